What follows belongs to an exercise in optimizing a design on an open flow for small area, a short achievable clock period and few clock cycles per item; a production flow would make more cautious choices.
RTL that was checked went through simulation tests only; none was proved equivalent to the original.
The runs stand in the order in which they began. Some may have run side by side, so a run need not build on the results above it, and the first need not be the original design.
The series may have gaps, and a smaller design here may also do less where the tests do not look.
Only the layout flow was run in run 3; the RTL was not checked for function there.

==> flow/design.v <==
`default_nettype none
package pee_pkg;
	localparam int DEFAULT_STACK_DEPTH = 16;
	localparam int WORD_W = 32;
	localparam int SYM_W = 8;
	localparam int DIV_STEPS = WORD_W;
	localparam int STEP_W = $clog2(DIV_STEPS);
	localparam logic [SYM_W-1:0] SYM_ZERO  = 8'h30;
	localparam logic [SYM_W-1:0] SYM_NINE  = 8'h39;
	localparam logic [SYM_W-1:0] SYM_PLUS  = 8'h2B;
	localparam logic [SYM_W-1:0] SYM_MINUS = 8'h2D;
	localparam logic [SYM_W-1:0] SYM_TIMES = 8'h2A;
	localparam logic [SYM_W-1:0] SYM_SLASH = 8'h2F;
	localparam logic [WORD_W-1:0] EMPTY_VALUE = '1;
	typedef enum logic [2:0] {
		ST_IDLE,
		ST_POP_A,
		ST_POP_B,
		ST_EXEC,
		ST_DIV,
		ST_DPUSH,
		ST_TOP,
		ST_EMIT
	} seq_state_t;
endpackage
`default_nettype wire
`default_nettype none
module postfix_expression_evaluator #(
	parameter int STACK_DEPTH = pee_pkg::DEFAULT_STACK_DEPTH
) (
	input  wire logic        clk,
	input  wire logic        arst_n,
	input  wire logic        s_axis_tvalid,
	output logic             s_axis_tready,
	input  wire logic [7:0]  s_axis_tdata,    
	input  wire logic        s_axis_tlast,    
	output logic             m_axis_tvalid,
	input  wire logic        m_axis_tready,
	output logic [31:0]      m_axis_tdata,    
	output logic [1:0]       m_axis_tuser     
);
	localparam int DEPTH_W = $clog2(STACK_DEPTH + 1);
	localparam int IDX_W = $clog2(STACK_DEPTH);
	pee_pkg::seq_state_t state_q, state_d;
	logic [pee_pkg::WORD_W-1:0] mem [STACK_DEPTH];
	logic [pee_pkg::WORD_W-1:0] rd_q;
	logic [DEPTH_W-1:0] depth_q;
	logic div_zero_q, overflow_q;
	logic [pee_pkg::SYM_W-1:0] sym_q;
	logic last_q;
	logic empty_q;
	logic [pee_pkg::WORD_W-1:0] a_q;
	logic [pee_pkg::WORD_W-1:0] quo_q, rem_q, dvs_q;
	logic neg_q;
	logic [pee_pkg::STEP_W-1:0] cnt_q;
	logic out_valid_q, out_dz_q, out_ov_q;
	logic [pee_pkg::WORD_W-1:0] out_value_q;
	logic accept, is_digit, depth_zero, stack_full;
	logic push_req, pop_req, rd_en;
	logic [pee_pkg::WORD_W-1:0] push_val;
	logic [IDX_W-1:0] top_idx;
	logic [pee_pkg::WORD_W-1:0] b_val, un, ud;
	logic [pee_pkg::WORD_W:0] shifted;
	logic [pee_pkg::WORD_W+1:0] diff;
	logic div_last_step, out_free, op_simple, div_by_zero;
	logic [pee_pkg::WORD_W-1:0] product;
	assign accept = s_axis_tvalid && s_axis_tready;
	assign is_digit = (s_axis_tdata >= pee_pkg::SYM_ZERO) && (s_axis_tdata <= pee_pkg::SYM_NINE);
	assign depth_zero = (depth_q == '0);
	assign stack_full = (depth_q == DEPTH_W'(STACK_DEPTH));
	assign top_idx = IDX_W'(depth_q - DEPTH_W'(1));
	assign b_val = empty_q ? pee_pkg::EMPTY_VALUE : rd_q;
	assign product = b_val * a_q;
	assign un = b_val[pee_pkg::WORD_W-1] ? (pee_pkg::WORD_W'(0) - b_val) : b_val;
	assign ud = a_q[pee_pkg::WORD_W-1] ? (pee_pkg::WORD_W'(0) - a_q) : a_q;
	assign shifted = {rem_q, quo_q[pee_pkg::WORD_W-1]};
	assign diff = {1'b0, shifted} - {2'b00, dvs_q};
	assign div_last_step = (cnt_q == pee_pkg::STEP_W'(pee_pkg::DIV_STEPS - 1));
	assign out_free = !out_valid_q || m_axis_tready;
	assign op_simple = (sym_q == pee_pkg::SYM_PLUS) || (sym_q == pee_pkg::SYM_MINUS) || (sym_q == pee_pkg::SYM_TIMES);
	assign div_by_zero = (sym_q == pee_pkg::SYM_SLASH) && (a_q == '0);
	always_comb begin
		state_d = state_q;
		case (state_q)
			pee_pkg::ST_IDLE: begin
				if (accept) begin
					if (!is_digit) begin
						state_d = pee_pkg::ST_POP_A;
					end else if (s_axis_tlast) begin
						state_d = pee_pkg::ST_TOP;
					end
				end
			end
			pee_pkg::ST_POP_A: state_d = pee_pkg::ST_POP_B;
			pee_pkg::ST_POP_B: state_d = pee_pkg::ST_EXEC;
			pee_pkg::ST_EXEC: begin
				if ((sym_q == pee_pkg::SYM_SLASH) && (a_q != '0)) begin
					state_d = pee_pkg::ST_DIV;
				end else if (last_q) begin
					state_d = pee_pkg::ST_TOP;
				end else begin
					state_d = pee_pkg::ST_IDLE;
				end
			end
			pee_pkg::ST_DIV: begin
				if (div_last_step) begin
					state_d = pee_pkg::ST_DPUSH;
				end
			end
			pee_pkg::ST_DPUSH: state_d = last_q ? pee_pkg::ST_TOP : pee_pkg::ST_IDLE;
			pee_pkg::ST_TOP: state_d = pee_pkg::ST_EMIT;
			pee_pkg::ST_EMIT: begin
				if (out_free) begin
					state_d = pee_pkg::ST_IDLE;
				end
			end
			default: state_d = pee_pkg::ST_IDLE;
		endcase
	end
	always_comb begin
		s_axis_tready = 1'b0;
		push_req = 1'b0;
		push_val = '0;
		pop_req = 1'b0;
		rd_en = 1'b0;
		case (state_q)
			pee_pkg::ST_IDLE: begin
				s_axis_tready = 1'b1;
				push_req = s_axis_tvalid && is_digit;
				push_val = {{(pee_pkg::WORD_W - pee_pkg::SYM_W){1'b0}}, s_axis_tdata - pee_pkg::SYM_ZERO};
			end
			pee_pkg::ST_POP_A, pee_pkg::ST_POP_B, pee_pkg::ST_TOP: begin
				pop_req = !depth_zero;
				rd_en = !depth_zero;
			end
			pee_pkg::ST_EXEC: begin
				push_req = op_simple || div_by_zero;
				if (sym_q == pee_pkg::SYM_PLUS) begin
					push_val = b_val + a_q;
				end else if (sym_q == pee_pkg::SYM_MINUS) begin
					push_val = b_val - a_q;
				end else if (sym_q == pee_pkg::SYM_TIMES) begin
					push_val = product;
				end else begin
					push_val = '0;
				end
			end
			pee_pkg::ST_DPUSH: begin
				push_req = 1'b1;
				push_val = neg_q ? (pee_pkg::WORD_W'(0) - quo_q) : quo_q;
			end
			default: begin
				push_req = 1'b0;
			end
		endcase
	end
	always_ff @(posedge clk) begin
		if (push_req && !stack_full) begin
			mem[depth_q[IDX_W-1:0]] <= push_val;
		end
		if (rd_en) begin
			rd_q <= mem[top_idx];
		end
	end
	always_ff @(posedge clk or negedge arst_n) begin
		if (!arst_n) begin
			state_q <= pee_pkg::ST_IDLE;
			depth_q <= '0;
			div_zero_q <= 1'b0;
			overflow_q <= 1'b0;
			out_valid_q <= 1'b0;
		end else begin
			state_q <= state_d;
			if (push_req) begin
				if (stack_full) begin
					overflow_q <= 1'b1;
				end else begin
					depth_q <= depth_q + DEPTH_W'(1);
				end
			end else if (pop_req) begin
				depth_q <= depth_q - DEPTH_W'(1);
			end
			if ((state_q == pee_pkg::ST_EXEC) && div_by_zero) begin
				div_zero_q <= 1'b1;
			end
			if ((state_q == pee_pkg::ST_EMIT) && out_free) begin
				out_valid_q <= 1'b1;
				depth_q <= '0;
				div_zero_q <= 1'b0;
				overflow_q <= 1'b0;
			end else if (out_valid_q && m_axis_tready) begin
				out_valid_q <= 1'b0;
			end
		end
	end
	always_ff @(posedge clk) begin
		case (state_q)
			pee_pkg::ST_IDLE: begin
				if (accept) begin
					sym_q <= s_axis_tdata;
					last_q <= s_axis_tlast;
				end
			end
			pee_pkg::ST_POP_A, pee_pkg::ST_TOP: begin
				empty_q <= depth_zero;
			end
			pee_pkg::ST_POP_B: begin
				a_q <= empty_q ? pee_pkg::EMPTY_VALUE : rd_q;
				empty_q <= depth_zero;
			end
			pee_pkg::ST_EXEC: begin
				quo_q <= un;
				dvs_q <= ud;
				rem_q <= '0;
				neg_q <= b_val[pee_pkg::WORD_W-1] ^ a_q[pee_pkg::WORD_W-1];
				cnt_q <= '0;
			end
			pee_pkg::ST_DIV: begin
				cnt_q <= cnt_q + pee_pkg::STEP_W'(1);
				if (!diff[pee_pkg::WORD_W+1]) begin
					rem_q <= diff[pee_pkg::WORD_W-1:0];
					quo_q <= {quo_q[pee_pkg::WORD_W-2:0], 1'b1};
				end else begin
					rem_q <= shifted[pee_pkg::WORD_W-1:0];
					quo_q <= {quo_q[pee_pkg::WORD_W-2:0], 1'b0};
				end
			end
			pee_pkg::ST_EMIT: begin
				if (out_free) begin
					out_value_q <= empty_q ? pee_pkg::EMPTY_VALUE : rd_q;
					out_dz_q <= div_zero_q;
					out_ov_q <= overflow_q;
				end
			end
			default: begin
				cnt_q <= cnt_q;
			end
		endcase
	end
	assign m_axis_tvalid = out_valid_q;
	assign m_axis_tdata = out_value_q;
	assign m_axis_tuser = {out_ov_q, out_dz_q};
endmodule
`default_nettype wire
==> flow/run.sh <==
#!/bin/bash
# synth_recipe.tcl (not shown) runs the flow's synth.tcl, then flattens the netlist and writes it again
# the make line also repeats each setting of config.mk as NAME=value (left out here)
make -C /OpenROAD-flow-scripts/flow DESIGN_CONFIG=/design/flow/config.mk WORK_HOME=/design/flow/orfs CLKGATE_MAP_FILE= SYNTH_SCRIPT=/design/flow/synth_recipe.tcl finish
==> flow/config.mk <==
export PLATFORM = sky130hd
export DESIGN_NAME = postfix_expression_evaluator
export DESIGN_NICKNAME = postfix_expression_evaluator
export VERILOG_FILES = /design/flow/design.v
export SDC_FILE = /design/flow/constraint.sdc
export NUM_CORES = 4
export LEC_CHECK = 0
export CAP_MARGIN = 20
export CORE_MARGIN = 2
export CORE_UTILIZATION = 40
export SLEW_MARGIN = 20
==> flow/constraint.sdc <==
create_clock -name core_clock -period 10.0 [get_ports {clk}]
set_input_delay 2.0000 -clock core_clock [delete_from_list [all_inputs] [get_ports {clk}]]
set_output_delay 2.0000 -clock core_clock [all_outputs]
set_load 0.01 [all_outputs]
==> impl_metrics.prom, run 1 <==
# TYPE chip_impl_metric gauge
chip_impl_metric{name="dieHeight",unit="um"} 357
chip_impl_metric{name="detailedRoute.firstIterationViolations",unit=""} 3991
chip_impl_metric{name="num_vias",unit=""} 33900
chip_impl_metric{name="drt_pass_1_iters",unit=""} 8
chip_impl_metric{name="worst-endpoint-arrival",unit="ns"} 9.81
chip_impl_metric{name="number_of_endpoints_failing_setup_at_the_final_stage",unit=""} 0
chip_impl_info{name="clockRootBuffer",value="clkbuf_16"} 1
chip_impl_info{name="commonest_cells_after_routing_fill_and_taps_aside",value="edfxtp_1 (722), inv_1 (507), nor2_1 (444)"} 1
chip_impl_info{name="post-synth-top-area-cell",value="edfxtp_1"} 1
chip_impl_metric{name="finalCritPeriodShare",unit="%"} 93.1
chip_impl_metric{name="clk_transition_reported_paths",unit="ns"} 0.06
chip_impl_metric{name="final_wtd_congestion",unit=""} 0.980
chip_impl_metric{name="grt_antenna_before_repair",unit=""} 2
chip_impl_info{name="dominantRegCellSynth",value="edfxtp_1"} 1
chip_impl_info{name="cp_cell_sequence",value="buf_12 -> nor2_1 -> clkinv_1 -> buf_4 -> ha_1 -> fa_1 -> inv_1 -> fa_1 -> fa_1 -> fa_1 -> fa_1 -> fa_1 -> fa_1 -> fa_1 -> inv_1 -> ha_1 -> a21o_1 -> a2111oi_0 -> nor3_1 -> nand3b_1 -> a22oi_1 -> buf_4"} 1
chip_impl_metric{name="synth.avg_cell_area",unit="um2"} 12.0
chip_impl_info{name="min-delay-path-class",value="flip-flop to flip-flop"} 1
chip_impl_metric{name="buffer_ports.inserted",unit=""} 48
chip_impl_metric{name="slew_of_the_pin_with_the_lowest_slew_margin",unit="ns"} 1.10
chip_impl_metric{name="grt_max_degree",unit=""} 70
chip_impl_metric{name="fmax",unit="MHz"} 107
chip_impl_metric{name="cts_buffers",unit=""} 79
chip_impl_info{name="timing.hold.worst.start",value="overflow_q$_DFFE_PN0P_"} 1
chip_impl_metric{name="placement.setup.worst_slack",unit="ns"} 0.925
chip_impl_info{name="cp_top_family",value="adder cells"} 1
chip_impl_metric{name="yosys_warnings",unit=""} 1
chip_impl_info{name="critical_setup_path_class",value="flip-flop to flip-flop"} 1
chip_impl_metric{name="timing.final.max_slew_violations",unit=""} 0
chip_impl_metric{name="first_global_vias",unit=""} 34900
chip_impl_metric{name="layout-drive-gt1-share",unit="%"} 11.7
chip_impl_info{name="netlist_top_cells_area",value="edfxtp_1 (43%), fa_1 (16%), mux4_2 (7.2%), ha_1 (5.7%), inv_1 (3.8%)"} 1
chip_impl_metric{name="nets",unit=""} 4885
chip_impl_metric{name="grt_first_pass_wirelength",unit="mm"} 234
chip_impl_metric{name="dieArea",unit="um2"} 128000
chip_impl_metric{name="postSynthNetCount",unit=""} 4819
chip_impl_metric{name="cts_repair_resize_count",unit=""} 0
chip_impl_metric{name="timing.max_slew.rel_slack",unit="%"} 26.8
chip_impl_metric{name="timing.final.crit_period",unit="ns"} 9.31
chip_impl_info{name="sort_of_element_at_the_start_of_the_critical_path",value="flip-flop"} 1
chip_impl_metric{name="insertion_delay",unit="ns"} 0.68
chip_impl_info{name="end_kind",value="flip-flop"} 1
chip_impl_metric{name="async_reset_ff_share",unit="%"} 1.50
chip_impl_metric{name="timing.critical_path.slowest_cell_delay",unit="ns"} 0.86
chip_impl_metric{name="drt_drc_violations_left",unit=""} 0
chip_impl_metric{name="area_growth",unit="%"} 11.2
chip_impl_metric{name="design.core.area",unit="um2"} 124000
chip_impl_metric{name="cp.depth",unit=""} 22
chip_impl_metric{name="layout_setup_ws",unit="ns"} 0.690
chip_impl_metric{name="hold_viol",unit=""} 0
chip_impl_metric{name="netlist_instances",unit=""} 4167
chip_impl_info{name="worstSetupStartpoint",value="empty_q$_DFFE_PP_"} 1
chip_impl_metric{name="timing.setup.tns",unit="ns"} 0
chip_impl_metric{name="route.detailed.vias_per_inst",unit=""} 5.71
chip_impl_metric{name="cts-hold-fix-buffers",unit=""} 0
chip_impl_metric{name="antenna_left",unit=""} 0
chip_impl_metric{name="rows",unit=""} 129
chip_impl_metric{name="die_w",unit="um"} 357
chip_impl_metric{name="number_of_synthesized_flops_with_an_enable_pin",unit=""} 722
chip_impl_metric{name="groute.usage.overall",unit="%"} 25.1
chip_impl_info{name="setup_repair_after_global_routing_missed_its_margin",value="false"} 1
chip_impl_info{name="critPathMostFrequentCell",value="fa_1"} 1
chip_impl_info{name="crit-reg2reg-launch",value="empty_q$_DFFE_PP_"} 1
chip_impl_metric{name="min_delay_path_depth",unit=""} 0
chip_impl_metric{name="critPathBufInv",unit=""} 6
chip_impl_metric{name="finalWirelength",unit="mm"} 158
chip_impl_metric{name="post_synthesis_register_bit_count",unit=""} 733
chip_impl_metric{name="cp_data_required_time",unit="ns"} 10.49
chip_impl_metric{name="boundaryPins",unit=""} 49
chip_impl_metric{name="post_cts_buffers",unit=""} 0
chip_impl_metric{name="number_of_buffers_on_the_longest_clock_path",unit=""} 3
chip_impl_metric{name="finalClockSkew",unit="ns"} 0.0451
chip_impl_metric{name="ys_seq_area_share",unit="%"} 44.0
chip_impl_info{name="mostFrequentLayoutCell",value="edfxtp_1"} 1
chip_impl_metric{name="netlist.area_leader.share",unit="%"} 43.4
chip_impl_metric{name="initial_util",unit="%"} 40.3
chip_impl_info{name="run_status",value="timing/DRC/antenna clean"} 1
chip_impl_metric{name="unique_masters_post_synth",unit=""} 83
chip_impl_metric{name="timing.reg2reg.worst_path_depth",unit=""} 22
chip_impl_metric{name="maxCapViolations",unit=""} 0
chip_impl_metric{name="detailedPlacementHpwl",unit="mm"} 113
chip_impl_metric{name="cts.sinks",unit=""} 733
chip_impl_info{name="cts_tree",value="done"} 1
chip_impl_info{name="critical-path-slowest-cell",value="nor2_1"} 1
chip_impl_metric{name="average_wire_per_standard_cell",unit="um"} 26.7
chip_impl_metric{name="htree_num_levels",unit=""} 3
chip_impl_metric{name="crit_fanout",unit=""} 53
chip_impl_metric{name="post_synth_instance_area",unit="um2"} 49900
chip_impl_metric{name="final.fill_count",unit=""} 11300
chip_impl_metric{name="gr-total-overflow",unit=""} 0
==> sequential cells by signal, summed over array words and instances (netlist names), 3 cells and up <==
register,flops
state_q,3
sym_q,8
rd_q,32
cnt_q,5
quo_q,32
dvs_q,32
out_value_q,32
rem_q,32
a_q,32
depth_q,5
mem,512
==> worst paths after layout <==
kind / slack, ns / endpoint
setup / recovery: 0.69 / mem[8][31]$_DFFE_PP_
hold / removal: 0.45 / out_ov_q$_DFFE_PP_
setup reg to reg: 0.69 / mem[8][31]$_DFFE_PP_
hold reg to reg: 0.45 / out_ov_q$_DFFE_PP_
max in group asynchronous: 7.87 / depth_q[0]$_DFFE_PN0P_
min in group asynchronous: 1.72 / depth_q[0]$_DFFE_PN0P_
==> final cells by class <==
class | count | area (um2) | area share [%]
Timing Repair Buffer | 187 | 1540 | 2.77
Inverter | 527 | 1980 | 3.56
Antenna cell | 1 | 2.50 | 0.00450
Sequential cell | 733 | 22000 | 39.5
Clock inverter | 45 | 517 | 0.930
Tap cell | 1637 | 2050 | 3.69
Clock buffer | 98 | 2110 | 3.80
Multi-Input combinational cell | 2705 | 25400 | 45.7
==> metrics by stage <==
step / hold slack (ns) / util (%) / instance area [um2] / std cells
2_1_floorplan: 0.419 / - / 49900 / 4167
3_3_place_gp: 0.433 / 42.7 / 52900 / 5788
3_5_place_dp: 0.444 / 42.7 / 52900 / 5789
4_1_cts: 0.457 / 44.8 / 55500 / 5932
5_1_grt: 0.473 / 44.9 / 55600 / 5932
6_report: 0.453 / 44.9 / 55600 / 5933
==> cell usage after synthesis (20+ instances only) <==
cell	n
a21oi_1	144
a21o_1	26
o31ai_1	26
edfxtp_1	722
nor2_1	451
nor3_1	32
o22ai_1	21
mux4_2	160
xor2_1	56
nand2b_1	21
o21ai_0	160
a211oi_1	20
inv_1	509
clkbuf_1	186
fa_1	411
nand3_1	38
nand2_1	379
and2_1	30
ha_1	228
xnor2_1	172
==> metal layers <==
layer  global-route usage [%]  up-vias  wire length (um)
met5                        0        -                 0
met4                     11.0        0              7800
met3                     4.49      365             13600
met2                     40.2     1595             72800
met1                     33.6    17400             64000
li1                         -    14600                 -
==> cells by family after synthesis <==
group | count (synthesis) | synth area share, %
multiplexers | 167 | 7.35
flip-flops | 733 | 44.0
adder cells (fa/ha/maj) | 639 | 22.2
buffers and inverters | 729 | 5.51
AO/OA/AOI/OAI | 584 | 7.53
AND/OR/NAND/NOR | 1087 | 9.47
XOR/XNOR | 228 | 4.00
Testbench counts, summed over its fixed seeds: cycles 97,541, items 1,920.
Power of run 1 is not shown: the default activity estimate is doubtful for this run.
==> run 2: changes to the inputs <==
==> flow/design.v (replaced) <==
`default_nettype none
package pee_pkg;
	localparam int DEFAULT_STACK_DEPTH = 16;
	localparam int WORD_W = 32;
	localparam int SYM_W = 8;
	localparam logic [SYM_W-1:0] SYM_ZERO  = 8'h30;
	localparam logic [SYM_W-1:0] SYM_NINE  = 8'h39;
	localparam logic [SYM_W-1:0] SYM_PLUS  = 8'h2B;
	localparam logic [SYM_W-1:0] SYM_MINUS = 8'h2D;
	localparam logic [SYM_W-1:0] SYM_TIMES = 8'h2A;
	localparam logic [SYM_W-1:0] SYM_SLASH = 8'h2F;
	typedef enum logic [3:0] {
		ST_CLEAR,
		ST_IDLE,
		ST_POP2,
		ST_MUL,
		ST_DIVB,
		ST_DIV1,
		ST_DIV2,
		ST_DIVF,
		ST_EMITW
	} seq_state_t;
endpackage
`default_nettype wire
`default_nettype none
module postfix_expression_evaluator #(
	parameter int STACK_DEPTH = pee_pkg::DEFAULT_STACK_DEPTH
) (
	input  wire logic        clk,
	input  wire logic        arst_n,
	input  wire logic        s_axis_tvalid,
	output logic             s_axis_tready,
	input  wire logic [7:0]  s_axis_tdata,    
	input  wire logic        s_axis_tlast,    
	output logic             m_axis_tvalid,
	input  wire logic        m_axis_tready,
	output logic [31:0]      m_axis_tdata,    
	output logic [1:0]       m_axis_tuser     
);
	localparam int MEM_N = STACK_DEPTH - 2;
	localparam int DEPTH_W = $clog2(STACK_DEPTH + 1);
	localparam int IDX_W = $clog2(MEM_N);
	localparam int W = pee_pkg::WORD_W;
	pee_pkg::seq_state_t state_q, state_d;
	logic in_v, in_last, in_dig, in_add, in_sub, in_mul, in_div;
	logic [3:0] in_val;
	logic idle, take, acc_in;
	logic [W-1:0] t_q, n_q, w_q;
	logic [W-1:0] mem [MEM_N];
	logic [DEPTH_W-1:0] d_q;
	logic [4:0] cnt_q;
	logic prev_q, neg_q, cur_last_q, dz_q, ov_q;
	logic out_v_q, out_dz_q, out_ov_q;
	logic [W-1:0] out_val_q;
	assign idle = (state_q == pee_pkg::ST_IDLE);
	assign s_axis_tready = !in_v || idle;
	assign acc_in = s_axis_tvalid && s_axis_tready;
	assign take = in_v && idle;
	always_ff @(posedge clk or negedge arst_n) begin
		if (!arst_n) begin
			in_v <= 1'b0;
		end else if (acc_in) begin
			in_v <= 1'b1;
		end else if (take) begin
			in_v <= 1'b0;
		end
	end
	always_ff @(posedge clk) begin
		if (acc_in) begin
			in_last <= s_axis_tlast;
			in_dig <= (s_axis_tdata >= pee_pkg::SYM_ZERO) && (s_axis_tdata <= pee_pkg::SYM_NINE);
			in_add <= (s_axis_tdata == pee_pkg::SYM_PLUS);
			in_sub <= (s_axis_tdata == pee_pkg::SYM_MINUS);
			in_mul <= (s_axis_tdata == pee_pkg::SYM_TIMES);
			in_div <= (s_axis_tdata == pee_pkg::SYM_SLASH);
			in_val <= s_axis_tdata[3:0];
		end
	end
	logic [W-1:0] popv;
	logic [DEPTH_W-1:0] d_binop, d_pop;
	logic full, ge2, ge3;
	logic [IDX_W-1:0] rd_idx, wr_idx;
	assign full = (d_q == DEPTH_W'(STACK_DEPTH));
	assign ge2 = (d_q >= DEPTH_W'(2));
	assign ge3 = (d_q >= DEPTH_W'(3));
	assign rd_idx = IDX_W'(d_q - DEPTH_W'(3));
	assign wr_idx = IDX_W'(d_q - DEPTH_W'(2));
	assign popv = ge3 ? mem[rd_idx] : '1;
	assign d_binop = ge2 ? (d_q - DEPTH_W'(1)) : DEPTH_W'(1);
	assign d_pop = (d_q != '0) ? (d_q - DEPTH_W'(1)) : '0;
	localparam logic [1:0] X_ZERO = 2'd0, X_N = 2'd1, X_W = 2'd2;
	localparam logic [1:0] Y_ZERO = 2'd0, Y_T = 2'd1, Y_N = 2'd2, Y_N2 = 2'd3;
	logic [1:0] x_sel, y_sel;
	logic inv;
	logic [W-1:0] x_op, y_op, sum;
	logic cout;
	logic bp;
	logic [2:0] bd;
	logic [1:0] b_sel;
	logic b_neg, mul_done;
	assign bp = idle ? 1'b0 : prev_q;
	assign bd = {t_q[1], t_q[0], bp};
	always_comb begin
		case (bd)
			3'b001, 3'b010: begin b_sel = Y_N;    b_neg = 1'b0; end
			3'b011:         begin b_sel = Y_N2;   b_neg = 1'b0; end
			3'b100:         begin b_sel = Y_N2;   b_neg = 1'b1; end
			3'b101, 3'b110: begin b_sel = Y_N;    b_neg = 1'b1; end
			default:        begin b_sel = Y_ZERO; b_neg = 1'b0; end
		endcase
	end
	assign mul_done = (&t_q[W-1:1]) || !(|t_q[W-1:1]);
	always_comb begin
		x_sel = X_N;
		y_sel = Y_T;
		inv = 1'b0;
		case (state_q)
			pee_pkg::ST_IDLE: begin
				if (in_mul) begin
					x_sel = X_ZERO;
					y_sel = b_sel;
					inv = b_neg;
				end else if (in_div) begin
					x_sel = X_ZERO;
					y_sel = Y_N;
					inv = n_q[W-1];
				end else begin
					inv = in_sub;
				end
			end
			pee_pkg::ST_MUL: begin
				x_sel = X_W;
				y_sel = b_sel;
				inv = b_neg;
			end
			pee_pkg::ST_DIVB: begin
				x_sel = X_ZERO;
				y_sel = Y_T;
				inv = t_q[W-1];
			end
			pee_pkg::ST_DIV1: begin
				x_sel = X_W;
				y_sel = Y_N2;
				inv = 1'b1;
			end
			pee_pkg::ST_DIV2: begin
				x_sel = X_W;
				y_sel = Y_N;
				inv = 1'b1;
			end
			pee_pkg::ST_DIVF: begin
				x_sel = X_ZERO;
				y_sel = Y_T;
				inv = neg_q;
			end
			default: ;
		endcase
	end
	always_comb begin
		case (x_sel)
			X_N: x_op = n_q;
			X_W: x_op = w_q;
			default: x_op = '0;
		endcase
		case (y_sel)
			Y_T: y_op = t_q;
			Y_N: y_op = n_q;
			Y_N2: y_op = {n_q[W-2:0], 1'b0};
			default: y_op = '0;
		endcase
	end
	assign {cout, sum} = {1'b0, x_op} + {1'b0, y_op ^ {W{inv}}} + {{W{1'b0}}, inv};
	logic b_small, a_small, a_zero;
	logic [4:0] mb, ma, q5;
	logic [W-1:0] sdiv;
	assign b_small = (&n_q[W-1:4]) || !(|n_q[W-1:4]);
	assign a_small = (&t_q[W-1:4]) || !(|t_q[W-1:4]);
	assign a_zero = (t_q == '0);
	assign mb = n_q[4] ? (5'd0 - n_q[4:0]) : n_q[4:0];
	assign ma = t_q[4] ? (5'd0 - t_q[4:0]) : t_q[4:0];
	assign q5 = a_small ? (mb / ma) : 5'd0;
	assign sdiv = (n_q[W-1] ^ t_q[W-1]) ? (W'(0) - {{(W-5){1'b0}}, q5}) : {{(W-5){1'b0}}, q5};
	logic [W-1:0] t_d, n_d, w_d;
	logic [DEPTH_W-1:0] d_d;
	logic [4:0] cnt_d;
	logic prev_d, neg_d;
	logic wr_en, dz_set, ov_set, fin, last_now, emit_ok, emit, clear;
	assign emit_ok = !out_v_q || m_axis_tready;
	assign last_now = idle ? in_last : cur_last_q;
	always_comb begin
		state_d = state_q;
		t_d = t_q;
		n_d = n_q;
		w_d = w_q;
		d_d = d_q;
		cnt_d = cnt_q;
		prev_d = prev_q;
		neg_d = neg_q;
		wr_en = 1'b0;
		dz_set = 1'b0;
		ov_set = 1'b0;
		fin = 1'b0;
		case (state_q)
			pee_pkg::ST_CLEAR: begin
				state_d = pee_pkg::ST_IDLE;
			end
			pee_pkg::ST_IDLE: begin
				if (in_v) begin
					if (in_dig) begin
						if (full) begin
							ov_set = 1'b1;
						end else begin
							t_d = {{(W-4){1'b0}}, in_val};
							n_d = t_q;
							wr_en = ge2;
							d_d = d_q + DEPTH_W'(1);
						end
						fin = 1'b1;
					end else if (in_add || in_sub) begin
						t_d = sum;
						n_d = popv;
						d_d = d_binop;
						fin = 1'b1;
					end else if (in_mul) begin
						if (mul_done) begin
							t_d = sum;
							n_d = popv;
							d_d = d_binop;
							fin = 1'b1;
						end else begin
							w_d = sum;
							t_d = {{2{t_q[W-1]}}, t_q[W-1:2]};
							n_d = {n_q[W-3:0], 2'b00};
							prev_d = t_q[1];
							state_d = pee_pkg::ST_MUL;
						end
					end else if (in_div) begin
						if (a_zero) begin
							t_d = '0;
							dz_set = 1'b1;
							n_d = popv;
							d_d = d_binop;
							fin = 1'b1;
						end else if (b_small) begin
							t_d = sdiv;
							n_d = popv;
							d_d = d_binop;
							fin = 1'b1;
						end else begin
							w_d = sum;
							neg_d = t_q[W-1] ^ n_q[W-1];
							state_d = pee_pkg::ST_DIVB;
						end
					end else begin
						t_d = n_q;
						n_d = popv;
						d_d = d_pop;
						state_d = pee_pkg::ST_POP2;
					end
				end
			end
			pee_pkg::ST_POP2: begin
				t_d = n_q;
				n_d = popv;
				d_d = d_pop;
				fin = 1'b1;
			end
			pee_pkg::ST_MUL: begin
				if (mul_done) begin
					t_d = sum;
					n_d = popv;
					d_d = d_binop;
					fin = 1'b1;
				end else begin
					w_d = sum;
					t_d = {{2{t_q[W-1]}}, t_q[W-1:2]};
					n_d = {n_q[W-3:0], 2'b00};
					prev_d = t_q[1];
				end
			end
			pee_pkg::ST_DIVB: begin
				n_d = sum;
				t_d = '0;
				cnt_d = '0;
				state_d = pee_pkg::ST_DIV1;
			end
			pee_pkg::ST_DIV1: begin
				if (!n_q[W-1] && cout) begin
					n_d = {n_q[W-2:0], 1'b0};
					cnt_d = cnt_q + 5'd1;
				end else begin
					state_d = pee_pkg::ST_DIV2;
				end
			end
			pee_pkg::ST_DIV2: begin
				if (cout) begin
					w_d = sum;
				end
				t_d = {t_q[W-2:0], cout};
				n_d = {1'b0, n_q[W-1:1]};
				cnt_d = cnt_q - 5'd1;
				if (cnt_q == '0) begin
					state_d = pee_pkg::ST_DIVF;
				end
			end
			pee_pkg::ST_DIVF: begin
				t_d = sum;
				n_d = popv;
				d_d = d_binop;
				fin = 1'b1;
			end
			default: ;
		endcase
	end
	always_comb begin
		emit = 1'b0;
		clear = (state_q == pee_pkg::ST_CLEAR);
		if (fin) begin
			if (last_now && emit_ok) begin
				emit = 1'b1;
				clear = 1'b1;
			end
		end else if (state_q == pee_pkg::ST_EMITW && emit_ok) begin
			emit = 1'b1;
			clear = 1'b1;
		end
	end
	always_ff @(posedge clk or negedge arst_n) begin
		if (!arst_n) begin
			state_q <= pee_pkg::ST_CLEAR;
			d_q <= '0;
			dz_q <= 1'b0;
			ov_q <= 1'b0;
			out_v_q <= 1'b0;
		end else begin
			if (fin) begin
				state_q <= (last_now && !emit_ok) ? pee_pkg::ST_EMITW : pee_pkg::ST_IDLE;
			end else if (emit) begin
				state_q <= pee_pkg::ST_IDLE;
			end else begin
				state_q <= state_d;
			end
			if (clear) begin
				d_q <= '0;
				dz_q <= 1'b0;
				ov_q <= 1'b0;
			end else begin
				d_q <= d_d;
				dz_q <= dz_q | dz_set;
				ov_q <= ov_q | ov_set;
			end
			if (emit) begin
				out_v_q <= 1'b1;
			end else if (m_axis_tready) begin
				out_v_q <= 1'b0;
			end
		end
	end
	always_ff @(posedge clk) begin
		t_q <= clear ? '1 : t_d;
		n_q <= clear ? '1 : n_d;
		w_q <= w_d;
		cnt_q <= cnt_d;
		prev_q <= prev_d;
		neg_q <= neg_d;
		if (take) begin
			cur_last_q <= in_last;
		end
		if (wr_en) begin
			mem[wr_idx] <= n_q;
		end
		if (emit) begin
			out_val_q <= (state_q == pee_pkg::ST_EMITW) ? t_q : t_d;
			out_dz_q <= dz_q | dz_set;
			out_ov_q <= ov_q | ov_set;
		end
	end
	assign m_axis_tvalid = out_v_q;
	assign m_axis_tdata = out_val_q;
	assign m_axis_tuser = {out_ov_q, out_dz_q};
endmodule
`default_nettype wire
==> run 2 against run 1 <==
Still clean. Die area shrank 31%. Worst hold slack better by 0.057 ns. Count of clock-buffer cells in the layout down 13. Worst setup slack improved by 0.30 ns. First-iteration DRC count decreased by 5.9%. Synthesized cell count is 29% lower. Sequential share of layout area up 6.4 points. Global-route usage up 2.7 points. Register-to-register slack improved by 0.30 ns. Via count down 20%.
==> impl_metrics.prom, run 2 <==
# TYPE chip_impl_metric gauge
chip_impl_metric{name="timing.max_slew.rel_slack",unit="%"} 18.9
chip_impl_info{name="dominantRegCellSynth",value="edfxtp_1"} 1
chip_impl_metric{name="critPathBufInv",unit=""} 4
chip_impl_metric{name="timing.critical_path.slowest_cell_delay",unit="ns"} 0.59
chip_impl_metric{name="cts_buffers",unit=""} 70
chip_impl_info{name="critical_setup_path_class",value="flip-flop to flip-flop"} 1
chip_impl_info{name="commonest_cells_after_routing_fill_and_taps_aside",value="edfxtp_1 (532), nor2_1 (235), nand2_1 (227)"} 1
chip_impl_metric{name="async_reset_ff_share",unit="%"} 2.13
chip_impl_metric{name="hold_viol",unit=""} 0
chip_impl_metric{name="number_of_buffers_on_the_longest_clock_path",unit=""} 3
chip_impl_metric{name="synthXorXnorAreaFrac",unit="%"} 2.00
chip_impl_info{name="end_kind",value="flip-flop"} 1
chip_impl_metric{name="average_wire_per_standard_cell",unit="um"} 29.6
chip_impl_metric{name="yosys_warnings",unit=""} 1
chip_impl_metric{name="area_growth",unit="%"} 12.4
chip_impl_metric{name="die_w",unit="um"} 296
chip_impl_metric{name="dieArea",unit="um2"} 87600
chip_impl_metric{name="netlist.area_leader.share",unit="%"} 46.8
chip_impl_info{name="cts_tree",value="done"} 1
chip_impl_metric{name="cp_data_required_time",unit="ns"} 10.38
chip_impl_metric{name="antenna_left",unit=""} 0
chip_impl_info{name="combinational_family_with_the_most_area_after_synthesis",value="compound AO/OA/AOI/OAI gates"} 1
chip_impl_metric{name="crit_fanout",unit=""} 12
chip_impl_metric{name="route.detailed.vias_per_inst",unit=""} 6.53
chip_impl_metric{name="clk_transition_reported_paths",unit="ns"} 0.06
chip_impl_info{name="sort_of_element_at_the_start_of_the_critical_path",value="flip-flop"} 1
chip_impl_metric{name="insertion_delay",unit="ns"} 0.65
chip_impl_metric{name="timing.final.crit_period",unit="ns"} 9.01
chip_impl_metric{name="number_of_synthesized_flops_with_an_enable_pin",unit=""} 532
chip_impl_metric{name="rows",unit=""} 107
chip_impl_metric{name="finalWirelength",unit="mm"} 122
chip_impl_metric{name="post_synthesis_register_bit_count",unit=""} 609
chip_impl_metric{name="number_of_endpoints_failing_setup_at_the_final_stage",unit=""} 0
chip_impl_metric{name="drt_pass_1_iters",unit=""} 9
chip_impl_info{name="clockRootBuffer",value="clkbuf_16"} 1
chip_impl_metric{name="fmax",unit="MHz"} 111
chip_impl_metric{name="largest_register_ffs",unit=""} 448
chip_impl_info{name="synthTopCellsByCount",value="edfxtp_1 (532), nor2_1 (254), nand2_1 (228)"} 1
chip_impl_metric{name="cts.sinks",unit=""} 609
chip_impl_info{name="critical-path-slowest-cell",value="a41o_1"} 1
chip_impl_metric{name="buffer_ports.inserted",unit=""} 48
chip_impl_info{name="min-delay-path-class",value="flip-flop to flip-flop"} 1
chip_impl_metric{name="cp.depth",unit=""} 34
chip_impl_metric{name="fin_cells",unit=""} 4137
chip_impl_metric{name="share_of_the_synthesized_area_in_compound_gates_ao_oa_aoi_oai",unit="%"} 16.4
chip_impl_metric{name="min_delay_path_depth",unit=""} 0
chip_impl_metric{name="timing.setup.tns",unit="ns"} 0
chip_impl_metric{name="timing.final.max_slew_violations",unit=""} 0
chip_impl_info{name="run_status",value="timing/DRC/antenna clean"} 1
chip_impl_metric{name="grt_antenna_before_repair",unit=""} 4
chip_impl_info{name="synth.most_common_cell",value="edfxtp_1"} 1
chip_impl_metric{name="netlist_instances",unit=""} 2974
chip_impl_metric{name="grt_max_degree",unit=""} 62
chip_impl_info{name="cp_top_family",value="compound AO/OA/AOI/OAI gates"} 1
chip_impl_metric{name="design.core.area",unit="um2"} 84900
chip_impl_info{name="setup_repair_after_global_routing_missed_its_margin",value="false"} 1
chip_impl_metric{name="finalClockSkew",unit="ns"} 0.0335
chip_impl_metric{name="final.fill_count",unit=""} 7824
chip_impl_metric{name="postSynthNetCount",unit=""} 3053
chip_impl_metric{name="gr-total-overflow",unit=""} 0
chip_impl_metric{name="share_of_synthesized_area_spent_on_multiplexers",unit="%"} 12.1
chip_impl_metric{name="maxCapViolations",unit=""} 0
chip_impl_metric{name="post_cts_buffers",unit=""} 0
chip_impl_info{name="netlist_top_cells_area",value="edfxtp_1 (47%), mux4_2 (8.5%), dfxtp_1 (3.8%), a21oi_1 (3.2%), nor2_1 (2.8%)"} 1
chip_impl_metric{name="finalCritPeriodShare",unit="%"} 90.1
chip_impl_metric{name="drt_drc_violations_left",unit=""} 0
chip_impl_metric{name="synth_fa_ha_area_share",unit="%"} 2.47
chip_impl_metric{name="grt_first_pass_wirelength",unit="mm"} 179
chip_impl_metric{name="groute.usage.overall",unit="%"} 27.8
chip_impl_metric{name="unique_masters_post_synth",unit=""} 103
chip_impl_info{name="critPathMostFrequentCell",value="o21ai_0"} 1
chip_impl_metric{name="detailedPlacementHpwl",unit="mm"} 76.6
chip_impl_info{name="mostFrequentLayoutCell",value="edfxtp_1"} 1
chip_impl_info{name="post-synth-top-area-cell",value="edfxtp_1"} 1
chip_impl_metric{name="ys_seq_area_share",unit="%"} 51.6
chip_impl_metric{name="nets",unit=""} 3019
chip_impl_metric{name="dieHeight",unit="um"} 296
chip_impl_metric{name="numPlacedInstances",unit=""} 4006
chip_impl_metric{name="boundaryPins",unit=""} 49
chip_impl_metric{name="cts-hold-fix-buffers",unit=""} 0
chip_impl_metric{name="htree_num_levels",unit=""} 3
chip_impl_metric{name="cts_repair_resize_count",unit=""} 0
chip_impl_metric{name="num_vias",unit=""} 27000
chip_impl_metric{name="detailedRoute.firstIterationViolations",unit=""} 3754
chip_impl_metric{name="worst-endpoint-arrival",unit="ns"} 9.38
chip_impl_metric{name="final_wtd_congestion",unit=""} 0.990
chip_impl_metric{name="yosys.area_share.simple",unit="%"} 11.7
chip_impl_metric{name="first_global_vias",unit=""} 26300
chip_impl_metric{name="layout-drive-gt1-share",unit="%"} 16.3
chip_impl_metric{name="post_synth_instance_area",unit="um2"} 34100
chip_impl_metric{name="slew_of_the_pin_with_the_lowest_slew_margin",unit="ns"} 1.21
chip_impl_metric{name="synth.avg_cell_area",unit="um2"} 11.5
chip_impl_metric{name="initial_util",unit="%"} 40.2
chip_impl_metric{name="timing.reg2reg.worst_path_depth",unit=""} 34
[run 2: through the flow]
step / util [%] / worst slack (ns) / hold slack (ns) / cell area, um2
2_1_floorplan: - / 1.96 / 0.426 / 34100
3_3_place_gp: 42.4 / 1.03 / 0.486 / 35900
3_5_place_dp: 42.4 / 0.795 / 0.492 / 36000
4_1_cts: 45.1 / 0.770 / 0.516 / 38300
5_1_grt: 45.2 / 0.279 / 0.536 / 38300
6_report: 45.2 / 0.994 / 0.510 / 38300
[run 2: final cells by class]
type	count	area, um2	area share (%)
diodes	2	5.00	0.0131
multi-input cells	2051	15500	40.4
flip-flops and latches	609	17600	45.9
clock buffers	85	1820	4.74
well taps	1144	1430	3.73
inverters	51	191	0.499
repair buffers	157	1330	3.46
clock inverters	38	482	1.26
[run 2: cell families (layout without fill, tap and decap cells)]
kind of cell	after synthesis	after routing
AOI/OAI and AO/OA	831	831
and+or+nand+nor	830	830
DFF	609	609
buffers and inverters	314	331
muxes	246	246
xor gates and xnor gates	78	78
adders and majority gates	66	66
other	0	2
[run 2: worst paths after layout]
| path | start | endpoint | slack, ns |
|---|---|---|---|
| max reg2reg | t_q[0]$_SDFF_PN1_ | out_val_q[15]$_DFFE_PP_ | 0.99 |
| min | in_last$_DFFE_PP_ | cur_last_q$_DFFE_PP_ | 0.51 |
| min in group asynchronous | arst_n | d_q[1]$_DFFE_PN0P_ | 1.87 |
| min reg2reg | in_last$_DFFE_PP_ | cur_last_q$_DFFE_PP_ | 0.51 |
| max in group asynchronous | arst_n | d_q[0]$_DFFE_PN0P_ | 7.47 |
| max | t_q[0]$_SDFF_PN1_ | out_val_q[15]$_DFFE_PP_ | 0.99 |
[run 2: layer usage]
metal | vias up | wire length [um] | GRT usage (%)
li1 | 11400 | - | -
met1 | 13300 | 47500 | 36.8
met2 | 1815 | 54800 | 43.1
met3 | 440 | 12600 | 5.49
met4 | 2 | 7510 | 14.9
met5 | - | 10 | 0
[run 2: worst register-to-register path: cells and delay by family (launching register included)]
kind	cells	cell delay, ns
flip-flops	1	0.58
multiplexers	4	1.18
buffers and inverters	4	0.93
adder cells (fa/ha/maj)	5	1.55
AND/OR/NAND/NOR	3	0.59
AO/OA/AOI/OAI	18	3.96
Testbench counts for the RTL of run 2, summed over its fixed seeds: cycles 20,242, items 1,920.
Power of run 2 is not shown: default switching activity piles up to over one toggle a cycle in this logic, so the estimate is an artifact.
==> run 3: changes to the inputs <==
==> flow/design.v (replaced) <==
`default_nettype none
package pee_pkg;
	localparam int DEFAULT_STACK_DEPTH = 16;
	localparam int WORD_W = 32;
	localparam int SYM_W = 8;
	localparam logic [SYM_W-1:0] SYM_ZERO  = 8'h30;
	localparam logic [SYM_W-1:0] SYM_NINE  = 8'h39;
	localparam logic [SYM_W-1:0] SYM_PLUS  = 8'h2B;
	localparam logic [SYM_W-1:0] SYM_MINUS = 8'h2D;
	localparam logic [SYM_W-1:0] SYM_TIMES = 8'h2A;
	localparam logic [SYM_W-1:0] SYM_SLASH = 8'h2F;
	typedef enum logic [3:0] {
		ST_CLEAR,
		ST_IDLE,
		ST_POP2,
		ST_MUL,
		ST_DIVB,
		ST_DIV1,
		ST_DIV2,
		ST_DIVF
	} seq_state_t;
endpackage
`default_nettype wire
`default_nettype none
module postfix_expression_evaluator #(
	parameter int STACK_DEPTH = pee_pkg::DEFAULT_STACK_DEPTH
) (
	input  wire logic        clk,
	input  wire logic        arst_n,
	input  wire logic        s_axis_tvalid,
	output logic             s_axis_tready,
	input  wire logic [7:0]  s_axis_tdata,    
	input  wire logic        s_axis_tlast,    
	output logic             m_axis_tvalid,
	input  wire logic        m_axis_tready,
	output logic [31:0]      m_axis_tdata,    
	output logic [1:0]       m_axis_tuser     
);
	localparam int MEM_N = STACK_DEPTH - 2;
	localparam int DEPTH_W = $clog2(STACK_DEPTH + 1);
	localparam int IDX_W = $clog2(MEM_N);
	localparam int W = pee_pkg::WORD_W;
	localparam int SYMB = 10;   
	pee_pkg::seq_state_t state_q, state_d;
	logic h_v, s_v;
	logic [SYMB-1:0] h_q, s_q, in_dec;
	logic push, take, idle;
	logic in_last, in_dig, in_add, in_sub, in_mul, in_div;
	logic [3:0] in_val;
	assign in_dec = {s_axis_tlast,
		(s_axis_tdata >= pee_pkg::SYM_ZERO) && (s_axis_tdata <= pee_pkg::SYM_NINE),
		s_axis_tdata == pee_pkg::SYM_PLUS,
		s_axis_tdata == pee_pkg::SYM_MINUS,
		s_axis_tdata == pee_pkg::SYM_TIMES,
		s_axis_tdata == pee_pkg::SYM_SLASH,
		s_axis_tdata[3:0]};
	assign s_axis_tready = !s_v;
	assign push = s_axis_tvalid && !s_v;
	assign {in_last, in_dig, in_add, in_sub, in_mul, in_div, in_val} = h_q;
	always_ff @(posedge clk or negedge arst_n) begin
		if (!arst_n) begin
			h_v <= 1'b0;
			s_v <= 1'b0;
		end else if (take) begin
			h_v <= s_v || push;
			s_v <= 1'b0;
		end else if (push) begin
			h_v <= 1'b1;
			s_v <= h_v;
		end
	end
	always_ff @(posedge clk) begin
		if (take) begin
			h_q <= s_v ? s_q : in_dec;
		end else if (push && !h_v) begin
			h_q <= in_dec;
		end
		if (push && h_v && !take) begin
			s_q <= in_dec;
		end
	end
	logic [W-1:0] t_q, n_q, w_q;
	logic [W-1:0] mem [MEM_N];
	logic [DEPTH_W-1:0] d_q;
	logic [4:0] cnt_q;
	logic prev_q, neg_q, cur_last_q, dz_q, ov_q, outp_q;
	assign idle = (state_q == pee_pkg::ST_IDLE);
	logic st_clear, pend;
	assign st_clear = (state_q == pee_pkg::ST_CLEAR);
	assign pend = idle && outp_q;
	assign take = h_v && idle && (!outp_q || (m_axis_tready && in_dig));
	logic [W-1:0] popv;
	logic pop_ones;
	logic [DEPTH_W-1:0] d_binop, d_pop;
	logic full, ge2, ge3;
	logic [IDX_W-1:0] rd_idx, wr_idx;
	assign full = (d_q == DEPTH_W'(STACK_DEPTH));
	assign ge2 = (d_q >= DEPTH_W'(2));
	assign ge3 = (d_q >= DEPTH_W'(3));
	assign rd_idx = IDX_W'(d_q - DEPTH_W'(3));
	assign wr_idx = IDX_W'(d_q - DEPTH_W'(2));
	assign popv = mem[rd_idx] | {W{pop_ones}};
	assign d_binop = ge2 ? (d_q - DEPTH_W'(1)) : DEPTH_W'(1);
	assign d_pop = (d_q != '0) ? (d_q - DEPTH_W'(1)) : '0;
	logic bp, b_one, b_two, b_neg, mul_done;
	assign bp = idle ? 1'b0 : prev_q;
	assign b_one = t_q[0] ^ bp;
	assign b_two = (t_q[1] & !t_q[0] & !bp) | (!t_q[1] & t_q[0] & bp);
	assign b_neg = t_q[1] & !(t_q[0] & bp);
	assign mul_done = (&t_q[W-1:1]) || !(|t_q[W-1:1]);
	logic b_small, a_small, a_zero;
	logic [4:0] mb, ma, q5;
	logic [5:0] sdiv6;
	assign b_small = (&n_q[W-1:4]) || !(|n_q[W-1:4]);
	assign a_small = (&t_q[W-1:4]) || !(|t_q[W-1:4]);
	assign a_zero = (t_q == '0);
	assign mb = n_q[4] ? (5'd0 - n_q[4:0]) : n_q[4:0];
	assign ma = t_q[4] ? (5'd0 - t_q[4:0]) : t_q[4:0];
	logic [9:0] sd_key;
	assign sd_key = {mb, ma};
	assign q5[0] = (sd_key == 10'd33)
		| (sd_key == 10'd66)
		| (sd_key == 10'd97)
		| (sd_key == 10'd98)
		| (sd_key == 10'd99)
		| (sd_key == 10'd131)
		| (sd_key == 10'd132)
		| (sd_key == 10'd161)
		| (sd_key == 10'd163)
		| (sd_key == 10'd164)
		| (sd_key == 10'd165)
		| (sd_key == 10'd194)
		| (sd_key == 10'd196)
		| (sd_key == 10'd197)
		| (sd_key == 10'd198)
		| (sd_key == 10'd225)
		| (sd_key == 10'd226)
		| (sd_key == 10'd228)
		| (sd_key == 10'd229)
		| (sd_key == 10'd230)
		| (sd_key == 10'd231)
		| (sd_key == 10'd261)
		| (sd_key == 10'd262)
		| (sd_key == 10'd263)
		| (sd_key == 10'd264)
		| (sd_key == 10'd289)
		| (sd_key == 10'd291)
		| (sd_key == 10'd293)
		| (sd_key == 10'd294)
		| (sd_key == 10'd295)
		| (sd_key == 10'd296)
		| (sd_key == 10'd297)
		| (sd_key == 10'd322)
		| (sd_key == 10'd323)
		| (sd_key == 10'd326)
		| (sd_key == 10'd327)
		| (sd_key == 10'd328)
		| (sd_key == 10'd329)
		| (sd_key == 10'd330)
		| (sd_key == 10'd353)
		| (sd_key == 10'd354)
		| (sd_key == 10'd355)
		| (sd_key == 10'd358)
		| (sd_key == 10'd359)
		| (sd_key == 10'd360)
		| (sd_key == 10'd361)
		| (sd_key == 10'd362)
		| (sd_key == 10'd363)
		| (sd_key == 10'd388)
		| (sd_key == 10'd391)
		| (sd_key == 10'd392)
		| (sd_key == 10'd393)
		| (sd_key == 10'd394)
		| (sd_key == 10'd395)
		| (sd_key == 10'd396)
		| (sd_key == 10'd417)
		| (sd_key == 10'd420)
		| (sd_key == 10'd423)
		| (sd_key == 10'd424)
		| (sd_key == 10'd425)
		| (sd_key == 10'd426)
		| (sd_key == 10'd427)
		| (sd_key == 10'd428)
		| (sd_key == 10'd429)
		| (sd_key == 10'd450)
		| (sd_key == 10'd452)
		| (sd_key == 10'd456)
		| (sd_key == 10'd457)
		| (sd_key == 10'd458)
		| (sd_key == 10'd459)
		| (sd_key == 10'd460)
		| (sd_key == 10'd461)
		| (sd_key == 10'd462)
		| (sd_key == 10'd481)
		| (sd_key == 10'd482)
		| (sd_key == 10'd483)
		| (sd_key == 10'd484)
		| (sd_key == 10'd485)
		| (sd_key == 10'd488)
		| (sd_key == 10'd489)
		| (sd_key == 10'd490)
		| (sd_key == 10'd491)
		| (sd_key == 10'd492)
		| (sd_key == 10'd493)
		| (sd_key == 10'd494)
		| (sd_key == 10'd495)
		| (sd_key == 10'd515)
		| (sd_key == 10'd517)
		| (sd_key == 10'd521)
		| (sd_key == 10'd522)
		| (sd_key == 10'd523)
		| (sd_key == 10'd524)
		| (sd_key == 10'd525)
		| (sd_key == 10'd526)
		| (sd_key == 10'd527)
		| (sd_key == 10'd528);
	assign q5[1] = (sd_key == 10'd65)
		| (sd_key == 10'd97)
		| (sd_key == 10'd130)
		| (sd_key == 10'd162)
		| (sd_key == 10'd193)
		| (sd_key == 10'd194)
		| (sd_key == 10'd195)
		| (sd_key == 10'd225)
		| (sd_key == 10'd226)
		| (sd_key == 10'd227)
		| (sd_key == 10'd259)
		| (sd_key == 10'd260)
		| (sd_key == 10'd291)
		| (sd_key == 10'd292)
		| (sd_key == 10'd321)
		| (sd_key == 10'd323)
		| (sd_key == 10'd324)
		| (sd_key == 10'd325)
		| (sd_key == 10'd353)
		| (sd_key == 10'd355)
		| (sd_key == 10'd356)
		| (sd_key == 10'd357)
		| (sd_key == 10'd386)
		| (sd_key == 10'd388)
		| (sd_key == 10'd389)
		| (sd_key == 10'd390)
		| (sd_key == 10'd418)
		| (sd_key == 10'd420)
		| (sd_key == 10'd421)
		| (sd_key == 10'd422)
		| (sd_key == 10'd449)
		| (sd_key == 10'd450)
		| (sd_key == 10'd452)
		| (sd_key == 10'd453)
		| (sd_key == 10'd454)
		| (sd_key == 10'd455)
		| (sd_key == 10'd481)
		| (sd_key == 10'd482)
		| (sd_key == 10'd484)
		| (sd_key == 10'd485)
		| (sd_key == 10'd486)
		| (sd_key == 10'd487)
		| (sd_key == 10'd517)
		| (sd_key == 10'd518)
		| (sd_key == 10'd519)
		| (sd_key == 10'd520);
	assign q5[2] = (sd_key == 10'd129)
		| (sd_key == 10'd161)
		| (sd_key == 10'd193)
		| (sd_key == 10'd225)
		| (sd_key == 10'd258)
		| (sd_key == 10'd290)
		| (sd_key == 10'd322)
		| (sd_key == 10'd354)
		| (sd_key == 10'd385)
		| (sd_key == 10'd386)
		| (sd_key == 10'd387)
		| (sd_key == 10'd417)
		| (sd_key == 10'd418)
		| (sd_key == 10'd419)
		| (sd_key == 10'd449)
		| (sd_key == 10'd450)
		| (sd_key == 10'd451)
		| (sd_key == 10'd481)
		| (sd_key == 10'd482)
		| (sd_key == 10'd483)
		| (sd_key == 10'd515)
		| (sd_key == 10'd516);
	assign q5[3] = (sd_key == 10'd257)
		| (sd_key == 10'd289)
		| (sd_key == 10'd321)
		| (sd_key == 10'd353)
		| (sd_key == 10'd385)
		| (sd_key == 10'd417)
		| (sd_key == 10'd449)
		| (sd_key == 10'd481)
		| (sd_key == 10'd514);
	assign q5[4] = (sd_key == 10'd513);
	assign sdiv6 = !a_small ? 6'd0 : (n_q[W-1] ^ t_q[W-1]) ? (6'd0 - {1'b0, q5}) : {1'b0, q5};
	logic xs_n, xs_w;                       
	logic ys_t, ys_n, ys_n2, inv;           
	logic ts_sum, ts_n, ts_sh, ts_q, ts_sm;  
	logic ns_t, ns_pop, ns_sum, ns_l2, ns_l1, ns_r1;
	logic w_en;
	logic [5:0] s6;
	logic [DEPTH_W-1:0] d_d;
	logic [4:0] cnt_d;
	logic prev_d, neg_d;
	logic wr_en, dz_set, ov_set, fin, last_now, clr_flags, t_en, n_en;
	logic [W-1:0] x_op, y_op, sum;
	logic cout;
	logic op_dig, op_bin, op_mul, op_div, op_oth;
	assign last_now = idle ? in_last : cur_last_q;
	assign op_dig = take && in_dig;
	assign op_bin = take && (in_add || in_sub);
	assign op_mul = (take && in_mul) || (state_q == pee_pkg::ST_MUL);
	assign op_div = take && in_div;
	assign op_oth = take && !(in_dig || in_add || in_sub || in_mul || in_div);
	always_comb begin
		xs_n = 1'b0; xs_w = 1'b0;
		ys_t = 1'b0; ys_n = 1'b0; ys_n2 = 1'b0; inv = 1'b0;
		ts_sum = 1'b0; ts_n = 1'b0; ts_sh = 1'b0; ts_q = 1'b0; ts_sm = 1'b0;
		ns_t = 1'b0; ns_pop = 1'b0; ns_sum = 1'b0; ns_l2 = 1'b0; ns_l1 = 1'b0; ns_r1 = 1'b0;
		w_en = 1'b0;
		s6 = 6'd0;
		pop_ones = !ge3;
		state_d = state_q;
		d_d = d_q;
		cnt_d = cnt_q;
		prev_d = prev_q;
		neg_d = neg_q;
		wr_en = 1'b0;
		dz_set = 1'b0;
		ov_set = 1'b0;
		fin = 1'b0;
		clr_flags = 1'b0;
		case (state_q)
			pee_pkg::ST_CLEAR: begin
				ts_sm = 1'b1;
				s6 = 6'h3F;
				ns_pop = 1'b1;
				pop_ones = 1'b1;
				d_d = '0;
				clr_flags = 1'b1;
				state_d = pee_pkg::ST_IDLE;
			end
			pee_pkg::ST_IDLE: begin
				if (pend) begin
					ts_sm = 1'b1;
					s6 = (h_v && in_dig) ? {2'b00, in_val} : 6'h3F;
					ns_pop = 1'b1;
					pop_ones = 1'b1;
					d_d = (h_v && in_dig) ? DEPTH_W'(1) : DEPTH_W'(0);
					clr_flags = 1'b1;
					fin = h_v && in_dig;
				end else if (h_v) begin
					if (in_dig) begin
						if (full) begin
							ov_set = 1'b1;
						end else begin
							ts_sm = 1'b1;
							s6 = {2'b00, in_val};
							ns_t = 1'b1;
							wr_en = ge2;
							d_d = d_q + DEPTH_W'(1);
						end
						fin = 1'b1;
					end else if (in_add || in_sub) begin
						xs_n = 1'b1;
						ys_t = 1'b1;
						inv = in_sub;
						ts_sum = 1'b1;
						ns_pop = 1'b1;
						d_d = d_binop;
						fin = 1'b1;
					end else if (in_mul) begin
						ys_n = b_one;
						ys_n2 = b_two;
						inv = b_neg;
						if (mul_done) begin
							ts_sum = 1'b1;
							ns_pop = 1'b1;
							d_d = d_binop;
							fin = 1'b1;
						end else begin
							w_en = 1'b1;
							ts_sh = 1'b1;
							ns_l2 = 1'b1;
							prev_d = t_q[1];
							state_d = pee_pkg::ST_MUL;
						end
					end else if (in_div) begin
						ys_n = 1'b1;
						inv = n_q[W-1];
						if (a_zero || b_small) begin
							ts_sm = 1'b1;
							s6 = sdiv6;
							dz_set = a_zero;
							ns_pop = 1'b1;
							d_d = d_binop;
							fin = 1'b1;
						end else begin
							w_en = 1'b1;
							neg_d = t_q[W-1] ^ n_q[W-1];
							state_d = pee_pkg::ST_DIVB;
						end
					end else begin
						ts_n = 1'b1;
						ns_pop = 1'b1;
						d_d = d_pop;
						state_d = pee_pkg::ST_POP2;
					end
				end
			end
			pee_pkg::ST_POP2: begin
				ts_n = 1'b1;
				ns_pop = 1'b1;
				d_d = d_pop;
				fin = 1'b1;
			end
			pee_pkg::ST_MUL: begin
				xs_w = 1'b1;
				ys_n = b_one;
				ys_n2 = b_two;
				inv = b_neg;
				if (mul_done) begin
					ts_sum = 1'b1;
					ns_pop = 1'b1;
					d_d = d_binop;
					fin = 1'b1;
				end else begin
					w_en = 1'b1;
					ts_sh = 1'b1;
					ns_l2 = 1'b1;
					prev_d = t_q[1];
				end
			end
			pee_pkg::ST_DIVB: begin
				ys_t = 1'b1;
				inv = t_q[W-1];
				ns_sum = 1'b1;
				ts_sm = 1'b1;
				s6 = 6'd0;
				cnt_d = '0;
				state_d = pee_pkg::ST_DIV1;
			end
			pee_pkg::ST_DIV1: begin
				xs_w = 1'b1;
				ys_n2 = 1'b1;
				inv = 1'b1;
				if (!n_q[W-1] && cout) begin
					ns_l1 = 1'b1;
					cnt_d = cnt_q + 5'd1;
				end else begin
					state_d = pee_pkg::ST_DIV2;
				end
			end
			pee_pkg::ST_DIV2: begin
				xs_w = 1'b1;
				ys_n = 1'b1;
				inv = 1'b1;
				w_en = cout;
				ts_q = 1'b1;
				ns_r1 = 1'b1;
				cnt_d = cnt_q - 5'd1;
				if (cnt_q == '0) begin
					state_d = pee_pkg::ST_DIVF;
				end
			end
			pee_pkg::ST_DIVF: begin
				ys_t = 1'b1;
				inv = neg_q;
				ts_sum = 1'b1;
				ns_pop = 1'b1;
				d_d = d_binop;
				fin = 1'b1;
			end
			default: ;
		endcase
		if (fin) begin
			state_d = pee_pkg::ST_IDLE;
		end
	end
	assign x_op = ({W{xs_n}} & n_q) | ({W{xs_w}} & w_q);
	assign y_op = ({W{ys_t}} & t_q) | ({W{ys_n}} & n_q) | ({W{ys_n2}} & {n_q[W-2:0], 1'b0});
	assign {cout, sum} = {1'b0, x_op} + {1'b0, y_op ^ {W{inv}}} + {{W{1'b0}}, inv};
	assign t_en = pend ? m_axis_tready : 1'b1;
	assign n_en = t_en;
	always_ff @(posedge clk or negedge arst_n) begin
		if (!arst_n) begin
			state_q <= pee_pkg::ST_CLEAR;
			d_q <= '0;
			dz_q <= 1'b0;
			ov_q <= 1'b0;
			outp_q <= 1'b0;
		end else begin
			state_q <= state_d;
			if (t_en) begin
				d_q <= d_d;
			end
			if (clr_flags && t_en) begin
				dz_q <= 1'b0;
				ov_q <= 1'b0;
			end else begin
				dz_q <= dz_q | dz_set;
				ov_q <= ov_q | ov_set;
			end
			if (fin && last_now && t_en) begin
				outp_q <= 1'b1;
			end else if (m_axis_tready) begin
				outp_q <= 1'b0;
			end
		end
	end
	always_ff @(posedge clk) begin
		if (t_en) begin
			t_q <= ({W{ts_sum}} & sum)
				| ({W{ts_n}} & n_q)
				| ({W{ts_sh}} & {{2{t_q[W-1]}}, t_q[W-1:2]})
				| ({W{ts_q}} & {t_q[W-2:0], cout})
				| ({W{ts_sm}} & {{(W-6){s6[5]}}, s6})
				| ({W{!(ts_sum | ts_n | ts_sh | ts_q | ts_sm)}} & t_q);
		end
		if (n_en) begin
			n_q <= ({W{ns_t}} & t_q)
				| ({W{ns_pop}} & popv)
				| ({W{ns_sum}} & sum)
				| ({W{ns_l2}} & {n_q[W-3:0], 2'b00})
				| ({W{ns_l1}} & {n_q[W-2:0], 1'b0})
				| ({W{ns_r1}} & {1'b0, n_q[W-1:1]})
				| ({W{!(ns_t | ns_pop | ns_sum | ns_l2 | ns_l1 | ns_r1)}} & n_q);
		end
		if (w_en) begin
			w_q <= sum;
		end
		cnt_q <= cnt_d;
		prev_q <= prev_d;
		neg_q <= neg_d;
		if (take) begin
			cur_last_q <= in_last;
		end
		if (wr_en) begin
			mem[wr_idx] <= n_q;
		end
	end
	assign m_axis_tvalid = outp_q;
	assign m_axis_tdata = t_q;
	assign m_axis_tuser = {ov_q, dz_q};
endmodule
`default_nettype wire
--- a/flow/config.mk
+++ b/flow/config.mk
@@ -7,2 +7,3 @@
 export LEC_CHECK = 0
+export ABC_CLOCK_PERIOD_IN_PS = 3000
 export CAP_MARGIN = 20
@@ -10,2 +11,3 @@
 export CORE_UTILIZATION = 40
+export SETUP_SLACK_MARGIN = 5
 export SLEW_MARGIN = 20
==> run 3 against run 2 <==
Still clean on timing, DRC and antenna. First-iteration DRC count down 21%. Sequential cell count down 24. Maximum frequency up 70%. Non-clock buffer count up 61. Global-route usage down 3.5 points. Register-to-register slack better by 3.7 ns. Count of clock-buffer cells in the layout down 11. Critical path depth down 13. Wire length down 22%. Area after synthesis down 12%. Sequential share of layout area up 3.2 points. Synthesized cell count down 22%. Largest cell class unchanged. Highest routed layer is now met4.
==> impl_metrics.prom, run 3 <==
# TYPE chip_impl_metric gauge
chip_impl_info{name="run_status",value="timing/DRC/antenna clean"} 1
chip_impl_metric{name="final.fill_count",unit=""} 6514
chip_impl_metric{name="boundaryPins",unit=""} 49
chip_impl_metric{name="finalCritPeriodShare",unit="%"} 53.0
chip_impl_metric{name="number_of_buffers_on_the_longest_clock_path",unit=""} 3
chip_impl_metric{name="hold_viol",unit=""} 0
chip_impl_metric{name="met3_usage",unit="%"} 4.48
chip_impl_metric{name="detailedRoute.firstIterationViolations",unit=""} 2950
chip_impl_metric{name="yosys_warnings",unit=""} 1
chip_impl_metric{name="first_global_vias",unit=""} 21800
chip_impl_metric{name="design.core.area",unit="um2"} 74300
chip_impl_metric{name="buffer_ports.inserted",unit=""} 48
chip_impl_info{name="worstReg2RegEnd",value="cnt_q[0]$_SDFFCE_PP0P_"} 1
chip_impl_metric{name="unique_masters_post_synth",unit=""} 95
chip_impl_metric{name="use_met1",unit="%"} 33.4
chip_impl_metric{name="timing.max_slew.rel_slack",unit="%"} 23.0
chip_impl_metric{name="grt_antenna_before_repair",unit=""} 0
chip_impl_metric{name="timing.setup.tns",unit="ns"} 0
chip_impl_metric{name="die_w",unit="um"} 278
chip_impl_metric{name="synth.avg_cell_area",unit="um2"} 12.9
chip_impl_metric{name="slew_of_the_pin_with_the_lowest_slew_margin",unit="ns"} 1.16
chip_impl_metric{name="htree_num_levels",unit=""} 2
chip_impl_metric{name="timing.final.crit_period",unit="ns"} 5.30
chip_impl_metric{name="dpl-instance-area",unit="um2"} 31700
chip_impl_metric{name="multi_input_area",unit="um2"} 12600
chip_impl_metric{name="numPlacedInstances",unit=""} 3216
chip_impl_metric{name="async_reset_ff_share",unit="%"} 2.22
chip_impl_metric{name="dieHeight",unit="um"} 278
chip_impl_info{name="crit-reg2reg-launch",value="state_q[2]$_DFFE_PN0P_"} 1
chip_impl_info{name="grt_most_used_layer",value="met2"} 1
chip_impl_metric{name="crit_fanout",unit=""} 6
chip_impl_metric{name="netlist.area_leader.share",unit="%"} 57.2
chip_impl_metric{name="antenna_left",unit=""} 0
chip_impl_metric{name="cts-hold-fix-buffers",unit=""} 0
chip_impl_metric{name="postSynthNetCount",unit=""} 2397
chip_impl_info{name="cp_cell_sequence",value="or3b_4 -> and2_4 -> ha_4 -> nand3b_1 -> nand2_4 -> buf_4 -> a32o_4 -> buf_12 -> buf_4 -> a222oi_1 -> xnor2_1 -> ha_1 -> nand3_2 -> nor2_4 -> nand3_1 -> nor3b_2 -> buf_4 -> o31ai_4 -> and2_4 -> or3_4 -> a21oi_4"} 1
chip_impl_metric{name="dieArea",unit="um2"} 77300
chip_impl_info{name="sort_of_element_at_the_start_of_the_critical_path",value="flip-flop"} 1
chip_impl_metric{name="ys_seq_area_share",unit="%"} 58.3
chip_impl_metric{name="fmax",unit="MHz"} 189
chip_impl_metric{name="finalWirelength",unit="mm"} 96.0
chip_impl_info{name="post-synth-top-area-cell",value="edfxtp_1"} 1
chip_impl_metric{name="nets",unit=""} 2490
chip_impl_info{name="critical_setup_path_class",value="flip-flop to flip-flop"} 1
chip_impl_info{name="min-delay-path-class",value="flip-flop to flip-flop"} 1
chip_impl_metric{name="num_antenna_cells",unit=""} 0
chip_impl_metric{name="timing.reg2reg.worst_path_depth",unit=""} 21
chip_impl_metric{name="number_of_synthesized_flops_with_an_enable_pin",unit=""} 572
chip_impl_metric{name="layout-drive-gt1-share",unit="%"} 22.2
chip_impl_metric{name="timing.final.max_slew_violations",unit=""} 0
chip_impl_metric{name="cts.sinks",unit=""} 585
chip_impl_metric{name="largest_register_ffs",unit=""} 448
chip_impl_metric{name="drt_drc_violations_left",unit=""} 0
chip_impl_metric{name="rows",unit=""} 100
chip_impl_info{name="netlist_top_cells_area",value="edfxtp_1 (57%), mux4_2 (7.3%), a222oi_1 (3.1%), nand2_1 (3.0%), ha_1 (2.1%)"} 1
chip_impl_metric{name="grt_first_pass_wirelength",unit="mm"} 142
chip_impl_metric{name="clk_transition_reported_paths",unit="ns"} 0.06
chip_impl_metric{name="cp_data_required_time",unit="ns"} 10.31
chip_impl_metric{name="drt_pass_1_iters",unit=""} 10
chip_impl_metric{name="num_vias",unit=""} 22200
chip_impl_metric{name="insertion_delay",unit="ns"} 0.67
chip_impl_info{name="mostFrequentLayoutCell",value="edfxtp_1"} 1
chip_impl_metric{name="r2r_setup_slack",unit="ns"} 4.70
chip_impl_info{name="cts_tree",value="done"} 1
chip_impl_info{name="clockRootBuffer",value="clkbuf_16"} 1
chip_impl_metric{name="maxCapViolations",unit=""} 0
chip_impl_metric{name="min_delay_path_depth",unit=""} 0
chip_impl_info{name="end_kind",value="flip-flop"} 1
chip_impl_metric{name="timing.critical_path.slowest_cell_delay",unit="ns"} 0.49
chip_impl_metric{name="gr-total-overflow",unit=""} 0
chip_impl_metric{name="regArea",unit="um2"} 17500
chip_impl_metric{name="number_of_endpoints_failing_setup_at_the_final_stage",unit=""} 0
chip_impl_info{name="synthTopCellsByCount",value="edfxtp_1 (572), nand2_1 (239), clkbuf_1 (148)"} 1
chip_impl_info{name="commonest_cells_after_routing_fill_and_taps_aside",value="edfxtp_1 (572), nand2_1 (230), buf_4 (138)"} 1
chip_impl_metric{name="post_synth_instance_area",unit="um2"} 30000
chip_impl_metric{name="average_wire_per_standard_cell",unit="um"} 27.8
chip_impl_metric{name="finalClockSkew",unit="ns"} 0.0541
chip_impl_metric{name="worst-endpoint-arrival",unit="ns"} 5.61
chip_impl_metric{name="initial_util",unit="%"} 40.4
chip_impl_info{name="critPathMostFrequentCell",value="buf_4"} 1
chip_impl_metric{name="groute.usage.overall",unit="%"} 24.2
chip_impl_metric{name="final_wtd_congestion",unit=""} 0.922
chip_impl_metric{name="gr-usage-met2",unit="%"} 38.3
chip_impl_info{name="critical-path-slowest-cell",value="dfrtp_4"} 1
chip_impl_metric{name="post_synthesis_register_bit_count",unit=""} 585
chip_impl_info{name="min_delay_worst_endpoint",value="cur_last_q$_DFFE_PP_"} 1
chip_impl_metric{name="area_growth",unit="%"} 18.8
chip_impl_metric{name="fin_cells",unit=""} 3446
chip_impl_metric{name="route.detailed.vias_per_inst",unit=""} 6.45
chip_impl_metric{name="grt_max_degree",unit=""} 104
chip_impl_info{name="synth.most_common_cell",value="edfxtp_1"} 1
chip_impl_metric{name="netlist_instances",unit=""} 2332
chip_impl_info{name="timing.hold.worst.start",value="h_q[9]$_DFFE_PP_"} 1
chip_impl_metric{name="cts_buffers",unit=""} 61
chip_impl_info{name="setup_repair_after_global_routing_missed_its_margin",value="true"} 1
chip_impl_info{name="dominantRegCellSynth",value="edfxtp_1"} 1
chip_impl_metric{name="final_design_area_no_fill",unit="um2"} 35700
chip_impl_metric{name="detailedPlacementHpwl",unit="mm"} 56.3
run 3: cell count changes in the layout (fill, tap and decap cells not counted), moves of 40 or more:
cell      delta
a21oi_1    -151
o21ai_0     -96
nor2_1     -113
dfxtp_1     -62
a222oi_1    +85
mux2i_1     -43
edfxtp_1    +40
run 3: worst max-delay path by stage:
| stage | startpoint | to | slack (ns) |
|---|---|---|---|
| after global placement | state_q[2]$_DFFE_PN0P_ | n_q[25]$_DFFE_PP_ | 3.44 |
| after detailed placement | state_q[2]$_DFFE_PN0P_ | n_q[25]$_DFFE_PP_ | 3.16 |
| final | state_q[2]$_DFFE_PN0P_ | cnt_q[0]$_SDFFCE_PP0P_ | 4.70 |
| after CTS | state_q[2]$_DFFE_PN0P_ | n_q[26]$_DFFE_PP_ | 4.83 |
| after floorplan | t_q[0]$_DFFE_PP_ | n_q[26]$_DFFE_PP_ | 5.00 |
| after global routing | state_q[2]$_DFFE_PN0P_ | cnt_q[0]$_SDFFCE_PP0P_ | 4.51 |
run 3: worst max-delay path, delay by kind of cell (launching register included):
kind | cells | cell delay [ns]
AND/OR/NAND/NOR | 10 | 2.05
AO/OA/AOI/OAI | 4 | 0.97
adder cells (fa/ha/maj) | 2 | 0.70
buffers and inverters | 4 | 0.63
flip-flops | 1 | 0.49
XOR/XNOR | 1 | 0.12
run 3: final cells by class:
cell class                 count  share of cell area, %
clock buffer                  74                   4.42
timing repair buffer         218                   5.92
multi-input combinational   1512                   35.2
inverter                      47                  0.516
clock inverter                41                   1.39
tap                          969                   3.40
sequential                   585                   49.1
run 3: kinds of logic after synthesis:
kind of cell / count (synthesis) / synth area share, %
buffers and inverters: 239 / 3.15
AO/OA/AOI/OAI: 607 / 15.2
XOR/XNOR: 78 / 2.30
flip-flops: 585 / 58.3
AND/OR/NAND/NOR: 634 / 10.2
multiplexers: 137 / 8.63
adder cells (fa/ha/maj): 52 / 2.22
run 3: routing by layer:
layer	routed length, um	vias up
met4	3830	0
li1	-	9547
met3	8210	227
met2	44700	1172
met1	39200	11300
met5	0	-
run 3: metrics by stage:
step | worst slack, ns | hold slack, ns | util [%]
final | 4.70 | 0.461 | 48.0
after global routing | 4.51 | 0.466 | 48.0
after CTS | 4.83 | 0.462 | 47.0
after detailed placement | 3.16 | 0.450 | 42.6
after global placement | 3.44 | 0.443 | 42.6
after floorplan | 5.00 | 0.426 | -
run 3: timing repair:
item                                    4_1_cts  5_1_grt
cloned                                        9        2
gates resized for setup                     123       83
pin swaps                                    59       82
endpoints found under the setup margin      126      100
setup buffers                                64       39
Power of run 3 is not shown: the default activity estimate is doubtful for this run.
==> run 4: changes to the inputs <==
--- a/flow/design.v
+++ b/flow/design.v
@@ -11,12 +11,2 @@
 	localparam logic [SYM_W-1:0] SYM_SLASH = 8'h2F;
-	typedef enum logic [3:0] {
-		ST_CLEAR,
-		ST_IDLE,
-		ST_POP2,
-		ST_MUL,
-		ST_DIVB,
-		ST_DIV1,
-		ST_DIV2,
-		ST_DIVF
-	} seq_state_t;
 endpackage
@@ -43,7 +33,6 @@
 	localparam int SYMB = 10;   
-	pee_pkg::seq_state_t state_q, state_d;
 	logic h_v, s_v;
 	logic [SYMB-1:0] h_q, s_q, in_dec;
-	logic push, take, idle;
-	logic in_last, in_dig, in_add, in_sub, in_mul, in_div;
+	logic push, take;
+	logic in_last, in_dig, in_add, in_sub, in_mul, in_div, in_oth, in_as;
 	logic [3:0] in_val;
@@ -59,2 +48,4 @@
 	assign {in_last, in_dig, in_add, in_sub, in_mul, in_div, in_val} = h_q;
+	assign in_oth = !(in_dig || in_add || in_sub || in_mul || in_div);
+	assign in_as = in_add || in_sub;
 	always_ff @(posedge clk or negedge arst_n) begin
@@ -81,2 +72,3 @@
 	end
+	logic st_clear, st_idle, st_pop2, st_mul, st_divb, st_div1, st_div2, st_divf;
 	logic [W-1:0] t_q, n_q, w_q;
@@ -86,7 +78,2 @@
 	logic prev_q, neg_q, cur_last_q, dz_q, ov_q, outp_q;
-	assign idle = (state_q == pee_pkg::ST_IDLE);
-	logic st_clear, pend;
-	assign st_clear = (state_q == pee_pkg::ST_CLEAR);
-	assign pend = idle && outp_q;
-	assign take = h_v && idle && (!outp_q || (m_axis_tready && in_dig));
 	logic [W-1:0] popv;
@@ -104,9 +91,8 @@
 	assign d_pop = (d_q != '0) ? (d_q - DEPTH_W'(1)) : '0;
-	logic bp, b_one, b_two, b_neg, mul_done;
-	assign bp = idle ? 1'b0 : prev_q;
-	assign b_one = t_q[0] ^ bp;
-	assign b_two = (t_q[1] & !t_q[0] & !bp) | (!t_q[1] & t_q[0] & bp);
-	assign b_neg = t_q[1] & !(t_q[0] & bp);
+	logic b_one, b_two, b_neg, mul_done;
+	assign b_one = t_q[0] ^ prev_q;
+	assign b_two = (t_q[1] & !t_q[0] & !prev_q) | (!t_q[1] & t_q[0] & prev_q);
+	assign b_neg = t_q[1] & !(t_q[0] & prev_q);
 	assign mul_done = (&t_q[W-1:1]) || !(|t_q[W-1:1]);
-	logic b_small, a_small, a_zero;
+	logic b_small, a_small, a_zero, div_fast;
 	logic [4:0] mb, ma, q5;
@@ -116,2 +102,3 @@
 	assign a_zero = (t_q == '0);
+	assign div_fast = a_zero || b_small;
 	assign mb = n_q[4] ? (5'd0 - n_q[4:0]) : n_q[4:0];
@@ -295,194 +282,80 @@
 	assign sdiv6 = !a_small ? 6'd0 : (n_q[W-1] ^ t_q[W-1]) ? (6'd0 - {1'b0, q5}) : {1'b0, q5};
-	logic xs_n, xs_w;                       
-	logic ys_t, ys_n, ys_n2, inv;           
-	logic ts_sum, ts_n, ts_sh, ts_q, ts_sm;  
-	logic ns_t, ns_pop, ns_sum, ns_l2, ns_l1, ns_r1;
+	logic xs_n, xs_w, ys_t, ys_n, ys_n2, inv;
+	logic [W-1:0] x_op, y_op, sum;
+	logic cout;
+	assign xs_n = st_idle && in_as;
+	assign xs_w = st_mul || st_div1 || st_div2;
+	assign ys_t = (st_idle && in_as) || st_divb || st_divf;
+	assign ys_n = (st_idle && ((in_mul && t_q[0]) || in_div)) || (st_mul && b_one) || st_div2;
+	assign ys_n2 = (st_idle && in_mul && t_q[1] && !t_q[0]) || (st_mul && b_two) || st_div1;
+	assign inv = (st_idle && (in_sub || (in_mul && t_q[1]) || (in_div && n_q[W-1])))
+		|| (st_mul && b_neg) || (st_divb && t_q[W-1]) || st_div1 || st_div2 || (st_divf && neg_q);
+	assign x_op = ({W{xs_n}} & n_q) | ({W{xs_w}} & w_q);
+	assign y_op = ({W{ys_t}} & t_q) | ({W{ys_n}} & n_q) | ({W{ys_n2}} & {n_q[W-2:0], 1'b0});
+	assign {cout, sum} = {1'b0, x_op} + {1'b0, y_op ^ {W{inv}}} + {{W{1'b0}}, inv};
+	logic pend, go, taken, p_dig, g_dig, g_push, g_bin, g_mstep, g_dslow, g_oth;
+	logic m_fin, m_step, d_ok, en, fin, last_now, clr;
+	assign pend = st_idle && outp_q;
+	assign go = st_idle && h_v && !outp_q;
+	assign taken = outp_q && m_axis_tready;
+	assign p_dig = pend && h_v && in_dig;
+	assign take = go || (p_dig && m_axis_tready);
+	assign g_dig = go && in_dig;
+	assign g_push = g_dig && !full;
+	assign g_mstep = go && in_mul && !mul_done;
+	assign g_dslow = go && in_div && !div_fast;
+	assign g_oth = go && in_oth;
+	assign g_bin = go && (in_as || (in_mul && mul_done) || (in_div && div_fast));
+	assign m_fin = st_mul && mul_done;
+	assign m_step = st_mul && !mul_done;
+	assign d_ok = !n_q[W-1] && cout;
+	assign clr = st_clear || (pend && !p_dig);
+	assign en = !pend || m_axis_tready;
+	assign fin = p_dig || g_dig || g_bin || st_pop2 || m_fin || st_divf;
+	assign last_now = st_idle ? in_last : cur_last_q;
+	logic ts_sum, ts_n, ts_sh, ts_q, ts_sm, ts_hold;
+	logic ns_t, ns_pop, ns_sum, ns_l2, ns_l1, ns_r1, ns_hold;
 	logic w_en;
 	logic [5:0] s6;
+	assign ts_sum = (go && (in_as || (in_mul && mul_done))) || m_fin || st_divf;
+	assign ts_n = g_oth || st_pop2;
+	assign ts_sh = g_mstep || m_step;
+	assign ts_q = st_div2;
+	assign ts_sm = clr || p_dig || g_push || (go && in_div && div_fast) || st_divb;
+	assign ts_hold = !(ts_sum || ts_n || ts_sh || ts_q || ts_sm);
+	assign s6 = clr ? 6'h3F : (st_idle && in_dig) ? {2'b00, in_val} : (st_idle && in_div) ? sdiv6 : 6'd0;
+	assign ns_t = g_push;
+	assign ns_pop = clr || p_dig || g_bin || g_oth || st_pop2 || m_fin || st_divf;
+	assign ns_sum = st_divb;
+	assign ns_l2 = g_mstep || m_step;
+	assign ns_l1 = st_div1 && d_ok;
+	assign ns_r1 = st_div2;
+	assign ns_hold = !(ns_t || ns_pop || ns_sum || ns_l2 || ns_l1 || ns_r1);
+	assign pop_ones = !ge3 || clr || p_dig;
+	assign w_en = g_mstep || m_step || g_dslow || (st_div2 && cout);
 	logic [DEPTH_W-1:0] d_d;
-	logic [4:0] cnt_d;
-	logic prev_d, neg_d;
-	logic wr_en, dz_set, ov_set, fin, last_now, clr_flags, t_en, n_en;
-	logic [W-1:0] x_op, y_op, sum;
-	logic cout;
-	logic op_dig, op_bin, op_mul, op_div, op_oth;
-	assign last_now = idle ? in_last : cur_last_q;
-	assign op_dig = take && in_dig;
-	assign op_bin = take && (in_add || in_sub);
-	assign op_mul = (take && in_mul) || (state_q == pee_pkg::ST_MUL);
-	assign op_div = take && in_div;
-	assign op_oth = take && !(in_dig || in_add || in_sub || in_mul || in_div);
 	always_comb begin
-		xs_n = 1'b0; xs_w = 1'b0;
-		ys_t = 1'b0; ys_n = 1'b0; ys_n2 = 1'b0; inv = 1'b0;
-		ts_sum = 1'b0; ts_n = 1'b0; ts_sh = 1'b0; ts_q = 1'b0; ts_sm = 1'b0;
-		ns_t = 1'b0; ns_pop = 1'b0; ns_sum = 1'b0; ns_l2 = 1'b0; ns_l1 = 1'b0; ns_r1 = 1'b0;
-		w_en = 1'b0;
-		s6 = 6'd0;
-		pop_ones = !ge3;
-		state_d = state_q;
 		d_d = d_q;
-		cnt_d = cnt_q;
-		prev_d = prev_q;
-		neg_d = neg_q;
-		wr_en = 1'b0;
-		dz_set = 1'b0;
-		ov_set = 1'b0;
-		fin = 1'b0;
-		clr_flags = 1'b0;
-		case (state_q)
-			pee_pkg::ST_CLEAR: begin
-				ts_sm = 1'b1;
-				s6 = 6'h3F;
-				ns_pop = 1'b1;
-				pop_ones = 1'b1;
-				d_d = '0;
-				clr_flags = 1'b1;
-				state_d = pee_pkg::ST_IDLE;
-			end
-			pee_pkg::ST_IDLE: begin
-				if (pend) begin
-					ts_sm = 1'b1;
-					s6 = (h_v && in_dig) ? {2'b00, in_val} : 6'h3F;
-					ns_pop = 1'b1;
-					pop_ones = 1'b1;
-					d_d = (h_v && in_dig) ? DEPTH_W'(1) : DEPTH_W'(0);
-					clr_flags = 1'b1;
-					fin = h_v && in_dig;
-				end else if (h_v) begin
-					if (in_dig) begin
-						if (full) begin
-							ov_set = 1'b1;
-						end else begin
-							ts_sm = 1'b1;
-							s6 = {2'b00, in_val};
-							ns_t = 1'b1;
-							wr_en = ge2;
-							d_d = d_q + DEPTH_W'(1);
-						end
-						fin = 1'b1;
-					end else if (in_add || in_sub) begin
-						xs_n = 1'b1;
-						ys_t = 1'b1;
-						inv = in_sub;
-						ts_sum = 1'b1;
-						ns_pop = 1'b1;
-						d_d = d_binop;
-						fin = 1'b1;
-					end else if (in_mul) begin
-						ys_n = b_one;
-						ys_n2 = b_two;
-						inv = b_neg;
-						if (mul_done) begin
-							ts_sum = 1'b1;
-							ns_pop = 1'b1;
-							d_d = d_binop;
-							fin = 1'b1;
-						end else begin
-							w_en = 1'b1;
-							ts_sh = 1'b1;
-							ns_l2 = 1'b1;
-							prev_d = t_q[1];
-							state_d = pee_pkg::ST_MUL;
-						end
-					end else if (in_div) begin
-						ys_n = 1'b1;
-						inv = n_q[W-1];
-						if (a_zero || b_small) begin
-							ts_sm = 1'b1;
-							s6 = sdiv6;
-							dz_set = a_zero;
-							ns_pop = 1'b1;
-							d_d = d_binop;
-							fin = 1'b1;
-						end else begin
-							w_en = 1'b1;
-							neg_d = t_q[W-1] ^ n_q[W-1];
-							state_d = pee_pkg::ST_DIVB;
-						end
-					end else begin
-						ts_n = 1'b1;
-						ns_pop = 1'b1;
-						d_d = d_pop;
-						state_d = pee_pkg::ST_POP2;
-					end
-				end
-			end
-			pee_pkg::ST_POP2: begin
-				ts_n = 1'b1;
-				ns_pop = 1'b1;
-				d_d = d_pop;
-				fin = 1'b1;
-			end
-			pee_pkg::ST_MUL: begin
-				xs_w = 1'b1;
-				ys_n = b_one;
-				ys_n2 = b_two;
-				inv = b_neg;
-				if (mul_done) begin
-					ts_sum = 1'b1;
-					ns_pop = 1'b1;
-					d_d = d_binop;
-					fin = 1'b1;
-				end else begin
-					w_en = 1'b1;
-					ts_sh = 1'b1;
-					ns_l2 = 1'b1;
-					prev_d = t_q[1];
-				end
-			end
-			pee_pkg::ST_DIVB: begin
-				ys_t = 1'b1;
-				inv = t_q[W-1];
-				ns_sum = 1'b1;
-				ts_sm = 1'b1;
-				s6 = 6'd0;
-				cnt_d = '0;
-				state_d = pee_pkg::ST_DIV1;
-			end
-			pee_pkg::ST_DIV1: begin
-				xs_w = 1'b1;
-				ys_n2 = 1'b1;
-				inv = 1'b1;
-				if (!n_q[W-1] && cout) begin
-					ns_l1 = 1'b1;
-					cnt_d = cnt_q + 5'd1;
-				end else begin
-					state_d = pee_pkg::ST_DIV2;
-				end
-			end
-			pee_pkg::ST_DIV2: begin
-				xs_w = 1'b1;
-				ys_n = 1'b1;
-				inv = 1'b1;
-				w_en = cout;
-				ts_q = 1'b1;
-				ns_r1 = 1'b1;
-				cnt_d = cnt_q - 5'd1;
-				if (cnt_q == '0) begin
-					state_d = pee_pkg::ST_DIVF;
-				end
-			end
-			pee_pkg::ST_DIVF: begin
-				ys_t = 1'b1;
-				inv = neg_q;
-				ts_sum = 1'b1;
-				ns_pop = 1'b1;
-				d_d = d_binop;
-				fin = 1'b1;
-			end
-			default: ;
-		endcase
-		if (fin) begin
-			state_d = pee_pkg::ST_IDLE;
+		if (clr) begin
+			d_d = '0;
+		end else if (p_dig) begin
+			d_d = DEPTH_W'(1);
+		end else if (g_push) begin
+			d_d = d_q + DEPTH_W'(1);
+		end else if (g_bin || m_fin || st_divf) begin
+			d_d = d_binop;
+		end else if (g_oth || st_pop2) begin
+			d_d = d_pop;
 		end
 	end
-	assign x_op = ({W{xs_n}} & n_q) | ({W{xs_w}} & w_q);
-	assign y_op = ({W{ys_t}} & t_q) | ({W{ys_n}} & n_q) | ({W{ys_n2}} & {n_q[W-2:0], 1'b0});
-	assign {cout, sum} = {1'b0, x_op} + {1'b0, y_op ^ {W{inv}}} + {{W{1'b0}}, inv};
-	assign t_en = pend ? m_axis_tready : 1'b1;
-	assign n_en = t_en;
 	always_ff @(posedge clk or negedge arst_n) begin
 		if (!arst_n) begin
-			state_q <= pee_pkg::ST_CLEAR;
+			st_clear <= 1'b1;
+			st_idle <= 1'b0;
+			st_pop2 <= 1'b0;
+			st_mul <= 1'b0;
+			st_divb <= 1'b0;
+			st_div1 <= 1'b0;
+			st_div2 <= 1'b0;
+			st_divf <= 1'b0;
 			d_q <= '0;
@@ -492,7 +365,14 @@
 		end else begin
-			state_q <= state_d;
-			if (t_en) begin
+			st_clear <= 1'b0;
+			st_idle <= st_clear || (st_idle && !(g_mstep || g_dslow || g_oth)) || st_pop2 || m_fin || st_divf;
+			st_pop2 <= g_oth;
+			st_mul <= g_mstep || m_step;
+			st_divb <= g_dslow;
+			st_div1 <= st_divb || (st_div1 && d_ok);
+			st_div2 <= (st_div1 && !d_ok) || (st_div2 && (cnt_q != 5'd1));
+			st_divf <= st_div2 && (cnt_q == 5'd1);
+			if (en) begin
 				d_q <= d_d;
 			end
-			if (clr_flags && t_en) begin
+			if (st_clear || taken) begin
 				dz_q <= 1'b0;
@@ -500,6 +380,6 @@
 			end else begin
-				dz_q <= dz_q | dz_set;
-				ov_q <= ov_q | ov_set;
+				dz_q <= dz_q || (go && in_div && a_zero);
+				ov_q <= ov_q || (g_dig && full);
 			end
-			if (fin && last_now && t_en) begin
+			if (fin && last_now && en) begin
 				outp_q <= 1'b1;
@@ -511,3 +391,3 @@
 	always_ff @(posedge clk) begin
-		if (t_en) begin
+		if (en) begin
 			t_q <= ({W{ts_sum}} & sum)
@@ -517,5 +397,3 @@
 				| ({W{ts_sm}} & {{(W-6){s6[5]}}, s6})
-				| ({W{!(ts_sum | ts_n | ts_sh | ts_q | ts_sm)}} & t_q);
-		end
-		if (n_en) begin
+				| ({W{ts_hold}} & t_q);
 			n_q <= ({W{ns_t}} & t_q)
@@ -526,3 +404,3 @@
 				| ({W{ns_r1}} & {1'b0, n_q[W-1:1]})
-				| ({W{!(ns_t | ns_pop | ns_sum | ns_l2 | ns_l1 | ns_r1)}} & n_q);
+				| ({W{ns_hold}} & n_q);
 		end
@@ -531,5 +409,15 @@
 		end
-		cnt_q <= cnt_d;
-		prev_q <= prev_d;
-		neg_q <= neg_d;
+		if (st_divb) begin
+			cnt_q <= '0;
+		end else if (st_div1) begin
+			cnt_q <= cnt_q + 5'd1;
+		end else if (st_div2) begin
+			cnt_q <= cnt_q - 5'd1;
+		end
+		if (g_mstep || m_step) begin
+			prev_q <= t_q[1];
+		end
+		if (g_dslow) begin
+			neg_q <= t_q[W-1] ^ n_q[W-1];
+		end
 		if (take) begin
@@ -537,3 +425,3 @@
 		end
-		if (wr_en) begin
+		if (g_push && ge2) begin
 			mem[wr_idx] <= n_q;
--- a/flow/config.mk
+++ b/flow/config.mk
@@ -10,3 +10,3 @@
 export CORE_MARGIN = 2
-export CORE_UTILIZATION = 40
+export CORE_UTILIZATION = 55
 export SETUP_SLACK_MARGIN = 5
==> run 4 against run 3 <==
Synthesized cell count shrank 6.9%. Count of clock-buffer cells in the layout shrank 1. Global-route usage grew 6.9 points. Via count shrank 6.2%. Area after synthesis shrank 1.8%. Worst setup slack gained 0.41 ns. Die area shrank 28%. First-iteration DRC count grew 5.9%. Critical path depth shrank 3. Core utilization grew 16 points. Register-to-register slack gained 0.41 ns.
==> impl_metrics.prom, run 4 <==
# TYPE chip_impl_metric gauge
chip_impl_metric{name="netlist.area_leader.share",unit="%"} 57.7
chip_impl_metric{name="initial_util",unit="%"} 55.9
chip_impl_metric{name="timing.setup.tns",unit="ns"} 0
chip_impl_metric{name="design.core.area",unit="um2"} 52800
chip_impl_info{name="sort_of_element_at_the_start_of_the_critical_path",value="flip-flop"} 1
chip_impl_metric{name="use_met1",unit="%"} 43.3
chip_impl_metric{name="worst-endpoint-arrival",unit="ns"} 5.27
chip_impl_metric{name="num_vias",unit=""} 20900
chip_impl_metric{name="cp_data_required_time",unit="ns"} 10.38
chip_impl_metric{name="netlist_instances",unit=""} 2172
chip_impl_metric{name="min_delay_path_depth",unit=""} 1
chip_impl_metric{name="worst_hold_slack",unit="ns"} 0.490
chip_impl_info{name="dominantRegCellSynth",value="edfxtp_1"} 1
chip_impl_info{name="crit-reg2reg-launch",value="t_q[0]$_DFFE_PP_"} 1
chip_impl_metric{name="regArea",unit="um2"} 17600
chip_impl_metric{name="multi_input_area",unit="um2"} 11500
chip_impl_metric{name="number_of_buffers_on_the_longest_clock_path",unit=""} 3
chip_impl_metric{name="cts.sinks",unit=""} 590
chip_impl_info{name="mostFrequentLayoutCell",value="edfxtp_1"} 1
chip_impl_info{name="synthTopCellsByCount",value="edfxtp_1 (567), nand2_1 (181), clkbuf_1 (145)"} 1
chip_impl_metric{name="dieArea",unit="um2"} 55500
chip_impl_metric{name="clk_transition_reported_paths",unit="ns"} 0.06
chip_impl_info{name="commonest_cells_after_routing_fill_and_taps_aside",value="edfxtp_1 (567), nand2_1 (177), mux4_2 (118)"} 1
chip_impl_metric{name="hold_viol",unit=""} 0
chip_impl_metric{name="drt_pass_1_iters",unit=""} 9
chip_impl_metric{name="fin_cells",unit=""} 2943
chip_impl_metric{name="nets",unit=""} 2269
chip_impl_metric{name="htree_num_levels",unit=""} 2
chip_impl_metric{name="area_growth",unit="%"} 14.6
chip_impl_metric{name="layout-drive-gt1-share",unit="%"} 20.1
chip_impl_metric{name="crit_fanout",unit=""} 8
chip_impl_info{name="worstReg2RegEnd",value="n_q[31]$_DFFE_PP_"} 1
chip_impl_metric{name="final.fill_count",unit=""} 3864
chip_impl_metric{name="boundaryPins",unit=""} 49
chip_impl_metric{name="drt_drc_violations_left",unit=""} 0
chip_impl_metric{name="detailedRoute.firstIterationViolations",unit=""} 3124
chip_impl_metric{name="met3_usage",unit="%"} 4.63
chip_impl_metric{name="finalWirelength",unit="mm"} 88.4
chip_impl_metric{name="buffer_ports.inserted",unit=""} 48
chip_impl_metric{name="insertion_delay",unit="ns"} 0.63
chip_impl_metric{name="fmax",unit="MHz"} 204
chip_impl_info{name="clockRootBuffer",value="clkbuf_16"} 1
chip_impl_metric{name="postSynthNetCount",unit=""} 2235
chip_impl_metric{name="numPlacedInstances",unit=""} 2791
chip_impl_metric{name="synth.avg_cell_area",unit="um2"} 13.6
chip_impl_info{name="end_kind",value="flip-flop"} 1
chip_impl_metric{name="gr-total-overflow",unit=""} 0
chip_impl_metric{name="number_of_endpoints_failing_setup_at_the_final_stage",unit=""} 0
chip_impl_info{name="critical_setup_path_class",value="flip-flop to flip-flop"} 1
chip_impl_metric{name="largest_register_ffs",unit=""} 448
chip_impl_metric{name="finalCritPeriodShare",unit="%"} 49.0
chip_impl_metric{name="groute.usage.overall",unit="%"} 31.1
chip_impl_metric{name="r2r_setup_slack",unit="ns"} 5.10
chip_impl_metric{name="timing.final.max_slew_violations",unit=""} 0
chip_impl_metric{name="final_wtd_congestion",unit=""} 0.942
chip_impl_metric{name="grt_max_degree",unit=""} 65
chip_impl_metric{name="cts_buffers",unit=""} 60
chip_impl_metric{name="gr-usage-met2",unit="%"} 49.5
chip_impl_metric{name="first_global_vias",unit=""} 20100
chip_impl_info{name="netlist_top_cells_area",value="edfxtp_1 (58%), mux4_2 (9.0%), a222oi_1 (3.1%), nand2_1 (2.3%), ha_1 (2.1%)"} 1
chip_impl_metric{name="average_wire_per_standard_cell",unit="um"} 30.0
chip_impl_metric{name="timing.reg2reg.worst_path_depth",unit=""} 18
chip_impl_metric{name="post_synthesis_register_bit_count",unit=""} 590
chip_impl_info{name="min-delay-path-class",value="flip-flop to flip-flop"} 1
chip_impl_info{name="run_status",value="timing/DRC/antenna clean"} 1
chip_impl_metric{name="rows",unit=""} 84
chip_impl_metric{name="antenna_left",unit=""} 0
chip_impl_metric{name="finalClockSkew",unit="ns"} 0.0179
chip_impl_metric{name="die_w",unit="um"} 236
chip_impl_metric{name="slew_of_the_pin_with_the_lowest_slew_margin",unit="ns"} 1.12
chip_impl_metric{name="final_design_area_no_fill",unit="um2"} 33800
chip_impl_metric{name="timing.max_slew.rel_slack",unit="%"} 25.0
chip_impl_metric{name="yosys_warnings",unit=""} 1
chip_impl_metric{name="number_of_synthesized_flops_with_an_enable_pin",unit=""} 567
chip_impl_metric{name="detailedPlacementHpwl",unit="mm"} 52.5
chip_impl_metric{name="post_synth_instance_area",unit="um2"} 29500
chip_impl_metric{name="grt_antenna_before_repair",unit=""} 1
chip_impl_metric{name="unique_masters_post_synth",unit=""} 88
chip_impl_info{name="cts_tree",value="done"} 1
chip_impl_info{name="setup_repair_after_global_routing_missed_its_margin",value="true"} 1
chip_impl_info{name="synth.most_common_cell",value="edfxtp_1"} 1
chip_impl_metric{name="grt_first_pass_wirelength",unit="mm"} 130
chip_impl_metric{name="ys_seq_area_share",unit="%"} 59.6
chip_impl_metric{name="dpl-instance-area",unit="um2"} 30900
chip_impl_info{name="timing.hold.worst.start",value="ov_q$_DFF_PN0_"} 1
chip_impl_metric{name="maxCapViolations",unit=""} 0
chip_impl_info{name="post-synth-top-area-cell",value="edfxtp_1"} 1
chip_impl_metric{name="timing.final.crit_period",unit="ns"} 4.90
chip_impl_metric{name="route.detailed.vias_per_inst",unit=""} 7.09
chip_impl_metric{name="num_antenna_cells",unit=""} 0
chip_impl_info{name="min_delay_worst_endpoint",value="ov_q$_DFF_PN0_"} 1
chip_impl_metric{name="async_reset_ff_share",unit="%"} 3.05
chip_impl_metric{name="cts-hold-fix-buffers",unit=""} 0
chip_impl_metric{name="dieHeight",unit="um"} 236
chip_impl_info{name="grt_most_used_layer",value="met2"} 1
==> run 4: changes by cell type after synthesis, sizes merged, moves of 18 or more <==
cell / before / now
nand2: 239 / 181
mux2: 5 / 38
nor2: 144 / 114
a211oi: 46 / 25
mux4: 97 / 118
o21ai: 105 / 84
nand3: 38 / 56
==> run 4: cells by family after synthesis <==
family / after synthesis / share of synthesized area [%]
xor gates and xnor gates: 79 / 2.35
DFF: 590 / 59.6
muxes: 174 / 11.1
AOI/OAI and AO/OA: 494 / 12.7
and+or+nand+nor: 554 / 9.10
adders and majority gates: 50 / 2.15
buffers and inverters: 230 / 3.06
other: 1 / 0.0127
==> run 4: layer usage <==
metal  vias up  part of all wire, %
met3       252                  9.1
met4         0                  4.3
met5         -                    0
li1       8853                    -
met2      1268                   47
met1     10500                   39
==> run 4: area by class of cell <==
type | count | area share, %
clock buffer | 73 | 4.59
sequential | 590 | 52.0
inverter | 46 | 0.533
timing repair buffer | 155 | 4.66
multi-input combinational | 1353 | 34.1
tap | 688 | 2.55
clock inverter | 38 | 1.49
==> run 4: critical path, cell delays in order, from the launching register on <==
cell and delay (ns):
edfxtp_1 0.45, buf_12 0.18, ha_4 0.22, a221o_1 0.32, o21bai_4 0.24, buf_12 0.17
a222oi_1 0.35, xnor2_1 0.17, ha_2 0.34, a21o_1 0.21, a311oi_2 0.27, a21oi_2 0.13
a31oi_2 0.24, nor3b_4 0.28, a211oi_2 0.10, buf_4 0.17, or2_4 0.33, buf_12 0.16
a221o_1 0.29
==> run 4: per-stage QoR <==
| stage | util [%] | worst slack, ns |
|---|---|---|
| CTS | 62.8 | 4.93 |
| floorplan | - | 3.74 |
| global route | 64.1 | 4.95 |
| detailed placement | 58.5 | 4.28 |
| finish | 64.1 | 5.10 |
| global placement | 58.5 | 4.34 |
==> run 4: worst max-delay path by stage <==
stage,from,to,slack (ns)
after global routing,t_q[0]$_DFFE_PP_,n_q[31]$_DFFE_PP_,4.95
after CTS,t_q[0]$_DFFE_PP_,n_q[15]$_DFFE_PP_,4.93
after floorplan,d_q[0]$_DFFE_PN0P_,mem[0][0]$_DFFE_PP_,3.74
after global placement,t_q[0]$_DFFE_PP_,n_q[15]$_DFFE_PP_,4.34
final,t_q[0]$_DFFE_PP_,n_q[31]$_DFFE_PP_,5.10
after detailed placement,t_q[0]$_DFFE_PP_,n_q[15]$_DFFE_PP_,4.28
==> run 4: timing repair <==
item / 4_1_cts / 5_1_grt
cloned: 2 / 8
gates resized for setup: 30 / 50
setup buffers: 8 / 22
pin swaps: 9 / 29
setup endpoints to repair: 81 / 97
Testbench counts for the RTL of run 4, summed over its fixed seeds: cycles 20,242, items 1,920.
Power of run 4 is not shown: the default activity estimate is doubtful for this run.
==> run 5: changes to the inputs <==
--- a/flow/design.v
+++ b/flow/design.v
@@ -62,8 +62,6 @@
 	end
+	logic [SYMB-1:0] h_nx;
+	assign h_nx = take ? (s_v ? s_q : in_dec) : (h_v ? h_q : in_dec);
 	always_ff @(posedge clk) begin
-		if (take) begin
-			h_q <= s_v ? s_q : in_dec;
-		end else if (push && !h_v) begin
-			h_q <= in_dec;
-		end
+		h_q <= h_nx;
 		if (push && h_v && !take) begin
@@ -72,3 +70,3 @@
 	end
-	logic st_clear, st_idle, st_pop2, st_mul, st_divb, st_div1, st_div2, st_divf;
+	logic st_clear, st_idle, st_pop2, st_mul, st_divb, st_divc, st_div1, st_div2, st_divf;
 	logic [W-1:0] t_q, n_q, w_q;
@@ -77,3 +75,3 @@
 	logic [4:0] cnt_q;
-	logic prev_q, neg_q, cur_last_q, dz_q, ov_q, outp_q;
+	logic neg_q, cur_last_q, dz_q, ov_q, outp_q;
 	logic [W-1:0] popv;
@@ -91,6 +89,3 @@
 	assign d_pop = (d_q != '0) ? (d_q - DEPTH_W'(1)) : '0;
-	logic b_one, b_two, b_neg, mul_done;
-	assign b_one = t_q[0] ^ prev_q;
-	assign b_two = (t_q[1] & !t_q[0] & !prev_q) | (!t_q[1] & t_q[0] & prev_q);
-	assign b_neg = t_q[1] & !(t_q[0] & prev_q);
+	logic mul_done;
 	assign mul_done = (&t_q[W-1:1]) || !(|t_q[W-1:1]);
@@ -285,9 +280,2 @@
 	logic cout;
-	assign xs_n = st_idle && in_as;
-	assign xs_w = st_mul || st_div1 || st_div2;
-	assign ys_t = (st_idle && in_as) || st_divb || st_divf;
-	assign ys_n = (st_idle && ((in_mul && t_q[0]) || in_div)) || (st_mul && b_one) || st_div2;
-	assign ys_n2 = (st_idle && in_mul && t_q[1] && !t_q[0]) || (st_mul && b_two) || st_div1;
-	assign inv = (st_idle && (in_sub || (in_mul && t_q[1]) || (in_div && n_q[W-1])))
-		|| (st_mul && b_neg) || (st_divb && t_q[W-1]) || st_div1 || st_div2 || (st_divf && neg_q);
 	assign x_op = ({W{xs_n}} & n_q) | ({W{xs_w}} & w_q);
@@ -316,6 +304,6 @@
 	logic ts_sum, ts_n, ts_sh, ts_q, ts_sm, ts_hold;
-	logic ns_t, ns_pop, ns_sum, ns_l2, ns_l1, ns_r1, ns_hold;
+	logic ns_t, ns_pop, ns_l2, ns_l1, ns_r1, ns_hold;
 	logic w_en;
 	logic [5:0] s6;
-	assign ts_sum = (go && (in_as || (in_mul && mul_done))) || m_fin || st_divf;
+	assign ts_sum = (go && (in_as || (in_mul && mul_done))) || m_fin || st_divb || st_divf;
 	assign ts_n = g_oth || st_pop2;
@@ -323,14 +311,52 @@
 	assign ts_q = st_div2;
-	assign ts_sm = clr || p_dig || g_push || (go && in_div && div_fast) || st_divb;
+	assign ts_sm = clr || p_dig || g_push || (go && in_div && div_fast) || st_divc;
 	assign ts_hold = !(ts_sum || ts_n || ts_sh || ts_q || ts_sm);
 	assign s6 = clr ? 6'h3F : (st_idle && in_dig) ? {2'b00, in_val} : (st_idle && in_div) ? sdiv6 : 6'd0;
-	assign ns_t = g_push;
+	assign ns_t = g_push || st_divc;
 	assign ns_pop = clr || p_dig || g_bin || g_oth || st_pop2 || m_fin || st_divf;
-	assign ns_sum = st_divb;
-	assign ns_l2 = g_mstep || m_step;
-	assign ns_l1 = st_div1 && d_ok;
+		assign ns_l2 = g_mstep || m_step;
+	assign ns_l1 = st_div1 && !n_q[W-1];
 	assign ns_r1 = st_div2;
-	assign ns_hold = !(ns_t || ns_pop || ns_sum || ns_l2 || ns_l1 || ns_r1);
+	assign ns_hold = !(ns_t || ns_pop || ns_l2 || ns_l1 || ns_r1);
 	assign pop_ones = !ge3 || clr || p_dig;
 	assign w_en = g_mstep || m_step || g_dslow || (st_div2 && cout);
+	logic nst_idle, nst_pop2, nst_mul, nst_divb, nst_divc, nst_div1, nst_div2, nst_divf;
+	assign nst_idle = st_clear || (st_idle && !(g_mstep || g_dslow || g_oth)) || st_pop2 || m_fin || st_divf;
+	assign nst_pop2 = g_oth;
+	assign nst_mul = g_mstep || m_step;
+	assign nst_divb = g_dslow;
+	assign nst_divc = st_divb;
+	assign nst_div1 = st_divc || (st_div1 && d_ok);
+	assign nst_div2 = (st_div1 && !d_ok) || (st_div2 && (cnt_q != 5'd0));
+	assign nst_divf = st_div2 && (cnt_q == 5'd0);
+	logic [W-1:0] t_d, n_d, t_nx, n_nx;
+	assign t_d = ({W{ts_sum}} & sum)
+		| ({W{ts_n}} & n_q)
+		| ({W{ts_sh}} & {{2{t_q[W-1]}}, t_q[W-1:2]})
+		| ({W{ts_q}} & {t_q[W-2:0], cout})
+		| ({W{ts_sm}} & {{(W-6){s6[5]}}, s6})
+		| ({W{ts_hold}} & t_q);
+	assign n_d = ({W{ns_t}} & t_q)
+		| ({W{ns_pop}} & popv)
+		| ({W{ns_l2}} & {n_q[W-3:0], 2'b00})
+		| ({W{ns_l1}} & {n_q[W-2:0], 1'b0})
+		| ({W{ns_r1}} & {1'b0, n_q[W-1:1]})
+		| ({W{ns_hold}} & n_q);
+	assign t_nx = en ? t_d : t_q;
+	assign n_nx = en ? n_d : n_q;
+	logic nh_add, nh_sub, nh_mul, nh_div, nh_as;
+	assign {nh_add, nh_sub, nh_mul, nh_div} = h_nx[7:4];
+	assign nh_as = nh_add || nh_sub;
+	always_ff @(posedge clk) begin
+		xs_n <= nst_idle && nh_as;
+		xs_w <= nst_mul || nst_div1 || nst_div2;
+		ys_t <= (nst_idle && nh_as) || nst_divb || nst_divf;
+		ys_n <= (nst_idle && ((nh_mul && t_nx[0]) || nh_div)) || (nst_mul && (t_q[2] ^ t_q[1])) || nst_div2;
+		ys_n2 <= (nst_idle && nh_mul && t_nx[1] && !t_nx[0])
+			|| (nst_mul && ((t_q[3] && !t_q[2] && !t_q[1]) || (!t_q[3] && t_q[2] && t_q[1])))
+			|| nst_div1;
+		inv <= (nst_idle && (nh_sub || (nh_mul && t_nx[1]) || (nh_div && n_nx[W-1])))
+			|| (nst_mul && t_q[3] && !(t_q[2] && t_q[1]))
+			|| (nst_divb && t_q[W-1]) || nst_div1 || nst_div2 || (nst_divf && neg_q);
+	end
 	logic [DEPTH_W-1:0] d_d;
@@ -357,2 +383,3 @@
 			st_divb <= 1'b0;
+			st_divc <= 1'b0;
 			st_div1 <= 1'b0;
@@ -366,9 +393,10 @@
 			st_clear <= 1'b0;
-			st_idle <= st_clear || (st_idle && !(g_mstep || g_dslow || g_oth)) || st_pop2 || m_fin || st_divf;
-			st_pop2 <= g_oth;
-			st_mul <= g_mstep || m_step;
-			st_divb <= g_dslow;
-			st_div1 <= st_divb || (st_div1 && d_ok);
-			st_div2 <= (st_div1 && !d_ok) || (st_div2 && (cnt_q != 5'd1));
-			st_divf <= st_div2 && (cnt_q == 5'd1);
+			st_idle <= nst_idle;
+			st_pop2 <= nst_pop2;
+			st_mul <= nst_mul;
+			st_divb <= nst_divb;
+			st_divc <= nst_divc;
+			st_div1 <= nst_div1;
+			st_div2 <= nst_div2;
+			st_divf <= nst_divf;
 			if (en) begin
@@ -391,17 +419,4 @@
 	always_ff @(posedge clk) begin
-		if (en) begin
-			t_q <= ({W{ts_sum}} & sum)
-				| ({W{ts_n}} & n_q)
-				| ({W{ts_sh}} & {{2{t_q[W-1]}}, t_q[W-1:2]})
-				| ({W{ts_q}} & {t_q[W-2:0], cout})
-				| ({W{ts_sm}} & {{(W-6){s6[5]}}, s6})
-				| ({W{ts_hold}} & t_q);
-			n_q <= ({W{ns_t}} & t_q)
-				| ({W{ns_pop}} & popv)
-				| ({W{ns_sum}} & sum)
-				| ({W{ns_l2}} & {n_q[W-3:0], 2'b00})
-				| ({W{ns_l1}} & {n_q[W-2:0], 1'b0})
-				| ({W{ns_r1}} & {1'b0, n_q[W-1:1]})
-				| ({W{ns_hold}} & n_q);
-		end
+		t_q <= t_nx;
+		n_q <= n_nx;
 		if (w_en) begin
@@ -409,5 +424,5 @@
 		end
-		if (st_divb) begin
+		if (st_divc) begin
 			cnt_q <= '0;
-		end else if (st_div1) begin
+		end else if (st_div1 && !n_q[W-1]) begin
 			cnt_q <= cnt_q + 5'd1;
@@ -416,5 +431,2 @@
 		end
-		if (g_mstep || m_step) begin
-			prev_q <= t_q[1];
-		end
 		if (g_dslow) begin
--- a/flow/config.mk
+++ b/flow/config.mk
@@ -8,3 +8,3 @@
 export ABC_CLOCK_PERIOD_IN_PS = 3000
-export CAP_MARGIN = 20
+export CAP_MARGIN = 35
 export CORE_MARGIN = 2
@@ -12,2 +12,2 @@
 export SETUP_SLACK_MARGIN = 5
-export SLEW_MARGIN = 20
+export SLEW_MARGIN = 35
==> run 5 against run 4 <==
Area after synthesis shrank 2.0%. Global-route usage shrank 1.6 points. Worst hold slack lost 0.086 ns. Still clean. First-iteration DRC count shrank 17%. Synthesized cell count shrank 6.1%. Critical path depth shrank 6. Clock skew grew 0.0054 ns. Via count shrank 8.1%.
==> impl_metrics.prom, run 5 <==
# TYPE chip_impl_metric gauge
chip_impl_metric{name="post_synth_instance_area",unit="um2"} 28900
chip_impl_info{name="end_kind",value="flip-flop"} 1
chip_impl_metric{name="share_of_synthesized_area_spent_on_multiplexers",unit="%"} 11.5
chip_impl_metric{name="slew_of_the_pin_with_the_lowest_slew_margin",unit="ns"} 0.950
chip_impl_metric{name="rows",unit=""} 84
chip_impl_metric{name="route.detailed.vias_per_inst",unit=""} 6.86
chip_impl_metric{name="nets",unit=""} 2114
chip_impl_info{name="mostFrequentLayoutCell",value="edfxtp_1"} 1
chip_impl_metric{name="antenna_left",unit=""} 0
chip_impl_metric{name="ys_seq_area_share",unit="%"} 61.0
chip_impl_metric{name="final.fill_count",unit=""} 3882
chip_impl_metric{name="number_of_synthesized_flops_with_an_enable_pin",unit=""} 559
chip_impl_info{name="sort_of_element_at_the_start_of_the_critical_path",value="flip-flop"} 1
chip_impl_info{name="critical_setup_path_class",value="flip-flop to flip-flop"} 1
chip_impl_metric{name="grt_max_degree",unit=""} 59
chip_impl_metric{name="buffer_ports.inserted",unit=""} 48
chip_impl_metric{name="cts.sinks",unit=""} 596
chip_impl_metric{name="finish.utilization",unit="%"} 62.2
chip_impl_metric{name="cp_data_required_time",unit="ns"} 10.50
chip_impl_metric{name="cts_buffers",unit=""} 60
chip_impl_metric{name="die_w",unit="um"} 233
chip_impl_metric{name="detailedRoute.firstIterationViolations",unit=""} 2592
chip_impl_info{name="clockRootBuffer",value="clkbuf_16"} 1
chip_impl_metric{name="finalWirelength",unit="mm"} 79.4
chip_impl_metric{name="crit_fanout",unit=""} 36
chip_impl_metric{name="grt_first_pass_wirelength",unit="mm"} 119
chip_impl_info{name="commonest_cells_after_routing_fill_and_taps_aside",value="edfxtp_1 (559), nand2_1 (195), mux4_2 (128)"} 1
chip_impl_metric{name="num_antenna_cells",unit=""} 0
chip_impl_info{name="post-synth-top-area-cell",value="edfxtp_1"} 1
chip_impl_metric{name="unique_masters_post_synth",unit=""} 91
chip_impl_metric{name="timing.final.max_slew_violations",unit=""} 0
chip_impl_info{name="synth.most_common_cell",value="edfxtp_1"} 1
chip_impl_metric{name="timing.setup.tns",unit="ns"} 0
chip_impl_metric{name="drt_drc_violations_left",unit=""} 0
chip_impl_metric{name="fmax",unit="MHz"} 211
chip_impl_info{name="run_status",value="timing/DRC/antenna clean"} 1
chip_impl_metric{name="layout_setup_ws",unit="ns"} 5.27
chip_impl_metric{name="design.core.area",unit="um2"} 52200
chip_impl_metric{name="number_of_endpoints_failing_setup_at_the_final_stage",unit=""} 0
chip_impl_metric{name="worst-endpoint-arrival",unit="ns"} 5.23
chip_impl_metric{name="finalClockSkew",unit="ns"} 0.0233
chip_impl_metric{name="maxCapViolations",unit=""} 0
chip_impl_info{name="dominantRegCellSynth",value="edfxtp_1"} 1
chip_impl_metric{name="number_of_buffers_on_the_longest_clock_path",unit=""} 3
chip_impl_metric{name="timing.final.crit_period",unit="ns"} 4.73
chip_impl_metric{name="placement.setup.worst_slack",unit="ns"} 4.92
chip_impl_metric{name="finalCritPeriodShare",unit="%"} 47.3
chip_impl_metric{name="area_growth",unit="%"} 12.4
chip_impl_metric{name="synthXorXnorAreaFrac",unit="%"} 2.45
chip_impl_metric{name="first_global_vias",unit=""} 18700
chip_impl_info{name="netlist_top_cells_area",value="edfxtp_1 (58%), mux4_2 (10%), a222oi_1 (3.2%), nand2_1 (2.5%), ha_1 (2.1%)"} 1
chip_impl_info{name="synthTopCellsByCount",value="edfxtp_1 (559), nand2_1 (196), clkbuf_1 (129)"} 1
chip_impl_metric{name="yosys.area_share.simple",unit="%"} 8.46
chip_impl_metric{name="average_wire_per_standard_cell",unit="um"} 28.5
chip_impl_metric{name="grt_antenna_before_repair",unit=""} 1
chip_impl_metric{name="async_reset_ff_share",unit="%"} 3.19
chip_impl_metric{name="timing.max_slew.rel_slack",unit="%"} 36.6
chip_impl_metric{name="hold_viol",unit=""} 0
chip_impl_metric{name="share_of_the_synthesized_area_in_compound_gates_ao_oa_aoi_oai",unit="%"} 11.5
chip_impl_metric{name="num_vias",unit=""} 19200
chip_impl_metric{name="insertion_delay",unit="ns"} 0.64
chip_impl_metric{name="yosys_warnings",unit=""} 1
chip_impl_metric{name="synth.avg_cell_area",unit="um2"} 14.2
chip_impl_metric{name="final_design_area_no_fill",unit="um2"} 32500
chip_impl_metric{name="post_synthesis_register_bit_count",unit=""} 596
chip_impl_metric{name="largest_register_ffs",unit=""} 448
chip_impl_metric{name="boundaryPins",unit=""} 49
chip_impl_metric{name="initial_util",unit="%"} 55.3
chip_impl_metric{name="dieArea",unit="um2"} 54400
chip_impl_metric{name="drt_pass_1_iters",unit=""} 14
chip_impl_metric{name="groute.usage.overall",unit="%"} 29.5
chip_impl_metric{name="dieHeight",unit="um"} 233
chip_impl_metric{name="clk_transition_reported_paths",unit="ns"} 0.06
chip_impl_info{name="combinational_family_with_the_most_area_after_synthesis",value="multiplexers"} 1
chip_impl_metric{name="dpl-instance-area",unit="um2"} 30200
chip_impl_metric{name="final_wtd_congestion",unit=""} 0.895
chip_impl_info{name="cts_tree",value="done"} 1
chip_impl_metric{name="synth_fa_ha_area_share",unit="%"} 2.22
chip_impl_metric{name="postSynthNetCount",unit=""} 2103
chip_impl_metric{name="netlist_instances",unit=""} 2040
chip_impl_info{name="min-delay-path-class",value="flip-flop to flip-flop"} 1
chip_impl_metric{name="layout-drive-gt1-share",unit="%"} 17.3
chip_impl_metric{name="htree_num_levels",unit=""} 2
chip_impl_metric{name="netlist.area_leader.share",unit="%"} 58.1
chip_impl_metric{name="detailedPlacementHpwl",unit="mm"} 45.8
chip_impl_metric{name="gr-total-overflow",unit=""} 0
chip_impl_info{name="setup_repair_after_global_routing_missed_its_margin",value="false"} 1
==> run 5: changes by cell type after synthesis, moves of 10 or more <==
| cell | delta |
|---|---|
| clkbuf_1 | -16 |
| a31oi_1 | -16 |
| nand4_1 | +22 |
| nand3_1 | -18 |
| dfxtp_1 | +13 |
| and3_1 | -18 |
| mux4_2 | +10 |
| nand2_1 | +15 |
| a211oi_1 | -16 |
| a21oi_1 | -11 |
| a21o_1 | +12 |
| nor2_1 | -45 |
| nor4_1 | -13 |
| mux2i_1 | -13 |
==> run 5: routing by layer <==
layer / track usage (%) / vias up / wire [um]
li1: - / 8294 / -
met1: 42.4 / 9818 / 33500
met2: 47.3 / 894 / 37800
met3: 3.81 / 154 / 5830
met4: 8.96 / 0 / 2310
met5: 0 / - / 0
==> run 5: area by class of cell <==
type	instances	area, um2	area share, %
clock inverter	43	553	1.70
timing repair buffer	112	1080	3.31
sequential	596	17600	54.3
inverter	48	180	0.555
multi-input combinational	1233	10600	32.8
tap	688	861	2.65
clock buffer	71	1540	4.75
==> run 5: path summary, 6_finish.rpt <==
kind	slack, ns	depth (start not counted)	from	to
worst max-delay path	5.27	12	n_q[4]$_DFFE_PN_	inv$_DFF_P_
worst min-delay path	0.40	0	st_divb$_DFF_PN0_	st_divc$_DFF_PN0_
worst max register to register	5.27	12	n_q[4]$_DFFE_PN_	inv$_DFF_P_
worst min register to register	0.40	0	st_divb$_DFF_PN0_	st_divc$_DFF_PN0_
max in group asynchronous	8.23	1	arst_n	d_q[0]$_DFFE_PN0P_
min in group asynchronous	1.35	1	arst_n	st_divc$_DFF_PN0_
==> run 5: what timing repair did <==
item	CTS	global route
gates resized for setup	1	5
setup buffers	1	0
hold buffers	0	0
setup endpoints to repair	1	1
pin swaps	0	0
==> run 5: worst max-delay path, cell delays in order, from the launching register on <==
cell and delay [ns]:
edfxtp_1 0.86, buf_4 0.46, nand4_1 0.15, or4_1 0.61, nor4_1 0.66, o311ai_1 0.23, nand2_1 0.18, or3_1 0.13
buf_4 0.33, nor4_2 0.12, o21ai_0 0.25, a21boi_0 0.12, or4b_1 0.50
==> run 5: cell families after synthesis <==
| logic type | after synthesis |
|---|---|
| buffers and inverters | 211 |
| xor gates and xnor gates | 78 |
| other | 1 |
| muxes | 168 |
| AOI/OAI and AO/OA | 440 |
| and+or+nand+nor | 496 |
| adders and majority gates | 50 |
| DFF | 596 |
==> run 5: stage by stage <==
| step | hold slack, ns | cells |
|---|---|---|
| 6_report | 0.404 | 2791 |
| 2_1_floorplan | 0.366 | 2040 |
| 3_5_place_dp | 0.392 | 2660 |
| 5_1_grt | 0.422 | 2791 |
| 3_3_place_gp | 0.380 | 2658 |
| 4_1_cts | 0.389 | 2775 |
Testbench counts for the RTL of run 5, summed over its fixed seeds: cycles 20,462, items 1,920.
Power of run 5 is not shown: the default activity estimate is doubtful for this run.
==> run 6: changes to the inputs <==
--- a/flow/design.v
+++ b/flow/design.v
@@ -331,11 +331,11 @@
 	assign nst_divf = st_div2 && (cnt_q == 5'd0);
-	logic [W-1:0] t_d, n_d, t_nx, n_nx;
-	assign t_d = ({W{ts_sum}} & sum)
-		| ({W{ts_n}} & n_q)
+	logic [W-1:0] t_oth, t_nx, n_nx;
+	assign t_oth = ({W{ts_n}} & n_q)
 		| ({W{ts_sh}} & {{2{t_q[W-1]}}, t_q[W-1:2]})
 		| ({W{ts_q}} & {t_q[W-2:0], cout})
-		| ({W{ts_sm}} & {{(W-6){s6[5]}}, s6})
-		| ({W{ts_hold}} & t_q);
-	assign n_d = ({W{ns_t}} & t_q)
-		| ({W{ns_pop}} & popv)
+		| ({W{ts_sm && en}} & {{(W-6){s6[5]}}, s6})
+		| ({W{ts_hold || !en}} & t_q);
+	assign t_nx = ts_sum ? sum : t_oth;
+	assign n_nx = ({W{ns_t}} & t_q)
+		| ({W{ns_pop && en}} & popv)
 		| ({W{ns_l2}} & {n_q[W-3:0], 2'b00})
@@ -343,5 +343,3 @@
 		| ({W{ns_r1}} & {1'b0, n_q[W-1:1]})
-		| ({W{ns_hold}} & n_q);
-	assign t_nx = en ? t_d : t_q;
-	assign n_nx = en ? n_d : n_q;
+		| ({W{ns_hold || !en}} & n_q);
 	logic nh_add, nh_sub, nh_mul, nh_div, nh_as;
==> flow/flow/run.sh (new file) <==
#!/bin/bash
set -euo pipefail
bash standard.sh SETUP_SLACK_MARGIN=7 finish > standard_flow.log 2>&1
==> flow/standard.sh (new file) <==
#!/bin/bash
# synth_recipe.tcl (not shown) runs the flow's synth.tcl, then flattens the netlist and writes it again
# the make line also repeats each setting of config.mk as NAME=value (left out here)
make -C /OpenROAD-flow-scripts/flow DESIGN_CONFIG=/design/flow/config.mk WORK_HOME=/design/flow/orfs CLKGATE_MAP_FILE= SYNTH_SCRIPT=/design/flow/synth_recipe.tcl "${@:-finish}"
--- a/flow/config.mk
+++ b/flow/config.mk
@@ -11,3 +11,2 @@
 export CORE_UTILIZATION = 55
-export SETUP_SLACK_MARGIN = 5
 export SLEW_MARGIN = 35
removed: flow/run.sh
==> run 6 against run 5 <==
Critical path depth increased by 4. Critical path type unchanged. Clock skew increased by 0.011 ns. Still clean. Area after synthesis decreased by 1.6%. Sequential share of layout area decreased by 5.9 points. Register-to-register slack improved by 0.80 ns. Worst setup slack improved by 0.80 ns. Wire length increased by 8.4%.
==> impl_metrics.prom, run 6 <==
# TYPE chip_impl_metric gauge
chip_impl_info{name="run_status",value="timing/DRC/antenna clean"} 1
chip_impl_metric{name="first_global_vias",unit=""} 19400
chip_impl_metric{name="nets",unit=""} 2316
chip_impl_metric{name="worst_hold_slack",unit="ns"} 0.460
chip_impl_metric{name="htree_num_levels",unit=""} 2
chip_impl_metric{name="crit_fanout",unit=""} 7
chip_impl_metric{name="number_of_endpoints_failing_setup_at_the_final_stage",unit=""} 0
chip_impl_metric{name="num_vias",unit=""} 20200
chip_impl_metric{name="clk_transition_reported_paths",unit="ns"} 0.06
chip_impl_info{name="netlist_top_cells_area",value="edfxtp_1 (53%), mux4_2 (10%), dfxtp_1 (5.6%), a222oi_1 (3.2%), ha_1 (2.1%)"} 1
chip_impl_metric{name="slew_of_the_pin_with_the_lowest_slew_margin",unit="ns"} 0.933
chip_impl_metric{name="design.core.area",unit="um2"} 51200
chip_impl_metric{name="drt-met1-wl",unit="mm"} 33.8
chip_impl_metric{name="die_w",unit="um"} 231
chip_impl_metric{name="layout-drive-gt1-share",unit="%"} 36.5
chip_impl_metric{name="detailroute.wirelength.met3",unit="mm"} 6.72
chip_impl_metric{name="final.fill_count",unit=""} 3450
chip_impl_metric{name="num_antenna_cells",unit=""} 0
chip_impl_metric{name="grt_first_pass_wirelength",unit="mm"} 125
chip_impl_metric{name="area_growth",unit="%"} 25.0
chip_impl_metric{name="insertion_delay",unit="ns"} 0.64
chip_impl_info{name="synthTopCellsByCount",value="edfxtp_1 (498), nand2_1 (146), clkbuf_1 (133)"} 1
chip_impl_metric{name="number_of_synthesized_flops_with_an_enable_pin",unit=""} 498
chip_impl_info{name="clockRootBuffer",value="clkbuf_16"} 1
chip_impl_metric{name="ys_seq_area_share",unit="%"} 59.8
chip_impl_metric{name="timing.final.max_slew_violations",unit=""} 0
chip_impl_info{name="critical_setup_path_class",value="flip-flop to flip-flop"} 1
chip_impl_metric{name="finalClockSkew",unit="ns"} 0.0345
chip_impl_metric{name="finalWirelength",unit="mm"} 86.1
chip_impl_metric{name="drt_drc_violations_left",unit=""} 0
chip_impl_info{name="commonest_cells_after_routing_fill_and_taps_aside",value="edfxtp_1 (498), buf_4 (196), nand2_1 (137)"} 1
chip_impl_metric{name="hold_viol",unit=""} 0
chip_impl_metric{name="postSynthNetCount",unit=""} 2089
chip_impl_metric{name="netlist.area_leader.share",unit="%"} 52.6
chip_impl_info{name="dominantRegCellSynth",value="edfxtp_1"} 1
chip_impl_metric{name="post_synthesis_register_bit_count",unit=""} 596
chip_impl_info{name="min-delay-path-class",value="flip-flop to flip-flop"} 1
chip_impl_info{name="synth.most_common_cell",value="edfxtp_1"} 1
chip_impl_metric{name="cp_data_required_time",unit="ns"} 10.41
chip_impl_metric{name="groute.usage.overall",unit="%"} 31.3
chip_impl_metric{name="async_reset_ff_share",unit="%"} 3.19
chip_impl_info{name="setup_repair_after_global_routing_missed_its_margin",value="true"} 1
chip_impl_metric{name="rows",unit=""} 83
chip_impl_metric{name="worst-endpoint-arrival",unit="ns"} 4.34
chip_impl_metric{name="final_wtd_congestion",unit=""} 0.912
chip_impl_metric{name="netlist_instances",unit=""} 2026
chip_impl_metric{name="drt_pass_1_iters",unit=""} 12
chip_impl_metric{name="met2WireLength",unit="mm"} 42.8
chip_impl_metric{name="post_synth_instance_area",unit="um2"} 28400
chip_impl_metric{name="antenna_left",unit=""} 0
chip_impl_metric{name="maxCapViolations",unit=""} 0
chip_impl_metric{name="number_of_buffers_on_the_longest_clock_path",unit=""} 3
chip_impl_info{name="sort_of_element_at_the_start_of_the_critical_path",value="flip-flop"} 1
chip_impl_metric{name="detailedRoute.firstIterationViolations",unit=""} 2653
chip_impl_metric{name="boundaryPins",unit=""} 49
chip_impl_info{name="cts_tree",value="done"} 1
chip_impl_metric{name="fmax",unit="MHz"} 254
chip_impl_info{name="end_kind",value="flip-flop"} 1
chip_impl_metric{name="dieArea",unit="um2"} 53500
chip_impl_metric{name="buffer_ports.inserted",unit=""} 48
chip_impl_metric{name="timing.setup.tns",unit="ns"} 0
chip_impl_metric{name="timing.max_slew.rel_slack",unit="%"} 37.5
chip_impl_metric{name="initial_util",unit="%"} 55.5
chip_impl_metric{name="grt_antenna_before_repair",unit=""} 2
chip_impl_metric{name="detailedPlacementHpwl",unit="mm"} 45.0
chip_impl_metric{name="gr-total-overflow",unit=""} 0
chip_impl_metric{name="average_wire_per_standard_cell",unit="um"} 28.9
chip_impl_metric{name="finalCritPeriodShare",unit="%"} 39.3
chip_impl_metric{name="timing.final.crit_period",unit="ns"} 3.93
chip_impl_metric{name="synth.avg_cell_area",unit="um2"} 14.0
chip_impl_metric{name="largest_register_ffs",unit=""} 448
chip_impl_metric{name="cts.sinks",unit=""} 596
chip_impl_metric{name="grt_max_degree",unit=""} 65
chip_impl_metric{name="yosys_warnings",unit=""} 1
chip_impl_metric{name="cts_buffers",unit=""} 60
chip_impl_metric{name="route.detailed.vias_per_inst",unit=""} 6.78
chip_impl_info{name="post-synth-top-area-cell",value="edfxtp_1"} 1
chip_impl_metric{name="finish.utilization",unit="%"} 69.4
chip_impl_metric{name="unique_masters_post_synth",unit=""} 85
chip_impl_metric{name="dieHeight",unit="um"} 231
chip_impl_info{name="mostFrequentLayoutCell",value="edfxtp_1"} 1
chip_impl_info{name="dr.max_layer_used",value="met4"} 1
-- run 6: timing repair --
action / in CTS / in global routing
resized for setup: 367 / 185
endpoints found under the hold margin: 0 / 0
hold buffers: 0 / 0
gates cloned: 6 / 6
endpoints found under the setup margin: 633 / 447
setup buffers: 141 / 86
pin swaps: 56 / 109
-- run 6: final cells by class --
class	instances	area, um2	share of cell area, %
Clock buffer	73	1550	4.36
Timing Repair Buffer	330	3370	9.47
Clock inverter	37	332	0.933
Tap cell	680	851	2.39
Sequential cell	596	17200	48.4
Multi-Input combinational cell	1233	12100	34.0
Inverter	32	154	0.433
-- run 6: worst paths after layout --
| path | from | to | slack [ns] | depth (start not counted) |
|---|---|---|---|---|
| max in group asynchronous | arst_n | d_q[0]$_DFFE_PN0P_ | 8.28 | 1 |
| worst min-delay path | h_q[9]$_DFFE_PN_ | cur_last_q$_DFFE_PN_ | 0.46 | 0 |
| worst min register to register | h_q[9]$_DFFE_PN_ | cur_last_q$_DFFE_PN_ | 0.46 | 0 |
| min in group asynchronous | arst_n | d_q[1]$_DFFE_PN0P_ | 1.34 | 1 |
| worst max register to register | ys_t$_DFF_P_ | w_q[28]$_DFFE_PP_ | 6.07 | 16 |
| worst max-delay path | ys_t$_DFF_P_ | w_q[28]$_DFFE_PP_ | 6.07 | 16 |
-- run 6: logic make-up (layout without fill, tap and decap cells) --
group / count (synthesis) / after routing / synth area share (%)
adder cells (fa/ha/maj): 50 / 50 / 2.25
XOR/XNOR: 82 / 82 / 2.59
buffers and inverters: 200 / 472 / 2.87
AO/OA/AOI/OAI: 472 / 473 / 12.9
other: 1 / 1 / 0.0132
multiplexers: 169 / 169 / 11.7
flip-flops: 596 / 596 / 59.8
AND/OR/NAND/NOR: 456 / 458 / 7.77
-- run 6: layer usage --
metal | up-vias | global-route usage, %
met1 | 10300 | 43.0
met5 | - | 0
met2 | 1053 | 52.7
li1 | 8665 | -
met3 | 191 | 3.90
met4 | 0 | 9.58
-- run 6: stage by stage --
stage               cell area [um2]  cells  setup WS (ns)
CTS                           33900   2889           6.16
global route                  35600   2981           5.96
detailed placement            29900   2632           5.29
finish                        35600   2981           6.07
global placement              29900   2632           5.35
floorplan                     29100   2026           6.31
-- run 6: worst max-delay path: stages (launching register included) --
cell	delay [ns]
dfxtp_4	0.36
buf_4	0.15
clkbuf_16	0.14
a222oi_1	0.36
xnor2_1	0.17
fa_2	0.38
a21o_1	0.21
a221oi_4	0.37
o31ai_4	0.12
a21oi_2	0.19
o31a_1	0.22
o21ai_2	0.10
a31oi_4	0.17
o21bai_4	0.11
buf_6	0.14
a211o_4	0.36
buf_12	0.15
Testbench counts for the RTL of run 6, summed over its fixed seeds: cycles 20,462, items 1,920.
Power of run 6 is not shown: the default activity estimate is doubtful for this run.
==> run 7: changes to the inputs <==
--- a/flow/design.v
+++ b/flow/design.v
@@ -321,3 +321,3 @@
 	assign pop_ones = !ge3 || clr || p_dig;
-	assign w_en = g_mstep || m_step || g_dslow || (st_div2 && cout);
+	assign w_en = g_mstep || m_step || g_dslow || st_div2;
 	logic nst_idle, nst_pop2, nst_mul, nst_divb, nst_divc, nst_div1, nst_div2, nst_divf;
@@ -357,3 +357,3 @@
 			|| (nst_mul && t_q[3] && !(t_q[2] && t_q[1]))
-			|| (nst_divb && t_q[W-1]) || nst_div1 || nst_div2 || (nst_divf && neg_q);
+			|| (nst_divb && t_q[W-1]) || nst_div1 || (nst_div2 && (st_div1 || cout)) || (nst_divf && neg_q);
 	end
==> run 7 against run 6 <==
Non-clock buffer count decreased by 41. Register-to-register slack improved by 0.03 ns. Still clean on timing, DRC and antenna. Critical endpoint is now t_q[30]$_DFF_P_. Largest cell class unchanged. Sequential share of layout area increased by 0.61 points. Wire length decreased by 3.3%.
==> impl_metrics.prom, run 7 <==
# TYPE chip_impl_metric gauge
chip_impl_info{name="timing.hold.worst.start",value="st_divb$_DFF_PN0_"} 1
chip_impl_metric{name="finalWirelength",unit="mm"} 83.3
chip_impl_info{name="min-delay-path-class",value="flip-flop to flip-flop"} 1
chip_impl_metric{name="timing.final.max_slew_violations",unit=""} 0
chip_impl_metric{name="timing.max_slew.rel_slack",unit="%"} 30.6
chip_impl_metric{name="insertion_delay",unit="ns"} 0.64
chip_impl_metric{name="number_of_synthesized_flops_with_an_enable_pin",unit=""} 498
chip_impl_metric{name="final_design_area_no_fill",unit="um2"} 35100
chip_impl_metric{name="finalCritPeriodShare",unit="%"} 39.0
chip_impl_metric{name="fmax",unit="MHz"} 256
chip_impl_metric{name="finalClockSkew",unit="ns"} 0.0327
chip_impl_metric{name="cts_buffers",unit=""} 61
chip_impl_metric{name="route.detailed.vias_per_inst",unit=""} 6.77
chip_impl_metric{name="groute.usage.overall",unit="%"} 30.9
chip_impl_metric{name="rows",unit=""} 83
chip_impl_metric{name="grt_first_pass_wirelength",unit="mm"} 124
chip_impl_metric{name="met3_usage",unit="%"} 3.40
chip_impl_info{name="critPathMostFrequentCell",value="xnor2_1"} 1
chip_impl_metric{name="detailedRoute.firstIterationViolations",unit=""} 2905
chip_impl_metric{name="r2r_setup_slack",unit="ns"} 6.10
chip_impl_metric{name="postSynthNetCount",unit=""} 2111
chip_impl_metric{name="synth.avg_cell_area",unit="um2"} 13.9
chip_impl_metric{name="drt_drc_violations_left",unit=""} 0
chip_impl_metric{name="area_growth",unit="%"} 23.6
chip_impl_metric{name="num_vias",unit=""} 20100
chip_impl_info{name="dominantRegCellSynth",value="edfxtp_1"} 1
chip_impl_metric{name="cts.sinks",unit=""} 596
chip_impl_info{name="grt_most_used_layer",value="met2"} 1
chip_impl_metric{name="dieHeight",unit="um"} 231
chip_impl_info{name="end_kind",value="flip-flop"} 1
chip_impl_metric{name="slew_of_the_pin_with_the_lowest_slew_margin",unit="ns"} 1.03
chip_impl_metric{name="netlist.area_leader.share",unit="%"} 52.6
chip_impl_metric{name="grt_antenna_before_repair",unit=""} 0
chip_impl_info{name="synthTopCellsByCount",value="edfxtp_1 (498), nand2_1 (152), mux4_2 (128)"} 1
chip_impl_metric{name="timing.setup.tns",unit="ns"} 0
chip_impl_metric{name="die_w",unit="um"} 231
chip_impl_metric{name="final.fill_count",unit=""} 3501
chip_impl_metric{name="timing.reg2reg.worst_path_depth",unit=""} 14
chip_impl_info{name="cts_tree",value="done"} 1
chip_impl_metric{name="final_wtd_congestion",unit=""} 0.941
chip_impl_metric{name="async_reset_ff_share",unit="%"} 3.19
chip_impl_info{name="worstReg2RegEnd",value="t_q[30]$_DFF_P_"} 1
chip_impl_metric{name="netlist_instances",unit=""} 2048
chip_impl_metric{name="ys_seq_area_share",unit="%"} 59.8
chip_impl_metric{name="number_of_endpoints_failing_setup_at_the_final_stage",unit=""} 0
chip_impl_metric{name="detailedPlacementHpwl",unit="mm"} 44.0
chip_impl_metric{name="boundaryPins",unit=""} 49
chip_impl_info{name="post-synth-top-area-cell",value="edfxtp_1"} 1
chip_impl_metric{name="yosys_warnings",unit=""} 1
chip_impl_metric{name="largest_register_ffs",unit=""} 448
chip_impl_metric{name="initial_util",unit="%"} 55.5
chip_impl_metric{name="design.core.area",unit="um2"} 51200
chip_impl_metric{name="grt_max_degree",unit=""} 108
chip_impl_info{name="setup_repair_after_global_routing_missed_its_margin",value="true"} 1
chip_impl_metric{name="post_synthesis_register_bit_count",unit=""} 596
chip_impl_info{name="clockRootBuffer",value="clkbuf_16"} 1
chip_impl_metric{name="min_delay_path_depth",unit=""} 0
chip_impl_metric{name="worst_hold_slack",unit="ns"} 0.435
chip_impl_info{name="run_status",value="timing/DRC/antenna clean"} 1
chip_impl_metric{name="drt_pass_1_iters",unit=""} 10
chip_impl_metric{name="unique_masters_post_synth",unit=""} 95
chip_impl_metric{name="gr-total-overflow",unit=""} 0
chip_impl_info{name="critical_setup_path_class",value="flip-flop to flip-flop"} 1
chip_impl_info{name="sort_of_element_at_the_start_of_the_critical_path",value="flip-flop"} 1
chip_impl_metric{name="use_met1",unit="%"} 43.8
chip_impl_metric{name="buffer_ports.inserted",unit=""} 48
chip_impl_metric{name="number_of_buffers_on_the_longest_clock_path",unit=""} 3
chip_impl_info{name="critical-path-slowest-cell",value="dfxtp_4"} 1
chip_impl_metric{name="crit_fanout",unit=""} 8
chip_impl_info{name="mostFrequentLayoutCell",value="edfxtp_1"} 1
chip_impl_info{name="crit-reg2reg-launch",value="ys_t$_DFF_P_"} 1
chip_impl_info{name="commonest_cells_after_routing_fill_and_taps_aside",value="edfxtp_1 (498), buf_4 (146), nand2_1 (142)"} 1
chip_impl_metric{name="hold_viol",unit=""} 0
chip_impl_metric{name="timing.critical_path.slowest_cell_delay",unit="ns"} 0.38
chip_impl_metric{name="dpl-instance-area",unit="um2"} 29800
chip_impl_metric{name="clk_transition_reported_paths",unit="ns"} 0.06
chip_impl_metric{name="post_synth_instance_area",unit="um2"} 28400
chip_impl_metric{name="dieArea",unit="um2"} 53500
chip_impl_metric{name="worst-endpoint-arrival",unit="ns"} 4.45
chip_impl_metric{name="htree_num_levels",unit=""} 2
chip_impl_metric{name="first_global_vias",unit=""} 19800
chip_impl_metric{name="maxCapViolations",unit=""} 0
chip_impl_info{name="cp_cell_sequence",value="buf_12 -> a222oi_1 -> xnor2_1 -> fa_2 -> a21o_1 -> a221o_1 -> a211oi_4 -> o21ai_4 -> a22o_4 -> o41a_1 -> a221oi_2 -> xnor2_1 -> nor2_1 -> a41oi_1"} 1
chip_impl_metric{name="cp_data_required_time",unit="ns"} 10.55
chip_impl_metric{name="num_antenna_cells",unit=""} 0
chip_impl_metric{name="antenna_left",unit=""} 0
chip_impl_metric{name="gr-usage-met2",unit="%"} 49.7
chip_impl_metric{name="timing.final.crit_period",unit="ns"} 3.90
chip_impl_metric{name="nets",unit=""} 2306
chip_impl_info{name="synth.most_common_cell",value="edfxtp_1"} 1
chip_impl_metric{name="average_wire_per_standard_cell",unit="um"} 28.0
chip_impl_metric{name="layout-drive-gt1-share",unit="%"} 34.7
chip_impl_info{name="netlist_top_cells_area",value="edfxtp_1 (53%), mux4_2 (10%), dfxtp_1 (5.6%), a222oi_1 (3.2%), ha_1 (2.1%)"} 1
chip_impl_metric{name="cts-hold-fix-buffers",unit=""} 0
chip_impl_info{name="min_delay_worst_endpoint",value="st_divc$_DFF_PN0_"} 1
-- run 7: cell types whose count changed after synthesis, sizes merged, moves of 8 or more --
| cell | delta |
|---|---|
| clkbuf | -16 |
| nand2b | +9 |
| nor2 | +19 |
| nand3 | -10 |
| a21o | -10 |
| buf | +8 |
| nand4 | +13 |
-- run 7: routing by layer --
layer	share of wire, %	wire [um]
met5	0	0
met4	3.5	2910
met3	7.0	5820
met2	48	40000
met1	42	34600
-- run 7: final cells by class --
cell class                      count  area [um2]  area share, %
Sequential cell                   596       17200           49.0
Clock inverter                     38         365           1.04
Timing Repair Buffer              289        2910           8.29
Clock buffer                       74        1600           4.54
Tap cell                          680         851           2.42
Multi-Input combinational cell   1256       12000           34.2
Inverter                           39         168          0.477
-- run 7: worst max-delay path, delay by kind of cell, from the launching register on --
family / cells / cell delay, ns
AO/OA/AOI/OAI: 9 / 2.45
flip-flops: 1 / 0.38
XOR/XNOR: 2 / 0.37
adder cells (fa/ha/maj): 1 / 0.37
buffers and inverters: 1 / 0.15
AND/OR/NAND/NOR: 1 / 0.09
-- run 7: stage by stage --
step | std cells | setup WS (ns) | util, %
finish | 2972 | 6.10 | 68.6
global route | 2972 | 5.94 | 68.6
CTS | 2917 | 6.16 | 66.4
detailed placement | 2658 | 5.44 | 58.1
global placement | 2657 | 5.55 | 58.1
floorplan | 2048 | 6.29 | -
-- run 7: worst max-delay path by stage --
stage / end / slack (ns) / start
final: t_q[30]$_DFF_P_ / 6.10 / ys_t$_DFF_P_
after global routing: t_q[30]$_DFF_P_ / 5.94 / ys_t$_DFF_P_
after CTS: t_q[30]$_DFF_P_ / 6.16 / ys_t$_DFF_P_
after detailed placement: t_q[23]$_DFF_P_ / 5.44 / t_q[0]$_DFF_P_
after global placement: t_q[19]$_DFF_P_ / 5.55 / t_q[0]$_DFF_P_
after floorplan: t_q[30]$_DFF_P_ / 6.29 / t_q[4]$_DFF_P_
-- run 7: cell families after synthesis --
kind of cell | Yosys count | share of synthesized area, %
flip-flops | 596 | 59.8
AO/OA/AOI/OAI | 470 | 12.6
buffers and inverters | 199 | 2.89
XOR/XNOR | 75 | 2.34
other | 1 | 0.0132
adder cells (fa/ha/maj) | 50 | 2.25
AND/OR/NAND/NOR | 493 | 8.52
multiplexers | 164 | 11.6
-- run 7: repair_timing --
action | 4_1_cts | 5_1_grt
cloned | 7 | 2
endpoints found under the setup margin | 635 | 298
setup buffers | 140 | 52
pin swaps | 69 | 61
gates resized for setup | 455 | 140
Testbench counts for the RTL of run 7, summed over its fixed seeds: cycles 20,462, items 1,920.
Power of run 7 is not shown: the default activity estimate is doubtful for this run.
==> run 8: changes to the inputs <==
==> flow/flow/run.sh (replaced) <==
#!/bin/bash
set -euo pipefail
bash standard.sh SETUP_SLACK_MARGIN=6 finish > standard_flow.log 2>&1
==> run 8 against run 7 <==
Register-to-register slack got worse by 0.07 ns. Non-clock buffer count shrank 152. Wire length down 6.7%. Synthesized cell count unchanged. Sequential share of layout area rose by 3.8 points. Maximum frequency shrank 1.9%. Clock skew increased by 0.021 ns. Global-route usage is 2.1 points lower. Count of clock-buffer cells in the layout grew 4. First-iteration DRC count shrank 14%.
==> impl_metrics.prom, run 8 <==
# TYPE chip_impl_metric gauge
chip_impl_info{name="post-synth-top-area-cell",value="edfxtp_1"} 1
chip_impl_metric{name="r2r_setup_slack",unit="ns"} 6.02
chip_impl_metric{name="number_of_endpoints_failing_setup_at_the_final_stage",unit=""} 0
chip_impl_metric{name="nets",unit=""} 2151
chip_impl_info{name="sort_of_element_at_the_start_of_the_critical_path",value="flip-flop"} 1
chip_impl_metric{name="netlist_instances",unit=""} 2048
chip_impl_metric{name="clk_transition_reported_paths",unit="ns"} 0.06
chip_impl_metric{name="final_wtd_congestion",unit=""} 0.900
chip_impl_metric{name="die_w",unit="um"} 231
chip_impl_metric{name="cts-hold-fix-buffers",unit=""} 0
chip_impl_metric{name="finalWirelength",unit="mm"} 77.7
chip_impl_metric{name="timing.reg2reg.worst_path_depth",unit=""} 14
chip_impl_metric{name="ys_seq_area_share",unit="%"} 59.8
chip_impl_metric{name="timing.final.max_slew_violations",unit=""} 0
chip_impl_metric{name="number_of_synthesized_flops_with_an_enable_pin",unit=""} 498
chip_impl_metric{name="min_delay_path_depth",unit=""} 0
chip_impl_metric{name="num_antenna_cells",unit=""} 0
chip_impl_info{name="critical_setup_path_class",value="flip-flop to flip-flop"} 1
chip_impl_metric{name="crit_fanout",unit=""} 7
chip_impl_info{name="commonest_cells_after_routing_fill_and_taps_aside",value="edfxtp_1 (498), nand2_1 (152), mux4_2 (128)"} 1
chip_impl_metric{name="cts.sinks",unit=""} 596
chip_impl_metric{name="finalClockSkew",unit="ns"} 0.0537
chip_impl_info{name="worstSetupStartpoint",value="ys_t$_DFF_P_"} 1
chip_impl_info{name="min-delay-path-class",value="flip-flop to flip-flop"} 1
chip_impl_metric{name="met3_usage",unit="%"} 3.06
chip_impl_info{name="mostFrequentLayoutCell",value="edfxtp_1"} 1
chip_impl_metric{name="insertion_delay",unit="ns"} 0.64
chip_impl_metric{name="hold_viol",unit=""} 0
chip_impl_metric{name="grt_antenna_before_repair",unit=""} 0
chip_impl_metric{name="gr-total-overflow",unit=""} 0
chip_impl_metric{name="worst-endpoint-arrival",unit="ns"} 4.53
chip_impl_metric{name="drt_drc_violations_left",unit=""} 0
chip_impl_metric{name="postSynthNetCount",unit=""} 2111
chip_impl_metric{name="initial_util",unit="%"} 55.5
chip_impl_metric{name="detailedPlacementHpwl",unit="mm"} 45.4
chip_impl_metric{name="fmax",unit="MHz"} 252
chip_impl_metric{name="post_synth_instance_area",unit="um2"} 28400
chip_impl_metric{name="number_of_buffers_on_the_longest_clock_path",unit=""} 3
chip_impl_metric{name="groute.usage.overall",unit="%"} 28.8
chip_impl_metric{name="finalCritPeriodShare",unit="%"} 39.8
chip_impl_info{name="crit-reg2reg-launch",value="ys_t$_DFF_P_"} 1
chip_impl_metric{name="first_global_vias",unit=""} 18800
chip_impl_metric{name="slew_of_the_pin_with_the_lowest_slew_margin",unit="ns"} 0.819
chip_impl_metric{name="timing.setup.tns",unit="ns"} 0
chip_impl_info{name="run_status",value="timing/DRC/antenna clean"} 1
chip_impl_info{name="netlist_top_cells_area",value="edfxtp_1 (53%), mux4_2 (10%), dfxtp_1 (5.6%), a222oi_1 (3.2%), ha_1 (2.1%)"} 1
chip_impl_metric{name="unique_masters_post_synth",unit=""} 95
chip_impl_metric{name="fin_cells",unit=""} 2819
chip_impl_metric{name="largest_register_ffs",unit=""} 448
chip_impl_metric{name="layout-drive-gt1-share",unit="%"} 21.3
chip_impl_metric{name="yosys_warnings",unit=""} 1
chip_impl_info{name="dominantRegCellSynth",value="edfxtp_1"} 1
chip_impl_metric{name="numPlacedInstances",unit=""} 2665
chip_impl_metric{name="grt_max_degree",unit=""} 70
chip_impl_info{name="end_kind",value="flip-flop"} 1
chip_impl_metric{name="timing.final.crit_period",unit="ns"} 3.98
chip_impl_metric{name="maxCapViolations",unit=""} 0
chip_impl_metric{name="timing.max_slew.rel_slack",unit="%"} 45.4
chip_impl_metric{name="grt_first_pass_wirelength",unit="mm"} 116
chip_impl_metric{name="num_vias",unit=""} 19200
chip_impl_metric{name="design.core.area",unit="um2"} 51200
chip_impl_metric{name="cts_buffers",unit=""} 60
chip_impl_metric{name="dieHeight",unit="um"} 231
chip_impl_metric{name="async_reset_ff_share",unit="%"} 3.19
chip_impl_metric{name="detailedRoute.firstIterationViolations",unit=""} 2488
chip_impl_info{name="clockRootBuffer",value="clkbuf_16"} 1
chip_impl_metric{name="antenna_left",unit=""} 0
chip_impl_metric{name="average_wire_per_standard_cell",unit="um"} 27.6
chip_impl_metric{name="gr-usage-met2",unit="%"} 47.3
chip_impl_info{name="setup_repair_after_global_routing_missed_its_margin",value="true"} 1
chip_impl_metric{name="finish.utilization",unit="%"} 63.2
chip_impl_metric{name="netlist.area_leader.share",unit="%"} 52.6
chip_impl_info{name="synth.most_common_cell",value="edfxtp_1"} 1
chip_impl_metric{name="use_met1",unit="%"} 40.8
chip_impl_info{name="setup.worst_path.end",value="t_q[30]$_DFF_P_"} 1
chip_impl_metric{name="cp_data_required_time",unit="ns"} 10.56
chip_impl_metric{name="post_synthesis_register_bit_count",unit=""} 596
chip_impl_metric{name="buffer_ports.inserted",unit=""} 48
chip_impl_info{name="cts_tree",value="done"} 1
chip_impl_metric{name="area_growth",unit="%"} 13.9
chip_impl_metric{name="final.fill_count",unit=""} 3798
chip_impl_metric{name="boundaryPins",unit=""} 49
chip_impl_metric{name="dieArea",unit="um2"} 53500
chip_impl_metric{name="rows",unit=""} 83
chip_impl_metric{name="route.detailed.vias_per_inst",unit=""} 6.81
chip_impl_metric{name="htree_num_levels",unit=""} 2
chip_impl_metric{name="drt_pass_1_iters",unit=""} 9
chip_impl_info{name="synthTopCellsByCount",value="edfxtp_1 (498), nand2_1 (152), mux4_2 (128)"} 1
chip_impl_info{name="grt_most_used_layer",value="met2"} 1
chip_impl_info{name="worstReg2RegEnd",value="t_q[30]$_DFF_P_"} 1
chip_impl_metric{name="synth.avg_cell_area",unit="um2"} 13.9
-- run 8: cell types whose count changed in the layout (fill, tap and decap cells not counted), moves of 12 or more --
cell	delta
dfxtp_1	+27
buf_6	-95
nor2_1	+13
xnor2_2	-13
dfxtp_2	+12
dfxtp_4	-39
xnor2_1	+17
clkdlybuf4s50_1	+44
buf_4	-76
-- run 8: metal layers --
metal / wire length (um) / up-vias / share of wire (%)
met5: 0 / - / 0
met4: 1980 / 0 / 2.6
met3: 5990 / 142 / 7.7
met2: 37300 / 922 / 48
met1: 32500 / 9771 / 42
li1: - / 8350 / -
-- run 8: final cells by class --
cell class | instances | area [um2] | share of cell area (%)
inverters | 39 | 154 | 0.475
clock inverters | 35 | 317 | 0.978
clock buffers | 78 | 1600 | 4.94
flip-flops and latches | 596 | 17100 | 52.8
multi-input cells | 1254 | 11000 | 34.0
well taps | 680 | 851 | 2.63
repair buffers | 137 | 1360 | 4.19
-- run 8: cells by family after synthesis --
group,synth area share (%)
compound gates,12.6
xor+xnor,2.34
other cells,0.0132
buf+inv,2.89
simple gates,8.52
fa+ha+maj,2.25
mux,11.6
flops,59.8
-- run 8: worst min path at each step --
stage	start	end	slack, ns
after global routing	st_divb$_DFF_PN0_	st_divc$_DFF_PN0_	0.42
after detailed placement	st_divb$_DFF_PN0_	st_divc$_DFF_PN0_	0.40
final	st_divb$_DFF_PN0_	st_divc$_DFF_PN0_	0.41
after CTS	st_divb$_DFF_PN0_	st_divc$_DFF_PN0_	0.41
after global placement	st_divb$_DFF_PN0_	st_divc$_DFF_PN0_	0.39
after floorplan	st_divb$_DFF_PN0_	st_divc$_DFF_PN0_	0.37
-- run 8: worst max-delay path, stage by stage, from the launching register on --
cell and delay (ns):
dfxtp_4 0.38, clkbuf_16 0.17, a222oi_1 0.37, xnor2_1 0.15, ha_1 0.39, and3_1 0.21
a221o_1 0.37, a211oi_4 0.35, o21ai_4 0.11, a22o_1 0.26, o41a_1 0.44, a221oi_2 0.28
xnor2_1 0.19, nor2_1 0.08, a41oi_1 0.19
-- run 8: what timing repair did --
item,4_1_cts,5_1_grt
setup buffers,8,27
gates cloned,1,4
resized for setup,45,47
setup endpoints to repair,50,40
pin swaps,7,33
-- run 8: metrics by stage --
stage	cell area [um2]	worst slack, ns	hold slack (ns)
after CTS	31900	6.00	0.413
after global placement	29700	5.15	0.392
after floorplan	28500	5.74	0.369
after global routing	32400	5.86	0.420
final	32400	6.02	0.412
after detailed placement	29700	5.16	0.399
Power of run 8 is not shown: the default activity estimate is doubtful for this run.
==> run 9: changes to the inputs <==
--- a/flow/design.v
+++ b/flow/design.v
@@ -282,3 +282,25 @@
 	assign y_op = ({W{ys_t}} & t_q) | ({W{ys_n}} & n_q) | ({W{ys_n2}} & {n_q[W-2:0], 1'b0});
-	assign {cout, sum} = {1'b0, x_op} + {1'b0, y_op ^ {W{inv}}} + {{W{1'b0}}, inv};
+	logic [W-1:0] y_x, pg_p, pg_g;
+	logic [W:0] kg [0:6];
+	logic [W:0] kp [0:6];
+	assign y_x = y_op ^ {W{inv}};
+	assign pg_p = x_op ^ y_x;
+	assign pg_g = x_op & y_x;
+	always_comb begin
+		kg[0] = {pg_g, inv};
+		kp[0] = {pg_p, 1'b0};
+		for (int l = 0; l < 6; l++) begin
+			for (int i = 0; i <= W; i++) begin
+				if (i >= (1 << l)) begin
+					kg[l+1][i] = kg[l][i] | (kp[l][i] & kg[l][i - (1 << l)]);
+					kp[l+1][i] = kp[l][i] & kp[l][i - (1 << l)];
+				end else begin
+					kg[l+1][i] = kg[l][i];
+					kp[l+1][i] = kp[l][i];
+				end
+			end
+		end
+	end
+	assign sum = pg_p ^ kg[6][W-1:0];
+	assign cout = kg[6][W];
 	logic pend, go, taken, p_dig, g_dig, g_push, g_bin, g_mstep, g_dslow, g_oth;
--- a/flow/config.mk
+++ b/flow/config.mk
@@ -11,2 +11,3 @@
 export CORE_UTILIZATION = 55
+export CTS_BUF_LIST = sky130_fd_sc_hd__clkbuf_8
 export SLEW_MARGIN = 35
==> run 9 against run 8 <==
Still clean on timing, DRC and antenna. Worst hold slack worse by 0.0097 ns. Critical path depth is 13 lower. Wire length up 2.8%. Area after synthesis shrank 0.50%. Final area fell by 1.3%. Critical endpoint is now m_axis_tdata[22]. Largest cell class unchanged.
==> impl_metrics.prom, run 9 <==
# TYPE chip_impl_metric gauge
chip_impl_info{name="critical_setup_path_class",value="flip-flop to primary output"} 1
chip_impl_metric{name="met3_usage",unit="%"} 4.93
chip_impl_metric{name="finalClockSkew",unit="ns"} 0.0363
chip_impl_info{name="sort_of_element_at_the_start_of_the_critical_path",value="flip-flop"} 1
chip_impl_metric{name="hold_viol",unit=""} 0
chip_impl_info{name="min-delay-path-class",value="flip-flop to flip-flop"} 1
chip_impl_metric{name="yosys_warnings",unit=""} 3
chip_impl_info{name="cp_top_family",value="buffers and inverters"} 1
chip_impl_metric{name="buffer_ports.inserted",unit=""} 48
chip_impl_metric{name="timing.max_slew.rel_slack",unit="%"} 35.4
chip_impl_metric{name="rows",unit=""} 83
chip_impl_metric{name="critPathBufInv",unit=""} 1
chip_impl_metric{name="cts-hold-fix-buffers",unit=""} 0
chip_impl_metric{name="grt_max_degree",unit=""} 63
chip_impl_metric{name="insertion_delay",unit="ns"} 0.71
chip_impl_metric{name="groute.usage.overall",unit="%"} 30.1
chip_impl_info{name="cts_tree",value="done"} 1
chip_impl_metric{name="netlist_instances",unit=""} 2020
chip_impl_metric{name="grt_antenna_before_repair",unit=""} 2
chip_impl_metric{name="post_synth_instance_area",unit="um2"} 28300
chip_impl_info{name="commonest_cells_after_routing_fill_and_taps_aside",value="edfxtp_1 (498), nand2_1 (159), mux4_2 (127)"} 1
chip_impl_metric{name="dieHeight",unit="um"} 231
chip_impl_metric{name="finish.utilization",unit="%"} 62.6
chip_impl_metric{name="die_w",unit="um"} 231
chip_impl_metric{name="finalWirelength",unit="mm"} 79.9
chip_impl_info{name="post-synth-top-area-cell",value="edfxtp_1"} 1
chip_impl_metric{name="number_of_buffers_on_the_longest_clock_path",unit=""} 3
chip_impl_metric{name="fmax",unit="MHz"} 252
chip_impl_info{name="clockRootBuffer",value="clkbuf_8"} 1
chip_impl_info{name="critical-path-slowest-cell",value="clkdlybuf4s50_1"} 1
chip_impl_metric{name="r2r_setup_slack",unit="ns"} 6.13
chip_impl_metric{name="layout-drive-gt1-share",unit="%"} 21.9
chip_impl_metric{name="grt_first_pass_wirelength",unit="mm"} 120
chip_impl_metric{name="num_vias",unit=""} 19300
chip_impl_metric{name="number_of_synthesized_flops_with_an_enable_pin",unit=""} 498
chip_impl_metric{name="cp_data_required_time",unit="ns"} 8.00
chip_impl_metric{name="dieArea",unit="um2"} 53300
chip_impl_metric{name="drt_drc_violations_left",unit=""} 0
chip_impl_metric{name="post_synthesis_register_bit_count",unit=""} 596
chip_impl_info{name="cp_cell_sequence",value="clkdlybuf4s50_1"} 1
chip_impl_metric{name="unique_masters_post_synth",unit=""} 92
chip_impl_metric{name="netlist.area_leader.share",unit="%"} 52.9
chip_impl_metric{name="htree_num_levels",unit=""} 3
chip_impl_info{name="synth.most_common_cell",value="edfxtp_1"} 1
chip_impl_info{name="grt_most_used_layer",value="met2"} 1
chip_impl_metric{name="timing.critical_path.slowest_cell_delay",unit="ns"} 0.64
chip_impl_info{name="mostFrequentLayoutCell",value="edfxtp_1"} 1
chip_impl_metric{name="number_of_endpoints_failing_setup_at_the_final_stage",unit=""} 0
chip_impl_metric{name="timing.setup.tns",unit="ns"} 0
chip_impl_metric{name="final_design_area_no_fill",unit="um2"} 32000
chip_impl_metric{name="cts.sinks",unit=""} 596
chip_impl_metric{name="ys_seq_area_share",unit="%"} 60.1
chip_impl_metric{name="maxCapViolations",unit=""} 0
chip_impl_metric{name="area_growth",unit="%"} 13.0
chip_impl_metric{name="drt_pass_1_iters",unit=""} 10
chip_impl_metric{name="largest_register_ffs",unit=""} 448
chip_impl_metric{name="boundaryPins",unit=""} 49
chip_impl_metric{name="gr-total-overflow",unit=""} 0
chip_impl_metric{name="route.detailed.vias_per_inst",unit=""} 6.78
chip_impl_info{name="synthTopCellsByCount",value="edfxtp_1 (498), nand2_1 (159), mux4_2 (127)"} 1
chip_impl_metric{name="detailedRoute.firstIterationViolations",unit=""} 2680
chip_impl_metric{name="nets",unit=""} 2164
chip_impl_metric{name="cts_buffers",unit=""} 97
chip_impl_metric{name="timing.final.crit_period",unit="ns"} 3.98
chip_impl_info{name="netlist_top_cells_area",value="edfxtp_1 (53%), mux4_2 (10%), dfxtp_1 (5.6%), a222oi_1 (3.3%), ha_1 (2.3%)"} 1
chip_impl_info{name="setup_repair_after_global_routing_missed_its_margin",value="false"} 1
chip_impl_metric{name="postSynthNetCount",unit=""} 2085
chip_impl_metric{name="worst-endpoint-arrival",unit="ns"} 1.98
chip_impl_metric{name="initial_util",unit="%"} 55.4
chip_impl_info{name="run_status",value="timing/DRC/antenna clean"} 1
chip_impl_info{name="end_kind",value="primary output"} 1
chip_impl_metric{name="dpl-instance-area",unit="um2"} 29600
chip_impl_metric{name="antenna_left",unit=""} 0
chip_impl_metric{name="average_wire_per_standard_cell",unit="um"} 28.1
chip_impl_metric{name="gr-usage-met2",unit="%"} 47.4
chip_impl_metric{name="slew_of_the_pin_with_the_lowest_slew_margin",unit="ns"} 0.966
chip_impl_info{name="dominantRegCellSynth",value="edfxtp_1"} 1
chip_impl_metric{name="synth.avg_cell_area",unit="um2"} 14.0
chip_impl_metric{name="async_reset_ff_share",unit="%"} 3.19
chip_impl_metric{name="first_global_vias",unit=""} 19400
chip_impl_metric{name="finalCritPeriodShare",unit="%"} 39.8
chip_impl_metric{name="clk_transition_reported_paths",unit="ns"} 0.07
chip_impl_metric{name="use_met1",unit="%"} 42.5
chip_impl_metric{name="crit_fanout",unit=""} 8
chip_impl_metric{name="detailedPlacementHpwl",unit="mm"} 45.7
chip_impl_metric{name="design.core.area",unit="um2"} 51100
chip_impl_metric{name="timing.final.max_slew_violations",unit=""} 0
chip_impl_metric{name="final_wtd_congestion",unit=""} 0.894
[run 9: stage by stage]
step | cells | hold slack [ns] | setup slack [ns]
floorplan | 2020 | 0.348 | 5.63
global route | 2846 | 0.417 | 5.93
detailed placement | 2643 | 0.382 | 5.07
global placement | 2642 | 0.371 | 5.08
CTS | 2819 | 0.398 | 6.00
finish | 2847 | 0.402 | 6.02
[run 9: worst paths after layout]
path | from | end | cells after the start
min in group asynchronous | arst_n | st_pop2$_DFF_PN0_ | 1
max | t_q[22]$_DFF_P_ | m_axis_tdata[22] | 1
min reg2reg | st_divb$_DFF_PN0_ | st_divc$_DFF_PN0_ | 0
max in group asynchronous | arst_n | d_q[0]$_DFFE_PN0P_ | 1
min | st_divb$_DFF_PN0_ | st_divc$_DFF_PN0_ | 0
max reg2reg | ys_n$_DFF_P_ | ys_n2$_DFF_P_ | 14
[run 9: layout make-up]
cell class                 instances  area (um2)
tap                              680         851
sequential                       596       17100
antenna                            1        2.50
clock buffer                      97        1340
fill                            3920       19100
timing repair buffer             139        1270
inverter                          37         150
multi-input combinational       1228       10900
clock inverter                    69         350
[run 9: metal layers]
metal	part of all wire (%)	vias to the layer above
li1	-	8347
met1	41	9851
met2	48	931
met3	8.2	161
met4	3.0	0
met5	0	-
[run 9: logic make-up after synthesis]
group	after synthesis	share of synthesized area [%]
DFF	596	60.1
and+or+nand+nor	471	8.31
AOI/OAI and AO/OA	457	12.2
buffers and inverters	197	2.83
muxes	165	11.6
xor gates and xnor gates	81	2.57
adders and majority gates	52	2.33
other	1	0.0133
[run 9: what timing repair did]
item,4_1_cts,5_1_grt
pin swaps,5,10
setup buffers,9,25
resized for setup,53,46
setup endpoints to repair,72,72
gates cloned,1,2
Testbench counts for the RTL of run 9, summed over its fixed seeds: cycles 20,462, items 1,920.
Power of run 9 is not shown: the default activity estimate is doubtful for this run.
==> run 10: changes to the inputs <==
--- a/flow/design.v
+++ b/flow/design.v
@@ -70,3 +70,3 @@
 	end
-	logic st_clear, st_idle, st_pop2, st_mul, st_divb, st_divc, st_div1, st_div2, st_divf;
+	logic st_clear, st_idle, st_pop2, st_mul, st_divb, st_div1, st_div2, st_divf;
 	logic [W-1:0] t_q, n_q, w_q;
@@ -86,3 +86,8 @@
 	assign wr_idx = IDX_W'(d_q - DEPTH_W'(2));
-	assign popv = mem[rd_idx] | {W{pop_ones}};
+	always_comb begin
+		popv = {W{pop_ones}};
+		for (int i = 0; i < MEM_N; i++) begin
+			popv = popv | ({W{rd_idx == IDX_W'(i)}} & mem[i]);
+		end
+	end
 	assign d_binop = ge2 ? (d_q - DEPTH_W'(1)) : DEPTH_W'(1);
@@ -329,3 +334,3 @@
 	logic [5:0] s6;
-	assign ts_sum = (go && (in_as || (in_mul && mul_done))) || m_fin || st_divb || st_divf;
+	assign ts_sum = (go && (in_as || (in_mul && mul_done))) || g_dslow || m_fin || st_divf;
 	assign ts_n = g_oth || st_pop2;
@@ -333,6 +338,6 @@
 	assign ts_q = st_div2;
-	assign ts_sm = clr || p_dig || g_push || (go && in_div && div_fast) || st_divc;
+	assign ts_sm = clr || p_dig || g_push || (go && in_div && div_fast) || st_divb;
 	assign ts_hold = !(ts_sum || ts_n || ts_sh || ts_q || ts_sm);
 	assign s6 = clr ? 6'h3F : (st_idle && in_dig) ? {2'b00, in_val} : (st_idle && in_div) ? sdiv6 : 6'd0;
-	assign ns_t = g_push || st_divc;
+	assign ns_t = g_push || st_divb;
 	assign ns_pop = clr || p_dig || g_bin || g_oth || st_pop2 || m_fin || st_divf;
@@ -343,4 +348,4 @@
 	assign pop_ones = !ge3 || clr || p_dig;
-	assign w_en = g_mstep || m_step || g_dslow || st_div2;
-	logic nst_idle, nst_pop2, nst_mul, nst_divb, nst_divc, nst_div1, nst_div2, nst_divf;
+	assign w_en = g_mstep || m_step || st_divb || st_div2;
+	logic nst_idle, nst_pop2, nst_mul, nst_divb, nst_div1, nst_div2, nst_divf;
 	assign nst_idle = st_clear || (st_idle && !(g_mstep || g_dslow || g_oth)) || st_pop2 || m_fin || st_divf;
@@ -349,4 +354,3 @@
 	assign nst_divb = g_dslow;
-	assign nst_divc = st_divb;
-	assign nst_div1 = st_divc || (st_div1 && d_ok);
+	assign nst_div1 = st_divb || (st_div1 && d_ok);
 	assign nst_div2 = (st_div1 && !d_ok) || (st_div2 && (cnt_q != 5'd0));
@@ -372,4 +376,4 @@
 		xs_w <= nst_mul || nst_div1 || nst_div2;
-		ys_t <= (nst_idle && nh_as) || nst_divb || nst_divf;
-		ys_n <= (nst_idle && ((nh_mul && t_nx[0]) || nh_div)) || (nst_mul && (t_q[2] ^ t_q[1])) || nst_div2;
+		ys_t <= (nst_idle && (nh_as || nh_div)) || nst_divf;
+		ys_n <= (nst_idle && nh_mul && t_nx[0]) || (nst_mul && (t_q[2] ^ t_q[1])) || nst_divb || nst_div2;
 		ys_n2 <= (nst_idle && nh_mul && t_nx[1] && !t_nx[0])
@@ -377,5 +381,5 @@
 			|| nst_div1;
-		inv <= (nst_idle && (nh_sub || (nh_mul && t_nx[1]) || (nh_div && n_nx[W-1])))
+		inv <= (nst_idle && (nh_sub || (nh_mul && t_nx[1]) || (nh_div && t_nx[W-1])))
 			|| (nst_mul && t_q[3] && !(t_q[2] && t_q[1]))
-			|| (nst_divb && t_q[W-1]) || nst_div1 || (nst_div2 && (st_div1 || cout)) || (nst_divf && neg_q);
+			|| (nst_divb && n_q[W-1]) || nst_div1 || (nst_div2 && (st_div1 || cout)) || (nst_divf && neg_q);
 	end
@@ -403,3 +407,2 @@
 			st_divb <= 1'b0;
-			st_divc <= 1'b0;
 			st_div1 <= 1'b0;
@@ -417,3 +420,2 @@
 			st_divb <= nst_divb;
-			st_divc <= nst_divc;
 			st_div1 <= nst_div1;
@@ -444,3 +446,3 @@
 		end
-		if (st_divc) begin
+		if (st_divb) begin
 			cnt_q <= '0;
==> run 10 against run 9 <==
Register-to-register slack worse by 0.04 ns. Maximum frequency up 0.23%. Final area down 4.7%.
==> impl_metrics.prom, run 10 <==
# TYPE chip_impl_metric gauge
chip_impl_info{name="setup.worst_path.end",value="m_axis_tdata[3]"} 1
chip_impl_metric{name="post_synth_instance_area",unit="um2"} 27400
chip_impl_info{name="cp_cell_sequence",value="clkdlybuf4s50_1"} 1
chip_impl_metric{name="timing.reg2reg.worst_path_depth",unit=""} 13
chip_impl_metric{name="ys_seq_area_share",unit="%"} 62.0
chip_impl_metric{name="antenna_left",unit=""} 0
chip_impl_info{name="worstSetupStartpoint",value="t_q[3]$_DFF_P_"} 1
chip_impl_metric{name="yosys_warnings",unit=""} 3
chip_impl_info{name="setup_repair_after_global_routing_missed_its_margin",value="true"} 1
chip_impl_metric{name="timing.critical_path.slowest_cell_delay",unit="ns"} 0.65
chip_impl_metric{name="layout-drive-gt1-share",unit="%"} 11.9
chip_impl_metric{name="grt_first_pass_wirelength",unit="mm"} 123
chip_impl_metric{name="area_growth",unit="%"} 11.3
chip_impl_info{name="synth.most_common_cell",value="edfxtp_1"} 1
chip_impl_metric{name="finalCritPeriodShare",unit="%"} 39.7
chip_impl_metric{name="netlist.area_leader.share",unit="%"} 54.6
chip_impl_info{name="post-synth-top-area-cell",value="edfxtp_1"} 1
chip_impl_metric{name="initial_util",unit="%"} 55.8
chip_impl_metric{name="grt_max_degree",unit=""} 72
chip_impl_metric{name="first_global_vias",unit=""} 19600
chip_impl_metric{name="finalWirelength",unit="mm"} 83.8
chip_impl_metric{name="dieArea",unit="um2"} 51600
chip_impl_metric{name="finish.utilization",unit="%"} 62.1
chip_impl_metric{name="slew_of_the_pin_with_the_lowest_slew_margin",unit="ns"} 0.896
chip_impl_metric{name="numPlacedInstances",unit=""} 2798
chip_impl_metric{name="layout_setup_ws",unit="ns"} 6.03
chip_impl_metric{name="fmax",unit="MHz"} 252
chip_impl_metric{name="regArea",unit="um2"} 17000
chip_impl_metric{name="num_antenna_cells",unit=""} 0
chip_impl_info{name="clockRootBuffer",value="clkbuf_8"} 1
chip_impl_metric{name="average_wire_per_standard_cell",unit="um"} 28.2
chip_impl_info{name="commonest_cells_after_routing_fill_and_taps_aside",value="edfxtp_1 (498), nand2_1 (215), nor2_1 (131)"} 1
chip_impl_metric{name="htree_num_levels",unit=""} 3
chip_impl_metric{name="async_reset_ff_share",unit="%"} 3.03
chip_impl_metric{name="r2r_setup_slack",unit="ns"} 6.09
chip_impl_metric{name="number_of_endpoints_failing_setup_at_the_final_stage",unit=""} 0
chip_impl_info{name="cts_tree",value="done"} 1
chip_impl_metric{name="number_of_synthesized_flops_with_an_enable_pin",unit=""} 498
chip_impl_metric{name="multi_input_area",unit="um2"} 9750
chip_impl_info{name="critical-path-slowest-cell",value="dfxtp_2"} 1
chip_impl_metric{name="cts-hold-fix-buffers",unit=""} 0
chip_impl_metric{name="critPathBufInv",unit=""} 1
chip_impl_info{name="crit-reg2reg-launch",value="n_q[4]$_DFF_P_"} 1
chip_impl_metric{name="gr-total-overflow",unit=""} 0
chip_impl_metric{name="boundaryPins",unit=""} 49
chip_impl_info{name="cp_top_family",value="flip-flops"} 1
chip_impl_metric{name="number_of_buffers_on_the_longest_clock_path",unit=""} 3
chip_impl_metric{name="cts_buffers",unit=""} 96
chip_impl_info{name="critical_setup_path_class",value="flip-flop to primary output"} 1
chip_impl_metric{name="route.detailed.vias_per_inst",unit=""} 6.83
chip_impl_metric{name="rows",unit=""} 81
chip_impl_metric{name="die_w",unit="um"} 227
chip_impl_info{name="sort_of_element_at_the_start_of_the_critical_path",value="flip-flop"} 1
chip_impl_metric{name="drt_pass_1_iters",unit=""} 10
chip_impl_metric{name="timing.final.crit_period",unit="ns"} 3.97
chip_impl_metric{name="buffer_ports.inserted",unit=""} 48
chip_impl_metric{name="detailedRoute.firstIterationViolations",unit=""} 2601
chip_impl_metric{name="dieHeight",unit="um"} 227
chip_impl_info{name="netlist_top_cells_area",value="edfxtp_1 (55%), dfxtp_1 (5.8%), a222oi_1 (4.5%), nand2_1 (2.9%), a22oi_1 (2.7%)"} 1
chip_impl_metric{name="post_synthesis_register_bit_count",unit=""} 595
chip_impl_metric{name="num_vias",unit=""} 20300
chip_impl_metric{name="hold_viol",unit=""} 0
chip_impl_metric{name="timing.max_slew.rel_slack",unit="%"} 40.2
chip_impl_metric{name="cp_data_required_time",unit="ns"} 8.00
chip_impl_metric{name="insertion_delay",unit="ns"} 0.68
chip_impl_info{name="mostFrequentLayoutCell",value="edfxtp_1"} 1
chip_impl_metric{name="detailedPlacementHpwl",unit="mm"} 47.9
chip_impl_metric{name="unique_masters_post_synth",unit=""} 99
chip_impl_metric{name="crit_fanout",unit=""} 21
chip_impl_metric{name="cp.depth",unit=""} 1
chip_impl_metric{name="grt_antenna_before_repair",unit=""} 0
chip_impl_metric{name="placement.setup.worst_slack",unit="ns"} 5.25
chip_impl_metric{name="timing.final.max_slew_violations",unit=""} 0
chip_impl_metric{name="final.fill_count",unit=""} 3936
chip_impl_metric{name="groute.usage.overall",unit="%"} 32.5
chip_impl_metric{name="netlist_instances",unit=""} 2215
chip_impl_info{name="run_status",value="timing/DRC/antenna clean"} 1
chip_impl_metric{name="largest_register_ffs",unit=""} 448
chip_impl_metric{name="timing.setup.tns",unit="ns"} 0
chip_impl_metric{name="design.core.area",unit="um2"} 49100
chip_impl_metric{name="fin_cells",unit=""} 2973
chip_impl_info{name="end_kind",value="primary output"} 1
chip_impl_metric{name="drt_drc_violations_left",unit=""} 0
chip_impl_info{name="min-delay-path-class",value="flip-flop to flip-flop"} 1
chip_impl_metric{name="final_wtd_congestion",unit=""} 0.913
chip_impl_metric{name="clk_transition_reported_paths",unit="ns"} 0.06
chip_impl_metric{name="worst-endpoint-arrival",unit="ns"} 1.97
chip_impl_metric{name="cts.sinks",unit=""} 595
chip_impl_metric{name="postSynthNetCount",unit=""} 2279
chip_impl_metric{name="nets",unit=""} 2298
chip_impl_info{name="synthTopCellsByCount",value="edfxtp_1 (498), nand2_1 (215), nor2_1 (145)"} 1
chip_impl_metric{name="finalClockSkew",unit="ns"} 0.0200
chip_impl_info{name="worstReg2RegEnd",value="inv$_DFF_P_"} 1
chip_impl_metric{name="maxCapViolations",unit=""} 0
chip_impl_metric{name="synth.avg_cell_area",unit="um2"} 12.4
chip_impl_info{name="dominantRegCellSynth",value="edfxtp_1"} 1
## run 10: cell count changes after synthesis, sizes merged, moves of 13 or more
cell     previous run  this run
o21ai              79        48
a222oi             92       124
a22o               36        70
a22oi               3       100
a221oi              5        36
nor2               90       146
clkbuf            122       135
nand3              31        60
o2111ai             0        31
mux4              127         0
buf                38        56
nand2             159       215
mux2               31         2
## run 10: per-stage QoR
step           cell area, um2  hold WS (ns)
2_1_floorplan           27400         0.426
3_3_place_gp            28500         0.445
3_5_place_dp            28500         0.453
4_1_cts                 30400         0.467
5_1_grt                 30500         0.482
6_report                30500         0.460
## run 10: final cells by class
| class | instances | share of cell area (%) |
|---|---|---|
| inverters | 31 | 0.382 |
| multi-input cells | 1398 | 32.0 |
| well taps | 664 | 2.73 |
| clock buffers | 105 | 4.74 |
| clock inverters | 68 | 1.14 |
| repair buffers | 112 | 3.17 |
| flip-flops and latches | 595 | 55.8 |
## run 10: kinds of logic (layout without fill, tap and decap cells)
family | count (synthesis) | after routing | synth area share, %
AND/OR/NAND/NOR | 635 | 635 | 11.2
adder cells (fa/ha/maj) | 51 | 51 | 2.36
XOR/XNOR | 77 | 77 | 2.52
multiplexers | 10 | 10 | 0.416
buffers and inverters | 222 | 316 | 3.41
flip-flops | 595 | 595 | 62.0
other | 1 | 1 | 0.0137
AO/OA/AOI/OAI | 624 | 624 | 18.1
## run 10: worst min path at each step
stage,start,end,slack (ns),cells after the start
finish,h_q[9]$_DFFE_PN_,cur_last_q$_DFFE_PN_,0.46,0
global route,h_q[9]$_DFFE_PN_,cur_last_q$_DFFE_PN_,0.48,0
CTS,h_q[9]$_DFFE_PN_,cur_last_q$_DFFE_PN_,0.47,0
detailed placement,h_q[9]$_DFFE_PN_,cur_last_q$_DFFE_PN_,0.45,0
global placement,h_q[9]$_DFFE_PN_,cur_last_q$_DFFE_PN_,0.44,0
floorplan,h_q[9]$_DFFE_PN_,cur_last_q$_DFFE_PN_,0.43,0
## run 10: what timing repair did
action                                  CTS  global route
cloned                                    0             0
setup buffers                             0             2
pin swaps                                 0             2
resized for setup                        18            18
endpoints found under the setup margin   35            35
## run 10: layer usage
metal,global-route usage (%),vias up,share of wire (%)
met5,0,-,0
met1,45.1,10200,42
met3,6.36,157,9.2
met4,10.9,0,2.7
li1,-,8920,-
met2,51.8,1077,47
Testbench counts for the RTL of run 10, summed over its fixed seeds: cycles 20,352, items 1,920.
Power of run 10 is not shown: the default activity estimate is doubtful for this run.
==> run 11: changes to the inputs <==
--- a/flow/config.mk
+++ b/flow/config.mk
@@ -12,2 +12,4 @@
 export CTS_BUF_LIST = sky130_fd_sc_hd__clkbuf_8
+export CTS_CLUSTER_DIAMETER = 50
+export CTS_CLUSTER_SIZE = 16
 export SLEW_MARGIN = 35
==> run 11 against run 10 <==
Area after synthesis unchanged. Final area shrank 2.3%. Clock skew is 0.0052 ns higher. Worst hold slack gained 0.0092 ns. Die area stayed put. Register-to-register slack is essentially flat. Worst setup slack better by 0.023 ns. Critical path type unchanged. Maximum frequency grew 0.59%. Sequential share of layout area up 1.3 points. First-iteration DRC count is 9.6% higher.
==> impl_metrics.prom, run 11 <==
# TYPE chip_impl_metric gauge
chip_impl_metric{name="grt_antenna_before_repair",unit=""} 1
chip_impl_metric{name="postSynthNetCount",unit=""} 2279
chip_impl_metric{name="layout-drive-gt1-share",unit="%"} 10.5
chip_impl_metric{name="worst-endpoint-arrival",unit="ns"} 1.94
chip_impl_info{name="dominantRegCellSynth",value="edfxtp_1"} 1
chip_impl_info{name="critical-path-slowest-cell",value="dfxtp_1"} 1
chip_impl_info{name="min_delay_worst_endpoint",value="cur_last_q$_DFFE_PN_"} 1
chip_impl_info{name="post-synth-top-area-cell",value="edfxtp_1"} 1
chip_impl_metric{name="dpl-instance-area",unit="um2"} 28500
chip_impl_metric{name="final_wtd_congestion",unit=""} 0.913
chip_impl_metric{name="fmax",unit="MHz"} 254
chip_impl_metric{name="antenna_left",unit=""} 0
chip_impl_metric{name="die_w",unit="um"} 227
chip_impl_metric{name="number_of_endpoints_failing_setup_at_the_final_stage",unit=""} 0
chip_impl_metric{name="finalWirelength",unit="mm"} 83.0
chip_impl_info{name="crit-reg2reg-launch",value="ys_n$_DFF_P_"} 1
chip_impl_metric{name="boundaryPins",unit=""} 49
chip_impl_metric{name="yosys_warnings",unit=""} 3
chip_impl_info{name="mostFrequentLayoutCell",value="edfxtp_1"} 1
chip_impl_info{name="setup_repair_after_global_routing_missed_its_margin",value="true"} 1
chip_impl_metric{name="largest_register_ffs",unit=""} 448
chip_impl_metric{name="detailedPlacementHpwl",unit="mm"} 47.9
chip_impl_metric{name="crit_fanout",unit=""} 8
chip_impl_info{name="sort_of_element_at_the_start_of_the_critical_path",value="flip-flop"} 1
chip_impl_info{name="timing.hold.worst.start",value="h_q[9]$_DFFE_PN_"} 1
chip_impl_metric{name="average_wire_per_standard_cell",unit="um"} 28.7
chip_impl_info{name="commonest_cells_after_routing_fill_and_taps_aside",value="edfxtp_1 (498), nand2_1 (215), nor2_1 (132)"} 1
chip_impl_metric{name="post_synth_instance_area",unit="um2"} 27400
chip_impl_metric{name="dieHeight",unit="um"} 227
chip_impl_info{name="critical_setup_path_class",value="flip-flop to primary output"} 1
chip_impl_metric{name="cp_data_required_time",unit="ns"} 8.00
chip_impl_metric{name="grt_first_pass_wirelength",unit="mm"} 122
chip_impl_metric{name="r2r_setup_slack",unit="ns"} 6.09
chip_impl_metric{name="synth.avg_cell_area",unit="um2"} 12.4
chip_impl_metric{name="rows",unit=""} 81
chip_impl_metric{name="finalClockSkew",unit="ns"} 0.0252
chip_impl_metric{name="cts_buffers",unit=""} 53
chip_impl_metric{name="hold_viol",unit=""} 0
chip_impl_metric{name="layout_setup_ws",unit="ns"} 6.06
chip_impl_metric{name="critPathBufInv",unit=""} 1
chip_impl_metric{name="timing.reg2reg.worst_path_depth",unit=""} 14
chip_impl_metric{name="insertion_delay",unit="ns"} 0.69
chip_impl_metric{name="clk_transition_reported_paths",unit="ns"} 0.09
chip_impl_metric{name="unique_masters_post_synth",unit=""} 99
chip_impl_metric{name="timing.max_slew.rel_slack",unit="%"} 40.8
chip_impl_metric{name="min_delay_path_depth",unit=""} 0
chip_impl_info{name="min-delay-path-class",value="flip-flop to flip-flop"} 1
chip_impl_metric{name="number_of_buffers_on_the_longest_clock_path",unit=""} 3
chip_impl_metric{name="netlist_instances",unit=""} 2215
chip_impl_info{name="cts_tree",value="done"} 1
chip_impl_metric{name="ys_seq_area_share",unit="%"} 62.0
chip_impl_metric{name="num_vias",unit=""} 20000
chip_impl_metric{name="number_of_synthesized_flops_with_an_enable_pin",unit=""} 498
chip_impl_metric{name="nets",unit=""} 2254
chip_impl_metric{name="groute.usage.overall",unit="%"} 32.1
chip_impl_metric{name="cts.sinks",unit=""} 595
chip_impl_metric{name="maxCapViolations",unit=""} 0
chip_impl_info{name="synthTopCellsByCount",value="edfxtp_1 (498), nand2_1 (215), nor2_1 (145)"} 1
chip_impl_metric{name="initial_util",unit="%"} 55.8
chip_impl_metric{name="design.core.area",unit="um2"} 49100
chip_impl_metric{name="timing.final.max_slew_violations",unit=""} 0
chip_impl_metric{name="buffer_ports.inserted",unit=""} 48
chip_impl_metric{name="drt_pass_1_iters",unit=""} 9
chip_impl_metric{name="timing.setup.tns",unit="ns"} 0
chip_impl_info{name="worstReg2RegEnd",value="inv$_DFF_P_"} 1
chip_impl_metric{name="async_reset_ff_share",unit="%"} 3.03
chip_impl_info{name="cp_top_family",value="flip-flops"} 1
chip_impl_metric{name="final_design_area_no_fill",unit="um2"} 29800
chip_impl_metric{name="dieArea",unit="um2"} 51600
chip_impl_info{name="netlist_top_cells_area",value="edfxtp_1 (55%), dfxtp_1 (5.8%), a222oi_1 (4.5%), nand2_1 (2.9%), a22oi_1 (2.7%)"} 1
chip_impl_metric{name="slew_of_the_pin_with_the_lowest_slew_margin",unit="ns"} 0.887
chip_impl_metric{name="gr-total-overflow",unit=""} 0
chip_impl_info{name="synth.most_common_cell",value="edfxtp_1"} 1
chip_impl_metric{name="route.detailed.vias_per_inst",unit=""} 6.91
chip_impl_metric{name="finalCritPeriodShare",unit="%"} 39.4
chip_impl_metric{name="area_growth",unit="%"} 8.69
chip_impl_metric{name="timing.final.crit_period",unit="ns"} 3.94
chip_impl_info{name="clockRootBuffer",value="clkbuf_8"} 1
chip_impl_metric{name="htree_num_levels",unit=""} 2
chip_impl_metric{name="detailedRoute.firstIterationViolations",unit=""} 2851
chip_impl_metric{name="drt_drc_violations_left",unit=""} 0
chip_impl_metric{name="placement.setup.worst_slack",unit="ns"} 5.25
chip_impl_info{name="cp_cell_sequence",value="clkdlybuf4s50_1"} 1
chip_impl_info{name="run_status",value="timing/DRC/antenna clean"} 1
chip_impl_metric{name="grt_max_degree",unit=""} 72
chip_impl_metric{name="timing.critical_path.slowest_cell_delay",unit="ns"} 0.63
chip_impl_info{name="end_kind",value="primary output"} 1
chip_impl_metric{name="netlist.area_leader.share",unit="%"} 54.6
chip_impl_metric{name="post_synthesis_register_bit_count",unit=""} 595
chip_impl_metric{name="first_global_vias",unit=""} 19200
## run 11: logic make-up (layout without fill, tap and decap cells)
| family | count (synthesis) | after routing | share of synthesized area (%) |
|---|---|---|---|
| other | 1 | 2 | 0.0137 |
| buffers and inverters | 222 | 232 | 3.41 |
| DFF | 595 | 595 | 62.0 |
| muxes | 10 | 10 | 0.416 |
| and+or+nand+nor | 635 | 635 | 11.2 |
| xor gates and xnor gates | 77 | 77 | 2.52 |
| adders and majority gates | 51 | 51 | 2.36 |
| AOI/OAI and AO/OA | 624 | 624 | 18.1 |
## run 11: worst max path at each step
stage | depth (start not counted) | start | to
detailed placement | 9 | m_axis_tready | t_q[7]$_DFF_P_
global placement | 9 | m_axis_tready | t_q[10]$_DFF_P_
global route | 16 | t_q[1]$_DFF_P_ | inv$_DFF_P_
CTS | 16 | t_q[1]$_DFF_P_ | inv$_DFF_P_
floorplan | 15 | n_q[2]$_DFF_P_ | inv$_DFF_P_
finish | 1 | t_q[30]$_DFF_P_ | m_axis_tdata[30]
## run 11: stage by stage
step,hold WS (ns),util [%],std cells
4_1_cts,0.476,60.5,2888
6_report,0.469,60.7,2890
2_1_floorplan,0.426,-,2215
3_5_place_dp,0.453,58.2,2798
3_3_place_gp,0.445,58.1,2797
5_1_grt,0.491,60.7,2890
## run 11: metal layers
layer	part of all wire [%]	GRT usage (%)	wire length, um
met2	47	51.8	38800
met1	43	45.8	35500
met5	0	0	0
met3	8.1	4.81	6720
met4	2.4	8.50	2010
## run 11: timing repair
item / CTS / global route
hold buffers: 0 / 0
pin swaps: 0 / 2
setup buffers: 0 / 1
setup endpoints to repair: 37 / 36
endpoints found under the hold margin: 0 / 0
gates resized for setup: 18 / 19
## run 11: layout make-up
class	instances	area, um2
Fill cell	3940	19300
Sequential cell	595	17000
Multi-Input combinational cell	1398	9740
Timing Repair Buffer	111	960
Tap cell	664	831
Clock buffer	56	771
Clock inverter	34	328
Inverter	31	116
Antenna cell	1	2.50
Power of run 11 is not shown: the default activity estimate is doubtful for this run.
==> run 12: changes to the inputs <==
--- a/flow/design.v
+++ b/flow/design.v
@@ -282,15 +282,16 @@
 	assign sdiv6 = !a_small ? 6'd0 : (n_q[W-1] ^ t_q[W-1]) ? (6'd0 - {1'b0, q5}) : {1'b0, q5};
-	logic xs_n, xs_w, ys_t, ys_n, ys_n2, inv;
+	logic xs_t, xs_w, xinv, ys_n, ys_n2, yinv;
 	logic [W-1:0] x_op, y_op, sum;
 	logic cout;
-	assign x_op = ({W{xs_n}} & n_q) | ({W{xs_w}} & w_q);
-	assign y_op = ({W{ys_t}} & t_q) | ({W{ys_n}} & n_q) | ({W{ys_n2}} & {n_q[W-2:0], 1'b0});
-	logic [W-1:0] y_x, pg_p, pg_g;
+	assign x_op = ({W{xs_t}} & t_q) | ({W{xs_w}} & w_q);
+	assign y_op = ({W{ys_n}} & n_q) | ({W{ys_n2}} & {n_q[W-2:0], 1'b0});
+	logic [W-1:0] x_x, y_x, pg_p, pg_g;
 	logic [W:0] kg [0:6];
 	logic [W:0] kp [0:6];
-	assign y_x = y_op ^ {W{inv}};
-	assign pg_p = x_op ^ y_x;
-	assign pg_g = x_op & y_x;
+	assign x_x = x_op ^ {W{xinv}};
+	assign y_x = y_op ^ {W{yinv}};
+	assign pg_p = x_x ^ y_x;
+	assign pg_g = x_x & y_x;
 	always_comb begin
-		kg[0] = {pg_g, inv};
+		kg[0] = {pg_g, xinv | yinv};
 		kp[0] = {pg_p, 1'b0};
@@ -374,6 +375,6 @@
 	always_ff @(posedge clk) begin
-		xs_n <= nst_idle && nh_as;
+		xs_t <= (nst_idle && (nh_as || nh_div)) || nst_divf;
 		xs_w <= nst_mul || nst_div1 || nst_div2;
-		ys_t <= (nst_idle && (nh_as || nh_div)) || nst_divf;
-		ys_n <= (nst_idle && nh_mul && t_nx[0]) || (nst_mul && (t_q[2] ^ t_q[1])) || nst_divb || nst_div2;
+		xinv <= (nst_idle && (nh_sub || (nh_div && t_nx[W-1]))) || (nst_divf && neg_q);
+		ys_n <= (nst_idle && (nh_as || (nh_mul && t_nx[0]))) || (nst_mul && (t_q[2] ^ t_q[1])) || nst_divb || nst_div2;
 		ys_n2 <= (nst_idle && nh_mul && t_nx[1] && !t_nx[0])
@@ -381,5 +382,5 @@
 			|| nst_div1;
-		inv <= (nst_idle && (nh_sub || (nh_mul && t_nx[1]) || (nh_div && t_nx[W-1])))
+		yinv <= (nst_idle && nh_mul && t_nx[1])
 			|| (nst_mul && t_q[3] && !(t_q[2] && t_q[1]))
-			|| (nst_divb && n_q[W-1]) || nst_div1 || (nst_div2 && (st_div1 || cout)) || (nst_divf && neg_q);
+			|| (nst_divb && n_q[W-1]) || nst_div1 || (nst_div2 && (st_div1 || cout));
 	end
--- a/flow/config.mk
+++ b/flow/config.mk
@@ -12,4 +12,2 @@
 export CTS_BUF_LIST = sky130_fd_sc_hd__clkbuf_8
-export CTS_CLUSTER_DIAMETER = 50
-export CTS_CLUSTER_SIZE = 16
 export SLEW_MARGIN = 35
==> run 12 against run 11 <==
Worst setup slack lost 0.014 ns. Sequential share of layout area decreased by 2.1 points. Register-to-register slack got worse by 0.05 ns. Maximum frequency down 0.35%. First-iteration DRC count is 4.6% lower. Largest cell class unchanged.
==> impl_metrics.prom, run 12 <==
# TYPE chip_impl_metric gauge
chip_impl_info{name="run_status",value="timing/DRC/antenna clean"} 1
chip_impl_metric{name="grt_first_pass_wirelength",unit="mm"} 126
chip_impl_info{name="sort_of_element_at_the_start_of_the_critical_path",value="flip-flop"} 1
chip_impl_metric{name="slew_of_the_pin_with_the_lowest_slew_margin",unit="ns"} 0.887
chip_impl_info{name="min-delay-path-class",value="flip-flop to flip-flop"} 1
chip_impl_metric{name="insertion_delay",unit="ns"} 0.71
chip_impl_metric{name="dieHeight",unit="um"} 227
chip_impl_info{name="synth.most_common_cell",value="edfxtp_1"} 1
chip_impl_metric{name="detailedPlacementHpwl",unit="mm"} 48.4
chip_impl_metric{name="number_of_buffers_on_the_longest_clock_path",unit=""} 3
chip_impl_info{name="cp_cell_sequence",value="clkdlybuf4s50_1"} 1
chip_impl_metric{name="buffer_ports.inserted",unit=""} 48
chip_impl_metric{name="layout-drive-gt1-share",unit="%"} 13.7
chip_impl_info{name="commonest_cells_after_routing_fill_and_taps_aside",value="edfxtp_1 (498), a22oi_1 (228), nand2_1 (168)"} 1
chip_impl_metric{name="netlist_instances",unit=""} 2236
chip_impl_info{name="end_kind",value="primary output"} 1
chip_impl_metric{name="yosys_warnings",unit=""} 3
chip_impl_metric{name="drt_pass_1_iters",unit=""} 11
chip_impl_info{name="clockRootBuffer",value="clkbuf_8"} 1
chip_impl_metric{name="drt_drc_violations_left",unit=""} 0
chip_impl_metric{name="r2r_setup_slack",unit="ns"} 6.04
chip_impl_metric{name="grt_antenna_before_repair",unit=""} 0
chip_impl_metric{name="die_w",unit="um"} 227
chip_impl_metric{name="detailedRoute.firstIterationViolations",unit=""} 2721
chip_impl_metric{name="cts_buffers",unit=""} 97
chip_impl_metric{name="timing.final.max_slew_violations",unit=""} 0
chip_impl_metric{name="largest_register_ffs",unit=""} 448
chip_impl_metric{name="finalCritPeriodShare",unit="%"} 39.6
chip_impl_metric{name="grt_max_degree",unit=""} 72
chip_impl_metric{name="initial_util",unit="%"} 55.9
chip_impl_metric{name="number_of_endpoints_failing_setup_at_the_final_stage",unit=""} 0
chip_impl_metric{name="hold_viol",unit=""} 0
chip_impl_metric{name="rows",unit=""} 81
chip_impl_metric{name="final.fill_count",unit=""} 3964
chip_impl_metric{name="post_synthesis_register_bit_count",unit=""} 595
chip_impl_metric{name="timing.critical_path.slowest_cell_delay",unit="ns"} 0.65
chip_impl_metric{name="critPathBufInv",unit=""} 1
chip_impl_metric{name="num_vias",unit=""} 20500
chip_impl_metric{name="finalWirelength",unit="mm"} 85.2
chip_impl_metric{name="htree_num_levels",unit=""} 3
chip_impl_metric{name="cp_data_required_time",unit="ns"} 8.00
chip_impl_info{name="cts_tree",value="done"} 1
chip_impl_info{name="post-synth-top-area-cell",value="edfxtp_1"} 1
chip_impl_metric{name="gr-total-overflow",unit=""} 0
chip_impl_metric{name="postSynthNetCount",unit=""} 2303
chip_impl_metric{name="groute.usage.overall",unit="%"} 33.1
chip_impl_info{name="dominantRegCellSynth",value="edfxtp_1"} 1
chip_impl_metric{name="worst-endpoint-arrival",unit="ns"} 1.96
chip_impl_metric{name="final_wtd_congestion",unit=""} 0.884
chip_impl_info{name="netlist_top_cells_area",value="edfxtp_1 (55%), a22oi_1 (6.2%), dfxtp_1 (5.8%), a222oi_1 (3.5%), xnor2_1 (3.1%)"} 1
chip_impl_metric{name="netlist.area_leader.share",unit="%"} 54.6
chip_impl_metric{name="dieArea",unit="um2"} 51600
chip_impl_metric{name="multi_input_area",unit="um2"} 9970
chip_impl_metric{name="timing.max_slew.rel_slack",unit="%"} 40.8
chip_impl_info{name="setup_repair_after_global_routing_missed_its_margin",value="true"} 1
chip_impl_metric{name="worst_hold_slack",unit="ns"} 0.467
chip_impl_info{name="critical-path-slowest-cell",value="clkdlybuf4s50_1"} 1
chip_impl_metric{name="final_design_area_no_fill",unit="um2"} 31000
chip_impl_info{name="critical_setup_path_class",value="flip-flop to primary output"} 1
chip_impl_metric{name="nets",unit=""} 2342
chip_impl_metric{name="timing.final.crit_period",unit="ns"} 3.96
chip_impl_metric{name="cts-hold-fix-buffers",unit=""} 0
chip_impl_metric{name="clk_transition_reported_paths",unit="ns"} 0.07
chip_impl_metric{name="first_global_vias",unit=""} 20000
chip_impl_metric{name="regArea",unit="um2"} 17100
chip_impl_metric{name="dpl-instance-area",unit="um2"} 28600
chip_impl_metric{name="timing.setup.tns",unit="ns"} 0
chip_impl_metric{name="synth.avg_cell_area",unit="um2"} 12.3
chip_impl_metric{name="async_reset_ff_share",unit="%"} 3.03
chip_impl_info{name="cp_top_family",value="buffers and inverters"} 1
chip_impl_metric{name="area_growth",unit="%"} 13.0
chip_impl_info{name="mostFrequentLayoutCell",value="edfxtp_1"} 1
chip_impl_metric{name="number_of_synthesized_flops_with_an_enable_pin",unit=""} 498
chip_impl_metric{name="fmax",unit="MHz"} 253
chip_impl_metric{name="antenna_left",unit=""} 0
chip_impl_metric{name="route.detailed.vias_per_inst",unit=""} 6.79
chip_impl_metric{name="average_wire_per_standard_cell",unit="um"} 28.2
chip_impl_metric{name="finalClockSkew",unit="ns"} 0.0372
chip_impl_metric{name="crit_fanout",unit=""} 8
chip_impl_metric{name="maxCapViolations",unit=""} 0
chip_impl_metric{name="cts.sinks",unit=""} 595
chip_impl_metric{name="design.core.area",unit="um2"} 49100
chip_impl_metric{name="post_synth_instance_area",unit="um2"} 27400
chip_impl_metric{name="boundaryPins",unit=""} 49
chip_impl_info{name="synthTopCellsByCount",value="edfxtp_1 (498), a22oi_1 (228), nand2_1 (170)"} 1
chip_impl_metric{name="ys_seq_area_share",unit="%"} 62.0
chip_impl_metric{name="unique_masters_post_synth",unit=""} 81
chip_impl_metric{name="num_antenna_cells",unit=""} 0
==> run 12: timing repair <==
action / CTS / global route
pin swaps: 2 / 7
endpoints found under the setup margin: 79 / 59
resized for setup: 52 / 51
setup buffers: 4 / 10
==> run 12: area by class of cell <==
type	count	share of cell area, %
clock buffers	107	4.75
clock inverters	70	1.22
inverters	40	0.497
multi-input cells	1416	32.2
flip-flops and latches	595	55.1
well taps	664	2.68
repair buffers	125	3.56
==> run 12: metrics by stage <==
step           std cells  utilization [%]  setup slack, ns
2_1_floorplan       2236                -             6.02
3_3_place_gp        2826             58.3             5.06
3_5_place_dp        2826             58.3             5.04
4_1_cts             3007             62.5             5.99
5_1_grt             3017             63.1             5.95
6_report            3017             63.1             6.04
==> run 12: metal layers <==
layer / global-route usage, % / wire (um) / vias up
met5: 0 / 0 / -
met4: 10.1 / 1800 / 0
met3: 5.47 / 8310 / 133
met2: 53.9 / 40200 / 1160
met1: 45.8 / 34800 / 10200
li1: - / - / 8977
==> run 12: final timing paths <==
| path | start | cells past startpoint | end |
|---|---|---|---|
| setup / recovery | t_q[28]$_DFF_P_ | 1 | m_axis_tdata[28] |
| hold / removal | h_q[9]$_DFFE_PN_ | 0 | cur_last_q$_DFFE_PN_ |
| setup reg to reg | n_q[8]$_DFF_P_ | 11 | ys_n$_DFF_P_ |
| hold reg to reg | h_q[9]$_DFFE_PN_ | 0 | cur_last_q$_DFFE_PN_ |
| max in group asynchronous | arst_n | 1 | st_clear$_DFF_PN1_ |
| min in group asynchronous | arst_n | 1 | h_v$_DFFE_PN0P_ |
==> run 12: cells by family after synthesis <==
logic type	count (synthesis)	share of synthesized area, %
AOI/OAI and AO/OA	659	17.8
DFF	595	62.0
and+or+nand+nor	581	10.4
buffers and inverters	225	3.26
xor gates and xnor gates	113	3.74
adders and majority gates	54	2.52
muxes	8	0.301
other	1	0.0137
Testbench counts for the RTL of run 12, summed over its fixed seeds: cycles 20,352, items 1,920.
Power of run 12 is not shown: the default activity estimate is doubtful for this run.
==> run 13: changes to the inputs <==
--- a/flow/design.v
+++ b/flow/design.v
@@ -282,6 +282,7 @@
 	assign sdiv6 = !a_small ? 6'd0 : (n_q[W-1] ^ t_q[W-1]) ? (6'd0 - {1'b0, q5}) : {1'b0, q5};
-	logic xs_t, xs_w, xinv, ys_n, ys_n2, yinv;
+	logic xs_t, xs_w, xs_n4, xs_n8, mul2, xinv, ys_n, ys_n2, yinv;
 	logic [W-1:0] x_op, y_op, sum;
 	logic cout;
-	assign x_op = ({W{xs_t}} & t_q) | ({W{xs_w}} & w_q);
+	assign x_op = ({W{xs_t}} & t_q) | ({W{xs_w}} & w_q)
+		| ({W{xs_n4}} & {n_q[W-3:0], 2'b00}) | ({W{xs_n8}} & {n_q[W-4:0], 3'b000});
 	assign y_op = ({W{ys_n}} & n_q) | ({W{ys_n2}} & {n_q[W-2:0], 1'b0});
@@ -320,6 +321,6 @@
 	assign g_push = g_dig && !full;
-	assign g_mstep = go && in_mul && !mul_done;
+	assign g_mstep = go && in_mul && !(mul_done || mul2);
 	assign g_dslow = go && in_div && !div_fast;
 	assign g_oth = go && in_oth;
-	assign g_bin = go && (in_as || (in_mul && mul_done) || (in_div && div_fast));
+	assign g_bin = go && (in_as || (in_mul && (mul_done || mul2)) || (in_div && div_fast));
 	assign m_fin = st_mul && mul_done;
@@ -335,3 +336,3 @@
 	logic [5:0] s6;
-	assign ts_sum = (go && (in_as || (in_mul && mul_done))) || g_dslow || m_fin || st_divf;
+	assign ts_sum = (go && (in_as || (in_mul && (mul_done || mul2)))) || g_dslow || m_fin || st_divf;
 	assign ts_n = g_oth || st_pop2;
@@ -377,2 +378,5 @@
 		xs_w <= nst_mul || nst_div1 || nst_div2;
+		mul2 <= nst_idle && nh_mul && (g_push || p_dig) && !in_val[3];
+		xs_n4 <= nst_idle && nh_mul && (g_push || p_dig) && !in_val[3] && (in_val[2] ^ in_val[1]);
+		xs_n8 <= nst_idle && nh_mul && (g_push || p_dig) && !in_val[3] && in_val[2] && in_val[1];
 		xinv <= (nst_idle && (nh_sub || (nh_div && t_nx[W-1]))) || (nst_divf && neg_q);
--- a/flow/config.mk
+++ b/flow/config.mk
@@ -12,2 +12,4 @@
 export CTS_BUF_LIST = sky130_fd_sc_hd__clkbuf_8
+export CTS_CLUSTER_DIAMETER = 50
+export CTS_CLUSTER_SIZE = 16
 export SLEW_MARGIN = 35
==> run 13 against run 12 <==
Still clean. Final cell count fell by 0.60%. Area after synthesis rose by 2.2%. Non-clock buffer count rose by 39. Via count rose by 1.4%. Highest routed layer unchanged.
==> impl_metrics.prom, run 13 <==
# TYPE chip_impl_metric gauge
chip_impl_metric{name="nets",unit=""} 2360
chip_impl_metric{name="maxCapViolations",unit=""} 0
chip_impl_info{name="synth.most_common_cell",value="edfxtp_1"} 1
chip_impl_metric{name="slew_of_the_pin_with_the_lowest_slew_margin",unit="ns"} 0.827
chip_impl_metric{name="cp_data_required_time",unit="ns"} 8.00
chip_impl_metric{name="final.fill_count",unit=""} 3834
chip_impl_metric{name="worst-endpoint-arrival",unit="ns"} 1.96
chip_impl_metric{name="htree_num_levels",unit=""} 2
chip_impl_metric{name="timing.critical_path.slowest_cell_delay",unit="ns"} 0.65
chip_impl_info{name="run_status",value="timing/DRC/antenna clean"} 1
chip_impl_info{name="critical-path-slowest-cell",value="dfxtp_1"} 1
chip_impl_metric{name="postSynthNetCount",unit=""} 2331
chip_impl_info{name="post-synth-top-area-cell",value="edfxtp_1"} 1
chip_impl_info{name="cts_tree",value="done"} 1
chip_impl_info{name="min-delay-path-class",value="flip-flop to flip-flop"} 1
chip_impl_metric{name="post_synthesis_register_bit_count",unit=""} 598
chip_impl_metric{name="gr-total-overflow",unit=""} 0
chip_impl_metric{name="initial_util",unit="%"} 55.8
chip_impl_info{name="cp_cell_sequence",value="clkdlybuf4s50_1"} 1
chip_impl_metric{name="critPathBufInv",unit=""} 1
chip_impl_metric{name="boundaryPins",unit=""} 49
chip_impl_metric{name="area_growth",unit="%"} 11.6
chip_impl_metric{name="post_synth_instance_area",unit="um2"} 28000
chip_impl_metric{name="yosys_warnings",unit=""} 3
chip_impl_metric{name="clk_transition_reported_paths",unit="ns"} 0.09
chip_impl_metric{name="rows",unit=""} 82
chip_impl_metric{name="layout-drive-gt1-share",unit="%"} 15.0
chip_impl_metric{name="average_wire_per_standard_cell",unit="um"} 28.8
chip_impl_metric{name="final_wtd_congestion",unit=""} 0.922
chip_impl_metric{name="buffer_ports.inserted",unit=""} 48
chip_impl_info{name="end_kind",value="primary output"} 1
chip_impl_info{name="commonest_cells_after_routing_fill_and_taps_aside",value="edfxtp_1 (498), nand2_1 (187), a22oi_1 (137)"} 1
chip_impl_metric{name="grt_first_pass_wirelength",unit="mm"} 128
chip_impl_info{name="netlist_top_cells_area",value="edfxtp_1 (53%), dfxtp_1 (5.9%), a22oi_1 (3.7%), a222oi_1 (3.4%), xnor2_1 (2.9%)"} 1
chip_impl_metric{name="num_antenna_cells",unit=""} 0
chip_impl_metric{name="fmax",unit="MHz"} 253
chip_impl_metric{name="drt_drc_violations_left",unit=""} 0
chip_impl_metric{name="number_of_endpoints_failing_setup_at_the_final_stage",unit=""} 0
chip_impl_metric{name="cts.sinks",unit=""} 598
chip_impl_metric{name="unique_masters_post_synth",unit=""} 93
chip_impl_info{name="dominantRegCellSynth",value="edfxtp_1"} 1
chip_impl_metric{name="groute.usage.overall",unit="%"} 32.1
chip_impl_metric{name="cts-hold-fix-buffers",unit=""} 0
chip_impl_metric{name="crit_fanout",unit=""} 8
chip_impl_info{name="sort_of_element_at_the_start_of_the_critical_path",value="flip-flop"} 1
chip_impl_metric{name="detailedPlacementHpwl",unit="mm"} 48.5
chip_impl_metric{name="number_of_synthesized_flops_with_an_enable_pin",unit=""} 498
chip_impl_metric{name="timing.final.crit_period",unit="ns"} 3.96
chip_impl_info{name="mostFrequentLayoutCell",value="edfxtp_1"} 1
chip_impl_metric{name="grt_max_degree",unit=""} 67
chip_impl_metric{name="async_reset_ff_share",unit="%"} 3.01
chip_impl_metric{name="netlist.area_leader.share",unit="%"} 53.4
chip_impl_metric{name="timing.max_slew.rel_slack",unit="%"} 44.7
chip_impl_metric{name="num_vias",unit=""} 20800
chip_impl_info{name="cp_top_family",value="flip-flops"} 1
chip_impl_metric{name="insertion_delay",unit="ns"} 0.71
chip_impl_metric{name="ys_seq_area_share",unit="%"} 60.9
chip_impl_metric{name="drt_pass_1_iters",unit=""} 10
chip_impl_info{name="setup_repair_after_global_routing_missed_its_margin",value="true"} 1
chip_impl_metric{name="timing.final.max_slew_violations",unit=""} 0
chip_impl_metric{name="design.core.area",unit="um2"} 50200
chip_impl_metric{name="synth.avg_cell_area",unit="um2"} 12.4
chip_impl_metric{name="r2r_setup_slack",unit="ns"} 6.15
chip_impl_metric{name="first_global_vias",unit=""} 20200
chip_impl_metric{name="dieArea",unit="um2"} 52700
chip_impl_metric{name="route.detailed.vias_per_inst",unit=""} 6.93
chip_impl_metric{name="timing.setup.tns",unit="ns"} 0
chip_impl_info{name="clockRootBuffer",value="clkbuf_8"} 1
chip_impl_metric{name="detailedRoute.firstIterationViolations",unit=""} 2801
chip_impl_metric{name="die_w",unit="um"} 230
chip_impl_metric{name="hold_viol",unit=""} 0
chip_impl_metric{name="finalClockSkew",unit="ns"} 0.0525
chip_impl_metric{name="netlist_instances",unit=""} 2264
chip_impl_metric{name="finalCritPeriodShare",unit="%"} 39.6
chip_impl_metric{name="cts_buffers",unit=""} 56
chip_impl_metric{name="dieHeight",unit="um"} 230
chip_impl_info{name="synthTopCellsByCount",value="edfxtp_1 (498), nand2_1 (188), clkbuf_1 (149)"} 1
chip_impl_metric{name="finalWirelength",unit="mm"} 86.3
chip_impl_metric{name="antenna_left",unit=""} 0
chip_impl_metric{name="number_of_buffers_on_the_longest_clock_path",unit=""} 3
chip_impl_metric{name="largest_register_ffs",unit=""} 448
chip_impl_info{name="critical_setup_path_class",value="flip-flop to primary output"} 1
chip_impl_metric{name="grt_antenna_before_repair",unit=""} 1
run 13: cell types whose count changed after synthesis, sizes merged, moves of 28 or more:
cell and delta:
a21oi -42, a22oi -90, a22o +63, nand4 -28, a221oi +60
run 13: cells by family after synthesis:
group	Yosys count	synth area share, %
XOR/XNOR	113	3.56
flip-flops	598	60.9
other	1	0.0134
AND/OR/NAND/NOR	591	10.3
AO/OA/AOI/OAI	664	18.9
buffers and inverters	233	3.45
multiplexers	10	0.366
adder cells (fa/ha/maj)	54	2.47
run 13: area by class of cell:
cell class / instances / area (um2) / area share [%]
well taps: 672 / 841 / 2.69
flip-flops and latches: 598 / 17100 / 54.8
repair buffers: 164 / 1480 / 4.74
clock inverters: 35 / 352 / 1.13
multi-input cells: 1433 / 10500 / 33.6
clock buffers: 57 / 785 / 2.51
inverters: 40 / 161 / 0.517
run 13: timing repair:
action                                  4_1_cts  5_1_grt
gates resized for setup                      52       59
pin swaps                                    12       26
setup buffers                                13       38
gates cloned                                  0        2
endpoints found under the setup margin       57       55
run 13: routing by layer:
metal	up-vias	global-route usage [%]	part of all wire [%]
met2	1163	51.0	46
met4	0	11.1	3.1
met3	191	5.27	9.5
met5	-	0	0
li1	9099	-	-
met1	10300	45.1	41
run 13: through the flow:
| step | setup WS [ns] | util [%] | cell area (um2) | cells | hold slack (ns) |
|---|---|---|---|---|---|
| after floorplan | 6.08 | - | 28000 | 2264 | 0.426 |
| after global routing | 5.97 | 62.3 | 31200 | 2999 | 0.488 |
| after detailed placement | 5.11 | 58.2 | 29200 | 2854 | 0.458 |
| final | 6.04 | 62.3 | 31200 | 2999 | 0.487 |
| after global placement | 4.94 | 58.1 | 29200 | 2854 | 0.454 |
| after CTS | 6.01 | 61.0 | 30600 | 2959 | 0.484 |
run 13: worst paths after layout:
path                                        from              endpoint  cells after the start
worst max-delay path              t_q[6]$_DFF_P_       m_axis_tdata[6]                      1
worst min-delay path            h_q[9]$_DFFE_PN_  cur_last_q$_DFFE_PN_                      0
worst max register to register    t_q[1]$_DFF_P_          yinv$_DFF_P_                     18
worst min register to register  h_q[9]$_DFFE_PN_  cur_last_q$_DFFE_PN_                      0
max in group asynchronous                 arst_n    st_clear$_DFF_PN1_                      1
min in group asynchronous                 arst_n       s_v$_DFFE_PN0P_                      1
Testbench counts for the RTL of run 13, summed over its fixed seeds: cycles 19,629, items 1,920.
Power of run 13 is not shown: the default activity estimate is doubtful for this run.
==> run 14: changes to the inputs <==
==> flow/design.v: back to that of run 10 <==
--- a/flow/config.mk
+++ b/flow/config.mk
@@ -15 +15,2 @@
 export SLEW_MARGIN = 35
+export TNS_END_PERCENT = 10
==> run 14 against run 13 <==
Maximum frequency fell by 1.3%. Sequential cell count fell by 3. Critical path type unchanged. Count of clock-buffer cells in the layout fell by 2. Via count fell by 3.1%. Sequential share of layout area rose by 2.1 points. First-iteration DRC count fell by 6.1%. Critical endpoint is now m_axis_tdata[31]. Worst setup slack got worse by 0.052 ns. Final cell count fell by 3.7%. Global-route usage fell by 0.079 points. Critical path depth did not move.
==> impl_metrics.prom, run 14 <==
# TYPE chip_impl_metric gauge
chip_impl_info{name="run_status",value="timing/DRC/antenna clean"} 1
chip_impl_metric{name="drt_pass_1_iters",unit=""} 10
chip_impl_metric{name="finalCritPeriodShare",unit="%"} 40.1
chip_impl_info{name="cts_tree",value="done"} 1
chip_impl_info{name="post-synth-top-area-cell",value="edfxtp_1"} 1
chip_impl_metric{name="first_global_vias",unit=""} 19600
chip_impl_info{name="setup_repair_after_global_routing_missed_its_margin",value="true"} 1
chip_impl_metric{name="finalClockSkew",unit="ns"} 0.0298
chip_impl_metric{name="number_of_synthesized_flops_with_an_enable_pin",unit=""} 498
chip_impl_info{name="combinational_family_with_the_most_area_after_synthesis",value="compound AO/OA/AOI/OAI gates"} 1
chip_impl_metric{name="critPathBufInv",unit=""} 1
chip_impl_metric{name="largest_register_ffs",unit=""} 448
chip_impl_metric{name="share_of_synthesized_area_spent_on_multiplexers",unit="%"} 0.416
chip_impl_metric{name="detailedPlacementHpwl",unit="mm"} 47.9
chip_impl_metric{name="die_w",unit="um"} 227
chip_impl_metric{name="clk_transition_reported_paths",unit="ns"} 0.09
chip_impl_info{name="sort_of_element_at_the_start_of_the_critical_path",value="flip-flop"} 1
chip_impl_metric{name="netlist_instances",unit=""} 2215
chip_impl_metric{name="boundaryPins",unit=""} 49
chip_impl_info{name="netlist_top_cells_area",value="edfxtp_1 (55%), dfxtp_1 (5.8%), a222oi_1 (4.5%), nand2_1 (2.9%), a22oi_1 (2.7%)"} 1
chip_impl_metric{name="dieArea",unit="um2"} 51600
chip_impl_metric{name="yosys.area_share.simple",unit="%"} 11.2
chip_impl_metric{name="layout_setup_ws",unit="ns"} 5.99
chip_impl_metric{name="async_reset_ff_share",unit="%"} 3.03
chip_impl_metric{name="post_synthesis_register_bit_count",unit=""} 595
chip_impl_metric{name="groute.usage.overall",unit="%"} 32.1
chip_impl_metric{name="cts_buffers",unit=""} 53
chip_impl_metric{name="dieHeight",unit="um"} 227
chip_impl_metric{name="insertion_delay",unit="ns"} 0.71
chip_impl_metric{name="number_of_buffers_on_the_longest_clock_path",unit=""} 3
chip_impl_metric{name="final.fill_count",unit=""} 3917
chip_impl_metric{name="timing.final.crit_period",unit="ns"} 4.01
chip_impl_metric{name="yosys_warnings",unit=""} 3
chip_impl_info{name="critical_setup_path_class",value="flip-flop to primary output"} 1
chip_impl_metric{name="slew_of_the_pin_with_the_lowest_slew_margin",unit="ns"} 0.890
chip_impl_info{name="synth.most_common_cell",value="edfxtp_1"} 1
chip_impl_metric{name="crit_fanout",unit=""} 8
chip_impl_metric{name="initial_util",unit="%"} 55.8
chip_impl_metric{name="fmax",unit="MHz"} 249
chip_impl_info{name="mostFrequentLayoutCell",value="edfxtp_1"} 1
chip_impl_metric{name="route.detailed.vias_per_inst",unit=""} 6.96
chip_impl_metric{name="unique_masters_post_synth",unit=""} 99
chip_impl_metric{name="timing.critical_path.slowest_cell_delay",unit="ns"} 0.67
chip_impl_metric{name="rows",unit=""} 81
chip_impl_info{name="critical-path-slowest-cell",value="dfxtp_1"} 1
chip_impl_metric{name="hold_viol",unit=""} 0
chip_impl_metric{name="grt_max_degree",unit=""} 72
chip_impl_metric{name="number_of_endpoints_failing_setup_at_the_final_stage",unit=""} 0
chip_impl_metric{name="synth_fa_ha_area_share",unit="%"} 2.36
chip_impl_metric{name="num_vias",unit=""} 20100
chip_impl_metric{name="drt_drc_violations_left",unit=""} 0
chip_impl_metric{name="synth.avg_cell_area",unit="um2"} 12.4
chip_impl_metric{name="finalWirelength",unit="mm"} 82.7
chip_impl_metric{name="synthXorXnorAreaFrac",unit="%"} 2.52
chip_impl_metric{name="average_wire_per_standard_cell",unit="um"} 28.6
chip_impl_metric{name="cts.sinks",unit=""} 595
chip_impl_info{name="cp_cell_sequence",value="clkdlybuf4s50_1"} 1
chip_impl_info{name="commonest_cells_after_routing_fill_and_taps_aside",value="edfxtp_1 (498), nand2_1 (214), nor2_1 (132)"} 1
chip_impl_metric{name="ys_seq_area_share",unit="%"} 62.0
chip_impl_info{name="cp_top_family",value="flip-flops"} 1
chip_impl_metric{name="grt_first_pass_wirelength",unit="mm"} 123
chip_impl_metric{name="num_antenna_cells",unit=""} 0
chip_impl_metric{name="maxCapViolations",unit=""} 0
chip_impl_metric{name="timing.max_slew.rel_slack",unit="%"} 40.6
chip_impl_info{name="clockRootBuffer",value="clkbuf_8"} 1
chip_impl_info{name="synthTopCellsByCount",value="edfxtp_1 (498), nand2_1 (215), nor2_1 (145)"} 1
chip_impl_metric{name="worst-endpoint-arrival",unit="ns"} 2.01
chip_impl_metric{name="post_synth_instance_area",unit="um2"} 27400
chip_impl_info{name="min-delay-path-class",value="flip-flop to flip-flop"} 1
chip_impl_metric{name="postSynthNetCount",unit=""} 2279
chip_impl_metric{name="buffer_ports.inserted",unit=""} 48
chip_impl_metric{name="detailedRoute.firstIterationViolations",unit=""} 2631
chip_impl_metric{name="final_wtd_congestion",unit=""} 0.907
chip_impl_info{name="dominantRegCellSynth",value="edfxtp_1"} 1
chip_impl_info{name="end_kind",value="primary output"} 1
chip_impl_metric{name="design.core.area",unit="um2"} 49100
chip_impl_metric{name="area_growth",unit="%"} 9.18
chip_impl_metric{name="netlist.area_leader.share",unit="%"} 54.6
chip_impl_metric{name="share_of_the_synthesized_area_in_compound_gates_ao_oa_aoi_oai",unit="%"} 18.1
chip_impl_metric{name="nets",unit=""} 2257
chip_impl_metric{name="grt_antenna_before_repair",unit=""} 0
chip_impl_metric{name="htree_num_levels",unit=""} 2
chip_impl_metric{name="timing.setup.tns",unit="ns"} 0
chip_impl_metric{name="gr-total-overflow",unit=""} 0
chip_impl_metric{name="timing.final.max_slew_violations",unit=""} 0
chip_impl_metric{name="layout-drive-gt1-share",unit="%"} 11.2
chip_impl_metric{name="placement.setup.worst_slack",unit="ns"} 5.21
chip_impl_metric{name="antenna_left",unit=""} 0
chip_impl_metric{name="cp_data_required_time",unit="ns"} 8.00
-- run 14: cell types whose count changed in the layout (fill, tap and decap cells not counted), moves of 8 or more --
cell / change
a31oi_1: +21
buf_4: -37
dfxtp_1: +9
nand2_1: +27
a22oi_1: -37
a41oi_1: -23
a221oi_1: -21
a222oi_1: +28
dfxtp_4: -8
xnor2_1: -33
-- run 14: metrics by stage --
stage | area (um2) | hold WS [ns] | util [%] | cells
after floorplan | 27400 | 0.426 | - | 2215
after global placement | 28500 | 0.452 | 58.0 | 2793
after detailed placement | 28500 | 0.447 | 58.1 | 2793
after CTS | 29700 | 0.469 | 60.4 | 2880
after global routing | 29900 | 0.480 | 61.0 | 2889
final | 29900 | 0.477 | 61.0 | 2889
-- run 14: final cells by class --
class                   instances  area (um2)  area share, %
clock buffers                  55         757           2.53
repair buffers                114         982           3.28
flip-flops and latches        595       17000           56.9
inverters                      31         116          0.389
well taps                     664         831           2.78
multi-input cells            1398        9820           32.8
clock inverters                32         375           1.26
-- run 14: logic make-up (layout without fill, tap and decap cells) --
kind of cell,after synthesis,in the layout
buffers and inverters,222,232
AOI/OAI and AO/OA,624,624
adders and majority gates,51,51
DFF,595,595
and+or+nand+nor,635,635
other,1,1
xor gates and xnor gates,77,77
muxes,10,10
-- run 14: worst paths after layout --
check                                      start              endpoint  slack (ns)  cells after the start
worst max-delay path             t_q[31]$_DFF_P_      m_axis_tdata[31]        5.99                      1
worst min-delay path            h_q[9]$_DFFE_PN_  cur_last_q$_DFFE_PN_        0.48                      0
worst max register to register      ys_n$_DFF_P_           inv$_DFF_P_        6.10                     14
worst min register to register  h_q[9]$_DFFE_PN_  cur_last_q$_DFFE_PN_        0.48                      0
max in group asynchronous                 arst_n    st_clear$_DFF_PN1_        8.40                      1
min in group asynchronous                 arst_n    d_q[2]$_DFFE_PN0P_        1.25                      1
-- run 14: layer usage --
layer | up-vias | wire length [um] | part of all wire [%] | GRT usage, %
met5 | - | 0 | 0 | 0
met4 | 0 | 1900 | 2.3 | 8.83
met3 | 132 | 7570 | 9.2 | 5.46
met2 | 1120 | 39000 | 47 | 52.0
met1 | 10100 | 34200 | 41 | 44.9
li1 | 8794 | - | - | -
-- run 14: what timing repair did --
item / 4_1_cts / 5_1_grt
setup buffers: 0 / 9
endpoints found under the setup margin: 49 / 42
hold buffers: 0 / 0
pin swaps: 0 / 11
resized for setup: 18 / 39
cloned: 0 / 0
Testbench counts for the RTL of run 14, summed over its fixed seeds: cycles 20,352, items 1,920.
Power of run 14 is not shown: the default activity estimate is doubtful for this run.
==> run 15: changes to the inputs <==
==> flow/flow/run.sh (replaced) <==
#!/bin/bash
set -euo pipefail
bash standard.sh SETUP_SLACK_MARGIN=5.5 finish > standard_flow.log 2>&1
--- a/flow/config.mk
+++ b/flow/config.mk
@@ -15,2 +15 @@
 export SLEW_MARGIN = 35
-export TNS_END_PERCENT = 10
==> run 15 against run 14 <==
Still clean. Clock skew grew 0.0055 ns. Die area is the same. Critical path depth grew 12. First-iteration DRC count grew 2.0%. Core utilization shrank 0.74 points. Final area shrank 1.2%. Synthesized cell count is the same. Area after synthesis is the same. Worst setup slack lost 0.25 ns. Worst hold slack lost 0.0022 ns. Final cell count shrank 0.42%. Critical path type is now flip-flop to flip-flop. Largest cell class unchanged.
==> impl_metrics.prom, run 15 <==
# TYPE chip_impl_metric gauge
chip_impl_metric{name="netlist.area_leader.share",unit="%"} 54.6
chip_impl_metric{name="timing.max_slew.rel_slack",unit="%"} 32.7
chip_impl_metric{name="synth.avg_cell_area",unit="um2"} 12.4
chip_impl_metric{name="post_synthesis_register_bit_count",unit=""} 595
chip_impl_metric{name="fmax",unit="MHz"} 235
chip_impl_metric{name="netlist_instances",unit=""} 2215
chip_impl_metric{name="detailedRoute.firstIterationViolations",unit=""} 2684
chip_impl_metric{name="cts_buffers",unit=""} 52
chip_impl_metric{name="hold_viol",unit=""} 0
chip_impl_info{name="timing.hold.worst.start",value="h_q[9]$_DFFE_PN_"} 1
chip_impl_metric{name="post_synth_instance_area",unit="um2"} 27400
chip_impl_info{name="critical_setup_path_class",value="flip-flop to flip-flop"} 1
chip_impl_metric{name="share_of_synthesized_area_spent_on_multiplexers",unit="%"} 0.416
chip_impl_metric{name="timing.critical_path.slowest_cell_delay",unit="ns"} 0.74
chip_impl_metric{name="first_global_vias",unit=""} 19200
chip_impl_metric{name="min_delay_path_depth",unit=""} 0
chip_impl_metric{name="boundaryPins",unit=""} 49
chip_impl_info{name="end_kind",value="flip-flop"} 1
chip_impl_metric{name="worst-endpoint-arrival",unit="ns"} 4.88
chip_impl_info{name="worstReg2RegEnd",value="inv$_DFF_P_"} 1
chip_impl_metric{name="ys_seq_area_share",unit="%"} 62.0
chip_impl_metric{name="nets",unit=""} 2247
chip_impl_info{name="combinational_family_with_the_most_area_after_synthesis",value="compound AO/OA/AOI/OAI gates"} 1
chip_impl_info{name="run_status",value="timing/DRC/antenna clean"} 1
chip_impl_metric{name="placement.setup.worst_slack",unit="ns"} 5.18
chip_impl_metric{name="cts.sinks",unit=""} 595
chip_impl_metric{name="route.detailed.vias_per_inst",unit=""} 6.92
chip_impl_metric{name="maxCapViolations",unit=""} 0
chip_impl_metric{name="yosys.area_share.simple",unit="%"} 11.2
chip_impl_metric{name="antenna_left",unit=""} 0
chip_impl_info{name="commonest_cells_after_routing_fill_and_taps_aside",value="edfxtp_1 (498), nand2_1 (215), nor2_1 (132)"} 1
chip_impl_metric{name="multi_input_area",unit="um2"} 9620
chip_impl_info{name="setup_repair_after_global_routing_missed_its_margin",value="true"} 1
chip_impl_metric{name="dieArea",unit="um2"} 51600
chip_impl_metric{name="rows",unit=""} 81
chip_impl_metric{name="insertion_delay",unit="ns"} 0.70
chip_impl_metric{name="clk_transition_reported_paths",unit="ns"} 0.09
chip_impl_metric{name="slew_of_the_pin_with_the_lowest_slew_margin",unit="ns"} 1.00
chip_impl_metric{name="r2r_setup_slack",unit="ns"} 5.74
chip_impl_metric{name="area_growth",unit="%"} 7.85
chip_impl_metric{name="regArea",unit="um2"} 17000
chip_impl_metric{name="unique_masters_post_synth",unit=""} 99
chip_impl_metric{name="layout_setup_ws",unit="ns"} 5.74
chip_impl_metric{name="crit_fanout",unit=""} 29
chip_impl_metric{name="drt_drc_violations_left",unit=""} 0
chip_impl_metric{name="number_of_buffers_on_the_longest_clock_path",unit=""} 3
chip_impl_metric{name="post_cts_buffers",unit=""} 0
chip_impl_metric{name="die_w",unit="um"} 227
chip_impl_metric{name="finalCritPeriodShare",unit="%"} 42.6
chip_impl_metric{name="grt_antenna_before_repair",unit=""} 2
chip_impl_metric{name="htree_num_levels",unit=""} 2
chip_impl_metric{name="num_vias",unit=""} 19900
chip_impl_metric{name="average_wire_per_standard_cell",unit="um"} 28.2
chip_impl_info{name="sort_of_element_at_the_start_of_the_critical_path",value="flip-flop"} 1
chip_impl_info{name="crit-reg2reg-launch",value="n_q[2]$_DFF_P_"} 1
chip_impl_info{name="netlist_top_cells_area",value="edfxtp_1 (55%), dfxtp_1 (5.8%), a222oi_1 (4.5%), nand2_1 (2.9%), a22oi_1 (2.7%)"} 1
chip_impl_metric{name="detailedPlacementHpwl",unit="mm"} 47.1
chip_impl_info{name="clockRootBuffer",value="clkbuf_8"} 1
chip_impl_metric{name="final.fill_count",unit=""} 3983
chip_impl_info{name="mostFrequentLayoutCell",value="edfxtp_1"} 1
chip_impl_metric{name="groute.usage.overall",unit="%"} 31.5
chip_impl_metric{name="timing.setup.tns",unit="ns"} 0
chip_impl_info{name="cp_cell_sequence",value="a222oi_1 -> xnor2_1 -> ha_1 -> a21o_1 -> a211o_1 -> o22ai_2 -> a21oi_1 -> o221ai_1 -> o22ai_1 -> and4_1 -> or3_1 -> a41oi_1 -> a211o_1"} 1
chip_impl_metric{name="number_of_endpoints_failing_setup_at_the_final_stage",unit=""} 0
chip_impl_metric{name="async_reset_ff_share",unit="%"} 3.03
chip_impl_metric{name="finalWirelength",unit="mm"} 81.1
chip_impl_metric{name="cp_data_required_time",unit="ns"} 10.63
chip_impl_info{name="min-delay-path-class",value="flip-flop to flip-flop"} 1
chip_impl_metric{name="number_of_synthesized_flops_with_an_enable_pin",unit=""} 498
chip_impl_metric{name="share_of_the_synthesized_area_in_compound_gates_ao_oa_aoi_oai",unit="%"} 18.1
chip_impl_metric{name="postSynthNetCount",unit=""} 2279
chip_impl_info{name="synth.most_common_cell",value="edfxtp_1"} 1
chip_impl_info{name="min_delay_worst_endpoint",value="cur_last_q$_DFFE_PN_"} 1
chip_impl_metric{name="finalClockSkew",unit="ns"} 0.0353
chip_impl_metric{name="synthXorXnorAreaFrac",unit="%"} 2.52
chip_impl_info{name="post-synth-top-area-cell",value="edfxtp_1"} 1
chip_impl_metric{name="grt_first_pass_wirelength",unit="mm"} 121
chip_impl_metric{name="synth_fa_ha_area_share",unit="%"} 2.36
chip_impl_info{name="cts_tree",value="done"} 1
chip_impl_metric{name="gr-total-overflow",unit=""} 0
chip_impl_metric{name="finish.utilization",unit="%"} 60.2
chip_impl_info{name="worstSetupStartpoint",value="n_q[2]$_DFF_P_"} 1
chip_impl_metric{name="drt_pass_1_iters",unit=""} 11
chip_impl_metric{name="yosys_warnings",unit=""} 3
chip_impl_metric{name="design.core.area",unit="um2"} 49100
chip_impl_metric{name="timing.final.max_slew_violations",unit=""} 0
chip_impl_info{name="critPathMostFrequentCell",value="a211o_1"} 1
chip_impl_metric{name="layout-drive-gt1-share",unit="%"} 9.27
chip_impl_metric{name="dieHeight",unit="um"} 227
chip_impl_info{name="synthTopCellsByCount",value="edfxtp_1 (498), nand2_1 (215), nor2_1 (145)"} 1
chip_impl_metric{name="timing.reg2reg.worst_path_depth",unit=""} 13
chip_impl_info{name="critical-path-slowest-cell",value="dfxtp_2"} 1
chip_impl_metric{name="initial_util",unit="%"} 55.8
chip_impl_metric{name="grt_max_degree",unit=""} 72
chip_impl_metric{name="timing.final.crit_period",unit="ns"} 4.26
chip_impl_info{name="dominantRegCellSynth",value="edfxtp_1"} 1
chip_impl_metric{name="cts-hold-fix-buffers",unit=""} 0
chip_impl_metric{name="buffer_ports.inserted",unit=""} 48
chip_impl_metric{name="worst_hold_slack",unit="ns"} 0.475
chip_impl_metric{name="largest_register_ffs",unit=""} 448
chip_impl_metric{name="final_wtd_congestion",unit=""} 0.895
==> run 15: cell counts after synthesis <==
No cell type changed its count.
==> run 15: kinds of logic after synthesis <==
group           after synthesis
fa+ha+maj                    51
simple gates                635
buf+inv                     222
mux                          10
compound gates              624
flops                       595
other cells                   1
xor+xnor                     77
==> run 15: metal layers <==
layer | part of all wire [%] | track usage [%]
met5 | 0.0099 | 0
met4 | 2.3 | 9.04
met3 | 8.6 | 4.83
met2 | 47 | 50.4
met1 | 42 | 44.9
==> run 15: final cells by class <==
| type | count | share of cell area, % |
|---|---|---|
| clock buffers | 53 | 2.47 |
| multi-input cells | 1398 | 32.6 |
| clock inverters | 30 | 1.10 |
| well taps | 664 | 2.81 |
| diodes | 1 | 0.00847 |
| repair buffers | 105 | 3.06 |
| flip-flops and latches | 595 | 57.6 |
| inverters | 31 | 0.394 |
==> run 15: worst max-delay path by stage <==
| stage | to | slack, ns | depth (start not counted) |
|---|---|---|---|
| 2_1_floorplan | mem[13][0]$_DFFE_PP_ | 5.88 | 7 |
| 5_1_grt | inv$_DFF_P_ | 5.49 | 16 |
| 3_5_place_dp | t_q[8]$_DFF_P_ | 5.18 | 9 |
| 4_1_cts | xs_w$_DFF_P_ | 5.57 | 13 |
| 3_3_place_gp | t_q[10]$_DFF_P_ | 5.28 | 9 |
| 6_report | inv$_DFF_P_ | 5.74 | 13 |
==> run 15: repair_timing <==
item                                    4_1_cts  5_1_grt
resized for setup                             1        3
gates cloned                                  0        0
endpoints found under the setup margin       21        6
==> run 15: critical path, delay by kind of cell (launching register included) <==
kind / cells / cell delay [ns]
fa+ha+maj: 1 / 0.39
compound gates: 9 / 2.29
simple gates: 2 / 0.61
flops: 1 / 0.74
xor+xnor: 1 / 0.18
==> run 15: metrics by stage <==
| stage | area [um2] | cells |
|---|---|---|
| CTS | 29500 | 2876 |
| global placement | 28500 | 2793 |
| floorplan | 27400 | 2215 |
| detailed placement | 28500 | 2793 |
| global route | 29500 | 2877 |
| finish | 29500 | 2877 |
Power of run 15 is not shown: the default activity estimate is doubtful for this run.
==> run 16: changes to the inputs <==
--- a/flow/design.v
+++ b/flow/design.v
@@ -282,6 +282,7 @@
 	assign sdiv6 = !a_small ? 6'd0 : (n_q[W-1] ^ t_q[W-1]) ? (6'd0 - {1'b0, q5}) : {1'b0, q5};
-	logic xs_n, xs_w, ys_t, ys_n, ys_n2, inv;
+	logic xs_n, xs_w, xs_n4, xs_n8, mul2, ys_t, ys_n, ys_n2, inv;
 	logic [W-1:0] x_op, y_op, sum;
 	logic cout;
-	assign x_op = ({W{xs_n}} & n_q) | ({W{xs_w}} & w_q);
+	assign x_op = ({W{xs_n}} & n_q) | ({W{xs_w}} & w_q)
+		| ({W{xs_n4}} & {n_q[W-3:0], 2'b00}) | ({W{xs_n8}} & {n_q[W-4:0], 3'b000});
 	assign y_op = ({W{ys_t}} & t_q) | ({W{ys_n}} & n_q) | ({W{ys_n2}} & {n_q[W-2:0], 1'b0});
@@ -319,6 +320,6 @@
 	assign g_push = g_dig && !full;
-	assign g_mstep = go && in_mul && !mul_done;
+	assign g_mstep = go && in_mul && !(mul_done || mul2);
 	assign g_dslow = go && in_div && !div_fast;
 	assign g_oth = go && in_oth;
-	assign g_bin = go && (in_as || (in_mul && mul_done) || (in_div && div_fast));
+	assign g_bin = go && (in_as || (in_mul && (mul_done || mul2)) || (in_div && div_fast));
 	assign m_fin = st_mul && mul_done;
@@ -334,3 +335,3 @@
 	logic [5:0] s6;
-	assign ts_sum = (go && (in_as || (in_mul && mul_done))) || g_dslow || m_fin || st_divf;
+	assign ts_sum = (go && (in_as || (in_mul && (mul_done || mul2)))) || g_dslow || m_fin || st_divf;
 	assign ts_n = g_oth || st_pop2;
@@ -376,2 +377,5 @@
 		xs_w <= nst_mul || nst_div1 || nst_div2;
+		mul2 <= nst_idle && nh_mul && (g_push || p_dig) && !in_val[3];
+		xs_n4 <= nst_idle && nh_mul && (g_push || p_dig) && !in_val[3] && (in_val[2] ^ in_val[1]);
+		xs_n8 <= nst_idle && nh_mul && (g_push || p_dig) && !in_val[3] && in_val[2] && in_val[1];
 		ys_t <= (nst_idle && (nh_as || nh_div)) || nst_divf;
==> flow/flow/run.sh (replaced) <==
#!/bin/bash
set -euo pipefail
bash standard.sh SETUP_SLACK_MARGIN=6 finish > standard_flow.log 2>&1
==> run 16 against run 15 <==
Maximum frequency grew 7.2%. Final area grew 5.4%. Critical endpoint is now m_axis_tdata[24]. Worst setup slack gained 0.29 ns. Register-to-register slack gained 0.30 ns. Critical path depth shrank 12. Area after synthesis grew 2.7%. Synthesized cell count grew 5.0%. Clock skew grew 0.019 ns. Wire length grew 11%. Final cell count grew 5.7%.
==> impl_metrics.prom, run 16 <==
# TYPE chip_impl_metric gauge
chip_impl_metric{name="first_global_vias",unit=""} 20700
chip_impl_info{name="cp_top_family",value="buffers and inverters"} 1
chip_impl_metric{name="htree_num_levels",unit=""} 2
chip_impl_metric{name="initial_util",unit="%"} 56.0
chip_impl_metric{name="worst-endpoint-arrival",unit="ns"} 1.97
chip_impl_metric{name="drt_drc_violations_left",unit=""} 0
chip_impl_metric{name="clk_transition_reported_paths",unit="ns"} 0.10
chip_impl_metric{name="grt_max_degree",unit=""} 71
chip_impl_info{name="run_status",value="timing/DRC/antenna clean"} 1
chip_impl_metric{name="timing.final.max_slew_violations",unit=""} 0
chip_impl_info{name="synthTopCellsByCount",value="edfxtp_1 (498), a22oi_1 (227), nand2_1 (198)"} 1
chip_impl_metric{name="ys_seq_area_share",unit="%"} 60.6
chip_impl_metric{name="regArea",unit="um2"} 17100
chip_impl_info{name="critical_setup_path_class",value="flip-flop to primary output"} 1
chip_impl_info{name="end_kind",value="primary output"} 1
chip_impl_metric{name="layout_setup_ws",unit="ns"} 6.03
chip_impl_metric{name="design.core.area",unit="um2"} 50300
chip_impl_metric{name="cts-hold-fix-buffers",unit=""} 0
chip_impl_info{name="synth.most_common_cell",value="edfxtp_1"} 1
chip_impl_info{name="netlist_top_cells_area",value="edfxtp_1 (53%), a22oi_1 (6.1%), dfxtp_1 (5.8%), a222oi_1 (4.4%), nand2_1 (2.6%)"} 1
chip_impl_metric{name="antenna_left",unit=""} 0
chip_impl_info{name="timing.hold.worst.start",value="h_q[3]$_DFFE_PN_"} 1
chip_impl_metric{name="yosys_warnings",unit=""} 3
chip_impl_info{name="cp_cell_sequence",value="clkdlybuf4s50_1"} 1
chip_impl_metric{name="rows",unit=""} 82
chip_impl_metric{name="timing.setup.tns",unit="ns"} 0
chip_impl_metric{name="number_of_buffers_on_the_longest_clock_path",unit=""} 3
chip_impl_metric{name="finalCritPeriodShare",unit="%"} 39.7
chip_impl_metric{name="use_met1",unit="%"} 45.6
chip_impl_metric{name="cp_data_required_time",unit="ns"} 8.00
chip_impl_metric{name="final.fill_count",unit=""} 3957
chip_impl_metric{name="postSynthNetCount",unit=""} 2391
chip_impl_metric{name="gr-usage-met2",unit="%"} 52.6
chip_impl_metric{name="netlist.area_leader.share",unit="%"} 53.2
chip_impl_info{name="sort_of_element_at_the_start_of_the_critical_path",value="flip-flop"} 1
chip_impl_metric{name="crit_fanout",unit=""} 8
chip_impl_metric{name="unique_masters_post_synth",unit=""} 97
chip_impl_info{name="critical-path-slowest-cell",value="clkdlybuf4s50_1"} 1
chip_impl_metric{name="post_synthesis_register_bit_count",unit=""} 598
chip_impl_metric{name="num_antenna_cells",unit=""} 0
chip_impl_metric{name="async_reset_ff_share",unit="%"} 3.01
chip_impl_metric{name="maxCapViolations",unit=""} 0
chip_impl_metric{name="number_of_endpoints_failing_setup_at_the_final_stage",unit=""} 0
chip_impl_info{name="cts_tree",value="done"} 1
chip_impl_metric{name="buffer_ports.inserted",unit=""} 48
chip_impl_metric{name="multi_input_area",unit="um2"} 10600
chip_impl_metric{name="layout-drive-gt1-share",unit="%"} 14.2
chip_impl_info{name="worstSetupStartpoint",value="t_q[24]$_DFF_P_"} 1
chip_impl_info{name="grt_most_used_layer",value="met2"} 1
chip_impl_info{name="commonest_cells_after_routing_fill_and_taps_aside",value="edfxtp_1 (498), a22oi_1 (224), nand2_1 (196)"} 1
chip_impl_metric{name="finish.utilization",unit="%"} 62.0
chip_impl_metric{name="detailedRoute.firstIterationViolations",unit=""} 2962
chip_impl_metric{name="netlist_instances",unit=""} 2325
chip_impl_info{name="mostFrequentLayoutCell",value="edfxtp_1"} 1
chip_impl_metric{name="critPathBufInv",unit=""} 1
chip_impl_metric{name="post_synth_instance_area",unit="um2"} 28100
chip_impl_metric{name="num_vias",unit=""} 21500
chip_impl_metric{name="nets",unit=""} 2393
chip_impl_metric{name="dieArea",unit="um2"} 53000
chip_impl_metric{name="number_of_synthesized_flops_with_an_enable_pin",unit=""} 498
chip_impl_info{name="setup_repair_after_global_routing_missed_its_margin",value="true"} 1
chip_impl_info{name="crit-reg2reg-launch",value="n_q[3]$_DFF_P_"} 1
chip_impl_metric{name="groute.usage.overall",unit="%"} 33.3
chip_impl_info{name="dominantRegCellSynth",value="edfxtp_1"} 1
chip_impl_metric{name="finalClockSkew",unit="ns"} 0.0548
chip_impl_metric{name="finalWirelength",unit="mm"} 89.9
chip_impl_metric{name="insertion_delay",unit="ns"} 0.72
chip_impl_metric{name="hold_viol",unit=""} 0
chip_impl_metric{name="timing.max_slew.rel_slack",unit="%"} 41.3
chip_impl_info{name="min-delay-path-class",value="flip-flop to flip-flop"} 1
chip_impl_metric{name="boundaryPins",unit=""} 49
chip_impl_metric{name="met3_usage",unit="%"} 7.17
chip_impl_metric{name="slew_of_the_pin_with_the_lowest_slew_margin",unit="ns"} 0.872
chip_impl_metric{name="grt_antenna_before_repair",unit=""} 0
chip_impl_metric{name="largest_register_ffs",unit=""} 448
chip_impl_metric{name="final_wtd_congestion",unit=""} 0.906
chip_impl_metric{name="fmax",unit="MHz"} 252
chip_impl_metric{name="area_growth",unit="%"} 10.7
chip_impl_metric{name="timing.critical_path.slowest_cell_delay",unit="ns"} 0.64
chip_impl_metric{name="dieHeight",unit="um"} 230
chip_impl_metric{name="die_w",unit="um"} 230
chip_impl_metric{name="drt_pass_1_iters",unit=""} 9
chip_impl_metric{name="detailedPlacementHpwl",unit="mm"} 49.1
chip_impl_info{name="post-synth-top-area-cell",value="edfxtp_1"} 1
chip_impl_metric{name="grt_first_pass_wirelength",unit="mm"} 132
chip_impl_metric{name="route.detailed.vias_per_inst",unit=""} 7.06
chip_impl_metric{name="cts_buffers",unit=""} 54
chip_impl_metric{name="average_wire_per_standard_cell",unit="um"} 29.6
chip_impl_metric{name="placement.setup.worst_slack",unit="ns"} 5.12
chip_impl_info{name="clockRootBuffer",value="clkbuf_8"} 1
chip_impl_metric{name="timing.final.crit_period",unit="ns"} 3.97
chip_impl_metric{name="synth.avg_cell_area",unit="um2"} 12.1
chip_impl_metric{name="gr-total-overflow",unit=""} 0
chip_impl_metric{name="cts.sinks",unit=""} 598
[run 16: changes by cell type after synthesis, moves of 28 or more]
cell	change
o2111ai_1	-28
o21ai_0	+39
nor2_1	-41
a22oi_1	+127
a22o_1	-61
a21oi_1	+51
nand4_1	+29
a221oi_1	-32
clkbuf_1	+35
[run 16: per-stage QoR]
stage	hold slack [ns]	std cells	instance area (um2)
after floorplan	0.426	2325	28200
after global placement	0.451	2906	29300
after detailed placement	0.467	2906	29300
after CTS	0.489	3014	30700
after global routing	0.504	3040	31200
final	0.496	3040	31200
[run 16: cells by family (layout without fill, tap and decap cells)]
kind of cell             count (synthesis)  in the layout  share of synthesized area (%)
flip-flops                             598            598                           60.6
AND/OR/NAND/NOR                        619            619                           11.0
AO/OA/AOI/OAI                          741            741                           20.2
other                                    1              1                         0.0133
adder cells (fa/ha/maj)                 53             53                           2.38
XOR/XNOR                                73             73                           2.27
multiplexers                             7              7                          0.258
buffers and inverters                  233            276                           3.28
[run 16: routing by layer]
| metal | share of wire, % | wire length, um | vias up |
|---|---|---|---|
| met3 | 11 | 9470 | 181 |
| met5 | 0 | 0 | - |
| met1 | 40 | 35500 | 10700 |
| met4 | 3.4 | 3070 | 0 |
| met2 | 47 | 41800 | 1219 |
| li1 | - | - | 9324 |
[run 16: cell type report]
cell class              count  share of cell area, %
well taps                 672                   2.70
multi-input cells        1494                   34.1
clock inverters            41                   1.21
repair buffers            143                   4.10
flip-flops and latches    598                   54.9
clock buffers              56                   2.47
inverters                  36                  0.450
[run 16: final timing paths]
check                                endpoint  slack (ns)  cells after the start
max                          m_axis_tdata[24]        6.03                      1
min                              mul2$_DFF_P_        0.50                      1
max reg2reg                 w_q[19]$_DFFE_PP_        6.04                     15
min reg2reg                      mul2$_DFF_P_        0.50                      1
max in group asynchronous  st_clear$_DFF_PN1_        8.42                      1
min in group asynchronous   st_divf$_DFF_PN0_        1.24                      1
[run 16: repair_timing]
action | CTS | global route
pin swaps | 12 | 31
gates resized for setup | 50 | 62
gates cloned | 0 | 1
setup endpoints to repair | 87 | 74
setup buffers | 11 | 25
Testbench counts for the RTL of run 16, summed over its fixed seeds: cycles 19,629, items 1,920.
Power of run 16 is not shown: the default activity estimate is doubtful for this run.
==> run 17: changes to the inputs <==
--- a/flow/design.v
+++ b/flow/design.v
@@ -282,7 +282,6 @@
 	assign sdiv6 = !a_small ? 6'd0 : (n_q[W-1] ^ t_q[W-1]) ? (6'd0 - {1'b0, q5}) : {1'b0, q5};
-	logic xs_n, xs_w, xs_n4, xs_n8, mul2, ys_t, ys_n, ys_n2, inv;
+	logic xs_n, xs_w, ys_t, ys_n, ys_n2, inv;
 	logic [W-1:0] x_op, y_op, sum;
 	logic cout;
-	assign x_op = ({W{xs_n}} & n_q) | ({W{xs_w}} & w_q)
-		| ({W{xs_n4}} & {n_q[W-3:0], 2'b00}) | ({W{xs_n8}} & {n_q[W-4:0], 3'b000});
+	assign x_op = ({W{xs_n}} & n_q) | ({W{xs_w}} & w_q);
 	assign y_op = ({W{ys_t}} & t_q) | ({W{ys_n}} & n_q) | ({W{ys_n2}} & {n_q[W-2:0], 1'b0});
@@ -320,6 +319,6 @@
 	assign g_push = g_dig && !full;
-	assign g_mstep = go && in_mul && !(mul_done || mul2);
+	assign g_mstep = go && in_mul && !mul_done;
 	assign g_dslow = go && in_div && !div_fast;
 	assign g_oth = go && in_oth;
-	assign g_bin = go && (in_as || (in_mul && (mul_done || mul2)) || (in_div && div_fast));
+	assign g_bin = go && (in_as || (in_mul && mul_done) || (in_div && div_fast));
 	assign m_fin = st_mul && mul_done;
@@ -335,3 +334,3 @@
 	logic [5:0] s6;
-	assign ts_sum = (go && (in_as || (in_mul && (mul_done || mul2)))) || g_dslow || m_fin || st_divf;
+	assign ts_sum = (go && (in_as || (in_mul && mul_done))) || g_dslow || m_fin || st_divf;
 	assign ts_n = g_oth || st_pop2;
@@ -377,5 +376,2 @@
 		xs_w <= nst_mul || nst_div1 || nst_div2;
-		mul2 <= nst_idle && nh_mul && (g_push || p_dig) && !in_val[3];
-		xs_n4 <= nst_idle && nh_mul && (g_push || p_dig) && !in_val[3] && (in_val[2] ^ in_val[1]);
-		xs_n8 <= nst_idle && nh_mul && (g_push || p_dig) && !in_val[3] && in_val[2] && in_val[1];
 		ys_t <= (nst_idle && (nh_as || nh_div)) || nst_divf;
--- a/flow/config.mk
+++ b/flow/config.mk
@@ -10,3 +10,3 @@
 export CORE_MARGIN = 2
-export CORE_UTILIZATION = 55
+export CORE_UTILIZATION = 62
 export CTS_BUF_LIST = sky130_fd_sc_hd__clkbuf_8
@@ -14,2 +14,3 @@
 export CTS_CLUSTER_SIZE = 16
+export PLACE_DENSITY = 0.72
 export SLEW_MARGIN = 35
==> run 17 against run 16 <==
Worst setup slack better by 0.044 ns. Via count down 5.7%. Final cell count down 7.4%. Worst hold slack worse by 0.019 ns. Final area down 4.8%. Maximum frequency up 1.1%. Critical path type unchanged. Highest routed layer unchanged.
==> impl_metrics.prom, run 17 <==
# TYPE chip_impl_metric gauge
chip_impl_info{name="run_status",value="timing/DRC/antenna clean"} 1
chip_impl_metric{name="buffer_ports.inserted",unit=""} 48
chip_impl_metric{name="number_of_buffers_on_the_longest_clock_path",unit=""} 3
chip_impl_metric{name="numPlacedInstances",unit=""} 2723
chip_impl_metric{name="largest_register_ffs",unit=""} 448
chip_impl_metric{name="hold_viol",unit=""} 0
chip_impl_metric{name="detailedRoute.firstIterationViolations",unit=""} 3025
chip_impl_info{name="end_kind",value="primary output"} 1
chip_impl_metric{name="groute.usage.overall",unit="%"} 33.5
chip_impl_metric{name="antenna_left",unit=""} 0
chip_impl_metric{name="synth.avg_cell_area",unit="um2"} 12.4
chip_impl_metric{name="design.core.area",unit="um2"} 43900
chip_impl_info{name="combinational_family_with_the_most_area_after_synthesis",value="compound AO/OA/AOI/OAI gates"} 1
chip_impl_metric{name="rows",unit=""} 77
chip_impl_metric{name="number_of_synthesized_flops_with_an_enable_pin",unit=""} 498
chip_impl_info{name="cp_top_family",value="buffers and inverters"} 1
chip_impl_info{name="cp_cell_sequence",value="clkdlybuf4s50_1"} 1
chip_impl_info{name="dominantRegCellSynth",value="edfxtp_1"} 1
chip_impl_metric{name="boundaryPins",unit=""} 49
chip_impl_metric{name="cts-hold-fix-buffers",unit=""} 0
chip_impl_metric{name="async_reset_ff_share",unit="%"} 3.03
chip_impl_metric{name="timing.final.crit_period",unit="ns"} 3.93
chip_impl_metric{name="synth_fa_ha_area_share",unit="%"} 2.36
chip_impl_metric{name="synthXorXnorAreaFrac",unit="%"} 2.52
chip_impl_metric{name="first_global_vias",unit=""} 19500
chip_impl_metric{name="yosys_warnings",unit=""} 3
chip_impl_metric{name="grt_max_degree",unit=""} 72
chip_impl_metric{name="maxCapViolations",unit=""} 0
chip_impl_metric{name="worst-endpoint-arrival",unit="ns"} 1.93
chip_impl_metric{name="post_synthesis_register_bit_count",unit=""} 595
chip_impl_info{name="sort_of_element_at_the_start_of_the_critical_path",value="flip-flop"} 1
chip_impl_metric{name="finish.utilization",unit="%"} 67.5
chip_impl_info{name="synthTopCellsByCount",value="edfxtp_1 (498), nand2_1 (215), nor2_1 (145)"} 1
chip_impl_metric{name="gr-total-overflow",unit=""} 0
chip_impl_metric{name="critPathBufInv",unit=""} 1
chip_impl_metric{name="dieHeight",unit="um"} 214
chip_impl_metric{name="finalWirelength",unit="mm"} 78.4
chip_impl_metric{name="cp_data_required_time",unit="ns"} 8.00
chip_impl_info{name="mostFrequentLayoutCell",value="edfxtp_1"} 1
chip_impl_metric{name="postSynthNetCount",unit=""} 2279
chip_impl_metric{name="drt_pass_1_iters",unit=""} 10
chip_impl_metric{name="detailedPlacementHpwl",unit="mm"} 44.3
chip_impl_metric{name="share_of_the_synthesized_area_in_compound_gates_ao_oa_aoi_oai",unit="%"} 18.1
chip_impl_metric{name="netlist_instances",unit=""} 2215
chip_impl_metric{name="share_of_synthesized_area_spent_on_multiplexers",unit="%"} 0.416
chip_impl_info{name="synth.most_common_cell",value="edfxtp_1"} 1
chip_impl_metric{name="grt_first_pass_wirelength",unit="mm"} 117
chip_impl_info{name="critical_setup_path_class",value="flip-flop to primary output"} 1
chip_impl_metric{name="final_wtd_congestion",unit=""} 0.943
chip_impl_metric{name="netlist.area_leader.share",unit="%"} 54.6
chip_impl_metric{name="layout_setup_ws",unit="ns"} 6.07
chip_impl_metric{name="average_wire_per_standard_cell",unit="um"} 27.8
chip_impl_metric{name="cts_buffers",unit=""} 49
chip_impl_info{name="commonest_cells_after_routing_fill_and_taps_aside",value="edfxtp_1 (498), nand2_1 (215), nor2_1 (131)"} 1
chip_impl_info{name="cts_tree",value="done"} 1
chip_impl_info{name="min-delay-path-class",value="flip-flop to flip-flop"} 1
chip_impl_info{name="clockRootBuffer",value="clkbuf_8"} 1
chip_impl_metric{name="timing.critical_path.slowest_cell_delay",unit="ns"} 0.62
chip_impl_metric{name="ys_seq_area_share",unit="%"} 62.0
chip_impl_info{name="critical-path-slowest-cell",value="clkdlybuf4s50_1"} 1
chip_impl_metric{name="num_vias",unit=""} 20200
chip_impl_metric{name="yosys.area_share.simple",unit="%"} 11.2
chip_impl_metric{name="number_of_endpoints_failing_setup_at_the_final_stage",unit=""} 0
chip_impl_metric{name="htree_num_levels",unit=""} 2
chip_impl_metric{name="slew_of_the_pin_with_the_lowest_slew_margin",unit="ns"} 0.973
chip_impl_metric{name="crit_fanout",unit=""} 8
chip_impl_info{name="setup_repair_after_global_routing_missed_its_margin",value="true"} 1
chip_impl_metric{name="grt_antenna_before_repair",unit=""} 0
chip_impl_metric{name="initial_util",unit="%"} 62.4
chip_impl_metric{name="area_growth",unit="%"} 8.29
chip_impl_metric{name="finalClockSkew",unit="ns"} 0.0521
chip_impl_metric{name="timing.setup.tns",unit="ns"} 0
chip_impl_info{name="post-synth-top-area-cell",value="edfxtp_1"} 1
chip_impl_metric{name="drt_drc_violations_left",unit=""} 0
chip_impl_metric{name="die_w",unit="um"} 214
chip_impl_metric{name="unique_masters_post_synth",unit=""} 99
chip_impl_metric{name="placement.setup.worst_slack",unit="ns"} 5.23
chip_impl_metric{name="cts.sinks",unit=""} 595
chip_impl_metric{name="insertion_delay",unit="ns"} 0.71
chip_impl_metric{name="clk_transition_reported_paths",unit="ns"} 0.10
chip_impl_info{name="netlist_top_cells_area",value="edfxtp_1 (55%), dfxtp_1 (5.8%), a222oi_1 (4.5%), nand2_1 (2.9%), a22oi_1 (2.7%)"} 1
chip_impl_metric{name="timing.final.max_slew_violations",unit=""} 0
chip_impl_metric{name="dieArea",unit="um2"} 45900
chip_impl_metric{name="post_synth_instance_area",unit="um2"} 27400
chip_impl_metric{name="timing.max_slew.rel_slack",unit="%"} 35.1
chip_impl_metric{name="nets",unit=""} 2254
chip_impl_metric{name="layout-drive-gt1-share",unit="%"} 10.2
chip_impl_metric{name="fin_cells",unit=""} 2814
chip_impl_metric{name="finalCritPeriodShare",unit="%"} 39.3
chip_impl_metric{name="route.detailed.vias_per_inst",unit=""} 7.19
chip_impl_metric{name="fmax",unit="MHz"} 255
## run 17: changes by cell type in the layout (fill, tap and decap cells not counted), sizes merged, moves of 11 or more
cell | previous run | this run
a41oi | 27 | 2
a22oi | 227 | 100
a21oi | 106 | 56
a22o | 9 | 70
a21o | 32 | 21
inv | 66 | 54
o21ai | 86 | 48
a31oi | 18 | 34
nor2 | 104 | 146
nand4 | 87 | 58
nand2 | 199 | 215
buf | 94 | 68
a221oi | 4 | 36
o2111ai | 3 | 31
## run 17: cell families (layout without fill, tap and decap cells)
group | after synthesis | after routing
adders and majority gates | 51 | 51
AOI/OAI and AO/OA | 624 | 624
and+or+nand+nor | 635 | 635
xor gates and xnor gates | 77 | 77
DFF | 595 | 595
muxes | 10 | 10
other | 1 | 2
buffers and inverters | 222 | 228
## run 17: per-stage QoR
step           cell area [um2]  hold slack, ns
2_1_floorplan            27400           0.426
5_1_grt                  29700           0.489
3_5_place_dp             28400           0.452
4_1_cts                  29400           0.475
6_report                 29700           0.477
3_3_place_gp             28400           0.445
## run 17: path summary, 6_finish.rpt
check / from / endpoint / slack [ns] / depth (start not counted)
min reg2reg: h_q[9]$_DFFE_PN_ / cur_last_q$_DFFE_PN_ / 0.48 / 0
max in group asynchronous: arst_n / st_div2$_DFF_PN0_ / 8.42 / 1
max: t_q[19]$_DFF_P_ / m_axis_tdata[19] / 6.07 / 1
min: h_q[9]$_DFFE_PN_ / cur_last_q$_DFFE_PN_ / 0.48 / 0
min in group asynchronous: arst_n / s_v$_DFFE_PN0P_ / 1.25 / 1
max reg2reg: t_q[4]$_DFF_P_ / inv$_DFF_P_ / 6.14 / 15
## run 17: worst reg2reg max path: stages, from the launching register on
cell and delay [ns]:
dfxtp_1 0.62, buf_4 0.35, mux2i_4 0.34, nand2_1 0.24
a32oi_1 0.26, o22ai_1 0.10, nor3b_1 0.17, nor4b_2 0.39
nand2_1 0.16, nor2_1 0.12, ha_1 0.23, nor2_1 0.14
a2111oi_2 0.07, o21ai_2 0.18, o2111ai_1 0.12, a211o_1 0.28
## run 17: routing by layer
layer,part of all wire (%),track usage (%)
met1,39,46.8
met2,47,53.7
met3,11,4.78
met5,0,0
met4,3.7,13.3
## run 17: repair_timing
action                                  4_1_cts  5_1_grt
pin swaps                                     0        6
endpoints found under the setup margin       41       39
cloned                                        0        0
gates resized for setup                      25       32
setup buffers                                 0        8
## run 17: final cells by class
| type | count | area, um2 |
|---|---|---|
| Antenna cell | 1 | 2.50 |
| Clock buffer | 50 | 688 |
| Clock inverter | 32 | 288 |
| Fill cell | 3213 | 14300 |
| Inverter | 31 | 116 |
| Multi-Input combinational cell | 1398 | 9820 |
| Sequential cell | 595 | 17000 |
| Tap cell | 592 | 741 |
| Timing Repair Buffer | 115 | 993 |
Testbench counts for the RTL of run 17, summed over its fixed seeds: cycles 20,352, items 1,920.
Power of run 17 is not shown: the default activity estimate is doubtful for this run.
==> run 18: changes to the inputs <==
==> flow/flow/run.sh (replaced) <==
#!/bin/bash
set -euo pipefail
bash standard.sh SETUP_SLACK_MARGIN=6.4 finish > standard_flow.log 2>&1
--- a/flow/config.mk
+++ b/flow/config.mk
@@ -10,3 +10,3 @@
 export CORE_MARGIN = 2
-export CORE_UTILIZATION = 62
+export CORE_UTILIZATION = 55
 export CTS_BUF_LIST = sky130_fd_sc_hd__clkbuf_8
@@ -14,3 +14,2 @@
 export CTS_CLUSTER_SIZE = 16
-export PLACE_DENSITY = 0.72
 export SLEW_MARGIN = 35
==> run 18 against run 17 <==
Critical endpoint is now m_axis_tdata[1]. Still clean on timing, DRC and antenna. Critical path type unchanged. First-iteration DRC count is 9.9% lower. Die area is 12% higher. Non-clock buffer count is 69 higher. Sequential share of layout area is 2.2 points lower. Highest routed layer is now met5. Clock skew is 0.0010 ns lower. Global-route usage is 0.93 points lower.
==> impl_metrics.prom, run 18 <==
# TYPE chip_impl_metric gauge
chip_impl_info{name="commonest_cells_after_routing_fill_and_taps_aside",value="edfxtp_1 (498), nand2_1 (213), a222oi_1 (124)"} 1
chip_impl_metric{name="die_w",unit="um"} 227
chip_impl_metric{name="initial_util",unit="%"} 55.8
chip_impl_metric{name="netlist_instances",unit=""} 2215
chip_impl_info{name="netlist_top_cells_area",value="edfxtp_1 (55%), dfxtp_1 (5.8%), a222oi_1 (4.5%), nand2_1 (2.9%), a22oi_1 (2.7%)"} 1
chip_impl_metric{name="antenna_left",unit=""} 0
chip_impl_metric{name="post_synthesis_register_bit_count",unit=""} 595
chip_impl_metric{name="final_wtd_congestion",unit=""} 0.899
chip_impl_metric{name="async_reset_ff_share",unit="%"} 3.03
chip_impl_metric{name="gr-total-overflow",unit=""} 0
chip_impl_metric{name="timing.critical_path.slowest_cell_delay",unit="ns"} 0.35
chip_impl_metric{name="buffer_ports.inserted",unit=""} 48
chip_impl_metric{name="average_wire_per_standard_cell",unit="um"} 28.9
chip_impl_metric{name="postSynthNetCount",unit=""} 2279
chip_impl_metric{name="unique_masters_post_synth",unit=""} 99
chip_impl_metric{name="worst-endpoint-arrival",unit="ns"} 1.57
chip_impl_metric{name="design.core.area",unit="um2"} 49100
chip_impl_metric{name="insertion_delay",unit="ns"} 0.71
chip_impl_info{name="synthTopCellsByCount",value="edfxtp_1 (498), nand2_1 (215), nor2_1 (145)"} 1
chip_impl_metric{name="dpl-instance-area",unit="um2"} 28500
chip_impl_metric{name="detailedPlacementHpwl",unit="mm"} 46.3
chip_impl_metric{name="regArea",unit="um2"} 17200
chip_impl_info{name="clockRootBuffer",value="clkbuf_8"} 1
chip_impl_metric{name="slew_of_the_pin_with_the_lowest_slew_margin",unit="ns"} 0.897
chip_impl_metric{name="cp_data_required_time",unit="ns"} 8.00
chip_impl_metric{name="cts-hold-fix-buffers",unit=""} 0
chip_impl_metric{name="synth.avg_cell_area",unit="um2"} 12.4
chip_impl_info{name="sort_of_element_at_the_start_of_the_critical_path",value="flip-flop"} 1
chip_impl_info{name="cp_cell_sequence",value="buf_8 -> buf_4 -> dlygate4sd2_1"} 1
chip_impl_metric{name="timing.max_slew.rel_slack",unit="%"} 40.2
chip_impl_metric{name="htree_num_levels",unit=""} 2
chip_impl_metric{name="number_of_endpoints_failing_setup_at_the_final_stage",unit=""} 0
chip_impl_metric{name="hold_viol",unit=""} 0
chip_impl_metric{name="multi_input_area",unit="um2"} 10200
chip_impl_metric{name="finalClockSkew",unit="ns"} 0.0511
chip_impl_metric{name="r2r_setup_slack",unit="ns"} 6.45
chip_impl_info{name="mostFrequentLayoutCell",value="edfxtp_1"} 1
chip_impl_metric{name="crit_fanout",unit=""} 11
chip_impl_metric{name="timing.final.max_slew_violations",unit=""} 0
chip_impl_metric{name="boundaryPins",unit=""} 49
chip_impl_metric{name="grt_first_pass_wirelength",unit="mm"} 125
chip_impl_metric{name="rows",unit=""} 81
chip_impl_metric{name="grt_antenna_before_repair",unit=""} 1
chip_impl_metric{name="groute.usage.overall",unit="%"} 32.6
chip_impl_metric{name="num_vias",unit=""} 20600
chip_impl_metric{name="nets",unit=""} 2328
chip_impl_metric{name="final_design_area_no_fill",unit="um2"} 31100
chip_impl_metric{name="number_of_buffers_on_the_longest_clock_path",unit=""} 3
chip_impl_metric{name="fmax",unit="MHz"} 280
chip_impl_info{name="min-delay-path-class",value="flip-flop to flip-flop"} 1
chip_impl_metric{name="yosys_warnings",unit=""} 3
chip_impl_metric{name="clk_transition_reported_paths",unit="ns"} 0.08
chip_impl_info{name="critical-path-slowest-cell",value="dfxtp_1"} 1
chip_impl_info{name="post-synth-top-area-cell",value="edfxtp_1"} 1
chip_impl_metric{name="post_synth_instance_area",unit="um2"} 27400
chip_impl_metric{name="drt_drc_violations_left",unit=""} 0
chip_impl_info{name="dominantRegCellSynth",value="edfxtp_1"} 1
chip_impl_metric{name="timing.final.crit_period",unit="ns"} 3.57
chip_impl_metric{name="timing.setup.tns",unit="ns"} 0
chip_impl_metric{name="drt_pass_1_iters",unit=""} 10
chip_impl_metric{name="cts.sinks",unit=""} 595
chip_impl_info{name="run_status",value="timing/DRC/antenna clean"} 1
chip_impl_info{name="end_kind",value="primary output"} 1
chip_impl_metric{name="first_global_vias",unit=""} 19500
chip_impl_metric{name="layout-drive-gt1-share",unit="%"} 17.7
chip_impl_metric{name="finalCritPeriodShare",unit="%"} 35.7
chip_impl_metric{name="grt_max_degree",unit=""} 72
chip_impl_metric{name="ys_seq_area_share",unit="%"} 62.0
chip_impl_metric{name="num_antenna_cells",unit=""} 0
chip_impl_metric{name="final.fill_count",unit=""} 3897
chip_impl_metric{name="netlist.area_leader.share",unit="%"} 54.6
chip_impl_metric{name="number_of_synthesized_flops_with_an_enable_pin",unit=""} 498
chip_impl_metric{name="area_growth",unit="%"} 13.5
chip_impl_metric{name="largest_register_ffs",unit=""} 448
chip_impl_metric{name="dieArea",unit="um2"} 51600
chip_impl_metric{name="finalWirelength",unit="mm"} 85.4
chip_impl_info{name="synth.most_common_cell",value="edfxtp_1"} 1
chip_impl_metric{name="maxCapViolations",unit=""} 0
chip_impl_info{name="setup_repair_after_global_routing_missed_its_margin",value="true"} 1
chip_impl_metric{name="cts_buffers",unit=""} 54
chip_impl_metric{name="route.detailed.vias_per_inst",unit=""} 6.95
chip_impl_info{name="cts_tree",value="done"} 1
chip_impl_metric{name="detailedRoute.firstIterationViolations",unit=""} 2727
chip_impl_info{name="critical_setup_path_class",value="flip-flop to primary output"} 1
chip_impl_metric{name="dieHeight",unit="um"} 227
[run 18: cell counts after synthesis]
Identical to the previous run, type by type.
[run 18: final timing paths]
check / endpoint / start / cells past startpoint
max: m_axis_tdata[1] / t_q[1]$_DFF_P_ / 3
min: cur_last_q$_DFFE_PN_ / h_q[9]$_DFFE_PN_ / 0
max reg2reg: inv$_DFF_P_ / n_q[2]$_DFF_P_ / 14
min reg2reg: cur_last_q$_DFFE_PN_ / h_q[9]$_DFFE_PN_ / 0
max in group asynchronous: d_q[2]$_DFFE_PN0P_ / arst_n / 1
min in group asynchronous: s_v$_DFFE_PN0P_ / arst_n / 1
[run 18: cells by family (layout without fill, tap and decap cells)]
logic type	Yosys count	in the layout	share of synthesized area [%]
AOI/OAI and AO/OA	624	624	18.1
xor gates and xnor gates	77	77	2.52
adders and majority gates	51	51	2.36
buffers and inverters	222	302	3.41
DFF	595	595	62.0
muxes	10	10	0.416
other	1	1	0.0137
and+or+nand+nor	635	635	11.2
[run 18: what timing repair did]
action                                  CTS  global route
gates resized for setup                 160           114
endpoints found under the setup margin  115           102
setup buffers                            20            49
gates cloned                              0             3
pin swaps                                12            57
[run 18: final cells by class]
cell class | count | area share [%]
clock inverters | 30 | 1.16
multi-input cells | 1398 | 32.8
clock buffers | 57 | 2.52
inverters | 31 | 0.374
repair buffers | 184 | 5.24
flip-flops and latches | 595 | 55.2
well taps | 664 | 2.67
[run 18: metal layers]
metal	wire length, um	GRT usage (%)
met1	34800	45.4
met4	2480	9.72
met5	14	0
met2	40200	53.0
met3	7940	5.18
[run 18: metrics by stage]
stage | utilization [%] | hold WS, ns | cells | setup slack [ns]
after floorplan | - | 0.426 | 2215 | 6.41
after global placement | 58.2 | 0.447 | 2800 | 5.48
after detailed placement | 58.2 | 0.450 | 2800 | 5.53
after CTS | 61.5 | 0.469 | 2907 | 6.22
after global routing | 63.4 | 0.476 | 2959 | 6.25
final | 63.4 | 0.463 | 2959 | 6.43
[run 18: critical path, delay by kind of cell (launching register included)]
| kind | cells | cell delay [ns] |
|---|---|---|
| buf+inv | 3 | 0.54 |
| flops | 1 | 0.35 |
Power of run 18 is not shown: the default activity estimate is doubtful for this run.
==> run 19: changes to the inputs <==
==> flow/flow/run.sh (replaced) <==
#!/bin/bash
set -euo pipefail
bash standard.sh SETUP_SLACK_MARGIN=6 finish > standard_flow.log 2>&1
--- a/flow/config.mk
+++ b/flow/config.mk
@@ -10,3 +10,3 @@
 export CORE_MARGIN = 2
-export CORE_UTILIZATION = 55
+export CORE_UTILIZATION = 68
 export CTS_BUF_LIST = sky130_fd_sc_hd__clkbuf_8
@@ -14,2 +14,3 @@
 export CTS_CLUSTER_SIZE = 16
+export PLACE_DENSITY = 0.8
 export SLEW_MARGIN = 35
==> run 19 against run 18 <==
Clock skew decreased by 0.0060 ns. Maximum frequency decreased by 9.2%. Register-to-register slack got worse by 0.37 ns. Core utilization increased by 11 points. Final cell count decreased by 7.4%. Synthesized cell count unchanged. Critical path type unchanged. Highest routed layer is now met4.
==> impl_metrics.prom, run 19 <==
# TYPE chip_impl_metric gauge
chip_impl_metric{name="largest_register_ffs",unit=""} 448
chip_impl_info{name="clockRootBuffer",value="clkbuf_8"} 1
chip_impl_metric{name="die_w",unit="um"} 205
chip_impl_metric{name="multi_input_area",unit="um2"} 9790
chip_impl_metric{name="layout_setup_ws",unit="ns"} 6.07
chip_impl_metric{name="cp.depth",unit=""} 1
chip_impl_metric{name="grt_max_degree",unit=""} 72
chip_impl_metric{name="num_antenna_cells",unit=""} 0
chip_impl_info{name="critical_setup_path_class",value="flip-flop to primary output"} 1
chip_impl_metric{name="timing.reg2reg.worst_path_depth",unit=""} 11
chip_impl_metric{name="maxCapViolations",unit=""} 0
chip_impl_metric{name="number_of_synthesized_flops_with_an_enable_pin",unit=""} 498
chip_impl_metric{name="regArea",unit="um2"} 17000
chip_impl_info{name="sort_of_element_at_the_start_of_the_critical_path",value="flip-flop"} 1
chip_impl_metric{name="insertion_delay",unit="ns"} 0.70
chip_impl_metric{name="initial_util",unit="%"} 68.9
chip_impl_metric{name="num_vias",unit=""} 20700
chip_impl_metric{name="rows",unit=""} 73
chip_impl_metric{name="clk_transition_reported_paths",unit="ns"} 0.10
chip_impl_info{name="mostFrequentLayoutCell",value="edfxtp_1"} 1
chip_impl_metric{name="finish.utilization",unit="%"} 74.2
chip_impl_metric{name="finalWirelength",unit="mm"} 77.6
chip_impl_metric{name="cts.sinks",unit=""} 595
chip_impl_info{name="run_status",value="timing/DRC/antenna clean"} 1
chip_impl_metric{name="route.detailed.vias_per_inst",unit=""} 7.54
chip_impl_info{name="cp_top_family",value="buffers and inverters"} 1
chip_impl_metric{name="slew_of_the_pin_with_the_lowest_slew_margin",unit="ns"} 0.918
chip_impl_metric{name="detailedRoute.firstIterationViolations",unit=""} 3514
chip_impl_metric{name="netlist_instances",unit=""} 2215
chip_impl_metric{name="worst-endpoint-arrival",unit="ns"} 1.93
chip_impl_info{name="netlist_top_cells_area",value="edfxtp_1 (55%), dfxtp_1 (5.8%), a222oi_1 (4.5%), nand2_1 (2.9%), a22oi_1 (2.7%)"} 1
chip_impl_metric{name="area_growth",unit="%"} 7.66
chip_impl_info{name="cp_cell_sequence",value="clkdlybuf4s50_1"} 1
chip_impl_metric{name="finalClockSkew",unit="ns"} 0.0451
chip_impl_metric{name="postSynthNetCount",unit=""} 2279
chip_impl_metric{name="nets",unit=""} 2253
chip_impl_metric{name="timing.max_slew.rel_slack",unit="%"} 38.7
chip_impl_info{name="synthTopCellsByCount",value="edfxtp_1 (498), nand2_1 (215), nor2_1 (145)"} 1
chip_impl_metric{name="layout-drive-gt1-share",unit="%"} 10.1
chip_impl_metric{name="dieHeight",unit="um"} 205
chip_impl_metric{name="crit_fanout",unit=""} 8
chip_impl_metric{name="final_wtd_congestion",unit=""} 0.942
chip_impl_metric{name="antenna_left",unit=""} 0
chip_impl_metric{name="cts_buffers",unit=""} 50
chip_impl_metric{name="drt_pass_1_iters",unit=""} 13
chip_impl_metric{name="cp_data_required_time",unit="ns"} 8.00
chip_impl_metric{name="finalCritPeriodShare",unit="%"} 39.3
chip_impl_info{name="post-synth-top-area-cell",value="edfxtp_1"} 1
chip_impl_metric{name="gr-total-overflow",unit=""} 0
chip_impl_metric{name="placement.setup.worst_slack",unit="ns"} 5.29
chip_impl_metric{name="timing.critical_path.slowest_cell_delay",unit="ns"} 0.65
chip_impl_metric{name="min_delay_path_depth",unit=""} 0
chip_impl_info{name="setup_repair_after_global_routing_missed_its_margin",value="true"} 1
chip_impl_metric{name="final.fill_count",unit=""} 2559
chip_impl_metric{name="buffer_ports.inserted",unit=""} 48
chip_impl_metric{name="dieArea",unit="um2"} 41900
chip_impl_metric{name="first_global_vias",unit=""} 19700
chip_impl_metric{name="post_synth_instance_area",unit="um2"} 27400
chip_impl_metric{name="drt_drc_violations_left",unit=""} 0
chip_impl_metric{name="yosys_warnings",unit=""} 3
chip_impl_metric{name="fmax",unit="MHz"} 255
chip_impl_metric{name="timing.final.max_slew_violations",unit=""} 0
chip_impl_metric{name="async_reset_ff_share",unit="%"} 3.03
chip_impl_metric{name="average_wire_per_standard_cell",unit="um"} 28.3
chip_impl_info{name="critical-path-slowest-cell",value="clkdlybuf4s50_1"} 1
chip_impl_info{name="synth.most_common_cell",value="edfxtp_1"} 1
chip_impl_metric{name="htree_num_levels",unit=""} 2
chip_impl_metric{name="groute.usage.overall",unit="%"} 37.6
chip_impl_metric{name="design.core.area",unit="um2"} 39700
chip_impl_info{name="min-delay-path-class",value="flip-flop to flip-flop"} 1
chip_impl_metric{name="synth.avg_cell_area",unit="um2"} 12.4
chip_impl_metric{name="boundaryPins",unit=""} 49
chip_impl_info{name="cts_tree",value="done"} 1
chip_impl_metric{name="grt_antenna_before_repair",unit=""} 0
chip_impl_metric{name="netlist.area_leader.share",unit="%"} 54.6
chip_impl_metric{name="grt_first_pass_wirelength",unit="mm"} 118
chip_impl_metric{name="post_synthesis_register_bit_count",unit=""} 595
chip_impl_metric{name="timing.setup.tns",unit="ns"} 0
chip_impl_metric{name="timing.final.crit_period",unit="ns"} 3.93
chip_impl_info{name="dominantRegCellSynth",value="edfxtp_1"} 1
chip_impl_info{name="end_kind",value="primary output"} 1
chip_impl_metric{name="number_of_endpoints_failing_setup_at_the_final_stage",unit=""} 0
chip_impl_metric{name="worst_hold_slack",unit="ns"} 0.464
chip_impl_metric{name="unique_masters_post_synth",unit=""} 99
chip_impl_metric{name="number_of_buffers_on_the_longest_clock_path",unit=""} 3
chip_impl_metric{name="hold_viol",unit=""} 0
chip_impl_info{name="commonest_cells_after_routing_fill_and_taps_aside",value="edfxtp_1 (498), nand2_1 (215), nor2_1 (132)"} 1
chip_impl_metric{name="critPathBufInv",unit=""} 1
chip_impl_metric{name="detailedPlacementHpwl",unit="mm"} 45.2
chip_impl_metric{name="ys_seq_area_share",unit="%"} 62.0
## run 19: cell types whose count changed in the layout (fill, tap and decap cells not counted), sizes merged
| cell | previous run | this run |
|---|---|---|
| buf | 132 | 66 |
| clkdlybuf4s50 | 10 | 47 |
| dlygate4sd2 | 36 | 0 |
| clkbuf | 62 | 51 |
| bufinv | 5 | 0 |
| inv | 40 | 45 |
| clkinv | 14 | 12 |
| clkinvlp | 2 | 1 |
| dlymetal6s2s | 1 | 0 |
## run 19: final cells by class
class	instances	area share [%]
inverters	31	0.395
multi-input cells	1398	33.2
clock buffers	51	2.38
clock inverters	27	0.764
repair buffers	113	3.32
flip-flops and latches	595	57.7
well taps	525	2.23
## run 19: stage by stage
stage,std cells,area (um2)
floorplan,2215,27400
global placement,2653,28300
detailed placement,2653,28300
CTS,2731,29300
global route,2740,29500
finish,2740,29500
## run 19: layer usage
| layer | GRT usage (%) | wire length [um] |
|---|---|---|
| met5 | 0 | 0 |
| met4 | 14.3 | 3250 |
| met3 | 7.11 | 10600 |
| met2 | 60.5 | 35900 |
| met1 | 51.4 | 27800 |
## run 19: final timing paths
check | start | to | slack [ns]
min | h_q[9]$_DFFE_PN_ | cur_last_q$_DFFE_PN_ | 0.46
max reg2reg | t_q[18]$_DFF_P_ | inv$_DFF_P_ | 6.08
min reg2reg | h_q[9]$_DFFE_PN_ | cur_last_q$_DFFE_PN_ | 0.46
min in group asynchronous | arst_n | s_v$_DFFE_PN0P_ | 1.26
max in group asynchronous | arst_n | st_clear$_DFF_PN1_ | 8.41
max | t_q[19]$_DFF_P_ | m_axis_tdata[19] | 6.07
## run 19: cells by family (layout without fill, tap and decap cells)
group,after synthesis,after routing,share of synthesized area (%)
AO/OA/AOI/OAI,624,624,18.1
XOR/XNOR,77,77,2.52
adder cells (fa/ha/maj),51,51,2.36
buffers and inverters,222,222,3.41
flip-flops,595,595,62.0
multiplexers,10,10,0.416
other,1,1,0.0137
AND/OR/NAND/NOR,635,635,11.2
## run 19: what timing repair did
item	CTS	global route
resized for setup	21	30
setup buffers	0	9
pin swaps	0	6
hold buffers	0	0
endpoints found under the setup margin	45	46
Power of run 19 is not shown: the default activity estimate is doubtful for this run.
==> run 20: changes to the inputs <==
==> flow/flow/run.sh (replaced) <==
#!/bin/bash
set -euo pipefail
bash standard.sh SETUP_SLACK_MARGIN=6.4 finish > standard_flow.log 2>&1
--- a/flow/config.mk
+++ b/flow/config.mk
@@ -10,3 +10,3 @@
 export CORE_MARGIN = 2
-export CORE_UTILIZATION = 68
+export CORE_UTILIZATION = 62
 export CTS_BUF_LIST = sky130_fd_sc_hd__clkbuf_8
@@ -14,3 +14,3 @@
 export CTS_CLUSTER_SIZE = 16
-export PLACE_DENSITY = 0.8
+export PLACE_DENSITY = 0.72
 export SLEW_MARGIN = 35
==> run 20 against run 19 <==
Via count down 1.2%. Critical path depth grew 14. First-iteration DRC count is 2.5% higher.
==> impl_metrics.prom, run 20 <==
# TYPE chip_impl_metric gauge
chip_impl_metric{name="detailedRoute.firstIterationViolations",unit=""} 3601
chip_impl_metric{name="maxCapViolations",unit=""} 0
chip_impl_metric{name="critPathBufInv",unit=""} 2
chip_impl_metric{name="async_reset_ff_share",unit="%"} 3.03
chip_impl_metric{name="hold_viol",unit=""} 0
chip_impl_metric{name="timing.critical_path.slowest_cell_delay",unit="ns"} 0.35
chip_impl_metric{name="detailedPlacementHpwl",unit="mm"} 45.2
chip_impl_metric{name="die_w",unit="um"} 214
chip_impl_info{name="cp_top_family",value="compound AO/OA/AOI/OAI gates"} 1
chip_impl_metric{name="timing.setup.tns",unit="ns"} 0
chip_impl_metric{name="gr-total-overflow",unit=""} 0
chip_impl_info{name="synthTopCellsByCount",value="edfxtp_1 (498), nand2_1 (215), nor2_1 (145)"} 1
chip_impl_metric{name="largest_register_ffs",unit=""} 448
chip_impl_metric{name="netlist_instances",unit=""} 2215
chip_impl_metric{name="area_growth",unit="%"} 10.3
chip_impl_metric{name="design.core.area",unit="um2"} 43900
chip_impl_metric{name="cts_buffers",unit=""} 50
chip_impl_metric{name="timing.max_slew.rel_slack",unit="%"} 44.1
chip_impl_info{name="post-synth-top-area-cell",value="edfxtp_1"} 1
chip_impl_info{name="run_status",value="timing/DRC/antenna clean"} 1
chip_impl_metric{name="cts.sinks",unit=""} 595
chip_impl_metric{name="nets",unit=""} 2276
chip_impl_metric{name="num_vias",unit=""} 20400
chip_impl_info{name="dominantRegCellSynth",value="edfxtp_1"} 1
chip_impl_metric{name="route.detailed.vias_per_inst",unit=""} 7.21
chip_impl_metric{name="netlist.area_leader.share",unit="%"} 54.6
chip_impl_metric{name="insertion_delay",unit="ns"} 0.70
chip_impl_metric{name="ys_seq_area_share",unit="%"} 62.0
chip_impl_metric{name="placement.setup.worst_slack",unit="ns"} 5.28
chip_impl_info{name="critical-path-slowest-cell",value="o31a_1"} 1
chip_impl_info{name="mostFrequentLayoutCell",value="edfxtp_1"} 1
chip_impl_metric{name="final.fill_count",unit=""} 3177
chip_impl_info{name="cp_cell_sequence",value="inv_1 -> ha_2 -> and2b_1 -> xnor2_4 -> buf_4 -> o2111a_1 -> a211o_1 -> o31a_1 -> nor2_1 -> ha_1 -> nor2_1 -> a2111oi_2 -> o21ai_2 -> o2111ai_1 -> a211o_1"} 1
chip_impl_metric{name="layout-drive-gt1-share",unit="%"} 14.6
chip_impl_metric{name="synth.avg_cell_area",unit="um2"} 12.4
chip_impl_metric{name="number_of_buffers_on_the_longest_clock_path",unit=""} 3
chip_impl_info{name="sort_of_element_at_the_start_of_the_critical_path",value="flip-flop"} 1
chip_impl_metric{name="timing.final.crit_period",unit="ns"} 3.58
chip_impl_metric{name="final_wtd_congestion",unit=""} 0.955
chip_impl_metric{name="average_wire_per_standard_cell",unit="um"} 28.2
chip_impl_metric{name="timing.final.max_slew_violations",unit=""} 0
chip_impl_info{name="setup_repair_after_global_routing_missed_its_margin",value="true"} 1
chip_impl_info{name="commonest_cells_after_routing_fill_and_taps_aside",value="edfxtp_1 (498), nand2_1 (213), nor2_1 (128)"} 1
chip_impl_metric{name="dieHeight",unit="um"} 214
chip_impl_metric{name="htree_num_levels",unit=""} 2
chip_impl_metric{name="unique_masters_post_synth",unit=""} 99
chip_impl_metric{name="number_of_synthesized_flops_with_an_enable_pin",unit=""} 498
chip_impl_metric{name="number_of_endpoints_failing_setup_at_the_final_stage",unit=""} 0
chip_impl_metric{name="dieArea",unit="um2"} 45900
chip_impl_metric{name="slew_of_the_pin_with_the_lowest_slew_margin",unit="ns"} 0.838
chip_impl_metric{name="post_synthesis_register_bit_count",unit=""} 595
chip_impl_metric{name="rows",unit=""} 77
chip_impl_metric{name="worst-endpoint-arrival",unit="ns"} 4.14
chip_impl_metric{name="grt_first_pass_wirelength",unit="mm"} 120
chip_impl_metric{name="finalWirelength",unit="mm"} 79.9
chip_impl_metric{name="crit_fanout",unit=""} 8
chip_impl_metric{name="clk_transition_reported_paths",unit="ns"} 0.10
chip_impl_info{name="min-delay-path-class",value="flip-flop to flip-flop"} 1
chip_impl_metric{name="boundaryPins",unit=""} 49
chip_impl_metric{name="cp_data_required_time",unit="ns"} 10.56
chip_impl_info{name="critical_setup_path_class",value="flip-flop to flip-flop"} 1
chip_impl_info{name="clockRootBuffer",value="clkbuf_8"} 1
chip_impl_metric{name="postSynthNetCount",unit=""} 2279
chip_impl_metric{name="layout_setup_ws",unit="ns"} 6.42
chip_impl_metric{name="fmax",unit="MHz"} 279
chip_impl_metric{name="grt_antenna_before_repair",unit=""} 1
chip_impl_metric{name="finalCritPeriodShare",unit="%"} 35.8
chip_impl_metric{name="drt_drc_violations_left",unit=""} 0
chip_impl_metric{name="finalClockSkew",unit="ns"} 0.0435
chip_impl_metric{name="grt_max_degree",unit=""} 72
chip_impl_metric{name="yosys_warnings",unit=""} 3
chip_impl_metric{name="groute.usage.overall",unit="%"} 34.2
chip_impl_metric{name="initial_util",unit="%"} 62.4
chip_impl_metric{name="drt_pass_1_iters",unit=""} 17
chip_impl_metric{name="worst_hold_slack",unit="ns"} 0.461
chip_impl_metric{name="buffer_ports.inserted",unit=""} 48
chip_impl_metric{name="post_synth_instance_area",unit="um2"} 27400
chip_impl_info{name="cts_tree",value="done"} 1
chip_impl_info{name="synth.most_common_cell",value="edfxtp_1"} 1
chip_impl_metric{name="antenna_left",unit=""} 0
chip_impl_info{name="netlist_top_cells_area",value="edfxtp_1 (55%), dfxtp_1 (5.8%), a222oi_1 (4.5%), nand2_1 (2.9%), a22oi_1 (2.7%)"} 1
chip_impl_metric{name="first_global_vias",unit=""} 19600
chip_impl_info{name="end_kind",value="flip-flop"} 1
==> run 20: timing repair <==
item                                    4_1_cts  5_1_grt
cloned                                        1        0
resized for setup                           169       70
pin swaps                                    19       27
hold buffers                                  0        0
setup buffers                                22       11
endpoints found under the setup margin      155       91
==> run 20: area by class of cell <==
cell class / count / area [um2] / share of cell area, %
inverters: 31 / 116 / 0.385
multi-input cells: 1398 / 10100 / 33.3
flip-flops and latches: 595 / 17200 / 56.8
clock inverters: 27 / 260 / 0.861
diodes: 1 / 2.50 / 0.00828
clock buffers: 50 / 688 / 2.28
repair buffers: 136 / 1200 / 3.98
well taps: 592 / 741 / 2.45
==> run 20: per-stage QoR <==
step	util [%]	instance area, um2	cells
finish	68.8	30200	2830
global route	68.8	30200	2829
CTS	68.0	29900	2818
detailed placement	64.6	28400	2718
global placement	64.6	28400	2718
floorplan	-	27400	2215
==> run 20: final timing paths <==
| check | start | end | slack, ns | cells past startpoint |
|---|---|---|---|---|
| setup / recovery | n_q[0]$_DFF_P_ | inv$_DFF_P_ | 6.42 | 15 |
| hold / removal | h_q[9]$_DFFE_PN_ | cur_last_q$_DFFE_PN_ | 0.46 | 0 |
| setup reg to reg | n_q[0]$_DFF_P_ | inv$_DFF_P_ | 6.42 | 15 |
| hold reg to reg | h_q[9]$_DFFE_PN_ | cur_last_q$_DFFE_PN_ | 0.46 | 0 |
| max in group asynchronous | arst_n | d_q[2]$_DFFE_PN0P_ | 8.36 | 1 |
| min in group asynchronous | arst_n | st_divf$_DFF_PN0_ | 1.28 | 1 |
==> run 20: cell families (layout without fill, tap and decap cells) <==
logic type / after synthesis / in the layout / synth area share, %
flip-flops: 595 / 595 / 62.0
other: 1 / 2 / 0.0137
AND/OR/NAND/NOR: 635 / 635 / 11.2
multiplexers: 10 / 10 / 0.416
XOR/XNOR: 77 / 77 / 2.52
adder cells (fa/ha/maj): 51 / 51 / 2.36
AO/OA/AOI/OAI: 624 / 624 / 18.1
buffers and inverters: 222 / 244 / 3.41
==> run 20: routing by layer <==
layer	up-vias	routed length, um	GRT usage (%)
met5	-	0	0
met4	0	2430	10.7
met3	201	9390	5.90
met2	1412	37700	55.7
met1	9968	30300	47.4
li1	8836	-	-
==> run 20: worst reg2reg max path: cells and delay by family (launching register included) <==
| kind | cells | cell delay (ns) |
|---|---|---|
| buffers and inverters | 2 | 0.33 |
| XOR/XNOR | 1 | 0.19 |
| AND/OR/NAND/NOR | 3 | 0.56 |
| flip-flops | 1 | 0.33 |
| AO/OA/AOI/OAI | 7 | 1.56 |
| adder cells (fa/ha/maj) | 2 | 0.50 |
Power of run 20 is not shown: the default activity estimate is doubtful for this run.
==> run 21: changes to the inputs <==
==> flow/flow/run.sh (replaced) <==
#!/bin/bash
set -euo pipefail
bash standard.sh SETUP_SLACK_MARGIN=6.8 finish > standard_flow.log 2>&1
==> run 21 against run 20 <==
Still clean on timing, DRC and antenna. Final cell count increased by 4.4%. Critical path depth is 1 lower. Via count is 5.0% higher. Core utilization is 4.6 points higher. Final area rose by 6.6%. Critical path type unchanged. Critical endpoint unchanged.
==> impl_metrics.prom, run 21 <==
# TYPE chip_impl_metric gauge
chip_impl_metric{name="grt_antenna_before_repair",unit=""} 0
chip_impl_metric{name="drt_pass_1_iters",unit=""} 9
chip_impl_metric{name="dieHeight",unit="um"} 214
chip_impl_metric{name="boundaryPins",unit=""} 49
chip_impl_metric{name="grt_max_degree",unit=""} 73
chip_impl_metric{name="clk_transition_reported_paths",unit="ns"} 0.10
chip_impl_info{name="dominantRegCellSynth",value="edfxtp_1"} 1
chip_impl_metric{name="grt_first_pass_wirelength",unit="mm"} 125
chip_impl_metric{name="num_antenna_cells",unit=""} 0
chip_impl_metric{name="postSynthNetCount",unit=""} 2279
chip_impl_metric{name="htree_num_levels",unit=""} 2
chip_impl_metric{name="r2r_setup_slack",unit="ns"} 6.24
chip_impl_info{name="critical-path-slowest-cell",value="a222oi_1"} 1
chip_impl_info{name="min-delay-path-class",value="flip-flop to flip-flop"} 1
chip_impl_metric{name="cts_buffers",unit=""} 53
chip_impl_info{name="netlist_top_cells_area",value="edfxtp_1 (55%), dfxtp_1 (5.8%), a222oi_1 (4.5%), nand2_1 (2.9%), a22oi_1 (2.7%)"} 1
chip_impl_metric{name="hold_viol",unit=""} 0
chip_impl_metric{name="groute.usage.overall",unit="%"} 35.8
chip_impl_metric{name="post_synth_instance_area",unit="um2"} 27400
chip_impl_metric{name="timing.final.crit_period",unit="ns"} 3.76
chip_impl_info{name="cp_top_family",value="compound AO/OA/AOI/OAI gates"} 1
chip_impl_metric{name="detailedPlacementHpwl",unit="mm"} 45.5
chip_impl_info{name="timing.hold.worst.start",value="h_q[9]$_DFFE_PN_"} 1
chip_impl_metric{name="yosys_warnings",unit=""} 3
chip_impl_metric{name="rows",unit=""} 77
chip_impl_metric{name="detailedRoute.firstIterationViolations",unit=""} 3751
chip_impl_metric{name="number_of_buffers_on_the_longest_clock_path",unit=""} 3
chip_impl_info{name="mostFrequentLayoutCell",value="edfxtp_1"} 1
chip_impl_info{name="synth.most_common_cell",value="edfxtp_1"} 1
chip_impl_metric{name="insertion_delay",unit="ns"} 0.71
chip_impl_metric{name="nets",unit=""} 2396
chip_impl_metric{name="design.core.area",unit="um2"} 43900
chip_impl_metric{name="post_synthesis_register_bit_count",unit=""} 595
chip_impl_info{name="run_status",value="timing/DRC/antenna clean"} 1
chip_impl_metric{name="drt_drc_violations_left",unit=""} 0
chip_impl_metric{name="antenna_left",unit=""} 0
chip_impl_metric{name="largest_register_ffs",unit=""} 448
chip_impl_metric{name="cts-hold-fix-buffers",unit=""} 0
chip_impl_info{name="setup_repair_after_global_routing_missed_its_margin",value="true"} 1
chip_impl_metric{name="cp_data_required_time",unit="ns"} 10.63
chip_impl_metric{name="slew_of_the_pin_with_the_lowest_slew_margin",unit="ns"} 1.06
chip_impl_metric{name="final_wtd_congestion",unit=""} 0.967
chip_impl_info{name="crit-reg2reg-launch",value="ys_n$_DFF_P_"} 1
chip_impl_metric{name="timing.critical_path.slowest_cell_delay",unit="ns"} 0.48
chip_impl_metric{name="route.detailed.vias_per_inst",unit=""} 7.25
chip_impl_metric{name="num_vias",unit=""} 21400
chip_impl_metric{name="number_of_endpoints_failing_setup_at_the_final_stage",unit=""} 0
chip_impl_info{name="worstSetupStartpoint",value="ys_n$_DFF_P_"} 1
chip_impl_metric{name="crit_fanout",unit=""} 6
chip_impl_metric{name="finalWirelength",unit="mm"} 85.6
chip_impl_metric{name="timing.max_slew.rel_slack",unit="%"} 29.1
chip_impl_metric{name="average_wire_per_standard_cell",unit="um"} 29.0
chip_impl_metric{name="layout-drive-gt1-share",unit="%"} 25.6
chip_impl_info{name="sort_of_element_at_the_start_of_the_critical_path",value="flip-flop"} 1
chip_impl_info{name="end_kind",value="flip-flop"} 1
chip_impl_info{name="commonest_cells_after_routing_fill_and_taps_aside",value="edfxtp_1 (498), nand2_1 (210), buf_4 (160)"} 1
chip_impl_metric{name="maxCapViolations",unit=""} 0
chip_impl_metric{name="die_w",unit="um"} 214
chip_impl_metric{name="gr-total-overflow",unit=""} 0
chip_impl_metric{name="initial_util",unit="%"} 62.4
chip_impl_metric{name="netlist.area_leader.share",unit="%"} 54.6
chip_impl_metric{name="async_reset_ff_share",unit="%"} 3.03
chip_impl_metric{name="first_global_vias",unit=""} 20300
chip_impl_metric{name="timing.setup.tns",unit="ns"} 0
chip_impl_info{name="post-synth-top-area-cell",value="edfxtp_1"} 1
chip_impl_info{name="critical_setup_path_class",value="flip-flop to flip-flop"} 1
chip_impl_metric{name="ys_seq_area_share",unit="%"} 62.0
chip_impl_metric{name="area_growth",unit="%"} 17.7
chip_impl_info{name="synthTopCellsByCount",value="edfxtp_1 (498), nand2_1 (215), nor2_1 (145)"} 1
chip_impl_metric{name="dieArea",unit="um2"} 45900
chip_impl_metric{name="netlist_instances",unit=""} 2215
chip_impl_metric{name="buffer_ports.inserted",unit=""} 48
chip_impl_info{name="cp_cell_sequence",value="buf_12 -> a222oi_1 -> xnor2_1 -> ha_1 -> a21o_1 -> a211o_1 -> o22ai_4 -> a21oi_4 -> o221ai_4 -> o22ai_4 -> and4_1 -> or3_4 -> a41oi_4 -> a211o_1"} 1
chip_impl_metric{name="fmax",unit="MHz"} 266
chip_impl_metric{name="number_of_synthesized_flops_with_an_enable_pin",unit=""} 498
chip_impl_metric{name="finalCritPeriodShare",unit="%"} 37.6
chip_impl_metric{name="unique_masters_post_synth",unit=""} 99
chip_impl_metric{name="synth.avg_cell_area",unit="um2"} 12.4
chip_impl_metric{name="worst-endpoint-arrival",unit="ns"} 4.39
chip_impl_metric{name="critPathBufInv",unit=""} 1
chip_impl_metric{name="finalClockSkew",unit="ns"} 0.0448
chip_impl_metric{name="timing.final.max_slew_violations",unit=""} 0
chip_impl_metric{name="cts.sinks",unit=""} 595
chip_impl_info{name="cts_tree",value="done"} 1
chip_impl_info{name="clockRootBuffer",value="clkbuf_8"} 1
run 21: metal layers:
layer / wire, um / track usage (%) / vias to the layer above
met3: 9760 / 6.85 / 267
met4: 3410 / 10.6 / 0
met2: 40300 / 58.5 / 1543
met1: 32100 / 49.4 / 10500
li1: - / - / 9088
met5: 0 / 0 / -
run 21: final timing paths:
kind | end | cells past startpoint
setup / recovery | inv$_DFF_P_ | 14
hold / removal | cur_last_q$_DFFE_PN_ | 0
setup reg to reg | inv$_DFF_P_ | 14
hold reg to reg | cur_last_q$_DFFE_PN_ | 0
max in group asynchronous | st_clear$_DFF_PN1_ | 2
min in group asynchronous | h_v$_DFFE_PN0P_ | 1
run 21: logic make-up after synthesis:
logic type	after synthesis	share of synthesized area, %
AO/OA/AOI/OAI	624	18.1
XOR/XNOR	77	2.52
adder cells (fa/ha/maj)	51	2.36
buffers and inverters	222	3.41
flip-flops	595	62.0
multiplexers	10	0.416
other	1	0.0137
AND/OR/NAND/NOR	635	11.2
run 21: final cells by class:
type                    count  area (um2)
flip-flops and latches    595       17200
fillers                  2911       11700
multi-input cells        1403       10800
repair buffers            248        2320
well taps                 592         741
clock buffers              53         729
clock inverters            33         295
inverters                  31         120
run 21: metrics by stage:
stage / area (um2) / std cells / worst slack [ns] / utilization (%) / hold slack, ns
floorplan: 27600 / 2215 / 6.58 / - / 0.426
global placement: 28400 / 2712 / 5.47 / 64.8 / 0.445
detailed placement: 28500 / 2713 / 5.34 / 64.8 / 0.444
CTS: 31100 / 2905 / 6.45 / 70.8 / 0.468
global route: 32200 / 2955 / 6.11 / 73.4 / 0.488
finish: 32200 / 2955 / 6.24 / 73.4 / 0.464
run 21: what timing repair did:
| action | CTS | global route |
|---|---|---|
| gates resized for setup | 391 | 154 |
| setup buffers | 103 | 44 |
| pin swaps | 35 | 93 |
| cloned | 3 | 6 |
| setup endpoints to repair | 316 | 205 |
run 21: worst reg2reg max path: cells and delay by family, from the launching register on:
kind / cells / cell delay (ns)
AO/OA/AOI/OAI: 9 / 2.11
adder cells (fa/ha/maj): 1 / 0.34
flip-flops: 1 / 0.37
XOR/XNOR: 1 / 0.17
buffers and inverters: 1 / 0.15
AND/OR/NAND/NOR: 2 / 0.57
Power of run 21 is not shown: the default activity estimate is doubtful for this run.
==> run 22: changes to the inputs <==
==> flow/flow/run.sh (replaced) <==
#!/bin/bash
set -euo pipefail
bash standard.sh SETUP_SLACK_MARGIN=6.6 finish > standard_flow.log 2>&1
==> run 22 against run 21 <==
Non-clock buffer count decreased by 24. Sequential share of layout area increased by 1.5 points. Count of clock-buffer cells in the layout decreased by 3. Maximum frequency is 4.9% higher.
==> impl_metrics.prom, run 22 <==
# TYPE chip_impl_metric gauge
chip_impl_metric{name="slew_of_the_pin_with_the_lowest_slew_margin",unit="ns"} 0.957
chip_impl_metric{name="gr-total-overflow",unit=""} 0
chip_impl_metric{name="clk_transition_reported_paths",unit="ns"} 0.10
chip_impl_info{name="clockRootBuffer",value="clkbuf_8"} 1
chip_impl_metric{name="detailedPlacementHpwl",unit="mm"} 44.3
chip_impl_info{name="dominantRegCellSynth",value="edfxtp_1"} 1
chip_impl_metric{name="htree_num_levels",unit=""} 2
chip_impl_metric{name="critPathBufInv",unit=""} 3
chip_impl_metric{name="detailedRoute.firstIterationViolations",unit=""} 3368
chip_impl_metric{name="groute.usage.overall",unit="%"} 35.1
chip_impl_info{name="post-synth-top-area-cell",value="edfxtp_1"} 1
chip_impl_metric{name="dieArea",unit="um2"} 45900
chip_impl_info{name="sort_of_element_at_the_start_of_the_critical_path",value="flip-flop"} 1
chip_impl_metric{name="num_vias",unit=""} 21100
chip_impl_info{name="critical_setup_path_class",value="flip-flop to flip-flop"} 1
chip_impl_metric{name="netlist_instances",unit=""} 2215
chip_impl_metric{name="cts.sinks",unit=""} 595
chip_impl_info{name="synth.most_common_cell",value="edfxtp_1"} 1
chip_impl_metric{name="timing.setup.tns",unit="ns"} 0
chip_impl_info{name="synthTopCellsByCount",value="edfxtp_1 (498), nand2_1 (215), nor2_1 (145)"} 1
chip_impl_metric{name="buffer_ports.inserted",unit=""} 48
chip_impl_metric{name="timing.critical_path.slowest_cell_delay",unit="ns"} 0.42
chip_impl_metric{name="cp_data_required_time",unit="ns"} 10.58
chip_impl_metric{name="num_antenna_cells",unit=""} 0
chip_impl_metric{name="post_synthesis_register_bit_count",unit=""} 595
chip_impl_metric{name="timing.final.max_slew_violations",unit=""} 0
chip_impl_metric{name="worst-endpoint-arrival",unit="ns"} 4.16
chip_impl_metric{name="largest_register_ffs",unit=""} 448
chip_impl_metric{name="timing.final.crit_period",unit="ns"} 3.58
chip_impl_metric{name="initial_util",unit="%"} 62.4
chip_impl_info{name="cts_tree",value="done"} 1
chip_impl_metric{name="design.core.area",unit="um2"} 43900
chip_impl_metric{name="async_reset_ff_share",unit="%"} 3.03
chip_impl_metric{name="antenna_left",unit=""} 0
chip_impl_info{name="run_status",value="timing/DRC/antenna clean"} 1
chip_impl_metric{name="average_wire_per_standard_cell",unit="um"} 28.4
chip_impl_info{name="min-delay-path-class",value="flip-flop to flip-flop"} 1
chip_impl_metric{name="boundaryPins",unit=""} 49
chip_impl_metric{name="yosys_warnings",unit=""} 3
chip_impl_metric{name="final_wtd_congestion",unit=""} 0.912
chip_impl_metric{name="synth.avg_cell_area",unit="um2"} 12.4
chip_impl_metric{name="cts_buffers",unit=""} 50
chip_impl_metric{name="area_growth",unit="%"} 14.3
chip_impl_metric{name="grt_first_pass_wirelength",unit="mm"} 123
chip_impl_metric{name="postSynthNetCount",unit=""} 2279
chip_impl_metric{name="route.detailed.vias_per_inst",unit=""} 7.22
chip_impl_metric{name="insertion_delay",unit="ns"} 0.72
chip_impl_metric{name="grt_antenna_before_repair",unit=""} 3
chip_impl_metric{name="number_of_buffers_on_the_longest_clock_path",unit=""} 3
chip_impl_metric{name="cts-hold-fix-buffers",unit=""} 0
chip_impl_metric{name="maxCapViolations",unit=""} 0
chip_impl_metric{name="timing.max_slew.rel_slack",unit="%"} 35.7
chip_impl_metric{name="post_synth_instance_area",unit="um2"} 27400
chip_impl_metric{name="nets",unit=""} 2366
chip_impl_info{name="cp_top_family",value="compound AO/OA/AOI/OAI gates"} 1
chip_impl_metric{name="unique_masters_post_synth",unit=""} 99
chip_impl_metric{name="hold_viol",unit=""} 0
chip_impl_metric{name="number_of_endpoints_failing_setup_at_the_final_stage",unit=""} 0
chip_impl_metric{name="rows",unit=""} 77
chip_impl_metric{name="netlist.area_leader.share",unit="%"} 54.6
chip_impl_metric{name="fmax",unit="MHz"} 279
chip_impl_info{name="cp_cell_sequence",value="bufbuf_16 -> a222oi_1 -> xnor2_1 -> ha_2 -> nor3_1 -> a211oi_2 -> nand2_1 -> a21oi_4 -> o221ai_4 -> buf_4 -> buf_6 -> o21ai_2 -> nand2b_1 -> nand2_2 -> xor2_2 -> o22a_1"} 1
chip_impl_metric{name="grt_max_degree",unit=""} 72
chip_impl_metric{name="finalClockSkew",unit="ns"} 0.0378
chip_impl_metric{name="layout-drive-gt1-share",unit="%"} 20.5
chip_impl_info{name="mostFrequentLayoutCell",value="edfxtp_1"} 1
chip_impl_metric{name="die_w",unit="um"} 214
chip_impl_metric{name="ys_seq_area_share",unit="%"} 62.0
chip_impl_metric{name="drt_drc_violations_left",unit=""} 0
chip_impl_info{name="critical-path-slowest-cell",value="ha_2"} 1
chip_impl_metric{name="finalCritPeriodShare",unit="%"} 35.8
chip_impl_metric{name="first_global_vias",unit=""} 20300
chip_impl_metric{name="number_of_synthesized_flops_with_an_enable_pin",unit=""} 498
chip_impl_metric{name="dieHeight",unit="um"} 214
chip_impl_metric{name="finalWirelength",unit="mm"} 82.9
chip_impl_info{name="netlist_top_cells_area",value="edfxtp_1 (55%), dfxtp_1 (5.8%), a222oi_1 (4.5%), nand2_1 (2.9%), a22oi_1 (2.7%)"} 1
chip_impl_metric{name="crit_fanout",unit=""} 16
chip_impl_metric{name="drt_pass_1_iters",unit=""} 10
chip_impl_info{name="commonest_cells_after_routing_fill_and_taps_aside",value="edfxtp_1 (498), nand2_1 (212), buf_4 (153)"} 1
chip_impl_info{name="setup_repair_after_global_routing_missed_its_margin",value="true"} 1
chip_impl_info{name="end_kind",value="flip-flop"} 1
==> run 22: final cells by class <==
type,count,area (um2)
Sequential cell,595,17200
Fill cell,3019,12600
Multi-Input combinational cell,1400,10300
Timing Repair Buffer,224,1950
Tap cell,592,741
Clock buffer,50,688
Clock inverter,32,297
Inverter,31,120
==> run 22: path summary, 6_finish.rpt <==
path	slack (ns)	cells after the start	to	startpoint
worst max-delay path	6.42	16	t_q[27]$_DFF_P_	ys_n$_DFF_P_
worst min-delay path	0.47	0	cur_last_q$_DFFE_PN_	h_q[9]$_DFFE_PN_
worst max register to register	6.42	16	t_q[27]$_DFF_P_	ys_n$_DFF_P_
worst min register to register	0.47	0	cur_last_q$_DFFE_PN_	h_q[9]$_DFFE_PN_
max in group asynchronous	8.44	1	st_clear$_DFF_PN1_	arst_n
min in group asynchronous	1.23	1	st_divb$_DFF_PN0_	arst_n
==> run 22: cells by family (layout without fill, tap and decap cells) <==
kind of cell    count (synthesis)  after routing  synth area share [%]
mux                            10             10                 0.416
fa+ha+maj                      51             51                  2.36
xor+xnor                       77             77                  2.52
buf+inv                       222            337                  3.41
compound gates                624            624                  18.1
flops                         595            595                  62.0
simple gates                  635            637                  11.2
other cells                     1              1                0.0137
==> run 22: routing by layer <==
metal	track usage (%)	share of wire [%]	vias up
met5	0	0.037	-
met4	14.2	4.5	6
met3	6.30	12	292
met2	56.2	47	1547
met1	47.9	37	10300
li1	-	-	9017
==> run 22: stage by stage <==
step,cell area [um2],instances,utilization (%),hold slack [ns],setup WS [ns]
after floorplan,27500,2215,-,0.426,6.57
after global placement,28400,2716,64.7,0.453,5.49
after detailed placement,28400,2716,64.7,0.461,5.41
after CTS,30600,2878,69.6,0.482,6.51
after global routing,31300,2924,71.3,0.487,6.30
final,31300,2924,71.3,0.472,6.42
==> run 22: what timing repair did <==
action | in CTS | in global routing
gates resized for setup | 237 | 99
endpoints found under the setup margin | 176 | 145
endpoints found under the hold margin | 0 | 0
pin swaps | 44 | 63
setup buffers | 77 | 43
gates cloned | 3 | 3
Power of run 22 is not shown: the default activity estimate is doubtful for this run.
==> run 23: changes to the inputs <==
==> flow/flow/run.sh (replaced) <==
#!/bin/bash
set -euo pipefail
bash standard.sh SETUP_SLACK_MARGIN=6.3 finish > standard_flow.log 2>&1
==> run 23 against run 22 <==
Area after synthesis unchanged. Non-clock buffer count is 75 lower. Via count down 2.5%. Sequential share of layout area grew 1.5 points. Highest routed layer is now met4. Die area unchanged. Final cell count down 2.6%. Critical endpoint is now m_axis_tdata[15]. Count of clock-buffer cells in the layout did not move. Critical path depth fell by 15. Clock skew is 0.0086 ns higher. Final area is 2.8% lower.
==> impl_metrics.prom, run 23 <==
# TYPE chip_impl_metric gauge
chip_impl_metric{name="regArea",unit="um2"} 17200
chip_impl_info{name="cp_cell_sequence",value="clkdlybuf4s50_1"} 1
chip_impl_metric{name="netlist_instances",unit=""} 2215
chip_impl_info{name="synth.most_common_cell",value="edfxtp_1"} 1
chip_impl_metric{name="layout-drive-gt1-share",unit="%"} 14.8
chip_impl_info{name="critical-path-slowest-cell",value="clkdlybuf4s50_1"} 1
chip_impl_metric{name="final_wtd_congestion",unit=""} 0.943
chip_impl_metric{name="antenna_left",unit=""} 0
chip_impl_info{name="cts_tree",value="done"} 1
chip_impl_metric{name="die_w",unit="um"} 214
chip_impl_metric{name="drt_drc_violations_left",unit=""} 0
chip_impl_metric{name="drt_pass_1_iters",unit=""} 9
chip_impl_info{name="min-delay-path-class",value="flip-flop to flip-flop"} 1
chip_impl_metric{name="finalWirelength",unit="mm"} 79.7
chip_impl_metric{name="yosys_warnings",unit=""} 3
chip_impl_metric{name="critPathBufInv",unit=""} 1
chip_impl_info{name="post-synth-top-area-cell",value="edfxtp_1"} 1
chip_impl_metric{name="grt_max_degree",unit=""} 72
chip_impl_metric{name="insertion_delay",unit="ns"} 0.71
chip_impl_metric{name="number_of_synthesized_flops_with_an_enable_pin",unit=""} 498
chip_impl_metric{name="dieArea",unit="um2"} 45900
chip_impl_metric{name="num_antenna_cells",unit=""} 0
chip_impl_metric{name="timing.reg2reg.worst_path_depth",unit=""} 16
chip_impl_info{name="end_kind",value="primary output"} 1
chip_impl_metric{name="finalCritPeriodShare",unit="%"} 36.8
chip_impl_info{name="worstReg2RegEnd",value="inv$_DFF_P_"} 1
chip_impl_metric{name="unique_masters_post_synth",unit=""} 99
chip_impl_metric{name="timing.final.max_slew_violations",unit=""} 0
chip_impl_metric{name="postSynthNetCount",unit=""} 2279
chip_impl_info{name="setup_repair_after_global_routing_missed_its_margin",value="true"} 1
chip_impl_metric{name="cp_data_required_time",unit="ns"} 8.00
chip_impl_info{name="critical_setup_path_class",value="flip-flop to primary output"} 1
chip_impl_metric{name="detailedRoute.firstIterationViolations",unit=""} 3273
chip_impl_metric{name="timing.max_slew.rel_slack",unit="%"} 40.5
chip_impl_info{name="dominantRegCellSynth",value="edfxtp_1"} 1
chip_impl_metric{name="ys_seq_area_share",unit="%"} 62.0
chip_impl_metric{name="min_delay_path_depth",unit=""} 0
chip_impl_metric{name="first_global_vias",unit=""} 19700
chip_impl_info{name="mostFrequentLayoutCell",value="edfxtp_1"} 1
chip_impl_info{name="clockRootBuffer",value="clkbuf_8"} 1
chip_impl_metric{name="nets",unit=""} 2289
chip_impl_metric{name="hold_viol",unit=""} 0
chip_impl_metric{name="design.core.area",unit="um2"} 43900
chip_impl_metric{name="maxCapViolations",unit=""} 0
chip_impl_metric{name="buffer_ports.inserted",unit=""} 48
chip_impl_info{name="crit-reg2reg-launch",value="t_q[1]$_DFF_P_"} 1
chip_impl_metric{name="timing.critical_path.slowest_cell_delay",unit="ns"} 0.56
chip_impl_info{name="run_status",value="timing/DRC/antenna clean"} 1
chip_impl_metric{name="finish.utilization",unit="%"} 69.3
chip_impl_metric{name="post_synthesis_register_bit_count",unit=""} 595
chip_impl_info{name="min_delay_worst_endpoint",value="cur_last_q$_DFFE_PN_"} 1
chip_impl_metric{name="async_reset_ff_share",unit="%"} 3.03
chip_impl_metric{name="number_of_endpoints_failing_setup_at_the_final_stage",unit=""} 0
chip_impl_info{name="cp_top_family",value="buffers and inverters"} 1
chip_impl_metric{name="clk_transition_reported_paths",unit="ns"} 0.09
chip_impl_info{name="sort_of_element_at_the_start_of_the_critical_path",value="flip-flop"} 1
chip_impl_metric{name="cts_buffers",unit=""} 49
chip_impl_metric{name="dpl-instance-area",unit="um2"} 28400
chip_impl_metric{name="grt_first_pass_wirelength",unit="mm"} 118
chip_impl_metric{name="gr-total-overflow",unit=""} 0
chip_impl_info{name="commonest_cells_after_routing_fill_and_taps_aside",value="edfxtp_1 (498), nand2_1 (213), nor2_1 (130)"} 1
chip_impl_info{name="timing.hold.worst.start",value="h_q[9]$_DFFE_PN_"} 1
chip_impl_metric{name="fmax",unit="MHz"} 271
chip_impl_metric{name="slew_of_the_pin_with_the_lowest_slew_margin",unit="ns"} 0.892
chip_impl_metric{name="initial_util",unit="%"} 62.4
chip_impl_metric{name="netlist.area_leader.share",unit="%"} 54.6
chip_impl_info{name="netlist_top_cells_area",value="edfxtp_1 (55%), dfxtp_1 (5.8%), a222oi_1 (4.5%), nand2_1 (2.9%), a22oi_1 (2.7%)"} 1
chip_impl_metric{name="area_growth",unit="%"} 11.1
chip_impl_metric{name="crit_fanout",unit=""} 8
chip_impl_metric{name="post_synth_instance_area",unit="um2"} 27400
chip_impl_metric{name="r2r_setup_slack",unit="ns"} 6.38
chip_impl_metric{name="route.detailed.vias_per_inst",unit=""} 7.23
chip_impl_metric{name="largest_register_ffs",unit=""} 448
chip_impl_metric{name="number_of_buffers_on_the_longest_clock_path",unit=""} 3
chip_impl_metric{name="boundaryPins",unit=""} 49
chip_impl_metric{name="final.fill_count",unit=""} 3130
chip_impl_metric{name="htree_num_levels",unit=""} 2
chip_impl_metric{name="timing.setup.tns",unit="ns"} 0
chip_impl_metric{name="timing.final.crit_period",unit="ns"} 3.68
chip_impl_metric{name="detailedPlacementHpwl",unit="mm"} 44.3
chip_impl_metric{name="rows",unit=""} 77
chip_impl_metric{name="final_design_area_no_fill",unit="um2"} 30400
chip_impl_metric{name="multi_input_area",unit="um2"} 10100
chip_impl_metric{name="grt_antenna_before_repair",unit=""} 0
chip_impl_info{name="synthTopCellsByCount",value="edfxtp_1 (498), nand2_1 (215), nor2_1 (145)"} 1
chip_impl_metric{name="worst-endpoint-arrival",unit="ns"} 1.68
chip_impl_metric{name="groute.usage.overall",unit="%"} 33.9
chip_impl_metric{name="finalClockSkew",unit="ns"} 0.0464
chip_impl_metric{name="average_wire_per_standard_cell",unit="um"} 28.0
chip_impl_metric{name="dieHeight",unit="um"} 214
chip_impl_metric{name="num_vias",unit=""} 20600
chip_impl_metric{name="synth.avg_cell_area",unit="um2"} 12.4
chip_impl_metric{name="cts.sinks",unit=""} 595
-- run 23: layer usage --
layer | vias to the layer above | part of all wire (%) | GRT usage [%]
met2 | 1406 | 47 | 54.5
met4 | 0 | 3.6 | 13.5
met3 | 216 | 11 | 4.96
met5 | - | 0 | 0
met1 | 10100 | 39 | 47.1
li1 | 8848 | - | -
-- run 23: cell families after synthesis --
logic type	after synthesis	synth area share, %
AOI/OAI and AO/OA	624	18.1
xor gates and xnor gates	77	2.52
buffers and inverters	222	3.41
muxes	10	0.416
adders and majority gates	51	2.36
and+or+nand+nor	635	11.2
DFF	595	62.0
other	1	0.0137
-- run 23: worst max path at each step --
stage / startpoint / endpoint / depth (start not counted)
final: t_q[15]$_DFF_P_ / m_axis_tdata[15] / 1
after global routing: t_q[1]$_DFF_P_ / inv$_DFF_P_ / 16
after CTS: ys_n2$_DFF_P_ / inv$_DFF_P_ / 14
after detailed placement: t_q[0]$_DFF_P_ / t_q[9]$_DFF_P_ / 12
after global placement: t_q[0]$_DFF_P_ / t_q[11]$_DFF_P_ / 12
after floorplan: n_q[2]$_DFF_P_ / inv$_DFF_P_ / 15
-- run 23: final cells by class --
class	count	area share, %
flip-flops and latches	595	56.4
multi-input cells	1399	33.1
repair buffers	149	4.44
well taps	592	2.43
clock buffers	50	2.26
clock inverters	32	0.945
inverters	31	0.407
-- run 23: stage by stage --
step                      setup slack (ns)  cells  hold slack (ns)
after floorplan                       6.33   2215            0.426
after detailed placement              5.23   2723            0.452
final                                 6.32   2848            0.478
after global placement                5.34   2723            0.445
after global routing                  6.25   2848            0.488
after CTS                             6.30   2819            0.475
-- run 23: what timing repair did --
| item | in CTS | in global routing |
|---|---|---|
| hold buffers | 0 | 0 |
| cloned | 0 | 3 |
| gates resized for setup | 122 | 83 |
| endpoints found under the setup margin | 162 | 63 |
| setup buffers | 14 | 26 |
| pin swaps | 6 | 34 |
Power of run 23 is not shown: the default activity estimate is doubtful for this run.

==> re-timing with driven ports <==
The results above use ideal ports. As a check the final layouts listed here were re-extracted and re-timed, cells and wires unchanged.
Step 1 (the two cells are an assumption about what drives the block):
set clk [get_ports {clk}]
set_driving_cell -lib_cell sky130_fd_sc_hd__clkbuf_16 $clk
set_driving_cell -lib_cell sky130_fd_sc_hd__buf_2 [delete_from_list [all_inputs] $clk]
Step 2 adds t to the input delays and takes it off the output delays; t is the mean of the earliest and latest rising clock arrival at the registers after step 1. Input paths then give back, and output paths get back, about the clock's delay inside the block.
Slacks: ideal / step 1 / step 2; pairs: ideal / step 1.
run | t, ns | setup slack, ns | worst setup path after step 2 | worst data-port slew with drivers (ns)
run 1 | 0.724 | 0.690 / 0.690 / 0.690 | register to register | 0.04
run 2 | 0.695 | 0.994 / 0.994 / 0.994 | register to register | 0.04
run 3 | 0.712 | 4.696 / 4.696 / 4.696 | register to register | 0.03
run 4 | 0.689 | 5.102 / 5.102 / 5.102 | register to register | 0.04
run 5 | 0.691 | 5.266 / 5.266 / 5.266 | register to register | 0.04
run 6 | 0.687 | 6.066 / 6.066 / 5.941 | input to register | 0.06
run 7 | 0.686 | 6.099 / 6.099 / 6.099 | register to register | 0.05
run 8 | 0.674 | 6.025 / 6.021 / 5.417 | input to register | 0.05
run 9 | 0.750 | 6.025 / 5.969 / 5.494 | input to register | 0.04
run 10 | 0.724 | 6.034 / 5.980 / 5.560 | input to register | 0.04
run 11 | 0.740 | 6.057 / 5.995 / 5.544 | input to register | 0.04
run 12 | 0.752 | 6.043 / 5.984 / 5.415 | input to register | 0.04
run 13 | 0.744 | 6.040 / 5.979 / 5.458 | input to register | 0.03
run 14 | 0.756 | 5.988 / 5.927 / 5.521 | input to register | 0.03
run 15 | 0.738 | 5.742 / 5.742 / 5.452 | input to register | 0.03
run 16 | 0.758 | 6.030 / 5.970 / 5.385 | input to register | 0.03
run 17 | 0.734 | 6.073 / 6.019 / 5.612 | input to register | 0.03
run 18 | 0.736 | 6.434 / 6.381 / 5.780 | input to register | 0.03
run 19 | 0.734 | 6.072 / 6.015 / 5.522 | input to register | 0.03
run 20 | 0.732 | 6.421 / 6.409 / 5.764 | input to register | 0.03
run 21 | 0.740 | 6.244 / 6.244 / 5.861 | input to register | 0.03
run 22 | 0.754 | 6.418 / 6.418 / 5.835 | input to register | 0.03
run 23 | 0.736 | 6.317 / 6.262 / 5.643 | input to register | 0.03
After both steps setup and hold are still met in every run listed. The setup slack of run 23, which loses most, moves by -0.055 ns with the drivers and by -0.674 ns with both steps.
